Background: an optimization exercise with open tools, aiming at small area, a short achievable clock period and few clock cycles per item. Do not read the settings as production practice.
At most, simulation tests tie the RTL to the original design; equivalence was not proved.
The runs stand in the order in which they began. Some may have run side by side, so a run need not build on the results above it, and the first need not be the original design.
The series may have gaps, and a smaller design here may also do less where the tests do not look.
No functional check of the RTL was part of runs 3, 4, 6 to 9, 11, 12, 15, 16, 18, 19, 21, 23 and 26.
Power is estimated from default activity; no workload was simulated.

$ cat flow/design.v
`default_nettype none
package cwu_pkg;
    localparam int SEG_W      = 16;
    localparam int THRESH_W   = 32;
    localparam int TMO_CFG_W  = 24;
    localparam int CFG_DATA_W = 32;
    localparam int CFG_IDX_W  = 2;
    localparam int OUT_WIN_W  = 32;
    localparam int OUT_TMO_W  = 24;
    localparam int SQ_W       = 2 * SEG_W;
    localparam int DIV_STEPS  = SQ_W;
    localparam int CNT_W      = $clog2(DIV_STEPS);
    localparam logic [SEG_W-1:0]     SEG_RESET    = 16'd1000;
    localparam logic [THRESH_W-1:0]  THRESH_RESET = 32'd64000;
    localparam logic [TMO_CFG_W-1:0] CEIL_RESET   = 24'hFF_FFFF;
    localparam int                   INIT_TMO     = 1000;
    localparam logic OP_TIMEOUT = 1'b0;
    localparam logic OP_ACK     = 1'b1;
    typedef enum logic [CFG_IDX_W-1:0] {
        REG_SEGMENT_SIZE = 2'd0,
        REG_SSTHRESH     = 2'd1,
        REG_INIT_TIMEOUT = 2'd2,
        REG_CEILING      = 2'd3
    } cfg_reg_t;
    typedef struct packed {
        logic accept;
        logic square;
        logic div_step;
        logic commit;
    } cwu_cmd_t;
    typedef struct packed {
        logic need_div;
        logic out_free;
    } cwu_status_t;
endpackage
`default_nettype wire
`default_nettype none
import cwu_pkg::*;
module cwu_ctrl (
    input  wire logic                clk,
    input  wire logic                rst_n,
    input  wire logic                in_valid,
    output logic                     in_ready,
    input  wire cwu_pkg::cwu_status_t status,
    output cwu_pkg::cwu_cmd_t        cmd
);
    typedef enum logic [3:0] {
        ST_IDLE   = 4'b0001,
        ST_SQUARE = 4'b0010,
        ST_DIVIDE = 4'b0100,
        ST_DONE   = 4'b1000
    } state_t;
    state_t             state_reg;
    state_t             state_next;
    logic [CNT_W-1:0]   cnt_reg;
    logic [CNT_W-1:0]   cnt_next;
    always_comb
    begin
        state_next = state_reg;
        cnt_next   = cnt_reg;
        cmd        = '0;
        in_ready   = 1'b0;
        case (state_reg)
            ST_IDLE:
            begin
                in_ready   = 1'b1;
                cmd.accept = in_valid;
                if (in_valid)
                begin
                    state_next = status.need_div ? ST_SQUARE : ST_DONE;
                end
            end
            ST_SQUARE:
            begin
                cmd.square = 1'b1;
                cnt_next   = CNT_W'(DIV_STEPS - 1);
                state_next = ST_DIVIDE;
            end
            ST_DIVIDE:
            begin
                cmd.div_step = 1'b1;
                cnt_next     = cnt_reg - 1'b1;
                if (cnt_reg == '0)
                begin
                    state_next = ST_DONE;
                end
            end
            ST_DONE:
            begin
                cmd.commit = status.out_free;
                if (status.out_free)
                begin
                    state_next = ST_IDLE;
                end
            end
            default:
            begin
                state_next = ST_IDLE;
            end
        endcase
    end
    always_ff @(posedge clk or negedge rst_n)
    begin
        if (!rst_n)
        begin
            state_reg <= ST_IDLE;
            cnt_reg   <= '0;
        end
        else
        begin
            state_reg <= state_next;
            cnt_reg   <= cnt_next;
        end
    end
endmodule
`default_nettype wire
`default_nettype none
import cwu_pkg::*;
module cwu_datapath #(
    parameter int WINDOW_BITS  = 32,
    parameter int TIMEOUT_BITS = 24
) (
    input  wire logic                             clk,
    input  wire logic                             rst_n,
    input  wire logic                             cfg_write,
    input  wire logic [cwu_pkg::CFG_IDX_W-1:0]    cfg_index,
    input  wire logic [cwu_pkg::CFG_DATA_W-1:0]   cfg_data,
    input  wire logic                             operation,
    input  wire logic                             new_data_acked,
    input  wire cwu_pkg::cwu_cmd_t                cmd,
    output cwu_pkg::cwu_status_t                  status,
    output logic                                  out_valid,
    input  wire logic                             out_ready,
    output logic [cwu_pkg::OUT_WIN_W-1:0]         window,
    output logic [cwu_pkg::OUT_TMO_W-1:0]         timeout_value,
    output logic                                  retransmit,
    output logic                                  restart_timer,
    output logic                                  in_avoidance
);
    localparam int W      = WINDOW_BITS;
    localparam int T      = TIMEOUT_BITS;
    localparam int CMP_W  = (W > THRESH_W) ? W : THRESH_W;
    localparam int SUM_W  = ((W > SQ_W) ? W : SQ_W) + 1;
    localparam int TC_W   = ((T + 1) > TMO_CFG_W) ? (T + 1) : TMO_CFG_W;
    localparam int OT_W   = (T > OUT_TMO_W) ? T : OUT_TMO_W;
    localparam logic [W-1:0] WIN_MAX   = '1;
    localparam logic [T-1:0] TMO_MAX   = '1;
    localparam logic [T-1:0] TMO_RESET = (T >= 10) ? T'(INIT_TMO) : '1;
    logic [SEG_W-1:0]      seg_reg;
    logic [THRESH_W-1:0]   thresh_reg;
    logic [TMO_CFG_W-1:0]  ceil_reg;
    logic [W-1:0]          win_reg;
    logic [W-1:0]          win_next;
    logic [T-1:0]          tmo_reg;
    logic [T-1:0]          tmo_next;
    logic                  op_reg;
    logic                  fresh_reg;
    logic [SQ_W-1:0]       dvd_reg;
    logic [SQ_W-1:0]       dvd_next;
    logic [W-1:0]          rem_reg;
    logic [W-1:0]          rem_next;
    logic                  out_valid_reg;
    logic [OUT_WIN_W-1:0]  win_out_reg;
    logic [OUT_WIN_W-1:0]  win_out_next;
    logic [OUT_TMO_W-1:0]  tmo_out_reg;
    logic [OUT_TMO_W-1:0]  tmo_out_next;
    logic                  rexmit_reg;
    logic                  avoid_out_reg;
    logic                  avoid;
    logic [W:0]            rem_sh;
    logic [W:0]            rem_diff;
    logic                  fits;
    logic [SUM_W-1:0]      inc;
    logic [SUM_W-1:0]      sum;
    logic [W-1:0]          win_grow;
    logic [TC_W-1:0]       tmo_dbl;
    logic [TC_W-1:0]       tmo_ceil;
    logic [T-1:0]          tmo_sat;
    logic [CMP_W-1:0]      win_ext;
    logic [OT_W-1:0]       tmo_ext;
    assign avoid = CMP_W'(win_reg) >= CMP_W'(thresh_reg);
    assign status.need_div = (operation == OP_ACK) && new_data_acked && avoid
                             && (win_reg != '0);
    assign status.out_free = !out_valid_reg || out_ready;
    always_comb
    begin
        rem_sh   = {rem_reg, dvd_reg[SQ_W-1]};
        rem_diff = rem_sh - {1'b0, win_reg};
        fits     = rem_sh >= {1'b0, win_reg};
        rem_next = fits ? rem_diff[W-1:0] : rem_sh[W-1:0];
        dvd_next = {dvd_reg[SQ_W-2:0], fits};
    end
    always_comb
    begin
        if (!avoid)
        begin
            inc = SUM_W'(seg_reg);
        end
        else if (win_reg == '0)
        begin
            inc = SUM_W'(WIN_MAX);
        end
        else
        begin
            inc = SUM_W'(dvd_reg);
        end
        sum      = SUM_W'(win_reg) + inc;
        win_grow = (sum > SUM_W'(WIN_MAX)) ? WIN_MAX : sum[W-1:0];
        tmo_dbl  = TC_W'({tmo_reg, 1'b0});
        tmo_ceil = (tmo_dbl > TC_W'(ceil_reg)) ? TC_W'(ceil_reg) : tmo_dbl;
        tmo_sat  = (tmo_ceil > TC_W'(TMO_MAX)) ? TMO_MAX : tmo_ceil[T-1:0];
        if (op_reg == OP_TIMEOUT)
        begin
            win_next = W'(seg_reg);
            tmo_next = tmo_sat;
        end
        else
        begin
            win_next = fresh_reg ? win_grow : win_reg;
            tmo_next = tmo_reg;
        end
        win_ext      = CMP_W'(win_next);
        win_out_next = (win_ext > CMP_W'({OUT_WIN_W{1'b1}})) ? '1
                                                            : win_ext[OUT_WIN_W-1:0];
        tmo_ext      = OT_W'(tmo_next);
        tmo_out_next = (tmo_ext > OT_W'({OUT_TMO_W{1'b1}})) ? '1
                                                           : tmo_ext[OUT_TMO_W-1:0];
    end
    always_ff @(posedge clk or negedge rst_n)
    begin
        if (!rst_n)
        begin
            seg_reg       <= SEG_RESET;
            thresh_reg    <= THRESH_RESET;
            ceil_reg      <= CEIL_RESET;
            win_reg       <= W'(SEG_RESET);
            tmo_reg       <= TMO_RESET;
            out_valid_reg <= 1'b0;
        end
        else
        begin
            if (cfg_write)
            begin
                case (cfg_index)
                    REG_SEGMENT_SIZE: seg_reg    <= cfg_data[SEG_W-1:0];
                    REG_SSTHRESH:     seg_reg    <= seg_reg;
                    REG_INIT_TIMEOUT: seg_reg    <= seg_reg;  
                    REG_CEILING:      ceil_reg   <= cfg_data[TMO_CFG_W-1:0];
                    default:          seg_reg    <= seg_reg;
                endcase
                if (cfg_index == REG_SSTHRESH)
                begin
                    thresh_reg <= cfg_data[THRESH_W-1:0];
                end
            end
            if (cmd.commit)
            begin
                win_reg       <= win_next;
                tmo_reg       <= tmo_next;
                out_valid_reg <= 1'b1;
            end
            else if (out_ready)
            begin
                out_valid_reg <= 1'b0;
            end
        end
    end
    always_ff @(posedge clk)
    begin
        if (cmd.accept)
        begin
            op_reg    <= operation;
            fresh_reg <= new_data_acked;
        end
        if (cmd.square)
        begin
            dvd_reg <= SQ_W'(seg_reg) * SQ_W'(seg_reg);
            rem_reg <= '0;
        end
        else if (cmd.div_step)
        begin
            dvd_reg <= dvd_next;
            rem_reg <= rem_next;
        end
        if (cmd.commit)
        begin
            win_out_reg   <= win_out_next;
            tmo_out_reg   <= tmo_out_next;
            rexmit_reg    <= (op_reg == OP_TIMEOUT);
            avoid_out_reg <= avoid;
        end
    end
    assign out_valid     = out_valid_reg;
    assign window        = win_out_reg;
    assign timeout_value = tmo_out_reg;
    assign retransmit    = rexmit_reg;
    assign restart_timer = rexmit_reg;
    assign in_avoidance  = avoid_out_reg;
endmodule
`default_nettype wire
`default_nettype none
import cwu_pkg::*;
module tcp_congestion_window_update #(
    parameter int WINDOW_BITS  = 32,
    parameter int TIMEOUT_BITS = 24
) (
    input  wire logic                             clk,
    input  wire logic                             rst_n,
    input  wire logic                             cfg_write,
    input  wire logic [cwu_pkg::CFG_IDX_W-1:0]    cfg_index,
    input  wire logic [cwu_pkg::CFG_DATA_W-1:0]   cfg_data,
    input  wire logic                             in_valid,
    output logic                                  in_ready,
    input  wire logic                             operation,
    input  wire logic                             new_data_acked,
    output logic                                  out_valid,
    input  wire logic                             out_ready,
    output logic [cwu_pkg::OUT_WIN_W-1:0]         window,
    output logic [cwu_pkg::OUT_TMO_W-1:0]         timeout_value,
    output logic                                  retransmit,
    output logic                                  restart_timer,
    output logic                                  in_avoidance
);
    cwu_pkg::cwu_cmd_t    cmd;
    cwu_pkg::cwu_status_t status;
    cwu_ctrl u_ctrl (
        .clk      (clk),
        .rst_n    (rst_n),
        .in_valid (in_valid),
        .in_ready (in_ready),
        .status   (status),
        .cmd      (cmd)
    );
    cwu_datapath #(
        .WINDOW_BITS  (WINDOW_BITS),
        .TIMEOUT_BITS (TIMEOUT_BITS)
    ) u_datapath (
        .clk            (clk),
        .rst_n          (rst_n),
        .cfg_write      (cfg_write),
        .cfg_index      (cfg_index),
        .cfg_data       (cfg_data),
        .operation      (operation),
        .new_data_acked (new_data_acked),
        .cmd            (cmd),
        .status         (status),
        .out_valid      (out_valid),
        .out_ready      (out_ready),
        .window         (window),
        .timeout_value  (timeout_value),
        .retransmit     (retransmit),
        .restart_timer  (restart_timer),
        .in_avoidance   (in_avoidance)
    );
endmodule
`default_nettype wire
$ cat flow/run.sh
#!/bin/bash
# synth_recipe.tcl (not shown) runs the flow's synth.tcl, then flattens the netlist and writes it again
# the make line also repeats each setting of config.mk as NAME=value (left out here)
make -C /OpenROAD-flow-scripts/flow DESIGN_CONFIG=/design/flow/config.mk WORK_HOME=/design/flow/orfs CLKGATE_MAP_FILE= SYNTH_SCRIPT=/design/flow/synth_recipe.tcl finish
$ cat flow/config.mk
export PLATFORM = sky130hd
export DESIGN_NAME = tcp_congestion_window_update
export DESIGN_NICKNAME = tcp_congestion_window_update
export VERILOG_FILES = /design/flow/design.v
export SDC_FILE = /design/flow/constraint.sdc
export NUM_CORES = 4
export LEC_CHECK = 0
export CAP_MARGIN = 20
export CORE_MARGIN = 2
export CORE_UTILIZATION = 40
export SLEW_MARGIN = 20
$ cat flow/constraint.sdc
create_clock -name core_clock -period 8.5 [get_ports {clk}]
set_input_delay 1.7000 -clock core_clock [delete_from_list [all_inputs] [get_ports {clk}]]
set_output_delay 1.7000 -clock core_clock [all_outputs]
set_load 0.01 [all_outputs]
==> impl_metrics.env, run 1 <==
export IMPL_critPathRequiredTime_ns=8.79
export IMPL_cts_htree_levels=2
export IMPL_syn_inst=2328
export IMPL_final_layout_size_suffix_gt1_share_pct=13.06
export IMPL_path_cells="inv_1 -> nor2_1 -> inv_1 -> fa_1 -> fa_1 -> inv_1 -> fa_1 -> inv_1 -> fa_1 -> fa_1 -> inv_1 -> fa_1 -> ha_1 -> and3_1 -> and3_1 -> a2111oi_1 -> o31a_1 -> o21ai_1 -> a31oi_1 -> xor2_1 -> o21ai_1"
export IMPL_cts_buffers=35
export IMPL_final_hold_viol_count=0
export IMPL_final_cell_mix="inv_1, ha_1, nand2_1"
export IMPL_path_clk_slew_ns=0.06
export IMPL_synth_comb_area_leader="adder cells"
export IMPL_area_growth_pct=12.92
export IMPL_drc=0
export IMPL_regToRegSetupSlack_ns=1.02
export IMPL_syn_nets=2754
export IMPL_clock_latency_ns=0.56
export IMPL_grt_pass1_vias=17968
export IMPL_port_buffers=101
export IMPL_cp_arrival_ns=7.77
export IMPL_min_period_ns=7.480
export IMPL_final_period_utilization_pct=88.00
export IMPL_slowest_delay_ns=0.92
export IMPL_finalClockSkew_ns=0.01408
export IMPL_first_pass_iters=6
export IMPL_finalWeightedCongestion=0.9168
export IMPL_status="no timing/DRC/antenna violations"
export IMPL_dpl_worst_slack_ns=1.058
export IMPL_cts_sinks=262
export IMPL_grt_max_degree=71
export IMPL_synth_xor_area_share_pct=3.148
export IMPL_insertedDiodeCount=0
export IMPL_start_util_pct=40.45
export IMPL_worst_setup_path_start_kind="register"
export IMPL_wirelength_mm=65.20
export IMPL_ys_ff_latch=262
export IMPL_fin_nets=2811
export IMPL_synthArstFlopShare_pct=52.67
export IMPL_n_fill_cell=5317
export IMPL_vias=17699
export IMPL_tightestPinTransition_ns=1.012
export IMPL_viasPerCell=5.587
export IMPL_crit_path_max_fanout=14
export IMPL_cts_buffer_depth=3
export IMPL_drt_initial_drc_count=1157
export IMPL_fp_dieW_um=242.8
export IMPL_drv_cap=0
export IMPL_finalSetupViolCount=0
export IMPL_avgSynthCellArea_um2=9.798
export IMPL_syn_cell_area_um2=22810
export IMPL_use_met1_pct=30.69
export IMPL_yosys_area_share_simple_pct=11.01
export IMPL_cts_resized=0
export IMPL_maxSlewViolCount=0
export IMPL_cpMostUsedCell="fa_1"
export IMPL_antenna_found_initial=0
export IMPL_overflow=0
export IMPL_netlist_cell_type_count=79
export IMPL_path_class="reg2reg"
export IMPL_rows=87
export IMPL_fin_setup_tns_ns=0
export IMPL_die_area_um2=58950
export IMPL_ys_flop_type="edfxtp_1"
export IMPL_synth_compound_area_share_pct=14.42
export IMPL_postRouteAntennaNets=0
export IMPL_grt_most_used_layer="met2"
export IMPL_routedWlPerCell_um=20.58
export IMPL_met2_usage_pct=35.69
export IMPL_die_y_um=242.8
export IMPL_yosys_area_share_adder_pct=26.58
export IMPL_max_freq_ghz=0.1337
export IMPL_fin_hold_ws_ns=0.4927
export IMPL_yosysSeqAreaShare_pct=30.33
export IMPL_track_usage_pct=22.20
export IMPL_max_slew_margin_pct=32.38
export IMPL_rsz0062_at_grt="no"
export IMPL_hp_class="reg2reg"
export IMPL_ctsHoldBuffers=0
export IMPL_crit_path_end_kind="register"
export IMPL_final_common_cell="inv_1"
export IMPL_setup_ws_ns=1.020
export IMPL_cts_tree="done"
export IMPL_synthMuxAreaShare_pct=7.542
export IMPL_io_pins=102
export IMPL_grt_pass1_wl_mm=103.3
export IMPL_hpwl_mm=49.98
export IMPL_grt_use_met3_pct=2.576
export IMPL_synth_edf_count=92
export IMPL_core_area_um2=56390
export IMPL_crit_path_top_delay_cell="a2111oi_1"
export IMPL_post_cts_buffers=0
export IMPL_cts_root_buf="clkbuf_16"
export IMPL_ys_warn_count=2
## metrics by stage
stage	util, %	cell area (um^2)	cells
floorplan	-	22810	2328
global placement	43.51	24530	3104
detailed placement	43.51	24530	3104
CTS	45.68	25760	3168
global route	45.68	25760	3168
finish	45.68	25760	3168
## per-layer routing
metal	share of wire [%]	wire length, um
met3	5.3	3437
met1	45	29280
met5	0	0
met4	3.8	2480
met2	46	30010
## final cells by class
class	instances	area, um^2	share of cell area [%]
tap	756	945.9	3.672
sequential	262	6918	26.86
timing repair buffer	125	1192	4.629
clock buffer	45	963.4	3.740
clock inverter	19	260.3	1.010
inverter	305	1146	4.450
multi-input combinational	1656	14330	55.64
## final timing paths
path / start / to / cells after the start
worst max-delay path: u_datapath.seg_reg[0] / u_datapath.dvd_reg[30] / 21
worst min-delay path: u_datapath.rem_reg[14] / u_datapath.rem_reg[14] / 2
worst max register to register: u_datapath.seg_reg[0] / u_datapath.dvd_reg[30] / 21
worst min register to register: u_datapath.rem_reg[14] / u_datapath.rem_reg[14] / 2
max in group asynchronous: rst_n / u_datapath.seg_reg[4] / 2
min in group asynchronous: rst_n / u_datapath.tmo_reg[14] / 1
## cell families (layout without fill, tap and decap cells)
group,count (synthesis),count (layout)
multiplexers,155,155
XOR/XNOR,82,82
adder cells (fa/ha/maj),385,385
AND/OR/NAND/NOR,545,545
AO/OA/AOI/OAI,489,489
flip-flops,262,262
buffers and inverters,410,494
## worst max-delay path, delay by kind of cell, from the launching register on
kind            cells  cell delay [ns]
compound gates      5             1.66
simple gates        3             0.66
xor+xnor            1             0.16
buf+inv             5             0.62
fa+ha+maj           7             3.55
flops               1             0.56
## synth_stat cells (9+ instances only)
cell type  count  area share [%]
inv_1        304             5.0
ha_1         219              12
nand2_1      175             2.9
nor2_1       167             2.7
fa_1         166              15
mux2_2       135             6.7
o21ai_0      130             2.9
edfxtp_1      92              12
a21oi_1       90             2.0
dfrtp_1       89             9.8
clkbuf_1      81             1.3
a21o_1        54             1.8
nand3_1       53             1.2
dfstp_2       49             5.6
xor2_1        43             1.7
xnor2_1       39             1.5
o21a_1        33             1.1
dfxtp_1       32             2.8
nor3_1        30            0.66
o311ai_0      23            0.88
o221a_2       22             1.1
nand4_1       21            0.58
mux2i_1       20            0.88
o22ai_1       18            0.49
a31oi_1       15            0.41
and3_1        15            0.41
nor4_1        14            0.38
a211oi_1      12            0.39
nand2b_1      12            0.33
nor2b_1       11            0.30
o21bai_1      11            0.36
o31ai_1       10            0.33
a211o_1        9            0.35
Testbench counts, summed over its fixed seeds: cycles 98,213, items 4,800.
Power of run 1 is not shown: the default activity estimate is doubtful for this run.
==> run 2, diff against run 1 <==
==> flow/design.v (replaced) <==
`default_nettype none
package cwu_pkg;
    localparam int SEG_W      = 16;
    localparam int THRESH_W   = 32;
    localparam int TMO_CFG_W  = 24;
    localparam int CFG_DATA_W = 32;
    localparam int CFG_IDX_W  = 2;
    localparam int OUT_WIN_W  = 32;
    localparam int OUT_TMO_W  = 24;
    localparam int SQ_W       = 2 * SEG_W;
    localparam int DIV_STEPS  = SQ_W;
    localparam int CNT_W      = $clog2(DIV_STEPS);
    localparam logic [SEG_W-1:0]     SEG_RESET    = 16'd1000;
    localparam logic [THRESH_W-1:0]  THRESH_RESET = 32'd64000;
    localparam logic [TMO_CFG_W-1:0] CEIL_RESET   = 24'hFF_FFFF;
    localparam int                   INIT_TMO     = 1000;
    localparam logic OP_TIMEOUT = 1'b0;
    localparam logic OP_ACK     = 1'b1;
    typedef enum logic [CFG_IDX_W-1:0] {
        REG_SEGMENT_SIZE = 2'd0,
        REG_SSTHRESH     = 2'd1,
        REG_INIT_TIMEOUT = 2'd2,
        REG_CEILING      = 2'd3
    } cfg_reg_t;
    typedef struct packed {
        logic accept;
        logic square;
        logic div_step;
        logic commit;
    } cwu_cmd_t;
    typedef struct packed {
        logic need_div;
        logic out_free;
    } cwu_status_t;
endpackage
`default_nettype wire
`default_nettype none
module tcp_congestion_window_update #(
    parameter int WINDOW_BITS  = 32,
    parameter int TIMEOUT_BITS = 24
) (
    input  wire logic                             clk,
    input  wire logic                             rst_n,
    input  wire logic                             cfg_write,
    input  wire logic [cwu_pkg::CFG_IDX_W-1:0]    cfg_index,
    input  wire logic [cwu_pkg::CFG_DATA_W-1:0]   cfg_data,
    input  wire logic                             in_valid,
    output logic                                  in_ready,
    input  wire logic                             operation,
    input  wire logic                             new_data_acked,
    output logic                                  out_valid,
    input  wire logic                             out_ready,
    output logic [cwu_pkg::OUT_WIN_W-1:0]         window,
    output logic [cwu_pkg::OUT_TMO_W-1:0]         timeout_value,
    output logic                                  retransmit,
    output logic                                  restart_timer,
    output logic                                  in_avoidance
);
    localparam logic [1:0] ST_IDLE = 2'd0;
    localparam logic [1:0] ST_DIV  = 2'd1;
    localparam logic [1:0] ST_CM   = 2'd2;
    logic [15:0] seg_reg;
    logic [31:0] thr_reg;
    logic [23:0] ceil_reg;
    logic [31:0] sq_reg;
    logic        sq_busy;
    logic [3:0]  sq_cnt;
    logic [31:0] win_reg;
    logic [23:0] tmo_reg;
    logic        ov_reg;
    logic        rex_reg;
    logic        avo_reg;
    logic        f0v, f0op, f0nd;
    logic        f1v, f1op, f1nd;
    logic [1:0]  st;
    logic [31:0] rem_reg;
    logic [31:0] q_reg;
    logic [4:0]  idx_reg;
    logic        nb_reg;
    logic        avoid;
    logic        free;
    logic        push;
    logic        head_div;
    logic        can_start;
    logic [4:0]  msb_w;
    logic [4:0]  msb_s;
    logic [5:0]  kdiff;
    logic        q_zero;
    logic [31:0] rem_init;
    logic [4:0]  bsel;
    logic        nb_next;
    logic [32:0] rem_sh;
    logic [32:0] rem_diff;
    logic        fits;
    logic [31:0] add_a;
    logic [31:0] add_b;
    logic [32:0] add_s;
    logic [31:0] win_sat;
    logic [24:0] tmo_dbl;
    logic [23:0] tmo_new;
    logic        pop;
    logic        commit_nd;    
    logic        commit_cm;    
    logic        start;        
    logic        wz;           
    assign avoid    = win_reg >= thr_reg;
    assign free     = !ov_reg || out_ready;
    assign push     = in_valid && !f1v;
    assign head_div = f0op && f0nd;
    always_comb begin
        msb_w = '0;
        msb_s = '0;
        for (int i = 0; i < 32; i++) begin
            if (win_reg[i]) msb_w = i[4:0];
            if (sq_reg[i])  msb_s = i[4:0];
        end
    end
    assign kdiff  = {1'b0, msb_s} - {1'b0, msb_w};
    assign q_zero = kdiff[5] || (sq_reg == '0);
    assign rem_init = (sq_reg >> kdiff[4:0]) >> 1;
    assign bsel    = (st == ST_DIV) ? (idx_reg - 5'd1) : kdiff[4:0];
    assign nb_next = sq_reg[bsel];
    assign rem_sh   = {rem_reg, nb_reg};
    assign rem_diff = rem_sh - {1'b0, win_reg};
    assign fits     = !rem_diff[32];
    assign add_a   = sq_busy ? {sq_reg[30:0], 1'b0} : win_reg;
    assign add_b   = sq_busy ? (seg_reg[sq_cnt] ? {16'd0, seg_reg} : 32'd0)
                   : (st == ST_CM) ? q_reg : {16'd0, seg_reg};
    assign add_s   = {1'b0, add_a} + {1'b0, add_b};
    assign win_sat = add_s[32] ? 32'hFFFF_FFFF : add_s[31:0];
    assign tmo_dbl = {tmo_reg, 1'b0};
    assign tmo_new = (tmo_dbl > {1'b0, ceil_reg}) ? ceil_reg : tmo_dbl[23:0];
    always_comb begin
        commit_nd = 1'b0;
        commit_cm = 1'b0;
        start     = 1'b0;
        if (!sq_busy) begin
            if (st == ST_CM) begin
                commit_cm = free;
                start     = free && f0v && head_div;
            end else if (st == ST_IDLE && f0v) begin
                if (head_div && avoid)
                    start = 1'b1;
                else
                    commit_nd = free;
            end
        end
    end
    assign pop = commit_nd || start;
    assign wz  = (win_reg == '0) && (st != ST_CM);
    always_ff @(posedge clk or negedge rst_n) begin
        if (!rst_n) begin
            seg_reg  <= 16'd1000;
            thr_reg  <= 32'd64000;
            ceil_reg <= 24'hFF_FFFF;
            sq_reg   <= 32'd1000000;
            sq_busy  <= 1'b0;
            sq_cnt   <= 4'd0;
            win_reg  <= 32'd1000;
            tmo_reg  <= 24'd1000;
            ov_reg   <= 1'b0;
            f0v      <= 1'b0;
            f1v      <= 1'b0;
            st       <= ST_IDLE;
        end else begin
            if (cfg_write) begin
                case (cfg_index)
                    2'd0: begin
                        seg_reg <= cfg_data[15:0];
                        sq_busy <= 1'b1;
                        sq_cnt  <= 4'd15;
                        sq_reg  <= '0;
                    end
                    2'd1: thr_reg  <= cfg_data;
                    2'd3: ceil_reg <= cfg_data[23:0];
                    default: ;
                endcase
            end
            if (sq_busy && !(cfg_write && cfg_index == 2'd0)) begin
                sq_reg <= add_s[31:0];
                sq_cnt <= sq_cnt - 4'd1;
                if (sq_cnt == 4'd0)
                    sq_busy <= 1'b0;
            end
            if (pop) begin
                f0v <= f1v || push;
                f1v <= 1'b0;
            end else if (push) begin
                if (f0v) f1v <= 1'b1;
                else     f0v <= 1'b1;
            end
            if (commit_nd || commit_cm)
                ov_reg <= 1'b1;
            else if (out_ready)
                ov_reg <= 1'b0;
            if (commit_cm) begin
                win_reg <= win_sat;
            end else if (commit_nd) begin
                if (!f0op) begin
                    win_reg <= {16'd0, seg_reg};
                    tmo_reg <= tmo_new;
                end else if (f0nd) begin
                    win_reg <= win_sat;      
                end
            end
            if (start)
                st <= (q_zero || wz) ? ST_CM : ST_DIV;
            else if (commit_cm)
                st <= ST_IDLE;
            else if (st == ST_DIV && idx_reg == 5'd0)
                st <= ST_CM;
        end
    end
    always_ff @(posedge clk) begin
        if (pop) begin
            f0op <= f1v ? f1op : operation;
            f0nd <= f1v ? f1nd : new_data_acked;
        end else if (push && !f0v) begin
            f0op <= operation;
            f0nd <= new_data_acked;
        end
        if (push && f0v && !pop) begin
            f1op <= operation;
            f1nd <= new_data_acked;
        end
        if (commit_nd) begin
            rex_reg <= !f0op;
            avo_reg <= avoid;
        end else if (commit_cm) begin
            rex_reg <= 1'b0;
            avo_reg <= 1'b1;
        end
        if (start) begin
            rem_reg <= rem_init;
            q_reg   <= wz ? 32'hFFFF_FFFF : 32'd0;
            idx_reg <= kdiff[4:0];
            nb_reg  <= nb_next;
        end else if (st == ST_DIV) begin
            rem_reg <= fits ? rem_diff[31:0] : rem_sh[31:0];
            q_reg   <= {q_reg[30:0], fits};
            idx_reg <= idx_reg - 5'd1;
            nb_reg  <= nb_next;
        end
    end
    assign in_ready      = !f1v;
    assign out_valid     = ov_reg;
    assign window        = win_reg;
    assign timeout_value = tmo_reg;
    assign retransmit    = rex_reg;
    assign restart_timer = rex_reg;
    assign in_avoidance  = avo_reg;
endmodule
`default_nettype wire
==> run 2 against run 1 <==
Clock-buffer cell count fell by 1. Critical path depth fell by 2. Synthesized area shrank 20%. Clock skew decreased by 0.0042 ns. Maximum frequency increased by 29%. Wire length decreased by 8.3%. First-iteration DRC count grew 21%. Register-to-register slack gained 1.7 ns. Setup slack gained 1.7 ns. Cell area is 20% lower. Via count decreased by 11%. Highest routed layer unchanged.
==> impl_metrics.env, run 2 <==
export IMPL_status="no timing/DRC/antenna violations"
export IMPL_cts_htree_levels=1
export IMPL_synthMostInstantiatedCell="nand2_1"
export IMPL_cts_sinks=246
export IMPL_track_usage_pct=25.01
export IMPL_fin_hold_ws_ns=0.4827
export IMPL_postRouteAntennaNets=0
export IMPL_crit_path_top_delay_cell="o21ai_4"
export IMPL_min_period_ns=5.799
export IMPL_avgSynthCellArea_um2=9.249
export IMPL_ctsHoldBuffers=0
export IMPL_routedWlPerCell_um=22.80
export IMPL_final_hold_viol_count=0
export IMPL_yosys_top_cells_count="nand2_1, nor2_1, ha_1"
export IMPL_die_area_um2=47160
export IMPL_path_cells="mux4_2 -> mux4_2 -> inv_1 -> a21oi_1 -> buf_4 -> a22o_1 -> ha_1 -> inv_1 -> fa_1 -> nor2b_1 -> o31a_1 -> o2111a_1 -> o21ai_1 -> o211a_1 -> o211ai_1 -> nand3_1 -> o21ai_4 -> nor4_1 -> a211oi_1"
export IMPL_cts_tree="done"
export IMPL_ys_ff_latch=246
export IMPL_die_y_um=217.2
export IMPL_netlist_cell_type_count=75
export IMPL_syn_inst=1965
export IMPL_drt_initial_drc_count=1402
export IMPL_insertedDiodeCount=0
export IMPL_cts_buffer_depth=3
export IMPL_hp_class="reg2reg"
export IMPL_synthArstFlopShare_pct=69.11
export IMPL_clock_latency_ns=0.59
export IMPL_synth_top_cell_by_area="dfrtp_1"
export IMPL_ys_warn_count=1
export IMPL_maxSlewViolCount=0
export IMPL_port_buffers=101
export IMPL_syn_nets=2136
export IMPL_finalClockSkew_ns=0.009840
export IMPL_path_clk_slew_ns=0.06
export IMPL_fin_setup_tns_ns=0
export IMPL_post_cts_buffers=0
export IMPL_wirelength_mm=59.82
export IMPL_start_util_pct=40.31
export IMPL_max_slew_margin_pct=24.15
export IMPL_yosysSeqAreaShare_pct=36.29
export IMPL_max_freq_ghz=0.1725
export IMPL_first_pass_iters=6
export IMPL_synth_area_leaders="dfrtp_1, edfxtp_1, ha_1"
export IMPL_hpwl_mm=44.66
export IMPL_rows=78
export IMPL_syn_cell_area_um2=18170
export IMPL_min_from="seg_reg[8]"
export IMPL_cts_root_buf="clkbuf_16"
export IMPL_path_class="reg2reg"
export IMPL_crit_path_end_kind="register"
export IMPL_final_common_cell="nand2_1"
export IMPL_finalWeightedCongestion=0.9331
export IMPL_worst_setup_path_start_kind="register"
export IMPL_area_growth_pct=13.81
export IMPL_finalSetupViolCount=0
export IMPL_fin_nets=2169
export IMPL_critPathRequiredTime_ns=8.99
export IMPL_crit_path_max_fanout=32
export IMPL_grt_pass1_wl_mm=92.00
export IMPL_tightestPinTransition_ns=1.138
export IMPL_drc=0
export IMPL_grt_max_degree=84
export IMPL_io_pins=102
export IMPL_final_cell_mix="nand2_1, nor2_1, ha_1"
export IMPL_core_area_um2=45090
export IMPL_final_period_utilization_pct=68.22
export IMPL_fp_dieW_um=217.2
export IMPL_overflow=0
export IMPL_reg2reg_from="sq_cnt[0]"
export IMPL_viasPerCell=6.002
export IMPL_cp_arrival_ns=6.29
export IMPL_rsz0062_at_grt="no"
export IMPL_ys_flop_type="dfrtp_1"
export IMPL_vias=15742
export IMPL_synth_top_area_share_pct=15.83
export IMPL_cts_resized=0
export IMPL_drv_cap=0
export IMPL_cp_startpoint="sq_cnt[0]"
export IMPL_final_layout_size_suffix_gt1_share_pct=12.31
export IMPL_cts_buffers=31
export IMPL_antenna_found_initial=0
export IMPL_slowest_delay_ns=0.90
export IMPL_synth_edf_count=75
export IMPL_grt_pass1_vias=15031
run 2: changes by cell type in the layout (fill, tap and decap cells not counted), moves of 22 or more:
cell / delta
nand2_1: +46
a21oi_1: +23
fa_1: -163
o221a_2: -22
dfrtp_1: +25
mux2_2: -73
inv_1: -182
mux2i_1: +63
o211ai_1: +26
dfxtp_1: -31
ha_1: -93
mux4_2: +32
o21ai_0: -33
a211oi_1: +31
run 2: routing by layer:
layer,up-vias,global-route usage (%),share of wire [%]
met5,-,0,0
met4,0,7.557,3.3
met3,94,3.019,5.4
met2,542,39.89,46
met1,7825,35.51,45
li1,7281,-,-
run 2: cells by family (layout without fill, tap and decap cells):
logic type	count (synthesis)	in the layout	share of synthesized area [%]
simple gates	572	572	14.31
compound gates	527	527	19.36
flops	246	246	36.29
buf+inv	245	303	5.259
mux	178	178	12.44
fa+ha+maj	130	130	9.073
xor+xnor	67	67	3.270
run 2: path summary, 6_finish.rpt:
check	endpoint	slack [ns]	cells past startpoint
max	win_reg[8]	2.70	19
min	seg_reg[8]	0.48	2
max reg2reg	win_reg[8]	2.70	19
min reg2reg	seg_reg[8]	0.48	2
max in group asynchronous	sq_reg[2]	6.08	2
min in group asynchronous	tmo_reg[20]	1.19	1
run 2: cell type report:
type                            instances  area [um^2]
Multi-Input combinational cell       1474        10710
Clock buffer                           44        884.6
Inverter                              122        457.9
Tap cell                              600        750.7
Fill cell                            4343        24400
Clock inverter                         14        103.9
Sequential cell                       246         6599
Timing Repair Buffer                  123         1177
run 2: stage by stage:
| step | instance area (um^2) | cells | setup WS (ns) | util (%) |
|---|---|---|---|---|
| after CTS | 20680 | 2623 | 2.835 | 45.88 |
| after floorplan | 18170 | 1965 | 3.787 | - |
| after global placement | 19690 | 2565 | 2.871 | 43.67 |
| final | 20680 | 2623 | 2.701 | 45.88 |
| after detailed placement | 19700 | 2565 | 2.690 | 43.68 |
| after global routing | 20680 | 2623 | 2.274 | 45.88 |
run 2: worst max-delay path, delay by kind of cell, from the launching register on:
family	cells	cell delay, ns
buf+inv	3	0.39
compound gates	9	3.12
mux	2	0.61
flops	1	0.50
simple gates	3	0.47
fa+ha+maj	2	0.59
Testbench counts for the RTL of run 2, summed over its fixed seeds: cycles 24,133, items 4,800.
Power of run 2 is not shown: the default activity estimate is doubtful for this run.
==> run 3, diff against run 2 <==
--- a/flow/design.v
+++ b/flow/design.v
@@ -65,6 +65,7 @@
     logic [31:0] sq_reg;
     logic        sq_busy;
     logic [3:0]  sq_cnt;
+    logic        sq_bit;       
     logic [31:0] win_reg;
     logic [23:0] tmo_reg;
     logic        ov_reg;
@@ -124,7 +125,7 @@
     assign rem_diff = rem_sh - {1'b0, win_reg};
     assign fits     = !rem_diff[32];
     assign add_a   = sq_busy ? {sq_reg[30:0], 1'b0} : win_reg;
-    assign add_b   = sq_busy ? (seg_reg[sq_cnt] ? {16'd0, seg_reg} : 32'd0)
+    assign add_b   = sq_busy ? (sq_bit ? {16'd0, seg_reg} : 32'd0)
                    : (st == ST_CM) ? q_reg : {16'd0, seg_reg};
     assign add_s   = {1'b0, add_a} + {1'b0, add_b};
     assign win_sat = add_s[32] ? 32'hFFFF_FFFF : add_s[31:0];
@@ -212,6 +213,10 @@
         end
     end
     always_ff @(posedge clk) begin
+        if (cfg_write && cfg_index == 2'd0)
+            sq_bit <= cfg_data[15];
+        else
+            sq_bit <= seg_reg[sq_cnt - 4'd1];
         if (pop) begin
             f0op <= f1v ? f1op : operation;
             f0nd <= f1v ? f1nd : new_data_acked;
@@ -230,16 +235,17 @@
             rex_reg <= 1'b0;
             avo_reg <= 1'b1;
         end
-        if (start) begin
-            rem_reg <= rem_init;
-            q_reg   <= wz ? 32'hFFFF_FFFF : 32'd0;
-            idx_reg <= kdiff[4:0];
-            nb_reg  <= nb_next;
-        end else if (st == ST_DIV) begin
+        if (st == ST_DIV) begin
             rem_reg <= fits ? rem_diff[31:0] : rem_sh[31:0];
             q_reg   <= {q_reg[30:0], fits};
             idx_reg <= idx_reg - 5'd1;
             nb_reg  <= nb_next;
+        end else begin
+            rem_reg <= rem_init;
+            idx_reg <= kdiff[4:0];
+            nb_reg  <= nb_next;
+            if (st == ST_IDLE || free)
+                q_reg <= wz ? 32'hFFFF_FFFF : 32'd0;
         end
     end
     assign in_ready      = !f1v;
--- a/flow/config.mk
+++ b/flow/config.mk
@@ -5,7 +5,9 @@
 export SDC_FILE = /design/flow/constraint.sdc
 export NUM_CORES = 4
 export LEC_CHECK = 0
+export ABC_CLOCK_PERIOD_IN_PS = 3000
 export CAP_MARGIN = 20
 export CORE_MARGIN = 2
 export CORE_UTILIZATION = 40
+export SETUP_SLACK_MARGIN = 5.0
 export SLEW_MARGIN = 20
==> run 3 against run 2 <==
Clock-buffer cell count decreased by 3. Utilization is 6.4 points higher. Cell area increased by 15%. Maximum frequency increased by 29%. Non-clock buffer count rose by 128. Critical endpoint is now rem_reg[3].
==> impl_metrics.env, run 3 <==
export IMPL_status="no timing/DRC/antenna violations"
export IMPL_synth_top_area_share_pct=15.61
export IMPL_yosys_top_cells_count="nand2_1, o21ai_0, nor2_1"
export IMPL_highest_layer="met4"
export IMPL_rr_endpoint="rem_reg[3]"
export IMPL_ys_flop_type="dfrtp_1"
export IMPL_rows=78
export IMPL_yosysSeqAreaShare_pct=33.88
export IMPL_final_cell_mix="nand2_1, inv_1, nor2_1"
export IMPL_fin_setup_tns_ns=0
export IMPL_track_usage_pct=25.70
export IMPL_postRouteAntennaNets=0
export IMPL_path_cells="o311ai_4 -> a311oi_2 -> o311ai_2 -> a311oi_1 -> o311ai_1 -> a311oi_1 -> o31ai_2 -> fa_2 -> buf_12 -> inv_12 -> buf_4 -> buf_4 -> nor2_1 -> a21oi_1 -> and2_1 -> a311oi_2 -> a21oi_1 -> a211oi_2 -> a311oi_2"
export IMPL_grt_pass1_wl_mm=96.70
export IMPL_syn_inst=2088
export IMPL_viasPerCell=6.046
export IMPL_die_y_um=218.7
export IMPL_ys_warn_count=1
export IMPL_rsz0062_at_grt="yes"
export IMPL_worst_setup_path_start_kind="register"
export IMPL_first_pass_iters=6
export IMPL_fin_cells=2870
export IMPL_reg2regPathDepth=19
export IMPL_core_area_um2=45480
export IMPL_regToRegSetupSlack_ns=4.02
export IMPL_ctsHoldBuffers=0
export IMPL_whs_path_depth=2
export IMPL_syn_cell_area_um2=18430
export IMPL_synthArstFlopShare_pct=68.83
export IMPL_netlist_cell_type_count=91
export IMPL_cts_buffers=28
export IMPL_max_freq_ghz=0.2231
export IMPL_drt_initial_drc_count=1392
export IMPL_critical_path_top_delay_family="compound AO/OA/AOI/OAI gates"
export IMPL_overflow=0
export IMPL_path_clk_slew_ns=0.06
export IMPL_grt_pass1_vias=16957
export IMPL_cts_root_buf="clkbuf_16"
export IMPL_slowest_delay_ns=0.60
export IMPL_dpl_worst_slack_ns=3.024
export IMPL_max_slew_margin_pct=32.34
export IMPL_wl_met3_mm=4.465
export IMPL_setup_ws_ns=4.017
export IMPL_min_from="rem_reg[30]"
export IMPL_cts_htree_levels=1
export IMPL_synth_edf_count=38
export IMPL_routedWlPerCell_um=22.48
export IMPL_avgSynthCellArea_um2=8.827
export IMPL_fin_nets=2418
export IMPL_reg2reg_from="win_reg[5]"
export IMPL_wl_met2_mm=30.89
export IMPL_cts_sinks=247
export IMPL_final_layout_size_suffix_gt1_share_pct=25.83
export IMPL_start_util_pct=40.53
export IMPL_vias=17351
export IMPL_ys_ff_latch=247
export IMPL_wirelength_mm=64.52
export IMPL_drc=0
export IMPL_drv_cap=0
export IMPL_critPathRequiredTime_ns=8.89
export IMPL_io_pins=102
export IMPL_final_hold_viol_count=0
export IMPL_final_common_cell="nand2_1"
export IMPL_min_period_ns=4.483
export IMPL_die_area_um2=47810
export IMPL_cts_tree="done"
export IMPL_cp_arrival_ns=4.88
export IMPL_synth_area_leaders="dfrtp_1, ha_1, dfstp_2"
export IMPL_clock_latency_ns=0.57
export IMPL_path_class="reg2reg"
export IMPL_crit_path_end_kind="register"
export IMPL_maxSlewViolCount=0
export IMPL_synthMostInstantiatedCell="nand2_1"
export IMPL_grt_max_degree=68
export IMPL_cp_num_buf_inv=4
export IMPL_crit_path_top_delay_cell="dfstp_2"
export IMPL_whs_endpoint="rem_reg[31]"
export IMPL_hpwl_mm=43.19
export IMPL_synth_top_cell_by_area="dfrtp_1"
export IMPL_finalSetupViolCount=0
export IMPL_crit_path_max_fanout=7
export IMPL_port_buffers=101
export IMPL_area_growth_pct=29.06
export IMPL_finalWeightedCongestion=0.9182
export IMPL_hp_class="reg2reg"
export IMPL_met1Wirelength_mm=26.42
export IMPL_syn_nets=2259
export IMPL_cts_buffer_depth=3
export IMPL_cpMostUsedCell="a311oi_2"
export IMPL_tightestPinTransition_ns=1.015
export IMPL_antenna_found_initial=1
export IMPL_placed_cells=2684
export IMPL_final_period_utilization_pct=52.74
export IMPL_finalClockSkew_ns=0.01307
export IMPL_fp_dieW_um=218.7
## run 3: cell count changes after synthesis, sizes merged, moves of 18 or more
cell	delta
o311ai	-20
nand2	+28
nand3	+26
buf	+20
dfxtp	+38
mux2i	+22
nor4	-18
edfxtp	-37
o21ai	+49
and2	+20
nand4	+19
and3	-22
## run 3: through the flow
stage	instance area [um^2]	util (%)	hold slack, ns
finish	23790	52.31	0.4967
global route	23790	52.30	0.5103
CTS	22380	49.22	0.4936
detailed placement	19870	43.69	0.4841
global placement	19870	43.69	0.4797
floorplan	18560	-	0.4515
## run 3: area by class of cell
type                       count  area, um^2
inverter                     125       498.0
timing repair inverter         1       8.758
tap                          600       750.7
antenna                        1       2.502
clock buffer                  41       830.8
sequential                   247        6260
fill                        4124       21690
clock inverter                11       130.1
multi-input combinational   1593       12670
timing repair buffer         251        2636
## run 3: per-layer routing
metal,GRT usage (%),up-vias
met5,0,-
met4,8.896,0
met3,3.939,171
met2,43.68,770
met1,33.20,8476
li1,-,7934
## run 3: tightest hold or removal path, cell delays in order, from the launching register on
cell and delay, ns:
dfxtp_1 0.32, nand2_1 0.06, o22ai_1 0.06
## run 3: kinds of logic (layout without fill, tap and decap cells)
group,count (synthesis),after routing,synth area share [%]
AOI/OAI and AO/OA,589,591,21.19
other,0,1,0
xor gates and xnor gates,61,62,3.041
adders and majority gates,130,130,8.947
and+or+nand+nor,620,621,15.54
DFF,247,247,33.88
buffers and inverters,252,429,5.655
muxes,189,189,11.75
## run 3: how the worst max path moves through the flow
| stage | from | endpoint | depth (start not counted) |
|---|---|---|---|
| CTS | win_reg[3] | rem_reg[0] | 19 |
| floorplan | win_reg[3] | nb_reg | 21 |
| global route | win_reg[5] | rem_reg[3] | 19 |
| global placement | win_reg[3] | nb_reg | 18 |
| detailed placement | win_reg[3] | nb_reg | 18 |
| finish | win_reg[5] | rem_reg[3] | 19 |
## run 3: timing repair
action,CTS,global route
cloned,10,6
resized for setup,174,207
pin swaps,46,84
setup buffers,65,52
setup endpoints to repair,123,92
Power of run 3 is left out: the tool's default activity adds up to more than one toggle a clock period on the data nets, which glitch-free logic cannot reach.
==> run 4, diff against run 3 <==
--- a/flow/config.mk
+++ b/flow/config.mk
@@ -5,9 +5,7 @@
 export SDC_FILE = /design/flow/constraint.sdc
 export NUM_CORES = 4
 export LEC_CHECK = 0
-export ABC_CLOCK_PERIOD_IN_PS = 3000
 export CAP_MARGIN = 20
 export CORE_MARGIN = 2
 export CORE_UTILIZATION = 40
-export SETUP_SLACK_MARGIN = 5.0
 export SLEW_MARGIN = 20
==> run 4 against run 3 <==
Cell count shrank 4.5%. Cell area decreased by 12%. Sequential share of layout area rose by 3.7 points. Synthesized cell count did not move. Still clean on timing, DRC and antenna. Clock skew rose by 0.0073 ns. Clock-buffer cell count up 3. First-iteration DRC count shrank 16%.
==> impl_metrics.env, run 4 <==
export IMPL_status="no timing/DRC/antenna violations"
export IMPL_yosys_top_cells_count="nand2_1, o21ai_0, nor2_1"
export IMPL_postRouteAntennaNets=0
export IMPL_synthArstFlopShare_pct=68.83
export IMPL_cp_arrival_ns=6.53
export IMPL_syn_nets=2259
export IMPL_syn_cell_area_um2=18430
export IMPL_ys_ff_latch=247
export IMPL_synth_edf_count=38
export IMPL_core_area_um2=45480
export IMPL_die_area_um2=47810
export IMPL_final_hold_viol_count=0
export IMPL_final_period_utilization_pct=70.59
export IMPL_critical_path_top_delay_family="compound AO/OA/AOI/OAI gates"
export IMPL_n_fill_cell=4458
export IMPL_critPathRequiredTime_ns=9.03
export IMPL_post_cts_buffers=0
export IMPL_min_period_ns=6.000
export IMPL_cp_num_buf_inv=1
export IMPL_area_growth_pct=12.97
export IMPL_syn_inst=2088
export IMPL_ys_warn_count=1
export IMPL_avgSynthCellArea_um2=8.827
export IMPL_ctsHoldBuffers=0
export IMPL_fin_setup_tns_ns=0
export IMPL_path_cells="nor2_1 -> o311ai_0 -> a311oi_1 -> o311ai_0 -> a311oi_1 -> o311ai_0 -> a311oi_1 -> o31ai_1 -> fa_1 -> inv_1 -> a21o_1 -> a21oi_1 -> xor2_2 -> nand2_1 -> o21ai_2 -> mux4_2 -> mux2i_1 -> mux2_2"
export IMPL_antenna_found_initial=0
export IMPL_routedWlPerCell_um=21.07
export IMPL_crit_path_end_kind="register"
export IMPL_path_class="reg2reg"
export IMPL_synthMuxAreaShare_pct=11.75
export IMPL_rsz0062_at_grt="no"
export IMPL_wirelength_mm=57.74
export IMPL_overflow=0
export IMPL_fin_nets=2288
export IMPL_die_y_um=218.7
export IMPL_viasPerCell=5.907
export IMPL_maxSlewViolCount=0
export IMPL_synth_top_area_share_pct=15.61
export IMPL_netlist_cell_type_count=91
export IMPL_fp_dieW_um=218.7
export IMPL_finalSetupViolCount=0
export IMPL_met2_usage_pct=40.52
export IMPL_io_pins=102
export IMPL_synth_xor_area_share_pct=3.041
export IMPL_clock_latency_ns=0.58
export IMPL_synthMostInstantiatedCell="nand2_1"
export IMPL_final_common_cell="nand2_1"
export IMPL_use_met1_pct=31.97
export IMPL_setup_ws_ns=2.500
export IMPL_yosys_area_share_simple_pct=15.54
export IMPL_dpl_worst_slack_ns=2.511
export IMPL_vias=16185
export IMPL_hp_class="reg2reg"
export IMPL_cts_sinks=247
export IMPL_yosys_area_share_adder_pct=8.947
export IMPL_cts_htree_levels=1
export IMPL_final_cell_mix="nand2_1, o21ai_0, nor2_1, ha_1, inv_1"
export IMPL_cts_root_buf="clkbuf_16"
export IMPL_cts_buffer_depth=3
export IMPL_first_pass_iters=7
export IMPL_max_freq_ghz=0.1667
export IMPL_path_clk_slew_ns=0.06
export IMPL_grt_pass1_wl_mm=91.19
export IMPL_grt_most_used_layer="met2"
export IMPL_track_usage_pct=24.10
export IMPL_synth_comb_area_leader="compound AO/OA/AOI/OAI gates"
export IMPL_ys_flop_type="dfrtp_1"
export IMPL_grt_max_degree=77
export IMPL_yosysSeqAreaShare_pct=33.88
export IMPL_synth_area_leaders="dfrtp_1, ha_1, dfstp_2"
export IMPL_tightestPinTransition_ns=1.079
export IMPL_rows=78
export IMPL_cts_tree="done"
export IMPL_final_layout_size_suffix_gt1_share_pct=12.01
export IMPL_drv_cap=0
export IMPL_worst_setup_path_start_kind="register"
export IMPL_grt_pass1_vias=16075
export IMPL_place_area_um2=19840
export IMPL_cts_buffers=29
export IMPL_slowest_delay_ns=0.86
export IMPL_insertedDiodeCount=0
export IMPL_crit_path_max_fanout=27
export IMPL_fin_area_um2=20820
export IMPL_max_slew_margin_pct=28.00
export IMPL_synth_top_cell_by_area="dfrtp_1"
export IMPL_port_buffers=101
export IMPL_drt_initial_drc_count=1168
export IMPL_start_util_pct=40.53
export IMPL_synth_compound_area_share_pct=21.19
export IMPL_finalClockSkew_ns=0.02038
export IMPL_finalWeightedCongestion=0.8886
export IMPL_cts_resized=0
export IMPL_hpwl_mm=43.53
export IMPL_drc=0
export IMPL_crit_path_top_delay_cell="xor2_2"
export IMPL_grt_use_met3_pct=3.535
-- run 4: cell types whose count changed in the layout (fill, tap and decap cells not counted), moves of 17 or more --
| cell | previous run | this run |
|---|---|---|
| a21oi_1 | 92 | 118 |
| buf_4 | 90 | 24 |
| buf_6 | 33 | 1 |
| ha_1 | 110 | 127 |
| o21ai_0 | 90 | 135 |
| o21ai_1 | 49 | 16 |
-- run 4: layout make-up --
class	count	area, um^2	share of cell area [%]
Tap cell	600	750.7	3.605
Multi-Input combinational cell	1589	11190	53.75
Inverter	125	469.2	2.253
Clock inverter	10	106.4	0.5108
Clock buffer	44	863.3	4.146
Timing Repair Buffer	125	1192	5.726
Sequential cell	247	6248	30.01
-- run 4: metrics by stage --
step                cells  hold slack (ns)  util, %
global route         2740           0.5170    45.79
CTS                  2740           0.4918    45.75
detailed placement   2686           0.4830    43.62
floorplan            2088           0.4515        -
global placement     2686           0.4791    43.62
finish               2740           0.4893    45.79
-- run 4: tightest hold or removal path, delay by kind of cell, from the launching register on --
family | cells | cell delay, ns
AOI/OAI and AO/OA | 1 | 0.05
DFF | 1 | 0.38
and+or+nand+nor | 1 | 0.05
-- run 4: logic make-up (layout without fill, tap and decap cells) --
kind of cell | Yosys count | after routing
adder cells (fa/ha/maj) | 130 | 130
XOR/XNOR | 61 | 61
multiplexers | 189 | 189
buffers and inverters | 252 | 304
flip-flops | 247 | 247
AO/OA/AOI/OAI | 589 | 589
AND/OR/NAND/NOR | 620 | 620
-- run 4: layer usage --
metal / up-vias / wire length (um)
met1: 7900 / 25140
met4: 0 / 1658
met2: 529 / 27290
met5: - / 0
li1: 7654 / -
met3: 102 / 3648
-- run 4: final timing paths --
check	startpoint	endpoint	slack, ns	cells after the start
min reg2reg	win_reg[6]	win_reg[6]	0.49	2
max reg2reg	win_reg[3]	nb_reg	2.50	18
min in group asynchronous	rst_n	tmo_reg[20]	1.09	1
max	win_reg[3]	nb_reg	2.50	18
min	win_reg[6]	win_reg[6]	0.49	2
max in group asynchronous	rst_n	thr_reg[28]	6.17	2
Power of run 4 is left out for the same reason.
==> run 5, diff against run 4 <==
--- a/flow/design.v
+++ b/flow/design.v
@@ -57,8 +57,8 @@
     output logic                                  in_avoidance
 );
     localparam logic [1:0] ST_IDLE = 2'd0;
-    localparam logic [1:0] ST_DIV  = 2'd1;
-    localparam logic [1:0] ST_CM   = 2'd2;
+    localparam logic [1:0] ST_DIV  = 2'd1;    
+    localparam logic [1:0] ST_FIN  = 2'd2;    
     logic [15:0] seg_reg;
     logic [31:0] thr_reg;
     logic [23:0] ceil_reg;
@@ -76,34 +76,42 @@
     logic [1:0]  st;
     logic [31:0] rem_reg;
     logic [31:0] q_reg;
-    logic [4:0]  idx_reg;
-    logic        nb_reg;
+    logic [4:0]  j_reg;        
+    logic [1:0]  nbp_reg;      
+    logic [4:0]  m_reg;        
+    logic        qz_reg;       
+    logic        stale_reg;    
     logic        avoid;
     logic        free;
     logic        push;
     logic        head_div;
-    logic        can_start;
     logic [4:0]  msb_w;
     logic [4:0]  msb_s;
     logic [5:0]  kdiff;
-    logic        q_zero;
+    logic [4:0]  m_next;
+    logic        qz_next;
+    logic [33:0] sx;
     logic [31:0] rem_init;
-    logic [4:0]  bsel;
-    logic        nb_next;
-    logic [32:0] rem_sh;
-    logic [32:0] rem_diff;
-    logic        fits;
+    logic [4:0]  psel;
+    logic [1:0]  nbp_next;
+    logic [32:0] r1s, d1, r2s, d2;
+    logic        f1, f2;
+    logic [31:0] r1, r2;
+    logic        fin_c;
+    logic [30:0] fin_hi;
     logic [31:0] add_a;
     logic [31:0] add_b;
     logic [32:0] add_s;
-    logic [31:0] win_sat;
+    logic [31:0] ss_sat;
+    logic [31:0] fin_sat;
     logic [24:0] tmo_dbl;
     logic [23:0] tmo_new;
     logic        pop;
     logic        commit_nd;    
-    logic        commit_cm;    
+    logic        commit_fin;   
     logic        start;        
-    logic        wz;           
+    logic        load_start;
+    logic        is_to, is_dup, is_ss, is_dz;
     assign avoid    = win_reg >= thr_reg;
     assign free     = !ov_reg || out_ready;
     assign push     = in_valid && !f1v;
@@ -116,53 +124,68 @@
             if (sq_reg[i])  msb_s = i[4:0];
         end
     end
-    assign kdiff  = {1'b0, msb_s} - {1'b0, msb_w};
-    assign q_zero = kdiff[5] || (sq_reg == '0);
-    assign rem_init = (sq_reg >> kdiff[4:0]) >> 1;
-    assign bsel    = (st == ST_DIV) ? (idx_reg - 5'd1) : kdiff[4:0];
-    assign nb_next = sq_reg[bsel];
-    assign rem_sh   = {rem_reg, nb_reg};
-    assign rem_diff = rem_sh - {1'b0, win_reg};
-    assign fits     = !rem_diff[32];
+    assign kdiff   = {1'b0, msb_s} - {1'b0, msb_w};
+    assign qz_next = kdiff[5] || (sq_reg == '0);
+    assign m_next  = 5'((kdiff[4:0] + 5'd1) >> 1) | {kdiff[4:0] == 5'd31, 4'd0};
+    assign sx       = {1'b0, sq_reg, 1'b0};
+    assign rem_init = 32'(sq_reg[31:1] >> {m_reg, 1'b0});
+    assign psel     = (st == ST_DIV) ? j_reg - 5'd1 : m_reg;
+    assign nbp_next = sx[{psel, 1'b0} +: 2];
+    assign r1s = {rem_reg, nbp_reg[1]};
+    assign d1  = r1s - {1'b0, win_reg};
+    assign f1  = !d1[32];
+    assign r1  = f1 ? d1[31:0] : r1s[31:0];
+    assign r2s = {r1, nbp_reg[0]};
+    assign d2  = r2s - {1'b0, win_reg};
+    assign f2  = !d2[32];
+    assign r2  = f2 ? d2[31:0] : r2s[31:0];
+    assign fin_c   = win_reg[0] & f1;
+    assign fin_hi  = win_reg[31:1] + q_reg[30:0] + {30'd0, fin_c};
+    assign fin_sat = ({1'b0, win_reg[31:1]} + {1'b0, q_reg[30:0]} + {31'd0, fin_c}) > 32'h7FFF_FFFF
+                     ? 32'hFFFF_FFFF : {fin_hi, win_reg[0] ^ f1};
     assign add_a   = sq_busy ? {sq_reg[30:0], 1'b0} : win_reg;
-    assign add_b   = sq_busy ? (sq_bit ? {16'd0, seg_reg} : 32'd0)
-                   : (st == ST_CM) ? q_reg : {16'd0, seg_reg};
+    assign add_b   = sq_busy ? (sq_bit ? {16'd0, seg_reg} : 32'd0) : {16'd0, seg_reg};
     assign add_s   = {1'b0, add_a} + {1'b0, add_b};
-    assign win_sat = add_s[32] ? 32'hFFFF_FFFF : add_s[31:0];
+    assign ss_sat  = add_s[32] ? 32'hFFFF_FFFF : add_s[31:0];
     assign tmo_dbl = {tmo_reg, 1'b0};
     assign tmo_new = (tmo_dbl > {1'b0, ceil_reg}) ? ceil_reg : tmo_dbl[23:0];
+    assign is_to  = !f0op;
+    assign is_dup = f0op && !f0nd;
+    assign is_ss  = head_div && !avoid;
+    assign is_dz  = head_div && avoid && (qz_reg || win_reg == '0);   
     always_comb begin
-        commit_nd = 1'b0;
-        commit_cm = 1'b0;
-        start     = 1'b0;
+        commit_nd  = 1'b0;
+        commit_fin = 1'b0;
+        start      = 1'b0;
         if (!sq_busy) begin
-            if (st == ST_CM) begin
-                commit_cm = free;
-                start     = free && f0v && head_div;
+            if (st == ST_FIN) begin
+                commit_fin = free;
+                start      = free && f0v && head_div && !qz_reg && !stale_reg;
             end else if (st == ST_IDLE && f0v) begin
-                if (head_div && avoid)
-                    start = 1'b1;
+                if (head_div && avoid && !is_dz)
+                    start = !stale_reg;
                 else
-                    commit_nd = free;
-            end
-        end
-    end
-    assign pop = commit_nd || start;
-    assign wz  = (win_reg == '0) && (st != ST_CM);
+                    commit_nd = free && !(is_dz && stale_reg);
+            end
+        end
+    end
+    assign pop        = commit_nd || start;
+    assign load_start = (st == ST_IDLE) || (st == ST_FIN && free);
     always_ff @(posedge clk or negedge rst_n) begin
         if (!rst_n) begin
-            seg_reg  <= 16'd1000;
-            thr_reg  <= 32'd64000;
-            ceil_reg <= 24'hFF_FFFF;
-            sq_reg   <= 32'd1000000;
-            sq_busy  <= 1'b0;
-            sq_cnt   <= 4'd0;
-            win_reg  <= 32'd1000;
-            tmo_reg  <= 24'd1000;
-            ov_reg   <= 1'b0;
-            f0v      <= 1'b0;
-            f1v      <= 1'b0;
-            st       <= ST_IDLE;
+            seg_reg   <= 16'd1000;
+            thr_reg   <= 32'd64000;
+            ceil_reg  <= 24'hFF_FFFF;
+            sq_reg    <= 32'd1000000;
+            sq_busy   <= 1'b0;
+            sq_cnt    <= 4'd0;
+            win_reg   <= 32'd1000;
+            tmo_reg   <= 24'd1000;
+            ov_reg    <= 1'b0;
+            f0v       <= 1'b0;
+            f1v       <= 1'b0;
+            st        <= ST_IDLE;
+            stale_reg <= 1'b1;
         end else begin
             if (cfg_write) begin
                 case (cfg_index)
@@ -190,26 +213,29 @@
                 if (f0v) f1v <= 1'b1;
                 else     f0v <= 1'b1;
             end
-            if (commit_nd || commit_cm)
+            if (commit_nd || commit_fin)
                 ov_reg <= 1'b1;
             else if (out_ready)
                 ov_reg <= 1'b0;
-            if (commit_cm) begin
-                win_reg <= win_sat;
+            if (commit_fin) begin
+                win_reg <= fin_sat;
             end else if (commit_nd) begin
-                if (!f0op) begin
+                if (is_to) begin
                     win_reg <= {16'd0, seg_reg};
                     tmo_reg <= tmo_new;
-                end else if (f0nd) begin
-                    win_reg <= win_sat;      
+                end else if (is_ss) begin
+                    win_reg <= ss_sat;
+                end else if (is_dz && win_reg == '0) begin
+                    win_reg <= 32'hFFFF_FFFF;
                 end
             end
+            stale_reg <= (commit_nd && is_to) || sq_busy;
             if (start)
-                st <= (q_zero || wz) ? ST_CM : ST_DIV;
-            else if (commit_cm)
+                st <= (m_reg == 5'd0) ? ST_FIN : ST_DIV;
+            else if (commit_fin)
                 st <= ST_IDLE;
-            else if (st == ST_DIV && idx_reg == 5'd0)
-                st <= ST_CM;
+            else if (st == ST_DIV && j_reg == 5'd1)
+                st <= ST_FIN;
         end
     end
     always_ff @(posedge clk) begin
@@ -217,6 +243,8 @@
             sq_bit <= cfg_data[15];
         else
             sq_bit <= seg_reg[sq_cnt - 4'd1];
+        m_reg  <= m_next;
+        qz_reg <= qz_next;
         if (pop) begin
             f0op <= f1v ? f1op : operation;
             f0nd <= f1v ? f1nd : new_data_acked;
@@ -229,23 +257,22 @@
             f1nd <= new_data_acked;
         end
         if (commit_nd) begin
-            rex_reg <= !f0op;
+            rex_reg <= is_to;
             avo_reg <= avoid;
-        end else if (commit_cm) begin
+        end else if (commit_fin) begin
             rex_reg <= 1'b0;
             avo_reg <= 1'b1;
         end
         if (st == ST_DIV) begin
-            rem_reg <= fits ? rem_diff[31:0] : rem_sh[31:0];
-            q_reg   <= {q_reg[30:0], fits};
-            idx_reg <= idx_reg - 5'd1;
-            nb_reg  <= nb_next;
-        end else begin
+            rem_reg <= r2;
+            q_reg   <= {q_reg[29:0], f1, f2};
+            j_reg   <= j_reg - 5'd1;
+            nbp_reg <= nbp_next;
+        end else if (load_start) begin
             rem_reg <= rem_init;
-            idx_reg <= kdiff[4:0];
-            nb_reg  <= nb_next;
-            if (st == ST_IDLE || free)
-                q_reg <= wz ? 32'hFFFF_FFFF : 32'd0;
+            q_reg   <= '0;
+            j_reg   <= m_reg;
+            nbp_reg <= nbp_next;
         end
     end
     assign in_ready      = !f1v;
--- a/flow/config.mk
+++ b/flow/config.mk
@@ -5,7 +5,9 @@
 export SDC_FILE = /design/flow/constraint.sdc
 export NUM_CORES = 4
 export LEC_CHECK = 0
+export ABC_CLOCK_PERIOD_IN_PS = 3000
 export CAP_MARGIN = 20
 export CORE_MARGIN = 2
 export CORE_UTILIZATION = 40
+export SETUP_SLACK_MARGIN = 5.0
 export SLEW_MARGIN = 20
==> run 5 against run 4 <==
Setup slack gained 0.21 ns. Critical endpoint is now win_reg[31]. Clock-buffer cell count grew 1. Global-route usage grew 1.4 points. Flip-flop and latch count grew 7. Critical path type unchanged. Worst hold slack gained 0.015 ns. Register-to-register slack gained 0.21 ns. Synthesized area grew 15%. Clock skew shrank 0.0036 ns. Non-clock buffer count grew 122.
==> impl_metrics.env, run 5 <==
export IMPL_status="no timing/DRC/antenna violations"
export IMPL_overflow=0
export IMPL_drt_initial_drc_count=1438
export IMPL_crit_path_max_fanout=7
export IMPL_highest_layer="met4"
export IMPL_synthMostInstantiatedCell="nor2_1"
export IMPL_routedWlPerCell_um=21.57
export IMPL_wl_met2_mm=33.37
export IMPL_syn_inst=2393
export IMPL_final_period_utilization_pct=68.11
export IMPL_worst_setup_path_start_kind="register"
export IMPL_track_usage_pct=25.45
export IMPL_synth_area_leaders="dfrtp_1, edfxtp_1, ha_1"
export IMPL_cp_arrival_ns=6.28
export IMPL_max_slew_margin_pct=29.63
export IMPL_hpwl_mm=50.28
export IMPL_whs_path_depth=1
export IMPL_critPathRequiredTime_ns=8.99
export IMPL_netlist_cell_type_count=82
export IMPL_core_area_um2=52550
export IMPL_yosys_area_share_simple_pct=15.59
export IMPL_clock_latency_ns=0.58
export IMPL_synth_top_area_share_pct=13.56
export IMPL_rows=84
export IMPL_drc=0
export IMPL_ys_flop_type="dfrtp_1"
export IMPL_syn_nets=2616
export IMPL_final_hold_viol_count=0
export IMPL_utilization_pct=50.39
export IMPL_path_class="reg2reg"
export IMPL_insertedDiodeCount=0
export IMPL_port_buffers=101
export IMPL_yosys_area_share_adder_pct=10.95
export IMPL_drv_cap=0
export IMPL_cts_buffers=30
export IMPL_grt_pass1_vias=19208
export IMPL_synthMuxAreaShare_pct=10.97
export IMPL_reg2regPathDepth=25
export IMPL_final_layout_size_suffix_gt1_share_pct=22.11
export IMPL_die_area_um2=54900
export IMPL_finalClockSkew_ns=0.01680
export IMPL_synth_comb_area_leader="compound AO/OA/AOI/OAI gates"
export IMPL_start_util_pct=40.37
export IMPL_wirelength_mm=70.56
export IMPL_postRouteAntennaNets=0
export IMPL_synth_xor_area_share_pct=5.125
export IMPL_synth_edf_count=76
export IMPL_slowest_delay_ns=0.50
export IMPL_synth_compound_area_share_pct=20.91
export IMPL_fin_nets=2782
export IMPL_hp_class="reg2reg"
export IMPL_cts_sinks=254
export IMPL_max_freq_ghz=0.1727
export IMPL_path_clk_slew_ns=0.06
export IMPL_n_fill_cell=4857
export IMPL_antenna_found_initial=1
export IMPL_maxSlewViolCount=0
export IMPL_finalSetupViolCount=0
export IMPL_cts_root_buf="clkbuf_16"
export IMPL_wl_met3_mm=3.516
export IMPL_min_period_ns=5.790
export IMPL_vias=19141
export IMPL_cts_htree_levels=1
export IMPL_synthArstFlopShare_pct=67.32
export IMPL_final_cell_mix="nand2_1, nor2_1, a21oi_1"
export IMPL_tightestPinTransition_ns=1.056
export IMPL_ys_ff_latch=254
export IMPL_grt_pass1_wl_mm=109.4
export IMPL_ctsHoldBuffers=0
export IMPL_yosysSeqAreaShare_pct=31.92
export IMPL_die_y_um=234.3
export IMPL_io_pins=102
export IMPL_grt_max_degree=96
export IMPL_avgSynthCellArea_um2=8.866
export IMPL_synth_top_cell_by_area="dfrtp_1"
export IMPL_rsz0062_at_grt="yes"
export IMPL_first_pass_iters=5
export IMPL_ys_warn_count=1
export IMPL_finalWeightedCongestion=0.8994
export IMPL_cts_tree="done"
export IMPL_area_growth_pct=24.81
export IMPL_yosys_top_cells_count="nor2_1, nand2_1, ha_1"
export IMPL_fin_setup_tns_ns=0
export IMPL_crit_path_end_kind="register"
export IMPL_met1Wirelength_mm=29.84
export IMPL_viasPerCell=5.852
export IMPL_crit_path_top_delay_cell="or4_1"
export IMPL_cts_buffer_depth=3
export IMPL_syn_cell_area_um2=21220
export IMPL_fp_dieW_um=234.3
==> run 5: cell count changes in the layout (fill, tap and decap cells not counted), sizes merged, moves of 22 or more <==
cell,delta
and2,+34
a21oi,+50
o211ai,-22
nor2,+73
nand2,-49
dfxtp,-32
buf,+120
xnor2,+39
xor2,+22
edfxtp,+38
ha,+49
==> run 5: worst max-delay path: cells and delay by family (launching register included) <==
family,cells,cell delay [ns]
flops,1,0.48
simple gates,5,0.91
buf+inv,5,0.73
compound gates,11,2.55
fa+ha+maj,4,1.03
==> run 5: final cells by class <==
| type | count | area [um^2] | area share (%) |
|---|---|---|---|
| Inverter | 131 | 531.8 | 2.008 |
| Clock inverter | 11 | 120.1 | 0.4536 |
| Timing Repair Buffer | 247 | 2412 | 9.110 |
| Sequential cell | 254 | 6798 | 25.67 |
| Clock buffer | 45 | 898.4 | 3.393 |
| Multi-Input combinational cell | 1895 | 14860 | 56.11 |
| Tap cell | 688 | 860.8 | 3.251 |
==> run 5: kinds of logic (layout without fill, tap and decap cells) <==
group                    count (synthesis)  in the layout
AO/OA/AOI/OAI                          683            684
buffers and inverters                  246            434
flip-flops                             254            254
AND/OR/NAND/NOR                        698            699
XOR/XNOR                               122            122
adder cells (fa/ha/maj)                182            182
multiplexers                           208            208
==> run 5: worst paths after layout <==
path	slack (ns)	from	end
max	2.71	win_reg[20]	win_reg[31]
min	0.50	thr_reg[25]	thr_reg[25]
max reg2reg	2.71	win_reg[20]	win_reg[31]
min reg2reg	0.50	thr_reg[25]	thr_reg[25]
max in group asynchronous	5.56	rst_n	sq_busy
min in group asynchronous	1.22	rst_n	thr_reg[23]
==> run 5: per-layer routing <==
layer | track usage (%) | vias up
li1 | - | 9088
met1 | 32.21 | 9295
met2 | 43.59 | 600
met3 | 3.016 | 158
met4 | 11.26 | 0
met5 | 0 | -
==> run 5: repair_timing <==
item / 4_1_cts / 5_1_grt
pin swaps: 83 / 62
endpoints found under the setup margin: 106 / 99
resized for setup: 167 / 135
setup buffers: 79 / 37
cloned: 4 / 3
==> run 5: through the flow <==
| stage | hold WS, ns | setup slack (ns) | instance area (um^2) | std cells |
|---|---|---|---|---|
| 6_report | 0.5043 | 2.710 | 26480 | 3271 |
| 5_1_grt | 0.5144 | 2.551 | 26480 | 3271 |
| 4_1_cts | 0.5030 | 2.850 | 25550 | 3230 |
| 3_5_place_dp | 0.4917 | 1.774 | 23060 | 3091 |
| 3_3_place_gp | 0.4878 | 1.885 | 23060 | 3091 |
| 2_1_floorplan | 0.4493 | 3.250 | 21530 | 2393 |
Testbench counts for the RTL of run 5, summed over its fixed seeds: cycles 13,938, items 4,800.
Power of run 5 is not shown: the default activity estimate is doubtful for this run.
==> run 6, diff against run 5 <==
--- a/flow/design.v
+++ b/flow/design.v
@@ -74,11 +74,11 @@
     logic        f0v, f0op, f0nd;
     logic        f1v, f1op, f1nd;
     logic [1:0]  st;
-    logic [31:0] rem_reg;
-    logic [31:0] q_reg;
-    logic [4:0]  j_reg;        
+    logic [32:0] rem_reg;      
+    logic [29:0] q_reg;
+    logic [3:0]  j_reg;        
     logic [1:0]  nbp_reg;      
-    logic [4:0]  m_reg;        
+    logic [3:0]  mm_reg;       
     logic        qz_reg;       
     logic        stale_reg;    
     logic        avoid;
@@ -88,22 +88,23 @@
     logic [4:0]  msb_w;
     logic [4:0]  msb_s;
     logic [5:0]  kdiff;
-    logic [4:0]  m_next;
-    logic        qz_next;
-    logic [33:0] sx;
     logic [31:0] rem_init;
-    logic [4:0]  psel;
+    logic [3:0]  psel;
     logic [1:0]  nbp_next;
-    logic [32:0] r1s, d1, r2s, d2;
-    logic        f1, f2;
-    logic [31:0] r1, r2;
-    logic        fin_c;
-    logic [30:0] fin_hi;
+    logic        sub1, sub2;
+    logic [32:0] y1, y2;
+    logic        qb1, qb2;
     logic [31:0] add_a;
     logic [31:0] add_b;
-    logic [32:0] add_s;
-    logic [31:0] ss_sat;
-    logic [31:0] fin_sat;
+    logic [1:0]  lo_b;
+    logic [2:0]  lo_s;
+    logic [29:0] u_p, u_g, u_pp, u_gg;
+    logic [29:0] u_s0, u_s1;
+    logic        u_c0, u_c1;
+    logic [29:0] hi_s;
+    logic        hi_c;
+    logic [31:0] add_s;
+    logic [31:0] win_sat;
     logic [24:0] tmo_dbl;
     logic [23:0] tmo_new;
     logic        pop;
@@ -111,7 +112,7 @@
     logic        commit_fin;   
     logic        start;        
     logic        load_start;
-    logic        is_to, is_dup, is_ss, is_dz;
+    logic        is_to, is_ss, is_dz;
     assign avoid    = win_reg >= thr_reg;
     assign free     = !ov_reg || out_ready;
     assign push     = in_valid && !f1v;
@@ -124,33 +125,48 @@
             if (sq_reg[i])  msb_s = i[4:0];
         end
     end
-    assign kdiff   = {1'b0, msb_s} - {1'b0, msb_w};
-    assign qz_next = kdiff[5] || (sq_reg == '0);
-    assign m_next  = 5'((kdiff[4:0] + 5'd1) >> 1) | {kdiff[4:0] == 5'd31, 4'd0};
-    assign sx       = {1'b0, sq_reg, 1'b0};
-    assign rem_init = 32'(sq_reg[31:1] >> {m_reg, 1'b0});
-    assign psel     = (st == ST_DIV) ? j_reg - 5'd1 : m_reg;
-    assign nbp_next = sx[{psel, 1'b0} +: 2];
-    assign r1s = {rem_reg, nbp_reg[1]};
-    assign d1  = r1s - {1'b0, win_reg};
-    assign f1  = !d1[32];
-    assign r1  = f1 ? d1[31:0] : r1s[31:0];
-    assign r2s = {r1, nbp_reg[0]};
-    assign d2  = r2s - {1'b0, win_reg};
-    assign f2  = !d2[32];
-    assign r2  = f2 ? d2[31:0] : r2s[31:0];
-    assign fin_c   = win_reg[0] & f1;
-    assign fin_hi  = win_reg[31:1] + q_reg[30:0] + {30'd0, fin_c};
-    assign fin_sat = ({1'b0, win_reg[31:1]} + {1'b0, q_reg[30:0]} + {31'd0, fin_c}) > 32'h7FFF_FFFF
-                     ? 32'hFFFF_FFFF : {fin_hi, win_reg[0] ^ f1};
-    assign add_a   = sq_busy ? {sq_reg[30:0], 1'b0} : win_reg;
-    assign add_b   = sq_busy ? (sq_bit ? {16'd0, seg_reg} : 32'd0) : {16'd0, seg_reg};
-    assign add_s   = {1'b0, add_a} + {1'b0, add_b};
-    assign ss_sat  = add_s[32] ? 32'hFFFF_FFFF : add_s[31:0];
+    assign kdiff = {1'b0, msb_s} - {1'b0, msb_w};
+    assign rem_init = (sq_reg >> 2) >> {mm_reg, 1'b0};
+    assign psel     = (st == ST_DIV) ? j_reg - 4'd1 : mm_reg;
+    assign nbp_next = sq_reg[{psel, 1'b0} +: 2];
+    assign sub1 = !rem_reg[32];
+    assign y1   = {rem_reg[31:0], nbp_reg[1]} + ({1'b0, win_reg} ^ {33{sub1}}) + {32'd0, sub1};
+    assign qb1  = !y1[32];
+    assign sub2 = qb1;
+    assign y2   = {y1[31:0], nbp_reg[0]} + ({1'b0, win_reg} ^ {33{sub2}}) + {32'd0, sub2};
+    assign qb2  = !y2[32];
+    assign add_a = sq_busy ? {sq_reg[30:0], 1'b0} : win_reg;
+    assign add_b = (st == ST_FIN) ? {q_reg, 2'b00}
+                 : (sq_busy && !sq_bit) ? 32'd0 : {16'd0, seg_reg};
+    assign lo_b  = (st == ST_FIN) ? {qb1, qb2} : add_b[1:0];
+    assign lo_s  = {1'b0, add_a[1:0]} + {1'b0, lo_b};
+    always_comb begin
+        u_p = add_a[31:2] ^ add_b[31:2];
+        u_g = add_a[31:2] & add_b[31:2];
+        u_pp = u_p;
+        u_gg = u_g;
+        for (int i = 1; i <= 5; i++)
+            for (int k = (1 << i) - 1; k < 30; k += (1 << i)) begin
+                u_gg[k] = u_gg[k] | (u_pp[k] & u_gg[k - (1 << (i - 1))]);
+                u_pp[k] = u_pp[k] & u_pp[k - (1 << (i - 1))];
+            end
+        for (int i = 5; i > 0; i--)
+            for (int k = (1 << i) + (1 << (i - 1)) - 1; k < 30; k += (1 << i)) begin
+                u_gg[k] = u_gg[k] | (u_pp[k] & u_gg[k - (1 << (i - 1))]);
+                u_pp[k] = u_pp[k] & u_pp[k - (1 << (i - 1))];
+            end
+        u_s0 = u_p ^ {u_gg[28:0], 1'b0};
+        u_s1 = u_p ^ ({u_gg[28:0], 1'b0} | {u_pp[28:0], 1'b1});
+        u_c0 = u_gg[29];
+        u_c1 = u_gg[29] | u_pp[29];
+    end
+    assign hi_s    = lo_s[2] ? u_s1 : u_s0;
+    assign hi_c    = lo_s[2] ? u_c1 : u_c0;
+    assign add_s   = {hi_s, lo_s[1:0]};
+    assign win_sat = hi_c ? 32'hFFFF_FFFF : add_s;
     assign tmo_dbl = {tmo_reg, 1'b0};
     assign tmo_new = (tmo_dbl > {1'b0, ceil_reg}) ? ceil_reg : tmo_dbl[23:0];
     assign is_to  = !f0op;
-    assign is_dup = f0op && !f0nd;
     assign is_ss  = head_div && !avoid;
     assign is_dz  = head_div && avoid && (qz_reg || win_reg == '0);   
     always_comb begin
@@ -201,7 +217,7 @@
                 endcase
             end
             if (sq_busy && !(cfg_write && cfg_index == 2'd0)) begin
-                sq_reg <= add_s[31:0];
+                sq_reg <= add_s;
                 sq_cnt <= sq_cnt - 4'd1;
                 if (sq_cnt == 4'd0)
                     sq_busy <= 1'b0;
@@ -218,23 +234,23 @@
             else if (out_ready)
                 ov_reg <= 1'b0;
             if (commit_fin) begin
-                win_reg <= fin_sat;
+                win_reg <= win_sat;
             end else if (commit_nd) begin
                 if (is_to) begin
                     win_reg <= {16'd0, seg_reg};
                     tmo_reg <= tmo_new;
                 end else if (is_ss) begin
-                    win_reg <= ss_sat;
+                    win_reg <= win_sat;
                 end else if (is_dz && win_reg == '0) begin
                     win_reg <= 32'hFFFF_FFFF;
                 end
             end
             stale_reg <= (commit_nd && is_to) || sq_busy;
             if (start)
-                st <= (m_reg == 5'd0) ? ST_FIN : ST_DIV;
+                st <= (mm_reg == 4'd0) ? ST_FIN : ST_DIV;
             else if (commit_fin)
                 st <= ST_IDLE;
-            else if (st == ST_DIV && j_reg == 5'd1)
+            else if (st == ST_DIV && j_reg == 4'd1)
                 st <= ST_FIN;
         end
     end
@@ -243,8 +259,8 @@
             sq_bit <= cfg_data[15];
         else
             sq_bit <= seg_reg[sq_cnt - 4'd1];
-        m_reg  <= m_next;
-        qz_reg <= qz_next;
+        mm_reg <= kdiff[4:1];
+        qz_reg <= kdiff[5] || (sq_reg == '0);
         if (pop) begin
             f0op <= f1v ? f1op : operation;
             f0nd <= f1v ? f1nd : new_data_acked;
@@ -264,14 +280,14 @@
             avo_reg <= 1'b1;
         end
         if (st == ST_DIV) begin
-            rem_reg <= r2;
-            q_reg   <= {q_reg[29:0], f1, f2};
-            j_reg   <= j_reg - 5'd1;
+            rem_reg <= y2;
+            q_reg   <= {q_reg[27:0], qb1, qb2};
+            j_reg   <= j_reg - 4'd1;
             nbp_reg <= nbp_next;
         end else if (load_start) begin
-            rem_reg <= rem_init;
+            rem_reg <= {1'b0, rem_init};
             q_reg   <= '0;
-            j_reg   <= m_reg;
+            j_reg   <= mm_reg;
             nbp_reg <= nbp_next;
         end
     end
--- a/flow/config.mk
+++ b/flow/config.mk
@@ -5,9 +5,8 @@
 export SDC_FILE = /design/flow/constraint.sdc
 export NUM_CORES = 4
 export LEC_CHECK = 0
-export ABC_CLOCK_PERIOD_IN_PS = 3000
 export CAP_MARGIN = 20
 export CORE_MARGIN = 2
 export CORE_UTILIZATION = 40
-export SETUP_SLACK_MARGIN = 5.0
+export SETUP_SLACK_MARGIN = 3.5
 export SLEW_MARGIN = 20
==> run 6 against run 5 <==
Cell area decreased by 4.1%. First-iteration DRC count decreased by 19%. Global-route usage decreased by 0.84 points. Maximum frequency decreased by 27%. Utilization increased by 2.8 points. Sequential share of layout area increased by 0.80 points. Critical endpoint is now win_reg[2]. Largest cell class unchanged. Highest routed layer unchanged.
==> impl_metrics.env, run 6 <==
export IMPL_status="no timing/DRC/antenna violations"
export IMPL_cts_htree_levels=1
export IMPL_cts_tree="done"
export IMPL_synth_area_leaders="dfrtp_1, edfxtp_1, ha_1"
export IMPL_hpwl_mm=45.90
export IMPL_largest_register_ffs=33
export IMPL_grt_pass1_vias=16797
export IMPL_cts_buffer_depth=3
export IMPL_first_pass_iters=5
export IMPL_grt_max_degree=75
export IMPL_antenna_found_initial=0
export IMPL_die_area_um2=50200
export IMPL_reg2reg_from="rem_reg[32]"
export IMPL_finalWeightedCongestion=0.9129
export IMPL_fp_dieW_um=224.1
export IMPL_slowest_delay_ns=0.43
export IMPL_rsz0062_at_grt="yes"
export IMPL_insertedDiodeCount=0
export IMPL_drc=0
export IMPL_track_usage_pct=24.62
export IMPL_syn_inst=2088
export IMPL_overflow=0
export IMPL_crit_path_max_fanout=8
export IMPL_core_area_um2=47750
export IMPL_rows=80
export IMPL_min_period_ns=7.893
export IMPL_start_util_pct=40.57
export IMPL_reg2regPathDepth=41
export IMPL_critPathRequiredTime_ns=8.97
export IMPL_avgSynthCellArea_um2=9.276
export IMPL_ys_flop_type="dfrtp_1"
export IMPL_synthArstFlopShare_pct=67.86
export IMPL_yosys_top_cells_count="nand2_1, nor2_1, ha_1"
export IMPL_path_clk_slew_ns=0.06
export IMPL_final_layout_size_suffix_gt1_share_pct=29.67
export IMPL_whs_path_depth=2
export IMPL_vias=16895
export IMPL_min_from="seg_reg[3]"
export IMPL_crit_path_end_kind="register"
export IMPL_io_pins=102
export IMPL_cts_root_buf="clkbuf_16"
export IMPL_drt_initial_drc_count=1161
export IMPL_cts_sinks=252
export IMPL_final_hold_viol_count=0
export IMPL_dpl_worst_slack_ns=0.3340
export IMPL_tightestPinTransition_ns=1.025
export IMPL_ys_warn_count=1
export IMPL_port_buffers=101
export IMPL_grt_pass1_wl_mm=96.85
export IMPL_synth_edf_count=75
export IMPL_cp_startpoint="rem_reg[32]"
export IMPL_max_slew_margin_pct=31.60
export IMPL_hp_class="reg2reg"
export IMPL_rr_endpoint="win_reg[2]"
export IMPL_finalClockSkew_ns=0.02434
export IMPL_ctsHoldBuffers=0
export IMPL_drv_cap=0
export IMPL_crit_path_top_delay_cell="edfxtp_1"
export IMPL_area_growth_pct=31.14
export IMPL_fin_setup_tns_ns=0
export IMPL_worst_setup_path_start_kind="register"
export IMPL_maxSlewViolCount=0
export IMPL_whs_endpoint="seg_reg[3]"
export IMPL_max_freq_ghz=0.1267
export IMPL_final_cell_mix="nand2_1, buf_4, nor2_1"
export IMPL_setup_ws_ns=0.6068
export IMPL_viasPerCell=5.725
export IMPL_die_y_um=224.1
export IMPL_cts_buffers=28
export IMPL_fin_nets=2515
export IMPL_synth_top_cell_by_area="dfrtp_1"
export IMPL_synthMostInstantiatedCell="nand2_1"
export IMPL_syn_cell_area_um2=19370
export IMPL_wirelength_mm=63.50
export IMPL_regToRegSetupSlack_ns=0.61
export IMPL_synth_top_area_share_pct=14.86
export IMPL_ys_ff_latch=252
export IMPL_cp_arrival_ns=8.37
export IMPL_netlist_cell_type_count=82
export IMPL_postRouteAntennaNets=0
export IMPL_routedWlPerCell_um=21.52
export IMPL_path_class="reg2reg"
export IMPL_finalSetupViolCount=0
export IMPL_yosysSeqAreaShare_pct=34.70
export IMPL_clock_latency_ns=0.58
export IMPL_final_period_utilization_pct=92.86
export IMPL_syn_nets=2289
run 6: logic make-up (layout without fill, tap and decap cells):
logic type      Yosys count  after routing  share of synthesized area (%)
xor+xnor                153            153                          6.957
buf+inv                 238            486                          4.722
flops                   252            252                          34.70
fa+ha+maj               160            160                          10.49
simple gates            565            565                          13.73
compound gates          537            537                          18.31
mux                     183            183                          11.08
run 6: critical path, delay by kind of cell, from the launching register on:
family / cells / cell delay [ns]
fa+ha+maj: 4 / 1.12
flops: 1 / 0.43
buf+inv: 12 / 1.70
simple gates: 5 / 0.88
xor+xnor: 5 / 0.75
compound gates: 15 / 2.91
run 6: worst max-delay path by stage:
stage / end / slack (ns) / cells after the start
3_5_place_dp: win_reg[3] / 0.33 / 37
6_report: win_reg[2] / 0.61 / 41
3_3_place_gp: win_reg[3] / 0.47 / 37
4_1_cts: win_reg[2] / 0.82 / 40
2_1_floorplan: win_reg[13] / 0.99 / 36
5_1_grt: sq_reg[16] / 0.27 / 43
run 6: timing repair:
action | CTS | global route
pin swaps | 124 | 111
endpoints found under the setup margin | 89 | 90
cloned | 4 | 0
resized for setup | 165 | 146
setup buffers | 59 | 47
run 6: layout make-up:
class                      instances  area, um^2
tap                              615       769.5
sequential                       252        6723
fill                            4158       22350
clock buffer                      41       883.3
timing repair buffer             313        2918
multi-input combinational       1598       13580
inverter                         121       454.2
clock inverter                    11       71.32
run 6: per-stage QoR:
step / std cells / hold slack [ns] / instance area, um^2 / util (%)
2_1_floorplan: 2088 / 0.4518 / 19640 / -
3_3_place_gp: 2789 / 0.4749 / 21720 / 45.49
3_5_place_dp: 2789 / 0.4745 / 21720 / 45.49
4_1_cts: 2904 / 0.4854 / 24070 / 50.42
5_1_grt: 2951 / 0.5150 / 25400 / 53.20
6_report: 2951 / 0.4881 / 25400 / 53.20
run 6: per-layer routing:
layer  vias up  routed length (um)  global-route usage, %
li1       7928                   -                      -
met1      8353               27850                  32.99
met2       523               30800                  42.07
met3        91                3124                  2.269
met4         0                1717                  7.634
met5         -                   0                      0
Power of run 6 is not shown: the default activity estimate is doubtful for this run.
==> run 7, diff against run 6 <==
--- a/flow/config.mk
+++ b/flow/config.mk
@@ -8,5 +8,4 @@
 export CAP_MARGIN = 20
 export CORE_MARGIN = 2
 export CORE_UTILIZATION = 40
-export SETUP_SLACK_MARGIN = 3.5
 export SLEW_MARGIN = 20
==> run 7 against run 6 <==
Maximum frequency down 2.6%. Critical path depth is the same. Critical path type unchanged. Setup slack lost 0.21 ns. Critical endpoint is now win_reg[13]. Largest cell class unchanged. Highest routed layer unchanged.
==> impl_metrics.env, run 7 <==
export IMPL_largest_register_ffs=33
export IMPL_synth_top_area_share_pct=14.86
export IMPL_cts_tree="done"
export IMPL_crit_path_max_fanout=8
export IMPL_first_pass_iters=6
export IMPL_antenna_found_initial=0
export IMPL_max_freq_ghz=0.1234
export IMPL_ctsHoldBuffers=0
export IMPL_cts_buffer_depth=3
export IMPL_placed_cells=2865
export IMPL_synthArstFlopShare_pct=67.86
export IMPL_grt_pass1_wl_mm=95.13
export IMPL_status="no timing/DRC/antenna violations"
export IMPL_hpwl_mm=46.40
export IMPL_min_from="seg_reg[9]"
export IMPL_vias=16734
export IMPL_slowest_delay_ns=0.50
export IMPL_cp_arrival_ns=8.56
export IMPL_yosys_top_cells_count="nand2_1, nor2_1, ha_1"
export IMPL_synthMostInstantiatedCell="nand2_1"
export IMPL_ys_ff_latch=252
export IMPL_syn_inst=2088
export IMPL_wl_met3_mm=3.304
export IMPL_syn_nets=2289
export IMPL_tightestPinTransition_ns=1.083
export IMPL_whs_path_depth=2
export IMPL_min_period_ns=8.106
export IMPL_final_hold_viol_count=0
export IMPL_cts_sinks=252
export IMPL_synth_top_cell_by_area="dfrtp_1"
export IMPL_ys_warn_count=1
export IMPL_drv_cap=0
export IMPL_fin_cells=2942
export IMPL_worst_setup_path_start_kind="register"
export IMPL_io_pins=102
export IMPL_ys_flop_type="dfrtp_1"
export IMPL_maxSlewViolCount=0
export IMPL_netlist_cell_type_count=82
export IMPL_cts_htree_levels=1
export IMPL_grt_pass1_vias=16838
export IMPL_insertedDiodeCount=0
export IMPL_die_y_um=224.1
export IMPL_finalWeightedCongestion=0.9385
export IMPL_finalClockSkew_ns=0.02737
export IMPL_cp_startpoint="rem_reg[32]"
export IMPL_port_buffers=101
export IMPL_clock_latency_ns=0.60
export IMPL_core_area_um2=47750
export IMPL_crit_path_top_delay_cell="o211ai_1"
export IMPL_n_fill_cell=4396
export IMPL_area_growth_pct=22.92
export IMPL_finalSetupViolCount=0
export IMPL_critPathRequiredTime_ns=8.95
export IMPL_viasPerCell=5.688
export IMPL_yosysSeqAreaShare_pct=34.70
export IMPL_wl_met2_mm=29.37
export IMPL_met1Wirelength_mm=26.65
export IMPL_cts_root_buf="clkbuf_16"
export IMPL_dpl_worst_slack_ns=-0.08151
export IMPL_cpMostUsedCell="buf_4"
export IMPL_setup_ws_ns=0.3936
export IMPL_track_usage_pct=24.12
export IMPL_start_util_pct=40.57
export IMPL_highest_layer="met4"
export IMPL_wirelength_mm=61.23
export IMPL_overflow=0
export IMPL_grt_max_degree=104
export IMPL_drc=0
export IMPL_cts_buffers=30
export IMPL_final_layout_size_suffix_gt1_share_pct=22.13
export IMPL_reg2reg_from="rem_reg[32]"
export IMPL_fp_dieW_um=224.1
export IMPL_postRouteAntennaNets=0
export IMPL_routedWlPerCell_um=20.81
export IMPL_fin_nets=2504
export IMPL_final_period_utilization_pct=95.37
export IMPL_max_slew_margin_pct=27.67
export IMPL_synth_area_leaders="dfrtp_1, edfxtp_1, ha_1"
export IMPL_synth_edf_count=75
export IMPL_die_area_um2=50200
export IMPL_syn_cell_area_um2=19370
export IMPL_final_common_cell="buf_4"
export IMPL_rows=80
export IMPL_path_clk_slew_ns=0.06
export IMPL_reg2regPathDepth=41
export IMPL_crit_path_end_kind="register"
export IMPL_avgSynthCellArea_um2=9.276
export IMPL_drt_initial_drc_count=1208
export IMPL_final_cell_mix="buf_4, nand2_1, nor2_1"
export IMPL_hp_class="reg2reg"
export IMPL_path_class="reg2reg"
## run 7: timing repair
item,in CTS,in global routing
gates cloned,0,2
hold endpoints to repair,0,0
setup buffers,0,18
endpoints found under the setup margin,31,50
resized for setup,2,92
pin swaps,1,54
## run 7: critical path: cells and delay by family, from the launching register on
family	cells	cell delay, ns
flip-flops	1	0.42
XOR/XNOR	4	0.66
AO/OA/AOI/OAI	19	3.85
adder cells (fa/ha/maj)	4	1.00
buffers and inverters	7	1.03
AND/OR/NAND/NOR	7	1.02
## run 7: metal layers
metal	up-vias	global-route usage (%)
met2	505	41.21
met1	8197	31.72
li1	7929	-
met5	-	0
met4	0	7.742
met3	103	2.977
## run 7: kinds of logic after synthesis
logic type                 after synthesis  share of synthesized area [%]
DFF                                    252                          34.70
buffers and inverters                  238                          4.722
and+or+nand+nor                        565                          13.73
adders and majority gates              160                          10.49
AOI/OAI and AO/OA                      537                          18.31
xor gates and xnor gates               153                          6.957
muxes                                  183                          11.08
## run 7: area by class of cell
cell class / count / area, um^2 / area share [%]
inverters: 121 / 454.2 / 1.908
multi-input cells: 1598 / 12160 / 51.06
well taps: 615 / 769.5 / 3.232
clock inverters: 9 / 100.1 / 0.4204
repair buffers: 300 / 2665 / 11.19
flip-flops and latches: 252 / 6723 / 28.24
clock buffers: 47 / 939.7 / 3.947
## run 7: worst paths after layout
check | endpoint | slack [ns]
hold / removal | seg_reg[9] | 0.49
hold reg to reg | seg_reg[9] | 0.49
min in group asynchronous | tmo_reg[21] | 1.23
setup reg to reg | win_reg[13] | 0.39
max in group asynchronous | sq_busy | 5.71
setup / recovery | win_reg[13] | 0.39
## run 7: per-stage QoR
stage / util (%) / instance area [um^2] / TNS [ns] / hold WS [ns]
after floorplan: - / 19370 / 0 / 0.4518
after global placement: 46.35 / 22130 / 0 / 0.4734
after detailed placement: 46.35 / 22130 / -0.1355 / 0.4768
after CTS: 48.53 / 23170 / 0 / 0.4876
after global routing: 49.86 / 23810 / -0.1196 / 0.5181
final: 49.86 / 23810 / 0 / 0.4875
Power of run 7 is not shown: the default activity estimate is doubtful for this run.
==> run 8, diff against run 7 <==
--- a/flow/design.v
+++ b/flow/design.v
@@ -35,6 +35,40 @@
 endpackage
 `default_nettype wire
 `default_nettype none
+module cwu_cadd #(
+    parameter int N = 31
+) (
+    input  wire logic [N-1:0] a,
+    input  wire logic [N-1:0] b,
+    output logic      [N-1:0] s0,
+    output logic      [N-1:0] s1,
+    output logic              c0,
+    output logic              c1
+);
+    logic [N-1:0] p, g, pp, gg;
+    always_comb begin
+        p  = a ^ b;
+        g  = a & b;
+        pp = p;
+        gg = g;
+        for (int i = 1; (1 << i) <= 2 * N; i++)
+            for (int k = (1 << i) - 1; k < N; k += (1 << i)) begin
+                gg[k] = gg[k] | (pp[k] & gg[k - (1 << (i - 1))]);
+                pp[k] = pp[k] & pp[k - (1 << (i - 1))];
+            end
+        for (int i = 5; i > 0; i--)
+            for (int k = (1 << i) + (1 << (i - 1)) - 1; k < N; k += (1 << i)) begin
+                gg[k] = gg[k] | (pp[k] & gg[k - (1 << (i - 1))]);
+                pp[k] = pp[k] & pp[k - (1 << (i - 1))];
+            end
+        s0 = p ^ {gg[N-2:0], 1'b0};
+        s1 = p ^ ({gg[N-2:0], 1'b0} | {pp[N-2:0], 1'b1});
+        c0 = gg[N-1];
+        c1 = gg[N-1] | pp[N-1];
+    end
+endmodule
+`default_nettype wire
+`default_nettype none
 module tcp_congestion_window_update #(
     parameter int WINDOW_BITS  = 32,
     parameter int TIMEOUT_BITS = 24
@@ -64,7 +98,7 @@
     logic [23:0] ceil_reg;
     logic [31:0] sq_reg;
     logic        sq_busy;
-    logic [3:0]  sq_cnt;
+    logic [4:0]  sq_cnt;       
     logic        sq_bit;       
     logic [31:0] win_reg;
     logic [23:0] tmo_reg;
@@ -75,10 +109,10 @@
     logic        f1v, f1op, f1nd;
     logic [1:0]  st;
     logic [32:0] rem_reg;      
-    logic [29:0] q_reg;
-    logic [3:0]  j_reg;        
-    logic [1:0]  nbp_reg;      
-    logic [3:0]  mm_reg;       
+    logic [30:0] q_reg;
+    logic [4:0]  j_reg;        
+    logic        nb_reg;       
+    logic [4:0]  mm_reg;       
     logic        qz_reg;       
     logic        stale_reg;    
     logic        avoid;
@@ -89,19 +123,19 @@
     logic [4:0]  msb_s;
     logic [5:0]  kdiff;
     logic [31:0] rem_init;
-    logic [3:0]  psel;
-    logic [1:0]  nbp_next;
-    logic        sub1, sub2;
-    logic [32:0] y1, y2;
-    logic        qb1, qb2;
-    logic [31:0] add_a;
+    logic [4:0]  psel;
+    logic        nb_next;
+    logic        sub1;
+    logic [32:0] y1;
+    logic        qb1;
+    logic        sq_clear;
+    logic [32:0] bx;
     logic [31:0] add_b;
-    logic [1:0]  lo_b;
-    logic [2:0]  lo_s;
-    logic [29:0] u_p, u_g, u_pp, u_gg;
-    logic [29:0] u_s0, u_s1;
+    logic        lo_b;
+    logic [1:0]  lo_s;
+    logic [30:0] u_s0, u_s1;
     logic        u_c0, u_c1;
-    logic [29:0] hi_s;
+    logic [30:0] hi_s;
     logic        hi_c;
     logic [31:0] add_s;
     logic [31:0] win_sat;
@@ -126,43 +160,28 @@
         end
     end
     assign kdiff = {1'b0, msb_s} - {1'b0, msb_w};
-    assign rem_init = (sq_reg >> 2) >> {mm_reg, 1'b0};
-    assign psel     = (st == ST_DIV) ? j_reg - 4'd1 : mm_reg;
-    assign nbp_next = sq_reg[{psel, 1'b0} +: 2];
-    assign sub1 = !rem_reg[32];
-    assign y1   = {rem_reg[31:0], nbp_reg[1]} + ({1'b0, win_reg} ^ {33{sub1}}) + {32'd0, sub1};
+    assign rem_init = sq_busy ? 32'd0 : (sq_reg >> 1) >> mm_reg;
+    assign psel     = (st == ST_DIV) ? j_reg - 5'd1 : mm_reg;
+    assign nb_next  = sq_reg[psel];
+    assign sq_clear = sq_busy && sq_cnt[4];
+    assign sub1 = !rem_reg[32] && !sq_busy;
+    assign bx   = sq_busy ? (sq_bit ? {17'd0, seg_reg} : 33'd0) : ({1'b0, win_reg} ^ {33{sub1}});
+    assign y1   = {rem_reg[31:0], nb_reg} + bx + {32'd0, sub1};
     assign qb1  = !y1[32];
-    assign sub2 = qb1;
-    assign y2   = {y1[31:0], nbp_reg[0]} + ({1'b0, win_reg} ^ {33{sub2}}) + {32'd0, sub2};
-    assign qb2  = !y2[32];
-    assign add_a = sq_busy ? {sq_reg[30:0], 1'b0} : win_reg;
-    assign add_b = (st == ST_FIN) ? {q_reg, 2'b00}
-                 : (sq_busy && !sq_bit) ? 32'd0 : {16'd0, seg_reg};
-    assign lo_b  = (st == ST_FIN) ? {qb1, qb2} : add_b[1:0];
-    assign lo_s  = {1'b0, add_a[1:0]} + {1'b0, lo_b};
-    always_comb begin
-        u_p = add_a[31:2] ^ add_b[31:2];
-        u_g = add_a[31:2] & add_b[31:2];
-        u_pp = u_p;
-        u_gg = u_g;
-        for (int i = 1; i <= 5; i++)
-            for (int k = (1 << i) - 1; k < 30; k += (1 << i)) begin
-                u_gg[k] = u_gg[k] | (u_pp[k] & u_gg[k - (1 << (i - 1))]);
-                u_pp[k] = u_pp[k] & u_pp[k - (1 << (i - 1))];
-            end
-        for (int i = 5; i > 0; i--)
-            for (int k = (1 << i) + (1 << (i - 1)) - 1; k < 30; k += (1 << i)) begin
-                u_gg[k] = u_gg[k] | (u_pp[k] & u_gg[k - (1 << (i - 1))]);
-                u_pp[k] = u_pp[k] & u_pp[k - (1 << (i - 1))];
-            end
-        u_s0 = u_p ^ {u_gg[28:0], 1'b0};
-        u_s1 = u_p ^ ({u_gg[28:0], 1'b0} | {u_pp[28:0], 1'b1});
-        u_c0 = u_gg[29];
-        u_c1 = u_gg[29] | u_pp[29];
-    end
-    assign hi_s    = lo_s[2] ? u_s1 : u_s0;
-    assign hi_c    = lo_s[2] ? u_c1 : u_c0;
-    assign add_s   = {hi_s, lo_s[1:0]};
+    assign add_b = (st == ST_FIN) ? {q_reg, 1'b0} : {16'd0, seg_reg};
+    assign lo_b  = (st == ST_FIN) ? qb1 : add_b[0];
+    assign lo_s  = {1'b0, win_reg[0]} + {1'b0, lo_b};
+    cwu_cadd #(.N(31)) u_cadd (
+        .a  (win_reg[31:1]),
+        .b  (add_b[31:1]),
+        .s0 (u_s0),
+        .s1 (u_s1),
+        .c0 (u_c0),
+        .c1 (u_c1)
+    );
+    assign hi_s    = lo_s[1] ? u_s1 : u_s0;
+    assign hi_c    = lo_s[1] ? u_c1 : u_c0;
+    assign add_s   = {hi_s, lo_s[0]};
     assign win_sat = hi_c ? 32'hFFFF_FFFF : add_s;
     assign tmo_dbl = {tmo_reg, 1'b0};
     assign tmo_new = (tmo_dbl > {1'b0, ceil_reg}) ? ceil_reg : tmo_dbl[23:0];
@@ -194,7 +213,7 @@
             ceil_reg  <= 24'hFF_FFFF;
             sq_reg    <= 32'd1000000;
             sq_busy   <= 1'b0;
-            sq_cnt    <= 4'd0;
+            sq_cnt    <= 5'd0;
             win_reg   <= 32'd1000;
             tmo_reg   <= 24'd1000;
             ov_reg    <= 1'b0;
@@ -208,8 +227,7 @@
                     2'd0: begin
                         seg_reg <= cfg_data[15:0];
                         sq_busy <= 1'b1;
-                        sq_cnt  <= 4'd15;
-                        sq_reg  <= '0;
+                        sq_cnt  <= 5'd16;
                     end
                     2'd1: thr_reg  <= cfg_data;
                     2'd3: ceil_reg <= cfg_data[23:0];
@@ -217,10 +235,11 @@
                 endcase
             end
             if (sq_busy && !(cfg_write && cfg_index == 2'd0)) begin
-                sq_reg <= add_s;
-                sq_cnt <= sq_cnt - 4'd1;
-                if (sq_cnt == 4'd0)
+                sq_cnt <= sq_cnt - 5'd1;
+                if (sq_cnt == 5'd0) begin
                     sq_busy <= 1'b0;
+                    sq_reg  <= y1[31:0];
+                end
             end
             if (pop) begin
                 f0v <= f1v || push;
@@ -247,19 +266,16 @@
             end
             stale_reg <= (commit_nd && is_to) || sq_busy;
             if (start)
-                st <= (mm_reg == 4'd0) ? ST_FIN : ST_DIV;
+                st <= (mm_reg == 5'd0) ? ST_FIN : ST_DIV;
             else if (commit_fin)
                 st <= ST_IDLE;
-            else if (st == ST_DIV && j_reg == 4'd1)
+            else if (st == ST_DIV && j_reg == 5'd1)
                 st <= ST_FIN;
         end
     end
     always_ff @(posedge clk) begin
-        if (cfg_write && cfg_index == 2'd0)
-            sq_bit <= cfg_data[15];
-        else
-            sq_bit <= seg_reg[sq_cnt - 4'd1];
-        mm_reg <= kdiff[4:1];
+        sq_bit <= seg_reg[4'(sq_cnt - 5'd1)];
+        mm_reg <= kdiff[4:0];
         qz_reg <= kdiff[5] || (sq_reg == '0);
         if (pop) begin
             f0op <= f1v ? f1op : operation;
@@ -279,16 +295,16 @@
             rex_reg <= 1'b0;
             avo_reg <= 1'b1;
         end
-        if (st == ST_DIV) begin
-            rem_reg <= y2;
-            q_reg   <= {q_reg[27:0], qb1, qb2};
-            j_reg   <= j_reg - 4'd1;
-            nbp_reg <= nbp_next;
+        if (st == ST_DIV || (sq_busy && !sq_clear)) begin
+            rem_reg <= y1;
+            q_reg   <= {q_reg[29:0], qb1};
+            j_reg   <= j_reg - 5'd1;
+            nb_reg  <= nb_next && !sq_busy;
         end else if (load_start) begin
             rem_reg <= {1'b0, rem_init};
             q_reg   <= '0;
             j_reg   <= mm_reg;
-            nbp_reg <= nbp_next;
+            nb_reg  <= nb_next && !sq_busy;
         end
     end
     assign in_ready      = !f1v;
--- a/flow/config.mk
+++ b/flow/config.mk
@@ -8,4 +8,6 @@
 export CAP_MARGIN = 20
 export CORE_MARGIN = 2
 export CORE_UTILIZATION = 40
+export SETUP_SLACK_MARGIN = 4.5
 export SLEW_MARGIN = 20
+export SYNTH_HIERARCHICAL = 1
==> run 8 against run 7 <==
Flip-flop and latch count grew 3. Worst hold slack gained 0.017 ns. Die area grew 2.6%. Largest cell class unchanged. Non-clock buffer count shrank 155.
==> impl_metrics.env, run 8 <==
export IMPL_ys_ff_latch=255
export IMPL_max_slew_margin_pct=25.69
export IMPL_maxSlewViolCount=0
export IMPL_avgSynthCellArea_um2=9.468
export IMPL_cts_htree_levels=2
export IMPL_n_fill_cell=4662
export IMPL_path_cells="buf_4 -> xor2_1 -> o21ai_1 -> ha_1 -> nor2b_2 -> o31a_1 -> o31a_1 -> o31ai_4 -> a211oi_4 -> o21ai_2 -> a31oi_4 -> xnor2_2 -> o21ai_2 -> ha_4 -> mux2_4 -> a211oi_2 -> a21oi_1 -> mux2_4"
export IMPL_cp_num_buf_inv=1
export IMPL_synthMostInstantiatedCell="nand2_1"
export IMPL_syn_cell_area_um2=19880
export IMPL_max_freq_ghz=0.2142
export IMPL_drt_initial_drc_count=1382
export IMPL_drc=0
export IMPL_drv_cap=0
export IMPL_synth_top_area_share_pct=14.60
export IMPL_viasPerCell=5.804
export IMPL_swShare_pct=44.72
export IMPL_final_period_utilization_pct=54.92
export IMPL_switchingPower_w=0.003870
export IMPL_final_hold_viol_count=0
export IMPL_cp_arrival_ns=5.12
export IMPL_power_w=0.008654
export IMPL_path_class="reg2reg"
export IMPL_die_area_um2=51510
export IMPL_postRouteAntennaNets=0
export IMPL_ys_warn_count=8
export IMPL_vias=16547
export IMPL_yosys_top_cells_count="nand2_1, a21oi_1, nor2_1"
export IMPL_seq_power_share_pct=26.4
export IMPL_p_int_w=0.004784
export IMPL_synth_area_leaders="dfrtp_1, edfxtp_1, ha_1"
export IMPL_critical_path_top_delay_family="compound AO/OA/AOI/OAI gates"
export IMPL_wirelength_mm=59.62
export IMPL_synth_edf_count=76
export IMPL_synth_comb_area_leader="compound AO/OA/AOI/OAI gates"
export IMPL_status="no timing/DRC/antenna violations"
export IMPL_critPathRequiredTime_ns=8.96
export IMPL_area_growth_pct=17.03
export IMPL_cts_root_buf="clkbuf_16"
export IMPL_leakage_nw=10.16
export IMPL_powerDensity_nw_per_um2=371.9
export IMPL_die_y_um=227.0
export IMPL_netlist_cell_type_count=89
export IMPL_synth_compound_area_share_pct=17.35
export IMPL_fin_setup_tns_ns=0
export IMPL_final_common_cell="nand2_1"
export IMPL_overflow=0
export IMPL_syn_inst=2100
export IMPL_hpwl_mm=41.85
export IMPL_pwr_share_clk_pct=17.3
export IMPL_yosysSeqAreaShare_pct=34.18
export IMPL_fin_nets=2349
export IMPL_setup_ws_ns=3.832
export IMPL_syn_nets=2288
export IMPL_synth_xor_area_share_pct=4.757
export IMPL_rows=81
export IMPL_ctsHoldBuffers=0
export IMPL_cts_buffers=34
export IMPL_finalWeightedCongestion=0.9181
export IMPL_tightestPinTransition_ns=1.106
export IMPL_largest_register_ffs=33
export IMPL_regToRegSetupSlack_ns=3.83
export IMPL_worst_setup_path_start_kind="register"
export IMPL_synth_top_cell_by_area="dfrtp_1"
export IMPL_crit_path_top_delay_cell="edfxtp_1"
export IMPL_start_util_pct=40.53
export IMPL_routedWlPerCell_um=20.91
export IMPL_final_layout_size_suffix_gt1_share_pct=18.93
export IMPL_fp_dieW_um=227.0
export IMPL_hp_class="reg2reg"
export IMPL_dpl_worst_slack_ns=2.736
export IMPL_port_buffers=101
export IMPL_crit_path_max_fanout=8
export IMPL_track_usage_pct=23.34
export IMPL_crit_path_end_kind="register"
export IMPL_ys_flop_type="dfrtp_1"
export IMPL_core_area_um2=49050
export IMPL_cts_buffer_depth=3
export IMPL_antenna_found_initial=1
export IMPL_final_cell_mix="nand2_1, a21oi_1, nor2_1"
export IMPL_yosys_area_share_adder_pct=9.968
export IMPL_finalSetupViolCount=0
export IMPL_synthMuxAreaShare_pct=13.35
export IMPL_io_pins=102
export IMPL_grt_max_degree=73
export IMPL_cts_tree="done"
export IMPL_path_clk_slew_ns=0.06
export IMPL_synthArstFlopShare_pct=67.45
export IMPL_yosys_area_share_simple_pct=15.76
export IMPL_p_comb_share_pct=56.4
export IMPL_grt_pass1_vias=16094
export IMPL_grt_pass1_wl_mm=92.98
export IMPL_insertedDiodeCount=0
export IMPL_clock_latency_ns=0.58
export IMPL_cts_sinks=255
export IMPL_vdd_drop_max_mv=0.1977
export IMPL_slowest_delay_ns=0.47
export IMPL_finalClockSkew_ns=0.03438
export IMPL_min_period_ns=4.668
export IMPL_first_pass_iters=7
export IMPL_rsz0062_at_grt="yes"
## run 8: stage by stage
step / hold slack, ns / utilization, % / cell area (um^2) / instances
floorplan: 0.4794 / - / 20200 / 2100
global placement: 0.4914 / 43.90 / 21540 / 2760
detailed placement: 0.4933 / 43.97 / 21570 / 2761
CTS: 0.5062 / 47.17 / 23140 / 2847
global route: 0.5235 / 47.44 / 23270 / 2851
finish: 0.5045 / 47.44 / 23270 / 2851
## run 8: path summary, 6_finish.rpt
kind,from,endpoint,depth (start not counted)
setup / recovery,rem_reg[32],win_reg[12],18
hold / removal,thr_reg[6],thr_reg[6],1
setup reg to reg,rem_reg[32],win_reg[12],18
hold reg to reg,thr_reg[6],thr_reg[6],1
max in group asynchronous,rst_n,win_reg[27],2
min in group asynchronous,rst_n,thr_reg[5],1
## run 8: cell families after synthesis
kind of cell	Yosys count
buffers and inverters	226
XOR/XNOR	108
AND/OR/NAND/NOR	623
adder cells (fa/ha/maj)	147
flip-flops	255
AO/OA/AOI/OAI	521
multiplexers	220
## run 8: final cells by class
class                      instances  area (um^2)  share of cell area [%]
clock buffer                      51         1050                   4.511
clock inverter                    11        127.6                  0.5485
inverter                         102        386.6                   1.662
multi-input combinational       1623        12630                   54.29
sequential                       255         6802                   29.23
tap                              664        830.8                   3.570
timing repair buffer             145         1439                   6.184
## run 8: power groups by stage
| stage | clock network, W | registers (W) | logic [W] |
|---|---|---|---|
| detailed placement | 0 | 0.00230 | 0.00461 |
| global placement | 0 | 0.00229 | 0.00452 |
| finish | 0.00149 | 0.00228 | 0.00488 |
| CTS | 0.00153 | 0.00228 | 0.00480 |
| global route | 0.00157 | 0.00234 | 0.00534 |
| floorplan | 0 | 0.00204 | 0.00353 |
## run 8: repair_timing
item / CTS / global route
pin swaps: 18 / 3
setup buffers: 19 / 4
resized for setup: 41 / 22
endpoints found under the setup margin: 55 / 44
gates cloned: 5 / 0
## run 8: layer usage
metal | wire length (um) | vias up | part of all wire (%) | global-route usage [%]
li1 | - | 7799 | - | -
met1 | 27150 | 8130 | 46 | 32.76
met2 | 26950 | 527 | 45 | 36.73
met3 | 4042 | 91 | 6.8 | 4.479
met4 | 1475 | 0 | 2.5 | 6.599
met5 | 0 | - | 0 | 0
==> run 9, diff against run 8 <==
--- a/flow/config.mk
+++ b/flow/config.mk
@@ -8,6 +8,6 @@
 export CAP_MARGIN = 20
 export CORE_MARGIN = 2
 export CORE_UTILIZATION = 40
-export SETUP_SLACK_MARGIN = 4.5
+export SETUP_SLACK_MARGIN = 3.5
 export SLEW_MARGIN = 20
 export SYNTH_HIERARCHICAL = 1
==> run 9 against run 8 <==
Sequential power is essentially flat. Largest cell class unchanged. Cell count down 0.42%. Critical endpoint is now win_reg[4]. Critical path type unchanged. First-iteration DRC count is 5.5% lower. Still clean. Global-route usage is 0.32 points lower.
==> impl_metrics.env, run 9 <==
export IMPL_status="no timing/DRC/antenna violations"
export IMPL_synth_top_area_share_pct=14.60
export IMPL_drt_initial_drc_count=1306
export IMPL_cpMostUsedCell="o31a_1"
export IMPL_cts_root_buf="clkbuf_16"
export IMPL_area_growth_pct=14.50
export IMPL_postRouteAntennaNets=0
export IMPL_final_seq_area_um2=6799
export IMPL_antenna_found_initial=1
export IMPL_yosys_top_cells_count="nand2_1, a21oi_1, nor2_1"
export IMPL_ctsHoldBuffers=0
export IMPL_hpwl_mm=42.07
export IMPL_io_pins=102
export IMPL_track_usage_pct=23.02
export IMPL_ys_flop_type="dfrtp_1"
export IMPL_power_w=0.008282
export IMPL_place_area_um2=21400
export IMPL_critical_path_top_delay_family="compound AO/OA/AOI/OAI gates"
export IMPL_slowest_delay_ns=0.50
export IMPL_min_period_ns=4.799
export IMPL_path_cells="buf_4 -> xor2_1 -> o21ai_0 -> inv_1 -> fa_1 -> nor2b_1 -> o31a_1 -> o31a_1 -> o31ai_4 -> a211oi_4 -> o21ai_2 -> a31oi_4 -> xnor2_2 -> o21ai_1 -> ha_2 -> buf_12 -> mux2_4 -> a211oi_1 -> a21oi_1 -> mux2_2"
export IMPL_finalSetupViolCount=0
export IMPL_die_y_um=227.0
export IMPL_avgSynthCellArea_um2=9.468
export IMPL_rsz0062_at_grt="no"
export IMPL_cts_htree_levels=1
export IMPL_port_buffers=101
export IMPL_n_fill_cell=4774
export IMPL_finalClockSkew_ns=0.03697
export IMPL_worst_setup_path_start_kind="register"
export IMPL_path_class="reg2reg"
export IMPL_path_clk_slew_ns=0.07
export IMPL_final_hold_viol_count=0
export IMPL_syn_inst=2100
export IMPL_fin_setup_tns_ns=0
export IMPL_crit_path_top_delay_cell="edfxtp_1"
export IMPL_rows=81
export IMPL_syn_cell_area_um2=19880
export IMPL_routedWlPerCell_um=20.89
export IMPL_insertedDiodeCount=0
export IMPL_fin_nets=2339
export IMPL_die_area_um2=51510
export IMPL_crit_path_end_kind="register"
export IMPL_grt_max_degree=89
export IMPL_yosysSeqAreaShare_pct=34.18
export IMPL_ys_warn_count=8
export IMPL_ys_ff_latch=255
export IMPL_max_slew_margin_pct=25.56
export IMPL_core_area_um2=49050
export IMPL_synth_edf_count=76
export IMPL_final_cell_mix="nand2_1, a21oi_1, nor2_1"
export IMPL_synth_area_leaders="dfrtp_1, edfxtp_1, ha_1"
export IMPL_overflow=0
export IMPL_final_common_cell="nand2_1"
export IMPL_cts_buffer_depth=3
export IMPL_utilization_pct=46.41
export IMPL_first_pass_iters=7
export IMPL_netlist_cell_type_count=89
export IMPL_cp_num_buf_inv=3
export IMPL_powerDensity_nw_per_um2=363.8
export IMPL_largest_register_ffs=33
export IMPL_drv_cap=0
export IMPL_start_util_pct=40.53
export IMPL_grt_pass1_vias=16055
export IMPL_syn_nets=2288
export IMPL_leakage_nw=9.980
export IMPL_cts_buffers=30
export IMPL_final_period_utilization_pct=56.46
export IMPL_wirelength_mm=59.30
export IMPL_fin_hold_ws_ns=0.5064
export IMPL_cp_arrival_ns=5.29
export IMPL_maxSlewViolCount=0
export IMPL_grt_pass1_wl_mm=92.76
export IMPL_hp_class="reg2reg"
export IMPL_synth_top_cell_by_area="dfrtp_1"
export IMPL_cts_tree="done"
export IMPL_max_freq_ghz=0.2084
export IMPL_final_layout_size_suffix_gt1_share_pct=16.32
export IMPL_fin_area_um2=22770
export IMPL_finalWeightedCongestion=0.8838
export IMPL_cts_sinks=255
export IMPL_vdd_drop_max_mv=0.2155
export IMPL_synthArstFlopShare_pct=67.45
export IMPL_drc=0
export IMPL_critPathRequiredTime_ns=8.99
export IMPL_tightestPinTransition_ns=1.116
export IMPL_viasPerCell=5.853
export IMPL_vias=16618
export IMPL_crit_path_max_fanout=13
export IMPL_multiInputGateArea_um2=12370
export IMPL_clock_latency_ns=0.60
export IMPL_synthMostInstantiatedCell="nand2_1"
export IMPL_fp_dieW_um=227.0
==> run 9: cell count changes in the layout (fill, tap and decap cells not counted), sizes merged <==
cell and delta:
clkinv -3, o21ai -1, bufbuf +1, clkbuf -1, buf -7, inv -1
==> run 9: per-stage QoR <==
step	instances	worst slack [ns]
finish	2839	3.701
global route	2839	3.502
CTS	2827	3.512
detailed placement	2763	2.271
global placement	2762	2.418
floorplan	2100	2.893
==> run 9: layer usage <==
metal	wire length [um]	global-route usage [%]	share of wire, %	vias to the layer above
li1	-	-	-	7782
met1	26830	32.35	45	8193
met2	26360	35.47	44	528
met3	3661	3.523	6.2	113
met4	2440	9.467	4.1	2
met5	13	0	0.022	-
==> run 9: path summary, 6_finish.rpt <==
| path | cells past startpoint | slack, ns | startpoint | endpoint |
|---|---|---|---|---|
| min in group asynchronous | 1 | 1.22 | rst_n | ov_reg |
| max in group asynchronous | 3 | 5.44 | rst_n | thr_reg[21] |
| hold reg to reg | 1 | 0.51 | thr_reg[24] | thr_reg[24] |
| hold / removal | 1 | 0.51 | thr_reg[24] | thr_reg[24] |
| setup / recovery | 20 | 3.70 | rem_reg[32] | win_reg[4] |
| setup reg to reg | 20 | 3.70 | rem_reg[32] | win_reg[4] |
==> run 9: logic make-up after synthesis <==
group / count (synthesis) / synth area share, %
AOI/OAI and AO/OA: 521 / 17.35
xor gates and xnor gates: 108 / 4.757
adders and majority gates: 147 / 9.968
buffers and inverters: 226 / 4.632
DFF: 255 / 34.18
muxes: 220 / 13.35
and+or+nand+nor: 623 / 15.76
==> run 9: repair_timing <==
item / CTS / global route
setup endpoints to repair: 32 / 32
setup buffers: 4 / 10
pin swaps: 1 / 6
resized for setup: 16 / 26
cloned: 4 / 2
==> run 9: cell type report <==
class,instances,area share (%)
Multi-Input combinational cell,1622,54.33
Sequential cell,255,29.86
Timing Repair Buffer,140,6.227
Clock buffer,49,3.924
Tap cell,664,3.649
Inverter,102,1.682
Clock inverter,7,0.3242
==> run 9: worst reg2reg max path: stages (launching register included) <==
cell and delay (ns):
edfxtp_1 0.50, buf_4 0.21, xor2_1 0.14, o21ai_0 0.22, inv_1 0.10, fa_1 0.44, nor2b_1 0.16, o31a_1 0.18
o31a_1 0.27, o31ai_4 0.10, a211oi_4 0.33, o21ai_2 0.14, a31oi_4 0.21, xnor2_2 0.11, o21ai_1 0.14, ha_2 0.22
buf_12 0.15, mux2_4 0.40, a211oi_1 0.28, a21oi_1 0.10, mux2_2 0.30
==> run 9: report_power, final <==
part	internal, W	leakage [nW]	switching, W
clock	0.000745	0.470	0.000550
combinational	0.00211	6.52	0.00258
sequential	0.00167	2.99	0.000617
==> run 10, diff against run 9 <==
==> flow/design.v: back to that of run 5 <==
--- a/flow/config.mk
+++ b/flow/config.mk
@@ -5,9 +5,9 @@
 export SDC_FILE = /design/flow/constraint.sdc
 export NUM_CORES = 4
 export LEC_CHECK = 0
+export ABC_CLOCK_PERIOD_IN_PS = 4500
 export CAP_MARGIN = 20
 export CORE_MARGIN = 2
 export CORE_UTILIZATION = 40
 export SETUP_SLACK_MARGIN = 3.5
 export SLEW_MARGIN = 20
-export SYNTH_HIERARCHICAL = 1
==> run 10 against run 9 <==
Still clean on timing, DRC and antenna. Utilization increased by 2.9 points. Worst hold slack got worse by 0.011 ns. Clock-buffer cell count decreased by 7. Critical path type unchanged. Critical endpoint is now rem_reg[6].
==> impl_metrics.env, run 10 <==
export IMPL_synthMostInstantiatedCell="nor2_1"
export IMPL_postRouteAntennaNets=0
export IMPL_area_growth_pct=22.16
export IMPL_cp_arrival_ns=5.99
export IMPL_status="no timing/DRC/antenna violations"
export IMPL_rsz0062_at_grt="yes"
export IMPL_rows=84
export IMPL_die_area_um2=54900
export IMPL_cpMostUsedCell="buf_12"
export IMPL_ys_warn_count=1
export IMPL_synth_area_leaders="dfrtp_1, edfxtp_1, ha_1"
export IMPL_insertedDiodeCount=0
export IMPL_drc=0
export IMPL_ctsHoldBuffers=0
export IMPL_antenna_found_initial=0
export IMPL_fin_setup_tns_ns=0
export IMPL_avgSynthCellArea_um2=8.866
export IMPL_track_usage_pct=25.13
export IMPL_viasPerCell=5.865
export IMPL_grt_pass1_vias=19041
export IMPL_ys_ff_latch=254
export IMPL_max_slew_margin_pct=23.46
export IMPL_maxSlewViolCount=0
export IMPL_cts_buffer_depth=3
export IMPL_drv_cap=0
export IMPL_io_pins=102
export IMPL_whs_endpoint="seg_reg[9]"
export IMPL_reg2reg_from="win_reg[24]"
export IMPL_synth_edf_count=76
export IMPL_path_class="reg2reg"
export IMPL_netlist_cell_type_count=82
export IMPL_n_fill_cell=4899
export IMPL_critical_path_top_delay_family="compound AO/OA/AOI/OAI gates"
export IMPL_cts_sinks=254
export IMPL_final_cell_mix="nor2_1, nand2_1, ha_1"
export IMPL_vias=18978
export IMPL_hpwl_mm=49.77
export IMPL_finalSetupViolCount=0
export IMPL_yosysSeqAreaShare_pct=31.92
export IMPL_final_common_cell="nor2_1"
export IMPL_synth_top_area_share_pct=13.56
export IMPL_yosys_top_cells_count="nor2_1, nand2_1, ha_1"
export IMPL_hp_class="reg2reg"
export IMPL_syn_nets=2616
export IMPL_regToRegSetupSlack_ns=2.81
export IMPL_cts_root_buf="clkbuf_16"
export IMPL_ys_flop_type="dfrtp_1"
export IMPL_worst_setup_path_start_kind="register"
export IMPL_final_layout_size_suffix_gt1_share_pct=19.74
export IMPL_cts_tree="done"
export IMPL_die_y_um=234.3
export IMPL_min_from="seg_reg[9]"
export IMPL_core_area_um2=52550
export IMPL_first_pass_iters=6
export IMPL_final_hold_viol_count=0
export IMPL_synth_top_cell_by_area="dfrtp_1"
export IMPL_path_clk_slew_ns=0.07
export IMPL_cp_num_buf_inv=7
export IMPL_syn_inst=2393
export IMPL_tightestPinTransition_ns=1.138
export IMPL_drt_initial_drc_count=1379
export IMPL_fin_nets=2747
export IMPL_cts_htree_levels=1
export IMPL_wirelength_mm=69.59
export IMPL_min_period_ns=5.686
export IMPL_placed_cells=3088
export IMPL_grt_pass1_wl_mm=108.0
export IMPL_slowest_delay_ns=0.47
export IMPL_clock_latency_ns=0.60
export IMPL_reg2regPathDepth=25
export IMPL_grt_max_degree=103
export IMPL_start_util_pct=40.37
export IMPL_crit_path_max_fanout=7
export IMPL_fin_cells=3236
export IMPL_port_buffers=101
export IMPL_rr_endpoint="rem_reg[6]"
export IMPL_finalWeightedCongestion=0.9266
export IMPL_final_period_utilization_pct=66.90
export IMPL_fp_dieW_um=234.3
export IMPL_finalClockSkew_ns=0.02670
export IMPL_syn_cell_area_um2=21220
export IMPL_whs_path_depth=2
export IMPL_routedWlPerCell_um=21.50
export IMPL_cts_buffers=30
export IMPL_max_freq_ghz=0.1759
export IMPL_synthArstFlopShare_pct=67.32
export IMPL_overflow=0
export IMPL_crit_path_top_delay_cell="dfrtp_2"
export IMPL_critPathRequiredTime_ns=8.80
export IMPL_crit_path_end_kind="register"
[run 10: changes by cell type after synthesis, sizes merged, moves of 46 or more]
cell   delta
nor2     +66
ha       +48
mux2     -54
o21ai    +65
nand2    +46
mux2i    +53
[run 10: worst max-delay path by stage]
stage	from	to	slack, ns	depth (start not counted)
floorplan	win_reg[0]	win_reg[31]	3.35	24
global placement	win_reg[5]	rem_reg[1]	1.96	21
detailed placement	win_reg[5]	rem_reg[1]	1.89	21
CTS	nbp_reg[1]	rem_reg[0]	2.77	27
global route	win_reg[26]	rem_reg[11]	2.62	24
finish	win_reg[24]	rem_reg[6]	2.81	25
[run 10: cell families after synthesis]
logic type,share of synthesized area (%)
AND/OR/NAND/NOR,15.59
buffers and inverters,4.535
XOR/XNOR,5.125
flip-flops,31.92
multiplexers,10.97
AO/OA/AOI/OAI,20.91
adder cells (fa/ha/maj),10.95
[run 10: repair_timing]
| item | in CTS | in global routing |
|---|---|---|
| gates resized for setup | 129 | 100 |
| endpoints found under the setup margin | 65 | 69 |
| setup buffers | 53 | 30 |
| pin swaps | 77 | 68 |
| cloned | 7 | 1 |
[run 10: final cells by class]
cell class	instances	area, um^2	area share [%]
inverter	131	533.0	2.056
clock buffer	42	952.2	3.674
timing repair buffer	213	2153	8.308
clock inverter	14	131.4	0.5069
tap	688	860.8	3.321
sequential	254	6795	26.22
multi-input combinational	1894	14490	55.92
[run 10: worst min-delay path: stages, from the launching register on]
cell and delay (ns):
dfstp_2 0.39, nand2_1 0.06, nand2_1 0.05
[run 10: metal layers]
layer  track usage, %  wire length [um]  up-vias
met2            43.48             33640      576
met3            3.417              3700      136
met5                0                 0        -
li1                 -                 -     9025
met4            9.670              2818        0
met1            31.73             29430     9241
[run 10: stage by stage]
step	utilization (%)	setup WS [ns]	instance area (um^2)	hold WS, ns
3_3_place_gp	43.77	1.958	23000	0.4808
5_1_grt	49.32	2.621	25920	0.5090
6_report	49.32	2.814	25920	0.4950
3_5_place_dp	43.77	1.889	23000	0.4793
2_1_floorplan	-	3.352	21440	0.4493
4_1_cts	48.02	2.775	25240	0.4883
Testbench counts for the RTL of run 10, summed over its fixed seeds: cycles 13,938, items 4,800.
Power of run 10 is not shown: the default activity estimate is doubtful for this run.
==> run 11, diff against run 10 <==
--- a/flow/design.v
+++ b/flow/design.v
@@ -64,7 +64,7 @@
     logic [23:0] ceil_reg;
     logic [31:0] sq_reg;
     logic        sq_busy;
-    logic [3:0]  sq_cnt;
+    logic [4:0]  sq_cnt;       
     logic        sq_bit;       
     logic [31:0] win_reg;
     logic [23:0] tmo_reg;
@@ -74,11 +74,11 @@
     logic        f0v, f0op, f0nd;
     logic        f1v, f1op, f1nd;
     logic [1:0]  st;
-    logic [31:0] rem_reg;
+    logic [32:0] rem_reg;      
     logic [31:0] q_reg;
     logic [4:0]  j_reg;        
-    logic [1:0]  nbp_reg;      
-    logic [4:0]  m_reg;        
+    logic        nb_reg;       
+    logic [4:0]  mm_reg;       
     logic        qz_reg;       
     logic        stale_reg;    
     logic        avoid;
@@ -88,22 +88,17 @@
     logic [4:0]  msb_w;
     logic [4:0]  msb_s;
     logic [5:0]  kdiff;
-    logic [4:0]  m_next;
-    logic        qz_next;
-    logic [33:0] sx;
     logic [31:0] rem_init;
     logic [4:0]  psel;
-    logic [1:0]  nbp_next;
-    logic [32:0] r1s, d1, r2s, d2;
-    logic        f1, f2;
-    logic [31:0] r1, r2;
-    logic        fin_c;
-    logic [30:0] fin_hi;
-    logic [31:0] add_a;
+    logic        nb_next;
+    logic        sub1;
+    logic [32:0] y1;
+    logic        qb1;
+    logic        sq_clear;
+    logic [32:0] bx;
     logic [31:0] add_b;
     logic [32:0] add_s;
-    logic [31:0] ss_sat;
-    logic [31:0] fin_sat;
+    logic [31:0] win_sat;
     logic [24:0] tmo_dbl;
     logic [23:0] tmo_new;
     logic        pop;
@@ -111,7 +106,7 @@
     logic        commit_fin;   
     logic        start;        
     logic        load_start;
-    logic        is_to, is_dup, is_ss, is_dz;
+    logic        is_to, is_ss, is_dz;
     assign avoid    = win_reg >= thr_reg;
     assign free     = !ov_reg || out_ready;
     assign push     = in_valid && !f1v;
@@ -124,33 +119,21 @@
             if (sq_reg[i])  msb_s = i[4:0];
         end
     end
-    assign kdiff   = {1'b0, msb_s} - {1'b0, msb_w};
-    assign qz_next = kdiff[5] || (sq_reg == '0);
-    assign m_next  = 5'((kdiff[4:0] + 5'd1) >> 1) | {kdiff[4:0] == 5'd31, 4'd0};
-    assign sx       = {1'b0, sq_reg, 1'b0};
-    assign rem_init = 32'(sq_reg[31:1] >> {m_reg, 1'b0});
-    assign psel     = (st == ST_DIV) ? j_reg - 5'd1 : m_reg;
-    assign nbp_next = sx[{psel, 1'b0} +: 2];
-    assign r1s = {rem_reg, nbp_reg[1]};
-    assign d1  = r1s - {1'b0, win_reg};
-    assign f1  = !d1[32];
-    assign r1  = f1 ? d1[31:0] : r1s[31:0];
-    assign r2s = {r1, nbp_reg[0]};
-    assign d2  = r2s - {1'b0, win_reg};
-    assign f2  = !d2[32];
-    assign r2  = f2 ? d2[31:0] : r2s[31:0];
-    assign fin_c   = win_reg[0] & f1;
-    assign fin_hi  = win_reg[31:1] + q_reg[30:0] + {30'd0, fin_c};
-    assign fin_sat = ({1'b0, win_reg[31:1]} + {1'b0, q_reg[30:0]} + {31'd0, fin_c}) > 32'h7FFF_FFFF
-                     ? 32'hFFFF_FFFF : {fin_hi, win_reg[0] ^ f1};
-    assign add_a   = sq_busy ? {sq_reg[30:0], 1'b0} : win_reg;
-    assign add_b   = sq_busy ? (sq_bit ? {16'd0, seg_reg} : 32'd0) : {16'd0, seg_reg};
-    assign add_s   = {1'b0, add_a} + {1'b0, add_b};
-    assign ss_sat  = add_s[32] ? 32'hFFFF_FFFF : add_s[31:0];
+    assign kdiff = {1'b0, msb_s} - {1'b0, msb_w};
+    assign rem_init = sq_busy ? 32'd0 : (sq_reg >> 1) >> mm_reg;
+    assign psel     = (st == ST_DIV) ? j_reg - 5'd1 : mm_reg;
+    assign nb_next  = sq_reg[psel];
+    assign sq_clear = sq_busy && sq_cnt[4];
+    assign sub1 = !rem_reg[32] && !sq_busy;
+    assign bx   = sq_busy ? (sq_bit ? {17'd0, seg_reg} : 33'd0) : ({1'b0, win_reg} ^ {33{sub1}});
+    assign y1   = {rem_reg[31:0], nb_reg} + bx + {32'd0, sub1};
+    assign qb1  = !y1[32];
+    assign add_b   = (st == ST_FIN) ? q_reg : {16'd0, seg_reg};
+    assign add_s   = {1'b0, win_reg} + {1'b0, add_b};
+    assign win_sat = add_s[32] ? 32'hFFFF_FFFF : add_s[31:0];
     assign tmo_dbl = {tmo_reg, 1'b0};
     assign tmo_new = (tmo_dbl > {1'b0, ceil_reg}) ? ceil_reg : tmo_dbl[23:0];
     assign is_to  = !f0op;
-    assign is_dup = f0op && !f0nd;
     assign is_ss  = head_div && !avoid;
     assign is_dz  = head_div && avoid && (qz_reg || win_reg == '0);   
     always_comb begin
@@ -178,7 +161,7 @@
             ceil_reg  <= 24'hFF_FFFF;
             sq_reg    <= 32'd1000000;
             sq_busy   <= 1'b0;
-            sq_cnt    <= 4'd0;
+            sq_cnt    <= 5'd0;
             win_reg   <= 32'd1000;
             tmo_reg   <= 24'd1000;
             ov_reg    <= 1'b0;
@@ -192,8 +175,7 @@
                     2'd0: begin
                         seg_reg <= cfg_data[15:0];
                         sq_busy <= 1'b1;
-                        sq_cnt  <= 4'd15;
-                        sq_reg  <= '0;
+                        sq_cnt  <= 5'd16;
                     end
                     2'd1: thr_reg  <= cfg_data;
                     2'd3: ceil_reg <= cfg_data[23:0];
@@ -201,10 +183,11 @@
                 endcase
             end
             if (sq_busy && !(cfg_write && cfg_index == 2'd0)) begin
-                sq_reg <= add_s[31:0];
-                sq_cnt <= sq_cnt - 4'd1;
-                if (sq_cnt == 4'd0)
+                sq_cnt <= sq_cnt - 5'd1;
+                if (sq_cnt == 5'd0) begin
                     sq_busy <= 1'b0;
+                    sq_reg  <= y1[31:0];
+                end
             end
             if (pop) begin
                 f0v <= f1v || push;
@@ -218,33 +201,30 @@
             else if (out_ready)
                 ov_reg <= 1'b0;
             if (commit_fin) begin
-                win_reg <= fin_sat;
+                win_reg <= win_sat;
             end else if (commit_nd) begin
                 if (is_to) begin
                     win_reg <= {16'd0, seg_reg};
                     tmo_reg <= tmo_new;
                 end else if (is_ss) begin
-                    win_reg <= ss_sat;
+                    win_reg <= win_sat;
                 end else if (is_dz && win_reg == '0) begin
                     win_reg <= 32'hFFFF_FFFF;
                 end
             end
             stale_reg <= (commit_nd && is_to) || sq_busy;
             if (start)
-                st <= (m_reg == 5'd0) ? ST_FIN : ST_DIV;
+                st <= ST_DIV;
             else if (commit_fin)
                 st <= ST_IDLE;
-            else if (st == ST_DIV && j_reg == 5'd1)
+            else if (st == ST_DIV && j_reg == 5'd0)
                 st <= ST_FIN;
         end
     end
     always_ff @(posedge clk) begin
-        if (cfg_write && cfg_index == 2'd0)
-            sq_bit <= cfg_data[15];
-        else
-            sq_bit <= seg_reg[sq_cnt - 4'd1];
-        m_reg  <= m_next;
-        qz_reg <= qz_next;
+        sq_bit <= seg_reg[4'(sq_cnt - 5'd1)];
+        mm_reg <= kdiff[4:0];
+        qz_reg <= kdiff[5] || (sq_reg == '0);
         if (pop) begin
             f0op <= f1v ? f1op : operation;
             f0nd <= f1v ? f1nd : new_data_acked;
@@ -263,16 +243,16 @@
             rex_reg <= 1'b0;
             avo_reg <= 1'b1;
         end
-        if (st == ST_DIV) begin
-            rem_reg <= r2;
-            q_reg   <= {q_reg[29:0], f1, f2};
+        if (st == ST_DIV || (sq_busy && !sq_clear)) begin
+            rem_reg <= y1;
+            q_reg   <= {q_reg[30:0], qb1};
             j_reg   <= j_reg - 5'd1;
-            nbp_reg <= nbp_next;
+            nb_reg  <= nb_next && !sq_busy;
         end else if (load_start) begin
-            rem_reg <= rem_init;
+            rem_reg <= {1'b0, rem_init};
             q_reg   <= '0;
-            j_reg   <= m_reg;
-            nbp_reg <= nbp_next;
+            j_reg   <= mm_reg;
+            nb_reg  <= nb_next && !sq_busy;
         end
     end
     assign in_ready      = !f1v;
--- a/flow/config.mk
+++ b/flow/config.mk
@@ -5,9 +5,8 @@
 export SDC_FILE = /design/flow/constraint.sdc
 export NUM_CORES = 4
 export LEC_CHECK = 0
-export ABC_CLOCK_PERIOD_IN_PS = 4500
 export CAP_MARGIN = 20
 export CORE_MARGIN = 2
 export CORE_UTILIZATION = 40
-export SETUP_SLACK_MARGIN = 3.5
+export SETUP_SLACK_MARGIN = 4.5
 export SLEW_MARGIN = 20
==> run 11 against run 10 <==
Wire length shrank 17%. Setup slack better by 1.8 ns. Flip-flop and latch count up 2. Die area fell by 13%. Cell area is 17% lower. Utilization fell by 2.0 points. Sequential share of layout area grew 5.5 points. Critical path type unchanged. Critical endpoint is now rem_reg[29].
==> impl_metrics.env, run 11 <==
export IMPL_io_pins=102
export IMPL_cts_sinks=256
export IMPL_cpMostUsedCell="o21ai_0"
export IMPL_fin_setup_tns_ns=0
export IMPL_yosys_area_share_simple_pct=16.71
export IMPL_cp_num_buf_inv=2
export IMPL_rows=78
export IMPL_drc=0
export IMPL_cts_buffer_depth=3
export IMPL_maxSlewViolCount=0
export IMPL_netlist_cell_type_count=90
export IMPL_path_clk_slew_ns=0.06
export IMPL_cts_tree="done"
export IMPL_critical_path_top_delay_family="compound AO/OA/AOI/OAI gates"
export IMPL_yosys_top_cells_count="nand2_1, nor2_1, ha_1"
export IMPL_syn_nets=2159
export IMPL_postRouteAntennaNets=0
export IMPL_vias=15627
export IMPL_rr_endpoint="rem_reg[29]"
export IMPL_path_class="reg2reg"
export IMPL_placed_cells=2606
export IMPL_finalClockSkew_ns=0.01571
export IMPL_powerDensity_nw_per_um2=297.1
export IMPL_synth_edf_count=77
export IMPL_ys_flop_type="dfrtp_1"
export IMPL_drt_initial_drc_count=1362
export IMPL_synth_area_leaders="dfrtp_1, edfxtp_1, ha_1"
export IMPL_finalWeightedCongestion=0.9297
export IMPL_tightestPinTransition_ns=1.105
export IMPL_viasPerCell=5.807
export IMPL_fp_dieW_um=219.1
export IMPL_final_period_utilization_pct=46.02
export IMPL_yosys_area_share_adder_pct=9.020
export IMPL_yosysSeqAreaShare_pct=36.89
export IMPL_area_growth_pct=16.34
export IMPL_cts_buffers=31
export IMPL_final_seq_area_um2=6830
export IMPL_slowest_delay_ns=0.62
export IMPL_synthArstFlopShare_pct=67.19
export IMPL_reg2regPathDepth=14
export IMPL_fin_nets=2238
export IMPL_die_area_um2=48000
export IMPL_grt_pass1_vias=14882
export IMPL_routedWlPerCell_um=21.35
export IMPL_fin_hold_ws_ns=0.5016
export IMPL_crit_path_top_delay_cell="a2111oi_1"
export IMPL_whs_endpoint="thr_reg[17]"
export IMPL_cts_root_buf="clkbuf_16"
export IMPL_insertedDiodeCount=0
export IMPL_critPathRequiredTime_ns=8.93
export IMPL_synth_top_area_share_pct=15.69
export IMPL_grt_most_used_layer="met2"
export IMPL_use_met1_pct=33.11
export IMPL_path_cells="buf_12 -> buf_4 -> xor2_1 -> o21ai_0 -> ha_1 -> o21ai_0 -> o21bai_1 -> a21oi_1 -> o31ai_2 -> a2111oi_1 -> nor2_1 -> a21oi_1 -> mux2_2 -> o21ai_0"
export IMPL_synth_comb_area_leader="compound AO/OA/AOI/OAI gates"
export IMPL_track_usage_pct=23.44
export IMPL_cp_arrival_ns=4.34
export IMPL_crit_path_end_kind="register"
export IMPL_largest_register_ffs=33
export IMPL_port_buffers=101
export IMPL_worst_setup_path_start_kind="register"
export IMPL_crit_path_max_fanout=11
export IMPL_finalSetupViolCount=0
export IMPL_multiInputGateArea_um2=10990
export IMPL_syn_inst=1987
export IMPL_fin_cells=2691
export IMPL_rsz0062_at_grt="no"
export IMPL_grt_max_degree=71
export IMPL_core_area_um2=45480
export IMPL_synthMostInstantiatedCell="nand2_1"
export IMPL_first_pass_iters=5
export IMPL_final_common_cell="nand2_1"
export IMPL_final_layout_size_suffix_gt1_share_pct=15.35
export IMPL_met2_usage_pct=38.39
export IMPL_hpwl_mm=41.05
export IMPL_ys_ff_latch=256
export IMPL_wirelength_mm=57.45
export IMPL_start_util_pct=40.69
export IMPL_n_fill_cell=4357
export IMPL_final_cell_mix="nand2_1, nor2_1, ha_1"
export IMPL_syn_cell_area_um2=18510
export IMPL_synth_compound_area_share_pct=17.02
export IMPL_reg2reg_from="rem_reg[32]"
export IMPL_die_y_um=219.1
export IMPL_synth_xor_area_share_pct=4.449
export IMPL_max_slew_margin_pct=26.35
export IMPL_max_freq_ghz=0.2556
export IMPL_whs_path_depth=1
export IMPL_overflow=0
export IMPL_synthMuxAreaShare_pct=11.60
export IMPL_clock_latency_ns=0.59
export IMPL_vdd_drop_max_mv=0.1518
export IMPL_min_from="thr_reg[17]"
export IMPL_avgSynthCellArea_um2=9.313
export IMPL_grt_pass1_wl_mm=87.57
export IMPL_regToRegSetupSlack_ns=4.59
export IMPL_min_period_ns=3.912
export IMPL_drv_cap=0
export IMPL_ys_warn_count=1
export IMPL_leakage_nw=9.609
export IMPL_synth_top_cell_by_area="dfrtp_1"
export IMPL_final_hold_viol_count=0
export IMPL_ctsHoldBuffers=0
export IMPL_antenna_found_initial=1
export IMPL_hp_class="reg2reg"
export IMPL_cts_htree_levels=1
export IMPL_grt_use_met3_pct=2.827
export IMPL_status="no timing/DRC/antenna violations"
-- run 11: worst reg2reg max path: stages, from the launching register on --
cell	delay [ns]
edfxtp_1	0.43
buf_12	0.18
buf_4	0.14
xor2_1	0.13
o21ai_0	0.24
ha_1	0.34
o21ai_0	0.29
o21bai_1	0.13
a21oi_1	0.19
o31ai_2	0.16
a2111oi_1	0.63
nor2_1	0.20
a21oi_1	0.21
mux2_2	0.36
o21ai_0	0.13
-- run 11: cell type report --
class                           instances  share of cell area (%)
Inverter                               99                   1.726
Multi-Input combinational cell       1530                   51.03
Clock inverter                         19                   1.127
Timing Repair Buffer                  148                   6.968
Sequential cell                       256                   31.73
Clock buffer                           39                   3.940
Tap cell                              600                   3.487
-- run 11: cells by family after synthesis --
group,after synthesis
AND/OR/NAND/NOR,647
AO/OA/AOI/OAI,484
flip-flops,256
buffers and inverters,201
multiplexers,174
adder cells (fa/ha/maj),131
XOR/XNOR,94
-- run 11: repair_timing --
item,4_1_cts,5_1_grt
gates resized for setup,19,12
gates cloned,1,3
setup buffers,4,19
endpoints found under the setup margin,61,47
pin swaps,8,12
-- run 11: worst max path at each step --
stage / start / to / slack [ns] / cells past startpoint
6_report: rem_reg[32] / rem_reg[29] / 4.59 / 14
5_1_grt: rem_reg[32] / rem_reg[31] / 4.49 / 14
4_1_cts: st[1] / win_reg[15] / 4.51 / 15
3_5_place_dp: st[1] / win_reg[15] / 4.04 / 14
3_3_place_gp: out_ready / win_reg[29] / 4.06 / 7
2_1_floorplan: sq_busy / sq_reg[20] / 4.52 / 18
-- run 11: stage by stage --
stage	utilization, %	instance area, um^2	total power (W)	setup WS [ns]
detailed placement	44.09	20050	0.004802	4.038
global route	47.34	21530	0.006776	4.493
finish	47.34	21530	0.006397	4.588
CTS	46.77	21270	0.006321	4.512
global placement	44.01	20020	0.004754	4.064
floorplan	-	18520	0.004007	4.515
-- run 11: routing by layer --
metal / wire [um] / vias to the layer above
met1: 25860 / 7668
met5: 0 / -
met4: 1141 / 0
met2: 27010 / 506
met3: 3443 / 81
li1: - / 7372
-- run 11: power by group --
part           switching, W  internal [W]  total, W  leakage (nW)
Combinational       0.00168       0.00125   0.00293          6.25
Clock              0.000580      0.000862   0.00144         0.523
Sequential         0.000333       0.00169   0.00202          2.84
Total               0.00260       0.00380   0.00640          9.61
==> run 12, diff against run 11 <==
--- a/flow/config.mk
+++ b/flow/config.mk
@@ -7,6 +7,7 @@
 export LEC_CHECK = 0
 export CAP_MARGIN = 20
 export CORE_MARGIN = 2
-export CORE_UTILIZATION = 40
+export CORE_UTILIZATION = 65
+export GPL_TIMING_DRIVEN = 0
 export SETUP_SLACK_MARGIN = 4.5
 export SLEW_MARGIN = 20
==> run 12 against run 11 <==
Synthesized area stayed put. Maximum frequency is 7.1% lower. Clock skew is 0.0013 ns lower. Wire length is 6.9% higher. Critical path depth is 4 higher. Sequential power is 3% lower. Critical endpoint is now rem_reg[30]. Still clean.
==> impl_metrics.env, run 12 <==
export IMPL_synthMostInstantiatedCell="nand2_1"
export IMPL_path_clk_slew_ns=0.07
export IMPL_antenna_found_initial=1
export IMPL_cts_buffers=28
export IMPL_fin_setup_tns_ns=0
export IMPL_clock_latency_ns=0.56
export IMPL_ys_ff_latch=256
export IMPL_synth_edf_count=77
export IMPL_vdd_drop_max_mv=0.1926
export IMPL_yosysSeqAreaShare_pct=36.89
export IMPL_cts_tree="done"
export IMPL_viasPerCell=6.742
export IMPL_critical_path_top_delay_family="compound AO/OA/AOI/OAI gates"
export IMPL_powerDensity_nw_per_um2=302.1
export IMPL_seq_power_share_pct=30.1
export IMPL_start_util_pct=66.25
export IMPL_syn_nets=2159
export IMPL_cts_root_buf="clkbuf_16"
export IMPL_max_slew_margin_pct=39.23
export IMPL_yosys_top_cells_count="nand2_1, nor2_1, ha_1"
export IMPL_synth_top_area_share_pct=15.69
export IMPL_crit_path_max_fanout=4
export IMPL_finalClockSkew_ns=0.01444
export IMPL_n_fill_cell=1914
export IMPL_finalWeightedCongestion=1.010
export IMPL_crit_path_end_kind="register"
export IMPL_tightestPinTransition_ns=0.9038
export IMPL_ys_flop_type="dfrtp_1"
export IMPL_final_period_utilization_pct=49.54
export IMPL_grt_pass1_vias=16766
export IMPL_die_y_um=172.7
export IMPL_rows=61
export IMPL_critPathRequiredTime_ns=8.76
export IMPL_switchingPower_w=0.002782
export IMPL_io_pins=102
export IMPL_syn_cell_area_um2=18510
export IMPL_vias=17178
export IMPL_largest_register_ffs=33
export IMPL_fp_dieW_um=172.7
export IMPL_maxSlewViolCount=0
export IMPL_postRouteAntennaNets=0
export IMPL_synth_top_cell_by_area="dfrtp_1"
export IMPL_insertedDiodeCount=0
export IMPL_leakage_nw=9.679
export IMPL_grt_max_degree=95
export IMPL_fin_nets=2320
export IMPL_swShare_pct=42.78
export IMPL_cts_buffer_depth=3
export IMPL_max_freq_ghz=0.2375
export IMPL_drv_cap=0
export IMPL_min_period_ns=4.211
export IMPL_core_area_um2=27930
export IMPL_syn_inst=1987
export IMPL_grt_pass1_wl_mm=94.19
export IMPL_drc=0
export IMPL_p_comb_share_pct=50.8
export IMPL_netlist_cell_type_count=90
export IMPL_path_cells="clkbuf_8 -> and2_4 -> buf_8 -> buf_8 -> nand2_2 -> o21ai_2 -> fa_2 -> inv_2 -> fa_2 -> nor2b_4 -> o31a_1 -> or3_4 -> a31o_4 -> a2111oi_4 -> nor2_2 -> a211oi_2 -> xor2_1 -> o22ai_1"
export IMPL_crit_path_top_delay_cell="or3_4"
export IMPL_routedWlPerCell_um=24.11
export IMPL_cp_arrival_ns=4.47
export IMPL_track_usage_pct=39.81
export IMPL_cts_htree_levels=1
export IMPL_rsz0062_at_grt="yes"
export IMPL_ys_warn_count=1
export IMPL_final_cell_mix="nand2_1, nor2_1, ha_1"
export IMPL_pwr_share_clk_pct=19.1
export IMPL_synth_area_leaders="dfrtp_1, edfxtp_1, ha_1"
export IMPL_final_layout_size_suffix_gt1_share_pct=15.85
export IMPL_hpwl_mm=43.93
export IMPL_port_buffers=101
export IMPL_wirelength_mm=61.43
export IMPL_overflow=0
export IMPL_avgSynthCellArea_um2=9.313
export IMPL_drt_initial_drc_count=2243
export IMPL_cp_num_buf_inv=4
export IMPL_first_pass_iters=6
export IMPL_die_area_um2=29840
export IMPL_status="no timing/DRC/antenna violations"
export IMPL_slowest_delay_ns=0.41
export IMPL_cts_sinks=256
export IMPL_hp_class="reg2reg"
export IMPL_final_common_cell="nand2_1"
export IMPL_final_hold_viol_count=0
export IMPL_path_class="reg2reg"
export IMPL_synthArstFlopShare_pct=67.19
export IMPL_worst_setup_path_start_kind="register"
export IMPL_ctsHoldBuffers=0
export IMPL_p_int_w=0.003722
export IMPL_area_growth_pct=16.32
export IMPL_setup_ws_ns=4.289
export IMPL_dpl_worst_slack_ns=3.398
export IMPL_finalSetupViolCount=0
run 12: cell counts after synthesis:
No cell type changed its count.
run 12: repair_timing:
item,CTS,global route
pin swaps,21,21
gates cloned,1,0
gates resized for setup,56,43
setup endpoints to repair,71,63
setup buffers,16,10
run 12: cells by family after synthesis:
family | after synthesis | synth area share, %
AOI/OAI and AO/OA | 484 | 17.02
DFF | 256 | 36.89
adders and majority gates | 131 | 9.020
and+or+nand+nor | 647 | 16.71
buffers and inverters | 201 | 4.314
xor gates and xnor gates | 94 | 4.449
muxes | 174 | 11.60
run 12: power groups by stage:
stage          registers (W)  clock network [W]  logic [W]
3_5_place_dp         0.00195                  0    0.00296
2_1_floorplan        0.00185                  0    0.00216
6_report             0.00196            0.00124    0.00331
4_1_cts              0.00194            0.00123    0.00311
3_3_place_gp         0.00195                  0    0.00286
5_1_grt              0.00198            0.00128    0.00351
run 12: path summary, 6_finish.rpt:
kind	from	to	slack [ns]	cells past startpoint
min	qz_reg	st[0]	0.48	1
max	sq_busy	rem_reg[30]	4.29	18
min in group asynchronous	rst_n	sq_reg[4]	1.16	2
max in group asynchronous	rst_n	ceil_reg[22]	6.52	3
min reg2reg	qz_reg	st[0]	0.48	1
max reg2reg	sq_busy	rem_reg[30]	4.29	18
run 12: layout make-up:
| cell class | count | area [um^2] | area share (%) |
|---|---|---|---|
| inverters | 99 | 371.6 | 1.726 |
| multi-input cells | 1530 | 11120 | 51.68 |
| well taps | 378 | 473.0 | 2.197 |
| flip-flops and latches | 256 | 6828 | 31.72 |
| clock buffers | 45 | 855.8 | 3.976 |
| repair buffers | 131 | 1300 | 6.039 |
| clock inverters | 7 | 60.06 | 0.2790 |
| plain buffers | 102 | 513.0 | 2.383 |
run 12: per-stage QoR:
stage	util (%)	instance area (um^2)	std cells	hold WS, ns	power (W)
after global placement	71.60	20000	2466	0.4625	0.004813
after floorplan	-	18520	1987	0.4377	0.004007
after global routing	77.06	21530	2548	0.4975	0.006772
after detailed placement	71.92	20090	2469	0.4674	0.004908
final	77.06	21530	2548	0.4756	0.006504
after CTS	76.39	21340	2538	0.4683	0.006280
run 12: per-layer routing:
metal | vias to the layer above | GRT usage, % | wire length, um
li1 | 7535 | - | -
met1 | 8254 | 52.82 | 23730
met2 | 1149 | 62.52 | 27720
met3 | 238 | 9.125 | 6684
met4 | 2 | 18.26 | 3282
met5 | - | 0 | 9
==> run 13, diff against run 12 <==
--- a/flow/design.v
+++ b/flow/design.v
@@ -140,16 +140,14 @@
         commit_nd  = 1'b0;
         commit_fin = 1'b0;
         start      = 1'b0;
-        if (!sq_busy) begin
-            if (st == ST_FIN) begin
-                commit_fin = free;
-                start      = free && f0v && head_div && !qz_reg && !stale_reg;
-            end else if (st == ST_IDLE && f0v) begin
-                if (head_div && avoid && !is_dz)
-                    start = !stale_reg;
-                else
-                    commit_nd = free && !(is_dz && stale_reg);
-            end
+        if (st == ST_FIN) begin
+            commit_fin = free;
+            start      = free && f0v && head_div && !qz_reg && !stale_reg && !sq_busy;
+        end else if (st == ST_IDLE && f0v) begin
+            if (head_div && avoid && !is_dz)
+                start = !stale_reg && !sq_busy;
+            else
+                commit_nd = free && !(is_dz && (stale_reg || sq_busy));
         end
     end
     assign pop        = commit_nd || start;
@@ -159,9 +157,8 @@
             seg_reg   <= 16'd1000;
             thr_reg   <= 32'd64000;
             ceil_reg  <= 24'hFF_FFFF;
-            sq_reg    <= 32'd1000000;
-            sq_busy   <= 1'b0;
-            sq_cnt    <= 5'd0;
+            sq_busy   <= 1'b1;        
+            sq_cnt    <= 5'd16;
             win_reg   <= 32'd1000;
             tmo_reg   <= 24'd1000;
             ov_reg    <= 1'b0;
@@ -184,10 +181,8 @@
             end
             if (sq_busy && !(cfg_write && cfg_index == 2'd0)) begin
                 sq_cnt <= sq_cnt - 5'd1;
-                if (sq_cnt == 5'd0) begin
+                if (sq_cnt == 5'd0)
                     sq_busy <= 1'b0;
-                    sq_reg  <= y1[31:0];
-                end
             end
             if (pop) begin
                 f0v <= f1v || push;
@@ -223,6 +218,8 @@
     end
     always_ff @(posedge clk) begin
         sq_bit <= seg_reg[4'(sq_cnt - 5'd1)];
+        if (sq_busy && sq_cnt == 5'd0 && !(cfg_write && cfg_index == 2'd0))
+            sq_reg <= y1[31:0];
         mm_reg <= kdiff[4:0];
         qz_reg <= kdiff[5] || (sq_reg == '0);
         if (pop) begin
@@ -245,15 +242,16 @@
         end
         if (st == ST_DIV || (sq_busy && !sq_clear)) begin
             rem_reg <= y1;
-            q_reg   <= {q_reg[30:0], qb1};
             j_reg   <= j_reg - 5'd1;
-            nb_reg  <= nb_next && !sq_busy;
-        end else if (load_start) begin
+        end else begin
             rem_reg <= {1'b0, rem_init};
-            q_reg   <= '0;
             j_reg   <= mm_reg;
-            nb_reg  <= nb_next && !sq_busy;
-        end
+        end
+        nb_reg <= nb_next && !sq_busy;
+        if (st == ST_DIV)
+            q_reg <= {q_reg[30:0], qb1};
+        else if (load_start)
+            q_reg <= '0;
     end
     assign in_ready      = !f1v;
     assign out_valid     = ov_reg;
--- a/flow/config.mk
+++ b/flow/config.mk
@@ -7,7 +7,6 @@
 export LEC_CHECK = 0
 export CAP_MARGIN = 20
 export CORE_MARGIN = 2
-export CORE_UTILIZATION = 65
-export GPL_TIMING_DRIVEN = 0
+export CORE_UTILIZATION = 40
 export SETUP_SLACK_MARGIN = 4.5
 export SLEW_MARGIN = 20
==> run 13 against run 12 <==
Critical path type unchanged. Largest power group unchanged. Total power fell by 26%. Non-clock buffer count fell by 108. Die area rose by 52%. Critical endpoint is now win_reg[20]. Still clean.
==> impl_metrics.env, run 13 <==
export IMPL_rows=76
export IMPL_synth_edf_count=70
export IMPL_core_area_um2=43080
export IMPL_fin_setup_tns_ns=0
export IMPL_final_layout_size_suffix_gt1_share_pct=15.79
export IMPL_fin_nets=2061
export IMPL_hp_class="reg2reg"
export IMPL_finalClockSkew_ns=0.01525
export IMPL_utilization_pct=47.14
export IMPL_track_usage_pct=21.58
export IMPL_drt_initial_drc_count=966
export IMPL_ys_flop_type="dfrtp_1"
export IMPL_crit_path_max_fanout=9
export IMPL_cp_arrival_ns=4.27
export IMPL_viasPerCell=5.577
export IMPL_finalSetupViolCount=0
export IMPL_synth_top_cell_by_area="dfrtp_1"
export IMPL_max_slew_margin_pct=30.52
export IMPL_drc=0
export IMPL_cts_htree_levels=1
export IMPL_antenna_found_initial=0
export IMPL_final_cell_mix="nor2_1, nand2_1, ha_1"
export IMPL_synth_area_leaders="dfrtp_1, edfxtp_1, ha_1"
export IMPL_regToRegSetupSlack_ns=4.69
export IMPL_port_buffers=101
export IMPL_reg2regPathDepth=14
export IMPL_ctsHoldBuffers=0
export IMPL_fp_dieW_um=213.1
export IMPL_grt_max_degree=72
export IMPL_reg2reg_from="st[0]"
export IMPL_whs_endpoint="tmo_reg[7]"
export IMPL_rsz0062_at_grt="yes"
export IMPL_netlist_cell_type_count=83
export IMPL_cts_root_buf="clkbuf_16"
export IMPL_wirelength_mm=48.36
export IMPL_vias=13932
export IMPL_syn_nets=1975
export IMPL_io_pins=102
export IMPL_largest_register_ffs=33
export IMPL_grt_pass1_vias=13983
export IMPL_cts_sinks=256
export IMPL_clock_latency_ns=0.58
export IMPL_ys_warn_count=1
export IMPL_die_area_um2=45420
export IMPL_syn_inst=1803
export IMPL_min_period_ns=3.812
export IMPL_hpwl_mm=36.12
export IMPL_min_from="tmo_reg[7]"
export IMPL_cts_tree="done"
export IMPL_avgSynthCellArea_um2=9.703
export IMPL_leakage_nw=8.734
export IMPL_synth_top_area_share_pct=12.73
export IMPL_die_y_um=213.1
export IMPL_cts_buffers=31
export IMPL_postRouteAntennaNets=0
export IMPL_grt_pass1_wl_mm=77.48
export IMPL_whs_path_depth=2
export IMPL_max_freq_ghz=0.2623
export IMPL_critPathRequiredTime_ns=8.96
export IMPL_maxSlewViolCount=0
export IMPL_overflow=0
export IMPL_rr_endpoint="win_reg[20]"
export IMPL_vdd_drop_max_mv=0.1624
export IMPL_synthArstFlopShare_pct=54.69
export IMPL_first_pass_iters=5
export IMPL_yosysSeqAreaShare_pct=37.67
export IMPL_start_util_pct=40.61
export IMPL_cts_buffer_depth=3
export IMPL_path_class="reg2reg"
export IMPL_yosys_top_cells_count="nand2_1, nor2_1, ha_1"
export IMPL_syn_cell_area_um2=17490
export IMPL_drv_cap=0
export IMPL_final_period_utilization_pct=44.85
export IMPL_area_growth_pct=16.07
export IMPL_path_clk_slew_ns=0.07
export IMPL_routedWlPerCell_um=19.36
export IMPL_worst_setup_path_start_kind="register"
export IMPL_insertedDiodeCount=0
export IMPL_final_common_cell="nor2_1"
export IMPL_finalWeightedCongestion=0.9170
export IMPL_final_hold_viol_count=0
export IMPL_powerDensity_nw_per_um2=238.5
export IMPL_tightestPinTransition_ns=1.042
export IMPL_ys_ff_latch=256
export IMPL_status="no timing/DRC/antenna violations"
export IMPL_crit_path_end_kind="register"
[run 13: how the worst max path moves through the flow]
| stage | from | cells after the start | endpoint |
|---|---|---|---|
| 2_1_floorplan | cfg_write | 3 | sq_reg[0] |
| 3_3_place_gp | sq_busy | 15 | q_reg[0] |
| 3_5_place_dp | sq_busy | 15 | q_reg[0] |
| 4_1_cts | st[1] | 13 | win_reg[1] |
| 5_1_grt | st[0] | 13 | win_reg[20] |
| 6_report | st[0] | 14 | win_reg[20] |
[run 13: logic make-up (layout without fill, tap and decap cells)]
group,Yosys count,count (layout),synth area share [%]
compound gates,475,475,17.25
xor+xnor,96,96,4.806
fa+ha+maj,131,131,9.541
buf+inv,168,278,3.783
flops,256,256,37.67
mux,193,193,13.57
simple gates,484,484,13.38
[run 13: routing by layer]
metal	track usage [%]	wire length [um]	vias up
li1	-	-	6774
met4	5.580	1103	0
met1	28.92	21950	6758
met2	36.62	22800	339
met5	0	0	-
met3	3.059	2503	61
[run 13: layout make-up]
class                   instances  area (um^2)
well taps                     585        732.0
clock inverters                25        302.8
repair buffers                125         1207
inverters                      96        360.3
flip-flops and latches        256         6596
multi-input cells            1379        10320
fillers                      4047        22770
clock buffers                  32        789.5
[run 13: critical path, cell delays in order (launching register included)]
cell and delay [ns]:
dfrtp_1 0.46, nor2b_4 0.23, mux2_2 0.36, ha_1 0.22, fa_1 0.43, a211oi_1 0.25
o21ai_1 0.16, o22ai_2 0.28, o221ai_2 0.22, nand4b_1 0.19, o2bb2ai_2 0.24, nand2_2 0.12
buf_4 0.19, nor3_1 0.23, o2bb2ai_1 0.09
[run 13: power by group]
part / switching [W] / internal, W
Clock: 0.000571 / 0.000859
Sequential: 0.000170 / 0.00152
Combinational: 0.000980 / 0.000740
Total: 0.00172 / 0.00312
[run 13: per-stage QoR]
stage	total power (W)	std cells	hold slack, ns	worst slack [ns]	cell area [um^2]
finish	0.004843	2498	0.5022	4.688	20310
global route	0.005137	2498	0.5128	4.409	20310
CTS	0.004848	2493	0.5074	4.502	20230
detailed placement	0.003384	2433	0.4936	4.012	19090
global placement	0.003351	2433	0.4867	4.101	19090
floorplan	0.002925	1803	0.4463	4.680	17500
[run 13: timing repair]
item / in CTS / in global routing
setup buffers: 3 / 5
pin swaps: 1 / 1
endpoints found under the setup margin: 48 / 39
gates resized for setup: 7 / 9
Testbench counts for the RTL of run 13, summed over its fixed seeds: cycles 24,030, items 4,800.
==> run 14, diff against run 13 <==
--- a/flow/config.mk
+++ b/flow/config.mk
@@ -8,5 +8,5 @@
 export CAP_MARGIN = 20
 export CORE_MARGIN = 2
 export CORE_UTILIZATION = 40
-export SETUP_SLACK_MARGIN = 4.5
+export SETUP_SLACK_MARGIN = 5.0
 export SLEW_MARGIN = 20
==> run 14 against run 13 <==
Global-route usage is 0.52 points higher. Largest cell class unchanged. Critical path depth unchanged. Sequential power about the same. Non-clock buffer count grew 35. Clock skew is 0.0043 ns lower. Synthesized area did not move. Cell area up 3.6%. Still clean.
==> impl_metrics.env, run 14 <==
export IMPL_status="no timing/DRC/antenna violations"
export IMPL_avgSynthCellArea_um2=9.703
export IMPL_synth_top_cell_by_area="dfrtp_1"
export IMPL_ys_flop_type="dfrtp_1"
export IMPL_crit_path_top_delay_cell="dfrtp_2"
export IMPL_core_area_um2=43080
export IMPL_fin_cells=2536
export IMPL_cts_buffers=30
export IMPL_grt_max_degree=82
export IMPL_cts_tree="done"
export IMPL_synthArstFlopShare_pct=54.69
export IMPL_routedWlPerCell_um=19.80
export IMPL_ys_ff_latch=256
export IMPL_finalSetupViolCount=0
export IMPL_track_usage_pct=22.10
export IMPL_hpwl_mm=35.88
export IMPL_regToRegSetupSlack_ns=5.01
export IMPL_fp_dieW_um=213.1
export IMPL_finalClockSkew_ns=0.01093
export IMPL_postRouteAntennaNets=0
export IMPL_cts_root_buf="clkbuf_16"
export IMPL_die_area_um2=45420
export IMPL_whs_path_depth=1
export IMPL_min_period_ns=3.492
export IMPL_slowest_delay_ns=0.43
export IMPL_antenna_found_initial=0
export IMPL_first_pass_iters=5
export IMPL_cts_htree_levels=1
export IMPL_grt_pass1_vias=14276
export IMPL_cts_buffer_depth=3
export IMPL_syn_inst=1803
export IMPL_final_layout_size_suffix_gt1_share_pct=21.63
export IMPL_path_cells="nor2b_4 -> mux2_4 -> ha_4 -> fa_2 -> a211oi_2 -> o21ai_2 -> o22ai_4 -> o221ai_4 -> nand4b_1 -> o2bb2ai_4 -> buf_4 -> nand2_4 -> o22ai_1 -> a22oi_1"
export IMPL_start_util_pct=40.61
export IMPL_leakage_nw=8.958
export IMPL_critPathRequiredTime_ns=8.91
export IMPL_path_class="reg2reg"
export IMPL_worst_setup_path_start_kind="register"
export IMPL_maxSlewViolCount=0
export IMPL_synth_edf_count=70
export IMPL_crit_path_end_kind="register"
export IMPL_final_cell_mix="nor2_1, nand2_1, ha_1"
export IMPL_cts_sinks=256
export IMPL_yosys_top_cells_count="nand2_1, nor2_1, ha_1"
export IMPL_area_growth_pct=20.25
export IMPL_placed_cells=2431
export IMPL_n_fill_cell=3969
export IMPL_synth_area_leaders="dfrtp_1, edfxtp_1, ha_1"
export IMPL_overflow=0
export IMPL_drv_cap=0
export IMPL_setup_ws_ns=5.008
export IMPL_largest_register_ffs=33
export IMPL_fin_nets=2099
export IMPL_rows=76
export IMPL_rsz0062_at_grt="yes"
export IMPL_dpl_worst_slack_ns=3.696
export IMPL_drt_initial_drc_count=908
export IMPL_drc=0
export IMPL_viasPerCell=5.643
export IMPL_insertedDiodeCount=0
export IMPL_final_common_cell="nor2_1"
export IMPL_syn_cell_area_um2=17490
export IMPL_power_w=0.004982
export IMPL_die_y_um=213.1
export IMPL_syn_nets=1975
export IMPL_hp_class="reg2reg"
export IMPL_cp_num_buf_inv=1
export IMPL_whs_endpoint="j_reg[0]"
export IMPL_max_slew_margin_pct=42.79
export IMPL_min_from="j_reg[0]"
export IMPL_yosysSeqAreaShare_pct=37.67
export IMPL_final_period_utilization_pct=41.09
export IMPL_cp_arrival_ns=3.90
export IMPL_fin_setup_tns_ns=0
export IMPL_critical_path_top_delay_family="compound AO/OA/AOI/OAI gates"
export IMPL_max_freq_ghz=0.2863
export IMPL_grt_pass1_wl_mm=79.15
export IMPL_rr_endpoint="win_reg[0]"
export IMPL_reg2regPathDepth=14
export IMPL_utilization_pct=48.84
export IMPL_path_clk_slew_ns=0.06
export IMPL_crit_path_max_fanout=7
export IMPL_vdd_drop_max_mv=0.1505
export IMPL_ys_warn_count=1
export IMPL_reg2reg_from="st[0]"
export IMPL_netlist_cell_type_count=83
export IMPL_vias=14311
export IMPL_ctsHoldBuffers=0
export IMPL_final_hold_viol_count=0
export IMPL_io_pins=102
export IMPL_wirelength_mm=50.22
export IMPL_finalWeightedCongestion=0.9258
export IMPL_port_buffers=101
export IMPL_powerDensity_nw_per_um2=236.8
export IMPL_synth_top_area_share_pct=12.73
export IMPL_tightestPinTransition_ns=0.8552
export IMPL_clock_latency_ns=0.57
-- run 14: cell counts after synthesis --
No cell type changed its count.
-- run 14: area by class of cell --
cell class | count | area (um^2) | area share, %
clock inverters | 24 | 326.6 | 1.552
clock buffers | 32 | 779.5 | 3.705
multi-input cells | 1383 | 10680 | 50.75
well taps | 585 | 732.0 | 3.479
repair buffers | 160 | 1533 | 7.286
flip-flops and latches | 256 | 6629 | 31.51
inverters | 96 | 360.3 | 1.713
-- run 14: worst max path at each step --
stage | from | to | slack, ns | cells after the start
final | st[0] | win_reg[0] | 5.01 | 14
after global routing | st[0] | win_reg[0] | 4.93 | 14
after floorplan | sq_busy | q_reg[0] | 5.06 | 15
after global placement | out_ready | win_reg[31] | 3.75 | 9
after detailed placement | out_ready | win_reg[31] | 3.70 | 9
after CTS | sq_busy | q_reg[0] | 4.97 | 15
-- run 14: logic make-up after synthesis --
logic type / Yosys count / share of synthesized area (%)
AOI/OAI and AO/OA: 475 / 17.25
xor gates and xnor gates: 96 / 4.806
adders and majority gates: 131 / 9.541
buffers and inverters: 168 / 3.783
DFF: 256 / 37.67
muxes: 193 / 13.57
and+or+nand+nor: 484 / 13.38
-- run 14: where the power goes --
part,internal (W),total [W],switching [W]
Sequential,0.00152,0.00169,0.000164
Clock,0.000883,0.00145,0.000568
Combinational,0.000813,0.00185,0.00103
-- run 14: timing repair --
action                                  in CTS  in global routing
pin swaps                                   16                 31
gates cloned                                 4                  1
endpoints found under the setup margin     109                 54
setup buffers                               20                 24
resized for setup                           74                 63
-- run 14: stage by stage --
stage | hold slack, ns | area (um^2)
floorplan | 0.4463 | 17510
detailed placement | 0.4909 | 19070
finish | 0.5006 | 21040
CTS | 0.5063 | 20600
global placement | 0.4842 | 19070
global route | 0.5213 | 21040
-- run 14: per-layer routing --
layer | global-route usage [%] | up-vias | part of all wire [%]
li1 | - | 6850 | -
met1 | 29.41 | 6967 | 44
met2 | 37.46 | 412 | 48
met3 | 2.780 | 82 | 5.2
met4 | 6.873 | 0 | 2.5
met5 | 0 | - | 0
==> run 15, diff against run 14 <==
--- a/flow/design.v
+++ b/flow/design.v
@@ -63,6 +63,7 @@
     logic [31:0] thr_reg;
     logic [23:0] ceil_reg;
     logic [31:0] sq_reg;
+    logic        sq_done;      
     logic        sq_busy;
     logic [4:0]  sq_cnt;       
     logic        sq_bit;       
@@ -96,7 +97,6 @@
     logic        qb1;
     logic        sq_clear;
     logic [32:0] bx;
-    logic [31:0] add_b;
     logic [32:0] add_s;
     logic [31:0] win_sat;
     logic [24:0] tmo_dbl;
@@ -120,6 +120,7 @@
         end
     end
     assign kdiff = {1'b0, msb_s} - {1'b0, msb_w};
+    assign sq_busy  = !sq_done;
     assign rem_init = sq_busy ? 32'd0 : (sq_reg >> 1) >> mm_reg;
     assign psel     = (st == ST_DIV) ? j_reg - 5'd1 : mm_reg;
     assign nb_next  = sq_reg[psel];
@@ -128,8 +129,7 @@
     assign bx   = sq_busy ? (sq_bit ? {17'd0, seg_reg} : 33'd0) : ({1'b0, win_reg} ^ {33{sub1}});
     assign y1   = {rem_reg[31:0], nb_reg} + bx + {32'd0, sub1};
     assign qb1  = !y1[32];
-    assign add_b   = (st == ST_FIN) ? q_reg : {16'd0, seg_reg};
-    assign add_s   = {1'b0, win_reg} + {1'b0, add_b};
+    assign add_s   = {1'b0, win_reg} + {1'b0, q_reg};
     assign win_sat = add_s[32] ? 32'hFFFF_FFFF : add_s[31:0];
     assign tmo_dbl = {tmo_reg, 1'b0};
     assign tmo_new = (tmo_dbl > {1'b0, ceil_reg}) ? ceil_reg : tmo_dbl[23:0];
@@ -157,7 +157,7 @@
             seg_reg   <= 16'd1000;
             thr_reg   <= 32'd64000;
             ceil_reg  <= 24'hFF_FFFF;
-            sq_busy   <= 1'b1;        
+            sq_done   <= 1'b0;        
             sq_cnt    <= 5'd16;
             win_reg   <= 32'd1000;
             tmo_reg   <= 24'd1000;
@@ -171,7 +171,7 @@
                 case (cfg_index)
                     2'd0: begin
                         seg_reg <= cfg_data[15:0];
-                        sq_busy <= 1'b1;
+                        sq_done <= 1'b0;
                         sq_cnt  <= 5'd16;
                     end
                     2'd1: thr_reg  <= cfg_data;
@@ -182,7 +182,7 @@
             if (sq_busy && !(cfg_write && cfg_index == 2'd0)) begin
                 sq_cnt <= sq_cnt - 5'd1;
                 if (sq_cnt == 5'd0)
-                    sq_busy <= 1'b0;
+                    sq_done <= 1'b1;
             end
             if (pop) begin
                 f0v <= f1v || push;
@@ -250,8 +250,10 @@
         nb_reg <= nb_next && !sq_busy;
         if (st == ST_DIV)
             q_reg <= {q_reg[30:0], qb1};
+        else if (start)
+            q_reg <= '0;
         else if (load_start)
-            q_reg <= '0;
+            q_reg <= {16'd0, seg_reg};
     end
     assign in_ready      = !f1v;
     assign out_valid     = ov_reg;
==> flow/flow/run.sh (new file) <==
#!/bin/bash
# Standard layout, with plain buffers (not delay cells) on the ports.
set -e
export BUFFER_PORTS_ARGS="-buffer_cell sky130_fd_sc_hd__buf_4"
bash standard.sh > standard.log 2>&1
==> flow/standard.sh (new file) <==
#!/bin/bash
# synth_recipe.tcl (not shown) runs the flow's synth.tcl, then flattens the netlist and writes it again
# the make line also repeats each setting of config.mk as NAME=value (left out here)
make -C /OpenROAD-flow-scripts/flow DESIGN_CONFIG=/design/flow/config.mk WORK_HOME=/design/flow/orfs CLKGATE_MAP_FILE= SYNTH_SCRIPT=/design/flow/synth_recipe.tcl "${@:-finish}"
removed: flow/run.sh
==> run 15 against run 14 <==
Still clean. Non-clock buffer count is 12 higher. Sequential share of layout area up 0.52 points. Global-route usage shrank 0.33 points. Via count decreased by 0.87%. Worst hold slack lost 0.014 ns. Wire length is 2.7% lower. Clock skew shrank 0.0031 ns. Sequential power hardly changed. Utilization is 0.74 points lower. Largest cell class unchanged.
==> impl_metrics.env, run 15 <==
export IMPL_drc=0
export IMPL_cts_buffer_depth=3
export IMPL_crit_path_max_fanout=4
export IMPL_fin_hold_ws_ns=0.4867
export IMPL_ys_ff_latch=256
export IMPL_fin_nets=2132
export IMPL_die_y_um=212.0
export IMPL_swShare_pct=34.99
export IMPL_p_int_w=0.003050
export IMPL_grt_max_degree=72
export IMPL_track_usage_pct=21.77
export IMPL_status="no timing/DRC/antenna violations"
export IMPL_drt_initial_drc_count=843
export IMPL_yosysSeqAreaShare_pct=38.08
export IMPL_grt_pass1_wl_mm=77.19
export IMPL_largest_register_ffs=33
export IMPL_overflow=0
export IMPL_max_slew_margin_pct=32.55
export IMPL_die_area_um2=44930
export IMPL_clock_latency_ns=0.60
export IMPL_critPathRequiredTime_ns=8.81
export IMPL_cp_startpoint="sq_done"
export IMPL_start_util_pct=40.34
export IMPL_reg2reg_from="sq_done"
export IMPL_cp_arrival_ns=3.84
export IMPL_port_buffers=101
export IMPL_regToRegSetupSlack_ns=4.97
export IMPL_finalSetupViolCount=0
export IMPL_synth_edf_count=70
export IMPL_first_pass_iters=5
export IMPL_area_growth_pct=19.23
export IMPL_reg2regPathDepth=17
export IMPL_critPathCapture="q_reg[0]"
export IMPL_rows=76
export IMPL_p_comb_share_pct=35.6
export IMPL_hp_class="reg2reg"
export IMPL_fin_setup_tns_ns=0
export IMPL_final_hold_viol_count=0
export IMPL_syn_cell_area_um2=17300
export IMPL_cts_tree="done"
export IMPL_ctsHoldBuffers=0
export IMPL_tightestPinTransition_ns=1.011
export IMPL_synthArstFlopShare_pct=54.69
export IMPL_synth_top_area_share_pct=13.02
export IMPL_n_fill_cell=4024
export IMPL_yosys_top_cells_count="nand2_1, nor2_1, ha_1"
export IMPL_maxSlewViolCount=0
export IMPL_leakage_nw=9.246
export IMPL_rr_endpoint="q_reg[0]"
export IMPL_cts_htree_levels=1
export IMPL_vdd_drop_max_mv=0.1276
export IMPL_antenna_found_initial=0
export IMPL_syn_nets=2002
export IMPL_final_period_utilization_pct=41.55
export IMPL_ys_flop_type="dfrtp_1"
export IMPL_final_cell_mix="nand2_1, buf_4, nor2_1"
export IMPL_insertedDiodeCount=0
export IMPL_finalWeightedCongestion=0.9271
export IMPL_powerDensity_nw_per_um2=227.4
export IMPL_max_freq_ghz=0.2832
export IMPL_synthMostInstantiatedCell="nand2_1"
export IMPL_cts_sinks=256
export IMPL_drv_cap=0
export IMPL_netlist_cell_type_count=78
export IMPL_ys_warn_count=1
export IMPL_postRouteAntennaNets=0
export IMPL_path_class="reg2reg"
export IMPL_switchingPower_w=0.001641
export IMPL_hpwl_mm=35.82
export IMPL_syn_inst=1830
export IMPL_final_common_cell="nand2_1"
export IMPL_core_area_um2=42890
export IMPL_rsz0062_at_grt="yes"
export IMPL_avgSynthCellArea_um2=9.454
export IMPL_grt_pass1_vias=14131
export IMPL_synth_area_leaders="dfrtp_1, edfxtp_1, ha_1"
export IMPL_vias=14186
export IMPL_synth_top_cell_by_area="dfrtp_1"
export IMPL_cts_buffers=31
export IMPL_crit_path_end_kind="register"
export IMPL_io_pins=102
export IMPL_cts_root_buf="clkbuf_16"
export IMPL_wirelength_mm=48.85
export IMPL_power_w=0.004691
export IMPL_path_clk_slew_ns=0.06
export IMPL_final_layout_size_suffix_gt1_share_pct=23.84
export IMPL_pwr_share_clk_pct=28.5
export IMPL_seq_power_share_pct=36.0
export IMPL_min_period_ns=3.532
export IMPL_viasPerCell=5.522
export IMPL_routedWlPerCell_um=19.02
export IMPL_finalClockSkew_ns=0.007816
export IMPL_fp_dieW_um=212.0
export IMPL_worst_setup_path_start_kind="register"
[run 15: cell type report]
cell class | instances | area [um^2] | area share [%]
Inverter | 99 | 384.1 | 1.862
Multi-Input combinational cell | 1400 | 10520 | 50.99
Clock buffer | 45 | 909.6 | 4.410
Clock inverter | 12 | 122.6 | 0.5944
Sequential cell | 256 | 6606 | 32.03
Tap cell | 585 | 732.0 | 3.548
Timing Repair Buffer | 172 | 1355 | 6.569
[run 15: power groups by stage]
stage          clock network [W]  registers, W  logic, W
3_3_place_gp                   0       0.00171   0.00141
5_1_grt                  0.00141       0.00171   0.00184
2_1_floorplan                  0       0.00162   0.00114
6_report                 0.00133       0.00169   0.00167
4_1_cts                  0.00136       0.00168   0.00151
3_5_place_dp                   0       0.00171   0.00143
[run 15: cell families after synthesis]
kind of cell / Yosys count / synth area share [%]
muxes: 162 / 11.75
AOI/OAI and AO/OA: 481 / 17.42
DFF: 256 / 38.08
xor gates and xnor gates: 99 / 5.012
and+or+nand+nor: 527 / 14.18
buffers and inverters: 174 / 3.905
adders and majority gates: 131 / 9.648
[run 15: metrics by stage]
step                utilization [%]  cell area [um^2]  cells  setup slack, ns
floorplan                         -             17380   1830            5.019
global placement              43.61             18700   2460            3.833
detailed placement            43.62             18710   2461            3.627
CTS                           46.81             20080   2539            4.942
global route                  48.10             20630   2569            4.792
finish                        48.10             20630   2569            4.968
[run 15: per-layer routing]
metal	GRT usage (%)	routed length (um)	vias up
met4	6.799	1478	0
li1	-	-	6906
met1	28.89	21550	6852
met2	36.89	23470	337
met3	2.866	2354	91
met5	0	0	-
[run 15: repair_timing]
item                       4_1_cts  5_1_grt
gates resized for setup         41       75
setup buffers                   21       29
pin swaps                       21       67
setup endpoints to repair       96       77
cloned                           0        1
[run 15: how the worst min path moves through the flow]
| stage | from | cells after the start | endpoint |
|---|---|---|---|
| finish | j_reg[0] | 1 | j_reg[0] |
| global route | j_reg[0] | 1 | j_reg[0] |
| CTS | j_reg[0] | 1 | j_reg[0] |
| detailed placement | j_reg[0] | 1 | j_reg[0] |
| global placement | j_reg[0] | 1 | j_reg[0] |
| floorplan | j_reg[0] | 1 | j_reg[0] |
[run 15: worst max-delay path, stage by stage, from the launching register on]
cell	delay (ns)
dfrtp_2	0.47
nor2b_2	0.14
buf_6	0.14
nand2_2	0.06
o21ai_2	0.09
fa_2	0.25
inv_2	0.04
fa_2	0.36
nor2b_4	0.17
o31ai_4	0.07
a21o_1	0.23
a2111oi_4	0.38
o21ai_2	0.12
o21ai_2	0.16
a221o_1	0.19
a21oi_2	0.06
xor2_1	0.21
o22ai_1	0.10
==> run 16, diff against run 15 <==
==> flow/flow/run.sh (replaced) <==
#!/bin/bash
# Standard layout, with plain buffers (not delay cells) on the ports.
set -e
export BUFFER_PORTS_ARGS="-buffer_cell sky130_fd_sc_hd__buf_2"
bash standard.sh > standard.log 2>&1
==> run 16 against run 15 <==
Die area unchanged. Wire length is 1.8% higher. Total power up 4.4%. First-iteration DRC count rose by 22%. Synthesized cell count unchanged. Sequential power about the same. Cell area increased by 0.97%. Utilization rose by 0.47 points. Clock-buffer cell count down 6. Clock skew increased by 0.017 ns. Flip-flop and latch count is the same. Combinational power is 4% higher. Largest power group is now combinational cells.
==> impl_metrics.env, run 16 <==
export IMPL_final_cell_mix="nand2_1, nor2_1, ha_1"
export IMPL_insertedDiodeCount=0
export IMPL_switchingPower_w=0.001708
export IMPL_hpwl_mm=35.63
export IMPL_status="no timing/DRC/antenna violations"
export IMPL_cts_sinks=256
export IMPL_finalWeightedCongestion=0.9246
export IMPL_setup_ws_ns=4.999
export IMPL_critPathRequiredTime_ns=8.83
export IMPL_max_slew_margin_pct=31.66
export IMPL_ys_flop_type="dfrtp_1"
export IMPL_leakage_nw=9.385
export IMPL_placed_cells=2460
export IMPL_routedWlPerCell_um=19.22
export IMPL_min_period_ns=3.501
export IMPL_cts_htree_levels=1
export IMPL_wirelength_mm=49.73
export IMPL_ys_ff_latch=256
export IMPL_clock_latency_ns=0.60
export IMPL_final_layout_size_suffix_gt1_share_pct=26.02
export IMPL_rsz0062_at_grt="yes"
export IMPL_fin_cells=2587
export IMPL_area_growth_pct=20.39
export IMPL_cts_root_buf="clkbuf_16"
export IMPL_largest_register_ffs=33
export IMPL_synth_top_cell_by_area="dfrtp_1"
export IMPL_utilization_pct=48.56
export IMPL_maxSlewViolCount=0
export IMPL_synthMostInstantiatedCell="nand2_1"
export IMPL_vdd_drop_max_mv=0.1539
export IMPL_final_period_utilization_pct=41.19
export IMPL_syn_inst=1830
export IMPL_netlist_cell_type_count=78
export IMPL_crit_path_end_kind="register"
export IMPL_port_buffers=101
export IMPL_die_area_um2=44930
export IMPL_first_pass_iters=7
export IMPL_powerDensity_nw_per_um2=235.1
export IMPL_syn_cell_area_um2=17300
export IMPL_yosys_top_cells_count="nand2_1, nor2_1, ha_1"
export IMPL_finalClockSkew_ns=0.02508
export IMPL_cts_buffer_depth=3
export IMPL_ys_warn_count=1
export IMPL_crit_path_max_fanout=8
export IMPL_finalSetupViolCount=0
export IMPL_core_area_um2=42890
export IMPL_path_clk_slew_ns=0.07
export IMPL_io_pins=102
export IMPL_swShare_pct=34.88
export IMPL_synthArstFlopShare_pct=54.69
export IMPL_fin_nets=2149
export IMPL_dpl_worst_slack_ns=3.656
export IMPL_drc=0
export IMPL_drv_cap=0
export IMPL_cts_tree="done"
export IMPL_p_int_w=0.003189
export IMPL_synth_area_leaders="dfrtp_1, edfxtp_1, ha_1"
export IMPL_overflow=0
export IMPL_fin_setup_tns_ns=0
export IMPL_fin_hold_ws_ns=0.4903
export IMPL_seq_power_share_pct=34.4
export IMPL_rows=76
export IMPL_cts_buffers=31
export IMPL_die_y_um=212.0
export IMPL_fp_dieW_um=212.0
export IMPL_grt_max_degree=73
export IMPL_tightestPinTransition_ns=1.024
export IMPL_p_comb_share_pct=35.5
export IMPL_drt_initial_drc_count=1030
export IMPL_ctsHoldBuffers=0
export IMPL_antenna_found_initial=1
export IMPL_track_usage_pct=21.68
export IMPL_yosysSeqAreaShare_pct=38.08
export IMPL_syn_nets=2002
export IMPL_worst_setup_path_start_kind="register"
export IMPL_grt_pass1_wl_mm=77.14
export IMPL_pwr_share_clk_pct=30.1
export IMPL_vias=14475
export IMPL_final_hold_viol_count=0
export IMPL_start_util_pct=40.34
export IMPL_path_class="reg2reg"
export IMPL_avgSynthCellArea_um2=9.454
export IMPL_hp_class="reg2reg"
export IMPL_synth_edf_count=70
export IMPL_synth_top_area_share_pct=13.02
export IMPL_final_common_cell="nand2_1"
export IMPL_grt_pass1_vias=14129
export IMPL_max_freq_ghz=0.2856
export IMPL_viasPerCell=5.595
export IMPL_cp_arrival_ns=3.83
export IMPL_postRouteAntennaNets=0
-- run 16: cell count changes in the layout (fill, tap and decap cells not counted), sizes merged --
| cell | previous run | this run |
|---|---|---|
| buf | 171 | 187 |
| clkbuf | 46 | 39 |
| bufinv | 1 | 5 |
| clkinvlp | 0 | 3 |
| inv | 99 | 100 |
| or3 | 3 | 4 |
-- run 16: logic make-up (layout without fill, tap and decap cells) --
group / count (synthesis) / in the layout / share of synthesized area (%)
xor+xnor: 99 / 99 / 5.012
mux: 162 / 162 / 11.75
compound gates: 481 / 481 / 17.42
simple gates: 527 / 528 / 14.18
buf+inv: 174 / 345 / 3.905
flops: 256 / 256 / 38.08
fa+ha+maj: 131 / 131 / 9.648
-- run 16: area by class of cell --
class	count	area (um^2)
clock inverters	19	245.2
multi-input cells	1401	10710
repair buffers	187	1230
inverters	99	397.9
fillers	3980	22060
repair inverters	1	11.26
flip-flops and latches	256	6616
well taps	585	732.0
clock buffers	39	887.1
-- run 16: critical path, cell delays in order (launching register included) --
cell and delay (ns):
dfrtp_2 0.42, nor2b_2 0.06, buf_6 0.13, buf_6 0.13, buf_4 0.14, nand2_1 0.06, o21ai_0 0.13, ha_1 0.39
o21a_1 0.20, o31ai_4 0.09, a21o_1 0.23, a2111oi_4 0.39, o21ai_2 0.12, o21ai_2 0.16, a221o_1 0.19, a21oi_2 0.06
xor2_1 0.24, o22ai_1 0.10
-- run 16: worst paths after layout --
check	startpoint	endpoint	slack (ns)	depth (start not counted)
min reg2reg	j_reg[0]	j_reg[0]	0.49	1
min	j_reg[0]	j_reg[0]	0.49	1
max	sq_done	q_reg[0]	5.00	17
max reg2reg	sq_done	q_reg[0]	5.00	17
max in group asynchronous	rst_n	tmo_reg[4]	6.03	2
min in group asynchronous	rst_n	thr_reg[28]	1.10	1
-- run 16: metrics by stage --
step	instance area [um^2]	total power (W)
floorplan	17380	0.002760
global placement	18450	0.003111
detailed placement	18450	0.003143
CTS	20160	0.004714
global route	20830	0.005154
finish	20830	0.004897
-- run 16: per-layer routing --
| layer | vias to the layer above | global-route usage (%) | part of all wire (%) |
|---|---|---|---|
| met4 | 2 | 6.241 | 2.8 |
| li1 | 6947 | - | - |
| met2 | 398 | 36.71 | 48 |
| met5 | - | 0 | 0.026 |
| met3 | 87 | 3.205 | 5.1 |
| met1 | 7041 | 28.78 | 44 |
-- run 16: timing repair --
action                                  in CTS  in global routing
endpoints found under the setup margin     138                 56
cloned                                       0                  2
resized for setup                           68                 85
setup buffers                               41                 26
pin swaps                                   30                 61
-- run 16: power groups by stage --
stage | Clock (W) | Combinational, W | Sequential, W
6_report | 0.00147 | 0.00174 | 0.00169
2_1_floorplan | 0 | 0.00114 | 0.00162
3_3_place_gp | 0 | 0.00140 | 0.00171
5_1_grt | 0.00155 | 0.00190 | 0.00171
4_1_cts | 0.00149 | 0.00154 | 0.00168
3_5_place_dp | 0 | 0.00143 | 0.00171
==> run 17, diff against run 16 <==
==> flow/design.v: back to that of run 13 <==
==> flow/flow/run.sh (replaced) <==
#!/bin/bash
# Standard layout, with plain buffers (not delay cells) on the ports.
set -e
export BUFFER_PORTS_ARGS="-buffer_cell sky130_fd_sc_hd__buf_2"
bash standard.sh SETUP_SLACK_MARGIN=6.0 finish > standard.log 2>&1
==> run 17 against run 16 <==
Maximum frequency rose by 1.8%. Sequential share of layout area shrank 3.7 points. Die area is 1.1% higher. Clock-buffer cell count increased by 5. Critical path type unchanged. Flip-flop and latch count did not move. Synthesized area increased by 1.1%. Combinational power rose by 38%. Via count grew 5.5%. Global-route usage rose by 2.3 points. Worst hold slack gained 0.0018 ns. First-iteration DRC count fell by 5.0%. Register-to-register slack gained 0.06 ns. Still clean. Largest power group unchanged.
==> impl_metrics.env, run 17 <==
export IMPL_status="no timing/DRC/antenna violations"
export IMPL_final_cell_mix="buf_4, nor2_1, nand2_1"
export IMPL_fin_area_um2=23710
export IMPL_grt_pass1_wl_mm=84.78
export IMPL_path_cells="nor2b_4 -> buf_12 -> buf_16 -> buf_4 -> mux2_2 -> ha_4 -> nand2_1 -> nor2_2 -> nand2_1 -> o221ai_4 -> a21oi_2 -> o21ai_2 -> mux2_2 -> nor3_1 -> o2bb2ai_1"
export IMPL_final_layout_size_suffix_gt1_share_pct=40.63
export IMPL_critPathCapture="win_reg[20]"
export IMPL_cts_root_buf="clkbuf_16"
export IMPL_ys_ff_latch=256
export IMPL_drt_initial_drc_count=979
export IMPL_vdd_drop_max_mv=0.1668
export IMPL_synth_top_cell_by_area="dfrtp_1"
export IMPL_syn_inst=1803
export IMPL_finalClockSkew_ns=0.05943
export IMPL_netlist_cell_type_count=83
export IMPL_hp_class="reg2reg"
export IMPL_core_area_um2=43080
export IMPL_cp_startpoint="st[0]"
export IMPL_avgSynthCellArea_um2=9.703
export IMPL_drv_cap=0
export IMPL_synth_top_area_share_pct=12.73
export IMPL_die_y_um=213.1
export IMPL_insertedDiodeCount=0
export IMPL_rows=76
export IMPL_drc=0
export IMPL_cts_htree_levels=1
export IMPL_crit_path_top_delay_cell="dfrtp_2"
export IMPL_fin_cells=2704
export IMPL_utilization_pct=55.03
export IMPL_io_pins=102
export IMPL_postRouteAntennaNets=0
export IMPL_synthArstFlopShare_pct=54.69
export IMPL_syn_nets=1975
export IMPL_grt_max_degree=72
export IMPL_rsz0062_at_grt="yes"
export IMPL_max_freq_ghz=0.2908
export IMPL_clock_latency_ns=0.62
export IMPL_ys_warn_count=1
export IMPL_cts_tree="done"
export IMPL_finalWeightedCongestion=0.9273
export IMPL_die_area_um2=45420
export IMPL_synth_edf_count=70
export IMPL_ys_flop_type="dfrtp_1"
export IMPL_worst_setup_path_start_kind="register"
export IMPL_cp_arrival_ns=3.93
export IMPL_syn_cell_area_um2=17490
export IMPL_critPathRequiredTime_ns=8.99
export IMPL_routedWlPerCell_um=20.50
export IMPL_track_usage_pct=23.95
export IMPL_hpwl_mm=36.42
export IMPL_power_w=0.005531
export IMPL_area_growth_pct=35.51
export IMPL_port_buffers=101
export IMPL_rr_endpoint="win_reg[20]"
export IMPL_powerDensity_nw_per_um2=233.3
export IMPL_final_common_cell="buf_4"
export IMPL_maxSlewViolCount=0
export IMPL_crit_path_end_kind="register"
export IMPL_synth_area_leaders="dfrtp_1, edfxtp_1, ha_1"
export IMPL_reg2reg_from="st[0]"
export IMPL_min_period_ns=3.438
export IMPL_wirelength_mm=55.42
export IMPL_crit_path_max_fanout=5
export IMPL_grt_pass1_vias=15337
export IMPL_antenna_found_initial=0
export IMPL_placed_cells=2428
export IMPL_regToRegSetupSlack_ns=5.06
export IMPL_yosys_top_cells_count="nand2_1, nor2_1, ha_1"
export IMPL_ctsHoldBuffers=0
export IMPL_path_class="reg2reg"
export IMPL_max_slew_margin_pct=47.53
export IMPL_cts_sinks=256
export IMPL_path_clk_slew_ns=0.06
export IMPL_final_period_utilization_pct=40.45
export IMPL_tightestPinTransition_ns=0.7859
export IMPL_fp_dieW_um=213.1
export IMPL_place_area_um2=18840
export IMPL_final_hold_viol_count=0
export IMPL_fin_setup_tns_ns=0
export IMPL_reg2regPathDepth=15
export IMPL_first_pass_iters=5
export IMPL_cts_buffers=30
export IMPL_fin_nets=2267
export IMPL_slowest_delay_ns=0.43
export IMPL_yosysSeqAreaShare_pct=37.67
export IMPL_leakage_nw=10.30
export IMPL_largest_register_ffs=33
export IMPL_vias=15273
export IMPL_finalSetupViolCount=0
export IMPL_start_util_pct=40.61
export IMPL_overflow=0
export IMPL_viasPerCell=5.648
export IMPL_cts_buffer_depth=3
-- run 17: changes by cell type after synthesis, moves of 12 or more --
cell / before / now
nor2b_1: 22 / 7
mux2_2: 78 / 105
buf_2: 3 / 15
and2_1: 32 / 55
nand2_1: 197 / 142
-- run 17: stage by stage --
step / worst slack (ns) / hold slack [ns]
5_1_grt: 4.987 / 0.5105
2_1_floorplan: 5.254 / 0.4463
6_report: 5.062 / 0.4921
3_3_place_gp: 4.419 / 0.4668
3_5_place_dp: 4.336 / 0.4859
4_1_cts: 5.180 / 0.4998
-- run 17: timing repair --
item,in CTS,in global routing
gates cloned,8,1
pin swaps,98,92
setup buffers,163,48
endpoints found under the setup margin,274,262
resized for setup,279,145
-- run 17: cell families (layout without fill, tap and decap cells) --
kind of cell,count (synthesis),after routing,synth area share [%]
xor+xnor,96,96,4.806
flops,256,256,37.67
compound gates,475,476,17.25
simple gates,484,488,13.38
mux,193,193,13.57
fa+ha+maj,131,131,9.541
buf+inv,168,479,3.783
-- run 17: worst min path at each step --
| stage | start | to | slack (ns) | depth (start not counted) |
|---|---|---|---|---|
| after floorplan | j_reg[0] | j_reg[0] | 0.45 | 1 |
| after global placement | j_reg[0] | j_reg[0] | 0.47 | 1 |
| after detailed placement | j_reg[0] | j_reg[0] | 0.49 | 1 |
| after CTS | j_reg[0] | j_reg[0] | 0.50 | 1 |
| after global routing | j_reg[0] | j_reg[0] | 0.51 | 1 |
| final | j_reg[0] | j_reg[0] | 0.49 | 1 |
-- run 17: report_power, final --
part	total [W]	leakage [nW]	switching, W	internal, W
clock	0.00143	0.534	0.000561	0.000872
sequential	0.00170	2.55	0.000178	0.00152
combinational	0.00240	7.22	0.00125	0.00114
total	0.00553	10.3	0.00199	0.00354
-- run 17: layer usage --
metal | vias to the layer above | share of wire (%) | GRT usage, %
li1 | 7162 | - | -
met1 | 7528 | 43 | 31.32
met2 | 463 | 48 | 40.90
met3 | 120 | 5.8 | 3.368
met4 | 0 | 3.3 | 7.639
met5 | - | 0 | 0
-- run 17: final cells by class --
| class | instances | area, um^2 |
|---|---|---|
| clock inverters | 12 | 192.7 |
| well taps | 585 | 732.0 |
| multi-input cells | 1384 | 11990 |
| fillers | 3699 | 19370 |
| flip-flops and latches | 256 | 6643 |
| inverters | 96 | 362.8 |
| repair buffers | 327 | 2873 |
| clock buffers | 44 | 917.1 |
-- run 17: worst max-delay path: cells and delay by family (launching register included) --
family                   cells  cell delay [ns]
AND/OR/NAND/NOR              5             0.77
flip-flops                   1             0.43
AO/OA/AOI/OAI                4             0.68
adder cells (fa/ha/maj)      1             0.30
multiplexers                 2             0.71
buffers and inverters        3             0.41
Testbench counts for the RTL of run 17, summed over its fixed seeds: cycles 24,030, items 4,800.
==> run 18, diff against run 17 <==
--- a/flow/design.v
+++ b/flow/design.v
@@ -63,6 +63,7 @@
     logic [31:0] thr_reg;
     logic [23:0] ceil_reg;
     logic [31:0] sq_reg;
+    logic        sq_done;      
     logic        sq_busy;
     logic [4:0]  sq_cnt;       
     logic        sq_bit;       
@@ -120,6 +121,7 @@
         end
     end
     assign kdiff = {1'b0, msb_s} - {1'b0, msb_w};
+    assign sq_busy  = !sq_done;
     assign rem_init = sq_busy ? 32'd0 : (sq_reg >> 1) >> mm_reg;
     assign psel     = (st == ST_DIV) ? j_reg - 5'd1 : mm_reg;
     assign nb_next  = sq_reg[psel];
@@ -157,7 +159,7 @@
             seg_reg   <= 16'd1000;
             thr_reg   <= 32'd64000;
             ceil_reg  <= 24'hFF_FFFF;
-            sq_busy   <= 1'b1;        
+            sq_done   <= 1'b0;        
             sq_cnt    <= 5'd16;
             win_reg   <= 32'd1000;
             tmo_reg   <= 24'd1000;
@@ -171,7 +173,7 @@
                 case (cfg_index)
                     2'd0: begin
                         seg_reg <= cfg_data[15:0];
-                        sq_busy <= 1'b1;
+                        sq_done <= 1'b0;
                         sq_cnt  <= 5'd16;
                     end
                     2'd1: thr_reg  <= cfg_data;
@@ -182,7 +184,7 @@
             if (sq_busy && !(cfg_write && cfg_index == 2'd0)) begin
                 sq_cnt <= sq_cnt - 5'd1;
                 if (sq_cnt == 5'd0)
-                    sq_busy <= 1'b0;
+                    sq_done <= 1'b1;
             end
             if (pop) begin
                 f0v <= f1v || push;
==> flow/flow/run.sh (replaced) <==
#!/bin/bash
# Standard layout, with plain buffers (not delay cells) on the ports.
set -e
export BUFFER_PORTS_ARGS="-buffer_cell sky130_fd_sc_hd__buf_2"
bash standard.sh > standard.log 2>&1
==> run 18 against run 17 <==
Largest power group unchanged. Wire length is 9.9% lower. Die area is 0.61% lower. Flip-flop and latch count stayed put. Largest cell class unchanged.
==> impl_metrics.env, run 18 <==
export IMPL_rsz0062_at_grt="yes"
export IMPL_reg2reg_from="st[1]"
export IMPL_path_cells="nor2b_4 -> buf_12 -> mux2_4 -> ha_4 -> fa_2 -> a211o_1 -> a211oi_2 -> nor2_2 -> a41oi_2 -> nor2b_2 -> a21oi_4 -> or4_4 -> a311oi_4 -> buf_4 -> or2b_4 -> o22ai_2 -> a21oi_2"
export IMPL_synthArstFlopShare_pct=54.69
export IMPL_path_class="reg2reg"
export IMPL_synth_top_area_share_pct=12.95
export IMPL_drc=0
export IMPL_placed_cells=2417
export IMPL_core_area_um2=42980
export IMPL_routedWlPerCell_um=19.53
export IMPL_drt_initial_drc_count=745
export IMPL_critPathRequiredTime_ns=8.96
export IMPL_min_period_ns=3.862
export IMPL_drv_cap=0
export IMPL_antenna_found_initial=0
export IMPL_final_layout_size_suffix_gt1_share_pct=30.80
export IMPL_regToRegSetupSlack_ns=4.64
export IMPL_synthMostInstantiatedCell="nand2_1"
export IMPL_powerDensity_nw_per_um2=235.7
export IMPL_path_clk_slew_ns=0.07
export IMPL_final_period_utilization_pct=45.44
export IMPL_max_slew_margin_pct=31.25
export IMPL_fin_setup_tns_ns=0
export IMPL_die_area_um2=45150
export IMPL_maxSlewViolCount=0
export IMPL_vdd_drop_max_mv=0.1808
export IMPL_cts_sinks=256
export IMPL_fp_dieW_um=212.5
export IMPL_utilization_pct=49.23
export IMPL_syn_cell_area_um2=17390
export IMPL_finalClockSkew_ns=0.02683
export IMPL_yosysSeqAreaShare_pct=37.90
export IMPL_final_common_cell="nand2_1"
export IMPL_cp_startpoint="st[1]"
export IMPL_cts_tree="done"
export IMPL_slowest_delay_ns=0.40
export IMPL_first_pass_iters=5
export IMPL_ys_warn_count=1
export IMPL_vias=14156
export IMPL_die_y_um=212.5
export IMPL_synth_top_cell_by_area="dfrtp_1"
export IMPL_rr_endpoint="win_reg[1]"
export IMPL_track_usage_pct=22.07
export IMPL_yosys_top_cells_count="nand2_1, nor2_1, ha_1"
export IMPL_max_freq_ghz=0.2589
export IMPL_cts_buffers=30
export IMPL_start_util_pct=40.45
export IMPL_syn_nets=1955
export IMPL_largest_register_ffs=33
export IMPL_critPathCapture="win_reg[1]"
export IMPL_port_buffers=101
export IMPL_overflow=0
export IMPL_synth_edf_count=70
export IMPL_hpwl_mm=35.35
export IMPL_cp_arrival_ns=4.33
export IMPL_synth_area_leaders="dfrtp_1, edfxtp_1, ha_1"
export IMPL_cts_htree_levels=1
export IMPL_postRouteAntennaNets=0
export IMPL_fin_cells=2556
export IMPL_finalWeightedCongestion=0.8905
export IMPL_final_hold_viol_count=0
export IMPL_hp_class="reg2reg"
export IMPL_rows=76
export IMPL_finalSetupViolCount=0
export IMPL_reg2regPathDepth=17
export IMPL_netlist_cell_type_count=89
export IMPL_final_cell_mix="nand2_1, nor2_1, ha_1"
export IMPL_worst_setup_path_start_kind="register"
export IMPL_syn_inst=1783
export IMPL_crit_path_end_kind="register"
export IMPL_status="no timing/DRC/antenna violations"
export IMPL_n_fill_cell=3976
export IMPL_ys_ff_latch=256
export IMPL_area_growth_pct=21.71
export IMPL_cts_root_buf="clkbuf_16"
export IMPL_insertedDiodeCount=0
export IMPL_wirelength_mm=49.93
export IMPL_crit_path_max_fanout=8
export IMPL_ys_flop_type="dfrtp_1"
export IMPL_crit_path_top_delay_cell="dfrtp_2"
export IMPL_tightestPinTransition_ns=1.031
export IMPL_avgSynthCellArea_um2=9.751
export IMPL_fin_nets=2119
export IMPL_clock_latency_ns=0.58
export IMPL_grt_max_degree=84
export IMPL_viasPerCell=5.538
export IMPL_cts_buffer_depth=3
export IMPL_leakage_nw=9.540
export IMPL_io_pins=102
export IMPL_grt_pass1_wl_mm=78.68
export IMPL_grt_pass1_vias=14313
run 18: how the worst min path moves through the flow:
stage,from,to,slack (ns),cells past startpoint
2_1_floorplan,j_reg[0],j_reg[0],0.45,1
5_1_grt,thr_reg[4],thr_reg[4],0.51,1
6_report,j_reg[0],j_reg[0],0.50,1
4_1_cts,j_reg[0],j_reg[0],0.50,1
3_5_place_dp,j_reg[0],j_reg[0],0.49,1
3_3_place_gp,j_reg[0],j_reg[0],0.47,1
run 18: metrics by stage:
stage	hold slack, ns	setup slack, ns	power (W)	cell area, um^2
2_1_floorplan	0.4463	4.873	0.002894	17630
3_3_place_gp	0.4718	3.596	0.003281	18680
3_5_place_dp	0.4851	3.444	0.003312	18680
4_1_cts	0.5011	4.707	0.004872	20630
5_1_grt	0.5125	4.557	0.005276	21160
6_report	0.4951	4.638	0.004988	21160
run 18: what timing repair did:
item,4_1_cts,5_1_grt
gates resized for setup,74,92
setup buffers,52,26
pin swaps,51,53
hold buffers,0,0
cloned,5,0
setup endpoints to repair,98,60
run 18: cell type report:
class	instances	area [um^2]	area share, %
inverter	103	399.1	1.886
timing repair inverter	1	8.758	0.04139
clock inverter	22	282.8	1.336
clock buffer	34	797.0	3.767
sequential	256	6613	31.25
timing repair buffer	196	1348	6.369
multi-input combinational	1359	10980	51.89
tap	585	732.0	3.459
run 18: per-layer routing:
metal	global-route usage [%]	vias to the layer above	wire length, um
met5	0	-	0
met4	7.041	0	1491
met3	2.703	98	2245
met2	38.34	339	24400
met1	28.57	6921	21790
li1	-	6798	-
run 18: logic make-up after synthesis:
family / Yosys count / share of synthesized area (%)
and+or+nand+nor: 496 / 13.62
AOI/OAI and AO/OA: 450 / 16.86
DFF: 256 / 37.90
muxes: 179 / 13.09
buffers and inverters: 171 / 3.893
adders and majority gates: 131 / 9.601
xor gates and xnor gates: 100 / 5.038
run 18: power by group:
part | switching [W] | internal (W)
clock | 0.000552 | 0.000857
combinational | 0.00102 | 0.000862
sequential | 0.000173 | 0.00152
run 18: worst max-delay path: cells and delay by family (launching register included):
| kind | cells | cell delay, ns |
|---|---|---|
| compound gates | 7 | 1.31 |
| simple gates | 5 | 0.83 |
| fa+ha+maj | 2 | 0.55 |
| flops | 1 | 0.40 |
| buf+inv | 2 | 0.34 |
| mux | 1 | 0.32 |
==> run 19, diff against run 18 <==
--- a/flow/design.v
+++ b/flow/design.v
@@ -58,12 +58,11 @@
 );
     localparam logic [1:0] ST_IDLE = 2'd0;
     localparam logic [1:0] ST_DIV  = 2'd1;    
-    localparam logic [1:0] ST_FIN  = 2'd2;    
+    localparam logic [1:0] ST_CM   = 2'd2;    
     logic [15:0] seg_reg;
     logic [31:0] thr_reg;
     logic [23:0] ceil_reg;
     logic [31:0] sq_reg;
-    logic        sq_done;      
     logic        sq_busy;
     logic [4:0]  sq_cnt;       
     logic        sq_bit;       
@@ -76,7 +75,8 @@
     logic        f1v, f1op, f1nd;
     logic [1:0]  st;
     logic [32:0] rem_reg;      
-    logic [31:0] q_reg;
+    logic [31:0] x_reg;        
+    logic [31:0] mb_reg;       
     logic [4:0]  j_reg;        
     logic        nb_reg;       
     logic [4:0]  mm_reg;       
@@ -97,16 +97,20 @@
     logic        qb1;
     logic        sq_clear;
     logic [32:0] bx;
-    logic [31:0] add_b;
     logic [32:0] add_s;
     logic [31:0] win_sat;
+    logic        div_mid;      
+    logic        div_last;     
+    logic [31:0] fin;
+    logic [31:0] x_step;
+    logic [31:0] wnext;
+    logic        wen;
     logic [24:0] tmo_dbl;
     logic [23:0] tmo_new;
     logic        pop;
     logic        commit_nd;    
     logic        commit_fin;   
     logic        start;        
-    logic        load_start;
     logic        is_to, is_ss, is_dz;
     assign avoid    = win_reg >= thr_reg;
     assign free     = !ov_reg || out_ready;
@@ -121,18 +125,20 @@
         end
     end
     assign kdiff = {1'b0, msb_s} - {1'b0, msb_w};
-    assign sq_busy  = !sq_done;
     assign rem_init = sq_busy ? 32'd0 : (sq_reg >> 1) >> mm_reg;
-    assign psel     = (st == ST_DIV) ? j_reg - 5'd1 : mm_reg;
+    assign div_mid  = (st == ST_DIV) && (j_reg != 5'd0);
+    assign div_last = (st == ST_DIV) && (j_reg == 5'd0);
+    assign psel     = div_mid ? j_reg - 5'd1 : mm_reg;
     assign nb_next  = sq_reg[psel];
     assign sq_clear = sq_busy && sq_cnt[4];
     assign sub1 = !rem_reg[32] && !sq_busy;
     assign bx   = sq_busy ? (sq_bit ? {17'd0, seg_reg} : 33'd0) : ({1'b0, win_reg} ^ {33{sub1}});
     assign y1   = {rem_reg[31:0], nb_reg} + bx + {32'd0, sub1};
     assign qb1  = !y1[32];
-    assign add_b   = (st == ST_FIN) ? q_reg : {16'd0, seg_reg};
-    assign add_s   = {1'b0, win_reg} + {1'b0, add_b};
+    assign add_s   = {1'b0, x_reg} + {1'b0, mb_reg};
     assign win_sat = add_s[32] ? 32'hFFFF_FFFF : add_s[31:0];
+    assign x_step  = qb1 ? add_s[31:0] : x_reg;
+    assign fin     = x_step;
     assign tmo_dbl = {tmo_reg, 1'b0};
     assign tmo_new = (tmo_dbl > {1'b0, ceil_reg}) ? ceil_reg : tmo_dbl[23:0];
     assign is_to  = !f0op;
@@ -142,7 +148,7 @@
         commit_nd  = 1'b0;
         commit_fin = 1'b0;
         start      = 1'b0;
-        if (st == ST_FIN) begin
+        if (div_last || st == ST_CM) begin
             commit_fin = free;
             start      = free && f0v && head_div && !qz_reg && !stale_reg && !sq_busy;
         end else if (st == ST_IDLE && f0v) begin
@@ -153,13 +159,31 @@
         end
     end
     assign pop        = commit_nd || start;
-    assign load_start = (st == ST_IDLE) || (st == ST_FIN && free);
+    always_comb begin
+        wnext = win_reg;
+        wen   = 1'b0;
+        if (commit_fin) begin
+            wnext = div_last ? fin : x_reg;
+            wen   = 1'b1;
+        end else if (commit_nd) begin
+            if (is_to) begin
+                wnext = {16'd0, seg_reg};
+                wen   = 1'b1;
+            end else if (is_ss) begin
+                wnext = win_sat;
+                wen   = 1'b1;
+            end else if (is_dz && win_reg == '0) begin
+                wnext = 32'hFFFF_FFFF;
+                wen   = 1'b1;
+            end
+        end
+    end
     always_ff @(posedge clk or negedge rst_n) begin
         if (!rst_n) begin
             seg_reg   <= 16'd1000;
             thr_reg   <= 32'd64000;
             ceil_reg  <= 24'hFF_FFFF;
-            sq_done   <= 1'b0;        
+            sq_busy   <= 1'b1;        
             sq_cnt    <= 5'd16;
             win_reg   <= 32'd1000;
             tmo_reg   <= 24'd1000;
@@ -173,7 +197,7 @@
                 case (cfg_index)
                     2'd0: begin
                         seg_reg <= cfg_data[15:0];
-                        sq_done <= 1'b0;
+                        sq_busy <= 1'b1;
                         sq_cnt  <= 5'd16;
                     end
                     2'd1: thr_reg  <= cfg_data;
@@ -184,7 +208,7 @@
             if (sq_busy && !(cfg_write && cfg_index == 2'd0)) begin
                 sq_cnt <= sq_cnt - 5'd1;
                 if (sq_cnt == 5'd0)
-                    sq_done <= 1'b1;
+                    sq_busy <= 1'b0;
             end
             if (pop) begin
                 f0v <= f1v || push;
@@ -197,25 +221,17 @@
                 ov_reg <= 1'b1;
             else if (out_ready)
                 ov_reg <= 1'b0;
-            if (commit_fin) begin
-                win_reg <= win_sat;
-            end else if (commit_nd) begin
-                if (is_to) begin
-                    win_reg <= {16'd0, seg_reg};
-                    tmo_reg <= tmo_new;
-                end else if (is_ss) begin
-                    win_reg <= win_sat;
-                end else if (is_dz && win_reg == '0) begin
-                    win_reg <= 32'hFFFF_FFFF;
-                end
-            end
+            if (wen)
+                win_reg <= wnext;
+            if (commit_nd && is_to)
+                tmo_reg <= tmo_new;
             stale_reg <= (commit_nd && is_to) || sq_busy;
             if (start)
                 st <= ST_DIV;
             else if (commit_fin)
                 st <= ST_IDLE;
-            else if (st == ST_DIV && j_reg == 5'd0)
-                st <= ST_FIN;
+            else if (div_last)
+                st <= ST_CM;
         end
     end
     always_ff @(posedge clk) begin
@@ -242,7 +258,7 @@
             rex_reg <= 1'b0;
             avo_reg <= 1'b1;
         end
-        if (st == ST_DIV || (sq_busy && !sq_clear)) begin
+        if (div_mid || (sq_busy && !sq_clear)) begin
             rem_reg <= y1;
             j_reg   <= j_reg - 5'd1;
         end else begin
@@ -250,10 +266,18 @@
             j_reg   <= mm_reg;
         end
         nb_reg <= nb_next && !sq_busy;
-        if (st == ST_DIV)
-            q_reg <= {q_reg[30:0], qb1};
-        else if (load_start)
-            q_reg <= '0;
+        if (div_mid)
+            x_reg <= x_step;
+        else if (div_last)
+            x_reg <= fin;
+        else if (st != ST_CM)
+            x_reg <= wnext;
+        if (start)
+            mb_reg <= 32'd1 << mm_reg;
+        else if (div_mid)
+            mb_reg <= mb_reg >> 1;
+        else
+            mb_reg <= {16'd0, seg_reg};
     end
     assign in_ready      = !f1v;
     assign out_valid     = ov_reg;
==> run 19 against run 18 <==
Cell count grew 13%. Sequential share of layout area shrank 0.61 points. Non-clock buffer count grew 39. Largest cell class unchanged.
==> impl_metrics.env, run 19 <==
export IMPL_tightestPinTransition_ns=1.182
export IMPL_yosysSeqAreaShare_pct=37.10
export IMPL_maxSlewViolCount=0
export IMPL_reg2reg_from="sq_busy"
export IMPL_cp_startpoint="sq_busy"
export IMPL_ys_ff_latch=288
export IMPL_path_depth=19
export IMPL_synthMostInstantiatedCell="nand2_1"
export IMPL_cts_htree_levels=2
export IMPL_syn_inst=2080
export IMPL_insertedDiodeCount=0
export IMPL_final_common_cell="nand2_1"
export IMPL_path_class="reg2reg"
export IMPL_syn_cell_area_um2=19490
export IMPL_wirelength_mm=68.03
export IMPL_final_hold_viol_count=0
export IMPL_drv_cap=0
export IMPL_fin_nets=2425
export IMPL_die_area_um2=50500
export IMPL_fin_setup_tns_ns=0
export IMPL_cts_buffers=35
export IMPL_antenna_found_initial=1
export IMPL_core_area_um2=47950
export IMPL_vias=17676
export IMPL_powerDensity_nw_per_um2=239.8
export IMPL_crit_path_max_fanout=8
export IMPL_synth_area_leaders="dfrtp_1, edfxtp_1, ha_1"
export IMPL_crit_path_end_kind="register"
export IMPL_leakage_nw=10.95
export IMPL_max_slew_margin_pct=20.94
export IMPL_synth_top_area_share_pct=11.43
export IMPL_grt_max_degree=85
export IMPL_status="no timing/DRC/antenna violations"
export IMPL_rsz0062_at_grt="yes"
export IMPL_vdd_drop_max_mv=0.1515
export IMPL_syn_nets=2251
export IMPL_crit_path_top_delay_cell="dfstp_4"
export IMPL_drc=0
export IMPL_largest_register_ffs=33
export IMPL_clock_latency_ns=0.56
export IMPL_finalSetupViolCount=0
export IMPL_worst_setup_path_start_kind="register"
export IMPL_path_cells="and2_4 -> nand2_4 -> o21ai_4 -> fa_2 -> inv_2 -> fa_2 -> nor2b_4 -> o31ai_4 -> a211oi_2 -> nand3b_1 -> a31o_4 -> or2_4 -> a21oi_4 -> clkbuf_16 -> buf_6 -> buf_6 -> o21ai_2 -> o21ai_2 -> o21a_1"
export IMPL_rows=80
export IMPL_port_buffers=101
export IMPL_regToRegSetupSlack_ns=4.63
export IMPL_fp_dieW_um=224.7
export IMPL_hpwl_mm=46.28
export IMPL_slowest_delay_ns=0.66
export IMPL_ys_flop_type="dfrtp_1"
export IMPL_io_pins=102
export IMPL_first_pass_iters=5
export IMPL_finalWeightedCongestion=0.9333
export IMPL_grt_pass1_wl_mm=101.5
export IMPL_finalClockSkew_ns=0.01860
export IMPL_track_usage_pct=26.25
export IMPL_grt_pass1_vias=16986
export IMPL_avgSynthCellArea_um2=9.369
export IMPL_postRouteAntennaNets=0
export IMPL_start_util_pct=40.64
export IMPL_ys_warn_count=1
export IMPL_netlist_cell_type_count=88
export IMPL_path_clk_slew_ns=0.06
export IMPL_yosys_top_cells_count="nand2_1, a21oi_1, o21ai_0"
export IMPL_critPathCapture="x_reg[19]"
export IMPL_max_freq_ghz=0.2581
export IMPL_overflow=0
export IMPL_power_w=0.005689
export IMPL_die_y_um=224.7
export IMPL_viasPerCell=6.104
export IMPL_routedWlPerCell_um=23.49
export IMPL_reg2regPathDepth=19
export IMPL_final_layout_size_suffix_gt1_share_pct=27.79
export IMPL_synth_edf_count=70
export IMPL_rr_endpoint="x_reg[19]"
export IMPL_final_cell_mix="nand2_1, nor2_1, a21oi_1"
export IMPL_cts_tree="done"
export IMPL_hp_class="reg2reg"
export IMPL_cts_buffer_depth=3
export IMPL_cts_root_buf="clkbuf_16"
export IMPL_critPathRequiredTime_ns=8.82
export IMPL_synthArstFlopShare_pct=48.61
export IMPL_area_growth_pct=21.76
export IMPL_n_fill_cell=4407
export IMPL_cp_arrival_ns=4.19
export IMPL_drt_initial_drc_count=1872
export IMPL_cts_sinks=288
export IMPL_final_period_utilization_pct=45.58
export IMPL_synth_top_cell_by_area="dfrtp_1"
export IMPL_min_period_ns=3.875
export IMPL_critical_path_top_delay_family="compound AO/OA/AOI/OAI gates"
export IMPL_cp_num_buf_inv=4
## run 19: worst register-to-register path: stages (launching register included)
cell and delay, ns:
dfstp_4 0.66, and2_4 0.22, nand2_4 0.07, o21ai_4 0.08, fa_2 0.22, inv_2 0.04
fa_2 0.38, nor2b_4 0.15, o31ai_4 0.09, a211oi_2 0.25, nand3b_1 0.21, a31o_4 0.23
or2_4 0.19, a21oi_4 0.08, clkbuf_16 0.18, buf_6 0.13, buf_6 0.11, o21ai_2 0.12
o21ai_2 0.07, o21a_1 0.17
## run 19: cell families after synthesis
kind of cell	after synthesis	synth area share, %
DFF	288	37.10
xor gates and xnor gates	99	4.449
and+or+nand+nor	545	12.79
buffers and inverters	203	4.135
adders and majority gates	130	8.501
AOI/OAI and AO/OA	604	20.25
muxes	211	12.77
## run 19: per-stage QoR
step | cell area [um^2] | cells | hold slack, ns | setup WS, ns | utilization [%]
global placement | 20640 | 2716 | 0.4607 | 3.406 | 43.04
global route | 23730 | 2896 | 0.5183 | 4.489 | 49.49
detailed placement | 20660 | 2717 | 0.4761 | 3.592 | 43.10
finish | 23730 | 2896 | 0.4942 | 4.625 | 49.49
floorplan | 19670 | 2080 | 0.4291 | 4.700 | -
CTS | 22990 | 2859 | 0.4943 | 4.636 | 47.96
## run 19: report_power, final
group / switching, W / internal (W) / leakage [nW]
Combinational: 0.00120 / 0.00101 / 7.33
Sequential: 0.000212 / 0.00169 / 3.02
Clock: 0.000647 / 0.000932 / 0.600
## run 19: area by class of cell
class,count,area [um^2],share of cell area [%]
clock buffer,48,1047,4.414
sequential,288,7271,30.64
tap,615,769.5,3.243
timing repair buffer,235,1807,7.614
inverter,99,371.6,1.566
multi-input combinational,1595,12310,51.87
clock inverter,16,153.9,0.6486
## run 19: worst min path at each step
| stage | slack (ns) | cells past startpoint | end | start |
|---|---|---|---|---|
| after floorplan | 0.43 | 2 | mb_reg[21] | mb_reg[22] |
| after global placement | 0.46 | 2 | mb_reg[30] | mb_reg[31] |
| after detailed placement | 0.48 | 2 | mb_reg[30] | mb_reg[31] |
| after CTS | 0.49 | 2 | mb_reg[29] | mb_reg[30] |
| after global routing | 0.52 | 1 | thr_reg[16] | thr_reg[16] |
| final | 0.49 | 1 | j_reg[0] | j_reg[0] |
## run 19: repair_timing
action	in CTS	in global routing
setup buffers	70	36
gates cloned	8	1
pin swaps	67	59
gates resized for setup	126	101
hold buffers	0	0
endpoints found under the setup margin	177	116
## run 19: metal layers
metal	GRT usage [%]	vias up	share of wire, %
met1	34.75	8697	42
met4	9.763	0	3.9
met2	42.45	796	46
met5	0	-	0
met3	5.265	166	8.7
li1	-	8017	-
==> run 20, diff against run 19 <==
==> flow/design.v: back to that of run 13 <==
--- a/flow/config.mk
+++ b/flow/config.mk
@@ -8,5 +8,6 @@
 export CAP_MARGIN = 20
 export CORE_MARGIN = 2
 export CORE_UTILIZATION = 40
+export CTS_BUF_LIST = sky130_fd_sc_hd__clkbuf_4
 export SETUP_SLACK_MARGIN = 5.0
 export SLEW_MARGIN = 20
==> run 20 against run 19 <==
Setup slack better by 0.38 ns. Die area down 10%. Clock power down 25%. Non-clock buffer count down 80. Maximum frequency up 11%. Wire length down 26%. First-iteration DRC count down 60%. Synthesized area down 10%. Critical endpoint is now win_reg[29]. Highest routed layer unchanged.
==> impl_metrics.env, run 20 <==
export IMPL_status="no timing/DRC/antenna violations"
export IMPL_synth_xor_area_share_pct=4.806
export IMPL_grt_pass1_vias=14556
export IMPL_fin_hold_ws_ns=0.4982
export IMPL_ys_ff_latch=256
export IMPL_synth_area_leaders="dfrtp_1, edfxtp_1, ha_1"
export IMPL_cts_buffer_depth=3
export IMPL_dpl_worst_slack_ns=3.968
export IMPL_yosysSeqAreaShare_pct=37.67
export IMPL_wirelength_mm=50.27
export IMPL_drv_cap=0
export IMPL_yosys_area_share_adder_pct=9.541
export IMPL_maxSlewViolCount=0
export IMPL_cp_startpoint="st[0]"
export IMPL_avgSynthCellArea_um2=9.703
export IMPL_path_clk_slew_ns=0.07
export IMPL_netlist_cell_type_count=83
export IMPL_fp_dieW_um=213.1
export IMPL_min_period_ns=3.496
export IMPL_antenna_found_initial=1
export IMPL_port_buffers=101
export IMPL_crit_path_end_kind="register"
export IMPL_leakage_nw=9.091
export IMPL_area_growth_pct=16.31
export IMPL_largest_register_ffs=33
export IMPL_hp_class="reg2reg"
export IMPL_grt_pass1_wl_mm=79.25
export IMPL_core_area_um2=43080
export IMPL_cts_tree="done"
export IMPL_vdd_drop_max_mv=0.1117
export IMPL_vias=14501
export IMPL_crit_path_max_fanout=6
export IMPL_syn_nets=1975
export IMPL_cts_sinks=256
export IMPL_synth_comb_area_leader="compound AO/OA/AOI/OAI gates"
export IMPL_setup_ws_ns=5.004
export IMPL_ys_flop_type="dfrtp_1"
export IMPL_synthMuxAreaShare_pct=13.57
export IMPL_critPathRequiredTime_ns=9.10
export IMPL_path_class="reg2reg"
export IMPL_clock_latency_ns=0.72
export IMPL_max_freq_ghz=0.2861
export IMPL_hpwl_mm=36.02
export IMPL_synth_top_cell_by_area="dfrtp_1"
export IMPL_drc=0
export IMPL_yosys_top_cells_count="nand2_1, nor2_1, ha_1"
export IMPL_synth_edf_count=70
export IMPL_start_util_pct=40.61
export IMPL_final_cell_mix="nand2_1, nor2_1, ha_1"
export IMPL_finalSetupViolCount=0
export IMPL_final_hold_viol_count=0
export IMPL_reg2reg_from="st[0]"
export IMPL_cts_htree_levels=3
export IMPL_yosys_area_share_simple_pct=13.38
export IMPL_synth_compound_area_share_pct=17.25
export IMPL_die_area_um2=45420
export IMPL_cts_root_buf="clkbuf_4"
export IMPL_routedWlPerCell_um=19.33
export IMPL_final_period_utilization_pct=41.13
export IMPL_postRouteAntennaNets=0
export IMPL_final_common_cell="nand2_1"
export IMPL_worst_setup_path_start_kind="register"
export IMPL_overflow=0
export IMPL_rows=76
export IMPL_syn_cell_area_um2=17490
export IMPL_finalWeightedCongestion=0.9046
export IMPL_ys_warn_count=1
export IMPL_viasPerCell=5.575
export IMPL_first_pass_iters=5
export IMPL_tightestPinTransition_ns=0.8556
export IMPL_fin_nets=2133
export IMPL_final_layout_size_suffix_gt1_share_pct=27.64
export IMPL_io_pins=102
export IMPL_fin_setup_tns_ns=0
export IMPL_cp_arrival_ns=4.09
export IMPL_finalClockSkew_ns=0.03387
export IMPL_cts_buffers=71
export IMPL_synth_top_area_share_pct=12.73
export IMPL_grt_max_degree=78
export IMPL_syn_inst=1803
export IMPL_die_y_um=213.1
export IMPL_synthArstFlopShare_pct=54.69
export IMPL_max_slew_margin_pct=42.76
export IMPL_rsz0062_at_grt="yes"
export IMPL_track_usage_pct=22.30
export IMPL_powerDensity_nw_per_um2=231.5
export IMPL_min_from="j_reg[0]"
export IMPL_drt_initial_drc_count=758
## run 20: cell types whose count changed after synthesis, moves of 12 or more
cell,before,now
dfxtp_1,78,46
a21oi_1,146,126
nand2_1,224,142
o211ai_1,19,7
and2_1,10,55
o221ai_1,16,1
mux2i_1,108,62
a31oi_1,33,14
clkbuf_1,77,47
nor2b_1,23,7
and3_1,22,9
mux2_2,81,105
o21ai_0,145,125
## run 20: path summary, 6_finish.rpt
check | to | slack [ns] | depth (start not counted)
max in group asynchronous | win_reg[4] | 6.08 | 2
min in group asynchronous | tmo_reg[21] | 1.02 | 1
setup / recovery | win_reg[29] | 5.00 | 15
setup reg to reg | win_reg[29] | 5.00 | 15
hold / removal | j_reg[0] | 0.50 | 1
hold reg to reg | j_reg[0] | 0.50 | 1
## run 20: through the flow
| stage | total power [W] | util (%) | cell area [um^2] | instances |
|---|---|---|---|---|
| 2_1_floorplan | 0.002930 | - | 17510 | 1803 |
| 3_3_place_gp | 0.003338 | 43.13 | 18580 | 2432 |
| 3_5_place_dp | 0.003373 | 43.13 | 18580 | 2432 |
| 4_1_cts | 0.004660 | 46.19 | 19900 | 2582 |
| 5_1_grt | 0.005017 | 47.23 | 20350 | 2601 |
| 6_report | 0.004710 | 47.23 | 20350 | 2601 |
## run 20: layout make-up
| cell class | count | area, um^2 |
|---|---|---|
| antenna | 1 | 2.502 |
| clock buffer | 105 | 788.3 |
| clock inverter | 22 | 141.4 |
| fill | 4085 | 22730 |
| inverter | 96 | 360.3 |
| multi-input combinational | 1381 | 10710 |
| sequential | 256 | 6601 |
| tap | 585 | 732.0 |
| timing repair buffer | 155 | 1007 |
## run 20: timing repair
action | CTS | global route
cloned | 2 | 2
setup buffers | 21 | 16
endpoints found under the setup margin | 82 | 43
hold buffers | 0 | 0
pin swaps | 19 | 32
gates resized for setup | 51 | 68
## run 20: power breakdown
| part | internal [W] | switching (W) | leakage, nW | total [W] |
|---|---|---|---|---|
| Combinational | 0.000798 | 0.00105 | 5.95 | 0.00185 |
| Clock | 0.000628 | 0.000553 | 0.557 | 0.00118 |
| Sequential | 0.00152 | 0.000163 | 2.58 | 0.00168 |
| Total | 0.00295 | 0.00176 | 9.09 | 0.00471 |
## run 20: critical path, stage by stage (launching register included)
cell	delay, ns
dfrtp_2	0.45
nor2b_4	0.13
buf_6	0.13
mux2_4	0.32
ha_4	0.17
fa_2	0.37
a211oi_2	0.27
o21ai_2	0.11
o22ai_2	0.24
o221ai_4	0.21
nand4b_1	0.19
o2bb2ai_4	0.21
nand2_4	0.14
buf_6	0.18
nor3_2	0.16
a21oi_1	0.10
## run 20: cell families (layout without fill, tap and decap cells)
kind of cell | after synthesis | in the layout
flops | 256 | 256
other cells | 0 | 1
compound gates | 475 | 476
fa+ha+maj | 131 | 131
buf+inv | 168 | 378
xor+xnor | 96 | 96
simple gates | 484 | 485
mux | 193 | 193
## run 20: routing by layer
| metal | up-vias | GRT usage, % | part of all wire (%) |
|---|---|---|---|
| met3 | 70 | 3.589 | 5.2 |
| li1 | 6947 | - | - |
| met1 | 7068 | 29.24 | 44 |
| met4 | 0 | 7.136 | 2.1 |
| met2 | 416 | 37.63 | 48 |
| met5 | - | 0 | 0 |
Testbench counts for the RTL of run 20, summed over its fixed seeds: cycles 24,030, items 4,800.
==> run 21, diff against run 20 <==
--- a/flow/design.v
+++ b/flow/design.v
@@ -81,6 +81,12 @@
     logic [4:0]  mm_reg;       
     logic        qz_reg;       
     logic        stale_reg;    
+    logic        stale2_reg;   
+    logic [5:0]  ql_reg;       
+    logic        qlv_reg;      
+    logic [4:0]  mme_reg;      
+    logic        qze_reg;      
+    logic [5:0]  qlen;
     logic        avoid;
     logic        free;
     logic        push;
@@ -120,8 +126,13 @@
         end
     end
     assign kdiff = {1'b0, msb_s} - {1'b0, msb_w};
-    assign rem_init = sq_busy ? 32'd0 : (sq_reg >> 1) >> mm_reg;
-    assign psel     = (st == ST_DIV) ? j_reg - 5'd1 : mm_reg;
+    always_comb begin
+        qlen = '0;
+        for (int i = 0; i < 32; i++)
+            if (q_reg[i]) qlen = 6'(i + 1);
+    end
+    assign rem_init = sq_busy ? 32'd0 : (sq_reg >> 1) >> mme_reg;
+    assign psel     = (st == ST_DIV) ? j_reg - 5'd1 : mme_reg;
     assign nb_next  = sq_reg[psel];
     assign sq_clear = sq_busy && sq_cnt[4];
     assign sub1 = !rem_reg[32] && !sq_busy;
@@ -135,19 +146,19 @@
     assign tmo_new = (tmo_dbl > {1'b0, ceil_reg}) ? ceil_reg : tmo_dbl[23:0];
     assign is_to  = !f0op;
     assign is_ss  = head_div && !avoid;
-    assign is_dz  = head_div && avoid && (qz_reg || win_reg == '0);   
+    assign is_dz  = head_div && avoid && (qze_reg || win_reg == '0);   
     always_comb begin
         commit_nd  = 1'b0;
         commit_fin = 1'b0;
         start      = 1'b0;
         if (st == ST_FIN) begin
             commit_fin = free;
-            start      = free && f0v && head_div && !qz_reg && !stale_reg && !sq_busy;
+            start      = free && f0v && head_div && !qze_reg && !stale_reg && !stale2_reg && !sq_busy;
         end else if (st == ST_IDLE && f0v) begin
             if (head_div && avoid && !is_dz)
-                start = !stale_reg && !sq_busy;
+                start = !stale_reg && !stale2_reg && !sq_busy;
             else
-                commit_nd = free && !(is_dz && (stale_reg || sq_busy));
+                commit_nd = free && !(is_dz && (stale_reg || stale2_reg || sq_busy));
         end
     end
     assign pop        = commit_nd || start;
@@ -166,6 +177,8 @@
             f1v       <= 1'b0;
             st        <= ST_IDLE;
             stale_reg <= 1'b1;
+            stale2_reg <= 1'b1;
+            qlv_reg   <= 1'b0;
         end else begin
             if (cfg_write) begin
                 case (cfg_index)
@@ -207,7 +220,12 @@
                     win_reg <= 32'hFFFF_FFFF;
                 end
             end
-            stale_reg <= (commit_nd && is_to) || sq_busy;
+            stale_reg  <= (commit_nd && is_to) || sq_busy;
+            stale2_reg <= stale_reg;
+            if ((commit_nd && is_to) || sq_busy)
+                qlv_reg <= 1'b0;
+            else if (commit_fin)
+                qlv_reg <= 1'b1;
             if (start)
                 st <= ST_DIV;
             else if (commit_fin)
@@ -222,6 +240,15 @@
             sq_reg <= y1[31:0];
         mm_reg <= kdiff[4:0];
         qz_reg <= kdiff[5] || (sq_reg == '0);
+        if (commit_fin)
+            ql_reg <= qlen;
+        if (qlv_reg && {1'b0, mm_reg} >= ql_reg) begin
+            mme_reg <= 5'(ql_reg - 6'd1);
+            qze_reg <= qz_reg || (ql_reg == 6'd0);
+        end else begin
+            mme_reg <= mm_reg;
+            qze_reg <= qz_reg;
+        end
         if (pop) begin
             f0op <= f1v ? f1op : operation;
             f0nd <= f1v ? f1nd : new_data_acked;
@@ -245,7 +272,7 @@
             j_reg   <= j_reg - 5'd1;
         end else begin
             rem_reg <= {1'b0, rem_init};
-            j_reg   <= mm_reg;
+            j_reg   <= mme_reg;
         end
         nb_reg <= nb_next && !sq_busy;
         if (st == ST_DIV)
--- a/flow/config.mk
+++ b/flow/config.mk
@@ -8,6 +8,5 @@
 export CAP_MARGIN = 20
 export CORE_MARGIN = 2
 export CORE_UTILIZATION = 40
-export CTS_BUF_LIST = sky130_fd_sc_hd__clkbuf_4
 export SETUP_SLACK_MARGIN = 5.0
 export SLEW_MARGIN = 20
==> run 21 against run 20 <==
Still clean on timing, DRC and antenna. Non-clock buffer count grew 25. Sequential power grew 5%. Via count grew 9.7%. Wire length grew 10%. Maximum frequency shrank 6.5%. Setup slack lost 0.24 ns. Cell count grew 5.6%. Worst hold slack lost 0.13 ns. Clock skew shrank 0.016 ns. Critical endpoint is now win_reg[17]. Largest power group unchanged.
==> impl_metrics.env, run 21 <==
export IMPL_cts_buffer_depth=3
export IMPL_routedWlPerCell_um=20.22
export IMPL_synth_edf_count=76
export IMPL_worst_setup_path_start_kind="register"
export IMPL_pwr_share_clk_pct=30.4
export IMPL_insertedDiodeCount=0
export IMPL_grt_pass1_vias=15652
export IMPL_cts_buffers=34
export IMPL_hpwl_mm=39.80
export IMPL_tightestPinTransition_ns=1.065
export IMPL_rows=79
export IMPL_p_comb_share_pct=35.6
export IMPL_leakage_nw=9.767
export IMPL_crit_path_end_kind="register"
export IMPL_path_clk_slew_ns=0.06
export IMPL_ys_warn_count=1
export IMPL_cts_root_buf="clkbuf_16"
export IMPL_crit_path_top_delay_cell="dfrtp_2"
export IMPL_slowest_delay_ns=0.42
export IMPL_cp_arrival_ns=4.17
export IMPL_rsz0062_at_grt="yes"
export IMPL_ctsHoldBuffers=0
export IMPL_n_fill_cell=4336
export IMPL_crit_path_max_fanout=6
export IMPL_final_period_utilization_pct=43.97
export IMPL_utilization_pct=47.85
export IMPL_syn_cell_area_um2=18790
export IMPL_ys_flop_type="dfrtp_1"
export IMPL_fin_nets=2291
export IMPL_fin_setup_tns_ns=0
export IMPL_clock_latency_ns=0.54
export IMPL_swShare_pct=34.61
export IMPL_first_pass_iters=5
export IMPL_finalClockSkew_ns=0.01807
export IMPL_synth_area_leaders="edfxtp_1, dfrtp_1, ha_1"
export IMPL_synthMostInstantiatedCell="nor2_1"
export IMPL_cts_sinks=270
export IMPL_track_usage_pct=22.85
export IMPL_area_growth_pct=18.28
export IMPL_postRouteAntennaNets=0
export IMPL_switchingPower_w=0.001798
export IMPL_synth_top_area_share_pct=12.14
export IMPL_largest_register_ffs=33
export IMPL_overflow=0
export IMPL_fp_dieW_um=220.8
export IMPL_status="no timing/DRC/antenna violations"
export IMPL_grt_pass1_wl_mm=87.15
export IMPL_grt_max_degree=84
export IMPL_path_cells="nor2b_4 -> buf_12 -> buf_12 -> buf_4 -> mux2_2 -> ha_4 -> a21o_1 -> a211oi_2 -> nor4_1 -> o21ai_1 -> a211oi_2 -> o41a_4 -> or3b_4 -> a22o_1"
export IMPL_hp_class="reg2reg"
export IMPL_p_int_w=0.003396
export IMPL_final_layout_size_suffix_gt1_share_pct=25.62
export IMPL_drt_initial_drc_count=1149
export IMPL_cts_tree="done"
export IMPL_io_pins=102
export IMPL_critPathRequiredTime_ns=8.93
export IMPL_die_y_um=220.8
export IMPL_avgSynthCellArea_um2=9.554
export IMPL_final_hold_viol_count=0
export IMPL_synth_top_cell_by_area="edfxtp_1"
export IMPL_yosysSeqAreaShare_pct=36.94
export IMPL_vias=15907
export IMPL_seq_power_share_pct=33.9
export IMPL_drc=0
export IMPL_finalSetupViolCount=0
export IMPL_finalWeightedCongestion=0.9040
export IMPL_cts_htree_levels=2
export IMPL_port_buffers=101
export IMPL_path_class="reg2reg"
export IMPL_die_area_um2=48730
export IMPL_viasPerCell=5.793
export IMPL_critical_path_top_delay_family="compound AO/OA/AOI/OAI gates"
export IMPL_yosys_top_cells_count="nor2_1, nand2_1, ha_1"
export IMPL_antenna_found_initial=0
export IMPL_final_cell_mix="nor2_1, nand2_1, inv_1, ha_1, a21oi_1"
export IMPL_final_common_cell="nor2_1"
export IMPL_synthArstFlopShare_pct=52.59
export IMPL_syn_inst=1967
export IMPL_max_freq_ghz=0.2676
export IMPL_core_area_um2=46460
export IMPL_start_util_pct=40.45
export IMPL_maxSlewViolCount=0
export IMPL_powerDensity_nw_per_um2=233.7
export IMPL_cp_num_buf_inv=3
export IMPL_drv_cap=0
export IMPL_vdd_drop_max_mv=0.2129
export IMPL_netlist_cell_type_count=87
export IMPL_min_period_ns=3.738
export IMPL_wirelength_mm=55.53
export IMPL_syn_nets=2145
export IMPL_max_slew_margin_pct=28.34
export IMPL_ys_ff_latch=270
[run 21: worst paths after layout]
kind | startpoint | end | slack, ns | cells after the start
worst min-delay path | stale_reg | stale2_reg | 0.37 | 0
max in group asynchronous | rst_n | win_reg[0] | 5.85 | 2
min in group asynchronous | rst_n | thr_reg[30] | 1.23 | 1
worst min register to register | stale_reg | stale2_reg | 0.37 | 0
worst max-delay path | st[0] | win_reg[17] | 4.76 | 14
worst max register to register | st[0] | win_reg[17] | 4.76 | 14
[run 21: repair_timing]
action / CTS / global route
setup buffers: 33 / 27
pin swaps: 28 / 22
cloned: 3 / 0
gates resized for setup: 63 / 46
endpoints found under the setup margin: 80 / 81
[run 21: kinds of logic (layout without fill, tap and decap cells)]
logic type                 count (synthesis)  in the layout  share of synthesized area, %
adders and majority gates                137            137                         9.281
DFF                                      270            270                         36.94
muxes                                    189            189                         12.76
and+or+nand+nor                          553            554                         14.25
xor gates and xnor gates                  84             84                         3.915
AOI/OAI and AO/OA                        538            538                         18.76
buffers and inverters                    196            367                         4.101
[run 21: worst reg2reg max path: stages, from the launching register on]
cell and delay [ns]:
dfrtp_2 0.42, nor2b_4 0.15, buf_12 0.14, buf_12 0.13
buf_4 0.13, mux2_2 0.35, ha_4 0.24, a21o_1 0.17
a211oi_2 0.38, nor4_1 0.14, o21ai_1 0.25, a211oi_2 0.13
o41a_4 0.42, or3b_4 0.40, a22o_1 0.18
[run 21: through the flow]
| stage | hold WS, ns | total power (W) | area (um^2) | instances | setup WS, ns |
|---|---|---|---|---|---|
| after floorplan | 0.3515 | 0.003001 | 18930 | 1967 | 4.994 |
| after global placement | 0.3645 | 0.003390 | 20010 | 2621 | 4.064 |
| after detailed placement | 0.3577 | 0.003424 | 20010 | 2621 | 3.969 |
| after CTS | 0.3686 | 0.005104 | 21850 | 2719 | 4.818 |
| after global routing | 0.3728 | 0.005490 | 22230 | 2746 | 4.608 |
| final | 0.3694 | 0.005194 | 22230 | 2746 | 4.762 |
[run 21: cell type report]
| cell class | instances | area (um^2) | share of cell area (%) |
|---|---|---|---|
| Sequential cell | 270 | 6969 | 31.35 |
| Timing Repair Buffer | 180 | 1217 | 5.477 |
| Tap cell | 607 | 759.5 | 3.417 |
| Inverter | 125 | 473.0 | 2.128 |
| Clock inverter | 16 | 191.4 | 0.8612 |
| Multi-Input combinational cell | 1502 | 11580 | 52.08 |
| Clock buffer | 46 | 1041 | 4.683 |
[run 21: power groups by stage]
stage          clock network, W  logic, W  registers (W)
2_1_floorplan                 0   0.00130        0.00170
3_3_place_gp                  0   0.00159        0.00180
3_5_place_dp                  0   0.00162        0.00180
4_1_cts                 0.00161   0.00173        0.00176
5_1_grt                 0.00167   0.00204        0.00179
6_report                0.00158   0.00185        0.00176
[run 21: metal layers]
metal / track usage, % / part of all wire (%)
met1: 30.41 / 44
met3: 2.543 / 4.8
met4: 7.311 / 2.3
met2: 38.83 / 49
met5: 0 / 0
==> run 22, diff against run 21 <==
==> flow/design.v: back to that of run 13 <==
==> flow/flow/run.sh (replaced) <==
#!/bin/bash
# Standard layout, with plain buffers (not delay cells) on the ports.
set -e
cp standard.sh standard.sh.txt 2>/dev/null || true
export BUFFER_PORTS_ARGS="-buffer_cell sky130_fd_sc_hd__buf_2"
bash standard.sh > standard.log 2>&1
==> run 22 against run 21 <==
Non-clock buffer count down 29. Maximum frequency up 7.9%. Synthesized cell count down 8.3%. First-iteration DRC count down 33%. Flip-flop and latch count down 14. Sequential power down 5%. Combinational power about the same. Clock power down about 20%. Cell count down 8.2%. Cell area down 9.0%. Utilization down 0.91 points. Synthesized area down 6.9%. Largest power group unchanged.
==> impl_metrics.env, run 22 <==
export IMPL_met2_usage_pct=37.55
export IMPL_hp_class="reg2reg"
export IMPL_dpl_worst_slack_ns=3.968
export IMPL_finalClockSkew_ns=0.03140
export IMPL_max_freq_ghz=0.2886
export IMPL_cp_num_buf_inv=2
export IMPL_tightestPinTransition_ns=1.076
export IMPL_cts_tree="done"
export IMPL_avgSynthCellArea_um2=9.703
export IMPL_cts_buffer_depth=3
export IMPL_core_area_um2=43080
export IMPL_path_cells="nor2b_4 -> buf_12 -> mux2_2 -> ha_1 -> nand2_1 -> nor2_2 -> nand2_1 -> o221ai_4 -> buf_4 -> a21oi_2 -> o21ai_2 -> mux2_2 -> nor3_2 -> o2bb2ai_1"
export IMPL_grt_use_met3_pct=2.280
export IMPL_track_usage_pct=21.84
export IMPL_cts_htree_levels=1
export IMPL_ys_ff_latch=256
export IMPL_hpwl_mm=36.02
export IMPL_io_pins=102
export IMPL_switchingPower_w=0.001719
export IMPL_first_pass_iters=5
export IMPL_overflow=0
export IMPL_final_common_cell="nand2_1"
export IMPL_clock_latency_ns=0.58
export IMPL_netlist_cell_type_count=83
export IMPL_path_clk_slew_ns=0.06
export IMPL_viasPerCell=5.602
export IMPL_vias=14116
export IMPL_setup_ws_ns=5.035
export IMPL_start_util_pct=40.61
export IMPL_grt_max_degree=78
export IMPL_synth_area_leaders="dfrtp_1, edfxtp_1, ha_1"
export IMPL_path_depth=14
export IMPL_status="no timing/DRC/antenna violations"
export IMPL_drv_cap=0
export IMPL_max_slew_margin_pct=28.27
export IMPL_utilization_pct=46.94
export IMPL_maxSlewViolCount=0
export IMPL_use_met1_pct=29.48
export IMPL_cp_arrival_ns=3.90
export IMPL_critPathRequiredTime_ns=8.94
export IMPL_antenna_found_initial=0
export IMPL_synthArstFlopShare_pct=54.69
export IMPL_fin_cells=2520
export IMPL_critical_path_top_delay_family="simple AND/OR/NAND/NOR gates"
export IMPL_reg2regPathDepth=14
export IMPL_grt_pass1_vias=14056
export IMPL_whs_path_depth=1
export IMPL_finalSetupViolCount=0
export IMPL_area_growth_pct=15.58
export IMPL_die_y_um=213.1
export IMPL_final_period_utilization_pct=40.76
export IMPL_ys_flop_type="dfrtp_1"
export IMPL_final_cell_mix="nand2_1, nor2_1, ha_1"
export IMPL_path_class="reg2reg"
export IMPL_vdd_drop_max_mv=0.1268
export IMPL_fin_hold_ws_ns=0.4952
export IMPL_pwr_share_clk_pct=26.6
export IMPL_routedWlPerCell_um=19.54
export IMPL_ys_warn_count=1
export IMPL_worst_setup_path_start_kind="register"
export IMPL_largest_register_ffs=33
export IMPL_finalWeightedCongestion=0.9046
export IMPL_final_layout_size_suffix_gt1_share_pct=24.08
export IMPL_p_comb_share_pct=38.1
export IMPL_rsz0062_at_grt="yes"
export IMPL_fin_setup_tns_ns=0
export IMPL_cts_root_buf="clkbuf_16"
export IMPL_wirelength_mm=49.24
export IMPL_syn_inst=1803
export IMPL_leakage_nw=8.954
export IMPL_cts_buffers=28
export IMPL_yosysSeqAreaShare_pct=37.67
export IMPL_crit_path_max_fanout=14
export IMPL_grt_pass1_wl_mm=78.19
export IMPL_crit_path_top_delay_cell="dfrtp_2"
export IMPL_swShare_pct=36.04
export IMPL_fp_dieW_um=213.1
export IMPL_rows=76
export IMPL_drc=0
export IMPL_min_period_ns=3.465
export IMPL_insertedDiodeCount=0
export IMPL_ctsHoldBuffers=0
export IMPL_syn_cell_area_um2=17490
export IMPL_cts_sinks=256
export IMPL_fin_nets=2085
export IMPL_port_buffers=101
export IMPL_placed_cells=2432
export IMPL_yosys_top_cells_count="nand2_1, nor2_1, ha_1"
export IMPL_synth_edf_count=70
export IMPL_powerDensity_nw_per_um2=235.8
export IMPL_final_hold_viol_count=0
export IMPL_slowest_delay_ns=0.43
export IMPL_postRouteAntennaNets=0
export IMPL_crit_path_end_kind="register"
export IMPL_grt_most_used_layer="met2"
export IMPL_p_int_w=0.003050
export IMPL_synth_top_area_share_pct=12.73
export IMPL_drt_initial_drc_count=767
export IMPL_die_area_um2=45420
export IMPL_syn_nets=1975
export IMPL_synth_top_cell_by_area="dfrtp_1"
export IMPL_seq_power_share_pct=35.3
run 22: cell count changes after synthesis, sizes merged, moves of 7 or more:
cell,change
a211oi,-13
a21oi,-7
and2,+8
inv,-27
mux2i,+7
nand2,-12
nor2,-16
nor2b,-15
nor3,-10
o211ai,-11
or3,-10
run 22: final timing paths:
| check | from | endpoint | slack (ns) |
|---|---|---|---|
| max in group asynchronous | rst_n | win_reg[2] | 5.95 |
| worst max register to register | st[0] | win_reg[20] | 5.04 |
| worst min-delay path | j_reg[0] | j_reg[0] | 0.50 |
| worst min register to register | j_reg[0] | j_reg[0] | 0.50 |
| min in group asynchronous | rst_n | tmo_reg[21] | 1.17 |
| worst max-delay path | st[0] | win_reg[20] | 5.04 |
run 22: layout make-up:
| type | instances | area, um^2 |
|---|---|---|
| clock inverters | 16 | 191.4 |
| inverters | 96 | 360.3 |
| repair buffers | 151 | 964.7 |
| clock buffers | 36 | 752.0 |
| multi-input cells | 1380 | 10620 |
| well taps | 585 | 732.0 |
| fillers | 4058 | 22860 |
| flip-flops and latches | 256 | 6601 |
run 22: per-stage QoR:
stage	power [W]	area, um^2
3_3_place_gp	0.003338	18580
6_report	0.004769	20220
3_5_place_dp	0.003373	18580
2_1_floorplan	0.002930	17510
5_1_grt	0.005053	20220
4_1_cts	0.004727	19890
run 22: kinds of logic (layout without fill, tap and decap cells):
| family | after synthesis | after routing | synth area share [%] |
|---|---|---|---|
| AOI/OAI and AO/OA | 475 | 476 | 17.25 |
| DFF | 256 | 256 | 37.67 |
| and+or+nand+nor | 484 | 484 | 13.38 |
| adders and majority gates | 131 | 131 | 9.541 |
| buffers and inverters | 168 | 299 | 3.783 |
| muxes | 193 | 193 | 13.57 |
| xor gates and xnor gates | 96 | 96 | 4.806 |
run 22: metal layers:
metal,routed length (um),share of wire [%]
met1,22140,45
met5,0,0
met2,23810,48
met3,2290,4.7
met4,995,2.0
run 22: worst register-to-register path, cell delays in order (launching register included):
cell and delay (ns):
dfrtp_2 0.43, nor2b_4 0.24, buf_12 0.19, mux2_2 0.34
ha_1 0.37, nand2_1 0.12, nor2_2 0.20, nand2_1 0.12
o221ai_4 0.28, buf_4 0.17, a21oi_2 0.07, o21ai_2 0.20
mux2_2 0.36, nor3_2 0.16, o2bb2ai_1 0.07
run 22: timing repair:
| action | 4_1_cts | 5_1_grt |
|---|---|---|
| cloned | 1 | 1 |
| endpoints found under the hold margin | 0 | 0 |
| resized for setup | 49 | 45 |
| pin swaps | 20 | 29 |
| setup buffers | 20 | 14 |
| endpoints found under the setup margin | 81 | 49 |
run 22: power by group through the flow:
| stage | registers [W] | clock network (W) | logic [W] |
|---|---|---|---|
| after floorplan | 0.00162 | 0 | 0.00131 |
| after detailed placement | 0.00172 | 0 | 0.00166 |
| after CTS | 0.00168 | 0.00129 | 0.00175 |
| final | 0.00168 | 0.00127 | 0.00182 |
| after global routing | 0.00171 | 0.00135 | 0.00200 |
| after global placement | 0.00171 | 0 | 0.00162 |
Testbench counts for the RTL of run 22, summed over its fixed seeds: cycles 24,030, items 4,800.
==> run 23, diff against run 22 <==
--- a/flow/design.v
+++ b/flow/design.v
@@ -81,6 +81,12 @@
     logic [4:0]  mm_reg;       
     logic        qz_reg;       
     logic        stale_reg;    
+    logic        stale2_reg;   
+    logic [5:0]  ql_reg;       
+    logic        qlv_reg;      
+    logic [4:0]  mme_reg;      
+    logic        qze_reg;      
+    logic [5:0]  qlen;
     logic        avoid;
     logic        free;
     logic        push;
@@ -96,7 +102,6 @@
     logic        qb1;
     logic        sq_clear;
     logic [32:0] bx;
-    logic [31:0] add_b;
     logic [32:0] add_s;
     logic [31:0] win_sat;
     logic [24:0] tmo_dbl;
@@ -120,34 +125,38 @@
         end
     end
     assign kdiff = {1'b0, msb_s} - {1'b0, msb_w};
-    assign rem_init = sq_busy ? 32'd0 : (sq_reg >> 1) >> mm_reg;
-    assign psel     = (st == ST_DIV) ? j_reg - 5'd1 : mm_reg;
+    always_comb begin
+        qlen = '0;
+        for (int i = 0; i < 32; i++)
+            if (q_reg[i]) qlen = 6'(i + 1);
+    end
+    assign rem_init = sq_busy ? 32'd0 : (sq_reg >> 1) >> mme_reg;
+    assign psel     = (st == ST_DIV) ? j_reg - 5'd1 : mme_reg;
     assign nb_next  = sq_reg[psel];
     assign sq_clear = sq_busy && sq_cnt[4];
     assign sub1 = !rem_reg[32] && !sq_busy;
     assign bx   = sq_busy ? (sq_bit ? {17'd0, seg_reg} : 33'd0) : ({1'b0, win_reg} ^ {33{sub1}});
     assign y1   = {rem_reg[31:0], nb_reg} + bx + {32'd0, sub1};
     assign qb1  = !y1[32];
-    assign add_b   = (st == ST_FIN) ? q_reg : {16'd0, seg_reg};
-    assign add_s   = {1'b0, win_reg} + {1'b0, add_b};
+    assign add_s   = {1'b0, win_reg} + {1'b0, q_reg};
     assign win_sat = add_s[32] ? 32'hFFFF_FFFF : add_s[31:0];
     assign tmo_dbl = {tmo_reg, 1'b0};
     assign tmo_new = (tmo_dbl > {1'b0, ceil_reg}) ? ceil_reg : tmo_dbl[23:0];
     assign is_to  = !f0op;
     assign is_ss  = head_div && !avoid;
-    assign is_dz  = head_div && avoid && (qz_reg || win_reg == '0);   
+    assign is_dz  = head_div && avoid && (qze_reg || win_reg == '0);   
     always_comb begin
         commit_nd  = 1'b0;
         commit_fin = 1'b0;
         start      = 1'b0;
         if (st == ST_FIN) begin
             commit_fin = free;
-            start      = free && f0v && head_div && !qz_reg && !stale_reg && !sq_busy;
+            start      = free && f0v && head_div && !qze_reg && !stale_reg && !stale2_reg && !sq_busy;
         end else if (st == ST_IDLE && f0v) begin
             if (head_div && avoid && !is_dz)
-                start = !stale_reg && !sq_busy;
+                start = !stale_reg && !stale2_reg && !sq_busy;
             else
-                commit_nd = free && !(is_dz && (stale_reg || sq_busy));
+                commit_nd = free && !(is_dz && (stale_reg || stale2_reg || sq_busy));
         end
     end
     assign pop        = commit_nd || start;
@@ -166,6 +175,8 @@
             f1v       <= 1'b0;
             st        <= ST_IDLE;
             stale_reg <= 1'b1;
+            stale2_reg <= 1'b1;
+            qlv_reg   <= 1'b0;
         end else begin
             if (cfg_write) begin
                 case (cfg_index)
@@ -207,7 +218,12 @@
                     win_reg <= 32'hFFFF_FFFF;
                 end
             end
-            stale_reg <= (commit_nd && is_to) || sq_busy;
+            stale_reg  <= (commit_nd && is_to) || sq_busy;
+            stale2_reg <= stale_reg;
+            if ((commit_nd && is_to) || sq_busy)
+                qlv_reg <= 1'b0;
+            else if (commit_fin)
+                qlv_reg <= 1'b1;
             if (start)
                 st <= ST_DIV;
             else if (commit_fin)
@@ -222,6 +238,15 @@
             sq_reg <= y1[31:0];
         mm_reg <= kdiff[4:0];
         qz_reg <= kdiff[5] || (sq_reg == '0);
+        if (commit_fin)
+            ql_reg <= qlen;
+        if (qlv_reg && {1'b0, mm_reg} >= ql_reg) begin
+            mme_reg <= 5'(ql_reg - 6'd1);
+            qze_reg <= qz_reg || (ql_reg == 6'd0);
+        end else begin
+            mme_reg <= mm_reg;
+            qze_reg <= qz_reg;
+        end
         if (pop) begin
             f0op <= f1v ? f1op : operation;
             f0nd <= f1v ? f1nd : new_data_acked;
@@ -245,13 +270,15 @@
             j_reg   <= j_reg - 5'd1;
         end else begin
             rem_reg <= {1'b0, rem_init};
-            j_reg   <= mm_reg;
+            j_reg   <= mme_reg;
         end
         nb_reg <= nb_next && !sq_busy;
         if (st == ST_DIV)
             q_reg <= {q_reg[30:0], qb1};
+        else if (start)
+            q_reg <= '0;
         else if (load_start)
-            q_reg <= '0;
+            q_reg <= {16'd0, seg_reg};
     end
     assign in_ready      = !f1v;
     assign out_valid     = ov_reg;
==> flow/flow/run.sh (replaced) <==
#!/bin/bash
# Standard layout, with plain buffers (not delay cells) on the ports.
set -e
export BUFFER_PORTS_ARGS="-buffer_cell sky130_fd_sc_hd__buf_2"
bash standard.sh > standard.log 2>&1
==> run 23 against run 22 <==
Still clean on timing, DRC and antenna. Worst hold slack worse by 0.13 ns. Clock power rose by 17%. Flip-flop and latch count grew 14. Cell count increased by 7.3%. Clock skew up 0.0016 ns. Critical endpoint is now q_reg[0]. Largest power group is now sequential cells.
==> impl_metrics.env, run 23 <==
export IMPL_status="no timing/DRC/antenna violations"
export IMPL_overflow=0
export IMPL_largest_register_ffs=33
export IMPL_regToRegSetupSlack_ns=4.89
export IMPL_grt_pass1_vias=15094
export IMPL_leakage_nw=9.320
export IMPL_hp_class="reg2reg"
export IMPL_final_layout_size_suffix_gt1_share_pct=22.29
export IMPL_core_area_um2=45380
export IMPL_netlist_cell_type_count=90
export IMPL_die_y_um=218.3
export IMPL_start_util_pct=40.47
export IMPL_tightestPinTransition_ns=1.073
export IMPL_path_clk_slew_ns=0.06
export IMPL_yosysSeqAreaShare_pct=37.80
export IMPL_max_freq_ghz=0.2769
export IMPL_port_buffers=101
export IMPL_critPathRequiredTime_ns=8.78
export IMPL_worst_setup_path_start_kind="register"
export IMPL_maxSlewViolCount=0
export IMPL_cts_buffer_depth=3
export IMPL_cts_sinks=270
export IMPL_wirelength_mm=54.72
export IMPL_avgSynthCellArea_um2=9.369
export IMPL_syn_inst=1960
export IMPL_area_growth_pct=16.27
export IMPL_final_cell_mix="nor2_1, a21oi_1, nand2_1"
export IMPL_antenna_found_initial=0
export IMPL_ctsHoldBuffers=0
export IMPL_syn_cell_area_um2=18360
export IMPL_fin_nets=2256
export IMPL_viasPerCell=5.739
export IMPL_fin_setup_tns_ns=0
export IMPL_grt_pass1_wl_mm=85.66
export IMPL_clock_latency_ns=0.56
export IMPL_powerDensity_nw_per_um2=231.5
export IMPL_drt_initial_drc_count=1009
export IMPL_power_w=0.004943
export IMPL_cp_arrival_ns=3.90
export IMPL_n_fill_cell=4260
export IMPL_hpwl_mm=38.35
export IMPL_drv_cap=0
export IMPL_vdd_drop_max_mv=0.1497
export IMPL_min_period_ns=3.611
export IMPL_synth_top_area_share_pct=12.43
export IMPL_cts_tree="done"
export IMPL_rows=78
export IMPL_routedWlPerCell_um=20.24
export IMPL_syn_nets=2138
export IMPL_insertedDiodeCount=0
export IMPL_final_common_cell="nor2_1"
export IMPL_final_period_utilization_pct=42.48
export IMPL_finalWeightedCongestion=0.9007
export IMPL_die_area_um2=47640
export IMPL_path_class="reg2reg"
export IMPL_crit_path_max_fanout=4
export IMPL_synthMostInstantiatedCell="nor2_1"
export IMPL_synth_area_leaders="edfxtp_1, dfrtp_1, ha_1"
export IMPL_max_slew_margin_pct=28.16
export IMPL_drc=0
export IMPL_cts_root_buf="clkbuf_16"
export IMPL_cts_buffers=34
export IMPL_multiInputGateArea_um2=11040
export IMPL_ys_ff_latch=270
export IMPL_fp_dieW_um=218.3
export IMPL_ys_warn_count=1
export IMPL_cts_htree_levels=2
export IMPL_synthArstFlopShare_pct=52.59
export IMPL_ys_flop_type="dfrtp_1"
export IMPL_io_pins=102
export IMPL_final_hold_viol_count=0
export IMPL_first_pass_iters=5
export IMPL_track_usage_pct=22.86
export IMPL_synth_edf_count=76
export IMPL_rsz0062_at_grt="yes"
export IMPL_crit_path_end_kind="register"
export IMPL_yosys_top_cells_count="nor2_1, a21oi_1, nand2_1"
export IMPL_finalSetupViolCount=0
export IMPL_vias=15519
export IMPL_postRouteAntennaNets=0
export IMPL_synth_top_cell_by_area="edfxtp_1"
export IMPL_grt_max_degree=79
export IMPL_finalClockSkew_ns=0.03296
export IMPL_final_seq_area_um2=6959
-- run 23: kinds of logic after synthesis --
| family | Yosys count | share of synthesized area, % |
|---|---|---|
| multiplexers | 161 | 10.95 |
| adder cells (fa/ha/maj) | 137 | 9.498 |
| buffers and inverters | 202 | 4.177 |
| AO/OA/AOI/OAI | 520 | 18.11 |
| XOR/XNOR | 97 | 4.626 |
| flip-flops | 270 | 37.80 |
| AND/OR/NAND/NOR | 573 | 14.84 |
-- run 23: timing repair --
item,4_1_cts,5_1_grt
gates resized for setup,41,39
pin swaps,22,24
setup buffers,18,23
endpoints found under the setup margin,89,62
cloned,2,2
-- run 23: cell type report --
cell class / count / share of cell area, %
Clock inverter: 17 / 0.8321
Sequential cell: 270 / 32.59
Multi-Input combinational cell: 1491 / 51.69
Tap cell: 600 / 3.516
Timing Repair Buffer: 160 / 4.758
Inverter: 121 / 2.145
Clock buffer: 45 / 4.465
-- run 23: stage by stage --
stage | std cells | hold WS [ns] | setup slack, ns | utilization [%] | instance area (um^2)
final | 2704 | 0.3694 | 4.889 | 47.05 | 21350
after global placement | 2597 | 0.3568 | 4.067 | 43.04 | 19530
after floorplan | 1960 | 0.3540 | 4.827 | - | 18470
after global routing | 2704 | 0.3725 | 4.695 | 47.05 | 21350
after detailed placement | 2597 | 0.3608 | 4.015 | 43.04 | 19530
after CTS | 2679 | 0.3624 | 4.856 | 46.31 | 21010
-- run 23: routing by layer --
metal	track usage (%)	share of wire, %	up-vias
met5	0	0	-
met4	6.440	2.4	0
met3	3.702	5.3	89
met2	37.77	47	412
met1	30.90	45	7646
li1	-	-	7372
-- run 23: worst max-delay path: stages (launching register included) --
cell and delay [ns]:
dfstp_4 0.64, and2_4 0.17, nand2_2 0.06, o21ai_2 0.08, fa_2 0.24, inv_2 0.05, fa_2 0.35, nor2b_2 0.16
o31a_1 0.22, o311ai_4 0.12, a211oi_2 0.24, and3b_1 0.20, nand2b_4 0.15, o31ai_4 0.24, o221ai_2 0.15, xor2_1 0.19
o22ai_1 0.11
-- run 23: worst paths after layout --
check / cells past startpoint / from / endpoint
setup / recovery: 16 / sq_busy / q_reg[0]
hold / removal: 0 / stale_reg / stale2_reg
setup reg to reg: 16 / sq_busy / q_reg[0]
hold reg to reg: 0 / stale_reg / stale2_reg
max in group asynchronous: 2 / rst_n / win_reg[1]
min in group asynchronous: 1 / rst_n / thr_reg[27]
-- run 23: report_power, final --
part | internal [W] | switching, W | total, W
Clock | 0.000864 | 0.000616 | 0.00148
Sequential | 0.00159 | 0.000178 | 0.00176
Combinational | 0.000736 | 0.000962 | 0.00170
Total | 0.00319 | 0.00176 | 0.00494
==> run 24, diff against run 23 <==
--- a/flow/design.v
+++ b/flow/design.v
@@ -59,14 +59,20 @@
     localparam logic [1:0] ST_IDLE = 2'd0;
     localparam logic [1:0] ST_DIV  = 2'd1;    
     localparam logic [1:0] ST_FIN  = 2'd2;    
+    logic [15:0] seg_x;    
     logic [15:0] seg_reg;
+    logic [31:0] thr_x;    
     logic [31:0] thr_reg;
+    logic [23:0] ceil_x;    
     logic [23:0] ceil_reg;
     logic [31:0] sq_reg;
+    logic        sq_done;      
     logic        sq_busy;
     logic [4:0]  sq_cnt;       
     logic        sq_bit;       
+    logic [31:0] win_x;    
     logic [31:0] win_reg;
+    logic [23:0] tmo_x;    
     logic [23:0] tmo_reg;
     logic        ov_reg;
     logic        rex_reg;
@@ -87,6 +93,11 @@
     logic [4:0]  mme_reg;      
     logic        qze_reg;      
     logic [5:0]  qlen;
+    assign tmo_reg = tmo_x ^ 24'd1000;
+    assign win_reg = win_x ^ 32'd1000;
+    assign ceil_reg = ceil_x ^ 24'hFF_FFFF;
+    assign thr_reg = thr_x ^ 32'd64000;
+    assign seg_reg = seg_x ^ 16'd1000;
     logic        avoid;
     logic        free;
     logic        push;
@@ -110,6 +121,7 @@
     logic        commit_nd;    
     logic        commit_fin;   
     logic        start;        
+    logic        pop2;         
     logic        load_start;
     logic        is_to, is_ss, is_dz;
     assign avoid    = win_reg >= thr_reg;
@@ -130,6 +142,7 @@
         for (int i = 0; i < 32; i++)
             if (q_reg[i]) qlen = 6'(i + 1);
     end
+    assign sq_busy  = !sq_done;
     assign rem_init = sq_busy ? 32'd0 : (sq_reg >> 1) >> mme_reg;
     assign psel     = (st == ST_DIV) ? j_reg - 5'd1 : mme_reg;
     assign nb_next  = sq_reg[psel];
@@ -158,18 +171,22 @@
             else
                 commit_nd = free && !(is_dz && (stale_reg || stale2_reg || sq_busy));
         end
+        pop2 = (st == ST_IDLE) && f0v && f0op && !f0nd && f1v && f1op && f1nd && avoid
+               && !qze_reg && (win_reg != '0) && !stale_reg && !stale2_reg && !sq_busy && free;
+        if (pop2)
+            start = 1'b1;
     end
     assign pop        = commit_nd || start;
     assign load_start = (st == ST_IDLE) || (st == ST_FIN && free);
     always_ff @(posedge clk or negedge rst_n) begin
         if (!rst_n) begin
-            seg_reg   <= 16'd1000;
-            thr_reg   <= 32'd64000;
-            ceil_reg  <= 24'hFF_FFFF;
-            sq_busy   <= 1'b1;        
+            seg_x <= '0;
+            thr_x <= '0;
+            ceil_x <= '0;
+            sq_done   <= 1'b0;        
             sq_cnt    <= 5'd16;
-            win_reg   <= 32'd1000;
-            tmo_reg   <= 24'd1000;
+            win_x <= '0;
+            tmo_x <= '0;
             ov_reg    <= 1'b0;
             f0v       <= 1'b0;
             f1v       <= 1'b0;
@@ -181,21 +198,24 @@
             if (cfg_write) begin
                 case (cfg_index)
                     2'd0: begin
-                        seg_reg <= cfg_data[15:0];
-                        sq_busy <= 1'b1;
+                        seg_x <= (cfg_data[15:0]) ^ 16'd1000;
+                        sq_done <= 1'b0;
                         sq_cnt  <= 5'd16;
                     end
-                    2'd1: thr_reg  <= cfg_data;
-                    2'd3: ceil_reg <= cfg_data[23:0];
+                    2'd1: thr_x <= (cfg_data) ^ 32'd64000;
+                    2'd3: ceil_x <= (cfg_data[23:0]) ^ 24'hFF_FFFF;
                     default: ;
                 endcase
             end
             if (sq_busy && !(cfg_write && cfg_index == 2'd0)) begin
                 sq_cnt <= sq_cnt - 5'd1;
                 if (sq_cnt == 5'd0)
-                    sq_busy <= 1'b0;
+                    sq_done <= 1'b1;
             end
-            if (pop) begin
+            if (pop2) begin
+                f0v <= 1'b0;
+                f1v <= 1'b0;
+            end else if (pop) begin
                 f0v <= f1v || push;
                 f1v <= 1'b0;
             end else if (push) begin
@@ -207,15 +227,15 @@
             else if (out_ready)
                 ov_reg <= 1'b0;
             if (commit_fin) begin
-                win_reg <= win_sat;
+                win_x <= (win_sat) ^ 32'd1000;
             end else if (commit_nd) begin
                 if (is_to) begin
-                    win_reg <= {16'd0, seg_reg};
-                    tmo_reg <= tmo_new;
+                    win_x <= ({16'd0, seg_reg}) ^ 32'd1000;
+                    tmo_x <= (tmo_new) ^ 24'd1000;
                 end else if (is_ss) begin
-                    win_reg <= win_sat;
+                    win_x <= (win_sat) ^ 32'd1000;
                 end else if (is_dz && win_reg == '0) begin
-                    win_reg <= 32'hFFFF_FFFF;
+                    win_x <= (32'hFFFF_FFFF) ^ 32'd1000;
                 end
             end
             stale_reg  <= (commit_nd && is_to) || sq_busy;
--- a/flow/config.mk
+++ b/flow/config.mk
@@ -8,5 +8,5 @@
 export CAP_MARGIN = 20
 export CORE_MARGIN = 2
 export CORE_UTILIZATION = 40
-export SETUP_SLACK_MARGIN = 5.0
+export SETUP_SLACK_MARGIN = 4.7
 export SLEW_MARGIN = 20
==> run 24 against run 23 <==
Worst hold slack gained 0.013 ns. Clock power down 6%. Cell count fell by 1.0%. Total power is 74% higher. Wire length increased by 3.7%. Die area grew 0.96%. Via count grew 0.11%. Register-to-register slack worse by 0.17 ns. Utilization down 1.8 points. Largest cell class unchanged. Largest power group is now combinational cells. Highest routed layer unchanged.
==> impl_metrics.env, run 24 <==
export IMPL_fp_dieW_um=219.3
export IMPL_finalWeightedCongestion=0.9281
export IMPL_cts_sinks=270
export IMPL_rows=78
export IMPL_final_period_utilization_pct=44.49
export IMPL_yosys_area_share_adder_pct=9.406
export IMPL_switchingPower_w=0.004014
export IMPL_min_from="stale_reg"
export IMPL_cts_buffer_depth=3
export IMPL_synth_top_cell_by_area="dfrtp_1"
export IMPL_drv_cap=0
export IMPL_largest_register_ffs=33
export IMPL_area_growth_pct=11.26
export IMPL_overflow=0
export IMPL_rr_endpoint="q_reg[0]"
export IMPL_slowest_delay_ns=0.46
export IMPL_netlist_cell_type_count=91
export IMPL_max_slew_margin_pct=27.24
export IMPL_path_class="reg2reg"
export IMPL_final_cell_mix="nand2_1, nor2_1, a21oi_1"
export IMPL_postRouteAntennaNets=0
export IMPL_path_cells="buf_12 -> nor2b_4 -> nand2_1 -> o21ai_2 -> fa_2 -> inv_1 -> fa_2 -> nor2b_1 -> o31a_1 -> o211ai_1 -> buf_4 -> a21oi_1 -> nor2_1 -> a211oi_1 -> o22ai_1 -> xor2_2 -> o22ai_1"
export IMPL_p_comb_share_pct=55.3
export IMPL_final_layout_size_suffix_gt1_share_pct=15.12
export IMPL_synth_compound_area_share_pct=19.28
export IMPL_syn_inst=2020
export IMPL_tightestPinTransition_ns=1.091
export IMPL_reg2reg_from="sq_done"
export IMPL_clock_latency_ns=0.59
export IMPL_syn_nets=2198
export IMPL_synth_edf_count=76
export IMPL_cp_arrival_ns=4.09
export IMPL_drt_initial_drc_count=1344
export IMPL_crit_path_top_delay_cell="dfrtp_2"
export IMPL_min_period_ns=3.782
export IMPL_track_usage_pct=23.27
export IMPL_maxSlewViolCount=0
export IMPL_p_int_w=0.004581
export IMPL_yosys_top_cells_count="nand2_1, nor2_1, a21oi_1"
export IMPL_synthArstFlopShare_pct=52.59
export IMPL_regToRegSetupSlack_ns=4.72
export IMPL_cts_htree_levels=1
export IMPL_cp_startpoint="sq_done"
export IMPL_synthMostInstantiatedCell="nand2_1"
export IMPL_finalClockSkew_ns=0.009927
export IMPL_io_pins=102
export IMPL_die_area_um2=48090
export IMPL_hpwl_mm=41.83
export IMPL_routedWlPerCell_um=21.20
export IMPL_viasPerCell=5.804
export IMPL_grt_max_degree=82
export IMPL_swShare_pct=46.70
export IMPL_synthMuxAreaShare_pct=8.637
export IMPL_finalSetupViolCount=0
export IMPL_worst_setup_path_start_kind="register"
export IMPL_insertedDiodeCount=0
export IMPL_grt_pass1_vias=14893
export IMPL_first_pass_iters=6
export IMPL_placed_cells=2610
export IMPL_path_clk_slew_ns=0.07
export IMPL_cts_root_buf="clkbuf_16"
export IMPL_die_y_um=219.3
export IMPL_whs_path_depth=0
export IMPL_seq_power_share_pct=28.5
export IMPL_leakage_nw=9.271
export IMPL_vdd_drop_max_mv=0.1897
export IMPL_core_area_um2=45580
export IMPL_ys_ff_latch=270
export IMPL_final_common_cell="nand2_1"
export IMPL_powerDensity_nw_per_um2=416.6
export IMPL_wirelength_mm=56.76
export IMPL_synth_comb_area_leader="compound AO/OA/AOI/OAI gates"
export IMPL_crit_path_max_fanout=18
export IMPL_cts_buffers=31
export IMPL_hp_class="reg2reg"
export IMPL_yosysSeqAreaShare_pct=37.11
export IMPL_whs_endpoint="stale2_reg"
export IMPL_status="no timing/DRC/antenna violations"
export IMPL_ys_warn_count=1
export IMPL_port_buffers=101
export IMPL_critPathRequiredTime_ns=8.81
export IMPL_synth_xor_area_share_pct=4.676
export IMPL_drc=0
export IMPL_syn_cell_area_um2=18540
export IMPL_pwr_share_clk_pct=16.2
export IMPL_fin_cells=2677
export IMPL_start_util_pct=40.69
export IMPL_fin_setup_tns_ns=0
export IMPL_synth_top_area_share_pct=18.76
export IMPL_final_hold_viol_count=0
export IMPL_vias=15536
export IMPL_max_freq_ghz=0.2644
export IMPL_avgSynthCellArea_um2=9.180
export IMPL_synth_area_leaders="dfrtp_1, edfxtp_1, ha_1"
export IMPL_rsz0062_at_grt="yes"
export IMPL_fin_nets=2230
export IMPL_antenna_found_initial=0
export IMPL_yosys_area_share_simple_pct=15.29
export IMPL_grt_pass1_wl_mm=87.07
export IMPL_crit_path_end_kind="register"
export IMPL_cts_tree="done"
export IMPL_ys_flop_type="dfrtp_1"
export IMPL_reg2regPathDepth=17
-- run 24: worst max-delay path: cells and delay by family, from the launching register on --
| kind | cells | cell delay (ns) |
|---|---|---|
| AO/OA/AOI/OAI | 7 | 1.12 |
| XOR/XNOR | 1 | 0.27 |
| flip-flops | 1 | 0.46 |
| adder cells (fa/ha/maj) | 2 | 0.62 |
| AND/OR/NAND/NOR | 4 | 0.60 |
| buffers and inverters | 3 | 0.43 |
-- run 24: area by class of cell --
cell class,count,area [um^2]
well taps,600,750.7
flip-flops and latches,270,6887
multi-input cells,1523,10830
repair buffers,124,716.9
clock buffers,38,822.0
fillers,4393,24950
inverters,102,394.1
clock inverters,20,230.2
-- run 24: worst max-delay path by stage --
| stage | end | slack [ns] | cells past startpoint |
|---|---|---|---|
| after detailed placement | q_reg[0] | 3.82 | 14 |
| final | q_reg[0] | 4.72 | 17 |
| after CTS | q_reg[0] | 4.62 | 17 |
| after floorplan | sq_reg[0] | 4.78 | 3 |
| after global placement | q_reg[0] | 3.88 | 14 |
| after global routing | q_reg[0] | 4.62 | 17 |
-- run 24: through the flow --
step                hold WS (ns)  worst slack (ns)  cell area (um^2)  total power, W  utilization, %
finish                    0.3828             4.718             20630        0.008595           45.26
global route              0.3852             4.618             20630        0.009194           45.26
CTS                       0.3824             4.615             20460        0.008465           44.89
detailed placement        0.3656             3.818             19310        0.006991           42.37
floorplan                 0.3607             4.785             18560        0.005690               -
global placement          0.3680             3.881             19310        0.006923           42.37
-- run 24: per-layer routing --
metal  global-route usage, %  wire length (um)  up-vias
met1                   31.73             25500     7601
met3                   2.730              2926      111
met5                       0                 0        -
met4                   8.671              2150        0
li1                        -                 -     7390
met2                   37.89             26180      434
-- run 24: cell families after synthesis --
group / count (synthesis)
muxes: 121
adders and majority gates: 137
DFF: 270
xor gates and xnor gates: 99
and+or+nand+nor: 606
AOI/OAI and AO/OA: 558
buffers and inverters: 229
-- run 24: power groups by stage --
stage,Sequential [W],Clock [W],Combinational (W)
6_report,0.00245,0.00139,0.00475
5_1_grt,0.00251,0.00147,0.00521
4_1_cts,0.00243,0.00142,0.00462
3_5_place_dp,0.00245,0,0.00454
3_3_place_gp,0.00244,0,0.00448
2_1_floorplan,0.00217,0,0.00352
-- run 24: what timing repair did --
action                     CTS  global route
hold buffers                 0             0
pin swaps                    2             7
setup endpoints to repair   78            40
gates cloned                 1             1
setup buffers                3             3
gates resized for setup     12            30
Testbench counts for the RTL of run 24, summed over its fixed seeds: cycles 22,012, items 4,800.
==> run 25, diff against run 24 <==
--- a/flow/config.mk
+++ b/flow/config.mk
@@ -8,5 +8,5 @@
 export CAP_MARGIN = 20
 export CORE_MARGIN = 2
 export CORE_UTILIZATION = 40
-export SETUP_SLACK_MARGIN = 4.7
+export SETUP_SLACK_MARGIN = 5.0
 export SLEW_MARGIN = 20
==> run 25 against run 24 <==
Still clean. Total power rose by 0.79%. Via count hardly changed. Clock-buffer cell count decreased by 3. First-iteration DRC count down 6.3%. Setup slack better by 0.36 ns. Cell area rose by 2.0%. Die area stayed put. Sequential share of layout area is 0.58 points lower. Maximum frequency increased by 11%. Critical path depth is 5 lower. Worst hold slack got worse by 0.0091 ns. Critical endpoint is now rem_reg[29]. Largest cell class unchanged.
==> impl_metrics.env, run 25 <==
export IMPL_grt_max_degree=91
export IMPL_viasPerCell=5.740
export IMPL_postRouteAntennaNets=0
export IMPL_fin_setup_tns_ns=0
export IMPL_avgSynthCellArea_um2=9.180
export IMPL_start_util_pct=40.69
export IMPL_io_pins=102
export IMPL_cp_num_buf_inv=0
export IMPL_path_clk_slew_ns=0.06
export IMPL_worst_setup_path_start_kind="register"
export IMPL_final_hold_viol_count=0
export IMPL_vdd_drop_max_mv=0.1752
export IMPL_path_cells="xor2_1 -> o21ai_1 -> ha_2 -> a21o_1 -> a21o_1 -> a2111o_1 -> a211o_1 -> o221ai_4 -> o21ai_2 -> o211a_1 -> a311o_1 -> a32o_1"
export IMPL_max_slew_margin_pct=34.84
export IMPL_drc=0
export IMPL_synth_top_cell_by_area="dfrtp_1"
export IMPL_critical_path_top_delay_family="compound AO/OA/AOI/OAI gates"
export IMPL_p_comb_share_pct=56.7
export IMPL_cts_sinks=270
export IMPL_track_usage_pct=23.28
export IMPL_cts_tree="done"
export IMPL_final_cell_mix="nand2_1, nor2_1, a21oi_1"
export IMPL_yosysSeqAreaShare_pct=37.11
export IMPL_rsz0062_at_grt="yes"
export IMPL_synth_area_leaders="dfrtp_1, edfxtp_1, ha_1"
export IMPL_synth_edf_count=76
export IMPL_port_buffers=101
export IMPL_switchingPower_w=0.004047
export IMPL_largest_register_ffs=33
export IMPL_ys_ff_latch=270
export IMPL_insertedDiodeCount=0
export IMPL_netlist_cell_type_count=91
export IMPL_synthMostInstantiatedCell="nand2_1"
export IMPL_synth_top_area_share_pct=18.76
export IMPL_crit_path_max_fanout=8
export IMPL_final_layout_size_suffix_gt1_share_pct=18.64
export IMPL_max_freq_ghz=0.2923
export IMPL_fin_cells=2708
export IMPL_synthArstFlopShare_pct=52.59
export IMPL_crit_path_top_delay_cell="dfrtp_2"
export IMPL_final_period_utilization_pct=40.25
export IMPL_powerDensity_nw_per_um2=411.6
export IMPL_area_growth_pct=13.51
export IMPL_syn_cell_area_um2=18540
export IMPL_crit_path_end_kind="register"
export IMPL_hp_class="reg2reg"
export IMPL_seq_power_share_pct=28.4
export IMPL_antenna_found_initial=0
export IMPL_cts_buffers=30
export IMPL_routedWlPerCell_um=20.79
export IMPL_p_int_w=0.004616
export IMPL_core_area_um2=45580
export IMPL_critPathRequiredTime_ns=8.96
export IMPL_rows=78
export IMPL_place_area_um2=19310
export IMPL_final_common_cell="nand2_1"
export IMPL_syn_inst=2020
export IMPL_first_pass_iters=5
export IMPL_n_fill_cell=4353
export IMPL_clock_latency_ns=0.58
export IMPL_finalClockSkew_ns=0.01298
export IMPL_maxSlewViolCount=0
export IMPL_die_y_um=219.3
export IMPL_status="no timing/DRC/antenna violations"
export IMPL_pwr_share_clk_pct=14.8
export IMPL_fin_hold_ws_ns=0.3737
export IMPL_cts_buffer_depth=3
export IMPL_tightestPinTransition_ns=0.9774
export IMPL_wirelength_mm=56.29
export IMPL_drt_initial_drc_count=1259
export IMPL_vias=15545
export IMPL_yosys_top_cells_count="nand2_1, nor2_1, a21oi_1"
export IMPL_cts_root_buf="clkbuf_16"
export IMPL_drv_cap=0
export IMPL_fin_area_um2=21050
export IMPL_grt_pass1_wl_mm=87.37
export IMPL_ys_flop_type="dfrtp_1"
export IMPL_path_class="reg2reg"
export IMPL_swShare_pct=46.72
export IMPL_cp_arrival_ns=3.88
export IMPL_finalSetupViolCount=0
export IMPL_leakage_nw=9.402
export IMPL_hpwl_mm=41.17
export IMPL_fp_dieW_um=219.3
export IMPL_slowest_delay_ns=0.49
export IMPL_fin_nets=2262
export IMPL_cpMostUsedCell="a21o_1"
export IMPL_min_period_ns=3.421
export IMPL_grt_pass1_vias=15080
export IMPL_finalWeightedCongestion=0.9176
export IMPL_syn_nets=2198
export IMPL_placed_cells=2610
export IMPL_die_area_um2=48090
export IMPL_power_w=0.008663
export IMPL_overflow=0
export IMPL_ys_warn_count=1
export IMPL_cts_htree_levels=1
run 25: changes by cell type in the layout (fill, tap and decap cells not counted), sizes merged:
cell      previous run  this run
buf                124       156
bufinv               4         2
clkbuf              38        35
clkinv              11        17
clkinvlp             4         7
inv                103        98
run 25: final timing paths:
check | from | end | slack, ns | cells past startpoint
worst max-delay path | win_x[15] | rem_reg[29] | 5.08 | 12
worst min-delay path | stale_reg | stale2_reg | 0.37 | 0
worst max register to register | win_x[15] | rem_reg[29] | 5.08 | 12
worst min register to register | stale_reg | stale2_reg | 0.37 | 0
max in group asynchronous | rst_n | win_x[29] | 5.95 | 2
min in group asynchronous | rst_n | tmo_x[21] | 1.22 | 1
run 25: power by group through the flow:
stage / sequential (W) / combinational, W / clock, W
after detailed placement: 0.00249 / 0.00450 / 0
after CTS: 0.00246 / 0.00470 / 0.00131
after floorplan: 0.00217 / 0.00353 / 0
final: 0.00246 / 0.00491 / 0.00128
after global placement: 0.00248 / 0.00444 / 0
after global routing: 0.00252 / 0.00540 / 0.00136
run 25: routing by layer:
metal,up-vias,share of wire [%],global-route usage (%)
met2,447,48,39.19
met4,0,2.1,5.653
met3,75,5.3,2.370
met1,7560,45,32.08
met5,-,0,0
li1,7463,-,-
run 25: through the flow:
step | setup slack, ns | utilization [%]
after floorplan | 4.881 | -
after global placement | 3.997 | 42.37
after detailed placement | 3.892 | 42.37
after CTS | 4.959 | 45.31
after global routing | 4.906 | 46.18
final | 5.079 | 46.18
run 25: kinds of logic after synthesis:
group                      after synthesis  synth area share [%]
adders and majority gates              137                 9.406
xor gates and xnor gates                99                 4.676
DFF                                    270                 37.11
buffers and inverters                  229                 5.607
and+or+nand+nor                        606                 15.29
AOI/OAI and AO/OA                      558                 19.28
muxes                                  121                 8.637
run 25: final cells by class:
class / instances / area [um^2] / share of cell area, %
Clock buffer: 35 / 790.8 / 3.757
Clock inverter: 21 / 172.7 / 0.8204
Inverter: 102 / 402.9 / 1.914
Multi-Input combinational cell: 1523 / 11050 / 52.49
Sequential cell: 270 / 6904 / 32.80
Tap cell: 600 / 750.7 / 3.567
Timing Repair Buffer: 156 / 969.7 / 4.607
Timing Repair inverter: 1 / 8.758 / 0.04161
run 25: worst reg2reg max path, delay by kind of cell (launching register included):
| kind | cells | cell delay, ns |
|---|---|---|
| adder cells (fa/ha/maj) | 1 | 0.21 |
| flip-flops | 1 | 0.49 |
| XOR/XNOR | 1 | 0.27 |
| AO/OA/AOI/OAI | 10 | 2.35 |
run 25: repair_timing:
item / 4_1_cts / 5_1_grt
gates cloned: 3 / 0
endpoints found under the setup margin: 114 / 82
hold buffers: 0 / 0
resized for setup: 43 / 62
pin swaps: 9 / 20
setup buffers: 18 / 21
==> run 26, diff against run 25 <==
--- a/flow/design.v
+++ b/flow/design.v
@@ -88,6 +88,10 @@
     logic        qz_reg;       
     logic        stale_reg;    
     logic        stale2_reg;   
+    logic        stale3_reg;   
+    logic [4:0]  msbw_reg;     
+    logic [4:0]  msbs_reg;
+    logic        sqz_reg;      
     logic [5:0]  ql_reg;       
     logic        qlv_reg;      
     logic [4:0]  mme_reg;      
@@ -136,7 +140,7 @@
             if (sq_reg[i])  msb_s = i[4:0];
         end
     end
-    assign kdiff = {1'b0, msb_s} - {1'b0, msb_w};
+    assign kdiff = {1'b0, msbs_reg} - {1'b0, msbw_reg};
     always_comb begin
         qlen = '0;
         for (int i = 0; i < 32; i++)
@@ -164,15 +168,15 @@
         start      = 1'b0;
         if (st == ST_FIN) begin
             commit_fin = free;
-            start      = free && f0v && head_div && !qze_reg && !stale_reg && !stale2_reg && !sq_busy;
+            start      = free && f0v && head_div && !qze_reg && !stale_reg && !stale2_reg && !stale3_reg && !sq_busy;
         end else if (st == ST_IDLE && f0v) begin
             if (head_div && avoid && !is_dz)
-                start = !stale_reg && !stale2_reg && !sq_busy;
+                start = !stale_reg && !stale2_reg && !stale3_reg && !sq_busy;
             else
-                commit_nd = free && !(is_dz && (stale_reg || stale2_reg || sq_busy));
+                commit_nd = free && !(is_dz && (stale_reg || stale2_reg || stale3_reg || sq_busy));
         end
         pop2 = (st == ST_IDLE) && f0v && f0op && !f0nd && f1v && f1op && f1nd && avoid
-               && !qze_reg && (win_reg != '0) && !stale_reg && !stale2_reg && !sq_busy && free;
+               && !qze_reg && (win_reg != '0) && !stale_reg && !stale2_reg && !stale3_reg && !sq_busy && free;
         if (pop2)
             start = 1'b1;
     end
@@ -193,6 +197,7 @@
             st        <= ST_IDLE;
             stale_reg <= 1'b1;
             stale2_reg <= 1'b1;
+            stale3_reg <= 1'b1;
             qlv_reg   <= 1'b0;
         end else begin
             if (cfg_write) begin
@@ -240,6 +245,7 @@
             end
             stale_reg  <= (commit_nd && is_to) || sq_busy;
             stale2_reg <= stale_reg;
+            stale3_reg <= stale2_reg;
             if ((commit_nd && is_to) || sq_busy)
                 qlv_reg <= 1'b0;
             else if (commit_fin)
@@ -256,8 +262,11 @@
         sq_bit <= seg_reg[4'(sq_cnt - 5'd1)];
         if (sq_busy && sq_cnt == 5'd0 && !(cfg_write && cfg_index == 2'd0))
             sq_reg <= y1[31:0];
-        mm_reg <= kdiff[4:0];
-        qz_reg <= kdiff[5] || (sq_reg == '0);
+        msbw_reg <= msb_w;
+        msbs_reg <= msb_s;
+        sqz_reg  <= (sq_reg == '0);
+        mm_reg   <= kdiff[4:0];
+        qz_reg   <= kdiff[5] || sqz_reg;
         if (commit_fin)
             ql_reg <= qlen;
         if (qlv_reg && {1'b0, mm_reg} >= ql_reg) begin
==> run 26 against run 25 <==
Still clean on timing, DRC and antenna. Sequential share of layout area fell by 0.058 points. Clock-buffer cell count rose by 15. Wire length rose by 7.3%. Clock skew rose by 0.016 ns. Setup slack improved by 0.026 ns. Die area rose by 5.2%. Clock power rose by 23%. Synthesized area rose by 5.3%. Synthesized cell count rose by 4.8%. Maximum frequency rose by 0.78%. Critical path type unchanged. Largest power group unchanged.
==> impl_metrics.env, run 26 <==
export IMPL_grt_max_degree=94
export IMPL_overflow=0
export IMPL_power_w=0.008780
export IMPL_slowest_delay_ns=0.65
export IMPL_routedWlPerCell_um=21.63
export IMPL_path_class="reg2reg"
export IMPL_synth_top_area_share_pct=17.82
export IMPL_hpwl_mm=43.48
export IMPL_die_y_um=224.9
export IMPL_crit_path_end_kind="register"
export IMPL_syn_cell_area_um2=19520
export IMPL_fin_hold_ws_ns=0.3857
export IMPL_synth_area_leaders="dfrtp_1, edfxtp_1, ha_1"
export IMPL_min_from="stale2_reg"
export IMPL_synth_compound_area_share_pct=20.85
export IMPL_fin_nets=2330
export IMPL_synthMostInstantiatedCell="nand2_1"
export IMPL_final_common_cell="nand2_1"
export IMPL_io_pins=102
export IMPL_cts_sinks=282
export IMPL_status="no timing/DRC/antenna violations"
export IMPL_finalSetupViolCount=0
export IMPL_ys_flop_type="dfrtp_1"
export IMPL_yosysSeqAreaShare_pct=36.51
export IMPL_first_pass_iters=6
export IMPL_finalWeightedCongestion=0.9316
export IMPL_yosys_area_share_simple_pct=15.91
export IMPL_yosys_top_cells_count="nand2_1, nor2_1, dfrtp_1"
export IMPL_cts_buffer_depth=3
export IMPL_final_seq_area_um2=7137
export IMPL_min_period_ns=3.395
export IMPL_reg2reg_from="win_x[23]"
export IMPL_avgSynthCellArea_um2=9.226
export IMPL_multiInputGateArea_um2=11460
export IMPL_cts_tree="done"
export IMPL_utilization_pct=45.46
export IMPL_worst_setup_path_start_kind="register"
export IMPL_antenna_found_initial=1
export IMPL_postRouteAntennaNets=0
export IMPL_final_layout_size_suffix_gt1_share_pct=15.42
export IMPL_die_area_um2=50590
export IMPL_max_freq_ghz=0.2946
export IMPL_start_util_pct=40.72
export IMPL_tightestPinTransition_ns=1.024
export IMPL_drv_cap=0
export IMPL_drt_initial_drc_count=1457
export IMPL_fp_dieW_um=224.9
export IMPL_final_cell_mix="nand2_1, nor2_1, dfrtp_1"
export IMPL_insertedDiodeCount=0
export IMPL_largest_register_ffs=33
export IMPL_crit_path_max_fanout=11
export IMPL_maxSlewViolCount=0
export IMPL_rows=80
export IMPL_final_hold_viol_count=0
export IMPL_critPathRequiredTime_ns=8.80
export IMPL_vias=16545
export IMPL_ctsHoldBuffers=0
export IMPL_fin_cells=2794
export IMPL_synthArstFlopShare_pct=50.71
export IMPL_cts_buffers=35
export IMPL_grt_pass1_vias=16042
export IMPL_max_slew_margin_pct=31.76
export IMPL_netlist_cell_type_count=100
export IMPL_path_cells="ha_1 -> nand3_1 -> o31ai_2 -> a31oi_1 -> a21o_1 -> a21oi_4 -> o21ai_2 -> mux2_4"
export IMPL_vdd_drop_max_mv=0.1859
export IMPL_ys_ff_latch=282
export IMPL_synth_top_cell_by_area="dfrtp_1"
export IMPL_synth_edf_count=76
export IMPL_grt_pass1_wl_mm=93.12
export IMPL_syn_inst=2116
export IMPL_clock_latency_ns=0.56
export IMPL_ys_warn_count=1
export IMPL_core_area_um2=47950
export IMPL_cts_htree_levels=2
export IMPL_cts_root_buf="clkbuf_16"
export IMPL_synthMuxAreaShare_pct=8.037
export IMPL_n_fill_cell=4610
export IMPL_fin_setup_tns_ns=0
export IMPL_placed_cells=2714
export IMPL_powerDensity_nw_per_um2=402.8
export IMPL_synth_xor_area_share_pct=3.858
export IMPL_cp_num_buf_inv=0
export IMPL_area_growth_pct=11.65
export IMPL_yosys_area_share_adder_pct=8.934
export IMPL_drc=0
export IMPL_port_buffers=101
export IMPL_rsz0062_at_grt="yes"
export IMPL_critical_path_top_delay_family="compound AO/OA/AOI/OAI gates"
export IMPL_cp_startpoint="win_x[23]"
export IMPL_path_clk_slew_ns=0.06
export IMPL_track_usage_pct=23.76
export IMPL_cp_arrival_ns=3.70
export IMPL_crit_path_top_delay_cell="dfrtp_1"
export IMPL_finalClockSkew_ns=0.02927
export IMPL_syn_nets=2294
export IMPL_viasPerCell=5.922
export IMPL_wirelength_mm=60.42
export IMPL_final_period_utilization_pct=39.94
export IMPL_hp_class="reg2reg"
export IMPL_leakage_nw=9.645
export IMPL_synth_comb_area_leader="compound AO/OA/AOI/OAI gates"
==> run 26: path summary, 6_finish.rpt <==
kind | end | slack (ns) | cells after the start
worst max-delay path | f0nd | 5.11 | 8
worst min-delay path | stale3_reg | 0.39 | 0
worst max register to register | f0nd | 5.11 | 8
worst min register to register | stale3_reg | 0.39 | 0
max in group asynchronous | sq_done | 5.87 | 2
min in group asynchronous | tmo_x[17] | 1.25 | 1
==> run 26: cells by family after synthesis <==
logic type / count (synthesis)
simple gates: 643
compound gates: 602
flops: 282
buf+inv: 253
fa+ha+maj: 137
mux: 113
xor+xnor: 86
==> run 26: area by class of cell <==
class	instances	share of cell area [%]
multi-input cells	1583	52.58
flip-flops and latches	282	32.74
clock buffers	50	4.604
repair buffers	133	3.599
well taps	615	3.530
inverters	117	2.072
clock inverters	14	0.8726
==> run 26: what timing repair did <==
action | 4_1_cts | 5_1_grt
gates resized for setup | 24 | 20
setup endpoints to repair | 110 | 47
gates cloned | 2 | 0
pin swaps | 3 | 7
setup buffers | 4 | 9
==> run 26: metrics by stage <==
step	setup WS (ns)	instance area (um^2)
after floorplan	4.881	19560
after global placement	3.573	20270
after detailed placement	3.465	20270
after CTS	4.977	21620
after global routing	4.976	21800
final	5.105	21800
==> run 26: per-layer routing <==
layer	track usage, %	vias up	share of wire [%]
met3	3.755	151	6.4
met2	37.36	565	45
met1	32.16	7987	44
met5	0	-	0.022
met4	10.96	2	4.8
li1	-	7840	-
==> run 26: power by group <==
| part | switching, W | internal (W) | leakage, nW |
|---|---|---|---|
| clock | 0.000622 | 0.000948 | 0.573 |
| sequential | 0.000674 | 0.00189 | 3.04 |
| combinational | 0.00277 | 0.00187 | 6.03 |
| total | 0.00407 | 0.00471 | 9.65 |

[re-timing with driven ports]
In the flow no input, the clock included, has a driving cell. The finished layouts below were timed again as built, in two steps. Step 1 (the two cells are an assumption about what drives the block):
set clk [get_ports {clk}]
set_driving_cell -lib_cell sky130_fd_sc_hd__clkbuf_16 $clk
set_driving_cell -lib_cell sky130_fd_sc_hd__buf_2 [delete_from_list [all_inputs] $clk]
Step 2 times the ports against the registers' clock, not the clock port: input delays grow and output delays shrink by t, the midpoint of the rising clock arrivals with the driver on. Slacks: ideal ports / drivers / drivers and shift; pairs: ideal ports / drivers.
run	shift t [ns]	setup slack, ns	worst setup path after step 2
run 1	0.607	1.020 / 1.020 / 1.020	register to register
run 2	0.638	2.701 / 2.701 / 2.574	input to register
run 3	0.621	4.017 / 4.017 / 4.017	register to register
run 4	0.626	2.500 / 2.500 / 2.500	register to register
run 5	0.631	2.710 / 2.710 / 2.710	register to register
run 6	0.616	0.607 / 0.607 / 0.607	register to register
run 7	0.641	0.394 / 0.394 / 0.394	register to register
run 8	0.617	3.832 / 3.832 / 3.421	input to register
run 9	0.639	3.701 / 3.701 / 3.701	register to register
run 10	0.643	2.814 / 2.814 / 2.814	register to register
run 11	0.639	4.588 / 4.588 / 4.158	input to register
run 12	0.607	4.289 / 4.289 / 4.063	input to register
run 13	0.630	4.688 / 4.688 / 4.318	input to register
run 14	0.625	5.008 / 4.983 / 4.548	input to register
run 15	0.649	4.968 / 4.968 / 4.545	input to register
run 16	0.649	4.999 / 4.999 / 4.428	input to register
run 17	0.645	5.062 / 5.062 / 4.768	input to register
run 18	0.623	4.638 / 4.638 / 4.638	register to register
run 19	0.607	4.625 / 4.625 / 4.297	input to register
run 20	0.762	5.004 / 5.004 / 4.481	input to register
run 21	0.590	4.762 / 4.762 / 4.671	input to register
run 22	0.617	5.035 / 5.035 / 4.558	input to register
run 23	0.599	4.889 / 4.889 / 4.636	input to register
run 24	0.630	4.718 / 4.718 / 4.271	input to register
run 25	0.629	5.079 / 5.079 / 4.521	input to register
run 26	0.606	5.105 / 5.105 / 4.666	input to register
After both steps setup and hold are still met in every run listed. For run 16, which loses most, drivers alone change the setup slack by 0.000 ns; drivers and shift together by -0.571 ns.
